Source: an optimization exercise on an open RTL-to-GDS flow (aim: small area, a short achievable clock period and few clock cycles). Production flows keep margins and buffers that such runs may drop. At most, simulation tests tie the RTL to the original design; equivalence was not proved. Runs are listed by start time; runs that overlapped did not see each other's results, and the first one shown may already differ from the original design. The series may have gaps, and a smaller design here may also do less where the tests do not look. For runs 2 to 5, 8 to 15, 26 and 36, only the layout was checked, not whether the RTL still works. The flow treats the clock pin as an ideal source, which a real chip does not have. Power is estimated from default activity; no workload was simulated.

$ cat design.v
package bfrv_pkg;
  localparam int unsigned MODE_W   = 2;
  localparam int unsigned VALUE_W  = 32;
  localparam int unsigned STATUS_W = 2;
  localparam int unsigned OCC_W    = 5;
  localparam int unsigned LIMIT_W  = 5;
  localparam int unsigned DEPTH_DEF      = 16;
  localparam int unsigned DATA_WIDTH_DEF = 32;
  localparam logic [LIMIT_W-1:0] LIMIT_RESET = 5'd16;
  localparam logic [MODE_W-1:0] MODE_PUSH   = 2'd0;
  localparam logic [MODE_W-1:0] MODE_POP    = 2'd1;
  localparam logic [MODE_W-1:0] MODE_REMOVE = 2'd2;
  localparam logic [STATUS_W-1:0] ST_DONE      = 2'd0;
  localparam logic [STATUS_W-1:0] ST_FULL      = 2'd1;
  localparam logic [STATUS_W-1:0] ST_EMPTY     = 2'd2;
  localparam logic [STATUS_W-1:0] ST_NOT_FOUND = 2'd3;
  typedef struct packed {
    logic [MODE_W-1:0]  mode;
    logic [VALUE_W-1:0] value;
  } req_t;
  typedef struct packed {
    logic [STATUS_W-1:0] status;
    logic [VALUE_W-1:0]  popped_value;
    logic [OCC_W-1:0]    occupancy;
  } rsp_t;
  typedef struct packed {
    logic load;     
    logic shift;    
    logic cmp_en;   
  } cell_ctrl_t;
endpackage
import bfrv_pkg::*;
module bfrv_cell #(
  parameter int unsigned DATA_WIDTH = DATA_WIDTH_DEF
) (
  input  logic                  clk_i,
  input  bfrv_pkg::cell_ctrl_t  ctrl_i,
  input  logic [DATA_WIDTH-1:0] bus_data_i,
  input  logic [DATA_WIDTH-1:0] next_data_i,
  output logic [DATA_WIDTH-1:0] data_o,
  output logic                  match_o
);
  logic [DATA_WIDTH-1:0] data_q;
  logic                  match_q;
  always_ff @(posedge clk_i) begin
    if (ctrl_i.load) begin
      data_q <= bus_data_i;
    end else if (ctrl_i.shift) begin
      data_q <= next_data_i;
    end
  end
  always_ff @(posedge clk_i) begin
    if (ctrl_i.cmp_en) begin
      match_q <= (data_q == bus_data_i);
    end
  end
  assign data_o  = data_q;
  assign match_o = match_q;
endmodule
import bfrv_pkg::*;
module bfrv_seek #(
  parameter int unsigned DEPTH = DEPTH_DEF
) (
  input  logic [DEPTH-1:0] match_i,
  output logic [DEPTH-1:0] shift_o,
  output logic             found_o
);
  localparam int unsigned LV = $clog2(DEPTH);
  logic [DEPTH-1:0] pre [LV+1];
  always_comb begin
    pre[0] = match_i;
    for (int l = 0; l < LV; l++) begin
      for (int i = 0; i < DEPTH; i++) begin
        if (i >= (1 << l)) begin
          pre[l+1][i] = pre[l][i] | pre[l][i - (1 << l)];
        end else begin
          pre[l+1][i] = pre[l][i];
        end
      end
    end
  end
  assign shift_o = pre[LV];
  assign found_o = pre[LV][DEPTH-1];
endmodule
import bfrv_pkg::*;
module bounded_fifo_with_remove_by_value #(
  parameter int unsigned DEPTH      = DEPTH_DEF,
  parameter int unsigned DATA_WIDTH = DATA_WIDTH_DEF
) (
  input  logic               clk_i,
  input  logic               rst_ni,
  input  logic               cfg_we_i,
  input  logic [LIMIT_W-1:0] cfg_wdata_i,
  input  logic               in_valid_i,
  output logic               in_stall_o,
  input  logic [MODE_W+VALUE_W-1:0]          in_word_i,
  output logic               out_valid_o,
  input  logic               out_stall_i,
  output logic [STATUS_W+VALUE_W+OCC_W-1:0] out_word_o
);
  bfrv_pkg::req_t in_req;
  assign in_req = bfrv_pkg::req_t'(in_word_i);
  localparam int unsigned CNT_W = $clog2(DEPTH + 1);
  localparam int unsigned CMP_W = (CNT_W > LIMIT_W) ? CNT_W : LIMIT_W;
  typedef enum logic [1:0] {
    S_IDLE = 2'b01,
    S_SEEK = 2'b10
  } state_e;
  state_e             state_q, state_d;
  logic [CNT_W-1:0]   cnt_q, cnt_d;
  logic [LIMIT_W-1:0] limit_q;
  logic                  in_acc;
  logic                  room;
  logic                  is_push, is_pop, is_remove;
  logic                  seek;
  logic [DATA_WIDTH-1:0] bus_data;
  logic [DATA_WIDTH-1:0] cell_data [DEPTH];
  logic [DEPTH-1:0]      cell_match;
  logic [DEPTH-1:0]      match_vld;
  logic [DEPTH-1:0]      seek_shift;
  logic                  found;
  logic                res_wr;
  logic [STATUS_W-1:0] res_status;
  logic [VALUE_W-1:0]  res_value;
  bfrv_pkg::rsp_t      res;
  bfrv_pkg::rsp_t oq0_q, oq1_q;
  logic [1:0] oq_cnt_q, oq_cnt_d;
  logic       oq_pop;
  assign in_stall_o = (state_q != S_IDLE) | (oq_cnt_q == 2'd2);
  assign in_acc     = in_valid_i & ~in_stall_o;
  assign is_push    = (in_req.mode == MODE_PUSH);
  assign is_pop     = (in_req.mode == MODE_POP);
  assign is_remove  = (in_req.mode == MODE_REMOVE);
  assign seek       = (state_q == S_SEEK);
  assign bus_data   = DATA_WIDTH'(in_req.value);
  assign room       = (cnt_q < CNT_W'(DEPTH)) & (CMP_W'(cnt_q) < CMP_W'(limit_q));
  always_ff @(posedge clk_i or negedge rst_ni) begin
    if (!rst_ni) begin
      limit_q <= LIMIT_RESET;
    end else if (cfg_we_i) begin
      limit_q <= cfg_wdata_i;
    end
  end
  for (genvar i = 0; i < DEPTH; i++) begin : g_cell
    logic [DATA_WIDTH-1:0] nbr;
    bfrv_pkg::cell_ctrl_t  ctrl;
    if (i + 1 < DEPTH) begin : g_mid
      assign nbr = cell_data[i+1];
    end else begin : g_end
      assign nbr = cell_data[i];
    end
    assign ctrl.load   = in_acc & is_push & room & (cnt_q == CNT_W'(i));
    assign ctrl.shift  = (in_acc & is_pop & (cnt_q != '0))
                          | (seek & found & seek_shift[i]);
    assign ctrl.cmp_en = in_acc & is_remove;
    assign match_vld[i]   = cell_match[i] & (CNT_W'(i) < cnt_q);
    bfrv_cell #(
      .DATA_WIDTH (DATA_WIDTH)
    ) u_cell (
      .clk_i       (clk_i),
      .ctrl_i      (ctrl),
      .bus_data_i  (bus_data),
      .next_data_i (nbr),
      .data_o      (cell_data[i]),
      .match_o     (cell_match[i])
    );
  end
  bfrv_seek #(
    .DEPTH (DEPTH)
  ) u_seek (
    .match_i (match_vld),
    .shift_o (seek_shift),
    .found_o (found)
  );
  always_comb begin
    state_d          = state_q;
    cnt_d            = cnt_q;
    res_wr           = 1'b0;
    res_status       = ST_DONE;
    res_value = '0;
    unique case (state_q)
      S_IDLE: begin
        if (in_acc) begin
          res_wr = 1'b1;
          priority if (is_push) begin
            if (room) begin
              cnt_d = cnt_q + CNT_W'(1);
            end else begin
              res_status = ST_FULL;
            end
          end else if (is_pop) begin
            if (cnt_q != '0) begin
              cnt_d            = cnt_q - CNT_W'(1);
              res_value = VALUE_W'(cell_data[0]);
            end else begin
              res_status = ST_EMPTY;
            end
          end else if (is_remove) begin
            res_wr  = 1'b0;
            state_d = S_SEEK;
          end else begin
            res_status = ST_DONE;
          end
        end
      end
      S_SEEK: begin
        res_wr  = 1'b1;
        state_d = S_IDLE;
        if (found) begin
          cnt_d = cnt_q - CNT_W'(1);
        end else begin
          res_status = ST_NOT_FOUND;
        end
      end
      default: begin
        state_d = S_IDLE;
      end
    endcase
  end
  assign res = {res_status, res_value, OCC_W'(cnt_d)};
  always_ff @(posedge clk_i or negedge rst_ni) begin
    if (!rst_ni) begin
      state_q <= S_IDLE;
      cnt_q   <= '0;
    end else begin
      state_q <= state_d;
      cnt_q   <= cnt_d;
    end
  end
  assign out_valid_o = (oq_cnt_q != 2'd0);
  assign out_word_o  = oq0_q;
  assign oq_pop      = out_valid_o & ~out_stall_i;
  assign oq_cnt_d    = oq_cnt_q + {1'b0, res_wr} - {1'b0, oq_pop};
  always_ff @(posedge clk_i) begin
    if (oq_pop) begin
      oq0_q <= (res_wr && oq_cnt_q == 2'd1) ? res : oq1_q;
    end else if (res_wr && oq_cnt_q == 2'd0) begin
      oq0_q <= res;
    end
    if (res_wr && (oq_cnt_q - {1'b0, oq_pop}) == 2'd1) begin
      oq1_q <= res;
    end
  end
  always_ff @(posedge clk_i or negedge rst_ni) begin
    if (!rst_ni) begin
      oq_cnt_q <= 2'd0;
    end else begin
      oq_cnt_q <= oq_cnt_d;
    end
  end
endmodule
$ cat run.sh
#!/bin/bash
# synth_recipe.tcl (not shown) runs the flow's synth.tcl, then flattens the netlist and writes it again
# the make line also repeats each setting of config.mk as NAME=value (left out here)
make -C /OpenROAD-flow-scripts/flow DESIGN_CONFIG=/design/flow/config.mk WORK_HOME=/design/flow/orfs CLKGATE_MAP_FILE= SYNTH_SCRIPT=/design/flow/synth_recipe.tcl finish
$ cat config.mk
export PLATFORM = sky130hd
export DESIGN_NAME = bounded_fifo_with_remove_by_value
export DESIGN_NICKNAME = bounded_fifo_with_remove_by_value
export VERILOG_FILES = /design/flow/design.v
export SDC_FILE = /design/flow/constraint.sdc
export NUM_CORES = 4
export LEC_CHECK = 0
export CAP_MARGIN = 20
export CORE_MARGIN = 2
export CORE_UTILIZATION = 40
export SLEW_MARGIN = 20
$ cat constraint.sdc
create_clock -name core_clock -period 5.0 [get_ports {clk_i}]
set_input_delay 1.0000 -clock core_clock [delete_from_list [all_inputs] [get_ports {clk_i}]]
set_output_delay 1.0000 -clock core_clock [all_outputs]
set_load 0.01 [all_outputs]
==> flow_summary_export.csv, run 1 <==
group,metric,value,unit
setup_path,worst-setup-path-type,"reg2reg",
setup_path,path_cells,"ha_1 > a21oi_1 > o21ai_1 > a2111oi_4 > nand2_1 > nor2_1 > nand3_1 > buf_4 > o211ai_1 > buf_4",
min_path,min_to,"oq0_q[37]",
power,power_density,442,mW/mm2
setup_path,cpMaxStageDelayCell,"dfrtp_1",
timing,grt_setup_unrepaired,"no",
clock_tree,ctsResizeCount,0,
synthesis,post_synth.cell_area_avg,14.2,um2
die,start_util,40.3,%
power,p_int,11.3,mW
job,drv_cap,0,
status,status,"timing/DRC/antenna clean",
global_route,grt_pass1_wl,134000,um
power,max-vdd-ir-drop,0.283,mV
setup_path,slowest_delay,730,ps
clock_tree,cts_max_level,3,
setup_path,start_kind,"register",
final_layout,num_antenna_cells,0,
clock_tree,post_cts_buffers,0,
clock_tree,numClockSinks,620,
setup_path,r2r_end,"g_cell[5].u_cell.data_q[7]",
setup_path,worstReg2RegStart,"cnt_q[2]",
routing,drt-initial-drc-count,1589,
clock_tree,root_buffer,"clkbuf_16",
timing,setup_slack,1080,ps
routing,final_antenna_net_count,0,
placed_design,gp_congestion,0.893,
setup_path,crit_top_cell,"buf_4",
die,die_h,288,um
synthesis,synth_edf_count,606,
clock_tree,cts_tree,"built",
final_layout,layout-drive-gt1-share,28.5,%
clock_tree,clock_path_buffers,3,
routing,wl_per_cell,26.0,um
routing,firstDrtPassIters,6,
setup_path,crit_required,5250,ps
placed_design,placed_area,0.0344,mm2
placed_design,io_buffers,84,
setup_path,path_max_fanout,33,
timing,slew_headroom,27.2,%
global_route,grtUsageTotal,21.8,%
final_layout,syn_to_final_growth,12.9,%
global_route,grt_antenna_before_repair,5,
power,p_sw,4.81,mW
power,switching_share,29.8,%
power,p_seq_share,47.8,%
routing,viasPerCell,5.46,
synthesis,ys.flop_type,"edfxtp_1",
synthesis,synth_area,0.0324,mm2
power,power.leakage,12.5,nW
synthesis,ys_seq_area_share,57.3,%
power,p_clk_share,30.3,%
synthesis,synth_nets,2331,
die,pin_count,85,
global_route,grt_pass1_vias,19900,
clock_tree,ctsHoldBuffers,0,
die,fp.dieArea,0.0832,mm2
placed_design,dp_hpwl,63500,um
setup_path,reg2reg_slack,1080,ps
setup_path,arrival,4170,ps
final_layout,final_area,0.0365,mm2
synthesis,synth_cell_types,63,
synthesis,synthArstFlopShare,2.26,%
setup_path,critPathBufInv,2,
timing,final.min_clock_period,3920,ps
setup_path,end_kind,"register",
global_route,grt_overflow,0,
final_layout,final_nets,2407,
routing,totalWireLength,89800,um
timing,setup_violations,0,
timing,timing.fmax,255,MHz
power,combPwrFrac,21.8,%
synthesis,ys_warn_count,5,
timing,fin_crit_sh,78.3,%
min_path,hold_path_class,"reg2reg",
clock_tree,cts_made_buffers,71,
timing,maxSlewViolCount,0,
timing,hold_viol,0,
placed_design,place_ws,746,ps
synthesis,ys_ff_latch,620,
clock_tree,clock_latency,620,ps
min_path,min_path_cells,1,
timing,finalSetupTns,0,ps
timing,fin_worst_skew,31.7,ps
synthesis,postSynthCellCount,2274,
global_route,grt_max_degree,43,
die,core,0.0803,mm2
min_path,min_from,"oq1_q[37]",
die,placementRows,104,
setup_path,crit_family,"compound AO/OA/AOI/OAI gates",
setup_path,r2r_cells,10,
die,die_w,288,um
clock_tree,clkTransAtPathRegs,60,ps
timing,worst_pin_slew,1090,ps
routing,vias,18900,
routing,drc,0,
==> flip-flops by register name, summed over array words and instances (netlist names) <==
signal,flops
cnt_q,5
oq1_q,39
state_q,2
g_cell.u_cell.match_q,16
limit_q,5
g_cell.u_cell.data_q,512
oq_cnt_q,2
oq0_q,39
==> cell usage after synthesis (all sizes together), types with 2 or more instances <==
cell type / instances / share of area [%]
nor2b: 4 / 0.077
o2bb2ai: 2 / 0.054
and2: 38 / 0.73
o211ai: 6 / 0.18
nor2: 46 / 0.54
and3: 5 / 0.097
clkbuf: 52 / 0.60
edfxtp: 606 / 56
a21o: 2 / 0.046
nor4: 130 / 2.6
a21oi: 15 / 0.24
o21ai: 24 / 0.37
buf: 118 / 1.6
dfrtp: 12 / 0.93
dfstp: 2 / 0.16
o31ai: 2 / 0.046
a211o: 3 / 0.081
nand2: 36 / 0.42
o31a: 2 / 0.054
nor3: 7 / 0.14
nand4: 34 / 0.66
o22ai: 4 / 0.077
a41oi: 2 / 0.054
ha: 13 / 0.50
nand2b: 10 / 0.19
a2111oi: 4 / 0.17
and4: 3 / 0.081
nand3: 8 / 0.12
nor3b: 2 / 0.046
or4: 2 / 0.046
a31oi: 8 / 0.15
inv: 19 / 0.22
xor2: 512 / 14
nand3b: 4 / 0.093
o21a: 3 / 0.070
a211oi: 2 / 0.062
xnor2: 2 / 0.054
mux2: 517 / 18
==> power groups by stage <==
stage / clock network (mW) / logic, mW / registers [mW]
after CTS: 4.98 / 3.54 / 7.74
after detailed placement: 0 / 3.50 / 7.84
after floorplan: 0 / 2.31 / 7.61
after global placement: 0 / 3.46 / 7.83
final: 4.90 / 3.53 / 7.72
after global routing: 5.17 / 3.85 / 7.82
==> per-layer routing <==
metal  share of wire, %  GRT usage [%]
met1                 41           27.5
met2                 50           38.0
met3                4.6           3.24
met4                3.6           7.80
met5              0.026              0
==> cells in the final DEF, fill, tap and decap left out, types with 36 or more instances in the layout <==
master and n:
mux2_2 449, buf_4 88, clkdlybuf4s50_1 52, xor2_1 512, edfxtp_1 606, and2_1 38
nor2_1 39, nor4_1 128, mux2_1 68, clkbuf_16 72, nand2_1 36
==> how the worst max path moves through the flow <==
| stage | endpoint | start | cells after the start | slack, ps |
|---|---|---|---|---|
| finish | g_cell[5].u_cell.data_q[7] | cnt_q[2] | 10 | 1080 |
| global route | g_cell[5].u_cell.data_q[28] | cnt_q[2] | 10 | 920 |
| CTS | g_cell[5].u_cell.data_q[28] | cnt_q[2] | 10 | 1190 |
| detailed placement | g_cell[5].u_cell.data_q[23] | in_word_i[32] | 11 | 750 |
| global placement | g_cell[5].u_cell.data_q[16] | in_word_i[32] | 11 | 710 |
| floorplan | g_cell[9].u_cell.data_q[0] | cnt_q[1] | 9 | 350 |
==> stage by stage <==
stage	power [mW]	instances	hold slack, ps	util, %
floorplan	9.92	2274	473	-
global placement	11.3	3337	502	42.9
detailed placement	11.3	3337	526	42.9
CTS	16.3	3459	529	45.5
global route	16.8	3459	554	45.5
finish	16.1	3459	533	45.5
==> final cells by class <==
class,count,area [um2]
repair buffers,173,1360
well taps,1060,1330
multi-input cells,1465,13100
clock inverters,33,245
flip-flops and latches,620,18600
clock buffers,89,1870
inverters,19,71.3
fillers,7090,43700
==> cells by family after synthesis <==
| family | Yosys count | share of synthesized area, % |
|---|---|---|
| compound gates | 90 | 1.99 |
| xor+xnor | 514 | 13.9 |
| fa+ha+maj | 13 | 0.503 |
| buf+inv | 189 | 2.44 |
| flops | 620 | 57.3 |
| mux | 517 | 18.0 |
| simple gates | 331 | 5.87 |
Testbench counts, summed over its fixed seeds: cycles 15,628.
==> run 2: changes to the inputs <==
==> design.v (replaced) <==
package bfrv_pkg;
  localparam int unsigned MODE_W   = 2;
  localparam int unsigned VALUE_W  = 32;
  localparam int unsigned STATUS_W = 2;
  localparam int unsigned OCC_W    = 5;
  localparam int unsigned LIMIT_W  = 5;
  localparam int unsigned DEPTH_DEF      = 16;
  localparam int unsigned DATA_WIDTH_DEF = 32;
  localparam logic [LIMIT_W-1:0] LIMIT_RESET = 5'd16;
  localparam logic [MODE_W-1:0] MODE_PUSH   = 2'd0;
  localparam logic [MODE_W-1:0] MODE_POP    = 2'd1;
  localparam logic [MODE_W-1:0] MODE_REMOVE = 2'd2;
  localparam logic [STATUS_W-1:0] ST_DONE      = 2'd0;
  localparam logic [STATUS_W-1:0] ST_FULL      = 2'd1;
  localparam logic [STATUS_W-1:0] ST_EMPTY     = 2'd2;
  localparam logic [STATUS_W-1:0] ST_NOT_FOUND = 2'd3;
  typedef struct packed {
    logic [MODE_W-1:0]  mode;
    logic [VALUE_W-1:0] value;
  } req_t;
  typedef struct packed {
    logic [STATUS_W-1:0] status;
    logic [VALUE_W-1:0]  popped_value;
    logic [OCC_W-1:0]    occupancy;
  } rsp_t;
  typedef struct packed {
    logic load;     
    logic shift;    
    logic cmp_en;   
  } cell_ctrl_t;
endpackage
import bfrv_pkg::*;
module bfrv_cell #(
  parameter int unsigned DATA_WIDTH = DATA_WIDTH_DEF
) (
  input  logic                  clk_i,
  input  logic                  shift_i,     
  input  logic [DATA_WIDTH-1:0] prev_i,      
  input  logic [DATA_WIDTH-1:0] cmp_data_i,  
  output logic [DATA_WIDTH-1:0] data_o,
  output logic                  eq_o
);
  logic [DATA_WIDTH-1:0] data_q;
  always_ff @(posedge clk_i) begin
    if (shift_i) begin
      data_q <= prev_i;
    end
  end
  assign data_o = data_q;
  assign eq_o   = (data_q == cmp_data_i);
endmodule
import bfrv_pkg::*;
module bfrv_seek #(
  parameter int unsigned DEPTH = DEPTH_DEF
) (
  input  logic [DEPTH-1:0] req_i,
  output logic [DEPTH-1:0] onehot_o,
  output logic             found_o
);
  logic [DEPTH-1:0] above;
  always_comb begin
    above[DEPTH-1] = 1'b0;
    for (int i = DEPTH - 2; i >= 0; i--) begin
      above[i] = above[i+1] | req_i[i+1];
    end
  end
  assign onehot_o = req_i & ~above;
  assign found_o  = |req_i;
endmodule
import bfrv_pkg::*;
module bounded_fifo_with_remove_by_value #(
  parameter int unsigned DEPTH      = DEPTH_DEF,
  parameter int unsigned DATA_WIDTH = DATA_WIDTH_DEF
) (
  input  logic               clk_i,
  input  logic               rst_ni,
  input  logic               cfg_we_i,
  input  logic [LIMIT_W-1:0] cfg_wdata_i,
  input  logic               in_valid_i,
  output logic               in_stall_o,
  input  logic [MODE_W+VALUE_W-1:0]          in_word_i,
  output logic               out_valid_o,
  input  logic               out_stall_i,
  output logic [STATUS_W+VALUE_W+OCC_W-1:0] out_word_o
);
  localparam int unsigned CNT_W = $clog2(DEPTH + 1);
  localparam int unsigned CMP_W = (CNT_W > LIMIT_W) ? CNT_W : LIMIT_W;
  localparam int unsigned RSP_W = STATUS_W + VALUE_W + OCC_W;
  logic                       v0_q;
  logic [MODE_W+VALUE_W-1:0]  w0_q;
  logic [MODE_W-1:0]          mode0;
  logic [DATA_WIDTH-1:0]      val0;
  logic                  v1_q;
  logic [MODE_W-1:0]     mode1_q;
  logic [DATA_WIDTH-1:0] val1_q;
  logic [DEPTH-1:0]      m1_q;
  logic                  r1_free;
  logic [DEPTH-1:0]      vld_q, vld_d;
  logic [CNT_W-1:0]      cnt_q, cnt_d;
  logic [LIMIT_W-1:0]    limit_q;
  logic [DATA_WIDTH-1:0] cell_data [DEPTH];
  logic [DEPTH-1:0]      cell_eq;
  logic [DEPTH-1:0]      below_full;    
  logic [DEPTH-1:0]      shift_en;
  logic [DEPTH-1:0]      m_next;
  logic                  eq01;
  logic                  fire;
  logic                  is_push, is_pop, is_remove;
  logic                  room, push_ok;
  logic [DEPTH-1:0]      old_oh, hit_oh, hit_vec, clr;
  logic                  any_vld, found;
  logic [STATUS_W-1:0]   res_status;
  logic [VALUE_W-1:0]    res_value;
  logic [RSP_W-1:0]      res;
  logic                  ov_q, sv_q;
  logic [RSP_W-1:0]      ow_q, sw_q;
  logic                  deliver;
  assign in_stall_o = v0_q & v1_q & sv_q;
  assign mode0      = w0_q[MODE_W+VALUE_W-1:VALUE_W];
  assign val0       = DATA_WIDTH'(w0_q[VALUE_W-1:0]);
  always_ff @(posedge clk_i or negedge rst_ni) begin
    if (!rst_ni) begin
      v0_q <= 1'b0;
    end else if (!in_stall_o) begin
      v0_q <= in_valid_i;
    end
  end
  always_ff @(posedge clk_i) begin
    if (!in_stall_o) begin
      w0_q <= in_word_i;
    end
  end
  assign r1_free = ~(v1_q & sv_q);
  assign eq01    = (val0 == val1_q);
  for (genvar i = 0; i < DEPTH; i++) begin : g_fwd
    if (i == 0) begin : g_first
      assign m_next[i] = shift_en[i] ? eq01 : cell_eq[i];
    end else begin : g_rest
      assign m_next[i] = shift_en[i] ? cell_eq[i-1] : cell_eq[i];
    end
  end
  always_ff @(posedge clk_i or negedge rst_ni) begin
    if (!rst_ni) begin
      v1_q <= 1'b0;
    end else if (r1_free) begin
      v1_q <= v0_q;
    end
  end
  always_ff @(posedge clk_i) begin
    if (r1_free) begin
      mode1_q <= mode0;
      val1_q  <= val0;
      m1_q    <= m_next;
    end
  end
  assign fire      = v1_q & ~sv_q;
  assign is_push   = (mode1_q == MODE_PUSH);
  assign is_pop    = (mode1_q == MODE_POP);
  assign is_remove = (mode1_q == MODE_REMOVE);
  assign room      = (cnt_q < CNT_W'(DEPTH)) & (CMP_W'(cnt_q) < CMP_W'(limit_q));
  assign push_ok   = fire & is_push & room;
  always_comb begin
    below_full[0] = 1'b1;
    for (int i = 1; i < DEPTH; i++) begin
      below_full[i] = below_full[i-1] & vld_q[i-1];
    end
  end
  assign shift_en = {DEPTH{push_ok}} & below_full;
  for (genvar i = 0; i < DEPTH; i++) begin : g_cell
    logic [DATA_WIDTH-1:0] prev;
    if (i == 0) begin : g_first
      assign prev = val1_q;
    end else begin : g_rest
      assign prev = cell_data[i-1];
    end
    bfrv_cell #(
      .DATA_WIDTH (DATA_WIDTH)
    ) u_cell (
      .clk_i      (clk_i),
      .shift_i    (shift_en[i]),
      .prev_i     (prev),
      .cmp_data_i (val0),
      .data_o     (cell_data[i]),
      .eq_o       (cell_eq[i])
    );
  end
  bfrv_seek #(.DEPTH(DEPTH)) u_oldest (
    .req_i    (vld_q),
    .onehot_o (old_oh),
    .found_o  (any_vld)
  );
  assign hit_vec = m1_q & vld_q;
  bfrv_seek #(.DEPTH(DEPTH)) u_hit (
    .req_i    (hit_vec),
    .onehot_o (hit_oh),
    .found_o  (found)
  );
  always_comb begin
    clr = '0;
    if (fire & is_pop) clr = old_oh;
    if (fire & is_remove) clr = hit_oh;
  end
  always_comb begin
    for (int i = 0; i < DEPTH; i++) begin
      if (shift_en[i]) begin
        vld_d[i] = (i == 0) ? 1'b1 : vld_q[(i == 0) ? 0 : i-1];
      end else begin
        vld_d[i] = vld_q[i] & ~clr[i];
      end
    end
  end
  always_comb begin
    res_value = '0;
    for (int i = 0; i < DEPTH; i++) begin
      res_value = res_value | ({VALUE_W{old_oh[i]}} & VALUE_W'(cell_data[i]));
    end
    if (!is_pop) res_value = '0;
  end
  always_comb begin
    cnt_d      = cnt_q;
    res_status = ST_DONE;
    if (is_push) begin
      if (room) cnt_d = cnt_q + CNT_W'(1);
      else      res_status = ST_FULL;
    end else if (is_pop) begin
      if (any_vld) cnt_d = cnt_q - CNT_W'(1);
      else         res_status = ST_EMPTY;
    end else if (is_remove) begin
      if (found) cnt_d = cnt_q - CNT_W'(1);
      else       res_status = ST_NOT_FOUND;
    end
  end
  assign res = {res_status, res_value, OCC_W'(cnt_d)};
  always_ff @(posedge clk_i or negedge rst_ni) begin
    if (!rst_ni) begin
      vld_q   <= '0;
      cnt_q   <= '0;
    end else if (fire) begin
      vld_q   <= vld_d;
      cnt_q   <= cnt_d;
    end
  end
  always_ff @(posedge clk_i or negedge rst_ni) begin
    if (!rst_ni) begin
      limit_q <= LIMIT_RESET;
    end else if (cfg_we_i) begin
      limit_q <= cfg_wdata_i;
    end
  end
  assign out_valid_o = ov_q;
  assign out_word_o  = ow_q;
  assign deliver     = ov_q & ~out_stall_i;
  always_ff @(posedge clk_i or negedge rst_ni) begin
    if (!rst_ni) begin
      ov_q <= 1'b0;
      sv_q <= 1'b0;
    end else begin
      if (sv_q) begin
        if (deliver) sv_q <= 1'b0;
      end else if (fire && ov_q && !deliver) begin
        sv_q <= 1'b1;
      end
      if (!ov_q || deliver) begin
        ov_q <= sv_q | fire;
      end
    end
  end
  always_ff @(posedge clk_i) begin
    if (!ov_q || deliver) begin
      ow_q <= sv_q ? sw_q : res;
    end
    if (!sv_q && fire && ov_q && !deliver) begin
      sw_q <= res;
    end
  end
endmodule
==> flow_summary_export.csv, run 2 <==
group,metric,value,unit
status,status,"timing/DRC/antenna clean",
final_layout,num_antenna_cells,0,
synthesis,ys.flop_type,"edfxtp_1",
die,start_util,40.4,%
placed_design,gp_congestion,0.969,
die,die_h,292,um
routing,wl_per_cell,33.3,um
clock_tree,cts_tree,"built",
routing,drt-initial-drc-count,3396,
global_route,grt_pass1_wl,173000,um
timing,setup_violations,0,
synthesis,ys_seq_area_share,63.1,%
job,drv_cap,0,
global_route,grt_antenna_before_repair,4,
final_layout,final_common_cell,"edfxtp_1",
timing,timing.fmax,255,MHz
timing,slew_headroom,16.7,%
routing,totalWireLength,123000,um
routing,final_antenna_net_count,0,
timing,maxSlewViolCount,0,
setup_path,crit_required,5360,ps
placed_design,dp_hpwl,89400,um
placed_design,placed_area,0.0356,mm2
setup_path,path_cells,"or4_1 > or2_1 > a21oi_1 > a2111oi_0 > a31oi_1 > mux2_2",
clock_tree,cts_made_buffers,77,
timing,grt_setup_unrepaired,"no",
power,power.leakage,12.2,nW
setup_path,cpMaxStageDelayCell,"a2111oi_0",
synthesis,synth_compound_area_share,9.04,%
clock_tree,ctsResizeCount,0,
placed_design,io_buffers,84,
synthesis,yosysMostFrequentCell,"edfxtp_1",
global_route,grtUsageTotal,28.4,%
routing,viasPerCell,6.25,
final_layout,final_cell_mix,"674 x edfxtp_1, 330 x xnor2_1, 216 x xor2_1, 175 x nand2_1, 118 x nand4_1",
die,pin_count,85,
timing,finalSetupTns,0,ps
clock_tree,post_cts_buffers,0,
synthesis,postSynthCellCount,2475,
synthesis,synth_comb_area_leader,"XOR/XNOR gates",
die,placementRows,105,
routing,drc,0,
final_layout,syn_to_final_growth,14.3,%
timing,fin_worst_skew,31.0,ps
setup_path,worst-setup-path-type,"reg2reg",
synthesis,synthSimpleGateAreaFrac,9.64,%
die,die_w,292,um
clock_tree,root_buffer,"clkbuf_16",
synthesis,synth_nets,2525,
timing,hold_viol,0,
setup_path,critPathBufInv,0,
setup_path,end_kind,"register",
synthesis,synth_area,0.0332,mm2
setup_path,arrival,4290,ps
final_layout,reg_top3,"g_cell.u_cell.data_q x512, ow_q x39, sw_q x39",
setup_path,path_max_fanout,19,
die,core,0.0822,mm2
synthesis,synth_commonest_cells,"674 x edfxtp_1, 330 x xnor2_1, 216 x xor2_1",
synthesis,ys_ff_latch,704,
final_layout,final_nets,2611,
routing,firstDrtPassIters,8,
synthesis,yosysTopAreaCellShare,60.9,%
synthesis,synthMuxAreaShare,1.13,%
timing,fin_crit_sh,78.5,%
final_layout,largest_reg_flops,512,
clock_tree,numClockSinks,704,
clock_tree,clock_latency,640,ps
clock_tree,clock_path_buffers,3,
final_layout,top_register,"g_cell.u_cell.data_q",
synthesis,synth_cell_types,71,
global_route,grt_max_degree,72,
timing,final.min_clock_period,3930,ps
global_route,grt_overflow,0,
synthesis,synthAdderAreaFrac,0.226,%
synthesis,ys_top_cells_by_area,"edfxtp_1 61%, xnor2_1 8.7%, xor2_1 5.7%",
synthesis,synthArstFlopShare,4.26,%
clock_tree,cts_max_level,3,
die,fp.dieArea,0.0854,mm2
final_layout,layout-drive-gt1-share,9.93,%
synthesis,yosys.area.top_type,"edfxtp_1",
timing,worst_pin_slew,1220,ps
synthesis,ys_warn_count,4,
clock_tree,clkTransAtPathRegs,60,ps
setup_path,crit_family,"compound AO/OA/AOI/OAI gates",
synthesis,synth_edf_count,674,
routing,vias,23100,
global_route,grt_pass1_vias,22100,
synthesis,synth-xor-area-share,14.4,%
timing,holdWs,445,ps
min_path,hold_path_class,"reg2reg",
setup_path,slowest_delay,1070,ps
power,max-vdd-ir-drop,0.304,mV
synthesis,post_synth.cell_area_avg,13.4,um2
final_layout,final_area,0.0380,mm2
clock_tree,ctsHoldBuffers,0,
setup_path,start_kind,"register",
power,power_density,401,mW/mm2
-- run 2: changes by cell type after synthesis, sizes merged, moves of 58 or more --
cell	before	now
a21oi	15	73
a22oi	1	65
buf	118	22
clkbuf	52	151
edfxtp	606	674
mux2	517	27
nand2	36	177
nand4	34	118
xnor2	2	330
xor2	512	216
-- run 2: power breakdown --
part / switching (mW) / internal, mW / total (mW)
registers: 0.383 / 6.80 / 7.18
logic: 1.51 / 0.900 / 2.41
clock network: 2.44 / 3.21 / 5.65
total: 4.33 / 10.9 / 15.2
-- run 2: final timing paths --
| kind | start | slack, ps | to | depth (start not counted) |
|---|---|---|---|---|
| setup / recovery | vld_q[8] | 1070 | ow_q[6] | 6 |
| hold / removal | w0_q[32] | 440 | mode1_q[0] | 0 |
| setup reg to reg | vld_q[8] | 1070 | ow_q[6] | 6 |
| hold reg to reg | w0_q[32] | 440 | mode1_q[0] | 0 |
| max in group asynchronous | rst_ni | 3950 | sv_q | 1 |
| min in group asynchronous | rst_ni | 460 | vld_q[13] | 1 |
-- run 2: worst register-to-register path: cells and delay by family, from the launching register on --
family / cells / cell delay [ps]
AO/OA/AOI/OAI: 3 / 1390
flip-flops: 1 / 660
multiplexers: 1 / 340
AND/OR/NAND/NOR: 2 / 1280
-- run 2: cells by family after synthesis --
logic type | after synthesis
AOI/OAI and AO/OA | 405
buffers and inverters | 197
DFF | 704
xor gates and xnor gates | 546
muxes | 34
and+or+nand+nor | 583
adders and majority gates | 6
-- run 2: stage by stage --
step	setup WS, ps	util (%)	cells	power, mW
2_1_floorplan	298	-	2475	8.52
3_3_place_gp	1250	43.2	3551	9.60
3_5_place_dp	1230	43.2	3551	9.62
4_1_cts	1210	46.2	3688	15.2
5_1_grt	960	46.2	3689	15.6
6_report	1070	46.2	3689	15.2
-- run 2: cell type report --
type / instances / area [um2]
Timing Repair Buffer: 180 / 1560
Inverter: 24 / 90.1
Clock buffer: 100 / 2050
Multi-Input combinational cell: 1574 / 11600
Clock inverter: 37 / 348
Tap cell: 1070 / 1340
Sequential cell: 704 / 21000
Fill cell: 7248 / 44300
-- run 2: per-layer routing --
layer  track usage, %  up-vias  wire, um
met5                0        -        64
met4             9.06       10      4490
met3             8.35      214     15400
met2             41.5     1571     52700
met1             40.6    11700     50100
li1                 -     9583         -
==> run 3: changes to the inputs <==
--- a/config.mk
+++ b/config.mk
@@ -5,7 +5,9 @@
 export SDC_FILE = /design/flow/constraint.sdc
 export NUM_CORES = 4
 export LEC_CHECK = 0
+export ABC_CLOCK_PERIOD_IN_PS = 1700
 export CAP_MARGIN = 20
 export CORE_MARGIN = 2
 export CORE_UTILIZATION = 40
+export SETUP_SLACK_MARGIN = 3.3
 export SLEW_MARGIN = 20
==> flow_summary_export.csv, run 3 <==
group,metric,value,unit
status,status,"timing/DRC/antenna clean",
timing,hold_viol,0,
setup_path,crit_family,"compound AO/OA/AOI/OAI gates",
setup_path,critPathBufInv,4,
routing,vias,27300,
synthesis,yosys.area.top_type,"edfxtp_1",
final_layout,largest_reg_flops,512,
global_route,grtUsageTotal,35.2,%
placed_design,place_ws,1010,ps
synthesis,ys_warn_count,4,
synthesis,postSynthCellCount,2475,
timing,setup_slack,1920,ps
timing,setup_violations,0,
min_path,hold_path_class,"in2async",
routing,firstDrtPassIters,6,
clock_tree,root_buffer,"clkbuf_16",
placed_design,placedCellCount,3545,
global_route,grt_antenna_before_repair,7,
synthesis,synth_cell_types,71,
timing,worst_pin_slew,960,ps
placed_design,dp_hpwl,93400,um
power,power.leakage,15.7,nW
final_layout,final_common_cell,"edfxtp_1",
setup_path,path_max_fanout,8,
die,start_util,40.4,%
final_layout,seq_area,0.0210,mm2
synthesis,synthArstFlopShare,4.26,%
global_route,grt_pass1_wl,209000,um
final_layout,top_register,"g_cell.u_cell.data_q",
synthesis,yosysTopAreaCellShare,60.9,%
setup_path,end_kind,"register",
timing,final.min_clock_period,3080,ps
global_route,grt_pass1_vias,25300,
clock_tree,cts_max_level,3,
final_layout,reg_top3,"g_cell.u_cell.data_q x512, ow_q x39, sw_q x39",
routing,drt-initial-drc-count,4771,
synthesis,ys_top_cells_by_area,"edfxtp_1 61%, xnor2_1 8.7%, xor2_1 5.7%",
global_route,grt_max_degree,37,
final_layout,finalNonFillerCells,4107,
timing,slew_headroom,36.0,%
routing,drc,0,
setup_path,cpMaxStageDelayCell,"a2111o_2",
synthesis,synth_commonest_cells,"674 x edfxtp_1, 330 x xnor2_1, 216 x xor2_1",
job,drv_cap,0,
power,max-vdd-ir-drop,0.260,mV
routing,final_antenna_net_count,0,
timing,maxSlewViolCount,0,
die,pin_count,85,
setup_path,worst-setup-path-type,"reg2reg",
timing,holdWs,457,ps
final_layout,final_nets,3020,
timing,fin_worst_skew,55.3,ps
power,power_density,366,mW/mm2
setup_path,crit_required,5380,ps
final_layout,fill_cells,6350,
setup_path,start_kind,"register",
clock_tree,clock_path_buffers,3,
final_layout,multiInputGateArea,0.0137,mm2
routing,wl_per_cell,38.7,um
synthesis,synth_area,0.0332,mm2
die,placementRows,105,
final_layout,final_cell_mix,"674 x edfxtp_1, 317 x xnor2_1, 216 x xor2_1, 204 x buf_4, 166 x nand2_1",
die,die_w,292,um
timing,timing.fmax,325,MHz
synthesis,ys.flop_type,"edfxtp_1",
global_route,grt_overflow,0,
clock_tree,cts_tree,"built",
timing,grt_setup_unrepaired,"yes",
clock_tree,ctsHoldBuffers,0,
synthesis,ys_seq_area_share,63.1,%
clock_tree,cts_made_buffers,79,
setup_path,path_cells,"ha_1 > a21oi_2 > o21ai_1 > a2111o_2 > or3_4 > buf_6 > nor2_4 > buf_4 > buf_12 > buf_16",
die,core,0.0822,mm2
synthesis,synth_edf_count,674,
setup_path,arrival,3450,ps
placed_design,gp_congestion,0.962,
timing,fin_crit_sh,61.5,%
clock_tree,clock_latency,670,ps
setup_path,slowest_delay,550,ps
synthesis,post_synth.cell_area_avg,13.4,um2
synthesis,ys_ff_latch,704,
final_layout,syn_to_final_growth,39.0,%
die,die_h,292,um
clock_tree,numClockSinks,704,
final_layout,layout-drive-gt1-share,33.1,%
timing,finalSetupTns,0,ps
routing,totalWireLength,159000,um
routing,viasPerCell,6.64,
placed_design,io_buffers,84,
synthesis,synth_nets,2525,
clock_tree,clkTransAtPathRegs,70,ps
synthesis,yosysMostFrequentCell,"edfxtp_1",
die,fp.dieArea,0.0854,mm2
[run 3: cells by family (layout without fill, tap and decap cells)]
kind of cell,count (synthesis),after routing,synth area share (%)
DFF,704,704,63.1
and+or+nand+nor,583,589,9.64
xor gates and xnor gates,546,546,14.4
AOI/OAI and AO/OA,405,405,9.04
buffers and inverters,197,750,2.43
muxes,34,34,1.13
adders and majority gates,6,6,0.226
other,0,3,0
[run 3: per-stage QoR]
step	instance area (um2)	power, mW	utilization, %
finish	46200	16.9	56.2
CTS	44300	16.3	53.9
detailed placement	35600	9.67	43.3
global placement	35600	9.65	43.3
global route	46200	17.2	56.2
floorplan	33400	8.55	-
[run 3: what timing repair did]
action | in CTS | in global routing
gates cloned | 65 | 15
pin swaps | 109 | 81
setup buffers | 255 | 79
endpoints found under the setup margin | 793 | 741
gates resized for setup | 728 | 184
[run 3: routing by layer]
metal / part of all wire, % / global-route usage [%]
met5: 0.040 / 0
met4: 6.5 / 15.5
met3: 18 / 15.2
met2: 40 / 49.2
met1: 36 / 47.5
[run 3: final timing paths]
check	startpoint	endpoint	slack [ps]	depth (start not counted)
max	cnt_q[1]	g_cell[9].u_cell.data_q[7]	1920	10
min	rst_ni	vld_q[13]	460	1
min reg2reg	w0_q[33]	mode1_q[1]	460	0
max in group asynchronous	rst_ni	vld_q[2]	3880	1
max reg2reg	cnt_q[1]	g_cell[9].u_cell.data_q[7]	1920	10
min in group core_clock	w0_q[33]	mode1_q[1]	460	0
[run 3: worst reg2reg max path, delay by kind of cell (launching register included)]
kind	cells	cell delay, ps
adder cells (fa/ha/maj)	1	230
buffers and inverters	4	580
flip-flops	1	460
AND/OR/NAND/NOR	2	600
AO/OA/AOI/OAI	3	910
[run 3: cell type report]
cell class,instances,share of cell area [%]
repair buffers,581,16.4
clock buffers,101,4.48
flip-flops and latches,704,45.5
multi-input cells,1580,29.7
diodes,3,0.0162
inverters,24,0.246
well taps,1070,2.90
clock inverters,44,0.866
[run 3: power by group]
| part | switching, mW | internal, mW |
|---|---|---|
| clock | 2.68 | 3.08 |
| combinational | 2.30 | 1.78 |
| sequential | 0.300 | 6.80 |
==> run 4: changes to the inputs <==
--- a/design.v
+++ b/design.v
@@ -86,8 +86,6 @@
   localparam int unsigned CNT_W = $clog2(DEPTH + 1);
   localparam int unsigned CMP_W = (CNT_W > LIMIT_W) ? CNT_W : LIMIT_W;
   localparam int unsigned RSP_W = STATUS_W + VALUE_W + OCC_W;
-  logic                       v0_q;
-  logic [MODE_W+VALUE_W-1:0]  w0_q;
   logic [MODE_W-1:0]          mode0;
   logic [DATA_WIDTH-1:0]      val0;
   logic                  v1_q;
@@ -98,6 +96,7 @@
   logic [DEPTH-1:0]      vld_q, vld_d;
   logic [CNT_W-1:0]      cnt_q, cnt_d;
   logic [LIMIT_W-1:0]    limit_q;
+  logic                  room_q, room_d;
   logic [DATA_WIDTH-1:0] cell_data [DEPTH];
   logic [DEPTH-1:0]      cell_eq;
   logic [DEPTH-1:0]      below_full;    
@@ -115,22 +114,10 @@
   logic                  ov_q, sv_q;
   logic [RSP_W-1:0]      ow_q, sw_q;
   logic                  deliver;
-  assign in_stall_o = v0_q & v1_q & sv_q;
-  assign mode0      = w0_q[MODE_W+VALUE_W-1:VALUE_W];
-  assign val0       = DATA_WIDTH'(w0_q[VALUE_W-1:0]);
-  always_ff @(posedge clk_i or negedge rst_ni) begin
-    if (!rst_ni) begin
-      v0_q <= 1'b0;
-    end else if (!in_stall_o) begin
-      v0_q <= in_valid_i;
-    end
-  end
-  always_ff @(posedge clk_i) begin
-    if (!in_stall_o) begin
-      w0_q <= in_word_i;
-    end
-  end
-  assign r1_free = ~(v1_q & sv_q);
+  assign r1_free    = ~(v1_q & sv_q);
+  assign in_stall_o = ~r1_free;
+  assign mode0      = in_word_i[MODE_W+VALUE_W-1:VALUE_W];
+  assign val0       = DATA_WIDTH'(in_word_i[VALUE_W-1:0]);
   assign eq01    = (val0 == val1_q);
   for (genvar i = 0; i < DEPTH; i++) begin : g_fwd
     if (i == 0) begin : g_first
@@ -143,7 +130,7 @@
     if (!rst_ni) begin
       v1_q <= 1'b0;
     end else if (r1_free) begin
-      v1_q <= v0_q;
+      v1_q <= in_valid_i;
     end
   end
   always_ff @(posedge clk_i) begin
@@ -157,7 +144,7 @@
   assign is_push   = (mode1_q == MODE_PUSH);
   assign is_pop    = (mode1_q == MODE_POP);
   assign is_remove = (mode1_q == MODE_REMOVE);
-  assign room      = (cnt_q < CNT_W'(DEPTH)) & (CMP_W'(cnt_q) < CMP_W'(limit_q));
+  assign room      = room_q;
   assign push_ok   = fire & is_push & room;
   always_comb begin
     below_full[0] = 1'b1;
@@ -247,6 +234,20 @@
       limit_q <= cfg_wdata_i;
     end
   end
+  always_comb begin
+    if (cfg_we_i) begin
+      room_d = (cnt_q < CNT_W'(DEPTH)) & (CMP_W'(cnt_q) < CMP_W'(cfg_wdata_i));
+    end else begin
+      room_d = (cnt_d < CNT_W'(DEPTH)) & (CMP_W'(cnt_d) < CMP_W'(limit_q));
+    end
+  end
+  always_ff @(posedge clk_i or negedge rst_ni) begin
+    if (!rst_ni) begin
+      room_q <= 1'b1;
+    end else if (fire || cfg_we_i) begin
+      room_q <= room_d;
+    end
+  end
   assign out_valid_o = ov_q;
   assign out_word_o  = ow_q;
   assign deliver     = ov_q & ~out_stall_i;
--- a/config.mk
+++ b/config.mk
@@ -5,9 +5,8 @@
 export SDC_FILE = /design/flow/constraint.sdc
 export NUM_CORES = 4
 export LEC_CHECK = 0
-export ABC_CLOCK_PERIOD_IN_PS = 1700
 export CAP_MARGIN = 20
 export CORE_MARGIN = 2
 export CORE_UTILIZATION = 40
-export SETUP_SLACK_MARGIN = 3.3
+export SETUP_SLACK_MARGIN = 2.6
 export SLEW_MARGIN = 20
==> flow_summary_export.csv, run 4 <==
group,metric,value,unit
min_path,min_from,"val1_q[10]",
die,core,0.0791,mm2
timing,maxSlewViolCount,0,
setup_path,r2r_cells,12,
clock_tree,clock_latency,660,ps
setup_path,r2r_end,"room_q",
setup_path,worst-setup-path-type,"reg2reg",
final_layout,num_antenna_cells,0,
timing,fin_crit_sh,70.6,%
final_layout,final_common_cell,"edfxtp_1",
global_route,grt_max_degree,55,
power,switching_share,28.8,%
synthesis,synth_area,0.0320,mm2
power,combPwrFrac,21.1,%
power,power.leakage,13.6,nW
power,power_density,378,mW/mm2
die,pin_count,85,
routing,vias,23300,
synthesis,synth_nets,2496,
synthesis,ys_warn_count,4,
synthesis,post_synth.cell_area_avg,13.1,um2
setup_path,crit_family,"compound AO/OA/AOI/OAI gates",
final_layout,final_cell_mix,"640 x edfxtp_1, 427 x xnor2_1, 168 x nand2_1, 159 x buf_4, 126 x nand4_1",
placed_design,io_buffers,84,
timing,fin_worst_skew,37.8,ps
routing,drt-initial-drc-count,3142,
clock_tree,numClockSinks,670,
timing,slew_headroom,35.8,%
setup_path,crit_required,5540,ps
routing,wl_per_cell,32.5,um
synthesis,ys_top_cells_by_area,"edfxtp_1 60%, xnor2_1 13%, nand4_1 2.5%",
min_path,hold_path_class,"reg2reg",
synthesis,postSynthCellCount,2442,
clock_tree,clock_path_buffers,3,
synthesis,synthArstFlopShare,4.48,%
global_route,grt_overflow,0,
setup_path,end_kind,"register",
global_route,grt_antenna_before_repair,0,
job,drv_cap,0,
min_path,min_path_cells,0,
synthesis,yosys.area.top_type,"edfxtp_1",
routing,viasPerCell,6.08,
routing,totalWireLength,124000,um
setup_path,reg2reg_slack,1470,ps
power,p_sw,4.46,mW
setup_path,cpMaxStageDelayCell,"or4_4",
global_route,grt_pass1_wl,170000,um
global_route,grt_pass1_vias,22800,
die,die_h,287,um
synthesis,yosysTopAreaCellShare,60.0,%
setup_path,critPathBufInv,0,
setup_path,slowest_delay,490,ps
routing,firstDrtPassIters,6,
timing,holdWs,472,ps
setup_path,path_max_fanout,4,
final_layout,syn_to_final_growth,28.1,%
timing,finalSetupTns,0,ps
final_layout,layout-drive-gt1-share,23.9,%
status,status,"timing/DRC/antenna clean",
setup_path,path_cells,"or3_4 > or4_4 > o31ai_4 > a21boi_2 > a31oi_1 > xnor2_1 > ha_1 > a211oi_2 > o21ai_2 > or3_1 > o211a_1 > a32oi_1",
die,start_util,40.5,%
final_layout,reg_top3,"g_cell.u_cell.data_q x512, ow_q x39, sw_q x39",
timing,hold_viol,0,
global_route,grtUsageTotal,29.3,%
setup_path,worstReg2RegStart,"vld_q[5]",
synthesis,ys.flop_type,"edfxtp_1",
final_layout,final_nets,2771,
timing,setup_violations,0,
synthesis,ys_seq_area_share,62.3,%
power,p_clk_share,36.5,%
timing,timing.fmax,283,MHz
final_layout,top_register,"g_cell.u_cell.data_q",
routing,final_antenna_net_count,0,
clock_tree,root_buffer,"clkbuf_16",
timing,worst_pin_slew,958,ps
synthesis,synth_commonest_cells,"640 x edfxtp_1, 462 x xnor2_1, 173 x nand2_1",
placed_design,dp_hpwl,84700,um
final_layout,largest_reg_flops,512,
synthesis,synth_edf_count,640,
setup_path,arrival,4070,ps
timing,grt_setup_unrepaired,"yes",
synthesis,synth_cell_types,69,
synthesis,yosysMostFrequentCell,"edfxtp_1",
die,placementRows,103,
final_layout,multiInputGateArea,0.0132,mm2
clock_tree,clkTransAtPathRegs,60,ps
power,p_seq_share,42.4,%
timing,final.min_clock_period,3530,ps
clock_tree,cts_tree,"built",
placed_design,gp_congestion,0.923,
die,die_w,287,um
setup_path,start_kind,"register",
clock_tree,cts_max_level,3,
min_path,min_to,"g_cell[0].u_cell.data_q[10]",
routing,drc,0,
power,max-vdd-ir-drop,0.326,mV
synthesis,ys_ff_latch,670,
power,p_int,11.0,mW
clock_tree,cts_made_buffers,75,
die,fp.dieArea,0.0824,mm2
final_layout,fill_cells,6660,
final_layout,seq_area,0.0200,mm2
==> run 4: power groups by stage <==
stage	registers, mW	logic, mW	clock network, mW
after floorplan	6.62	1.25	0
after global placement	6.68	2.34	0
after detailed placement	6.69	2.34	0
after CTS	6.56	3.07	5.70
after global routing	6.59	3.36	5.91
final	6.57	3.27	5.66
==> run 4: what timing repair did <==
item | 4_1_cts | 5_1_grt
cloned | 25 | 12
pin swaps | 50 | 32
resized for setup | 437 | 137
hold buffers | 0 | 0
setup buffers | 113 | 42
setup endpoints to repair | 604 | 392
==> run 4: metrics by stage <==
stage	setup WS, ps	cells	util, %	power, mW	instance area [um2]
after detailed placement	875	3496	43.5	9.03	34500
after CTS	1460	3772	50.6	15.3	40000
final	1470	3828	51.9	15.5	41000
after global routing	1320	3828	51.9	15.9	41000
after floorplan	1610	2442	-	7.87	32400
after global placement	621	3496	43.6	9.02	34500
==> run 4: logic make-up (layout without fill, tap and decap cells) <==
| family | Yosys count | after routing | share of synthesized area [%] |
|---|---|---|---|
| flip-flops | 670 | 670 | 62.3 |
| AND/OR/NAND/NOR | 554 | 566 | 9.00 |
| XOR/XNOR | 552 | 552 | 15.1 |
| AO/OA/AOI/OAI | 440 | 440 | 10.2 |
| buffers and inverters | 198 | 522 | 2.40 |
| multiplexers | 18 | 18 | 0.586 |
| adder cells (fa/ha/maj) | 10 | 10 | 0.391 |
==> run 4: cell type report <==
class / instances / area share, %
clock buffers: 95 / 4.83
clock inverters: 43 / 1.20
inverters: 25 / 0.302
multi-input cells: 1586 / 32.2
flip-flops and latches: 670 / 48.7
well taps: 1050 / 3.20
repair buffers: 352 / 9.44
repair inverters: 7 / 0.128
==> run 4: routing by layer <==
metal | up-vias | routed length [um] | global-route usage, %
li1 | 9851 | - | -
met1 | 11800 | 47200 | 37.4
met2 | 1346 | 57800 | 46.4
met3 | 320 | 9760 | 4.51
met4 | 0 | 9760 | 19.0
met5 | - | 0 | 0
==> run 4: worst max path at each step <==
stage / from / to / cells past startpoint
2_1_floorplan: vld_q[6] / room_q / 14
3_3_place_gp: in_word_i[22] / m1_q[4] / 7
3_5_place_dp: in_word_i[14] / m1_q[5] / 8
4_1_cts: vld_q[5] / room_q / 12
5_1_grt: vld_q[5] / room_q / 12
6_report: vld_q[5] / room_q / 12
==> run 5: changes to the inputs <==
--- a/config.mk
+++ b/config.mk
@@ -8,5 +8,5 @@
 export CAP_MARGIN = 20
 export CORE_MARGIN = 2
 export CORE_UTILIZATION = 40
-export SETUP_SLACK_MARGIN = 2.6
+export SETUP_SLACK_MARGIN = 2.0
 export SLEW_MARGIN = 20
==> flow_summary_export.csv, run 5 <==
group,metric,value,unit
status,status,"timing/DRC/antenna clean",
timing,worst_pin_slew,1100,ps
die,start_util,40.5,%
final_layout,final_cell_mix,"640 x edfxtp_1, 459 x xnor2_1, 169 x nand2_1, 135 x buf_4, 126 x nand4_1",
timing,final.min_clock_period,3630,ps
routing,drc,0,
setup_path,start_kind,"register",
synthesis,postSynthCellCount,2442,
setup_path,worst-setup-path-type,"reg2reg",
timing,fin_worst_skew,29.2,ps
synthesis,synth_commonest_cells,"640 x edfxtp_1, 462 x xnor2_1, 173 x nand2_1",
synthesis,ys_warn_count,4,
routing,viasPerCell,6.03,
routing,firstDrtPassIters,8,
timing,finalSetupTns,0,ps
final_layout,layout-drive-gt1-share,14.3,%
die,fp.dieArea,0.0824,mm2
min_path,hold_path_class,"reg2reg",
clock_tree,clkTransAtPathRegs,60,ps
clock_tree,ctsHoldBuffers,0,
placed_design,dp_hpwl,87200,um
synthesis,yosysTopAreaCellShare,60.0,%
placed_design,gp_congestion,0.990,
timing,slew_headroom,27.0,%
global_route,grt_max_degree,54,
setup_path,path_max_fanout,4,
final_layout,final_nets,2641,
setup_path,arrival,4170,ps
die,pin_count,85,
timing,fin_crit_sh,72.6,%
global_route,grt_pass1_wl,163000,um
synthesis,yosys.area.top_type,"edfxtp_1",
final_layout,utilization,47.8,%
timing,setup_violations,0,
job,drv_cap,0,
final_layout,fill_cells,6996,
synthesis,ys_top_cells_by_area,"edfxtp_1 60%, xnor2_1 13%, nand4_1 2.5%",
synthesis,ys_seq_area_share,62.3,%
power,p_seq_share,44.6,%
synthesis,ys.flop_type,"edfxtp_1",
die,placementRows,103,
power,combPwrFrac,18.3,%
global_route,grt_pass1_vias,22100,
power,p_clk_share,37.1,%
power,switching_share,28.4,%
clock_tree,cts_made_buffers,75,
routing,totalWireLength,117000,um
clock_tree,numClockSinks,670,
final_layout,largest_reg_flops,512,
routing,wl_per_cell,31.6,um
timing,maxSlewViolCount,0,
synthesis,yosysMostFrequentCell,"edfxtp_1",
synthesis,post_synth.cell_area_avg,13.1,um2
timing,hold_viol,0,
die,die_w,287,um
final_layout,syn_to_final_growth,18.0,%
placed_design,io_buffers,84,
clock_tree,root_buffer,"clkbuf_16",
setup_path,crit_required,5530,ps
synthesis,synth_nets,2496,
synthesis,synthArstFlopShare,4.48,%
final_layout,reg_top3,"g_cell.u_cell.data_q x512, ow_q x39, sw_q x39",
clock_tree,clock_path_buffers,3,
timing,grt_setup_unrepaired,"yes",
routing,dr_wl_met2,54600,um
global_route,grt_antenna_before_repair,0,
final_layout,final_common_cell,"edfxtp_1",
power,p_total,14.8,mW
synthesis,synth_cell_types,69,
synthesis,synth_edf_count,640,
routing,vias,22300,
routing,top_layer_used,"met4",
routing,final_antenna_net_count,0,
setup_path,end_kind,"register",
clock_tree,cts_max_level,3,
global_route,grtUsageTotal,28.1,%
timing,timing.fmax,275,MHz
global_route,grt_overflow,0,
final_layout,top_register,"g_cell.u_cell.data_q",
routing,dr_wl_met3,8570,um
power,p_sw,4.19,mW
power,power_density,390,mW/mm2
synthesis,ys_ff_latch,670,
clock_tree,cts_tree,"built",
clock_tree,clock_latency,640,ps
synthesis,synth_area,0.0320,mm2
power,p_int,10.6,mW
power,max-vdd-ir-drop,0.287,mV
routing,wl_met1,45600,um
die,die_h,287,um
final_layout,finalNonFillerCells,3698,
placed_design,placedCellCount,3514,
die,core,0.0791,mm2
power,power.leakage,12.1,nW
routing,drt-initial-drc-count,2748,
-- run 5: power by group through the flow --
stage / Clock [mW] / Combinational, mW / Sequential, mW
after floorplan: 0 / 1.24 / 6.62
after global placement: 0 / 2.33 / 6.69
after detailed placement: 0 / 2.34 / 6.70
after CTS: 5.51 / 2.57 / 6.58
after global routing: 5.71 / 2.80 / 6.61
final: 5.48 / 2.70 / 6.58
-- run 5: kinds of logic (layout without fill, tap and decap cells) --
family                     count (synthesis)  count (layout)  share of synthesized area, %
DFF                                      670             670                          62.3
and+or+nand+nor                          554             557                          9.00
xor gates and xnor gates                 552             552                          15.1
AOI/OAI and AO/OA                        440             440                          10.2
buffers and inverters                    198             400                          2.40
muxes                                     18              18                         0.586
adders and majority gates                 10              10                         0.391
other                                      0               1                             0
-- run 5: what timing repair did --
action	in CTS	in global routing
gates resized for setup	100	36
endpoints found under the setup margin	252	101
pin swaps	19	16
setup buffers	26	11
gates cloned	7	1
endpoints found under the hold margin	0	0
-- run 5: worst max-delay path: stages, from the launching register on --
cell      delay [ps]
dfrtp_2          410
or3_4            420
or4_4            500
o31ai_4          390
a21boi_2         120
a31oi_2          230
xnor2_2          120
ha_1             330
a211oi_2         240
o21ai_2          100
or3_1            320
o211a_1          210
a32oi_1          140
-- run 5: worst paths after layout --
check,from,end,slack [ps],depth (start not counted)
worst max-delay path,vld_q[7],room_q,1370,12
worst min-delay path,val1_q[8],g_cell[0].u_cell.data_q[8],470,0
worst max register to register,vld_q[7],room_q,1370,12
worst min register to register,val1_q[8],g_cell[0].u_cell.data_q[8],470,0
max in group asynchronous,rst_ni,vld_q[15],3900,1
min in group asynchronous,rst_ni,vld_q[5],480,1
-- run 5: stage by stage --
step	worst slack, ps	hold slack [ps]	cell area [um2]
2_1_floorplan	1610	449	32200
3_3_place_gp	397	452	34600
3_5_place_dp	908	456	34600
4_1_cts	1430	467	37500
5_1_grt	1270	476	37800
6_report	1370	466	37800
-- run 5: area by class of cell --
class / count / area (um2) / area share, %
repair buffers: 234 / 2070 / 5.46
repair inverters: 4 / 30.0 / 0.0794
multi-input cells: 1577 / 11900 / 31.5
clock buffers: 97 / 2020 / 5.35
inverters: 25 / 113 / 0.298
flip-flops and latches: 670 / 20000 / 52.9
diodes: 1 / 2.50 / 0.00662
well taps: 1050 / 1310 / 3.48
clock inverters: 40 / 358 / 0.947
-- run 5: metal layers --
layer / track usage [%] / vias to the layer above
li1: - / 9561
met1: 36.4 / 11200
met2: 45.0 / 1225
met3: 3.98 / 269
met4: 16.3 / 0
met5: 0 / -
==> run 6: changes to the inputs <==
--- a/design.v
+++ b/design.v
@@ -54,18 +54,16 @@
   parameter int unsigned DEPTH = DEPTH_DEF
 ) (
   input  logic [DEPTH-1:0] req_i,
-  output logic [DEPTH-1:0] onehot_o,
-  output logic             found_o
+  output logic [DEPTH-1:0] onehot_o
 );
-  logic [DEPTH-1:0] above;
-  always_comb begin
-    above[DEPTH-1] = 1'b0;
-    for (int i = DEPTH - 2; i >= 0; i--) begin
-      above[i] = above[i+1] | req_i[i+1];
-    end
-  end
-  assign onehot_o = req_i & ~above;
-  assign found_o  = |req_i;
+  always_comb begin
+    for (int i = 0; i < DEPTH; i++) begin
+      onehot_o[i] = req_i[i];
+      for (int j = i + 1; j < DEPTH; j++) begin
+        onehot_o[i] = onehot_o[i] & ~req_i[j];
+      end
+    end
+  end
 endmodule
 import bfrv_pkg::*;
 module bounded_fifo_with_remove_by_value #(
@@ -86,39 +84,42 @@
   localparam int unsigned CNT_W = $clog2(DEPTH + 1);
   localparam int unsigned CMP_W = (CNT_W > LIMIT_W) ? CNT_W : LIMIT_W;
   localparam int unsigned RSP_W = STATUS_W + VALUE_W + OCC_W;
-  logic [MODE_W-1:0]          mode0;
-  logic [DATA_WIDTH-1:0]      val0;
+  logic [MODE_W-1:0]     mode0;
+  logic [DATA_WIDTH-1:0] val0;
   logic                  v1_q;
   logic [MODE_W-1:0]     mode1_q;
   logic [DATA_WIDTH-1:0] val1_q;
   logic [DEPTH-1:0]      m1_q;
   logic                  r1_free;
+  logic                  stall_q;
   logic [DEPTH-1:0]      vld_q, vld_d;
   logic [CNT_W-1:0]      cnt_q, cnt_d;
   logic [LIMIT_W-1:0]    limit_q;
-  logic                  room_q, room_d;
+  logic                  room_q, room_d;    
+  logic                  any_q, any_d;      
   logic [DATA_WIDTH-1:0] cell_data [DEPTH];
   logic [DEPTH-1:0]      cell_eq;
-  logic [DEPTH-1:0]      below_full;    
+  logic [DEPTH-1:0]      below_full;        
   logic [DEPTH-1:0]      shift_en;
   logic [DEPTH-1:0]      m_next;
   logic                  eq01;
   logic                  fire;
   logic                  is_push, is_pop, is_remove;
-  logic                  room, push_ok;
+  logic                  push_ok, dec;
   logic [DEPTH-1:0]      old_oh, hit_oh, hit_vec, clr;
-  logic                  any_vld, found;
+  logic                  found;
+  logic                  room_inc, room_dec;
   logic [STATUS_W-1:0]   res_status;
   logic [VALUE_W-1:0]    res_value;
   logic [RSP_W-1:0]      res;
-  logic                  ov_q, sv_q;
+  logic                  ov_q, sv_q, sv_d;
   logic [RSP_W-1:0]      ow_q, sw_q;
   logic                  deliver;
-  assign r1_free    = ~(v1_q & sv_q);
-  assign in_stall_o = ~r1_free;
+  assign r1_free    = ~stall_q;
+  assign in_stall_o = stall_q;
   assign mode0      = in_word_i[MODE_W+VALUE_W-1:VALUE_W];
   assign val0       = DATA_WIDTH'(in_word_i[VALUE_W-1:0]);
-  assign eq01    = (val0 == val1_q);
+  assign eq01       = (val0 == val1_q);
   for (genvar i = 0; i < DEPTH; i++) begin : g_fwd
     if (i == 0) begin : g_first
       assign m_next[i] = shift_en[i] ? eq01 : cell_eq[i];
@@ -144,12 +145,13 @@
   assign is_push   = (mode1_q == MODE_PUSH);
   assign is_pop    = (mode1_q == MODE_POP);
   assign is_remove = (mode1_q == MODE_REMOVE);
-  assign room      = room_q;
-  assign push_ok   = fire & is_push & room;
-  always_comb begin
-    below_full[0] = 1'b1;
-    for (int i = 1; i < DEPTH; i++) begin
-      below_full[i] = below_full[i-1] & vld_q[i-1];
+  assign push_ok   = fire & is_push & room_q;
+  always_comb begin
+    for (int i = 0; i < DEPTH; i++) begin
+      below_full[i] = 1'b1;
+      for (int j = 0; j < i; j++) begin
+        below_full[i] = below_full[i] & vld_q[j];
+      end
     end
   end
   assign shift_en = {DEPTH{push_ok}} & below_full;
@@ -173,19 +175,18 @@
   end
   bfrv_seek #(.DEPTH(DEPTH)) u_oldest (
     .req_i    (vld_q),
-    .onehot_o (old_oh),
-    .found_o  (any_vld)
+    .onehot_o (old_oh)
   );
   assign hit_vec = m1_q & vld_q;
+  assign found   = |hit_vec;
   bfrv_seek #(.DEPTH(DEPTH)) u_hit (
     .req_i    (hit_vec),
-    .onehot_o (hit_oh),
-    .found_o  (found)
+    .onehot_o (hit_oh)
   );
   always_comb begin
     clr = '0;
-    if (fire & is_pop) clr = old_oh;
-    if (fire & is_remove) clr = hit_oh;
+    if (is_pop)    clr = old_oh;
+    if (is_remove) clr = hit_oh;
   end
   always_comb begin
     for (int i = 0; i < DEPTH; i++) begin
@@ -203,28 +204,40 @@
     end
     if (!is_pop) res_value = '0;
   end
-  always_comb begin
-    cnt_d      = cnt_q;
+  assign dec      = (is_pop & any_q) | (is_remove & found);
+  assign room_inc = (CNT_W'(cnt_q + CNT_W'(1)) < CNT_W'(DEPTH))
+                    & (CMP_W'(cnt_q + CNT_W'(1)) < CMP_W'(limit_q));
+  assign room_dec = (CMP_W'(cnt_q) <= CMP_W'(DEPTH)) & (CMP_W'(cnt_q) <= CMP_W'(limit_q));
+  always_comb begin
+    cnt_d  = cnt_q;
+    room_d = room_q;
+    any_d  = any_q;
+    if (is_push && room_q) begin
+      cnt_d  = cnt_q + CNT_W'(1);
+      room_d = room_inc;
+      any_d  = 1'b1;
+    end else if (dec) begin
+      cnt_d  = cnt_q - CNT_W'(1);
+      room_d = room_dec;
+      any_d  = (cnt_q != CNT_W'(1));
+    end
+  end
+  always_comb begin
     res_status = ST_DONE;
-    if (is_push) begin
-      if (room) cnt_d = cnt_q + CNT_W'(1);
-      else      res_status = ST_FULL;
-    end else if (is_pop) begin
-      if (any_vld) cnt_d = cnt_q - CNT_W'(1);
-      else         res_status = ST_EMPTY;
-    end else if (is_remove) begin
-      if (found) cnt_d = cnt_q - CNT_W'(1);
-      else       res_status = ST_NOT_FOUND;
-    end
+    if (is_push && !room_q)      res_status = ST_FULL;
+    if (is_pop && !any_q)        res_status = ST_EMPTY;
+    if (is_remove && !found)     res_status = ST_NOT_FOUND;
   end
   assign res = {res_status, res_value, OCC_W'(cnt_d)};
   always_ff @(posedge clk_i or negedge rst_ni) begin
     if (!rst_ni) begin
-      vld_q   <= '0;
-      cnt_q   <= '0;
+      vld_q <= '0;
+      cnt_q <= '0;
+      any_q <= 1'b0;
     end else if (fire) begin
-      vld_q   <= vld_d;
-      cnt_q   <= cnt_d;
+      vld_q <= vld_d;
+      cnt_q <= cnt_d;
+      any_q <= any_d;
     end
   end
   always_ff @(posedge clk_i or negedge rst_ni) begin
@@ -234,36 +247,37 @@
       limit_q <= cfg_wdata_i;
     end
   end
-  always_comb begin
-    if (cfg_we_i) begin
-      room_d = (cnt_q < CNT_W'(DEPTH)) & (CMP_W'(cnt_q) < CMP_W'(cfg_wdata_i));
-    end else begin
-      room_d = (cnt_d < CNT_W'(DEPTH)) & (CMP_W'(cnt_d) < CMP_W'(limit_q));
-    end
-  end
   always_ff @(posedge clk_i or negedge rst_ni) begin
     if (!rst_ni) begin
       room_q <= 1'b1;
-    end else if (fire || cfg_we_i) begin
+    end else if (cfg_we_i) begin
+      room_q <= (cnt_q < CNT_W'(DEPTH)) & (CMP_W'(cnt_q) < CMP_W'(cfg_wdata_i));
+    end else if (fire) begin
       room_q <= room_d;
     end
   end
   assign out_valid_o = ov_q;
   assign out_word_o  = ow_q;
   assign deliver     = ov_q & ~out_stall_i;
-  always_ff @(posedge clk_i or negedge rst_ni) begin
-    if (!rst_ni) begin
-      ov_q <= 1'b0;
-      sv_q <= 1'b0;
+  always_comb begin
+    sv_d = sv_q;
+    if (sv_q) begin
+      if (deliver) sv_d = 1'b0;
+    end else if (fire && ov_q && !deliver) begin
+      sv_d = 1'b1;
+    end
+  end
+  always_ff @(posedge clk_i or negedge rst_ni) begin
+    if (!rst_ni) begin
+      ov_q    <= 1'b0;
+      sv_q    <= 1'b0;
+      stall_q <= 1'b0;
     end else begin
-      if (sv_q) begin
-        if (deliver) sv_q <= 1'b0;
-      end else if (fire && ov_q && !deliver) begin
-        sv_q <= 1'b1;
-      end
+      sv_q <= sv_d;
       if (!ov_q || deliver) begin
         ov_q <= sv_q | fire;
       end
+      stall_q <= sv_d & (r1_free ? in_valid_i : v1_q);
     end
   end
   always_ff @(posedge clk_i) begin
--- a/config.mk
+++ b/config.mk
@@ -8,5 +8,5 @@
 export CAP_MARGIN = 20
 export CORE_MARGIN = 2
 export CORE_UTILIZATION = 40
-export SETUP_SLACK_MARGIN = 2.0
+export SETUP_SLACK_MARGIN = 2.9
 export SLEW_MARGIN = 20
==> flow_summary_export.csv, run 6 <==
group,metric,value,unit
status,status,"timing/DRC/antenna clean",
final_layout,largest_reg_flops,512,
setup_path,path_max_fanout,8,
die,core,0.0803,mm2
synthesis,yosysMostFrequentCell,"edfxtp_1",
synthesis,post_synth.cell_area_avg,13.0,um2
power,max-vdd-ir-drop,0.227,mV
routing,vias,26100,
synthesis,ys_top_cells_by_area,"edfxtp_1 59%, xnor2_1 15%, nand4_1 2.8%",
routing,final_antenna_net_count,0,
timing,setup_violations,0,
die,start_util,40.2,%
synthesis,synth_cell_types,61,
power,power_density,352,mW/mm2
synthesis,ys_ff_latch,672,
timing,grt_setup_unrepaired,"yes",
routing,drt-initial-drc-count,5144,
global_route,grt_pass1_vias,23800,
synthesis,postSynthCellCount,2495,
setup_path,r2r_cells,5,
clock_tree,clock_path_buffers,3,
timing,setup_slack,2190,ps
clock_tree,clkTransAtPathRegs,60,ps
die,die_h,288,um
setup_path,worstReg2RegStart,"vld_q[8]",
synthesis,yosysTopAreaCellShare,59.5,%
timing,fin_crit_sh,56.2,%
final_layout,reg_top3,"g_cell.u_cell.data_q x512, ow_q x39, sw_q x39",
setup_path,reg2reg_slack,2190,ps
timing,fin_worst_skew,24.5,ps
setup_path,worst-setup-path-type,"reg2reg",
placed_design,dp_hpwl,93400,um
global_route,grt_max_degree,63,
synthesis,synth_commonest_cells,"640 x edfxtp_1, 550 x xnor2_1, 159 x clkbuf_1",
clock_tree,cts_max_level,3,
clock_tree,numClockSinks,672,
setup_path,slowest_delay,660,ps
setup_path,start_kind,"register",
die,placementRows,104,
clock_tree,cts_made_buffers,74,
synthesis,ys_warn_count,4,
timing,maxSlewViolCount,0,
setup_path,crit_top_cell,"or4_4",
placed_design,gp_congestion,0.982,
synthesis,synth_nets,2556,
synthesis,ys.flop_type,"edfxtp_1",
setup_path,path_cells,"or4_4 > buf_6 > or4_4 > or4_1 > a31o_1",
global_route,grtUsageTotal,33.8,%
routing,wl_per_cell,36.8,um
die,die_w,288,um
synthesis,ys_seq_area_share,62.0,%
power,p_total,15.3,mW
clock_tree,root_buffer,"clkbuf_16",
clock_tree,clock_latency,650,ps
routing,totalWireLength,147000,um
synthesis,synthArstFlopShare,4.76,%
synthesis,synth_edf_count,640,
timing,timing.fmax,356,MHz
final_layout,syn_to_final_growth,34.6,%
routing,drc,0,
timing,hold_viol,0,
setup_path,r2r_end,"vld_q[4]",
power,power.leakage,14.8,nW
timing,finalSetupTns,0,ps
global_route,grt_antenna_before_repair,3,
global_route,grt_pass1_wl,194000,um
setup_path,cpMaxStageDelayCell,"or4_4",
final_layout,final_nets,2938,
placed_design,io_buffers,84,
min_path,hold_path_class,"in2async",
setup_path,crit_family,"simple AND/OR/NAND/NOR gates",
clock_tree,cts_tree,"built",
timing,final.min_clock_period,2810,ps
final_layout,layout-drive-gt1-share,30.2,%
synthesis,yosys.area.top_type,"edfxtp_1",
final_layout,top_register,"g_cell.u_cell.data_q",
global_route,grt_overflow,0,
setup_path,worst-path-stages,5,
job,drv_cap,0,
placed_design,place_ws,1030,ps
final_layout,final_cell_mix,"640 x edfxtp_1, 470 x xnor2_1, 171 x buf_4, 145 x nand4_1, 138 x nand2_1",
setup_path,end_kind,"register",
clock_tree,ctsHoldBuffers,0,
final_layout,final_common_cell,"edfxtp_1",
routing,viasPerCell,6.52,
setup_path,crit_required,5530,ps
routing,firstDrtPassIters,10,
setup_path,arrival,3340,ps
timing,slew_headroom,35.6,%
setup_path,critPathBufInv,1,
die,fp.dieArea,0.0831,mm2
synthesis,synth_area,0.0323,mm2
die,pin_count,85,
timing,worst_pin_slew,966,ps
-- run 6: worst max-delay path by stage --
stage | from | end
floorplan | room_q | g_cell[15].u_cell.data_q[0]
global placement | in_word_i[18] | m1_q[13]
detailed placement | in_word_i[18] | m1_q[14]
CTS | vld_q[11] | ow_q[16]
global route | vld_q[12] | ow_q[5]
finish | vld_q[8] | vld_q[4]
-- run 6: power by group --
| group | switching (mW) | internal, mW |
|---|---|---|
| Clock | 2.47 | 3.11 |
| Sequential | 0.170 | 6.39 |
| Combinational | 1.78 | 1.39 |
| Total | 4.42 | 10.9 |
-- run 6: through the flow --
| step | instance area, um2 | utilization (%) | instances | hold WS (ps) |
|---|---|---|---|---|
| 3_5_place_dp | 34700 | 43.3 | 3568 | 456 |
| 2_1_floorplan | 32400 | - | 2495 | 449 |
| 5_1_grt | 43500 | 54.2 | 3999 | 483 |
| 3_3_place_gp | 34700 | 43.3 | 3568 | 452 |
| 4_1_cts | 41500 | 51.7 | 3900 | 470 |
| 6_report | 43500 | 54.2 | 4001 | 454 |
-- run 6: cell families (layout without fill, tap and decap cells) --
kind of cell               Yosys count  count (layout)  share of synthesized area, %
other                                0               2                             0
AOI/OAI and AO/OA                  458             458                          10.4
xor gates and xnor gates           553             553                          15.0
DFF                                672             672                          62.0
and+or+nand+nor                    537             547                          8.40
buffers and inverters              234             668                          2.81
adders and majority gates           17              17                         0.658
muxes                               24              24                         0.778
-- run 6: area by class of cell --
class | count | area, um2
timing repair buffer | 466 | 5620
multi-input combinational | 1599 | 13800
clock inverter | 44 | 445
antenna | 2 | 5.00
tap | 1060 | 1330
inverter | 58 | 284
clock buffer | 94 | 1950
timing repair inverter | 6 | 45.0
fill | 6477 | 36800
sequential | 672 | 20100
-- run 6: what timing repair did --
action	CTS	global route
pin swaps	88	81
setup buffers	153	86
resized for setup	813	223
gates cloned	41	13
hold endpoints to repair	0	0
setup endpoints to repair	668	627
-- run 6: layer usage --
layer | wire length, um | GRT usage (%)
met5 | 69 | 0
met4 | 7810 | 12.8
met3 | 25200 | 13.2
met2 | 59300 | 47.2
met1 | 54800 | 47.3
Testbench counts for the RTL of run 6, summed over its fixed seeds: cycles 12,016.
==> run 7: changes to the inputs <==
--- a/config.mk
+++ b/config.mk
@@ -8,5 +8,5 @@
 export CAP_MARGIN = 20
 export CORE_MARGIN = 2
 export CORE_UTILIZATION = 40
-export SETUP_SLACK_MARGIN = 2.9
+export SETUP_SLACK_MARGIN = 2.5
 export SLEW_MARGIN = 20
==> flow_summary_export.csv, run 7 <==
group,metric,value,unit
timing,finalSetupTns,0,ps
global_route,top_usage_layer,"met2",
final_layout,reg_top3,"g_cell.u_cell.data_q x512, ow_q x39, sw_q x39",
power,max-vdd-ir-drop,0.251,mV
synthesis,post_synth.cell_area_avg,13.0,um2
clock_tree,clock_latency,650,ps
final_layout,num_antenna_cells,0,
routing,drt-initial-drc-count,4848,
placed_design,dp_hpwl,93400,um
setup_path,arrival,3310,ps
routing,drc,0,
synthesis,ys_ff_latch,672,
global_route,grt_pass1_vias,22900,
setup_path,worst-path-stages,5,
setup_path,crit_top_cell,"or4_4",
global_route,grt_antenna_before_repair,4,
die,start_util,40.2,%
synthesis,synthArstFlopShare,4.76,%
die,fp.dieArea,0.0831,mm2
global_route,grt_use_met3,12.1,%
status,status,"timing/DRC/antenna clean",
synthesis,yosys.area.top_type,"edfxtp_1",
final_layout,syn_to_final_growth,25.9,%
setup_path,end_kind,"register",
routing,viasPerCell,6.39,
final_layout,final_nets,2800,
die,die_h,288,um
synthesis,ys_seq_area_share,62.0,%
routing,vias,24700,
final_layout,fill_cells,6828,
placed_design,gp_congestion,0.982,
placed_design,placedCellCount,3568,
timing,setup_slack,2220,ps
clock_tree,numClockSinks,672,
timing,fin_worst_skew,24.0,ps
power,power.leakage,13.6,nW
synthesis,yosysMostFrequentCell,"edfxtp_1",
die,pin_count,85,
final_layout,layout-drive-gt1-share,22.7,%
timing,worst_pin_slew,949,ps
routing,wl_per_cell,36.0,um
placed_design,io_buffers,84,
setup_path,crit_family,"simple AND/OR/NAND/NOR gates",
global_route,grt_pass1_wl,187000,um
clock_tree,ctsHoldBuffers,0,
placed_design,place_ws,1030,ps
global_route,grtUsageTotal,32.5,%
synthesis,ys_top_cells_by_area,"edfxtp_1 59%, xnor2_1 15%, nand4_1 2.8%",
routing,final_antenna_net_count,0,
timing,grt_setup_unrepaired,"yes",
min_path,hold_path_class,"in2async",
timing,hold_viol,0,
clock_tree,clkTransAtPathRegs,60,ps
setup_path,start_kind,"register",
clock_tree,clock_path_buffers,3,
global_route,grt_overflow,0,
routing,totalWireLength,139000,um
clock_tree,cts_made_buffers,74,
timing,fin_crit_sh,55.7,%
timing,final.min_clock_period,2780,ps
synthesis,synth_edf_count,640,
final_layout,top_register,"g_cell.u_cell.data_q",
die,placementRows,104,
timing,slew_headroom,36.7,%
global_route,grt_use_met1,45.2,%
global_route,met2_usage,46.9,%
setup_path,crit_required,5520,ps
final_layout,largest_reg_flops,512,
timing,maxSlewViolCount,0,
final_layout,finalNonFillerCells,3861,
final_layout,final_cell_mix,"640 x edfxtp_1, 494 x xnor2_1, 152 x buf_4, 145 x nand4_1, 144 x nand2_1",
synthesis,postSynthCellCount,2495,
setup_path,slowest_delay,650,ps
die,core,0.0803,mm2
power,p_total,15.0,mW
power,power_density,368,mW/mm2
routing,firstDrtPassIters,9,
final_layout,final_common_cell,"edfxtp_1",
setup_path,path_max_fanout,7,
final_layout,utilization,50.7,%
setup_path,path_cells,"or4_4 > buf_4 > or4_4 > or4_1 > a31o_1",
synthesis,synth_area,0.0323,mm2
synthesis,synth_cell_types,61,
setup_path,critPathBufInv,1,
synthesis,synth_nets,2556,
timing,setup_violations,0,
job,drv_cap,0,
synthesis,synth_commonest_cells,"640 x edfxtp_1, 550 x xnor2_1, 159 x clkbuf_1",
timing,timing.fmax,359,MHz
die,die_w,288,um
clock_tree,cts_tree,"built",
setup_path,worst-setup-path-type,"reg2reg",
setup_path,r2r_cells,5,
clock_tree,root_buffer,"clkbuf_16",
synthesis,ys.flop_type,"edfxtp_1",
setup_path,cpMaxStageDelayCell,"or4_4",
synthesis,yosysTopAreaCellShare,59.5,%
clock_tree,cts_max_level,3,
synthesis,ys_warn_count,4,
global_route,grt_max_degree,63,
==> run 7: cell counts after synthesis <==
No cell type changed its count.
==> run 7: final timing paths <==
path / slack (ps) / end / start
setup reg to reg: 2220 / vld_q[4] / vld_q[8]
setup / recovery: 2220 / vld_q[4] / vld_q[8]
max in group asynchronous: 3910 / vld_q[2] / rst_ni
hold reg to reg: 470 / g_cell[0].u_cell.data_q[24] / val1_q[24]
min in group core_clock: 470 / g_cell[0].u_cell.data_q[24] / val1_q[24]
hold / removal: 460 / vld_q[12] / rst_ni
==> run 7: cells by family (layout without fill, tap and decap cells) <==
logic type               Yosys count  after routing  share of synthesized area (%)
AO/OA/AOI/OAI                    458            458                           10.4
XOR/XNOR                         553            553                           15.0
adder cells (fa/ha/maj)           17             17                          0.658
buffers and inverters            234            532                           2.81
flip-flops                       672            672                           62.0
multiplexers                      24             24                          0.778
AND/OR/NAND/NOR                  537            545                           8.40
==> run 7: cell type report <==
cell class / instances / area [um2] / area share (%)
Timing Repair inverter: 6 / 45.0 / 0.111
Inverter: 58 / 260 / 0.640
Sequential cell: 672 / 20000 / 49.3
Clock inverter: 44 / 445 / 1.09
Multi-Input combinational cell: 1597 / 13100 / 32.1
Timing Repair Buffer: 330 / 3540 / 8.70
Clock buffer: 94 / 1950 / 4.79
Tap cell: 1060 / 1330 / 3.26
==> run 7: per-layer routing <==
metal  routed length, um  up-vias
met1               53100    12400
met5                  54        -
met4                5520        8
met2               58200     2129
met3               22000      287
li1                    -     9900
==> run 7: stage by stage <==
stage	hold slack, ps	cell area [um2]
4_1_cts	470	39400
5_1_grt	482	40700
2_1_floorplan	449	32400
6_report	458	40700
3_5_place_dp	456	34700
3_3_place_gp	452	34700
==> run 7: power breakdown <==
group / total, mW / internal, mW / leakage (nW) / switching, mW
clock: 5.57 / 3.11 / 1.16 / 2.46
combinational: 2.84 / 1.20 / 6.21 / 1.64
sequential: 6.56 / 6.39 / 6.28 / 0.171
total: 15.0 / 10.7 / 13.6 / 4.27
==> run 7: repair_timing <==
item,in CTS,in global routing
pin swaps,64,53
endpoints found under the setup margin,651,375
gates resized for setup,367,171
setup buffers,81,50
gates cloned,20,4
==> run 8: changes to the inputs <==
--- a/design.v
+++ b/design.v
@@ -84,14 +84,10 @@
   localparam int unsigned CNT_W = $clog2(DEPTH + 1);
   localparam int unsigned CMP_W = (CNT_W > LIMIT_W) ? CNT_W : LIMIT_W;
   localparam int unsigned RSP_W = STATUS_W + VALUE_W + OCC_W;
-  logic [MODE_W-1:0]     mode0;
-  logic [DATA_WIDTH-1:0] val0;
-  logic                  v1_q;
-  logic [MODE_W-1:0]     mode1_q;
-  logic [DATA_WIDTH-1:0] val1_q;
-  logic [DEPTH-1:0]      m1_q;
-  logic                  r1_free;
-  logic                  stall_q;
+  logic [MODE_W-1:0]     mode;
+  logic [DATA_WIDTH-1:0] value;
+  logic                  fire;
+  logic                  is_push, is_pop, is_remove;
   logic [DEPTH-1:0]      vld_q, vld_d;
   logic [CNT_W-1:0]      cnt_q, cnt_d;
   logic [LIMIT_W-1:0]    limit_q;
@@ -101,10 +97,6 @@
   logic [DEPTH-1:0]      cell_eq;
   logic [DEPTH-1:0]      below_full;        
   logic [DEPTH-1:0]      shift_en;
-  logic [DEPTH-1:0]      m_next;
-  logic                  eq01;
-  logic                  fire;
-  logic                  is_push, is_pop, is_remove;
   logic                  push_ok, dec;
   logic [DEPTH-1:0]      old_oh, hit_oh, hit_vec, clr;
   logic                  found;
@@ -115,37 +107,14 @@
   logic                  ov_q, sv_q, sv_d;
   logic [RSP_W-1:0]      ow_q, sw_q;
   logic                  deliver;
-  assign r1_free    = ~stall_q;
-  assign in_stall_o = stall_q;
-  assign mode0      = in_word_i[MODE_W+VALUE_W-1:VALUE_W];
-  assign val0       = DATA_WIDTH'(in_word_i[VALUE_W-1:0]);
-  assign eq01       = (val0 == val1_q);
-  for (genvar i = 0; i < DEPTH; i++) begin : g_fwd
-    if (i == 0) begin : g_first
-      assign m_next[i] = shift_en[i] ? eq01 : cell_eq[i];
-    end else begin : g_rest
-      assign m_next[i] = shift_en[i] ? cell_eq[i-1] : cell_eq[i];
-    end
-  end
-  always_ff @(posedge clk_i or negedge rst_ni) begin
-    if (!rst_ni) begin
-      v1_q <= 1'b0;
-    end else if (r1_free) begin
-      v1_q <= in_valid_i;
-    end
-  end
-  always_ff @(posedge clk_i) begin
-    if (r1_free) begin
-      mode1_q <= mode0;
-      val1_q  <= val0;
-      m1_q    <= m_next;
-    end
-  end
-  assign fire      = v1_q & ~sv_q;
-  assign is_push   = (mode1_q == MODE_PUSH);
-  assign is_pop    = (mode1_q == MODE_POP);
-  assign is_remove = (mode1_q == MODE_REMOVE);
-  assign push_ok   = fire & is_push & room_q;
+  assign in_stall_o = sv_q;
+  assign fire       = in_valid_i & ~sv_q;
+  assign mode       = in_word_i[MODE_W+VALUE_W-1:VALUE_W];
+  assign value      = DATA_WIDTH'(in_word_i[VALUE_W-1:0]);
+  assign is_push    = (mode == MODE_PUSH);
+  assign is_pop     = (mode == MODE_POP);
+  assign is_remove  = (mode == MODE_REMOVE);
+  assign push_ok    = fire & is_push & room_q;
   always_comb begin
     for (int i = 0; i < DEPTH; i++) begin
       below_full[i] = 1'b1;
@@ -158,7 +127,7 @@
   for (genvar i = 0; i < DEPTH; i++) begin : g_cell
     logic [DATA_WIDTH-1:0] prev;
     if (i == 0) begin : g_first
-      assign prev = val1_q;
+      assign prev = value;
     end else begin : g_rest
       assign prev = cell_data[i-1];
     end
@@ -168,7 +137,7 @@
       .clk_i      (clk_i),
       .shift_i    (shift_en[i]),
       .prev_i     (prev),
-      .cmp_data_i (val0),
+      .cmp_data_i (value),
       .data_o     (cell_data[i]),
       .eq_o       (cell_eq[i])
     );
@@ -177,7 +146,7 @@
     .req_i    (vld_q),
     .onehot_o (old_oh)
   );
-  assign hit_vec = m1_q & vld_q;
+  assign hit_vec = cell_eq & vld_q;
   assign found   = |hit_vec;
   bfrv_seek #(.DEPTH(DEPTH)) u_hit (
     .req_i    (hit_vec),
@@ -269,15 +238,13 @@
   end
   always_ff @(posedge clk_i or negedge rst_ni) begin
     if (!rst_ni) begin
-      ov_q    <= 1'b0;
-      sv_q    <= 1'b0;
-      stall_q <= 1'b0;
+      ov_q <= 1'b0;
+      sv_q <= 1'b0;
     end else begin
       sv_q <= sv_d;
       if (!ov_q || deliver) begin
         ov_q <= sv_q | fire;
       end
-      stall_q <= sv_d & (r1_free ? in_valid_i : v1_q);
     end
   end
   always_ff @(posedge clk_i) begin
--- a/config.mk
+++ b/config.mk
@@ -8,5 +8,5 @@
 export CAP_MARGIN = 20
 export CORE_MARGIN = 2
 export CORE_UTILIZATION = 40
-export SETUP_SLACK_MARGIN = 2.5
+export SETUP_SLACK_MARGIN = 2.7
 export SLEW_MARGIN = 20
==> flow_summary_export.csv, run 8 <==
group,metric,value,unit
synthesis,synth_cell_types,69,
die,core,0.0756,mm2
power,p_sw,4.13,mW
clock_tree,clock_path_buffers,3,
die,start_util,40.2,%
routing,viasPerCell,6.40,
setup_path,path_cells,"buf_8 > bufbuf_16 > xor2_1 > nor4_2 > nand4_1 > or4_4 > and4_4 > a41o_4 > buf_6 > nand2_8 > buf_4 > nor3_4 > o31ai_1",
timing,holdWs,501,ps
setup_path,worst-setup-path-type,"in2reg",
placed_design,place_ws,206,ps
setup_path,r2r_end,"ow_q[10]",
clock_tree,cts_tree,"built",
routing,final_antenna_net_count,0,
job,drv_cap,0,
placed_design,dp_hpwl,78700,um
synthesis,ys_seq_area_share,60.9,%
timing,grt_setup_unrepaired,"yes",
final_layout,syn_to_final_growth,43.4,%
global_route,grt_overflow,0,
timing,hold_viol,0,
clock_tree,root_buffer,"clkbuf_16",
routing,vias,24600,
synthesis,synthArstFlopShare,4.84,%
power,p_clk_share,35.9,%
setup_path,crit_required,5450,ps
final_layout,top_register,"g_cell.u_cell.data_q",
synthesis,postSynthCellCount,2350,
power,max-vdd-ir-drop,0.304,mV
setup_path,worstReg2RegStart,"vld_q[14]",
global_route,grt_pass1_wl,178000,um
global_route,grtUsageTotal,32.3,%
final_layout,multiInputGateArea,0.0146,mm2
clock_tree,ctsHoldBuffers,0,
routing,dr_wl_met3,18300,um
die,fp.dieArea,0.0781,mm2
synthesis,ys_ff_latch,620,
final_layout,largest_reg_flops,512,
placed_design,placedCellCount,3354,
final_layout,seq_area,0.0185,mm2
synthesis,yosys.area.top_type,"edfxtp_1",
setup_path,crit_family,"simple AND/OR/NAND/NOR gates",
power,power.leakage,15.1,nW
final_layout,finalNonFillerCells,3843,
synthesis,yosysMostFrequentCell,"edfxtp_1",
global_route,grt_antenna_before_repair,4,
timing,slew_headroom,40.1,%
placed_design,placed_area,0.0329,mm2
synthesis,synth_nets,2411,
global_route,grt_pass1_vias,23000,
timing,worst_pin_slew,899,ps
routing,wl_met1,50800,um
routing,firstDrtPassIters,10,
die,die_h,279,um
die,placementRows,101,
global_route,grt_max_degree,72,
timing,fin_crit_sh,65.1,%
timing,maxSlewViolCount,0,
timing,setup_violations,0,
synthesis,synth_edf_count,590,
synthesis,synth_commonest_cells,"590 x edfxtp_1, 276 x xnor2_1, 239 x xor2_1",
placed_design,io_buffers,84,
setup_path,start_kind,"input pin",
timing,fin_worst_skew,38.2,ps
setup_path,worst-path-stages,13,
synthesis,synth_area,0.0304,mm2
status,status,"timing/DRC/antenna clean",
synthesis,ys_top_cells_by_area,"edfxtp_1 58%, xnor2_1 8.0%, xor2_1 6.9%",
setup_path,reg2reg_slack,1840,ps
clock_tree,numClockSinks,620,
final_layout,fill_cells,5760,
synthesis,ys.flop_type,"edfxtp_1",
setup_path,cpMaxStageDelayCell,"or4_4",
placed_design,gp_congestion,0.947,
clock_tree,clock_latency,650,ps
synthesis,yosysTopAreaCellShare,58.4,%
clock_tree,cts_max_level,3,
power,combPwrFrac,21.9,%
power,switching_share,29.1,%
synthesis,ys_warn_count,4,
final_layout,layout-drive-gt1-share,37.6,%
routing,dr_wl_met2,56100,um
die,pin_count,85,
final_layout,reg_top3,"g_cell.u_cell.data_q x512, ow_q x39, sw_q x39",
routing,wl_per_cell,34.2,um
routing,drt-initial-drc-count,4034,
timing,final.min_clock_period,3250,ps
clock_tree,cts_made_buffers,71,
setup_path,critPathBufInv,4,
setup_path,arrival,3700,ps
synthesis,post_synth.cell_area_avg,12.9,um2
setup_path,end_kind,"register",
final_layout,utilization,57.6,%
power,p_seq_share,42.2,%
power,p_int,10.0,mW
setup_path,r2r_cells,12,
timing,finalSetupTns,0,ps
routing,totalWireLength,131000,um
power,p_total,14.2,mW
timing,setup_slack,1750,ps
power,power_density,326,mW/mm2
setup_path,path_max_fanout,5,
final_layout,final_cell_mix,"590 x edfxtp_1, 204 x xnor2_1, 202 x buf_4, 170 x nand2_1, 159 x xor2_1",
min_path,hold_path_class,"in2async",
routing,drc,0,
die,die_w,279,um
final_layout,final_common_cell,"edfxtp_1",
clock_tree,clkTransAtPathRegs,70,ps
routing,top_layer_used,"met5",
final_layout,final_area,0.0435,mm2
final_layout,final_nets,2867,
setup_path,slowest_delay,470,ps
timing,timing.fmax,307,MHz
[run 8: cell types whose count changed in the layout (fill, tap and decap cells not counted), moves of 59 or more]
cell / before / now
a22o_1: 60 / 1
a22oi_1: 102 / 8
buf_12: 40 / 104
nand4_1: 145 / 79
xnor2_1: 494 / 204
xor2_1: 3 / 159
[run 8: power by group through the flow]
stage / clock, mW / sequential, mW / combinational, mW
after CTS: 5.06 / 5.98 / 2.43
after detailed placement: 0 / 6.08 / 1.87
final: 5.08 / 5.99 / 3.10
after global routing: 5.27 / 6.00 / 3.20
after floorplan: 0 / 6.04 / 1.20
after global placement: 0 / 6.08 / 1.86
[run 8: logic make-up (layout without fill, tap and decap cells)]
kind of cell             count (synthesis)  count (layout)  synth area share (%)
other                                    0               3                     0
AO/OA/AOI/OAI                          320             320                  7.90
adder cells (fa/ha/maj)                 17              17                 0.701
buffers and inverters                  176             677                  2.90
AND/OR/NAND/NOR                        698             709                  12.6
XOR/XNOR                               515             515                  14.9
multiplexers                             4               4                 0.144
flip-flops                             620             620                  60.9
[run 8: cell type report]
class                      instances  share of cell area, %
timing repair inverter             1                 0.0173
inverter                          28                  0.270
clock buffer                      94                   4.40
multi-input combinational       1565                   33.5
clock inverter                    35                  0.610
timing repair buffer             519                   15.9
sequential                       620                   42.5
antenna                            3                 0.0173
tap                              978                   2.81
[run 8: worst register-to-register path, cell delays in order (launching register included)]
cell and delay [ps]:
dfrtp_2 410, or4_4 590, nor4_4 330, nand2b_4 140
nor4_4 350, nand2b_4 130, nor3b_4 280, buf_12 180
buf_12 130, buf_12 100, a22oi_2 40, and4_1 230
o21ai_1 130
[run 8: timing repair]
action / 4_1_cts / 5_1_grt
endpoints found under the setup margin: 688 / 533
setup buffers: 228 / 61
gates cloned: 57 / 11
pin swaps: 122 / 135
resized for setup: 764 / 327
[run 8: per-layer routing]
layer  up-vias  track usage, %
li1       9799               -
met1     12400            45.5
met2      2017            47.6
met3       343            9.41
met4         4            11.6
met5         -               0
[run 8: worst max path at each step]
| stage | from | endpoint |
|---|---|---|
| after floorplan | in_word_i[32] | g_cell[15].u_cell.data_q[0] |
| after global placement | in_word_i[21] | ow_q[4] |
| after detailed placement | in_word_i[21] | ow_q[4] |
| after CTS | in_word_i[2] | ow_q[4] |
| after global routing | in_word_i[11] | ow_q[0] |
| final | in_word_i[2] | ow_q[0] |
==> run 9: changes to the inputs <==
--- a/design.v
+++ b/design.v
@@ -98,7 +98,9 @@
   logic [DEPTH-1:0]      below_full;        
   logic [DEPTH-1:0]      shift_en;
   logic                  push_ok, dec;
-  logic [DEPTH-1:0]      old_oh, hit_oh, hit_vec, clr;
+  logic [DEPTH-1:0]      old_q, old_d;      
+  logic [DEPTH-1:0]      next_old;          
+  logic [DEPTH-1:0]      hit_oh, hit_vec, clr;
   logic                  found;
   logic                  room_inc, room_dec;
   logic [STATUS_W-1:0]   res_status;
@@ -142,10 +144,32 @@
       .eq_o       (cell_eq[i])
     );
   end
-  bfrv_seek #(.DEPTH(DEPTH)) u_oldest (
-    .req_i    (vld_q),
-    .onehot_o (old_oh)
+  bfrv_seek #(.DEPTH(DEPTH)) u_next_old (
+    .req_i    (vld_q & ~old_q),
+    .onehot_o (next_old)
   );
+  always_comb begin
+    old_d = old_q;
+    if (push_ok) begin
+      if (!any_q) begin
+        old_d = DEPTH'(1);
+      end else begin
+        for (int i = 1; i < DEPTH; i++) begin
+          old_d[i] = shift_en[i] ? old_q[i-1] : old_q[i];
+        end
+        old_d[0] = shift_en[0] ? 1'b0 : old_q[0];
+      end
+    end else if ((clr & old_q) != '0) begin
+      old_d = next_old;
+    end
+  end
+  always_ff @(posedge clk_i or negedge rst_ni) begin
+    if (!rst_ni) begin
+      old_q <= '0;
+    end else if (fire) begin
+      old_q <= old_d;
+    end
+  end
   assign hit_vec = cell_eq & vld_q;
   assign found   = |hit_vec;
   bfrv_seek #(.DEPTH(DEPTH)) u_hit (
@@ -154,7 +178,7 @@
   );
   always_comb begin
     clr = '0;
-    if (is_pop)    clr = old_oh;
+    if (is_pop)    clr = old_q;
     if (is_remove) clr = hit_oh;
   end
   always_comb begin
@@ -169,7 +193,7 @@
   always_comb begin
     res_value = '0;
     for (int i = 0; i < DEPTH; i++) begin
-      res_value = res_value | ({VALUE_W{old_oh[i]}} & VALUE_W'(cell_data[i]));
+      res_value = res_value | ({VALUE_W{old_q[i]}} & VALUE_W'(cell_data[i]));
     end
     if (!is_pop) res_value = '0;
   end
==> flow_summary_export.csv, run 9 <==
group,metric,value,unit
status,status,"timing/DRC/antenna clean",
synthesis,synth_cell_types,70,
placed_design,placed_area,0.0371,mm2
power,max-vdd-ir-drop,0.290,mV
routing,top_layer_used,"met5",
synthesis,synth_commonest_cells,"590 x edfxtp_1, 306 x xnor2_1, 219 x xor2_1",
setup_path,critPathBufInv,4,
die,placementRows,103,
timing,fin_worst_skew,32.3,ps
global_route,grtUsageTotal,50.1,%
setup_path,slowest_delay,460,ps
final_layout,final_cell_mix,"590 x edfxtp_1, 424 x buf_4, 242 x xnor2_1, 155 x nand4_1, 141 x a22oi_1",
final_layout,fill_cells,6275,
clock_tree,clkTransAtPathRegs,70,ps
setup_path,crit_family,"simple AND/OR/NAND/NOR gates",
clock_tree,root_buffer,"clkbuf_16",
synthesis,synth_comb_area_leader,"XOR/XNOR gates",
routing,firstDrtPassIters,8,
die,core,0.0793,mm2
global_route,grt_overflow,0,
power,p_int,10.9,mW
synthesis,synth_edf_count,590,
setup_path,arrival,4110,ps
global_route,grt_pass1_vias,27800,
final_layout,final_common_cell,"edfxtp_1",
clock_tree,cts_max_level,3,
global_route,grt_antenna_before_repair,21,
setup_path,path_cells,"buf_2 > buf_12 > buf_8 > buf_4 > xor2_1 > nor4_1 > nand4_1 > nor3_1 > and3b_1 > nand4_1 > a21oi_1 > a211o_4 > and2_4 > mux2_4",
synthesis,ys.flop_type,"edfxtp_1",
synthesis,synthSimpleGateAreaFrac,12.4,%
power,p_sw,5.86,mW
die,fp.dieArea,0.0827,mm2
global_route,grt_max_degree,53,
clock_tree,numClockSinks,636,
die,die_h,288,um
synthesis,yosysTopAreaCellShare,55.1,%
synthesis,synthAdderAreaFrac,0.662,%
timing,slew_headroom,26.9,%
routing,drt-initial-drc-count,5041,
routing,dr_wl_met2,84200,um
synthesis,synth_area,0.0322,mm2
placed_design,dp_hpwl,143000,um
timing,grt_setup_unrepaired,"yes",
timing,maxSlewViolCount,0,
clock_tree,cts_made_buffers,73,
synthesis,postSynthCellCount,2562,
power,combPwrFrac,28.3,%
global_route,grt_pass1_wl,269000,um
synthesis,ys_ff_latch,636,
placed_design,placedCellCount,3910,
final_layout,utilization,58.8,%
power,power.leakage,16.6,nW
setup_path,start_kind,"input pin",
power,p_total,16.8,mW
timing,setup_violations,0,
die,start_util,40.6,%
final_layout,layout-drive-gt1-share,38.1,%
synthesis,ys_seq_area_share,58.7,%
job,drv_cap,0,
routing,drc,0,
routing,vias,30500,
clock_tree,clock_path_buffers,3,
placed_design,gp_congestion,1.10,
placed_design,io_buffers,84,
timing,final.min_clock_period,3570,ps
timing,finalSetupTns,0,ps
power,p_clk_share,33.9,%
setup_path,crit_top_cell,"nand4_1",
setup_path,worst-setup-path-type,"in2reg",
power,power_density,359,mW/mm2
placed_design,place_ws,-7.57,ps
final_layout,final_area,0.0466,mm2
power,switching_share,35.0,%
timing,setup_slack,1430,ps
power,p_seq_share,37.9,%
synthesis,synth-xor-area-share,14.3,%
setup_path,cpMaxStageDelayCell,"nor3_1",
synthesis,synthArstFlopShare,7.23,%
synthesis,ys_warn_count,4,
synthesis,synth_nets,2623,
timing,timing.fmax,280,MHz
routing,dr_wl_met3,34200,um
final_layout,finalNonFillerCells,4340,
final_layout,syn_to_final_growth,45.0,%
final_layout,top_register,"g_cell.u_cell.data_q",
clock_tree,clock_latency,670,ps
setup_path,end_kind,"register",
setup_path,path_max_fanout,8,
routing,wl_met1,72100,um
setup_path,crit_required,5540,ps
synthesis,synth_compound_area_share,10.4,%
clock_tree,cts_tree,"built",
final_layout,largest_reg_flops,512,
final_layout,final_nets,3274,
synthesis,yosysMostFrequentCell,"edfxtp_1",
synthesis,post_synth.cell_area_avg,12.6,um2
clock_tree,ctsHoldBuffers,0,
routing,final_antenna_net_count,0,
routing,totalWireLength,213000,um
synthesis,synthMuxAreaShare,0.747,%
timing,hold_viol,0,
final_layout,reg_top3,"g_cell.u_cell.data_q x512, ow_q x39, sw_q x39",
die,die_w,288,um
routing,wl_per_cell,49.1,um
timing,holdWs,376,ps
timing,fin_crit_sh,71.5,%
min_path,hold_path_class,"in2async",
synthesis,ys_top_cells_by_area,"edfxtp_1 55%, xnor2_1 8.3%, xor2_1 6.0%",
timing,worst_pin_slew,1100,ps
die,pin_count,85,
synthesis,yosys.area.top_type,"edfxtp_1",
routing,viasPerCell,7.04,
## run 9: cell count changes in the layout (fill, tap and decap cells not counted), moves of 38 or more
cell and change:
a22o_1 +56, a22oi_1 +133, buf_12 -45, buf_4 +222
nand2_1 -75, nand4_1 +76, xnor2_1 +38, xor2_1 -47
## run 9: power groups by stage
stage | sequential (mW) | combinational [mW] | clock, mW
6_report | 6.34 | 4.74 | 5.68
5_1_grt | 6.33 | 4.66 | 5.83
4_1_cts | 6.36 | 4.23 | 5.63
3_5_place_dp | 6.69 | 3.35 | 0
3_3_place_gp | 6.69 | 3.34 | 0
2_1_floorplan | 6.21 | 1.84 | 0
## run 9: worst paths after layout
| kind | start | endpoint | slack [ps] | depth (start not counted) |
|---|---|---|---|---|
| min reg2reg | g_cell[14].u_cell.data_q[31] | g_cell[15].u_cell.data_q[31] | 500 | 0 |
| min | rst_ni | cnt_q[1] | 380 | 1 |
| max in group asynchronous | rst_ni | old_q[13] | 4080 | 1 |
| min in group core_clock | g_cell[14].u_cell.data_q[31] | g_cell[15].u_cell.data_q[31] | 500 | 0 |
| max | in_word_i[18] | old_q[0] | 1430 | 14 |
| max reg2reg | g_cell[4].u_cell.data_q[20] | old_q[13] | 1480 | 11 |
## run 9: final cells by class
type                    count  area [um2]  share of cell area, %
flip-flops and latches    636       18900                   40.6
multi-input cells        1725       15600                   33.4
repair buffers            732        8120                   17.4
clock buffers              89        1970                   4.23
well taps                1050        1310                   2.82
clock inverters            45         479                   1.03
inverters                  45         225                  0.483
diodes                     18        45.0                 0.0966
## run 9: repair_timing
| item | in CTS | in global routing |
|---|---|---|
| pin swaps | 113 | 63 |
| resized for setup | 773 | 194 |
| setup buffers | 178 | 47 |
| gates cloned | 42 | 11 |
| endpoints found under the setup margin | 698 | 460 |
## run 9: logic make-up after synthesis
logic type | Yosys count
AND/OR/NAND/NOR | 711
flip-flops | 636
XOR/XNOR | 525
AO/OA/AOI/OAI | 450
buffers and inverters | 202
multiplexers | 21
adder cells (fa/ha/maj) | 17
## run 9: routing by layer
metal	up-vias	GRT usage [%]
met5	-	0.814
met4	14	36.4
met3	982	23.6
met2	3185	69.5
met1	15200	60.6
li1	11100	-
==> run 10: changes to the inputs <==
--- a/design.v
+++ b/design.v
@@ -84,10 +84,14 @@
   localparam int unsigned CNT_W = $clog2(DEPTH + 1);
   localparam int unsigned CMP_W = (CNT_W > LIMIT_W) ? CNT_W : LIMIT_W;
   localparam int unsigned RSP_W = STATUS_W + VALUE_W + OCC_W;
-  logic [MODE_W-1:0]     mode;
-  logic [DATA_WIDTH-1:0] value;
-  logic                  fire;
-  logic                  is_push, is_pop, is_remove;
+  logic [MODE_W-1:0]     mode0;
+  logic [DATA_WIDTH-1:0] val0;
+  logic                  v1_q;
+  logic [MODE_W-1:0]     mode1_q;
+  logic [DATA_WIDTH-1:0] val1_q;
+  logic [DEPTH-1:0]      m1_q;
+  logic                  r1_free;
+  logic                  stall_q;
   logic [DEPTH-1:0]      vld_q, vld_d;
   logic [CNT_W-1:0]      cnt_q, cnt_d;
   logic [LIMIT_W-1:0]    limit_q;
@@ -97,6 +101,10 @@
   logic [DEPTH-1:0]      cell_eq;
   logic [DEPTH-1:0]      below_full;        
   logic [DEPTH-1:0]      shift_en;
+  logic [DEPTH-1:0]      m_next;
+  logic                  eq01;
+  logic                  fire;
+  logic                  is_push, is_pop, is_remove;
   logic                  push_ok, dec;
   logic [DEPTH-1:0]      old_q, old_d;      
   logic [DEPTH-1:0]      next_old;          
@@ -109,14 +117,37 @@
   logic                  ov_q, sv_q, sv_d;
   logic [RSP_W-1:0]      ow_q, sw_q;
   logic                  deliver;
-  assign in_stall_o = sv_q;
-  assign fire       = in_valid_i & ~sv_q;
-  assign mode       = in_word_i[MODE_W+VALUE_W-1:VALUE_W];
-  assign value      = DATA_WIDTH'(in_word_i[VALUE_W-1:0]);
-  assign is_push    = (mode == MODE_PUSH);
-  assign is_pop     = (mode == MODE_POP);
-  assign is_remove  = (mode == MODE_REMOVE);
-  assign push_ok    = fire & is_push & room_q;
+  assign r1_free    = ~stall_q;
+  assign in_stall_o = stall_q;
+  assign mode0      = in_word_i[MODE_W+VALUE_W-1:VALUE_W];
+  assign val0       = DATA_WIDTH'(in_word_i[VALUE_W-1:0]);
+  assign eq01       = (val0 == val1_q);
+  for (genvar i = 0; i < DEPTH; i++) begin : g_fwd
+    if (i == 0) begin : g_first
+      assign m_next[i] = shift_en[i] ? eq01 : cell_eq[i];
+    end else begin : g_rest
+      assign m_next[i] = shift_en[i] ? cell_eq[i-1] : cell_eq[i];
+    end
+  end
+  always_ff @(posedge clk_i or negedge rst_ni) begin
+    if (!rst_ni) begin
+      v1_q <= 1'b0;
+    end else if (r1_free) begin
+      v1_q <= in_valid_i;
+    end
+  end
+  always_ff @(posedge clk_i) begin
+    if (r1_free) begin
+      mode1_q <= mode0;
+      val1_q  <= val0;
+      m1_q    <= m_next;
+    end
+  end
+  assign fire      = v1_q & ~sv_q;
+  assign is_push   = (mode1_q == MODE_PUSH);
+  assign is_pop    = (mode1_q == MODE_POP);
+  assign is_remove = (mode1_q == MODE_REMOVE);
+  assign push_ok   = fire & is_push & room_q;
   always_comb begin
     for (int i = 0; i < DEPTH; i++) begin
       below_full[i] = 1'b1;
@@ -129,7 +160,7 @@
   for (genvar i = 0; i < DEPTH; i++) begin : g_cell
     logic [DATA_WIDTH-1:0] prev;
     if (i == 0) begin : g_first
-      assign prev = value;
+      assign prev = val1_q;
     end else begin : g_rest
       assign prev = cell_data[i-1];
     end
@@ -139,7 +170,7 @@
       .clk_i      (clk_i),
       .shift_i    (shift_en[i]),
       .prev_i     (prev),
-      .cmp_data_i (value),
+      .cmp_data_i (val0),
       .data_o     (cell_data[i]),
       .eq_o       (cell_eq[i])
     );
@@ -150,14 +181,14 @@
   );
   always_comb begin
     old_d = old_q;
-    if (push_ok) begin
+    if (is_push && room_q) begin
       if (!any_q) begin
         old_d = DEPTH'(1);
       end else begin
         for (int i = 1; i < DEPTH; i++) begin
-          old_d[i] = shift_en[i] ? old_q[i-1] : old_q[i];
+          old_d[i] = below_full[i] ? old_q[i-1] : old_q[i];
         end
-        old_d[0] = shift_en[0] ? 1'b0 : old_q[0];
+        old_d[0] = 1'b0;
       end
     end else if ((clr & old_q) != '0) begin
       old_d = next_old;
@@ -170,7 +201,7 @@
       old_q <= old_d;
     end
   end
-  assign hit_vec = cell_eq & vld_q;
+  assign hit_vec = m1_q & vld_q;
   assign found   = |hit_vec;
   bfrv_seek #(.DEPTH(DEPTH)) u_hit (
     .req_i    (hit_vec),
@@ -262,13 +293,15 @@
   end
   always_ff @(posedge clk_i or negedge rst_ni) begin
     if (!rst_ni) begin
-      ov_q <= 1'b0;
-      sv_q <= 1'b0;
+      ov_q    <= 1'b0;
+      sv_q    <= 1'b0;
+      stall_q <= 1'b0;
     end else begin
       sv_q <= sv_d;
       if (!ov_q || deliver) begin
         ov_q <= sv_q | fire;
       end
+      stall_q <= sv_d & (r1_free ? in_valid_i : v1_q);
     end
   end
   always_ff @(posedge clk_i) begin
--- a/config.mk
+++ b/config.mk
@@ -8,5 +8,5 @@
 export CAP_MARGIN = 20
 export CORE_MARGIN = 2
 export CORE_UTILIZATION = 40
-export SETUP_SLACK_MARGIN = 2.7
+export SETUP_SLACK_MARGIN = 2.6
 export SLEW_MARGIN = 20
==> flow_summary_export.csv, run 10 <==
group,metric,value,unit
timing,timing.fmax,326,MHz
placed_design,io_buffers,84,
final_layout,final_nets,2717,
timing,final.min_clock_period,3070,ps
job,drv_cap,0,
die,die_w,289,um
die,core,0.0804,mm2
setup_path,crit_required,5380,ps
final_layout,seq_area,0.0205,mm2
global_route,grt_max_degree,62,
synthesis,synthMuxAreaShare,1.26,%
global_route,grt_antenna_before_repair,25,
clock_tree,clkTransAtPathRegs,60,ps
synthesis,synth_cell_types,60,
setup_path,critPathBufInv,0,
power,power.leakage,13.7,nW
routing,final_antenna_net_count,0,
global_route,grt_overflow,0,
synthesis,synth_area,0.0324,mm2
final_layout,syn_to_final_growth,25.8,%
synthesis,synth_commonest_cells,"640 x edfxtp_1, 550 x xnor2_1, 168 x nand4_1",
synthesis,synthArstFlopShare,6.98,%
final_layout,multiInputGateArea,0.0127,mm2
setup_path,arrival,3440,ps
synthesis,post_synth.cell_area_avg,13.5,um2
clock_tree,cts_made_buffers,77,
synthesis,yosysTopAreaCellShare,59.2,%
synthesis,postSynthCellCount,2406,
die,die_h,289,um
timing,grt_setup_unrepaired,"yes",
setup_path,cpMaxStageDelayCell,"or4b_4",
final_layout,reg_top3,"g_cell.u_cell.data_q x512, ow_q x39, sw_q x39",
routing,totalWireLength,163000,um
setup_path,end_kind,"register",
clock_tree,root_buffer,"clkbuf_16",
final_layout,layout-drive-gt1-share,22.2,%
routing,wl_per_cell,43.2,um
synthesis,yosys.area.top_type,"edfxtp_1",
timing,slew_headroom,37.5,%
routing,firstDrtPassIters,6,
status,status,"timing/DRC/antenna clean",
clock_tree,numClockSinks,688,
timing,setup_violations,0,
clock_tree,cts_tree,"built",
placed_design,gp_congestion,1.11,
setup_path,path_max_fanout,5,
routing,viasPerCell,6.78,
synthesis,ys_top_cells_by_area,"edfxtp_1 59%, xnor2_1 15%, dfrtp_1 3.5%",
final_layout,largest_reg_flops,512,
synthesis,ys_seq_area_share,62.9,%
timing,holdWs,470,ps
timing,maxSlewViolCount,0,
clock_tree,cts_max_level,3,
setup_path,slowest_delay,580,ps
global_route,grt_pass1_vias,23300,
final_layout,final_cell_mix,"640 x edfxtp_1, 457 x xnor2_1, 168 x nand4_1, 152 x a22oi_1, 147 x buf_4",
synthesis,synth_comb_area_leader,"XOR/XNOR gates",
timing,worst_pin_slew,937,ps
timing,hold_viol,0,
power,max-vdd-ir-drop,0.373,mV
timing,finalSetupTns,0,ps
die,start_util,40.3,%
final_layout,fill_cells,6861,
final_layout,final_common_cell,"edfxtp_1",
clock_tree,clock_path_buffers,3,
setup_path,crit_family,"compound AO/OA/AOI/OAI gates",
setup_path,start_kind,"register",
setup_path,path_cells,"a222oi_1 > nand4_1 > or4b_4 > a22o_4 > a311o_1 > and3_4 > mux2_4",
clock_tree,clock_latency,640,ps
placed_design,place_ws,578,ps
min_path,hold_path_class,"reg2reg",
synthesis,ys.flop_type,"edfxtp_1",
routing,drt-initial-drc-count,4882,
placed_design,dp_hpwl,109000,um
setup_path,worst-setup-path-type,"reg2reg",
die,pin_count,85,
synthesis,synthSimpleGateAreaFrac,8.03,%
synthesis,synth-xor-area-share,14.9,%
global_route,grtUsageTotal,37.7,%
global_route,grt_pass1_wl,210000,um
die,placementRows,104,
synthesis,synth_nets,2467,
routing,drc,0,
synthesis,ys_warn_count,4,
routing,vias,25600,
synthesis,synth_edf_count,640,
final_layout,top_register,"g_cell.u_cell.data_q",
synthesis,ys_ff_latch,688,
synthesis,synth_compound_area_share,9.89,%
timing,fin_crit_sh,61.3,%
timing,setup_slack,1930,ps
die,fp.dieArea,0.0834,mm2
timing,fin_worst_skew,29.9,ps
synthesis,synthAdderAreaFrac,0.656,%
synthesis,yosysMostFrequentCell,"edfxtp_1",
power,power_density,425,mW/mm2
-- run 10: changes by cell type in the layout (fill, tap and decap cells not counted), moves of 29 or more --
cell / previous run / this run
buf_16: 45 / 13
buf_4: 424 / 147
buf_6: 96 / 36
dlygate4sd2_1: 1 / 42
edfxtp_1: 590 / 640
nand3_1: 63 / 34
nor4_1: 63 / 22
xnor2_1: 242 / 457
xor2_1: 112 / 2
xor2_2: 71 / 1
xor2_4: 36 / 0
-- run 10: final cells by class --
class	count	share of cell area (%)
repair inverters	2	0.0307
inverters	28	0.340
flip-flops and latches	688	50.2
multi-input cells	1524	31.1
well taps	1060	3.25
repair buffers	335	9.16
clock inverters	36	0.708
diodes	9	0.0552
clock buffers	100	5.14
-- run 10: worst reg2reg max path: cells and delay by family, from the launching register on --
family           cells  cell delay, ps
AND/OR/NAND/NOR      3            1010
flip-flops           1             490
AO/OA/AOI/OAI        3            1030
multiplexers         1             270
-- run 10: through the flow --
stage / utilization, % / cell area [um2] / std cells / power, mW
after floorplan: - / 32800 / 2406 / 9.13
after global placement: 43.6 / 35000 / 3498 / 11.1
after detailed placement: 43.6 / 35000 / 3498 / 11.1
after CTS: 49.0 / 39400 / 3715 / 16.9
after global routing: 50.7 / 40800 / 3773 / 17.6
final: 50.8 / 40800 / 3782 / 17.3
-- run 10: kinds of logic after synthesis --
group | after synthesis
adder cells (fa/ha/maj) | 17
buffers and inverters | 195
multiplexers | 38
flip-flops | 688
XOR/XNOR | 553
AO/OA/AOI/OAI | 432
AND/OR/NAND/NOR | 483
-- run 10: final timing paths --
path                            slack [ps]                          end  depth (start not counted)       start
worst max-delay path                  1930                      ow_q[4]                          7     m1_q[5]
worst max register to register        1930                      ow_q[4]                          7     m1_q[5]
worst min-delay path                   470  g_cell[0].u_cell.data_q[11]                          0  val1_q[11]
min in group asynchronous              490                   limit_q[3]                          2      rst_ni
max in group asynchronous             3880                     old_q[3]                          2      rst_ni
worst min register to register         470  g_cell[0].u_cell.data_q[11]                          0  val1_q[11]
-- run 10: what timing repair did --
action	4_1_cts	5_1_grt
hold buffers	0	0
setup endpoints to repair	619	421
resized for setup	374	156
setup buffers	70	41
pin swaps	40	37
cloned	11	17
-- run 10: report_power, final --
group	switching, mW	total [mW]	internal (mW)	leakage, nW
Combinational	2.96	4.52	1.56	6.03
Clock	2.43	5.63	3.20	1.17
Sequential	0.538	7.18	6.64	6.48
Total	5.92	17.3	11.4	13.7
-- run 10: layer usage --
| metal | vias up | part of all wire (%) | wire (um) | GRT usage [%] |
|---|---|---|---|---|
| li1 | 9734 | - | - | - |
| met1 | 12800 | 36 | 59600 | 50.7 |
| met2 | 2481 | 42 | 68300 | 54.9 |
| met3 | 614 | 14 | 22100 | 9.52 |
| met4 | 26 | 8.1 | 13200 | 23.1 |
| met5 | - | 0.12 | 191 | 0 |
==> run 11: changes to the inputs <==
--- a/config.mk
+++ b/config.mk
@@ -7,6 +7,6 @@
 export LEC_CHECK = 0
 export CAP_MARGIN = 20
 export CORE_MARGIN = 2
-export CORE_UTILIZATION = 40
+export CORE_UTILIZATION = 60
 export SETUP_SLACK_MARGIN = 2.6
 export SLEW_MARGIN = 20
==> flow_summary_export.csv, run 11 <==
group,metric,value,unit
clock_tree,clock_path_buffers,3,
synthesis,ys_ff_latch,688,
clock_tree,ctsHoldBuffers,0,
setup_path,r2r_end,"ow_q[4]",
synthesis,ys_seq_area_share,62.9,%
synthesis,synth_nets,2467,
synthesis,post_synth.cell_area_avg,13.5,um2
routing,firstDrtPassIters,10,
power,max-vdd-ir-drop,0.390,mV
timing,hold_viol,0,
synthesis,synth_commonest_cells,"640 x edfxtp_1, 550 x xnor2_1, 168 x nand4_1",
routing,wl_per_cell,44.7,um
global_route,grt_overflow,0,
clock_tree,cts_made_buffers,74,
final_layout,reg_top3,"g_cell.u_cell.data_q x512, ow_q x39, sw_q x39",
placed_design,place_ws,929,ps
die,start_util,60.5,%
final_layout,finalNonFillerCells,3407,
global_route,grt_max_degree,63,
min_path,hold_path_class,"in2async",
synthesis,synthArstFlopShare,6.98,%
clock_tree,clock_latency,660,ps
setup_path,worstReg2RegStart,"m1_q[5]",
final_layout,fill_cells,3268,
synthesis,yosys.area.top_type,"edfxtp_1",
routing,viasPerCell,7.87,
final_layout,seq_area,0.0205,mm2
synthesis,postSynthCellCount,2406,
placed_design,gp_congestion,1.20,
timing,final.min_clock_period,3050,ps
synthesis,yosysMostFrequentCell,"edfxtp_1",
routing,totalWireLength,152000,um
final_layout,final_cell_mix,"640 x edfxtp_1, 440 x xnor2_1, 168 x nand4_1, 166 x buf_4, 152 x a22oi_1",
synthesis,ys.flop_type,"edfxtp_1",
placed_design,io_buffers,84,
global_route,grt_antenna_before_repair,12,
setup_path,r2r_cells,7,
setup_path,path_max_fanout,5,
final_layout,multiInputGateArea,0.0131,mm2
global_route,grtUsageTotal,52.8,%
timing,grt_setup_unrepaired,"yes",
die,pin_count,85,
clock_tree,cts_max_level,3,
routing,drc,0,
status,status,"timing/DRC/antenna clean",
setup_path,arrival,3440,ps
die,die_w,237,um
die,core,0.0536,mm2
timing,fin_worst_skew,23.6,ps
synthesis,synth_area,0.0324,mm2
final_layout,final_common_cell,"edfxtp_1",
global_route,grt_pass1_wl,200000,um
synthesis,synth_edf_count,640,
synthesis,ys_top_cells_by_area,"edfxtp_1 59%, xnor2_1 15%, dfrtp_1 3.5%",
timing,finalSetupTns,0,ps
setup_path,start_kind,"register",
timing,fin_crit_sh,61.0,%
placed_design,dp_hpwl,100000,um
timing,slew_headroom,30.8,%
final_layout,top_register,"g_cell.u_cell.data_q",
die,die_h,237,um
synthesis,yosysTopAreaCellShare,59.2,%
timing,setup_slack,1950,ps
die,fp.dieArea,0.0559,mm2
clock_tree,clkTransAtPathRegs,60,ps
synthesis,ys_warn_count,4,
routing,vias,26800,
timing,maxSlewViolCount,0,
job,drv_cap,0,
final_layout,syn_to_final_growth,23.8,%
die,placementRows,85,
routing,final_antenna_net_count,0,
timing,worst_pin_slew,1030,ps
power,power.leakage,13.6,nW
final_layout,largest_reg_flops,512,
power,power_density,429,mW/mm2
timing,timing.fmax,328,MHz
clock_tree,root_buffer,"clkbuf_16",
routing,drt-initial-drc-count,5904,
synthesis,synth_cell_types,60,
final_layout,layout-drive-gt1-share,23.4,%
final_layout,final_nets,2706,
setup_path,worst-setup-path-type,"reg2reg",
clock_tree,cts_tree,"built",
setup_path,crit_required,5400,ps
global_route,grt_pass1_vias,24100,
timing,setup_violations,0,
setup_path,end_kind,"register",
clock_tree,numClockSinks,688,
placed_design,placedCellCount,3111,
setup_path,reg2reg_slack,1950,ps
==> run 11: changes by cell type in the layout (fill, tap and decap cells not counted), moves of 8 or more <==
cell,before,now
a21oi_2,2,10
xnor2_1,457,440
nor4_1,22,13
nor4_2,7,16
xnor2_2,76,91
buf_6,36,25
buf_16,13,1
clkbuf_16,94,81
a21oi_1,28,20
buf_4,147,166
==> run 11: repair_timing <==
item                       CTS  global route
gates resized for setup    308           201
setup buffers               74            63
hold endpoints to repair     0             0
cloned                       8             9
pin swaps                   47            53
setup endpoints to repair  652           210
==> run 11: metrics by stage <==
| stage | instance area [um2] | power, mW | util [%] | hold slack (ps) |
|---|---|---|---|---|
| 4_1_cts | 38500 | 16.4 | 71.8 | 465 |
| 2_1_floorplan | 32800 | 9.13 | - | 449 |
| 3_5_place_dp | 34300 | 10.9 | 64.1 | 458 |
| 5_1_grt | 40100 | 17.3 | 74.9 | 484 |
| 6_report | 40200 | 17.2 | 74.9 | 458 |
| 3_3_place_gp | 34400 | 10.8 | 64.1 | 453 |
==> run 11: per-layer routing <==
metal,GRT usage [%],share of wire (%),vias up
li1,-,-,9742
met1,66.2,31,12700
met2,72.0,39,3319
met3,25.1,19,1031
met4,36.5,11,24
met5,1.04,0.22,-
==> run 11: worst max-delay path: stages (launching register included) <==
cell and delay [ps]:
edfxtp_1 490, a222oi_1 510, nand4_1 260, or4b_4 580
a22o_4 270, a311o_1 270, and3_4 150, mux2_2 250
==> run 11: cell type report <==
| cell class | instances | area share (%) |
|---|---|---|
| well taps | 696 | 2.17 |
| multi-input cells | 1524 | 32.5 |
| flip-flops and latches | 688 | 51.0 |
| repair buffers | 325 | 8.20 |
| diodes | 7 | 0.0436 |
| inverters | 28 | 0.368 |
| clock inverters | 45 | 0.869 |
| repair inverters | 4 | 0.0779 |
| clock buffers | 90 | 4.81 |
==> run 11: cells by family (layout without fill, tap and decap cells) <==
family,count (synthesis),after routing,synth area share [%]
adder cells (fa/ha/maj),17,17,0.656
AND/OR/NAND/NOR,483,484,8.03
XOR/XNOR,553,553,14.9
multiplexers,38,38,1.26
buffers and inverters,195,492,2.28
other,0,7,0
AO/OA/AOI/OAI,432,432,9.89
flip-flops,688,688,62.9
==> run 11: report_power, final <==
| group | internal (mW) | switching [mW] | leakage, nW |
|---|---|---|---|
| clock | 2.89 | 2.46 | 1.10 |
| combinational | 1.68 | 3.08 | 6.05 |
| sequential | 6.63 | 0.504 | 6.48 |
==> run 11: worst max-delay path by stage <==
stage / startpoint / end / slack, ps
after floorplan: vld_q[0] / g_cell[14].u_cell.data_q[0] / 1300
after global placement: in_word_i[5] / m1_q[7] / 900
after detailed placement: in_word_i[5] / m1_q[7] / 930
after CTS: m1_q[5] / ow_q[4] / 2110
after global routing: m1_q[11] / old_q[5] / 1940
final: m1_q[5] / ow_q[4] / 1950
==> run 12: changes to the inputs <==
==> design.v (replaced) <==
package bfrv_pkg;
  localparam int unsigned MODE_W   = 2;
  localparam int unsigned VALUE_W  = 32;
  localparam int unsigned STATUS_W = 2;
  localparam int unsigned OCC_W    = 5;
  localparam int unsigned LIMIT_W  = 5;
  localparam int unsigned DEPTH_DEF      = 16;
  localparam int unsigned DATA_WIDTH_DEF = 32;
  localparam logic [LIMIT_W-1:0] LIMIT_RESET = 5'd16;
  localparam logic [MODE_W-1:0] MODE_PUSH   = 2'd0;
  localparam logic [MODE_W-1:0] MODE_POP    = 2'd1;
  localparam logic [MODE_W-1:0] MODE_REMOVE = 2'd2;
  localparam logic [STATUS_W-1:0] ST_DONE      = 2'd0;
  localparam logic [STATUS_W-1:0] ST_FULL      = 2'd1;
  localparam logic [STATUS_W-1:0] ST_EMPTY     = 2'd2;
  localparam logic [STATUS_W-1:0] ST_NOT_FOUND = 2'd3;
  typedef struct packed {
    logic [MODE_W-1:0]  mode;
    logic [VALUE_W-1:0] value;
  } req_t;
  typedef struct packed {
    logic [STATUS_W-1:0] status;
    logic [VALUE_W-1:0]  popped_value;
    logic [OCC_W-1:0]    occupancy;
  } rsp_t;
  typedef struct packed {
    logic load;     
    logic shift;    
    logic cmp_en;   
  } cell_ctrl_t;
endpackage
import bfrv_pkg::*;
module bfrv_cell #(
  parameter int unsigned DATA_WIDTH = DATA_WIDTH_DEF
) (
  input  logic                  clk_i,
  input  logic                  shift_i,     
  input  logic [DATA_WIDTH-1:0] prev_i,      
  input  logic [DATA_WIDTH-1:0] cmp_data_i,  
  output logic [DATA_WIDTH-1:0] data_o,
  output logic                  eq_o
);
  logic [DATA_WIDTH-1:0] data_q;
  always_ff @(posedge clk_i) begin
    if (shift_i) begin
      data_q <= prev_i;
    end
  end
  assign data_o = data_q;
  assign eq_o   = (data_q == cmp_data_i);
endmodule
import bfrv_pkg::*;
module bfrv_seek #(
  parameter int unsigned DEPTH = DEPTH_DEF
) (
  input  logic [DEPTH-1:0] req_i,
  output logic [DEPTH-1:0] onehot_o
);
  always_comb begin
    for (int i = 0; i < DEPTH; i++) begin
      onehot_o[i] = req_i[i];
      for (int j = i + 1; j < DEPTH; j++) begin
        onehot_o[i] = onehot_o[i] & ~req_i[j];
      end
    end
  end
endmodule
import bfrv_pkg::*;
module bounded_fifo_with_remove_by_value #(
  parameter int unsigned DEPTH      = DEPTH_DEF,
  parameter int unsigned DATA_WIDTH = DATA_WIDTH_DEF
) (
  input  logic               clk_i,
  input  logic               rst_ni,
  input  logic               cfg_we_i,
  input  logic [LIMIT_W-1:0] cfg_wdata_i,
  input  logic               in_valid_i,
  output logic               in_stall_o,
  input  logic [MODE_W+VALUE_W-1:0]          in_word_i,
  output logic               out_valid_o,
  input  logic               out_stall_i,
  output logic [STATUS_W+VALUE_W+OCC_W-1:0] out_word_o
);
  localparam int unsigned CNT_W = $clog2(DEPTH + 1);
  localparam int unsigned CMP_W = (CNT_W > LIMIT_W) ? CNT_W : LIMIT_W;
  localparam int unsigned RSP_W = STATUS_W + VALUE_W + OCC_W;
  logic [MODE_W-1:0]     mode0;
  logic [DATA_WIDTH-1:0] val0;
  logic                  acc;               
  logic                  acc_push;          
  logic                  push_now;          
  logic                  room_now;          
  logic                  v1_q;
  logic [MODE_W-1:0]     mode1_q;
  logic [DEPTH-1:0]      m1_q;
  logic                  full1_q;           
  logic                  r1_free;
  logic                  stall_q;
  logic [DEPTH-1:0]      vld_q, vld_d, vld_clr;
  logic [CNT_W-1:0]      cnt_q, cnt_d;
  logic [LIMIT_W-1:0]    limit_q;
  logic                  room_same, room_dec;
  logic [DATA_WIDTH-1:0] cell_data [DEPTH];
  logic [DEPTH-1:0]      cell_eq;
  logic [DEPTH-1:0]      below_full;        
  logic [DEPTH-1:0]      hit_above;         
  logic [DEPTH-1:0]      shift_rng;         
  logic [DEPTH-1:0]      shift_en;
  logic [DEPTH-1:0]      old_q, old_d;      
  logic [DEPTH-1:0]      next_old;          
  logic [DEPTH-1:0]      old_sel;
  logic                  fire;
  logic                  is_push, is_pop, is_remove;
  logic                  dec, dec_fire;
  logic [DEPTH-1:0]      hit_oh, hit_vec, clr;
  logic                  found, any;
  logic [STATUS_W-1:0]   res_status;
  logic [VALUE_W-1:0]    res_value;
  logic [RSP_W-1:0]      res;
  logic                  ov_q, sv_q, sv_d;
  logic [RSP_W-1:0]      ow_q, sw_q;
  logic                  deliver;
  assign in_stall_o = stall_q;
  assign acc        = in_valid_i & ~stall_q;
  assign mode0      = in_word_i[MODE_W+VALUE_W-1:VALUE_W];
  assign val0       = DATA_WIDTH'(in_word_i[VALUE_W-1:0]);
  assign acc_push   = acc & (mode0 == MODE_PUSH);
  assign room_same = (cnt_q < CNT_W'(DEPTH)) & (CMP_W'(cnt_q) < CMP_W'(limit_q));
  assign room_dec  = (CMP_W'(cnt_q) <= CMP_W'(DEPTH)) & (CMP_W'(cnt_q) <= CMP_W'(limit_q));
  assign room_now  = dec_fire ? room_dec : room_same;
  assign push_now  = acc_push & room_now;
  assign r1_free = ~(v1_q & sv_q);
  always_ff @(posedge clk_i or negedge rst_ni) begin
    if (!rst_ni) begin
      v1_q <= 1'b0;
    end else if (r1_free) begin
      v1_q <= acc;
    end
  end
  always_ff @(posedge clk_i) begin
    if (r1_free) begin
      mode1_q <= mode0;
      m1_q    <= cell_eq;
      full1_q <= ~room_now;
    end
  end
  always_comb begin
    for (int i = 0; i < DEPTH; i++) begin
      below_full[i] = 1'b1;
      for (int j = 0; j < i; j++) begin
        below_full[i] = below_full[i] & vld_q[j];
      end
    end
  end
  always_comb begin
    for (int i = 0; i < DEPTH; i++) begin
      hit_above[i] = 1'b0;
      for (int j = i; j < DEPTH; j++) begin
        hit_above[i] = hit_above[i] | hit_vec[j];
      end
    end
  end
  assign shift_rng = below_full & (hit_above | {DEPTH{~(is_remove & (cnt_q == CNT_W'(DEPTH)))}});
  assign shift_en  = {DEPTH{push_now}} & shift_rng;
  for (genvar i = 0; i < DEPTH; i++) begin : g_cell
    logic [DATA_WIDTH-1:0] prev;
    if (i == 0) begin : g_first
      assign prev = val0;
    end else begin : g_rest
      assign prev = cell_data[i-1];
    end
    bfrv_cell #(
      .DATA_WIDTH (DATA_WIDTH)
    ) u_cell (
      .clk_i      (clk_i),
      .shift_i    (shift_en[i]),
      .prev_i     (prev),
      .cmp_data_i (val0),
      .data_o     (cell_data[i]),
      .eq_o       (cell_eq[i])
    );
  end
  assign hit_vec = m1_q & vld_q;
  assign found   = |hit_vec;
  bfrv_seek #(.DEPTH(DEPTH)) u_hit (
    .req_i    (hit_vec),
    .onehot_o (hit_oh)
  );
  assign fire      = v1_q & ~sv_q;
  assign is_push   = (mode1_q == MODE_PUSH);
  assign is_pop    = (mode1_q == MODE_POP);
  assign is_remove = (mode1_q == MODE_REMOVE);
  assign any       = (cnt_q != '0);
  assign dec       = (is_pop & any) | (is_remove & found);
  assign dec_fire  = fire & dec;
  always_comb begin
    clr = '0;
    if (fire && is_pop)    clr = old_q;
    if (fire && is_remove) clr = hit_oh;
  end
  assign vld_clr = vld_q & ~clr;
  always_comb begin
    for (int i = 0; i < DEPTH; i++) begin
      if (shift_en[i]) begin
        vld_d[i] = (i == 0) ? 1'b1 : vld_clr[(i == 0) ? 0 : i-1];
      end else begin
        vld_d[i] = vld_clr[i];
      end
    end
  end
  bfrv_seek #(.DEPTH(DEPTH)) u_next_old (
    .req_i    (vld_q & ~old_q),
    .onehot_o (next_old)
  );
  assign old_sel = ((clr & old_q) != '0) ? next_old : old_q;
  always_comb begin
    old_d = old_sel;
    if (push_now) begin
      if (old_sel == '0) begin
        old_d = DEPTH'(1);
      end else begin
        for (int i = 1; i < DEPTH; i++) begin
          old_d[i] = shift_rng[i] ? old_sel[i-1] : old_sel[i];
        end
        old_d[0] = 1'b0;
      end
    end
  end
  assign cnt_d = cnt_q + CNT_W'(push_now) - CNT_W'(dec_fire);
  always_ff @(posedge clk_i or negedge rst_ni) begin
    if (!rst_ni) begin
      vld_q <= '0;
      old_q <= '0;
      cnt_q <= '0;
    end else begin
      vld_q <= vld_d;
      old_q <= old_d;
      cnt_q <= cnt_d;
    end
  end
  always_ff @(posedge clk_i or negedge rst_ni) begin
    if (!rst_ni) begin
      limit_q <= LIMIT_RESET;
    end else if (cfg_we_i) begin
      limit_q <= cfg_wdata_i;
    end
  end
  always_comb begin
    res_value = '0;
    for (int i = 0; i < DEPTH; i++) begin
      res_value = res_value | ({VALUE_W{old_q[i]}} & VALUE_W'(cell_data[i]));
    end
    if (!is_pop) res_value = '0;
  end
  always_comb begin
    res_status = ST_DONE;
    if (is_push && full1_q)  res_status = ST_FULL;
    if (is_pop && !any)      res_status = ST_EMPTY;
    if (is_remove && !found) res_status = ST_NOT_FOUND;
  end
  assign res = {res_status, res_value, OCC_W'(dec ? cnt_q - CNT_W'(1) : cnt_q)};
  assign out_valid_o = ov_q;
  assign out_word_o  = ow_q;
  assign deliver     = ov_q & ~out_stall_i;
  always_comb begin
    sv_d = sv_q;
    if (sv_q) begin
      if (deliver) sv_d = 1'b0;
    end else if (fire && ov_q && !deliver) begin
      sv_d = 1'b1;
    end
  end
  always_ff @(posedge clk_i or negedge rst_ni) begin
    if (!rst_ni) begin
      ov_q    <= 1'b0;
      sv_q    <= 1'b0;
      stall_q <= 1'b0;
    end else begin
      sv_q <= sv_d;
      if (!ov_q || deliver) begin
        ov_q <= sv_q | fire;
      end
      stall_q <= sv_d & (r1_free ? acc : v1_q);
    end
  end
  always_ff @(posedge clk_i) begin
    if (!ov_q || deliver) begin
      ow_q <= sv_q ? sw_q : res;
    end
    if (!sv_q && fire && ov_q && !deliver) begin
      sw_q <= res;
    end
  end
endmodule
--- a/config.mk
+++ b/config.mk
@@ -7,6 +7,6 @@
 export LEC_CHECK = 0
 export CAP_MARGIN = 20
 export CORE_MARGIN = 2
-export CORE_UTILIZATION = 60
+export CORE_UTILIZATION = 40
 export SETUP_SLACK_MARGIN = 2.6
 export SLEW_MARGIN = 20
==> flow_summary_export.csv, run 12 <==
group,metric,value,unit
status,status,"timing/DRC/antenna clean",
routing,drc,0,
placed_design,io_buffers,84,
die,die_h,283,um
setup_path,path_max_fanout,16,
global_route,grt_overflow,0,
global_route,grtUsageTotal,35.1,%
die,die_w,283,um
routing,final_antenna_net_count,0,
global_route,grt_pass1_vias,22900,
synthesis,synth_nets,2371,
setup_path,r2r_end,"g_cell[4].u_cell.data_q[30]",
timing,fin_crit_sh,63.6,%
setup_path,arrival,3510,ps
setup_path,worstReg2RegStart,"cnt_q[0]",
final_layout,utilization,51.7,%
synthesis,yosysMostFrequentCell,"edfxtp_1",
final_layout,layout-drive-gt1-share,23.4,%
setup_path,path_cells,"inv_1 > ha_1 > and2_2 > o21ai_1 > a21boi_4 > nand2_8 > buf_6 > buf_12 > buf_4 > buf_6 > nor2_4 > buf_12",
synthesis,yosys.area.top_type,"edfxtp_1",
synthesis,ys_warn_count,4,
die,placementRows,102,
synthesis,postSynthCellCount,2312,
timing,setup_slack,1820,ps
timing,worst_pin_slew,1190,ps
power,max-vdd-ir-drop,0.265,mV
synthesis,ys_top_cells_by_area,"edfxtp_1 59%, xor2_1 14%, dfrtp_1 3.6%",
setup_path,r2r_cells,12,
routing,wl_per_cell,40.4,um
clock_tree,cts_made_buffers,75,
final_layout,final_common_cell,"edfxtp_1",
routing,totalWireLength,149000,um
timing,final.min_clock_period,3180,ps
die,core,0.0773,mm2
clock_tree,clock_path_buffers,3,
synthesis,synthArstFlopShare,7.02,%
synthesis,synth_area,0.0312,mm2
final_layout,final_nets,2651,
setup_path,start_kind,"register",
setup_path,slowest_delay,380,ps
power,power.leakage,14.0,nW
routing,drt-initial-drc-count,4572,
final_layout,top_register,"g_cell.u_cell.data_q",
synthesis,ys_ff_latch,655,
placed_design,dp_hpwl,95500,um
clock_tree,cts_max_level,3,
synthesis,synth_edf_count,609,
routing,viasPerCell,6.78,
synthesis,ys_seq_area_share,62.3,%
placed_design,place_ws,999,ps
clock_tree,clkTransAtPathRegs,60,ps
timing,hold_viol,0,
setup_path,end_kind,"register",
placed_design,placedCellCount,3381,
synthesis,post_synth.cell_area_avg,13.5,um2
global_route,grt_max_degree,42,
final_layout,syn_to_final_growth,28.0,%
job,drv_cap,0,
timing,finalSetupTns,0,ps
placed_design,gp_congestion,1.11,
final_layout,final_cell_mix,"609 x edfxtp_1, 510 x xor2_1, 131 x buf_4, 130 x a22oi_1, 92 x clkbuf_16",
setup_path,reg2reg_slack,1820,ps
clock_tree,clock_latency,660,ps
timing,maxSlewViolCount,0,
setup_path,crit_family,"buffers and inverters",
setup_path,critPathBufInv,6,
die,start_util,40.4,%
global_route,grt_antenna_before_repair,6,
synthesis,yosysTopAreaCellShare,58.6,%
final_layout,reg_top3,"g_cell.u_cell.data_q x512, ow_q x39, sw_q x39",
timing,setup_violations,0,
final_layout,fill_cells,6526,
clock_tree,numClockSinks,655,
setup_path,cpMaxStageDelayCell,"dfrtp_1",
synthesis,synth_cell_types,70,
min_path,hold_path_class,"in2async",
timing,fin_worst_skew,44.4,ps
final_layout,finalNonFillerCells,3700,
setup_path,crit_required,5330,ps
clock_tree,cts_tree,"built",
timing,timing.fmax,314,MHz
power,power_density,493,mW/mm2
routing,vias,25100,
routing,firstDrtPassIters,8,
die,fp.dieArea,0.0803,mm2
global_route,grt_pass1_wl,195000,um
power,p_total,19.7,mW
synthesis,ys.flop_type,"edfxtp_1",
die,pin_count,85,
timing,slew_headroom,20.5,%
setup_path,worst-setup-path-type,"reg2reg",
clock_tree,ctsHoldBuffers,0,
final_layout,largest_reg_flops,512,
synthesis,synth_commonest_cells,"609 x edfxtp_1, 514 x xor2_1, 132 x nor4_1",
clock_tree,root_buffer,"clkbuf_16",
timing,grt_setup_unrepaired,"yes",
run 12: changes by cell type in the layout (fill, tap and decap cells not counted), moves of 21 or more:
cell,before,now
mux2i_1,14,35
nand4_1,168,60
nor4_1,13,87
edfxtp_1,640,609
a22oi_1,152,130
xnor2_2,91,3
xor2_1,2,510
nor4_2,16,37
buf_6,25,52
xnor2_1,440,2
o21ai_0,42,14
buf_4,166,131
run 12: per-stage QoR:
stage	hold WS (ps)	area, um2
after CTS	364	38200
after global routing	392	39900
final	365	40000
after global placement	480	33800
after detailed placement	484	33800
after floorplan	472	31400
run 12: worst max path at each step:
| stage | startpoint | cells past startpoint | to |
|---|---|---|---|
| 2_1_floorplan | in_valid_i | 6 | g_cell[12].u_cell.data_q[0] |
| 3_3_place_gp | in_word_i[10] | 5 | m1_q[1] |
| 3_5_place_dp | in_valid_i | 7 | g_cell[10].u_cell.data_q[12] |
| 4_1_cts | m1_q[6] | 16 | cnt_q[4] |
| 5_1_grt | m1_q[9] | 16 | cnt_q[4] |
| 6_report | cnt_q[0] | 12 | g_cell[4].u_cell.data_q[30] |
run 12: per-layer routing:
layer,wire [um],global-route usage (%),vias to the layer above
met3,21700,10.1,614
met4,12900,23.2,4
met1,53000,46.0,12500
met2,61800,50.7,2484
li1,-,-,9484
met5,22,0,-
run 12: kinds of logic after synthesis:
family                   share of synthesized area, %
AO/OA/AOI/OAI                                    9.39
XOR/XNOR                                         14.6
adder cells (fa/ha/maj)                         0.625
buffers and inverters                            2.26
flip-flops                                       62.3
multiplexers                                     2.22
AND/OR/NAND/NOR                                  8.64
run 12: repair_timing:
item | CTS | global route
pin swaps | 29 | 32
endpoints found under the setup margin | 657 | 580
gates cloned | 18 | 19
setup buffers | 68 | 69
gates resized for setup | 326 | 179
run 12: final cells by class:
cell class	instances	area, um2	share of cell area [%]
Multi-Input combinational cell	1478	12300	30.7
Sequential cell	655	19500	48.8
Clock inverter	45	387	0.967
Tap cell	1040	1300	3.26
Antenna cell	7	17.5	0.0438
Timing Repair Buffer	356	4290	10.7
Clock buffer	93	2000	5.00
Inverter	25	186	0.466
Timing Repair inverter	1	11.3	0.0282
run 12: where the power goes:
part | switching (mW) | leakage, nW | internal [mW]
sequential | 0.629 | 6.12 | 6.66
clock | 2.46 | 1.16 | 3.11
combinational | 4.13 | 6.69 | 2.73
total | 7.21 | 14.0 | 12.5
==> run 13: changes to the inputs <==
--- a/design.v
+++ b/design.v
@@ -99,7 +99,10 @@
   logic [DEPTH-1:0]      vld_q, vld_d, vld_clr;
   logic [CNT_W-1:0]      cnt_q, cnt_d;
   logic [LIMIT_W-1:0]    limit_q;
-  logic                  room_same, room_dec;
+  logic                  room_q, room_dec_q;   
+  logic                  any_q;                
+  logic                  room_d, room_dec_d, any_d;
+  logic                  fits_m2, fits_m1, fits_0, fits_p1;
   logic [DATA_WIDTH-1:0] cell_data [DEPTH];
   logic [DEPTH-1:0]      cell_eq;
   logic [DEPTH-1:0]      below_full;        
@@ -125,9 +128,7 @@
   assign mode0      = in_word_i[MODE_W+VALUE_W-1:VALUE_W];
   assign val0       = DATA_WIDTH'(in_word_i[VALUE_W-1:0]);
   assign acc_push   = acc & (mode0 == MODE_PUSH);
-  assign room_same = (cnt_q < CNT_W'(DEPTH)) & (CMP_W'(cnt_q) < CMP_W'(limit_q));
-  assign room_dec  = (CMP_W'(cnt_q) <= CMP_W'(DEPTH)) & (CMP_W'(cnt_q) <= CMP_W'(limit_q));
-  assign room_now  = dec_fire ? room_dec : room_same;
+  assign room_now  = dec_fire ? room_dec_q : room_q;
   assign push_now  = acc_push & room_now;
   assign r1_free = ~(v1_q & sv_q);
   always_ff @(posedge clk_i or negedge rst_ni) begin
@@ -160,7 +161,7 @@
       end
     end
   end
-  assign shift_rng = below_full & (hit_above | {DEPTH{~(is_remove & (cnt_q == CNT_W'(DEPTH)))}});
+  assign shift_rng = below_full & (hit_above | {DEPTH{~(is_remove & cnt_q[CNT_W-1])}});
   assign shift_en  = {DEPTH{push_now}} & shift_rng;
   for (genvar i = 0; i < DEPTH; i++) begin : g_cell
     logic [DATA_WIDTH-1:0] prev;
@@ -190,7 +191,7 @@
   assign is_push   = (mode1_q == MODE_PUSH);
   assign is_pop    = (mode1_q == MODE_POP);
   assign is_remove = (mode1_q == MODE_REMOVE);
-  assign any       = (cnt_q != '0);
+  assign any       = any_q;
   assign dec       = (is_pop & any) | (is_remove & found);
   assign dec_fire  = fire & dec;
   always_comb begin
@@ -227,15 +228,47 @@
     end
   end
   assign cnt_d = cnt_q + CNT_W'(push_now) - CNT_W'(dec_fire);
+  function automatic logic fits(input logic [CMP_W:0] c, input logic [LIMIT_W-1:0] lim);
+    fits = (c < (CMP_W+1)'(DEPTH)) && (c < (CMP_W+1)'(lim));
+  endfunction
+  assign fits_m2 = (cnt_q >= CNT_W'(2)) & fits((CMP_W+1)'(cnt_q) - (CMP_W+1)'(2), limit_q);
+  assign fits_m1 = (cnt_q >= CNT_W'(1)) & fits((CMP_W+1)'(cnt_q) - (CMP_W+1)'(1), limit_q);
+  assign fits_0  = fits((CMP_W+1)'(cnt_q), limit_q);
+  assign fits_p1 = fits((CMP_W+1)'(cnt_q) + (CMP_W+1)'(1), limit_q);
+  always_comb begin
+    room_d     = room_q;
+    room_dec_d = room_dec_q;
+    any_d      = any_q;
+    if (push_now && !dec_fire) begin
+      room_d     = fits_p1;
+      room_dec_d = fits_0;
+      any_d      = 1'b1;
+    end else if (dec_fire && !push_now) begin
+      room_d     = fits_m1;
+      room_dec_d = fits_m2;
+      any_d      = (cnt_q != CNT_W'(1));
+    end
+    if (cfg_we_i) begin
+      room_d     = fits((CMP_W+1)'(cnt_q), cfg_wdata_i);
+      room_dec_d = (cnt_q >= CNT_W'(1))
+                   & fits((CMP_W+1)'(cnt_q) - (CMP_W+1)'(1), cfg_wdata_i);
+    end
+  end
   always_ff @(posedge clk_i or negedge rst_ni) begin
     if (!rst_ni) begin
-      vld_q <= '0;
-      old_q <= '0;
-      cnt_q <= '0;
+      vld_q      <= '0;
+      old_q      <= '0;
+      cnt_q      <= '0;
+      room_q     <= 1'b1;
+      room_dec_q <= 1'b0;
+      any_q      <= 1'b0;
     end else begin
-      vld_q <= vld_d;
-      old_q <= old_d;
-      cnt_q <= cnt_d;
+      vld_q      <= vld_d;
+      old_q      <= old_d;
+      cnt_q      <= cnt_d;
+      room_q     <= room_d;
+      room_dec_q <= room_dec_d;
+      any_q      <= any_d;
     end
   end
   always_ff @(posedge clk_i or negedge rst_ni) begin
==> flow_summary_export.csv, run 13 <==
group,metric,value,unit
setup_path,reg2reg_slack,1650,ps
clock_tree,root_buffer,"clkbuf_16",
timing,holdWs,497,ps
final_layout,layout-drive-gt1-share,23.9,%
setup_path,path_cells,"a222oi_1 > nand4_4 > o31ai_4 > nand3_4 > and2_4 > nand2b_4 > inv_8 > nand2_8 > or3_4 > clkinvlp_4 > buf_12 > buf_12 > buf_16",
timing,fin_crit_sh,67.0,%
synthesis,synthMuxAreaShare,1.99,%
final_layout,final_nets,2811,
power,combPwrFrac,33.0,%
global_route,grt_overflow,0,
global_route,grtUsageTotal,36.5,%
timing,fin_worst_skew,39.3,ps
synthesis,ys_top_cells_by_area,"edfxtp_1 57%, xor2_1 14%, dfrtp_1 3.7%",
routing,totalWireLength,155000,um
global_route,top_usage_layer,"met2",
placed_design,io_buffers,84,
synthesis,ys.flop_type,"edfxtp_1",
synthesis,synth_nets,2494,
global_route,grt_max_degree,51,
routing,drt-initial-drc-count,5482,
synthesis,ys_ff_latch,658,
final_layout,top_register,"g_cell.u_cell.data_q",
setup_path,slowest_delay,520,ps
synthesis,synthAdderAreaFrac,1.70,%
synthesis,ys_warn_count,4,
clock_tree,cts_max_level,3,
clock_tree,ctsHoldBuffers,0,
timing,finalSetupTns,0,ps
die,pin_count,85,
die,core,0.0791,mm2
synthesis,synthSimpleGateAreaFrac,8.82,%
final_layout,largest_reg_flops,512,
clock_tree,cts_tree,"built",
placed_design,placedCellCount,3478,
setup_path,end_kind,"register",
die,die_h,287,um
final_layout,reg_top3,"g_cell.u_cell.data_q x512, ow_q x39, sw_q x39",
clock_tree,clock_latency,660,ps
synthesis,yosysMostFrequentCell,"edfxtp_1",
setup_path,start_kind,"register",
global_route,grt_pass1_vias,24200,
global_route,grt_use_met3,18.8,%
synthesis,postSynthCellCount,2407,
setup_path,arrival,3710,ps
synthesis,yosysTopAreaCellShare,57.1,%
clock_tree,clock_path_buffers,3,
power,max-vdd-ir-drop,0.365,mV
setup_path,crit_required,5360,ps
routing,firstDrtPassIters,12,
setup_path,crit_family,"simple AND/OR/NAND/NOR gates",
min_path,min_from,"g_cell[1].u_cell.data_q[31]",
synthesis,synthArstFlopShare,7.45,%
power,p_sw,7.04,mW
global_route,met2_usage,49.5,%
synthesis,synth_area,0.0320,mm2
final_layout,final_common_cell,"edfxtp_1",
timing,slew_headroom,7.18,%
setup_path,critPathBufInv,5,
timing,timing.fmax,298,MHz
power,power_density,461,mW/mm2
setup_path,cpMaxStageDelayCell,"edfxtp_1",
synthesis,synth-xor-area-share,14.4,%
power,p_clk_share,29.6,%
synthesis,synth_commonest_cells,"609 x edfxtp_1, 518 x xor2_1, 138 x a22oi_1",
placed_design,gp_congestion,1.12,
routing,wl_per_cell,40.5,um
routing,viasPerCell,6.89,
setup_path,r2r_cells,13,
final_layout,final_cell_mix,"609 x edfxtp_1, 499 x xor2_1, 135 x a22oi_1, 123 x buf_4, 93 x nor4_1",
synthesis,synth_comb_area_leader,"XOR/XNOR gates",
routing,vias,26500,
clock_tree,numClockSinks,658,
placed_design,dp_hpwl,93300,um
die,placementRows,103,
final_layout,syn_to_final_growth,30.6,%
final_layout,finalNonFillerCells,3839,
timing,hold_viol,0,
timing,setup_violations,0,
timing,maxSlewViolCount,0,
power,power.leakage,14.8,nW
routing,drc,0,
global_route,grt_antenna_before_repair,13,
power,p_int,12.2,mW
timing,grt_setup_unrepaired,"yes",
clock_tree,clkTransAtPathRegs,70,ps
setup_path,worst-setup-path-type,"reg2reg",
setup_path,r2r_end,"g_cell[3].u_cell.data_q[22]",
setup_path,path_max_fanout,6,
synthesis,post_synth.cell_area_avg,13.3,um2
power,p_seq_share,37.5,%
min_path,min_to,"g_cell[2].u_cell.data_q[31]",
setup_path,worstReg2RegStart,"m1_q[3]",
job,drv_cap,0,
synthesis,synth_cell_types,77,
synthesis,ys_seq_area_share,61.0,%
min_path,hold_path_class,"reg2reg",
die,fp.dieArea,0.0823,mm2
synthesis,synth_edf_count,609,
timing,final.min_clock_period,3350,ps
min_path,min_path_cells,0,
synthesis,yosys.area.top_type,"edfxtp_1",
clock_tree,cts_made_buffers,74,
status,status,"timing/DRC/antenna clean",
power,switching_share,36.5,%
die,start_util,40.5,%
timing,worst_pin_slew,1390,ps
synthesis,synth_compound_area_share,9.75,%
global_route,grt_use_met1,44.1,%
die,die_w,287,um
setup_path,crit_top_cell,"buf_12",
global_route,grt_pass1_wl,205000,um
routing,final_antenna_net_count,0,
run 13: metrics by stage:
stage / worst slack [ps] / area, um2 / power [mW] / util [%]
3_5_place_dp: 931 / 34500 / 12.4 / 43.6
3_3_place_gp: 1080 / 34500 / 12.4 / 43.6
5_1_grt: 1640 / 41800 / 19.6 / 52.8
6_report: 1650 / 41800 / 19.3 / 52.8
4_1_cts: 1770 / 40800 / 18.7 / 51.5
2_1_floorplan: 1150 / 32100 / 10.2 / -
run 13: worst max-delay path by stage:
stage	start	endpoint	slack (ps)	depth (start not counted)
after CTS	m1_q[1]	g_cell[3].u_cell.data_q[11]	1770	13
after global placement	m1_q[13]	g_cell[3].u_cell.data_q[31]	1080	12
final	m1_q[3]	g_cell[3].u_cell.data_q[22]	1650	13
after detailed placement	m1_q[13]	g_cell[3].u_cell.data_q[31]	930	12
after global routing	m1_q[7]	ow_q[3]	1640	9
after floorplan	m1_q[9]	old_q[12]	1150	9
run 13: kinds of logic (layout without fill, tap and decap cells):
family / after synthesis / count (layout)
other: 0 / 6
muxes: 60 / 60
DFF: 658 / 658
and+or+nand+nor: 516 / 517
xor gates and xnor gates: 527 / 527
adders and majority gates: 43 / 43
buffers and inverters: 196 / 571
AOI/OAI and AO/OA: 407 / 407
run 13: power groups by stage:
stage / clock network, mW / logic [mW] / registers [mW]
floorplan: 0 / 3.07 / 7.11
global placement: 0 / 4.99 / 7.38
detailed placement: 0 / 5.00 / 7.40
CTS: 5.64 / 5.85 / 7.18
global route: 5.86 / 6.53 / 7.26
finish: 5.69 / 6.36 / 7.22
run 13: per-layer routing:
layer,up-vias,wire length [um]
li1,9861,-
met1,13000,52000
met2,2775,61700
met3,817,26200
met4,16,15100
met5,-,294
run 13: layout make-up:
cell class,instances,area (um2)
fillers,6559,37300
flip-flops and latches,658,19600
multi-input cells,1554,12900
repair buffers,395,5360
clock buffers,95,2020
well taps,1050,1310
clock inverters,40,423
inverters,41,178
diodes,6,15.0
run 13: repair_timing:
action	CTS	global route
cloned	42	9
endpoints found under the setup margin	682	588
resized for setup	382	115
setup buffers	137	32
pin swaps	42	32
==> run 14: changes to the inputs <==
--- a/config.mk
+++ b/config.mk
@@ -8,5 +8,7 @@
 export CAP_MARGIN = 20
 export CORE_MARGIN = 2
 export CORE_UTILIZATION = 40
+export CTS_BUF_LIST = sky130_fd_sc_hd__clkbuf_8
+export CTS_CLUSTER_SIZE = 20
 export SETUP_SLACK_MARGIN = 2.6
 export SLEW_MARGIN = 20
==> flow_summary_export.csv, run 14 <==
group,metric,value,unit
status,status,"timing/DRC/antenna clean",
setup_path,worst-setup-path-type,"reg2reg",
global_route,grt_pass1_wl,209000,um
routing,firstDrtPassIters,7,
setup_path,path_cells,"a222oi_1 > buf_4 > nand2_4 > o31ai_4 > nand3_4 > and2_4 > nand2b_4 > inv_8 > nand2_8 > or3_4 > clkinvlp_4 > buf_12 > clkbuf_16",
final_layout,final_area,0.0413,mm2
clock_tree,clkTransAtPathRegs,80,ps
synthesis,ys_warn_count,4,
synthesis,synthMuxAreaShare,1.99,%
final_layout,finalNonFillerCells,3906,
synthesis,ys_ff_latch,658,
synthesis,synth_comb_area_leader,"XOR/XNOR gates",
final_layout,final_common_cell,"edfxtp_1",
placed_design,io_buffers,84,
die,placementRows,103,
final_layout,syn_to_final_growth,29.1,%
global_route,grt_pass1_vias,24700,
power,max-vdd-ir-drop,0.296,mV
synthesis,synthSimpleGateAreaFrac,8.82,%
synthesis,synth-xor-area-share,14.4,%
clock_tree,root_buffer,"clkbuf_8",
die,die_h,287,um
setup_path,reg2reg_slack,1640,ps
synthesis,synth_edf_count,609,
final_layout,top_register,"g_cell.u_cell.data_q",
synthesis,postSynthCellCount,2407,
timing,timing.fmax,298,MHz
timing,maxSlewViolCount,0,
timing,holdWs,395,ps
clock_tree,cts_max_level,3,
synthesis,ys_top_cells_by_area,"edfxtp_1 57%, xor2_1 14%, dfrtp_1 3.7%",
final_layout,layout-drive-gt1-share,24.3,%
setup_path,arrival,3850,ps
die,die_w,287,um
synthesis,synth_nets,2494,
final_layout,final_cell_mix,"609 x edfxtp_1, 503 x xor2_1, 135 x a22oi_1, 113 x clkbuf_8",
placed_design,gp_congestion,1.12,
routing,final_antenna_net_count,0,
synthesis,synthAdderAreaFrac,1.70,%
clock_tree,cts_tree,"built",
synthesis,yosysMostFrequentCell,"edfxtp_1",
routing,wl_per_cell,40.4,um
die,start_util,40.5,%
die,fp.dieArea,0.0823,mm2
global_route,grt_antenna_before_repair,14,
synthesis,ys_seq_area_share,61.0,%
timing,fin_worst_skew,75.2,ps
power,p_total,18.7,mW
routing,drc,0,
setup_path,cpMaxStageDelayCell,"edfxtp_1",
final_layout,utilization,52.2,%
synthesis,synth_compound_area_share,9.75,%
synthesis,synth_cell_types,77,
die,core,0.0791,mm2
synthesis,post_synth.cell_area_avg,13.3,um2
setup_path,crit_family,"simple AND/OR/NAND/NOR gates",
clock_tree,numClockSinks,658,
timing,setup_violations,0,
final_layout,final_nets,2840,
setup_path,path_max_fanout,6,
timing,grt_setup_unrepaired,"yes",
synthesis,yosys.area.top_type,"edfxtp_1",
global_route,grt_max_degree,51,
timing,slew_headroom,20.6,%
timing,hold_viol,0,
final_layout,reg_top3,"g_cell.u_cell.data_q x512, ow_q x39, sw_q x39",
setup_path,start_kind,"register",
routing,vias,26600,
synthesis,synth_commonest_cells,"609 x edfxtp_1, 518 x xor2_1, 138 x a22oi_1",
die,pin_count,85,
min_path,hold_path_class,"in2async",
clock_tree,clock_latency,790,ps
timing,final.min_clock_period,3360,ps
setup_path,slowest_delay,530,ps
timing,worst_pin_slew,1190,ps
placed_design,placedCellCount,3478,
synthesis,synth_area,0.0320,mm2
clock_tree,clock_path_buffers,3,
timing,setup_slack,1640,ps
synthesis,ys.flop_type,"edfxtp_1",
final_layout,largest_reg_flops,512,
synthesis,synthArstFlopShare,7.45,%
global_route,grtUsageTotal,37.2,%
setup_path,end_kind,"register",
synthesis,yosysTopAreaCellShare,57.1,%
placed_design,placed_area,0.0345,mm2
routing,drt-initial-drc-count,5533,
routing,viasPerCell,6.80,
placed_design,place_ws,931,ps
timing,finalSetupTns,0,ps
timing,fin_crit_sh,67.2,%
global_route,grt_overflow,0,
setup_path,critPathBufInv,5,
power,power.leakage,14.7,nW
placed_design,dp_hpwl,93300,um
power,power_density,452,mW/mm2
job,drv_cap,0,
routing,totalWireLength,158000,um
clock_tree,cts_made_buffers,111,
setup_path,crit_required,5490,ps
-- run 14: cell counts after synthesis --
Identical to the previous run, type by type.
-- run 14: cells by family after synthesis --
kind of cell,count (synthesis)
DFF,658
buffers and inverters,196
AOI/OAI and AO/OA,407
and+or+nand+nor,516
adders and majority gates,43
xor gates and xnor gates,527
muxes,60
-- run 14: timing repair --
action,in CTS,in global routing
hold buffers,0,0
setup endpoints to repair,668,598
gates resized for setup,433,122
pin swaps,35,27
setup buffers,128,31
gates cloned,48,5
endpoints found under the hold margin,0,0
-- run 14: area by class of cell --
class | count | area [um2]
Antenna cell | 10 | 25.0
Clock buffer | 113 | 1560
Fill cell | 6615 | 37800
Inverter | 41 | 178
Tap cell | 1050 | 1310
Sequential cell | 658 | 19600
Clock inverter | 93 | 633
Timing Repair Buffer | 387 | 5230
Multi-Input combinational cell | 1554 | 12800
-- run 14: final timing paths --
check,startpoint,to,depth (start not counted)
max reg2reg,m1_q[13],g_cell[3].u_cell.data_q[23],13
min,rst_ni,vld_q[15],2
max,m1_q[13],g_cell[3].u_cell.data_q[23],13
min reg2reg,g_cell[1].u_cell.data_q[14],g_cell[2].u_cell.data_q[14],0
max in group asynchronous,rst_ni,old_q[7],2
min in group core_clock,g_cell[1].u_cell.data_q[14],g_cell[2].u_cell.data_q[14],0
-- run 14: power by group --
| group | total, mW | internal, mW | switching (mW) |
|---|---|---|---|
| clock | 5.01 | 2.53 | 2.48 |
| combinational | 6.45 | 2.36 | 4.09 |
| sequential | 7.21 | 6.68 | 0.530 |
| total | 18.7 | 11.6 | 7.10 |
-- run 14: metal layers --
metal | share of wire, % | vias to the layer above | global-route usage, % | wire, um
met5 | 0.36 | - | 1.45 | 575
met4 | 10 | 26 | 29.0 | 16200
met3 | 18 | 839 | 20.8 | 27800
met2 | 38 | 2842 | 49.2 | 60600
met1 | 33 | 12900 | 44.0 | 52500
li1 | - | 9939 | - | -
-- run 14: worst register-to-register path, delay by kind of cell (launching register included) --
family	cells	cell delay, ps
and+or+nand+nor	6	950
DFF	1	530
AOI/OAI and AO/OA	2	790
buffers and inverters	5	800
==> run 15: changes to the inputs <==
==> design.v: back to that of run 10 <==
--- a/config.mk
+++ b/config.mk
@@ -8,7 +8,6 @@
 export CAP_MARGIN = 20
 export CORE_MARGIN = 2
 export CORE_UTILIZATION = 40
-export CTS_BUF_LIST = sky130_fd_sc_hd__clkbuf_8
-export CTS_CLUSTER_SIZE = 20
 export SETUP_SLACK_MARGIN = 2.6
 export SLEW_MARGIN = 20
+export TNS_END_PERCENT = 0
==> flow_summary_export.csv, run 15 <==
group,metric,value,unit
setup_path,crit_required,5470,ps
clock_tree,clock_latency,640,ps
die,die_w,289,um
global_route,grt_pass1_vias,23200,
final_layout,top_register,"g_cell.u_cell.data_q",
placed_design,io_buffers,84,
die,fp.dieArea,0.0834,mm2
global_route,grtUsageTotal,37.3,%
synthesis,post_synth.cell_area_avg,13.5,um2
power,power.leakage,12.4,nW
final_layout,finalNonFillerCells,3688,
final_layout,multiInputGateArea,0.0118,mm2
synthesis,yosysTopAreaCellShare,59.2,%
clock_tree,clkTransAtPathRegs,60,ps
routing,drt-initial-drc-count,4146,
setup_path,worstReg2RegStart,"m1_q[5]",
timing,hold_viol,0,
routing,top_layer_used,"met5",
final_layout,largest_reg_flops,512,
synthesis,ys_warn_count,4,
final_layout,final_common_cell,"edfxtp_1",
setup_path,r2r_cells,7,
clock_tree,root_buffer,"clkbuf_16",
clock_tree,cts_tree,"built",
setup_path,reg2reg_slack,2030,ps
setup_path,end_kind,"register",
timing,maxSlewViolCount,0,
placed_design,placedCellCount,3515,
setup_path,startpoint,"in_word_i[17]",
setup_path,crit_path_end,"m1_q[7]",
setup_path,arrival,3480,ps
routing,firstDrtPassIters,8,
global_route,grt_antenna_before_repair,11,
synthesis,synth_area,0.0324,mm2
final_layout,final_area,0.0384,mm2
final_layout,fill_cells,7160,
timing,grt_setup_unrepaired,"yes",
clock_tree,cts_max_level,3,
routing,wl_per_cell,42.3,um
timing,worst_pin_slew,1180,ps
timing,finalSetupTns,0,ps
synthesis,synth_edf_count,640,
final_layout,final_nets,2623,
clock_tree,clock_path_buffers,3,
die,die_h,289,um
routing,viasPerCell,6.64,
routing,dr_wl_met3,18100,um
synthesis,yosysMostFrequentCell,"edfxtp_1",
job,drv_cap,0,
global_route,grt_pass1_wl,208000,um
routing,dr_wl_met2,67100,um
timing,fin_worst_skew,21.2,ps
clock_tree,numClockSinks,688,
synthesis,ys_top_cells_by_area,"edfxtp_1 59%, xnor2_1 15%, dfrtp_1 3.5%",
final_layout,final_cell_mix,"640 x edfxtp_1, 521 x xnor2_1, 168 x nand4_1, 152 x a22oi_1, 146 x buf_4",
synthesis,ys.flop_type,"edfxtp_1",
timing,timing.fmax,332,MHz
timing,setup_slack,1990,ps
die,start_util,40.3,%
synthesis,synthArstFlopShare,6.98,%
synthesis,synth_commonest_cells,"640 x edfxtp_1, 550 x xnor2_1, 168 x nand4_1",
setup_path,start_kind,"input pin",
synthesis,ys_ff_latch,688,
routing,final_antenna_net_count,0,
synthesis,synth_cell_types,60,
status,status,"timing/DRC/antenna clean",
routing,vias,24500,
synthesis,ys_seq_area_share,62.9,%
final_layout,reg_top3,"g_cell.u_cell.data_q x512, ow_q x39, sw_q x39",
routing,totalWireLength,156000,um
synthesis,synth_nets,2467,
final_layout,syn_to_final_growth,18.4,%
min_path,hold_path_class,"reg2reg",
global_route,grt_overflow,0,
die,pin_count,85,
die,core,0.0804,mm2
die,placementRows,104,
power,power_density,450,mW/mm2
clock_tree,ctsHoldBuffers,0,
final_layout,seq_area,0.0205,mm2
placed_design,dp_hpwl,112000,um
timing,slew_headroom,21.2,%
synthesis,yosys.area.top_type,"edfxtp_1",
placed_design,gp_congestion,1.14,
timing,setup_violations,0,
timing,final.min_clock_period,3010,ps
setup_path,r2r_end,"ow_q[4]",
clock_tree,cts_made_buffers,78,
placed_design,placed_area,0.0351,mm2
routing,wl_met1,59900,um
timing,fin_crit_sh,60.2,%
setup_path,path_max_fanout,12,
power,max-vdd-ir-drop,0.324,mV
synthesis,postSynthCellCount,2406,
setup_path,worst-setup-path-type,"in2reg",
routing,drc,0,
global_route,grt_max_degree,63,
placed_design,place_ws,614,ps
final_layout,layout-drive-gt1-share,15.4,%
final_layout,utilization,47.8,%
## run 15: cell count changes after synthesis, moves of 14 or more
cell,before,now
a22oi_1,138,152
buf_1,30,14
clkbuf_1,121,151
edfxtp_1,609,640
ha_1,42,17
mux2i_1,35,14
nand4_1,66,168
nor2_1,82,66
nor4_1,132,38
o21ai_0,19,46
xnor2_1,9,550
xor2_1,518,3
## run 15: area by class of cell
type / count / share of cell area, %
clock inverters: 46 / 1.23
repair buffers: 243 / 5.60
clock buffers: 97 / 5.49
inverters: 28 / 0.355
diodes: 3 / 0.0195
flip-flops and latches: 688 / 53.2
well taps: 1060 / 3.45
multi-input cells: 1523 / 30.6
## run 15: kinds of logic (layout without fill, tap and decap cells)
| family | after synthesis | in the layout | share of synthesized area (%) |
|---|---|---|---|
| multiplexers | 38 | 38 | 1.26 |
| AO/OA/AOI/OAI | 432 | 432 | 9.89 |
| buffers and inverters | 195 | 414 | 2.28 |
| other | 0 | 3 | 0 |
| AND/OR/NAND/NOR | 483 | 483 | 8.03 |
| adder cells (fa/ha/maj) | 17 | 17 | 0.656 |
| XOR/XNOR | 553 | 553 | 14.9 |
| flip-flops | 688 | 688 | 62.9 |
## run 15: report_power, final
group	switching [mW]	total, mW	internal (mW)	leakage [nW]
combinational	2.67	4.07	1.40	4.69
sequential	0.639	7.27	6.63	6.49
clock	2.52	5.95	3.42	1.24
total	5.83	17.3	11.5	12.4
## run 15: metal layers
layer	track usage [%]	vias to the layer above
li1	-	9530
met1	49.9	12500
met2	55.2	2034
met3	9.90	452
met4	20.7	14
met5	0.114	-
## run 15: worst min-delay path by stage
| stage | startpoint | end | slack [ps] | cells past startpoint |
|---|---|---|---|---|
| 2_1_floorplan | val1_q[0] | g_cell[0].u_cell.data_q[0] | 450 | 0 |
| 6_report | val1_q[4] | g_cell[0].u_cell.data_q[4] | 470 | 0 |
| 3_3_place_gp | val1_q[15] | g_cell[0].u_cell.data_q[15] | 450 | 0 |
| 3_5_place_dp | val1_q[29] | g_cell[0].u_cell.data_q[29] | 460 | 0 |
| 5_1_grt | val1_q[12] | g_cell[0].u_cell.data_q[12] | 480 | 0 |
| 4_1_cts | val1_q[12] | g_cell[0].u_cell.data_q[12] | 470 | 0 |
## run 15: through the flow
step	hold slack [ps]	total power, mW
after floorplan	449	9.11
after global placement	452	11.0
after detailed placement	458	11.1
after CTS	471	17.1
after global routing	483	17.6
final	473	17.3
## run 15: repair_timing
item / CTS / global route
resized for setup: 100 / 11
pin swaps: 11 / 3
setup buffers: 27 / 0
setup endpoints to repair: 630 / 574
## run 15: critical path: stages
cell and delay (ps):
dlygate4sd2_1 550, buf_4 350, xnor2_1 250, nand4_1 340, nor4_4 510, buf_4 190, nand2_1 110, mux2i_1 170
==> run 16: changes to the inputs <==
--- a/design.v
+++ b/design.v
@@ -106,9 +106,7 @@
   logic                  fire;
   logic                  is_push, is_pop, is_remove;
   logic                  push_ok, dec;
-  logic [DEPTH-1:0]      old_q, old_d;      
-  logic [DEPTH-1:0]      next_old;          
-  logic [DEPTH-1:0]      hit_oh, hit_vec, clr;
+  logic [DEPTH-1:0]      old_oh, hit_oh, hit_vec, clr;
   logic                  found;
   logic                  room_inc, room_dec;
   logic [STATUS_W-1:0]   res_status;
@@ -175,32 +173,10 @@
       .eq_o       (cell_eq[i])
     );
   end
-  bfrv_seek #(.DEPTH(DEPTH)) u_next_old (
-    .req_i    (vld_q & ~old_q),
-    .onehot_o (next_old)
+  bfrv_seek #(.DEPTH(DEPTH)) u_oldest (
+    .req_i    (vld_q),
+    .onehot_o (old_oh)
   );
-  always_comb begin
-    old_d = old_q;
-    if (is_push && room_q) begin
-      if (!any_q) begin
-        old_d = DEPTH'(1);
-      end else begin
-        for (int i = 1; i < DEPTH; i++) begin
-          old_d[i] = below_full[i] ? old_q[i-1] : old_q[i];
-        end
-        old_d[0] = 1'b0;
-      end
-    end else if ((clr & old_q) != '0) begin
-      old_d = next_old;
-    end
-  end
-  always_ff @(posedge clk_i or negedge rst_ni) begin
-    if (!rst_ni) begin
-      old_q <= '0;
-    end else if (fire) begin
-      old_q <= old_d;
-    end
-  end
   assign hit_vec = m1_q & vld_q;
   assign found   = |hit_vec;
   bfrv_seek #(.DEPTH(DEPTH)) u_hit (
@@ -209,7 +185,7 @@
   );
   always_comb begin
     clr = '0;
-    if (is_pop)    clr = old_q;
+    if (is_pop)    clr = old_oh;
     if (is_remove) clr = hit_oh;
   end
   always_comb begin
@@ -224,7 +200,7 @@
   always_comb begin
     res_value = '0;
     for (int i = 0; i < DEPTH; i++) begin
-      res_value = res_value | ({VALUE_W{old_q[i]}} & VALUE_W'(cell_data[i]));
+      res_value = res_value | ({VALUE_W{old_oh[i]}} & VALUE_W'(cell_data[i]));
     end
     if (!is_pop) res_value = '0;
   end
==> flow_summary_export.csv, run 16 <==
group,metric,value,unit
min_path,min_from,"val1_q[31]",
power,power.leakage,12.6,nW
timing,final.min_clock_period,2820,ps
setup_path,path_max_fanout,7,
routing,totalWireLength,134000,um
synthesis,ys_seq_area_share,62.0,%
die,fp.dieArea,0.0831,mm2
clock_tree,clkTransAtPathRegs,60,ps
synthesis,post_synth.cell_area_avg,13.0,um2
die,core,0.0803,mm2
routing,final_antenna_net_count,0,
timing,worst_pin_slew,1150,ps
final_layout,final_cell_mix,"640 x edfxtp_1, 541 x xnor2_1, 148 x nand2_1, 145 x nand4_1, 122 x buf_4",
setup_path,start_kind,"input pin",
timing,hold_viol,0,
final_layout,top_register,"g_cell.u_cell.data_q",
timing,timing.fmax,354,MHz
status,status,"timing/DRC/antenna clean",
clock_tree,clock_latency,640,ps
routing,drc,0,
global_route,grt_use_met3,11.0,%
routing,vias,24400,
routing,firstDrtPassIters,8,
final_layout,syn_to_final_growth,19.8,%
die,die_h,288,um
placed_design,io_buffers,84,
synthesis,ys_top_cells_by_area,"edfxtp_1 59%, xnor2_1 15%, nand4_1 2.8%",
timing,maxSlewViolCount,0,
global_route,met2_usage,45.6,%
setup_path,startpoint,"in_word_i[11]",
die,placementRows,104,
clock_tree,numClockSinks,672,
placed_design,placed_area,0.0346,mm2
routing,wl_per_cell,35.5,um
timing,holdWs,470,ps
global_route,grt_pass1_vias,22800,
timing,fin_worst_skew,33.7,ps
synthesis,yosysTopAreaCellShare,59.5,%
synthesis,synth_nets,2556,
synthesis,synth_commonest_cells,"640 x edfxtp_1, 550 x xnor2_1, 159 x clkbuf_1",
timing,grt_setup_unrepaired,"yes",
synthesis,ys_warn_count,4,
routing,drt-initial-drc-count,4310,
synthesis,ys_ff_latch,672,
final_layout,num_antenna_cells,0,
clock_tree,clock_path_buffers,3,
synthesis,synthArstFlopShare,4.76,%
synthesis,synth_cell_types,61,
power,power_density,374,mW/mm2
setup_path,arrival,3300,ps
global_route,top_usage_layer,"met2",
final_layout,final_common_cell,"edfxtp_1",
routing,viasPerCell,6.46,
min_path,min_to,"g_cell[0].u_cell.data_q[31]",
placed_design,dp_hpwl,92800,um
die,start_util,40.2,%
global_route,grt_use_met1,43.9,%
global_route,grt_overflow,0,
global_route,grt_antenna_before_repair,1,
setup_path,crit_required,5480,ps
synthesis,yosys.area.top_type,"edfxtp_1",
synthesis,postSynthCellCount,2495,
clock_tree,root_buffer,"clkbuf_16",
synthesis,ys.flop_type,"edfxtp_1",
timing,fin_crit_sh,56.5,%
final_layout,final_nets,2717,
setup_path,reg2reg_slack,2260,ps
die,pin_count,85,
setup_path,r2r_cells,7,
die,die_w,288,um
clock_tree,ctsHoldBuffers,0,
placed_design,gp_congestion,1.01,
final_layout,fill_cells,6955,
setup_path,r2r_end,"ow_q[15]",
timing,slew_headroom,22.8,%
min_path,min_path_cells,0,
clock_tree,cts_max_level,3,
final_layout,final_area,0.0387,mm2
global_route,grt_max_degree,65,
global_route,grt_pass1_wl,183000,um
final_layout,largest_reg_flops,512,
clock_tree,cts_tree,"built",
job,drv_cap,0,
timing,setup_violations,0,
global_route,grtUsageTotal,31.7,%
final_layout,reg_top3,"g_cell.u_cell.data_q x512, ow_q x39, sw_q x39",
setup_path,worst-setup-path-type,"in2reg",
synthesis,synth_area,0.0323,mm2
synthesis,synth_edf_count,640,
clock_tree,cts_made_buffers,74,
synthesis,yosysMostFrequentCell,"edfxtp_1",
timing,finalSetupTns,0,ps
power,max-vdd-ir-drop,0.243,mV
min_path,hold_path_class,"reg2reg",
setup_path,end_kind,"register",
final_layout,layout-drive-gt1-share,16.0,%
setup_path,worstReg2RegStart,"vld_q[12]",
run 16: per-stage QoR:
step / util (%) / std cells / power, mW / setup WS (ps)
floorplan: - / 2495 / 7.68 / 867
global placement: 43.1 / 3555 / 8.65 / 610
detailed placement: 43.1 / 3555 / 8.67 / 1020
CTS: 48.0 / 3763 / 14.4 / 2330
global route: 48.2 / 3771 / 14.8 / 2210
finish: 48.2 / 3771 / 14.5 / 2180
run 16: what timing repair did:
item,CTS,global route
cloned,14,1
gates resized for setup,210,23
setup buffers,63,7
endpoints found under the setup margin,672,668
pin swaps,37,10
run 16: area by class of cell:
class	count	area [um2]	share of cell area [%]
sequential	672	20000	51.8
multi-input combinational	1595	12200	31.5
timing repair buffer	252	2580	6.67
clock buffer	92	1950	5.04
tap	1060	1330	3.43
clock inverter	39	349	0.902
inverter	58	241	0.624
timing repair inverter	3	22.5	0.0582
run 16: metal layers:
layer  up-vias  part of all wire, %
met1     12200                   39
met4         0                  4.5
met5         -                    0
met2      2077                   42
li1       9743                    -
met3       297                   15
run 16: cells by family after synthesis:
logic type / after synthesis / synth area share, %
and+or+nand+nor: 537 / 8.40
AOI/OAI and AO/OA: 458 / 10.4
DFF: 672 / 62.0
xor gates and xnor gates: 553 / 15.0
adders and majority gates: 17 / 0.658
muxes: 24 / 0.778
buffers and inverters: 234 / 2.81
run 16: worst max-delay path by stage:
stage,slack (ps),endpoint
floorplan,870,g_cell[15].u_cell.data_q[0]
global placement,610,ow_q[18]
detailed placement,1020,ow_q[26]
CTS,2330,ow_q[20]
global route,2210,g_cell[14].u_cell.data_q[12]
finish,2180,m1_q[3]
run 16: power breakdown:
part | total, mW | internal, mW | switching [mW]
Clock | 5.43 | 3.04 | 2.39
Combinational | 2.47 | 0.967 | 1.50
Sequential | 6.57 | 6.39 | 0.185
run 16: worst max-delay path, stage by stage:
cell             delay, ps
clkdlybuf4s50_1        660
buf_4                  320
xnor2_1                330
nand4_1                160
nor4_2                 420
nand2_1                210
mux2i_1                180
Testbench counts for the RTL of run 16, summed over its fixed seeds: cycles 12,016.
==> run 17: changes to the inputs <==
==> flow/run.sh (new file) <==
#!/bin/bash
set -euo pipefail
export BUFFER_PORTS_ARGS="-buffer_cell sky130_fd_sc_hd__buf_2"
bash standard.sh > standard_flow.log 2>&1
==> standard.sh (new file) <==
#!/bin/bash
# synth_recipe.tcl (not shown) runs the flow's synth.tcl, then flattens the netlist and writes it again
# the make line also repeats each setting of config.mk as NAME=value (left out here)
make -C /OpenROAD-flow-scripts/flow DESIGN_CONFIG=/design/flow/config.mk WORK_HOME=/design/flow/orfs CLKGATE_MAP_FILE= SYNTH_SCRIPT=/design/flow/synth_recipe.tcl "${@:-finish}"
--- a/config.mk
+++ b/config.mk
@@ -8,6 +8,6 @@
 export CAP_MARGIN = 20
 export CORE_MARGIN = 2
 export CORE_UTILIZATION = 40
-export SETUP_SLACK_MARGIN = 2.6
+export SETUP_SLACK_MARGIN = 2.8
 export SLEW_MARGIN = 20
 export TNS_END_PERCENT = 0
removed: run.sh
==> flow_summary_export.csv, run 17 <==
group,metric,value,unit
job,drv_cap,0,
synthesis,ys_warn_count,4,
clock_tree,numClockSinks,672,
placed_design,placedCellCount,3525,
global_route,grt_pass1_wl,183000,um
setup_path,end_kind,"register",
die,placementRows,104,
timing,grt_setup_unrepaired,"yes",
synthesis,synth_nets,2556,
final_layout,final_common_cell,"edfxtp_1",
routing,drt-initial-drc-count,4746,
clock_tree,ctsHoldBuffers,0,
global_route,grt_max_degree,62,
setup_path,path_max_fanout,7,
routing,drc,0,
routing,vias,24000,
die,fp.dieArea,0.0831,mm2
synthesis,ys.flop_type,"edfxtp_1",
final_layout,finalNonFillerCells,3745,
placed_design,dp_hpwl,95400,um
final_layout,layout-drive-gt1-share,17.5,%
synthesis,synth_comb_area_leader,"XOR/XNOR gates",
timing,timing.fmax,365,MHz
timing,fin_worst_skew,30.6,ps
synthesis,synth_area,0.0323,mm2
synthesis,synth-xor-area-share,15.0,%
timing,finalSetupTns,0,ps
global_route,grt_overflow,0,
timing,slew_headroom,33.9,%
clock_tree,clock_latency,650,ps
setup_path,arrival,3180,ps
synthesis,synthMuxAreaShare,0.778,%
clock_tree,cts_tree,"built",
setup_path,r2r_cells,7,
die,start_util,40.2,%
final_layout,top_register,"g_cell.u_cell.data_q",
setup_path,worstReg2RegStart,"vld_q[11]",
setup_path,crit_required,5440,ps
die,die_w,288,um
power,max-vdd-ir-drop,0.251,mV
synthesis,ys_seq_area_share,62.0,%
global_route,grt_pass1_vias,22600,
min_path,hold_path_class,"reg2reg",
synthesis,synth_compound_area_share,10.4,%
power,p_total,14.5,mW
final_layout,final_nets,2689,
timing,setup_violations,0,
setup_path,r2r_end,"ow_q[32]",
die,core,0.0803,mm2
setup_path,start_kind,"register",
synthesis,yosysMostFrequentCell,"edfxtp_1",
clock_tree,cts_made_buffers,74,
placed_design,gp_congestion,1.01,
routing,totalWireLength,134000,um
synthesis,synth_edf_count,640,
die,die_h,288,um
final_layout,largest_reg_flops,512,
routing,final_antenna_net_count,0,
clock_tree,clock_path_buffers,3,
final_layout,reg_top3,"g_cell.u_cell.data_q x512, ow_q x39, sw_q x39",
die,pin_count,85,
synthesis,synthArstFlopShare,4.76,%
timing,holdWs,464,ps
timing,fin_crit_sh,54.7,%
synthesis,postSynthCellCount,2495,
setup_path,worst-setup-path-type,"reg2reg",
routing,viasPerCell,6.41,
min_path,min_to,"g_cell[0].u_cell.data_q[28]",
routing,wl_per_cell,35.9,um
global_route,grt_antenna_before_repair,9,
min_path,min_path_cells,0,
clock_tree,clkTransAtPathRegs,60,ps
timing,worst_pin_slew,981,ps
timing,maxSlewViolCount,0,
synthesis,post_synth.cell_area_avg,13.0,um2
synthesis,yosysTopAreaCellShare,59.5,%
synthesis,synth_cell_types,61,
placed_design,io_buffers,84,
final_layout,syn_to_final_growth,17.9,%
synthesis,synthSimpleGateAreaFrac,8.40,%
clock_tree,cts_max_level,3,
synthesis,ys_ff_latch,672,
clock_tree,root_buffer,"clkbuf_16",
status,status,"timing/DRC/antenna clean",
synthesis,synth_commonest_cells,"640 x edfxtp_1, 550 x xnor2_1, 159 x clkbuf_1",
synthesis,yosys.area.top_type,"edfxtp_1",
setup_path,reg2reg_slack,2260,ps
min_path,min_from,"val1_q[28]",
routing,firstDrtPassIters,10,
timing,hold_viol,0,
global_route,grtUsageTotal,31.7,%
timing,final.min_clock_period,2740,ps
power,power.leakage,12.4,nW
synthesis,synthAdderAreaFrac,0.658,%
synthesis,ys_top_cells_by_area,"edfxtp_1 59%, xnor2_1 15%, nand4_1 2.8%",
power,power_density,380,mW/mm2
final_layout,final_cell_mix,"640 x edfxtp_1, 547 x xnor2_1, 149 x nand2_1, 145 x nand4_1, 108 x a22oi_1",
run 17: cell counts after synthesis:
No cell type changed its count.
run 17: power breakdown:
part	switching [mW]	total, mW	internal, mW
registers	0.215	6.61	6.39
logic	1.41	2.23	0.815
clock network	2.39	5.66	3.27
total	4.02	14.5	10.5
run 17: metrics by stage:
step                      cell area, um2  worst slack [ps]  utilization, %
final                              38100              2260            47.5
after CTS                          37500              2220            46.8
after detailed placement           34000              1270            42.3
after floorplan                    32400               867               -
after global routing               38100              2240            47.5
after global placement             34000              1270            42.3
run 17: critical path, cell delays in order (launching register included):
cell and delay [ps]:
dfrtp_2 440, buf_12 130, or4_4 600, buf_6 180, or4_4 660, nor2_1 220
a2111oi_2 100, o31ai_1 220
run 17: area by class of cell:
cell class	instances	area, um2
Antenna cell	4	10.0
Clock buffer	99	2030
Clock inverter	30	385
Fill cell	7039	42200
Inverter	58	233
Multi-Input combinational cell	1592	12100
Sequential cell	672	20000
Tap cell	1060	1330
Timing Repair Buffer	227	1920
Timing Repair inverter	3	22.5
run 17: repair_timing:
| item | CTS | global route |
|---|---|---|
| pin swaps | 27 | 33 |
| cloned | 10 | 1 |
| endpoints found under the hold margin | 0 | 0 |
| setup buffers | 53 | 23 |
| setup endpoints to repair | 647 | 648 |
| resized for setup | 125 | 83 |
run 17: logic make-up after synthesis:
logic type	count (synthesis)
AO/OA/AOI/OAI	458
XOR/XNOR	553
adder cells (fa/ha/maj)	17
buffers and inverters	234
flip-flops	672
multiplexers	24
AND/OR/NAND/NOR	537
run 17: how the worst max path moves through the flow:
stage               startpoint                           to  slack [ps]
CTS                   vld_q[9]                     ow_q[16]        2220
finish               vld_q[11]                     ow_q[32]        2260
floorplan               room_q  g_cell[15].u_cell.data_q[0]         870
global route         vld_q[11]                     ow_q[32]        2240
detailed placement   vld_q[11]                     ow_q[16]        1270
global placement     vld_q[11]                     ow_q[16]        1270
run 17: layer usage:
metal	vias to the layer above	track usage (%)	routed length [um]
met2	1941	48.1	59100
met4	12	7.90	4250
met5	-	0	78
met1	12100	44.0	51800
li1	9678	-	-
met3	266	10.5	19200
==> run 18: changes to the inputs <==
--- a/design.v
+++ b/design.v
@@ -92,6 +92,7 @@
   logic [DEPTH-1:0]      m1_q;
   logic                  r1_free;
   logic                  stall_q;
+  logic                  pr_q;         
   logic [DEPTH-1:0]      vld_q, vld_d;
   logic [CNT_W-1:0]      cnt_q, cnt_d;
   logic [LIMIT_W-1:0]    limit_q;
@@ -106,7 +107,10 @@
   logic                  fire;
   logic                  is_push, is_pop, is_remove;
   logic                  push_ok, dec;
-  logic [DEPTH-1:0]      old_oh, hit_oh, hit_vec, clr;
+  logic [DEPTH-1:0]      old_q, old_d;      
+  logic [DEPTH-1:0]      next_old;          
+  logic                  old_clr;
+  logic [DEPTH-1:0]      hit_oh, hit_vec, clr;
   logic                  found;
   logic                  room_inc, room_dec;
   logic [STATUS_W-1:0]   res_status;
@@ -145,7 +149,7 @@
   assign is_push   = (mode1_q == MODE_PUSH);
   assign is_pop    = (mode1_q == MODE_POP);
   assign is_remove = (mode1_q == MODE_REMOVE);
-  assign push_ok   = fire & is_push & room_q;
+  assign push_ok   = pr_q & ~sv_q;
   always_comb begin
     for (int i = 0; i < DEPTH; i++) begin
       below_full[i] = 1'b1;
@@ -173,10 +177,33 @@
       .eq_o       (cell_eq[i])
     );
   end
-  bfrv_seek #(.DEPTH(DEPTH)) u_oldest (
-    .req_i    (vld_q),
-    .onehot_o (old_oh)
+  bfrv_seek #(.DEPTH(DEPTH)) u_next_old (
+    .req_i    (vld_q & ~old_q),
+    .onehot_o (next_old)
   );
+  assign old_clr = (is_pop & any_q) | (is_remove & ((m1_q & old_q) != '0));
+  always_comb begin
+    old_d = old_q;
+    if (is_push && room_q) begin
+      if (!any_q) begin
+        old_d = DEPTH'(1);
+      end else begin
+        for (int i = 1; i < DEPTH; i++) begin
+          old_d[i] = below_full[i] ? old_q[i-1] : old_q[i];
+        end
+        old_d[0] = 1'b0;
+      end
+    end else if (old_clr) begin
+      old_d = next_old;
+    end
+  end
+  always_ff @(posedge clk_i or negedge rst_ni) begin
+    if (!rst_ni) begin
+      old_q <= '0;
+    end else if (fire) begin
+      old_q <= old_d;
+    end
+  end
   assign hit_vec = m1_q & vld_q;
   assign found   = |hit_vec;
   bfrv_seek #(.DEPTH(DEPTH)) u_hit (
@@ -185,7 +212,7 @@
   );
   always_comb begin
     clr = '0;
-    if (is_pop)    clr = old_oh;
+    if (is_pop)    clr = old_q;
     if (is_remove) clr = hit_oh;
   end
   always_comb begin
@@ -200,7 +227,7 @@
   always_comb begin
     res_value = '0;
     for (int i = 0; i < DEPTH; i++) begin
-      res_value = res_value | ({VALUE_W{old_oh[i]}} & VALUE_W'(cell_data[i]));
+      res_value = res_value | ({VALUE_W{old_q[i]}} & VALUE_W'(cell_data[i]));
     end
     if (!is_pop) res_value = '0;
   end
@@ -247,13 +274,24 @@
       limit_q <= cfg_wdata_i;
     end
   end
+  logic room_next;
+  always_comb begin
+    room_next = room_q;
+    if (cfg_we_i) begin
+      room_next = (cnt_q < CNT_W'(DEPTH)) & (CMP_W'(cnt_q) < CMP_W'(cfg_wdata_i));
+    end else if (fire) begin
+      room_next = room_d;
+    end
+  end
   always_ff @(posedge clk_i or negedge rst_ni) begin
     if (!rst_ni) begin
       room_q <= 1'b1;
-    end else if (cfg_we_i) begin
-      room_q <= (cnt_q < CNT_W'(DEPTH)) & (CMP_W'(cnt_q) < CMP_W'(cfg_wdata_i));
-    end else if (fire) begin
-      room_q <= room_d;
+      pr_q   <= 1'b0;
+    end else begin
+      room_q <= room_next;
+      if (r1_free) begin
+        pr_q <= in_valid_i & (mode0 == MODE_PUSH) & room_next;
+      end
     end
   end
   assign out_valid_o = ov_q;
==> flow/run.sh (replaced) <==
#!/bin/bash
set -euo pipefail
here=$(pwd)
export BUFFER_PORTS_ARGS="-buffer_cell sky130_fd_sc_hd__buf_4"
export POST_CTS_TCL="$here/flow/post_cts.tcl"
bash standard.sh > standard_flow.log 2>&1
==> flow/post_cts.tcl (new file) <==
# Runs inside ORFS's cts.tcl (POST_CTS_TCL hook), after its own repair and
# legalisation: more setup repair passes on the worst paths, then legalise.
estimate_parasitics -placement
repair_timing -setup -setup_margin $::env(SETUP_SLACK_MARGIN) -repair_tns 0 \
  -max_passes 2000 -verbose
detailed_placement
check_placement -verbose
--- a/config.mk
+++ b/config.mk
@@ -8,6 +8,6 @@
 export CAP_MARGIN = 20
 export CORE_MARGIN = 2
 export CORE_UTILIZATION = 40
-export SETUP_SLACK_MARGIN = 2.8
+export SETUP_SLACK_MARGIN = 2.9
 export SLEW_MARGIN = 20
 export TNS_END_PERCENT = 0
==> flow_summary_export.csv, run 18 <==
group,metric,value,unit
timing,fin_worst_skew,26.5,ps
setup_path,slowest_delay,950,ps
timing,slew_headroom,30.0,%
synthesis,yosysMostFrequentCell,"edfxtp_1",
clock_tree,cts_tree,"built",
power,p_clk_share,31.9,%
power,power_density,476,mW/mm2
global_route,grt_antenna_before_repair,15,
synthesis,yosys.area.top_type,"edfxtp_1",
timing,fin_crit_sh,52.0,%
synthesis,ys_top_cells_by_area,"edfxtp_1 59%, xnor2_1 13%, dfrtp_1 3.6%",
die,fp.dieArea,0.0838,mm2
die,pin_count,85,
synthesis,synth_commonest_cells,"640 x edfxtp_1, 501 x xnor2_1, 132 x nand4_1",
synthesis,synth_edf_count,640,
global_route,grtUsageTotal,35.9,%
synthesis,synthArstFlopShare,7.11,%
synthesis,post_synth.cell_area_avg,13.9,um2
final_layout,syn_to_final_growth,16.4,%
setup_path,crit_required,5280,ps
routing,drt-initial-drc-count,4206,
setup_path,cpMaxStageDelayCell,"and3_2",
placed_design,io_buffers,84,
power,switching_share,35.2,%
routing,totalWireLength,151000,um
placed_design,dp_hpwl,104000,um
synthesis,ys.flop_type,"edfxtp_1",
routing,wl_per_cell,42.2,um
job,drv_cap,0,
power,p_seq_share,40.1,%
routing,drc,0,
setup_path,crit_family,"simple AND/OR/NAND/NOR gates",
placed_design,place_ws,1270,ps
clock_tree,clkTransAtPathRegs,60,ps
setup_path,end_kind,"register",
final_layout,largest_reg_flops,512,
synthesis,synth_nets,2404,
synthesis,ys_ff_latch,689,
die,die_h,289,um
die,die_w,289,um
final_layout,top_register,"g_cell.u_cell.data_q",
setup_path,path_cells,"nand4_1 > nor2_1 > and3_2",
die,placementRows,104,
placed_design,gp_congestion,1.12,
clock_tree,numClockSinks,689,
setup_path,worst-path-stages,3,
clock_tree,clock_latency,660,ps
min_path,hold_path_class,"in2async",
routing,final_antenna_net_count,0,
power,p_sw,6.37,mW
timing,worst_pin_slew,1040,ps
synthesis,synth_cell_types,73,
final_layout,final_common_cell,"edfxtp_1",
global_route,grt_max_degree,50,
timing,timing.fmax,385,MHz
timing,hold_viol,0,
setup_path,arrival,2880,ps
global_route,grt_overflow,0,
setup_path,critPathBufInv,0,
power,combPwrFrac,28.1,%
timing,final.min_clock_period,2600,ps
synthesis,postSynthCellCount,2343,
timing,grt_setup_unrepaired,"yes",
timing,finalSetupTns,0,ps
final_layout,reg_top3,"g_cell.u_cell.data_q x512, ow_q x39, sw_q x39",
setup_path,r2r_cells,3,
final_layout,final_nets,2517,
routing,firstDrtPassIters,9,
final_layout,fill_cells,7115,
timing,setup_slack,2400,ps
setup_path,path_max_fanout,17,
synthesis,ys_warn_count,4,
timing,setup_violations,0,
power,power.leakage,12.2,nW
routing,vias,24600,
status,status,"timing/DRC/antenna clean",
global_route,grt_pass1_vias,22600,
setup_path,worst-setup-path-type,"reg2reg",
setup_path,start_kind,"register",
final_layout,multiInputGateArea,0.0117,mm2
global_route,grt_pass1_wl,202000,um
synthesis,synth_area,0.0326,mm2
final_layout,layout-drive-gt1-share,17.6,%
power,p_int,11.7,mW
final_layout,seq_area,0.0205,mm2
die,core,0.0805,mm2
synthesis,yosysTopAreaCellShare,59.0,%
power,max-vdd-ir-drop,0.271,mV
routing,viasPerCell,6.87,
synthesis,ys_seq_area_share,62.7,%
die,start_util,40.5,%
timing,maxSlewViolCount,0,
final_layout,final_cell_mix,"640 x edfxtp_1, 497 x xnor2_1, 162 x buf_4, 132 x nand4_1, 101 x a22o_1",
run 18: changes by cell type in the layout (fill, tap and decap cells not counted), sizes merged, moves of 28 or more:
cell    before  now
a221oi       9  102
nor2       104   26
nand2      153   83
a21oi       70   12
a31oi        3   59
xor2         3   53
xnor2      550  501
a22o        61  101
a22oi      110   76
and3         3   37
mux2         9   42
buf        222  190
inv         55   27
run 18: metrics by stage:
| step | cell area (um2) | total power [mW] | instances | utilization (%) | hold WS (ps) |
|---|---|---|---|---|---|
| global route | 37900 | 18.3 | 3577 | 47.1 | 460 |
| global placement | 34300 | 11.4 | 3368 | 42.6 | 452 |
| finish | 37900 | 18.1 | 3579 | 47.1 | 391 |
| detailed placement | 34300 | 11.4 | 3370 | 42.6 | 457 |
| floorplan | 32700 | 9.45 | 2343 | - | 447 |
run 18: cells by family after synthesis:
| logic type | after synthesis | synth area share, % |
|---|---|---|
| compound gates | 435 | 10.3 |
| simple gates | 406 | 7.07 |
| xor+xnor | 554 | 14.9 |
| buf+inv | 186 | 2.43 |
| flops | 689 | 62.7 |
| mux | 56 | 1.89 |
| fa+ha+maj | 17 | 0.653 |
run 18: area by class of cell:
cell class                 count  share of cell area (%)
clock inverter                49                    1.28
antenna                        2                  0.0132
clock buffer                  91                    5.22
tap                         1060                    3.50
multi-input combinational   1471                    30.9
timing repair buffer         191                    4.69
timing repair inverter         1                  0.0231
inverter                      25                   0.363
sequential                   689                    54.0
run 18: path summary, 6_finish.rpt:
kind                            start                          end  slack [ps]
max in group asynchronous      rst_ni                     old_q[7]        4050
min in group core_clock    val1_q[16]  g_cell[0].u_cell.data_q[16]         470
setup / recovery             vld_q[6]  g_cell[14].u_cell.data_q[4]        2400
hold reg to reg            val1_q[16]  g_cell[0].u_cell.data_q[16]         470
setup reg to reg             vld_q[6]  g_cell[14].u_cell.data_q[4]        2400
hold / removal                 rst_ni                     old_q[2]         390
run 18: power by group through the flow:
stage / registers [mW] / clock network, mW / logic [mW]
global placement: 7.70 / 0 / 3.73
finish: 7.24 / 5.75 / 5.07
detailed placement: 7.70 / 0 / 3.73
floorplan: 6.95 / 0 / 2.50
global route: 7.25 / 5.96 / 5.11
run 18: metal layers:
metal	wire, um	global-route usage (%)	up-vias
met2	61300	50.2	2365
met5	212	0.682	-
met1	54900	47.3	12300
met3	24400	14.9	549
met4	10200	18.7	24
li1	-	-	9325
Testbench counts for the RTL of run 18, summed over its fixed seeds: cycles 12,016.
==> run 19: changes to the inputs <==
==> flow/run.sh (replaced) <==
#!/bin/bash
set -euo pipefail
export BUFFER_PORTS_ARGS="-buffer_cell sky130_fd_sc_hd__buf_2"
bash standard.sh > standard_flow.log 2>&1
--- a/config.mk
+++ b/config.mk
@@ -8,6 +8,7 @@
 export CAP_MARGIN = 20
 export CORE_MARGIN = 2
 export CORE_UTILIZATION = 40
-export SETUP_SLACK_MARGIN = 2.9
+export PLACE_DENSITY = 0.8
+export SETUP_SLACK_MARGIN = 2.8
 export SLEW_MARGIN = 20
 export TNS_END_PERCENT = 0
removed: flow/post_cts.tcl
==> flow_summary_export.csv, run 19 <==
group,metric,value,unit
status,status,"timing/DRC/antenna clean",
final_layout,final_nets,2488,
power,p_total,17.2,mW
placed_design,placedCellCount,3386,
global_route,grt_overflow,0,
final_layout,final_common_cell,"edfxtp_1",
final_layout,final_area,0.0374,mm2
setup_path,slowest_delay,740,ps
timing,finalSetupTns,0,ps
power,max-vdd-ir-drop,0.278,mV
clock_tree,cts_tree,"built",
placed_design,dp_hpwl,101000,um
clock_tree,clock_path_buffers,3,
timing,fin_worst_skew,25.8,ps
synthesis,postSynthCellCount,2343,
setup_path,worst-setup-path-type,"in2reg",
timing,final.min_clock_period,2480,ps
final_layout,fill_cells,7007,
placed_design,gp_congestion,1.13,
power,power.leakage,12.0,nW
synthesis,ys_warn_count,4,
final_layout,final_cell_mix,"640 x edfxtp_1, 473 x xnor2_1, 132 x nand4_1, 101 x a22o_1, 101 x a221oi_1",
routing,dr_wl_met3,23700,um
placed_design,placed_area,0.0342,mm2
routing,wl_met1,51000,um
clock_tree,clock_latency,640,ps
synthesis,synth_area,0.0326,mm2
synthesis,post_synth.cell_area_avg,13.9,um2
routing,vias,24400,
routing,firstDrtPassIters,9,
timing,timing.fmax,403,MHz
power,power_density,461,mW/mm2
final_layout,finalNonFillerCells,3548,
final_layout,seq_area,0.0205,mm2
routing,wl_per_cell,40.6,um
global_route,grt_max_degree,50,
synthesis,yosysMostFrequentCell,"edfxtp_1",
routing,drt-initial-drc-count,4966,
placed_design,io_buffers,84,
final_layout,reg_top3,"g_cell.u_cell.data_q x512, ow_q x39, sw_q x39",
setup_path,critPathBufInv,1,
setup_path,start_kind,"input pin",
routing,final_antenna_net_count,0,
clock_tree,numClockSinks,689,
timing,maxSlewViolCount,0,
final_layout,largest_reg_flops,512,
synthesis,synth_commonest_cells,"640 x edfxtp_1, 501 x xnor2_1, 132 x nand4_1",
die,die_h,289,um
setup_path,arrival,2980,ps
timing,grt_setup_unrepaired,"yes",
job,drv_cap,0,
synthesis,ys.flop_type,"edfxtp_1",
clock_tree,ctsHoldBuffers,0,
synthesis,ys_seq_area_share,62.7,%
min_path,hold_path_class,"reg2reg",
clock_tree,clkTransAtPathRegs,60,ps
setup_path,cpMaxStageDelayCell,"xnor2_1",
timing,slew_headroom,25.0,%
setup_path,crit_required,5500,ps
clock_tree,cts_made_buffers,72,
die,start_util,40.5,%
die,fp.dieArea,0.0838,mm2
synthesis,yosys.area.top_type,"edfxtp_1",
die,core,0.0805,mm2
timing,fin_crit_sh,49.6,%
synthesis,synth_nets,2404,
synthesis,synthArstFlopShare,7.11,%
global_route,grt_antenna_before_repair,16,
setup_path,path_cells,"clkbuf_4 > xnor2_1 > nand4_1 > nor4_2 > a22o_1",
synthesis,synth_edf_count,640,
routing,totalWireLength,144000,um
timing,hold_viol,0,
final_layout,top_register,"g_cell.u_cell.data_q",
final_layout,utilization,46.4,%
die,pin_count,85,
setup_path,end_kind,"register",
timing,worst_pin_slew,1120,ps
clock_tree,root_buffer,"clkbuf_16",
synthesis,synth_cell_types,73,
setup_path,path_max_fanout,18,
routing,viasPerCell,6.88,
routing,drc,0,
synthesis,yosysTopAreaCellShare,59.0,%
clock_tree,cts_max_level,3,
final_layout,layout-drive-gt1-share,17.0,%
synthesis,ys_top_cells_by_area,"edfxtp_1 59%, xnor2_1 13%, dfrtp_1 3.6%",
global_route,grtUsageTotal,34.0,%
routing,top_layer_used,"met5",
global_route,grt_pass1_wl,193000,um
final_layout,multiInputGateArea,0.0118,mm2
die,placementRows,104,
routing,dr_wl_met2,59000,um
global_route,grt_pass1_vias,22300,
synthesis,ys_ff_latch,689,
die,die_w,289,um
final_layout,syn_to_final_growth,14.7,%
timing,setup_violations,0,
setup_path,crit_family,"simple AND/OR/NAND/NOR gates",
==> run 19: changes by cell type in the layout (fill, tap and decap cells not counted), moves of 9 or more <==
cell      before  now
buf_4        162   81
buf_2          0   60
xnor2_1      497  473
xnor2_2        4   28
buf_12        16    7
clkinv_2      18    9
dfrtp_4       14    5
==> run 19: worst register-to-register path: stages, from the launching register on <==
cell and delay [ps]:
dfrtp_2 480, nand4_4 230, nor3_4 240, buf_8 260
and3_4 240, nand2_1 230, clkinvlp_4 220, buf_12 200
==> run 19: power breakdown <==
group / switching, mW / total (mW) / leakage [nW] / internal [mW]
sequential: 0.414 / 7.09 / 6.50 / 6.68
clock: 2.37 / 5.50 / 1.12 / 3.13
combinational: 3.15 / 4.66 / 4.40 / 1.51
total: 5.93 / 17.2 / 12.0 / 11.3
==> run 19: layer usage <==
metal  vias up  track usage [%]
li1       9267                -
met1     12100             44.9
met2      2489             49.1
met3       569             13.2
met4        20             16.3
met5         -                0
==> run 19: path summary, 6_finish.rpt <==
| check | from | to | slack (ps) | cells after the start |
|---|---|---|---|---|
| min in group asynchronous | rst_ni | limit_q[3] | 490 | 2 |
| max | in_word_i[8] | m1_q[0] | 2520 | 5 |
| max reg2reg | vld_q[0] | g_cell[15].u_cell.data_q[1] | 2550 | 7 |
| max in group asynchronous | rst_ni | old_q[12] | 3960 | 2 |
| min | val1_q[13] | g_cell[0].u_cell.data_q[13] | 470 | 0 |
| min reg2reg | val1_q[13] | g_cell[0].u_cell.data_q[13] | 470 | 0 |
==> run 19: logic make-up after synthesis <==
logic type                 share of synthesized area (%)
AOI/OAI and AO/OA                                   10.3
muxes                                               1.89
buffers and inverters                               2.43
xor gates and xnor gates                            14.9
DFF                                                 62.7
adders and majority gates                          0.653
and+or+nand+nor                                     7.07
==> run 19: final cells by class <==
cell class	count	share of cell area, %
clock inverters	36	0.977
clock buffers	94	5.24
repair buffers	169	3.41
multi-input cells	1469	31.7
inverters	25	0.311
diodes	5	0.0335
flip-flops and latches	689	54.8
well taps	1060	3.55
repair inverters	1	0.0201
==> run 19: metrics by stage <==
stage / hold slack (ps) / setup WS (ps)
floorplan: 447 / 1870
global placement: 451 / 1540
detailed placement: 457 / 1580
CTS: 469 / 2640
global route: 475 / 2570
finish: 469 / 2520
==> run 19: what timing repair did <==
action	4_1_cts	5_1_grt
gates cloned	1	1
endpoints found under the setup margin	591	415
endpoints found under the hold margin	0	0
setup buffers	25	0
pin swaps	5	2
gates resized for setup	90	29
==> run 20: changes to the inputs <==
--- a/config.mk
+++ b/config.mk
@@ -8,7 +8,6 @@
 export CAP_MARGIN = 20
 export CORE_MARGIN = 2
 export CORE_UTILIZATION = 40
-export PLACE_DENSITY = 0.8
 export SETUP_SLACK_MARGIN = 2.8
 export SLEW_MARGIN = 20
 export TNS_END_PERCENT = 0
==> flow_summary_export.csv, run 20 <==
group,metric,value,unit
status,status,"timing/DRC/antenna clean",
power,max-vdd-ir-drop,0.286,mV
setup_path,r2r_end,"ow_q[0]",
synthesis,ys_warn_count,4,
synthesis,synth_area,0.0326,mm2
final_layout,multiInputGateArea,0.0119,mm2
power,power.leakage,12.2,nW
final_layout,final_cell_mix,"640 x edfxtp_1, 481 x xnor2_1, 132 x nand4_1, 101 x a22o_1, 101 x a221oi_1",
setup_path,r2r_cells,7,
synthesis,yosys.area.top_type,"edfxtp_1",
routing,totalWireLength,152000,um
synthesis,synth_edf_count,640,
timing,slew_headroom,35.3,%
routing,drc,0,
setup_path,start_kind,"register",
die,core,0.0805,mm2
setup_path,worstReg2RegStart,"vld_q[13]",
synthesis,synth_cell_types,73,
setup_path,cpMaxStageDelayCell,"dfrtp_1",
setup_path,crit_family,"compound AO/OA/AOI/OAI gates",
synthesis,postSynthCellCount,2343,
die,start_util,40.5,%
final_layout,fill_cells,7052,
clock_tree,cts_max_level,3,
timing,worst_pin_slew,964,ps
final_layout,final_common_cell,"edfxtp_1",
timing,finalSetupTns,0,ps
routing,wl_per_cell,42.5,um
global_route,grt_max_degree,50,
timing,hold_viol,0,
setup_path,worst-setup-path-type,"reg2reg",
global_route,grt_antenna_before_repair,12,
placed_design,io_buffers,84,
final_layout,finalNonFillerCells,3569,
setup_path,crit_required,5400,ps
timing,fin_worst_skew,40.7,ps
setup_path,path_cells,"a222oi_1 > buf_4 > nand4_1 > o21ai_4 > nand3_2 > xnor2_1 > mux2_2",
die,pin_count,85,
placed_design,dp_hpwl,102000,um
clock_tree,cts_made_buffers,77,
timing,setup_violations,0,
routing,drt-initial-drc-count,4395,
placed_design,placedCellCount,3368,
job,drv_cap,0,
power,power_density,481,mW/mm2
final_layout,final_nets,2505,
synthesis,ys_top_cells_by_area,"edfxtp_1 59%, xnor2_1 13%, dfrtp_1 3.6%",
die,placementRows,104,
clock_tree,cts_tree,"built",
global_route,grt_pass1_vias,22600,
die,die_h,289,um
final_layout,layout-drive-gt1-share,18.2,%
routing,firstDrtPassIters,6,
setup_path,worst-path-stages,7,
die,fp.dieArea,0.0838,mm2
final_layout,largest_reg_flops,512,
final_layout,reg_top3,"g_cell.u_cell.data_q x512, ow_q x39, sw_q x39",
synthesis,yosysMostFrequentCell,"edfxtp_1",
synthesis,post_synth.cell_area_avg,13.9,um2
synthesis,synthArstFlopShare,7.11,%
final_layout,top_register,"g_cell.u_cell.data_q",
routing,viasPerCell,6.80,
synthesis,ys_ff_latch,689,
routing,vias,24300,
timing,fin_crit_sh,51.0,%
min_path,hold_path_class,"in2async",
final_layout,syn_to_final_growth,16.2,%
timing,final.min_clock_period,2550,ps
clock_tree,clkTransAtPathRegs,60,ps
synthesis,yosysTopAreaCellShare,59.0,%
clock_tree,root_buffer,"clkbuf_16",
setup_path,path_max_fanout,7,
synthesis,ys.flop_type,"edfxtp_1",
placed_design,gp_congestion,1.10,
clock_tree,ctsHoldBuffers,0,
synthesis,synth_nets,2404,
timing,maxSlewViolCount,0,
final_layout,seq_area,0.0205,mm2
global_route,grt_pass1_wl,202000,um
synthesis,ys_seq_area_share,62.7,%
timing,grt_setup_unrepaired,"yes",
setup_path,arrival,2950,ps
setup_path,end_kind,"register",
setup_path,critPathBufInv,1,
timing,timing.fmax,392,MHz
global_route,grt_overflow,0,
die,die_w,289,um
routing,final_antenna_net_count,0,
clock_tree,numClockSinks,689,
clock_tree,clock_latency,660,ps
setup_path,reg2reg_slack,2450,ps
global_route,grtUsageTotal,36.0,%
clock_tree,clock_path_buffers,3,
synthesis,synth_commonest_cells,"640 x edfxtp_1, 501 x xnor2_1, 132 x nand4_1",
setup_path,slowest_delay,540,ps
[run 20: cell count changes in the layout (fill, tap and decap cells not counted), sizes merged, moves of 2 or more]
cell      before  now
and3          36   38
clkinvlp       9   11
diode          5    3
nor2          24   26
bufinv         7   14
clkbuf       102   87
clkinv        23   28
buf          161  177
inv           23   26
[run 20: worst max path at each step]
stage	from	end	slack (ps)
floorplan	vld_q[2]	g_cell[10].u_cell.data_q[0]	1870
global placement	vld_q[0]	g_cell[15].u_cell.data_q[23]	1350
detailed placement	vld_q[0]	g_cell[13].u_cell.data_q[9]	1390
CTS	m1_q[4]	ow_q[0]	2630
global route	m1_q[11]	ow_q[2]	2380
finish	vld_q[13]	ow_q[0]	2450
[run 20: per-stage QoR]
stage               total power, mW  hold WS, ps  setup WS [ps]  util (%)  cell area [um2]
floorplan                      9.45          447           1870         -            32700
finish                         18.2          469           2450      47.0            37900
global placement               11.3          451           1350      42.3            34100
global route                   18.4          474           2380      47.0            37900
CTS                            17.9          469           2630      47.0            37900
detailed placement             11.3          457           1390      42.3            34100
[run 20: repair_timing]
action                     CTS  global route
gates resized for setup    115             1
pin swaps                   15             2
setup buffers               49             2
cloned                       6             0
setup endpoints to repair  560           434
[run 20: layout make-up]
cell class / count / share of cell area (%)
diodes: 3 / 0.0198
well taps: 1060 / 3.50
clock inverters: 54 / 1.75
inverters: 25 / 0.370
flip-flops and latches: 689 / 54.2
multi-input cells: 1473 / 31.4
clock buffers: 87 / 5.19
repair buffers: 178 / 3.61
[run 20: routing by layer]
layer / track usage [%] / part of all wire (%)
met1: 47.6 / 37
met2: 50.9 / 41
met3: 13.8 / 16
met4: 19.1 / 6.7
met5: 0 / 0.058
[run 20: power breakdown]
part	switching, mW	internal [mW]
Clock	2.55	3.53
Combinational	3.19	1.59
Sequential	0.658	6.70
[run 20: cell families after synthesis]
kind of cell | share of synthesized area (%)
compound gates | 10.3
xor+xnor | 14.9
fa+ha+maj | 0.653
buf+inv | 2.43
flops | 62.7
mux | 1.89
simple gates | 7.07
==> run 21: changes to the inputs <==
--- a/config.mk
+++ b/config.mk
@@ -8,6 +8,9 @@
 export CAP_MARGIN = 20
 export CORE_MARGIN = 2
 export CORE_UTILIZATION = 40
+export CTS_CLUSTER_DIAMETER = 100
+export CTS_CLUSTER_SIZE = 18
+export PLACE_DENSITY = 0.8
 export SETUP_SLACK_MARGIN = 2.8
 export SLEW_MARGIN = 20
 export TNS_END_PERCENT = 0
==> flow_summary_export.csv, run 21 <==
group,metric,value,unit
setup_path,path_max_fanout,18,
min_path,hold_path_class,"reg2reg",
die,fp.dieArea,0.0838,mm2
placed_design,gp_congestion,1.13,
synthesis,synthArstFlopShare,7.11,%
routing,drc,0,
setup_path,path_cells,"clkbuf_4 > xnor2_1 > nand4_1 > nor4_1 > nand2_1 > mux2i_1",
synthesis,ys_warn_count,4,
final_layout,syn_to_final_growth,10.4,%
setup_path,worst-setup-path-type,"in2reg",
routing,drt-initial-drc-count,4778,
final_layout,largest_reg_flops,512,
synthesis,yosys.area.top_type,"edfxtp_1",
global_route,grt_pass1_vias,21900,
final_layout,fill_cells,7113,
timing,final.min_clock_period,2650,ps
routing,totalWireLength,142000,um
synthesis,ys_ff_latch,689,
clock_tree,numClockSinks,689,
power,power.leakage,11.4,nW
setup_path,start_kind,"input pin",
clock_tree,clkTransAtPathRegs,90,ps
die,die_h,289,um
final_layout,top_register,"g_cell.u_cell.data_q",
job,drv_cap,0,
die,start_util,40.5,%
die,placementRows,104,
synthesis,yosysTopAreaCellShare,59.0,%
clock_tree,root_buffer,"clkbuf_16",
final_layout,reg_top3,"g_cell.u_cell.data_q x512, ow_q x39, sw_q x39",
synthesis,synth_edf_count,640,
setup_path,crit_family,"simple AND/OR/NAND/NOR gates",
setup_path,crit_required,5470,ps
clock_tree,cts_tree,"built",
setup_path,cpMaxStageDelayCell,"nor4_1",
die,die_w,289,um
final_layout,final_nets,2455,
clock_tree,clock_path_buffers,3,
routing,wl_per_cell,41.1,um
clock_tree,clock_latency,620,ps
timing,finalSetupTns,0,ps
die,core,0.0805,mm2
placed_design,io_buffers,84,
status,status,"timing/DRC/antenna clean",
timing,maxSlewViolCount,0,
setup_path,end_kind,"register",
global_route,grtUsageTotal,33.5,%
power,p_total,15.3,mW
timing,setup_violations,0,
clock_tree,cts_max_level,2,
power,max-vdd-ir-drop,0.294,mV
timing,timing.fmax,378,MHz
synthesis,synth_commonest_cells,"640 x edfxtp_1, 501 x xnor2_1, 132 x nand4_1",
synthesis,yosysMostFrequentCell,"edfxtp_1",
global_route,grt_overflow,0,
die,pin_count,85,
synthesis,postSynthCellCount,2343,
synthesis,ys_top_cells_by_area,"edfxtp_1 59%, xnor2_1 13%, dfrtp_1 3.6%",
synthesis,ys_seq_area_share,62.7,%
routing,vias,24000,
synthesis,post_synth.cell_area_avg,13.9,um2
synthesis,ys.flop_type,"edfxtp_1",
placed_design,dp_hpwl,101000,um
clock_tree,cts_made_buffers,44,
routing,final_antenna_net_count,0,
power,power_density,426,mW/mm2
final_layout,final_common_cell,"edfxtp_1",
routing,firstDrtPassIters,9,
routing,viasPerCell,6.91,
synthesis,synth_cell_types,73,
synthesis,synth_area,0.0326,mm2
timing,grt_setup_unrepaired,"yes",
timing,fin_worst_skew,23.7,ps
timing,worst_pin_slew,1100,ps
global_route,grt_antenna_before_repair,10,
setup_path,critPathBufInv,1,
setup_path,slowest_delay,620,ps
global_route,grt_pass1_wl,191000,um
timing,hold_viol,0,
setup_path,arrival,3110,ps
timing,slew_headroom,26.6,%
synthesis,synth_nets,2404,
global_route,grt_max_degree,50,
final_layout,final_cell_mix,"640 x edfxtp_1, 482 x xnor2_1, 132 x nand4_1, 102 x a221oi_1, 101 x a22o_1",
final_layout,layout-drive-gt1-share,14.3,%
clock_tree,ctsHoldBuffers,0,
timing,fin_crit_sh,53.0,%
==> run 21: where the power goes <==
part | internal [mW] | switching, mW | total (mW)
clock network | 1.63 | 2.00 | 3.63
logic | 1.50 | 3.12 | 4.62
registers | 6.67 | 0.400 | 7.07
==> run 21: logic make-up after synthesis <==
group           count (synthesis)  share of synthesized area, %
flops                         689                          62.7
mux                            56                          1.89
buf+inv                       186                          2.43
compound gates                435                          10.3
simple gates                  406                          7.07
fa+ha+maj                      17                         0.653
xor+xnor                      554                          14.9
==> run 21: timing repair <==
item / CTS / global route
pin swaps: 3 / 2
gates resized for setup: 61 / 23
setup buffers: 20 / 1
gates cloned: 1 / 0
endpoints found under the hold margin: 0 / 0
setup endpoints to repair: 592 / 462
==> run 21: cell type report <==
class	instances	area [um2]	area share, %
Sequential cell	689	20500	56.9
Clock inverter	2	17.5	0.0487
Timing Repair Buffer	165	1200	3.34
Multi-Input combinational cell	1468	11700	32.5
Timing Repair inverter	1	7.51	0.0209
Inverter	25	116	0.323
Tap cell	1060	1330	3.69
Antenna cell	4	10.0	0.0278
Clock buffer	52	1150	3.20
==> run 21: worst paths after layout <==
path | startpoint | to | slack [ps] | cells after the start
max in group asynchronous | rst_ni | old_q[12] | 3940 | 2
hold / removal | val1_q[26] | g_cell[0].u_cell.data_q[26] | 480 | 0
min in group asynchronous | rst_ni | limit_q[3] | 490 | 2
setup / recovery | in_word_i[20] | m1_q[8] | 2350 | 6
setup reg to reg | old_q[0] | ow_q[8] | 2430 | 6
hold reg to reg | val1_q[26] | g_cell[0].u_cell.data_q[26] | 480 | 0
==> run 21: stage by stage <==
step | utilization [%] | worst slack, ps | std cells | cell area [um2] | hold slack [ps]
3_5_place_dp | 42.5 | 1580 | 3386 | 34200 | 457
3_3_place_gp | 42.5 | 1540 | 3384 | 34200 | 451
2_1_floorplan | - | 1870 | 2343 | 32700 | 447
4_1_cts | 44.6 | 2570 | 3461 | 35900 | 470
6_report | 44.7 | 2350 | 3466 | 36000 | 476
5_1_grt | 44.7 | 2490 | 3462 | 36000 | 482
==> run 21: routing by layer <==
layer,vias to the layer above,track usage (%),wire length [um]
li1,9133,-,-
met1,11800,44.9,51300
met2,2477,47.8,58300
met3,531,11.7,22300
met4,16,17.6,10300
met5,-,0.852,208
==> run 22: changes to the inputs <==
--- a/config.mk
+++ b/config.mk
@@ -8,8 +8,8 @@
 export CAP_MARGIN = 20
 export CORE_MARGIN = 2
 export CORE_UTILIZATION = 40
-export CTS_CLUSTER_DIAMETER = 100
-export CTS_CLUSTER_SIZE = 18
+export CTS_CLUSTER_DIAMETER = 80
+export CTS_CLUSTER_SIZE = 22
 export PLACE_DENSITY = 0.8
 export SETUP_SLACK_MARGIN = 2.8
 export SLEW_MARGIN = 20
==> flow_summary_export.csv, run 22 <==
group,metric,value,unit
final_layout,syn_to_final_growth,12.1,%
min_path,min_from,"val1_q[26]",
final_layout,largest_reg_flops,512,
clock_tree,numClockSinks,689,
setup_path,worstReg2RegStart,"m1_q[13]",
synthesis,synthArstFlopShare,7.11,%
global_route,grt_pass1_wl,193000,um
global_route,grt_antenna_before_repair,12,
setup_path,worst-setup-path-type,"reg2reg",
global_route,grt_overflow,0,
routing,totalWireLength,144000,um
min_path,hold_path_class,"reg2reg",
timing,setup_slack,2580,ps
setup_path,cpMaxStageDelayCell,"edfxtp_1",
synthesis,postSynthCellCount,2343,
setup_path,r2r_cells,8,
setup_path,crit_required,5370,ps
placed_design,io_buffers,84,
job,drv_cap,0,
min_path,min_path_cells,0,
timing,grt_setup_unrepaired,"yes",
clock_tree,cts_made_buffers,40,
final_layout,final_nets,2470,
power,power_density,424,mW/mm2
power,switching_share,36.4,%
status,status,"timing/DRC/antenna clean",
final_layout,reg_top3,"g_cell.u_cell.data_q x512, ow_q x39, sw_q x39",
setup_path,path_max_fanout,7,
global_route,grtUsageTotal,33.9,%
clock_tree,cts_tree,"built",
timing,worst_pin_slew,1080,ps
synthesis,post_synth.cell_area_avg,13.9,um2
routing,vias,24200,
routing,final_antenna_net_count,0,
final_layout,final_cell_mix,"640 x edfxtp_1, 465 x xnor2_1, 132 x nand4_1, 101 x a22o_1, 101 x a221oi_1",
power,p_total,15.5,mW
power,p_seq_share,45.6,%
power,p_int,9.86,mW
routing,viasPerCell,6.94,
timing,finalSetupTns,0,ps
die,fp.dieArea,0.0838,mm2
setup_path,path_cells,"a222oi_1 > nand4_1 > buf_4 > o21ai_4 > buf_12 > nand3_4 > xnor2_2 > mux2_2",
global_route,grt_pass1_vias,22100,
placed_design,dp_hpwl,101000,um
die,pin_count,85,
synthesis,yosysTopAreaCellShare,59.0,%
synthesis,ys_ff_latch,689,
synthesis,yosysMostFrequentCell,"edfxtp_1",
timing,timing.fmax,413,MHz
timing,fin_worst_skew,32.1,ps
routing,wl_per_cell,41.2,um
timing,setup_violations,0,
setup_path,end_kind,"register",
power,max-vdd-ir-drop,0.305,mV
clock_tree,clkTransAtPathRegs,90,ps
placed_design,gp_congestion,1.13,
synthesis,ys_top_cells_by_area,"edfxtp_1 59%, xnor2_1 13%, dfrtp_1 3.6%",
synthesis,ys_seq_area_share,62.7,%
clock_tree,cts_max_level,2,
clock_tree,clock_latency,630,ps
die,start_util,40.5,%
die,die_w,289,um
synthesis,ys.flop_type,"edfxtp_1",
synthesis,ys_warn_count,4,
global_route,grt_max_degree,50,
clock_tree,clock_path_buffers,3,
setup_path,start_kind,"register",
final_layout,seq_area,0.0205,mm2
final_layout,fill_cells,7074,
synthesis,synth_commonest_cells,"640 x edfxtp_1, 501 x xnor2_1, 132 x nand4_1",
clock_tree,root_buffer,"clkbuf_16",
synthesis,synth_edf_count,640,
synthesis,synth_nets,2404,
synthesis,yosys.area.top_type,"edfxtp_1",
synthesis,synth_cell_types,73,
timing,hold_viol,0,
final_layout,multiInputGateArea,0.0120,mm2
setup_path,arrival,2790,ps
setup_path,r2r_end,"ow_q[0]",
timing,slew_headroom,28.2,%
final_layout,final_common_cell,"edfxtp_1",
routing,drc,0,
setup_path,slowest_delay,530,ps
power,power.leakage,11.6,nW
synthesis,synth_area,0.0326,mm2
routing,firstDrtPassIters,8,
power,combPwrFrac,31.0,%
die,die_h,289,um
placed_design,place_ws,1580,ps
min_path,min_to,"g_cell[0].u_cell.data_q[26]",
power,p_sw,5.64,mW
die,core,0.0805,mm2
setup_path,reg2reg_slack,2580,ps
power,p_clk_share,23.4,%
final_layout,top_register,"g_cell.u_cell.data_q",
timing,maxSlewViolCount,0,
timing,fin_crit_sh,48.4,%
routing,drt-initial-drc-count,4792,
die,placementRows,104,
timing,final.min_clock_period,2420,ps
final_layout,layout-drive-gt1-share,16.9,%
## run 22: cell counts after synthesis
Identical to the previous run, type by type.
## run 22: critical path, delay by kind of cell (launching register included)
family	cells	cell delay [ps]
buffers and inverters	2	340
AND/OR/NAND/NOR	2	250
XOR/XNOR	1	170
AO/OA/AOI/OAI	2	590
flip-flops	1	530
multiplexers	1	270
## run 22: what timing repair did
item | 4_1_cts | 5_1_grt
cloned | 2 | 0
hold buffers | 0 | 0
resized for setup | 124 | 31
setup buffers | 33 | 6
pin swaps | 6 | 9
setup endpoints to repair | 593 | 353
## run 22: worst max-delay path by stage
stage                     slack, ps                     endpoint     startpoint  cells after the start
after floorplan                1870  g_cell[10].u_cell.data_q[0]       vld_q[2]                      4
after global placement         1540                      m1_q[0]  in_word_i[22]                      6
after detailed placement       1580                      m1_q[0]   in_word_i[0]                      6
after CTS                      2720  g_cell[15].u_cell.data_q[7]       vld_q[1]                      7
after global routing           2600                      ow_q[0]        m1_q[4]                      8
final                          2580                      ow_q[0]       m1_q[13]                      8
## run 22: cell families (layout without fill, tap and decap cells)
logic type                 Yosys count  count (layout)  share of synthesized area (%)
DFF                                689             689                           62.7
xor gates and xnor gates           554             554                           14.9
AOI/OAI and AO/OA                  435             435                           10.3
and+or+nand+nor                    406             407                           7.07
buffers and inverters              186             268                           2.43
muxes                               56              56                           1.89
adders and majority gates           17              17                          0.653
other                                0               5                              0
## run 22: metrics by stage
| stage | cells | area, um2 | util [%] | hold WS [ps] |
|---|---|---|---|---|
| floorplan | 2343 | 32700 | - | 447 |
| global placement | 3384 | 34200 | 42.5 | 451 |
| detailed placement | 3386 | 34200 | 42.5 | 457 |
| CTS | 3480 | 36300 | 45.1 | 477 |
| global route | 3486 | 36500 | 45.3 | 485 |
| finish | 3491 | 36500 | 45.4 | 478 |
## run 22: power groups by stage
stage                     Combinational (mW)  Sequential (mW)  Clock [mW]
after floorplan                         2.50             6.95           0
after global placement                  3.99             7.32           0
after detailed placement                4.01             7.32           0
after CTS                               4.49             7.03        3.62
after global routing                    4.81             7.08        3.80
final                                   4.80             7.06        3.63
## run 22: per-layer routing
metal / vias up / routed length (um) / track usage, %
met4: 16 / 10300 / 17.2
met5: - / 105 / 0
met2: 2510 / 59000 / 48.6
met3: 564 / 23300 / 12.4
li1: 9188 / - / -
met1: 11900 / 51000 / 44.9
## run 22: final cells by class
| type | instances | share of cell area (%) |
|---|---|---|
| flip-flops and latches | 689 | 56.1 |
| multi-input cells | 1469 | 32.7 |
| repair buffers | 183 | 3.93 |
| well taps | 1060 | 3.63 |
| clock buffers | 46 | 2.89 |
| clock inverters | 13 | 0.390 |
| inverters | 25 | 0.319 |
| diodes | 5 | 0.0343 |
| repair inverters | 1 | 0.0206 |
==> run 23: changes to the inputs <==
--- a/config.mk
+++ b/config.mk
@@ -10,7 +10,7 @@
 export CORE_UTILIZATION = 40
 export CTS_CLUSTER_DIAMETER = 80
 export CTS_CLUSTER_SIZE = 22
-export PLACE_DENSITY = 0.8
+export PLACE_DENSITY = 0.9
 export SETUP_SLACK_MARGIN = 2.8
 export SLEW_MARGIN = 20
 export TNS_END_PERCENT = 0
==> flow_summary_export.csv, run 23 <==
group,metric,value,unit
final_layout,layout-drive-gt1-share,14.7,%
synthesis,postSynthCellCount,2343,
final_layout,final_nets,2461,
timing,fin_crit_sh,54.1,%
synthesis,yosysMostFrequentCell,"edfxtp_1",
global_route,grt_pass1_vias,22500,
setup_path,crit_required,5510,ps
clock_tree,clkTransAtPathRegs,90,ps
final_layout,final_area,0.0363,mm2
timing,fin_worst_skew,45.9,ps
synthesis,synth_cell_types,73,
synthesis,synth_nets,2404,
routing,final_antenna_net_count,0,
final_layout,final_common_cell,"edfxtp_1",
final_layout,multiInputGateArea,0.0118,mm2
setup_path,start_kind,"input pin",
synthesis,yosysTopAreaCellShare,59.0,%
die,die_h,289,um
synthesis,ys_top_cells_by_area,"edfxtp_1 59%, xnor2_1 13%, dfrtp_1 3.6%",
timing,timing.fmax,370,MHz
routing,wl_per_cell,40.2,um
timing,grt_setup_unrepaired,"yes",
routing,totalWireLength,140000,um
setup_path,arrival,3210,ps
min_path,hold_path_class,"in2async",
timing,setup_slack,2300,ps
synthesis,post_synth.cell_area_avg,13.9,um2
power,power.leakage,11.4,nW
clock_tree,numClockSinks,689,
clock_tree,root_buffer,"clkbuf_16",
global_route,grt_pass1_wl,188000,um
routing,firstDrtPassIters,22,
clock_tree,clock_path_buffers,3,
global_route,grt_antenna_before_repair,22,
synthesis,synthArstFlopShare,7.11,%
global_route,grt_max_degree,50,
global_route,grt_overflow,0,
setup_path,r2r_end,"ow_q[34]",
die,placementRows,104,
routing,vias,25100,
global_route,grt_use_met1,40.1,%
die,core,0.0805,mm2
die,start_util,40.5,%
synthesis,synth_edf_count,640,
setup_path,reg2reg_slack,2480,ps
setup_path,end_kind,"register",
clock_tree,cts_max_level,2,
placed_design,placedCellCount,3371,
clock_tree,cts_made_buffers,39,
synthesis,ys.flop_type,"edfxtp_1",
timing,worst_pin_slew,986,ps
synthesis,yosys.area.top_type,"edfxtp_1",
clock_tree,cts_tree,"built",
synthesis,ys_ff_latch,689,
final_layout,fill_cells,6965,
placed_design,gp_congestion,1.22,
global_route,top_usage_layer,"met2",
timing,final.min_clock_period,2700,ps
die,pin_count,85,
final_layout,finalNonFillerCells,3486,
power,max-vdd-ir-drop,0.304,mV
synthesis,synth_area,0.0326,mm2
timing,maxSlewViolCount,0,
final_layout,syn_to_final_growth,11.2,%
power,power_density,423,mW/mm2
final_layout,largest_reg_flops,512,
routing,viasPerCell,7.20,
final_layout,seq_area,0.0205,mm2
die,fp.dieArea,0.0838,mm2
setup_path,path_max_fanout,18,
placed_design,dp_hpwl,92700,um
routing,drt-initial-drc-count,5574,
placed_design,placed_area,0.0341,mm2
status,status,"timing/DRC/antenna clean",
job,drv_cap,0,
setup_path,worstReg2RegStart,"old_q[4]",
die,die_w,289,um
synthesis,ys_seq_area_share,62.7,%
global_route,grtUsageTotal,32.9,%
setup_path,r2r_cells,5,
timing,slew_headroom,34.0,%
setup_path,worst-setup-path-type,"in2reg",
global_route,met2_usage,45.2,%
placed_design,place_ws,1510,ps
timing,hold_viol,0,
timing,finalSetupTns,0,ps
global_route,grt_use_met3,17.4,%
final_layout,reg_top3,"g_cell.u_cell.data_q x512, ow_q x39, sw_q x39",
clock_tree,clock_latency,650,ps
placed_design,io_buffers,84,
timing,setup_violations,0,
final_layout,top_register,"g_cell.u_cell.data_q",
synthesis,synth_commonest_cells,"640 x edfxtp_1, 501 x xnor2_1, 132 x nand4_1",
routing,drc,0,
final_layout,final_cell_mix,"640 x edfxtp_1, 486 x xnor2_1, 132 x nand4_1, 102 x a221oi_1, 101 x a22o_1",
synthesis,ys_warn_count,4,
## run 23: changes by cell type in the layout (fill, tap and decap cells not counted), moves of 4 or more
cell / before / now
xnor2_2: 36 / 14
nor4_2: 10 / 3
diode_2: 5 / 11
inv_6: 6 / 2
nor4_1: 36 / 42
buf_4: 100 / 77
xnor2_1: 465 / 486
buf_12: 9 / 13
buf_8: 4 / 0
buf_2: 53 / 68
## run 23: how the worst max path moves through the flow
| stage | startpoint | end |
|---|---|---|
| finish | in_word_i[30] | m1_q[0] |
| global route | m1_q[4] | ow_q[4] |
| CTS | m1_q[11] | ow_q[0] |
| detailed placement | in_word_i[3] | m1_q[1] |
| global placement | vld_q[0] | g_cell[15].u_cell.data_q[3] |
| floorplan | vld_q[2] | g_cell[10].u_cell.data_q[0] |
## run 23: worst max-delay path, stage by stage
cell,delay (ps)
buf_2,290
xnor2_1,810
nand3_1,350
nor3_1,490
a22o_1,240
## run 23: layout make-up
class                      instances  area share [%]
timing repair buffer             172            3.85
tap                             1060            3.66
timing repair inverter             2          0.0414
clock inverter                     9           0.328
inverter                          25           0.314
multi-input combinational       1471            32.4
sequential                       689            56.5
antenna                           11          0.0759
clock buffer                      47            2.83
## run 23: timing repair
action / CTS / global route
cloned: 8 / 0
gates resized for setup: 102 / 4
pin swaps: 11 / 2
setup buffers: 39 / 0
setup endpoints to repair: 565 / 418
hold buffers: 0 / 0
## run 23: power breakdown
part | total (mW) | internal, mW | switching (mW)
logic | 4.65 | 1.50 | 3.15
registers | 7.09 | 6.66 | 0.434
clock network | 3.59 | 1.55 | 2.04
total | 15.3 | 9.71 | 5.62
## run 23: logic make-up after synthesis
group	after synthesis	synth area share [%]
flip-flops	689	62.7
XOR/XNOR	554	14.9
AO/OA/AOI/OAI	435	10.3
AND/OR/NAND/NOR	406	7.07
buffers and inverters	186	2.43
multiplexers	56	1.89
adder cells (fa/ha/maj)	17	0.653
## run 23: layer usage
metal | share of wire (%) | vias to the layer above
met5 | 0.30 | -
met4 | 9.0 | 30
met3 | 19 | 784
met2 | 40 | 3035
met1 | 32 | 12100
li1 | - | 9165
## run 23: per-stage QoR
stage	power [mW]	util [%]	hold WS (ps)
6_report	15.3	45.0	479
5_1_grt	15.4	45.0	483
4_1_cts	14.9	44.9	476
3_5_place_dp	11.2	42.3	456
3_3_place_gp	11.1	42.3	450
2_1_floorplan	9.45	-	447
==> run 24: changes to the inputs <==
--- a/config.mk
+++ b/config.mk
@@ -7,10 +7,10 @@
 export LEC_CHECK = 0
 export CAP_MARGIN = 20
 export CORE_MARGIN = 2
-export CORE_UTILIZATION = 40
+export CORE_UTILIZATION = 55
 export CTS_CLUSTER_DIAMETER = 80
 export CTS_CLUSTER_SIZE = 22
-export PLACE_DENSITY = 0.9
+export PLACE_DENSITY = 0.8
 export SETUP_SLACK_MARGIN = 2.8
 export SLEW_MARGIN = 20
 export TNS_END_PERCENT = 0
==> flow_summary_export.csv, run 24 <==
group,metric,value,unit
synthesis,postSynthCellCount,2343,
timing,slew_headroom,27.2,%
final_layout,final_nets,2456,
placed_design,gp_congestion,1.15,
placed_design,placed_area,0.0338,mm2
setup_path,path_max_fanout,36,
routing,drc,0,
timing,maxSlewViolCount,0,
timing,fin_worst_skew,28.0,ps
global_route,grt_overflow,0,
die,placementRows,89,
timing,setup_violations,0,
job,drv_cap,0,
routing,vias,24700,
routing,wl_per_cell,46.9,um
timing,final.min_clock_period,2660,ps
setup_path,worst-setup-path-type,"reg2reg",
die,core,0.0588,mm2
setup_path,crit_required,5480,ps
placed_design,dp_hpwl,101000,um
timing,holdWs,474,ps
die,start_util,55.4,%
final_layout,reg_top3,"g_cell.u_cell.data_q x512, ow_q x39, sw_q x39",
synthesis,yosys.area.top_type,"edfxtp_1",
final_layout,layout-drive-gt1-share,15.4,%
global_route,grtUsageTotal,49.2,%
routing,viasPerCell,7.73,
placed_design,place_ws,1300,ps
synthesis,synth_area,0.0326,mm2
die,fp.dieArea,0.0612,mm2
timing,setup_slack,2340,ps
synthesis,synth_edf_count,640,
clock_tree,cts_made_buffers,41,
die,pin_count,85,
routing,firstDrtPassIters,7,
clock_tree,numClockSinks,689,
timing,worst_pin_slew,1080,ps
setup_path,start_kind,"register",
timing,fin_crit_sh,53.3,%
synthesis,ys_top_cells_by_area,"edfxtp_1 59%, xnor2_1 13%, dfrtp_1 3.6%",
routing,drt-initial-drc-count,5086,
final_layout,syn_to_final_growth,10.8,%
power,power_density,435,mW/mm2
clock_tree,clkTransAtPathRegs,100,ps
placed_design,io_buffers,84,
power,p_total,15.7,mW
final_layout,top_register,"g_cell.u_cell.data_q",
synthesis,synth_cell_types,73,
final_layout,final_area,0.0361,mm2
synthesis,ys.flop_type,"edfxtp_1",
final_layout,utilization,61.4,%
synthesis,ys_ff_latch,689,
routing,totalWireLength,150000,um
placed_design,placedCellCount,3087,
min_path,hold_path_class,"reg2reg",
status,status,"timing/DRC/antenna clean",
clock_tree,clock_latency,640,ps
timing,finalSetupTns,0,ps
synthesis,ys_seq_area_share,62.7,%
die,die_h,247,um
synthesis,synthArstFlopShare,7.11,%
final_layout,finalNonFillerCells,3201,
routing,final_antenna_net_count,0,
global_route,grt_max_degree,50,
timing,timing.fmax,375,MHz
timing,grt_setup_unrepaired,"yes",
final_layout,largest_reg_flops,512,
power,power.leakage,11.5,nW
power,max-vdd-ir-drop,0.350,mV
setup_path,end_kind,"register",
clock_tree,cts_tree,"built",
global_route,grt_antenna_before_repair,18,
final_layout,final_cell_mix,"640 x edfxtp_1, 482 x xnor2_1, 132 x nand4_1, 102 x a221oi_1, 101 x a22o_1",
clock_tree,clock_path_buffers,3,
global_route,grt_pass1_wl,200000,um
synthesis,yosysTopAreaCellShare,59.0,%
synthesis,ys_warn_count,4,
synthesis,synth_nets,2404,
synthesis,synth_commonest_cells,"640 x edfxtp_1, 501 x xnor2_1, 132 x nand4_1",
final_layout,final_common_cell,"edfxtp_1",
clock_tree,root_buffer,"clkbuf_16",
global_route,grt_pass1_vias,22700,
clock_tree,cts_max_level,2,
die,die_w,247,um
synthesis,post_synth.cell_area_avg,13.9,um2
timing,hold_viol,0,
setup_path,arrival,3140,ps
synthesis,yosysMostFrequentCell,"edfxtp_1",
## run 24: cell counts after synthesis
No cell type changed its count.
## run 24: final cells by class
cell class | instances | area [um2]
diodes | 13 | 32.5
clock buffers | 45 | 1080
clock inverters | 18 | 224
fillers | 4501 | 22700
inverters | 25 | 114
multi-input cells | 1473 | 11900
flip-flops and latches | 689 | 20500
well taps | 773 | 967
repair buffers | 163 | 1260
repair inverters | 2 | 15.0
## run 24: layer usage
metal  global-route usage [%]  wire length, um  vias to the layer above
met5                    0.715              157                        -
met4                     31.4            13900                       20
met3                     21.6            25800                      758
met2                     68.7            60100                     2787
met1                     62.3            50200                    12000
li1                         -                -                     9157
## run 24: what timing repair did
action                                  4_1_cts  5_1_grt
setup buffers                                23        7
pin swaps                                    10        5
hold buffers                                  0        0
gates resized for setup                     105       23
cloned                                        8        0
endpoints found under the setup margin      602      517
## run 24: cell families (layout without fill, tap and decap cells)
logic type | Yosys count | after routing | synth area share (%)
DFF | 689 | 689 | 62.7
xor gates and xnor gates | 554 | 554 | 14.9
AOI/OAI and AO/OA | 435 | 435 | 10.3
and+or+nand+nor | 406 | 411 | 7.07
buffers and inverters | 186 | 253 | 2.43
muxes | 56 | 56 | 1.89
adders and majority gates | 17 | 17 | 0.653
other | 0 | 13 | 0
## run 24: worst max-delay path, cell delays in order (launching register included)
cell	delay, ps
dfrtp_1	380
buf_4	730
a22o_1	280
a221oi_1	60
a31oi_2	740
mux2_2	290
## run 24: final timing paths
kind,startpoint,to,slack [ps],depth (start not counted)
hold reg to reg,val1_q[1],g_cell[0].u_cell.data_q[1],470,0
min in group asynchronous,rst_ni,vld_q[2],490,2
hold / removal,val1_q[1],g_cell[0].u_cell.data_q[1],470,0
max in group asynchronous,rst_ni,vld_q[0],3970,2
setup reg to reg,old_q[4],ow_q[21],2340,5
setup / recovery,old_q[4],ow_q[21],2340,5
## run 24: power breakdown
group | switching [mW] | leakage, nW | internal [mW] | total (mW)
clock | 2.09 | 0.631 | 1.75 | 3.85
combinational | 3.32 | 4.38 | 1.47 | 4.79
sequential | 0.400 | 6.51 | 6.66 | 7.06
total | 5.81 | 11.5 | 9.88 | 15.7
==> run 25: changes to the inputs <==
--- a/config.mk
+++ b/config.mk
@@ -7,10 +7,10 @@
 export LEC_CHECK = 0
 export CAP_MARGIN = 20
 export CORE_MARGIN = 2
-export CORE_UTILIZATION = 55
+export CORE_UTILIZATION = 40
 export CTS_CLUSTER_DIAMETER = 80
 export CTS_CLUSTER_SIZE = 22
 export PLACE_DENSITY = 0.8
 export SETUP_SLACK_MARGIN = 2.8
 export SLEW_MARGIN = 20
-export TNS_END_PERCENT = 0
+export TNS_END_PERCENT = 10
==> flow_summary_export.csv, run 25 <==
group,metric,value,unit
status,status,"timing/DRC/antenna clean",
placed_design,io_buffers,84,
final_layout,layout-drive-gt1-share,20.9,%
min_path,min_to,"g_cell[0].u_cell.data_q[0]",
power,power.leakage,12.2,nW
synthesis,synthAdderAreaFrac,0.653,%
clock_tree,clkTransAtPathRegs,90,ps
clock_tree,ctsHoldBuffers,0,
routing,drc,0,
final_layout,fill_cells,6921,
power,p_total,15.9,mW
final_layout,final_area,0.0378,mm2
setup_path,worst-setup-path-type,"in2reg",
timing,fin_crit_sh,50.7,%
setup_path,arrival,3010,ps
timing,grt_setup_unrepaired,"yes",
synthesis,post_synth.cell_area_avg,13.9,um2
synthesis,ys_ff_latch,689,
setup_path,end_kind,"register",
routing,totalWireLength,145000,um
synthesis,synth_compound_area_share,10.3,%
timing,timing.fmax,394,MHz
power,combPwrFrac,33.1,%
clock_tree,clock_path_buffers,3,
synthesis,ys_top_cells_by_area,"edfxtp_1 59%, xnor2_1 13%, dfrtp_1 3.6%",
power,p_clk_share,22.5,%
final_layout,reg_top3,"g_cell.u_cell.data_q x512, ow_q x39, sw_q x39",
min_path,min_from,"val1_q[0]",
die,fp.dieArea,0.0838,mm2
routing,viasPerCell,6.98,
power,power_density,420,mW/mm2
synthesis,ys.flop_type,"edfxtp_1",
timing,hold_viol,0,
timing,setup_violations,0,
clock_tree,root_buffer,"clkbuf_16",
placed_design,gp_congestion,1.18,
setup_path,reg2reg_slack,2490,ps
setup_path,path_max_fanout,18,
setup_path,start_kind,"input pin",
setup_path,path_cells,"buf_4 > xnor2_1 > nand4_1 > nor4_1 > nand2_1 > mux2i_1",
die,placementRows,104,
synthesis,synthSimpleGateAreaFrac,7.07,%
setup_path,r2r_end,"ow_q[2]",
final_layout,largest_reg_flops,512,
clock_tree,clock_latency,620,ps
synthesis,synth_nets,2404,
setup_path,worstReg2RegStart,"m1_q[7]",
global_route,grt_pass1_wl,190000,um
timing,finalSetupTns,0,ps
power,p_sw,5.82,mW
setup_path,r2r_cells,7,
min_path,hold_path_class,"reg2reg",
routing,vias,24700,
synthesis,postSynthCellCount,2343,
clock_tree,numClockSinks,689,
timing,holdWs,479,ps
global_route,grt_antenna_before_repair,20,
timing,worst_pin_slew,959,ps
final_layout,finalNonFillerCells,3537,
global_route,grt_pass1_vias,22100,
timing,final.min_clock_period,2540,ps
die,die_w,289,um
routing,wl_per_cell,40.9,um
setup_path,crit_required,5470,ps
synthesis,synthMuxAreaShare,1.89,%
final_layout,final_nets,2509,
placed_design,placed_area,0.0342,mm2
synthesis,ys_seq_area_share,62.7,%
synthesis,ys_warn_count,4,
synthesis,synth_comb_area_leader,"XOR/XNOR gates",
routing,firstDrtPassIters,9,
placed_design,placedCellCount,3379,
job,drv_cap,0,
die,die_h,289,um
final_layout,final_common_cell,"edfxtp_1",
placed_design,dp_hpwl,97200,um
power,max-vdd-ir-drop,0.361,mV
routing,drt-initial-drc-count,5141,
power,p_seq_share,44.4,%
setup_path,slowest_delay,790,ps
timing,fin_worst_skew,38.3,ps
synthesis,yosysMostFrequentCell,"edfxtp_1",
synthesis,synth_area,0.0326,mm2
timing,maxSlewViolCount,0,
die,core,0.0805,mm2
clock_tree,cts_made_buffers,40,
die,start_util,40.5,%
synthesis,yosys.area.top_type,"edfxtp_1",
final_layout,final_cell_mix,"640 x edfxtp_1, 419 x xnor2_1, 132 x nand4_1, 110 x buf_4, 101 x a22o_1",
synthesis,synth_cell_types,73,
final_layout,top_register,"g_cell.u_cell.data_q",
synthesis,synth-xor-area-share,14.9,%
min_path,min_path_cells,0,
global_route,grtUsageTotal,33.5,%
timing,slew_headroom,36.0,%
die,pin_count,85,
clock_tree,cts_max_level,2,
synthesis,synthArstFlopShare,7.11,%
synthesis,synth_commonest_cells,"640 x edfxtp_1, 501 x xnor2_1, 132 x nand4_1",
setup_path,cpMaxStageDelayCell,"xnor2_1",
routing,final_antenna_net_count,0,
power,p_int,10.0,mW
synthesis,synth_edf_count,640,
synthesis,yosysTopAreaCellShare,59.0,%
global_route,grt_max_degree,50,
power,switching_share,36.7,%
clock_tree,cts_tree,"built",
final_layout,syn_to_final_growth,15.8,%
global_route,grt_overflow,0,
==> run 25: cell types whose count changed in the layout (fill, tap and decap cells not counted), moves of 9 or more <==
| cell | previous run | this run |
|---|---|---|
| a31oi_1 | 41 | 52 |
| a31oi_2 | 16 | 5 |
| buf_2 | 67 | 53 |
| buf_4 | 67 | 110 |
| buf_6 | 11 | 24 |
| clkbuf_1 | 2 | 11 |
| dfrtp_1 | 38 | 28 |
| nor4_1 | 38 | 23 |
| nor4_2 | 4 | 16 |
| xnor2_1 | 482 | 419 |
| xnor2_2 | 18 | 69 |
| xnor2_4 | 1 | 13 |
==> run 25: cell families after synthesis <==
group / after synthesis
muxes: 56
DFF: 689
xor gates and xnor gates: 554
adders and majority gates: 17
buffers and inverters: 186
and+or+nand+nor: 406
AOI/OAI and AO/OA: 435
==> run 25: worst max-delay path: cells and delay by family <==
| kind | cells | cell delay, ps |
|---|---|---|
| and+or+nand+nor | 3 | 790 |
| xor gates and xnor gates | 1 | 790 |
| buffers and inverters | 1 | 230 |
| muxes | 1 | 180 |
==> run 25: power by group through the flow <==
stage | Clock, mW | Sequential [mW] | Combinational [mW]
floorplan | 0 | 6.95 | 2.50
global placement | 0 | 7.21 | 4.06
detailed placement | 0 | 7.21 | 4.09
CTS | 3.54 | 7.04 | 4.47
global route | 3.72 | 7.05 | 5.21
finish | 3.57 | 7.03 | 5.25
==> run 25: cell type report <==
cell class,instances,area (um2),area share [%]
Clock buffer,52,1070,2.83
Inverter,25,113,0.298
Timing Repair Buffer,217,1910,5.05
Sequential cell,689,20500,54.3
Tap cell,1060,1330,3.51
Antenna cell,7,17.5,0.0464
Multi-Input combinational cell,1473,12700,33.7
Clock inverter,12,108,0.285
Timing Repair inverter,2,15.0,0.0398
==> run 25: how the worst max path moves through the flow <==
stage / endpoint / from / cells after the start
after detailed placement: m1_q[1] / in_word_i[30] / 7
after global placement: m1_q[1] / in_word_i[30] / 7
after floorplan: g_cell[10].u_cell.data_q[0] / vld_q[2] / 4
after global routing: ow_q[2] / m1_q[4] / 7
final: m1_q[13] / in_word_i[10] / 6
after CTS: m1_q[15] / in_word_i[15] / 7
==> run 25: timing repair <==
action,4_1_cts,5_1_grt
endpoints found under the setup margin,545,339
resized for setup,117,181
setup buffers,35,42
cloned,8,2
pin swaps,12,26
==> run 25: metal layers <==
layer,share of wire [%],track usage [%]
met1,34,43.1
met2,40,47.5
met3,16,12.1
met4,9.4,21.6
met5,0.10,0
==> run 25: per-stage QoR <==
step                setup slack, ps  util (%)
floorplan                      1870         -
global placement               1580      42.4
detailed placement             1550      42.4
CTS                            2660      45.1
global route                   2470      46.9
finish                         2460      46.9
==> run 26: changes to the inputs <==
--- a/design.v
+++ b/design.v
@@ -94,6 +94,7 @@
   logic                  stall_q;
   logic                  pr_q;         
   logic [DEPTH-1:0]      vld_q, vld_d;
+  logic [DEPTH-1:0]      vld_next;          
   logic [CNT_W-1:0]      cnt_q, cnt_d;
   logic [LIMIT_W-1:0]    limit_q;
   logic                  room_q, room_d;    
@@ -142,7 +143,7 @@
     if (r1_free) begin
       mode1_q <= mode0;
       val1_q  <= val0;
-      m1_q    <= m_next;
+      m1_q    <= m_next & vld_next;
     end
   end
   assign fire      = v1_q & ~sv_q;
@@ -204,7 +205,7 @@
       old_q <= old_d;
     end
   end
-  assign hit_vec = m1_q & vld_q;
+  assign hit_vec = m1_q;
   assign found   = |hit_vec;
   bfrv_seek #(.DEPTH(DEPTH)) u_hit (
     .req_i    (hit_vec),
@@ -256,6 +257,7 @@
     if (is_remove && !found)     res_status = ST_NOT_FOUND;
   end
   assign res = {res_status, res_value, OCC_W'(cnt_d)};
+  assign vld_next = fire ? vld_d : vld_q;
   always_ff @(posedge clk_i or negedge rst_ni) begin
     if (!rst_ni) begin
       vld_q <= '0;
--- a/config.mk
+++ b/config.mk
@@ -13,4 +13,4 @@
 export PLACE_DENSITY = 0.8
 export SETUP_SLACK_MARGIN = 2.8
 export SLEW_MARGIN = 20
-export TNS_END_PERCENT = 10
+export TNS_END_PERCENT = 0
==> flow_summary_export.csv, run 26 <==
group,metric,value,unit
routing,drt-initial-drc-count,4902,
die,placementRows,104,
final_layout,top_register,"g_cell.u_cell.data_q",
clock_tree,clkTransAtPathRegs,100,ps
job,drv_cap,0,
final_layout,largest_reg_flops,512,
power,combPwrFrac,28.3,%
timing,fin_worst_skew,39.8,ps
final_layout,final_common_cell,"edfxtp_1",
power,p_sw,5.36,mW
setup_path,path_max_fanout,18,
synthesis,yosysMostFrequentCell,"edfxtp_1",
synthesis,postSynthCellCount,2352,
global_route,grt_overflow,0,
setup_path,crit_family,"XOR/XNOR gates",
placed_design,dp_hpwl,94600,um
setup_path,slowest_delay,850,ps
routing,firstDrtPassIters,10,
setup_path,path_cells,"buf_4 > xor2_1 > nor4_2 > nand4_1 > nor2_1 > mux2_2 > and2_1",
global_route,grt_antenna_before_repair,9,
final_layout,reg_top3,"g_cell.u_cell.data_q x512, ow_q x39, sw_q x39",
clock_tree,cts_tree,"built",
routing,vias,24100,
synthesis,yosys.area.top_type,"edfxtp_1",
placed_design,io_buffers,84,
min_path,hold_path_class,"reg2reg",
power,p_total,15.0,mW
timing,setup_slack,2330,ps
synthesis,ys_seq_area_share,62.6,%
synthesis,synth_edf_count,640,
power,max-vdd-ir-drop,0.279,mV
placed_design,gp_congestion,1.16,
timing,hold_viol,0,
timing,slew_headroom,30.0,%
power,p_int,9.64,mW
synthesis,yosysTopAreaCellShare,58.9,%
setup_path,critPathBufInv,1,
power,switching_share,35.7,%
timing,setup_violations,0,
routing,wl_per_cell,39.8,um
setup_path,start_kind,"input pin",
routing,totalWireLength,139000,um
power,p_clk_share,23.8,%
timing,final.min_clock_period,2670,ps
timing,grt_setup_unrepaired,"yes",
final_layout,final_nets,2479,
clock_tree,root_buffer,"clkbuf_16",
clock_tree,cts_max_level,2,
synthesis,post_synth.cell_area_avg,13.9,um2
setup_path,cpMaxStageDelayCell,"xor2_1",
synthesis,synth_commonest_cells,"640 x edfxtp_1, 519 x xor2_1, 134 x nor4_1",
synthesis,synth_nets,2413,
timing,finalSetupTns,0,ps
status,status,"timing/DRC/antenna clean",
setup_path,end_kind,"register",
synthesis,ys_ff_latch,689,
synthesis,synth_cell_types,66,
power,power_density,409,mW/mm2
synthesis,ys_top_cells_by_area,"edfxtp_1 59%, xor2_1 14%, dfrtp_1 3.6%",
setup_path,worst-setup-path-type,"in2reg",
power,p_seq_share,48.0,%
setup_path,arrival,3060,ps
setup_path,crit_required,5390,ps
synthesis,ys.flop_type,"edfxtp_1",
global_route,grt_pass1_vias,22100,
clock_tree,clock_path_buffers,3,
clock_tree,ctsHoldBuffers,0,
placed_design,place_ws,1260,ps
final_layout,layout-drive-gt1-share,16.7,%
final_layout,final_cell_mix,"640 x edfxtp_1, 519 x xor2_1, 104 x a22o_1, 100 x a221oi_1, 90 x buf_4",
routing,final_antenna_net_count,0,
global_route,grt_pass1_wl,187000,um
synthesis,ys_warn_count,4,
timing,fin_crit_sh,53.4,%
timing,maxSlewViolCount,0,
die,die_w,290,um
clock_tree,cts_made_buffers,39,
die,core,0.0807,mm2
clock_tree,numClockSinks,689,
die,pin_count,85,
global_route,grtUsageTotal,32.6,%
synthesis,synth_area,0.0326,mm2
timing,worst_pin_slew,1040,ps
timing,timing.fmax,375,MHz
die,start_util,40.5,%
global_route,grt_max_degree,50,
die,fp.dieArea,0.0839,mm2
final_layout,utilization,45.5,%
die,die_h,290,um
clock_tree,clock_latency,620,ps
routing,drc,0,
routing,viasPerCell,6.90,
synthesis,synthArstFlopShare,7.11,%
power,power.leakage,12.5,nW
final_layout,syn_to_final_growth,12.4,%
run 26: metal layers:
layer  share of wire [%]  wire (um)  GRT usage [%]
met1                  33      46400           41.0
met2                  39      54700           45.4
met3                  19      26200           16.2
met4                 8.4      11600           18.5
met5               0.090        125          0.227
run 26: through the flow:
step | hold slack [ps] | instance area [um2] | instances
detailed placement | 456 | 34300 | 3393
floorplan | 447 | 32700 | 2352
global placement | 453 | 34200 | 3392
finish | 477 | 36700 | 3498
global route | 486 | 36700 | 3495
CTS | 478 | 36400 | 3485
run 26: layout make-up:
cell class	instances	area, um2
timing repair buffer	175	1470
multi-input combinational	1487	12100
antenna	3	7.51
sequential	689	20500
fill	7106	44000
timing repair inverter	2	15.0
tap	1060	1330
clock inverter	8	93.8
clock buffer	50	1060
inverter	24	100
run 26: kinds of logic after synthesis:
family	synth area share, %
AND/OR/NAND/NOR	7.59
flip-flops	62.6
buffers and inverters	2.27
XOR/XNOR	14.8
adder cells (fa/ha/maj)	0.652
multiplexers	1.95
AO/OA/AOI/OAI	10.1
run 26: worst paths after layout:
check	startpoint	slack, ps	end	cells after the start
max	in_word_i[4]	2330	m1_q[7]	7
min	val1_q[10]	480	g_cell[0].u_cell.data_q[10]	0
max reg2reg	old_q[2]	2380	ow_q[29]	5
min reg2reg	val1_q[10]	480	g_cell[0].u_cell.data_q[10]	0
max in group asynchronous	rst_ni	3970	old_q[11]	2
min in group asynchronous	rst_ni	500	limit_q[0]	2
run 26: power groups by stage:
stage	combinational, mW	clock [mW]	sequential, mW
global placement	3.69	0	7.27
CTS	3.91	3.53	7.15
global route	4.29	3.70	7.20
floorplan	2.36	0	6.97
finish	4.24	3.56	7.20
detailed placement	3.73	0	7.28
run 26: timing repair:
item,4_1_cts,5_1_grt
cloned,7,0
setup buffers,27,10
setup endpoints to repair,575,414
resized for setup,132,34
pin swaps,12,8
==> run 27: changes to the inputs <==
--- a/design.v
+++ b/design.v
@@ -94,7 +94,6 @@
   logic                  stall_q;
   logic                  pr_q;         
   logic [DEPTH-1:0]      vld_q, vld_d;
-  logic [DEPTH-1:0]      vld_next;          
   logic [CNT_W-1:0]      cnt_q, cnt_d;
   logic [LIMIT_W-1:0]    limit_q;
   logic                  room_q, room_d;    
@@ -143,7 +142,7 @@
     if (r1_free) begin
       mode1_q <= mode0;
       val1_q  <= val0;
-      m1_q    <= m_next & vld_next;
+      m1_q    <= m_next;
     end
   end
   assign fire      = v1_q & ~sv_q;
@@ -205,7 +204,7 @@
       old_q <= old_d;
     end
   end
-  assign hit_vec = m1_q;
+  assign hit_vec = m1_q & vld_q;
   assign found   = |hit_vec;
   bfrv_seek #(.DEPTH(DEPTH)) u_hit (
     .req_i    (hit_vec),
@@ -257,7 +256,6 @@
     if (is_remove && !found)     res_status = ST_NOT_FOUND;
   end
   assign res = {res_status, res_value, OCC_W'(cnt_d)};
-  assign vld_next = fire ? vld_d : vld_q;
   always_ff @(posedge clk_i or negedge rst_ni) begin
     if (!rst_ni) begin
       vld_q <= '0;
--- a/config.mk
+++ b/config.mk
@@ -5,6 +5,7 @@
 export SDC_FILE = /design/flow/constraint.sdc
 export NUM_CORES = 4
 export LEC_CHECK = 0
+export ABC_AREA = 1
 export CAP_MARGIN = 20
 export CORE_MARGIN = 2
 export CORE_UTILIZATION = 40
==> flow_summary_export.csv, run 27 <==
group,metric,value,unit
status,status,"timing/DRC/antenna clean",
synthesis,synth_commonest_cells,"748 x nand2_1, 640 x edfxtp_1, 247 x xnor2_1",
global_route,grt_overflow,0,
setup_path,crit_required,5380,ps
synthesis,ys_ff_latch,689,
synthesis,synth_nets,3156,
routing,vias,26200,
global_route,grt_pass1_vias,24300,
min_path,min_to,"g_cell[0].u_cell.data_q[19]",
synthesis,ys_warn_count,4,
die,die_h,294,um
synthesis,synthArstFlopShare,7.11,%
synthesis,post_synth.cell_area_avg,10.9,um2
timing,worst_pin_slew,888,ps
timing,holdWs,452,ps
die,core,0.0834,mm2
power,power.leakage,13.6,nW
die,die_w,294,um
power,max-vdd-ir-drop,0.311,mV
final_layout,top_register,"g_cell.u_cell.data_q",
final_layout,utilization,45.7,%
timing,finalSetupTns,0,ps
clock_tree,numClockSinks,689,
placed_design,dp_hpwl,86700,um
power,p_total,16.0,mW
routing,wl_per_cell,28.7,um
clock_tree,clock_path_buffers,3,
clock_tree,ctsHoldBuffers,0,
setup_path,start_kind,"register",
setup_path,r2r_cells,6,
min_path,hold_path_class,"reg2reg",
setup_path,cpMaxStageDelayCell,"inv_1",
final_layout,reg_top3,"g_cell.u_cell.data_q x512, ow_q x39, sw_q x39",
timing,final.min_clock_period,2580,ps
die,pin_count,85,
placed_design,placed_area,0.0353,mm2
routing,firstDrtPassIters,6,
job,drv_cap,0,
setup_path,worstReg2RegStart,"old_q[9]",
final_layout,final_cell_mix,"746 x nand2_1, 640 x edfxtp_1, 247 x xnor2_1, 165 x inv_1",
timing,fin_worst_skew,52.5,ps
synthesis,ys_top_cells_by_area,"edfxtp_1 57%, nand2_1 8.4%, xnor2_1 6.4%",
synthesis,synth_area,0.0336,mm2
placed_design,placedCellCount,4162,
setup_path,crit_top_cell,"nand2_1",
final_layout,syn_to_final_growth,13.3,%
placed_design,gp_congestion,0.991,
timing,setup_slack,2420,ps
timing,timing.fmax,388,MHz
synthesis,synth_edf_count,640,
setup_path,path_max_fanout,13,
setup_path,r2r_end,"ow_q[20]",
timing,setup_violations,0,
synthesis,yosysTopAreaCellShare,57.2,%
final_layout,layout-drive-gt1-share,14.4,%
setup_path,end_kind,"register",
final_layout,final_nets,3267,
timing,fin_crit_sh,51.6,%
synthesis,synth_cell_types,55,
clock_tree,clkTransAtPathRegs,90,ps
synthesis,yosys.area.top_type,"edfxtp_1",
placed_design,place_ws,1300,ps
setup_path,reg2reg_slack,2420,ps
final_layout,final_common_cell,"nand2_1",
setup_path,slowest_delay,630,ps
timing,slew_headroom,40.0,%
min_path,min_path_cells,0,
global_route,grtUsageTotal,27.8,%
placed_design,io_buffers,84,
final_layout,final_area,0.0381,mm2
die,placementRows,106,
clock_tree,root_buffer,"clkbuf_16",
power,power_density,421,mW/mm2
timing,grt_setup_unrepaired,"yes",
die,start_util,40.3,%
synthesis,ys.flop_type,"edfxtp_1",
final_layout,finalNonFillerCells,4306,
routing,totalWireLength,123000,um
clock_tree,clock_latency,640,ps
synthesis,postSynthCellCount,3095,
synthesis,yosysMostFrequentCell,"nand2_1",
global_route,grt_max_degree,53,
routing,viasPerCell,6.08,
global_route,grt_antenna_before_repair,5,
min_path,min_from,"val1_q[19]",
routing,drt-initial-drc-count,4536,
clock_tree,cts_made_buffers,42,
setup_path,worst-setup-path-type,"reg2reg",
clock_tree,cts_max_level,2,
setup_path,arrival,2960,ps
routing,final_antenna_net_count,0,
timing,maxSlewViolCount,0,
final_layout,largest_reg_flops,512,
routing,drc,0,
timing,hold_viol,0,
synthesis,ys_seq_area_share,60.8,%
die,fp.dieArea,0.0864,mm2
global_route,grt_pass1_wl,172000,um
clock_tree,cts_tree,"built",
setup_path,path_cells,"inv_1 > o21ai_0 > a221oi_1 > a41oi_2 > nand2_1 > nand2_1",
-- run 27: changes by cell type in the layout (fill, tap and decap cells not counted), sizes merged, moves of 52 or more --
cell	previous run	this run
nor4	136	46
a22o	104	23
a22oi	73	5
o21ai	40	103
or2	2	69
mux2	53	1
nor2	52	163
xor2	519	145
inv	26	177
xnor2	34	247
nand2	63	750
nand3	16	117
-- run 27: cells by family (layout without fill, tap and decap cells) --
group           after synthesis  count (layout)  share of synthesized area [%]
buf+inv                     341             470                           3.93
mux                           1               1                         0.0335
simple gates               1295            1296                           17.1
fa+ha+maj                    17              17                          0.633
xor+xnor                    392             392                           10.2
flops                       689             689                           60.8
other cells                   0               1                              0
compound gates              360             360                           7.30
-- run 27: worst max-delay path by stage --
stage / from / endpoint / slack [ps] / cells past startpoint
floorplan: sv_q / g_cell[15].u_cell.data_q[0] / 530 / 11
global placement: in_word_i[9] / m1_q[0] / 1250 / 9
detailed placement: in_word_i[9] / m1_q[0] / 1300 / 9
CTS: sv_q / m1_q[4] / 2530 / 8
global route: vld_q[1] / g_cell[15].u_cell.data_q[7] / 2520 / 12
finish: old_q[9] / ow_q[20] / 2420 / 6
-- run 27: power breakdown --
group	internal, mW	switching, mW
registers	6.88	0.543
clock network	1.81	2.11
logic	1.35	3.34
total	10.0	5.99
-- run 27: worst max-delay path, delay by kind of cell (launching register included) --
kind / cells / cell delay [ps]
compound gates: 3 / 1110
buf+inv: 1 / 630
flops: 1 / 420
simple gates: 2 / 190
-- run 27: cell type report --
class / count / area (um2)
fill: 7464 / 45300
sequential: 689 / 20500
multi-input combinational: 2066 / 12300
timing repair buffer: 212 / 1790
tap: 1080 / 1350
clock buffer: 45 / 1070
inverter: 193 / 808
clock inverter: 18 / 287
timing repair inverter: 2 / 15.0
antenna: 1 / 2.50
-- run 27: what timing repair did --
action	4_1_cts	5_1_grt
cloned	6	3
pin swaps	8	5
setup buffers	37	34
resized for setup	80	84
endpoints found under the setup margin	492	447
-- run 27: layer usage --
layer	up-vias	global-route usage [%]	part of all wire, %
met5	-	0	0.022
met4	4	17.1	7.3
met3	417	9.91	16
met2	2262	39.2	41
met1	12400	36.4	35
li1	11000	-	-
Testbench counts for the RTL of run 27, summed over its fixed seeds: cycles 12,016.
==> run 28: changes to the inputs <==
--- a/config.mk
+++ b/config.mk
@@ -5,13 +5,12 @@
 export SDC_FILE = /design/flow/constraint.sdc
 export NUM_CORES = 4
 export LEC_CHECK = 0
-export ABC_AREA = 1
 export CAP_MARGIN = 20
 export CORE_MARGIN = 2
 export CORE_UTILIZATION = 40
 export CTS_CLUSTER_DIAMETER = 80
 export CTS_CLUSTER_SIZE = 22
 export PLACE_DENSITY = 0.8
-export SETUP_SLACK_MARGIN = 2.8
+export SETUP_SLACK_MARGIN = 3.0
 export SLEW_MARGIN = 20
 export TNS_END_PERCENT = 0
==> flow_summary_export.csv, run 28 <==
group,metric,value,unit
status,status,"timing/DRC/antenna clean",
timing,fin_crit_sh,48.4,%
timing,timing.fmax,413,MHz
setup_path,startpoint,"in_word_i[17]",
setup_path,crit_family,"simple AND/OR/NAND/NOR gates",
routing,totalWireLength,145000,um
synthesis,yosysTopAreaCellShare,59.0,%
timing,hold_viol,0,
setup_path,arrival,2880,ps
final_layout,top_register,"g_cell.u_cell.data_q",
die,pin_count,85,
final_layout,syn_to_final_growth,12.5,%
setup_path,path_cells,"buf_4 > xnor2_1 > nand4_1 > nor4_1 > nand2_1 > mux2i_1",
final_layout,final_common_cell,"edfxtp_1",
die,fp.dieArea,0.0838,mm2
placed_design,io_buffers,84,
setup_path,slowest_delay,510,ps
final_layout,fill_cells,7055,
setup_path,end_kind,"register",
timing,maxSlewViolCount,0,
setup_path,critPathBufInv,1,
setup_path,cpMaxStageDelayCell,"xnor2_1",
routing,vias,24200,
clock_tree,cts_made_buffers,40,
timing,slew_headroom,26.3,%
die,core,0.0805,mm2
synthesis,synth_area,0.0326,mm2
power,combPwrFrac,31.3,%
setup_path,crit_required,5460,ps
setup_path,worstReg2RegStart,"old_q[12]",
die,start_util,40.5,%
timing,grt_setup_unrepaired,"yes",
placed_design,place_ws,1580,ps
min_path,hold_path_class,"reg2reg",
job,drv_cap,0,
power,p_clk_share,23.3,%
routing,firstDrtPassIters,11,
routing,wl_per_cell,41.4,um
clock_tree,clock_path_buffers,3,
final_layout,layout-drive-gt1-share,17.2,%
synthesis,yosysMostFrequentCell,"edfxtp_1",
clock_tree,clkTransAtPathRegs,100,ps
timing,worst_pin_slew,1110,ps
global_route,grtUsageTotal,34.1,%
global_route,grt_overflow,0,
clock_tree,numClockSinks,689,
clock_tree,ctsHoldBuffers,0,
timing,setup_violations,0,
routing,viasPerCell,6.91,
global_route,grt_max_degree,50,
final_layout,final_cell_mix,"640 x edfxtp_1, 465 x xnor2_1, 132 x nand4_1, 105 x buf_4, 101 x a22o_1",
timing,finalSetupTns,0,ps
synthesis,ys_top_cells_by_area,"edfxtp_1 59%, xnor2_1 13%, dfrtp_1 3.6%",
final_layout,multiInputGateArea,0.0120,mm2
power,p_sw,5.67,mW
clock_tree,cts_max_level,2,
synthesis,ys.flop_type,"edfxtp_1",
synthesis,synthArstFlopShare,7.11,%
placed_design,gp_congestion,1.13,
routing,final_antenna_net_count,0,
min_path,min_from,"val1_q[14]",
synthesis,ys_seq_area_share,62.7,%
synthesis,post_synth.cell_area_avg,13.9,um2
timing,setup_slack,2580,ps
power,power_density,424,mW/mm2
clock_tree,cts_tree,"built",
synthesis,synth_edf_count,640,
synthesis,synth_cell_types,73,
global_route,grt_antenna_before_repair,7,
synthesis,yosys.area.top_type,"edfxtp_1",
global_route,grt_pass1_vias,22200,
routing,drt-initial-drc-count,5138,
final_layout,final_nets,2480,
placed_design,dp_hpwl,101000,um
setup_path,path_max_fanout,18,
power,max-vdd-ir-drop,0.304,mV
synthesis,ys_ff_latch,689,
timing,fin_worst_skew,28.5,ps
routing,drc,0,
power,switching_share,36.4,%
synthesis,synth_nets,2404,
die,die_w,289,um
final_layout,largest_reg_flops,512,
timing,holdWs,475,ps
setup_path,worst-setup-path-type,"in2reg",
final_layout,reg_top3,"g_cell.u_cell.data_q x512, ow_q x39, sw_q x39",
synthesis,ys_warn_count,4,
clock_tree,root_buffer,"clkbuf_16",
power,p_int,9.89,mW
clock_tree,clock_latency,620,ps
synthesis,synth_commonest_cells,"640 x edfxtp_1, 501 x xnor2_1, 132 x nand4_1",
global_route,grt_pass1_wl,194000,um
setup_path,start_kind,"input pin",
final_layout,seq_area,0.0205,mm2
timing,final.min_clock_period,2420,ps
synthesis,postSynthCellCount,2343,
die,placementRows,104,
power,p_seq_share,45.4,%
power,power.leakage,11.7,nW
die,die_h,289,um
[run 28: changes by cell type in the layout (fill, tap and decap cells not counted), sizes merged, moves of 59 or more]
cell | before | now
inv | 177 | 27
a22o | 23 | 101
xnor2 | 247 | 501
a22oi | 5 | 76
nand2 | 750 | 83
nand3 | 117 | 21
xor2 | 145 | 53
or2 | 69 | 2
o21ai | 103 | 44
nor2 | 163 | 24
[run 28: power by group through the flow]
stage	Sequential [mW]	Combinational (mW)	Clock, mW
after floorplan	6.95	2.50	0
after global placement	7.32	3.99	0
after detailed placement	7.32	4.01	0
after CTS	7.03	4.57	3.62
after global routing	7.08	4.87	3.79
final	7.06	4.87	3.63
[run 28: per-stage QoR]
stage,instances,util (%),area (um2),total power [mW]
CTS,3490,45.3,36500,15.2
global placement,3384,42.5,34200,11.3
finish,3499,45.5,36700,15.6
detailed placement,3386,42.5,34200,11.3
global route,3496,45.5,36700,15.7
floorplan,2343,-,32700,9.45
[run 28: worst paths after layout]
path | end | slack [ps] | cells past startpoint
max in group asynchronous | old_q[14] | 3950 | 2
max reg2reg | ow_q[34] | 2610 | 5
min in group asynchronous | limit_q[2] | 500 | 2
max | m1_q[10] | 2580 | 6
min reg2reg | g_cell[0].u_cell.data_q[14] | 480 | 0
min | g_cell[0].u_cell.data_q[14] | 480 | 0
[run 28: repair_timing]
item / 4_1_cts / 5_1_grt
endpoints found under the hold margin: 0 / 0
gates cloned: 3 / 0
endpoints found under the setup margin: 718 / 619
pin swaps: 8 / 8
resized for setup: 143 / 16
setup buffers: 42 / 6
[run 28: kinds of logic (layout without fill, tap and decap cells)]
group	count (synthesis)	in the layout	synth area share [%]
buf+inv	186	277	2.43
compound gates	435	435	10.3
simple gates	406	408	7.07
other cells	0	3	0
flops	689	689	62.7
mux	56	56	1.89
xor+xnor	554	554	14.9
fa+ha+maj	17	17	0.653
[run 28: area by class of cell]
type	instances	share of cell area, %
inverter	25	0.317
tap	1060	3.62
timing repair inverter	1	0.0205
multi-input combinational	1470	32.6
sequential	689	55.8
clock inverter	13	0.389
clock buffer	46	2.88
timing repair buffer	192	4.27
antenna	3	0.0205
[run 28: routing by layer]
layer / track usage (%) / wire (um) / up-vias
met5: 0 / 69 / -
met4: 17.9 / 10400 / 10
met3: 12.4 / 23700 / 530
met2: 48.8 / 59300 / 2522
met1: 45.2 / 51300 / 11900
li1: - / - / 9210
==> run 29: changes to the inputs <==
--- a/config.mk
+++ b/config.mk
@@ -10,7 +10,7 @@
 export CORE_UTILIZATION = 40
 export CTS_CLUSTER_DIAMETER = 80
 export CTS_CLUSTER_SIZE = 22
-export PLACE_DENSITY = 0.8
+export PLACE_DENSITY = 0.7
 export SETUP_SLACK_MARGIN = 3.0
 export SLEW_MARGIN = 20
 export TNS_END_PERCENT = 0
==> flow_summary_export.csv, run 29 <==
group,metric,value,unit
final_layout,layout-drive-gt1-share,16.7,%
final_layout,syn_to_final_growth,12.5,%
synthesis,postSynthCellCount,2343,
die,die_w,289,um
global_route,grt_pass1_vias,22300,
setup_path,cpMaxStageDelayCell,"nor4_1",
routing,wl_per_cell,42.8,um
placed_design,io_buffers,84,
synthesis,synthMuxAreaShare,1.89,%
clock_tree,root_buffer,"clkbuf_16",
synthesis,ys_ff_latch,689,
timing,hold_viol,0,
synthesis,ys_warn_count,4,
setup_path,crit_required,5480,ps
placed_design,dp_hpwl,103000,um
synthesis,synthArstFlopShare,7.11,%
timing,final.min_clock_period,2540,ps
synthesis,synth-xor-area-share,14.9,%
clock_tree,clock_path_buffers,3,
timing,finalSetupTns,0,ps
die,start_util,40.5,%
final_layout,reg_top3,"g_cell.u_cell.data_q x512, ow_q x39, sw_q x39",
power,max-vdd-ir-drop,0.277,mV
synthesis,synth_area,0.0326,mm2
global_route,grt_antenna_before_repair,12,
timing,timing.fmax,394,MHz
synthesis,synth_cell_types,73,
synthesis,synthAdderAreaFrac,0.653,%
die,core,0.0805,mm2
final_layout,finalNonFillerCells,3488,
clock_tree,cts_tree,"built",
die,die_h,289,um
timing,grt_setup_unrepaired,"yes",
setup_path,reg2reg_slack,2470,ps
status,status,"timing/DRC/antenna clean",
power,combPwrFrac,30.0,%
final_layout,fill_cells,7068,
routing,drc,0,
synthesis,synthSimpleGateAreaFrac,7.07,%
final_layout,seq_area,0.0205,mm2
timing,maxSlewViolCount,0,
setup_path,startpoint,"in_word_i[14]",
synthesis,yosysMostFrequentCell,"edfxtp_1",
routing,final_antenna_net_count,0,
global_route,grt_overflow,0,
routing,drt-initial-drc-count,4724,
setup_path,path_cells,"buf_4 > xnor2_1 > nand4_1 > nor4_1 > nand2_1 > mux2i_1",
setup_path,crit_family,"simple AND/OR/NAND/NOR gates",
final_layout,final_cell_mix,"640 x edfxtp_1, 479 x xnor2_1, 132 x nand4_1, 101 x a22o_1, 101 x a221oi_1",
final_layout,multiInputGateArea,0.0120,mm2
global_route,grt_max_degree,50,
routing,totalWireLength,149000,um
synthesis,ys_top_cells_by_area,"edfxtp_1 59%, xnor2_1 13%, dfrtp_1 3.6%",
placed_design,placedCellCount,3379,
clock_tree,ctsHoldBuffers,0,
final_layout,largest_reg_flops,512,
placed_design,placed_area,0.0342,mm2
clock_tree,clkTransAtPathRegs,100,ps
routing,firstDrtPassIters,6,
timing,setup_violations,0,
setup_path,path_max_fanout,18,
power,p_seq_share,46.3,%
die,placementRows,104,
timing,worst_pin_slew,1090,ps
power,p_clk_share,23.7,%
synthesis,ys.flop_type,"edfxtp_1",
synthesis,synth_compound_area_share,10.3,%
synthesis,synth_edf_count,640,
timing,slew_headroom,27.3,%
final_layout,final_nets,2466,
min_path,hold_path_class,"reg2reg",
global_route,grt_pass1_wl,200000,um
synthesis,synth_comb_area_leader,"XOR/XNOR gates",
job,drv_cap,0,
setup_path,critPathBufInv,1,
setup_path,worst-path-stages,6,
setup_path,r2r_end,"ow_q[28]",
synthesis,synth_nets,2404,
timing,fin_crit_sh,50.8,%
setup_path,worst-setup-path-type,"in2reg",
setup_path,start_kind,"input pin",
placed_design,gp_congestion,1.12,
die,fp.dieArea,0.0838,mm2
final_layout,final_area,0.0367,mm2
synthesis,post_synth.cell_area_avg,13.9,um2
timing,fin_worst_skew,45.5,ps
synthesis,yosysTopAreaCellShare,59.0,%
final_layout,final_common_cell,"edfxtp_1",
routing,viasPerCell,6.90,
global_route,grtUsageTotal,35.4,%
synthesis,yosys.area.top_type,"edfxtp_1",
die,pin_count,85,
routing,vias,24100,
power,p_int,9.91,mW
final_layout,top_register,"g_cell.u_cell.data_q",
setup_path,arrival,3020,ps
synthesis,synth_commonest_cells,"640 x edfxtp_1, 501 x xnor2_1, 132 x nand4_1",
setup_path,worstReg2RegStart,"old_q[3]",
setup_path,crit_path_end,"m1_q[13]",
setup_path,slowest_delay,540,ps
setup_path,end_kind,"register",
power,power_density,430,mW/mm2
clock_tree,cts_max_level,2,
synthesis,ys_seq_area_share,62.7,%
min_path,min_from,"val1_q[20]",
power,switching_share,37.2,%
setup_path,r2r_cells,5,
clock_tree,numClockSinks,689,
power,power.leakage,11.6,nW
clock_tree,cts_made_buffers,42,
final_layout,utilization,45.5,%
power,p_sw,5.86,mW
clock_tree,clock_latency,630,ps
==> run 29: changes by cell type in the layout (fill, tap and decap cells not counted), sizes merged <==
cell	change
and2	+1
diode	+1
and3	+1
bufbuf	+1
buf	-17
inv	-1
clkbuf	-1
clkinv	+4
==> run 29: worst min-delay path by stage <==
stage | endpoint | depth (start not counted) | slack, ps
3_3_place_gp | g_cell[0].u_cell.data_q[6] | 0 | 450
5_1_grt | g_cell[0].u_cell.data_q[25] | 0 | 480
2_1_floorplan | g_cell[0].u_cell.data_q[0] | 0 | 450
3_5_place_dp | g_cell[0].u_cell.data_q[21] | 0 | 450
4_1_cts | g_cell[0].u_cell.data_q[20] | 0 | 470
6_report | g_cell[0].u_cell.data_q[20] | 0 | 470
==> run 29: timing repair <==
item	in CTS	in global routing
cloned	5	0
endpoints found under the setup margin	688	670
gates resized for setup	148	15
pin swaps	9	4
setup buffers	34	3
==> run 29: final cells by class <==
| class | count | share of cell area (%) |
|---|---|---|
| sequential | 689 | 55.9 |
| multi-input combinational | 1472 | 32.6 |
| antenna | 4 | 0.0273 |
| timing repair buffer | 175 | 4.03 |
| clock inverter | 17 | 0.488 |
| inverter | 25 | 0.382 |
| clock buffer | 46 | 2.96 |
| tap | 1060 | 3.62 |
==> run 29: power by group through the flow <==
| stage | clock network [mW] | registers (mW) | logic [mW] |
|---|---|---|---|
| CTS | 3.73 | 7.28 | 4.44 |
| floorplan | 0 | 6.95 | 2.50 |
| detailed placement | 0 | 7.54 | 3.88 |
| finish | 3.74 | 7.30 | 4.74 |
| global placement | 0 | 7.53 | 3.86 |
| global route | 3.92 | 7.29 | 4.80 |
==> run 29: per-layer routing <==
layer	part of all wire, %	track usage, %	wire length (um)	vias to the layer above
li1	-	-	-	9169
met2	41	50.0	60800	2338
met1	37	47.7	55300	12000
met4	7.3	19.2	10900	12
met5	0.054	0	80	-
met3	15	12.4	22200	514
==> run 29: logic make-up after synthesis <==
group / count (synthesis)
mux: 56
simple gates: 406
flops: 689
buf+inv: 186
fa+ha+maj: 17
compound gates: 435
xor+xnor: 554
==> run 29: through the flow <==
step                worst slack [ps]  hold WS (ps)  total power, mW
floorplan                       1870           447             9.45
global placement                1240           452             11.4
detailed placement              1320           454             11.4
CTS                             2650           474             15.4
global route                    2510           482             16.0
finish                          2460           474             15.8
==> run 30: changes to the inputs <==
--- a/config.mk
+++ b/config.mk
@@ -5,12 +5,12 @@
 export SDC_FILE = /design/flow/constraint.sdc
 export NUM_CORES = 4
 export LEC_CHECK = 0
-export CAP_MARGIN = 20
+export CAP_MARGIN = 10
 export CORE_MARGIN = 2
 export CORE_UTILIZATION = 40
 export CTS_CLUSTER_DIAMETER = 80
 export CTS_CLUSTER_SIZE = 22
-export PLACE_DENSITY = 0.7
+export PLACE_DENSITY = 0.8
 export SETUP_SLACK_MARGIN = 3.0
-export SLEW_MARGIN = 20
+export SLEW_MARGIN = 10
 export TNS_END_PERCENT = 0
==> flow_summary_export.csv, run 30 <==
group,metric,value,unit
die,start_util,40.5,%
setup_path,reg2reg_slack,2590,ps
die,pin_count,85,
setup_path,arrival,2770,ps
power,p_total,15.7,mW
clock_tree,clock_latency,630,ps
final_layout,top_register,"g_cell.u_cell.data_q",
global_route,grt_overflow,0,
setup_path,crit_required,5360,ps
timing,slew_headroom,28.0,%
min_path,min_from,"val1_q[23]",
global_route,grt_max_degree,50,
power,power_density,429,mW/mm2
setup_path,end_kind,"register",
global_route,grt_pass1_vias,22200,
routing,vias,24300,
clock_tree,clock_path_buffers,3,
timing,worst_pin_slew,1080,ps
synthesis,ys_top_cells_by_area,"edfxtp_1 59%, xnor2_1 13%, dfrtp_1 3.6%",
synthesis,post_synth.cell_area_avg,13.9,um2
setup_path,path_max_fanout,7,
final_layout,fill_cells,7003,
synthesis,synth_area,0.0326,mm2
clock_tree,cts_made_buffers,41,
placed_design,dp_hpwl,101000,um
timing,finalSetupTns,0,ps
routing,drt-initial-drc-count,4759,
job,drv_cap,0,
power,power.leakage,11.7,nW
clock_tree,ctsHoldBuffers,0,
timing,timing.fmax,415,MHz
timing,holdWs,476,ps
setup_path,worst-setup-path-type,"reg2reg",
routing,wl_per_cell,41.4,um
final_layout,layout-drive-gt1-share,17.3,%
final_layout,final_cell_mix,"640 x edfxtp_1, 466 x xnor2_1, 132 x nand4_1, 102 x buf_4, 101 x a22o_1",
clock_tree,root_buffer,"clkbuf_16",
global_route,grtUsageTotal,34.1,%
die,fp.dieArea,0.0838,mm2
synthesis,synth_cell_types,73,
setup_path,startpoint,"m1_q[12]",
synthesis,yosysMostFrequentCell,"edfxtp_1",
power,max-vdd-ir-drop,0.280,mV
timing,final.min_clock_period,2410,ps
routing,viasPerCell,6.93,
clock_tree,numClockSinks,689,
synthesis,ys_warn_count,4,
final_layout,reg_top3,"g_cell.u_cell.data_q x512, ow_q x39, sw_q x39",
synthesis,yosys.area.top_type,"edfxtp_1",
routing,final_antenna_net_count,0,
die,core,0.0805,mm2
global_route,grt_pass1_wl,194000,um
timing,fin_crit_sh,48.2,%
die,die_w,289,um
timing,hold_viol,0,
timing,setup_slack,2590,ps
timing,fin_worst_skew,23.2,ps
synthesis,synth_commonest_cells,"640 x edfxtp_1, 501 x xnor2_1, 132 x nand4_1",
synthesis,synth_nets,2404,
placed_design,gp_congestion,1.13,
timing,maxSlewViolCount,0,
setup_path,worstReg2RegStart,"m1_q[12]",
clock_tree,clkTransAtPathRegs,100,ps
min_path,hold_path_class,"reg2reg",
final_layout,largest_reg_flops,512,
timing,grt_setup_unrepaired,"yes",
synthesis,postSynthCellCount,2343,
global_route,grt_antenna_before_repair,16,
synthesis,synth_edf_count,640,
synthesis,ys_ff_latch,689,
die,die_h,289,um
final_layout,finalNonFillerCells,3498,
routing,totalWireLength,145000,um
die,placementRows,104,
clock_tree,cts_tree,"built",
final_layout,final_common_cell,"edfxtp_1",
final_layout,final_nets,2478,
status,status,"timing/DRC/antenna clean",
final_layout,syn_to_final_growth,12.7,%
synthesis,ys.flop_type,"edfxtp_1",
clock_tree,cts_max_level,2,
synthesis,synthArstFlopShare,7.11,%
routing,firstDrtPassIters,9,
synthesis,ys_seq_area_share,62.7,%
placed_design,place_ws,1560,ps
placed_design,placedCellCount,3384,
setup_path,start_kind,"register",
routing,drc,0,
timing,setup_violations,0,
synthesis,yosysTopAreaCellShare,59.0,%
placed_design,io_buffers,84,
## run 30: cell counts after synthesis
No cell type changed its count.
## run 30: cell families after synthesis
group	after synthesis	synth area share (%)
buffers and inverters	186	2.43
xor gates and xnor gates	554	14.9
DFF	689	62.7
muxes	56	1.89
adders and majority gates	17	0.653
and+or+nand+nor	406	7.07
AOI/OAI and AO/OA	435	10.3
## run 30: final cells by class
type / count / area (um2) / area share (%)
clock buffers: 44 / 1080 / 2.94
inverters: 25 / 119 / 0.324
multi-input cells: 1471 / 12000 / 32.7
well taps: 1060 / 1330 / 3.61
repair buffers: 187 / 1480 / 4.03
diodes: 3 / 7.51 / 0.0204
repair inverters: 2 / 15.0 / 0.0409
flip-flops and latches: 689 / 20500 / 55.8
clock inverters: 17 / 219 / 0.596
## run 30: final timing paths
check / endpoint / cells after the start
worst max-delay path: ow_q[0] / 8
worst min-delay path: g_cell[0].u_cell.data_q[23] / 0
worst max register to register: ow_q[0] / 8
worst min register to register: g_cell[0].u_cell.data_q[23] / 0
max in group asynchronous: old_q[12] / 2
min in group asynchronous: limit_q[3] / 2
## run 30: power by group
| part | total, mW | internal [mW] | switching (mW) |
|---|---|---|---|
| clock | 3.84 | 1.75 | 2.08 |
| combinational | 4.85 | 1.61 | 3.24 |
| sequential | 7.06 | 6.67 | 0.393 |
| total | 15.7 | 10.0 | 5.72 |
## run 30: metal layers
metal	wire length (um)	track usage [%]
met1	51300	44.8
met2	59400	49.2
met3	23500	13.1
met4	10400	17.3
met5	149	0
## run 30: worst max-delay path: stages (launching register included)
cell and delay, ps:
edfxtp_1 530, a222oi_1 480, nand4_1 130, buf_4 190, o21ai_4 140, buf_12 140
nand3_4 110, xnor2_2 170, mux2_2 260
## run 30: what timing repair did
item,in CTS,in global routing
pin swaps,10,5
setup endpoints to repair,720,602
setup buffers,44,1
gates resized for setup,153,16
gates cloned,5,0
## run 30: through the flow
stage                     util [%]  instance area [um2]
after global routing          45.6                36700
after global placement        42.5                34200
after CTS                     45.5                36600
after floorplan                  -                32700
final                         45.6                36700
after detailed placement      42.5                34200
==> run 31: changes to the inputs <==
==> flow/run.sh (replaced) <==
#!/bin/bash
set -euo pipefail
export BUFFER_PORTS_ARGS="-buffer_cell sky130_fd_sc_hd__buf_4"
bash standard.sh > standard_flow.log 2>&1
--- a/config.mk
+++ b/config.mk
@@ -5,12 +5,12 @@
 export SDC_FILE = /design/flow/constraint.sdc
 export NUM_CORES = 4
 export LEC_CHECK = 0
-export CAP_MARGIN = 10
+export CAP_MARGIN = 20
 export CORE_MARGIN = 2
 export CORE_UTILIZATION = 40
 export CTS_CLUSTER_DIAMETER = 80
 export CTS_CLUSTER_SIZE = 22
 export PLACE_DENSITY = 0.8
 export SETUP_SLACK_MARGIN = 3.0
-export SLEW_MARGIN = 10
+export SLEW_MARGIN = 20
 export TNS_END_PERCENT = 0
==> flow_summary_export.csv, run 31 <==
group,metric,value,unit
status,status,"timing/DRC/antenna clean",
die,fp.dieArea,0.0838,mm2
routing,final_antenna_net_count,0,
die,placementRows,104,
synthesis,synth_area,0.0326,mm2
synthesis,postSynthCellCount,2343,
global_route,grt_pass1_wl,183000,um
power,power.leakage,11.4,nW
synthesis,ys_top_cells_by_area,"edfxtp_1 59%, xnor2_1 13%, dfrtp_1 3.6%",
setup_path,arrival,3110,ps
routing,drc,0,
clock_tree,cts_made_buffers,38,
clock_tree,clock_latency,610,ps
synthesis,ys_seq_area_share,62.7,%
die,die_w,289,um
timing,timing.fmax,378,MHz
routing,totalWireLength,135000,um
global_route,grt_antenna_before_repair,12,
timing,fin_crit_sh,53.0,%
synthesis,post_synth.cell_area_avg,13.9,um2
final_layout,top_register,"g_cell.u_cell.data_q",
timing,hold_viol,0,
job,drv_cap,0,
final_layout,layout-drive-gt1-share,15.2,%
setup_path,end_kind,"register",
power,switching_share,36.2,%
routing,drt-initial-drc-count,5450,
setup_path,worst-setup-path-type,"in2reg",
clock_tree,numClockSinks,689,
setup_path,path_max_fanout,18,
synthesis,ys.flop_type,"edfxtp_1",
synthesis,synth_edf_count,640,
placed_design,gp_congestion,1.17,
final_layout,final_cell_mix,"640 x edfxtp_1, 493 x xnor2_1, 151 x buf_4, 132 x nand4_1, 101 x a22o_1",
synthesis,yosysTopAreaCellShare,59.0,%
synthesis,synth_commonest_cells,"640 x edfxtp_1, 501 x xnor2_1, 132 x nand4_1",
die,start_util,40.5,%
min_path,hold_path_class,"in2async",
clock_tree,ctsHoldBuffers,0,
timing,worst_pin_slew,1070,ps
timing,maxSlewViolCount,0,
synthesis,ys_warn_count,4,
timing,setup_violations,0,
timing,slew_headroom,28.1,%
final_layout,final_common_cell,"edfxtp_1",
power,power_density,419,mW/mm2
global_route,grt_pass1_vias,22000,
routing,vias,24300,
die,pin_count,85,
power,p_sw,5.52,mW
synthesis,synthArstFlopShare,7.11,%
timing,fin_worst_skew,24.4,ps
synthesis,synth_nets,2404,
final_layout,utilization,45.1,%
clock_tree,clock_path_buffers,3,
global_route,grtUsageTotal,31.7,%
final_layout,reg_top3,"g_cell.u_cell.data_q x512, ow_q x39, sw_q x39",
final_layout,final_nets,2466,
power,p_seq_share,46.5,%
timing,final.min_clock_period,2650,ps
setup_path,start_kind,"input pin",
final_layout,largest_reg_flops,512,
routing,wl_per_cell,38.9,um
clock_tree,clkTransAtPathRegs,100,ps
synthesis,synth_cell_types,73,
routing,firstDrtPassIters,8,
timing,finalSetupTns,0,ps
die,core,0.0805,mm2
setup_path,crit_required,5460,ps
clock_tree,cts_max_level,2,
die,die_h,289,um
routing,viasPerCell,6.96,
clock_tree,root_buffer,"clkbuf_16",
final_layout,syn_to_final_growth,11.5,%
power,max-vdd-ir-drop,0.347,mV
synthesis,yosys.area.top_type,"edfxtp_1",
clock_tree,cts_tree,"built",
timing,grt_setup_unrepaired,"yes",
power,p_int,9.72,mW
placed_design,dp_hpwl,91100,um
synthesis,yosysMostFrequentCell,"edfxtp_1",
power,p_clk_share,22.3,%
global_route,grt_overflow,0,
final_layout,fill_cells,6978,
global_route,grt_max_degree,50,
synthesis,ys_ff_latch,689,
power,combPwrFrac,31.2,%
placed_design,io_buffers,84,
[run 31: changes by cell type in the layout (fill, tap and decap cells not counted), moves of 4 or more]
cell	previous run	this run
clkbuf_1	1	7
xnor2_1	466	493
clkbuf_16	43	39
xor2_1	53	48
xnor2_2	35	8
xor2_2	0	5
buf_4	102	151
buf_2	53	0
[run 31: worst max-delay path: stages]
cell and delay [ps]:
buf_4 210, xnor2_1 550, nand4_1 330, nor4_1 560
nand2_1 240, mux2i_1 210
[run 31: power groups by stage]
stage                     clock network, mW  logic [mW]  registers, mW
after detailed placement                  0        3.90           7.32
after CTS                              3.37        4.40           7.05
after global routing                   3.57        4.75           7.10
after floorplan                           0        2.50           6.95
final                                  3.40        4.76           7.08
after global placement                    0        3.86           7.33
[run 31: layer usage]
| layer | global-route usage (%) | part of all wire, % |
|---|---|---|
| met5 | 0.341 | 0.097 |
| met4 | 20.0 | 8.8 |
| met3 | 14.9 | 19 |
| met2 | 42.8 | 39 |
| met1 | 40.7 | 33 |
[run 31: area by class of cell]
type	instances	area, um2	share of cell area, %
Antenna cell	6	15.0	0.0413
Sequential cell	689	20500	56.4
Timing Repair inverter	2	15.0	0.0413
Timing Repair Buffer	178	1540	4.24
Clock inverter	7	56.3	0.155
Tap cell	1060	1330	3.65
Inverter	25	109	0.300
Multi-Input combinational cell	1471	11800	32.5
Clock buffer	46	1000	2.76
[run 31: final timing paths]
kind                                     from                          to  slack, ps  cells past startpoint
worst max-delay path            in_word_i[14]                     m1_q[3]       2350                      6
worst min-delay path                   rst_ni                  limit_q[3]        420                      1
worst max register to register       old_q[1]                     ow_q[6]       2490                      5
worst min register to register      val1_q[2]  g_cell[0].u_cell.data_q[2]        480                      0
max in group asynchronous              rst_ni                   old_q[12]       4040                      1
min in group core_clock             val1_q[2]  g_cell[0].u_cell.data_q[2]        480                      0
[run 31: kinds of logic (layout without fill, tap and decap cells)]
kind of cell             count (synthesis)  count (layout)  synth area share, %
buffers and inverters                  186             258                 2.43
other                                    0               6                    0
AND/OR/NAND/NOR                        406             409                 7.07
flip-flops                             689             689                 62.7
XOR/XNOR                               554             554                 14.9
adder cells (fa/ha/maj)                 17              17                0.653
AO/OA/AOI/OAI                          435             435                 10.3
multiplexers                            56              56                 1.89
[run 31: per-stage QoR]
| step | hold slack [ps] | total power, mW | setup WS, ps | cell area (um2) | std cells |
|---|---|---|---|---|---|
| global route | 473 | 15.4 | 2460 | 36300 | 3479 |
| detailed placement | 456 | 11.2 | 1530 | 34300 | 3370 |
| finish | 416 | 15.2 | 2350 | 36300 | 3484 |
| global placement | 449 | 11.2 | 1530 | 34300 | 3369 |
| CTS | 432 | 14.8 | 2730 | 36200 | 3473 |
| floorplan | 447 | 9.45 | 1870 | 32700 | 2343 |
[run 31: timing repair]
action | 4_1_cts | 5_1_grt
setup buffers | 44 | 5
gates cloned | 6 | 0
endpoints found under the setup margin | 705 | 567
pin swaps | 12 | 10
resized for setup | 84 | 18
==> run 32: changes to the inputs <==
==> flow/run.sh (replaced) <==
#!/bin/bash
set -euo pipefail
export BUFFER_PORTS_ARGS="-buffer_cell sky130_fd_sc_hd__buf_2"
bash standard.sh > standard_flow.log 2>&1
--- a/config.mk
+++ b/config.mk
@@ -10,6 +10,7 @@
 export CORE_UTILIZATION = 40
 export CTS_CLUSTER_DIAMETER = 80
 export CTS_CLUSTER_SIZE = 22
+export GPL_TIMING_DRIVEN = 0
 export PLACE_DENSITY = 0.8
 export SETUP_SLACK_MARGIN = 3.0
 export SLEW_MARGIN = 20
==> flow_summary_export.csv, run 32 <==
group,metric,value,unit
final_layout,final_common_cell,"edfxtp_1",
power,combPwrFrac,36.3,%
clock_tree,cts_tree,"built",
synthesis,synth_cell_types,73,
placed_design,gp_congestion,1.09,
setup_path,crit_path_end,"ow_q[16]",
setup_path,reg2reg_slack,2220,ps
timing,fin_worst_skew,37.5,ps
final_layout,final_nets,2597,
global_route,grtUsageTotal,40.8,%
setup_path,crit_top_cell,"buf_4",
global_route,grt_pass1_wl,222000,um
power,max-vdd-ir-drop,0.610,mV
synthesis,ys_top_cells_by_area,"edfxtp_1 59%, xnor2_1 13%, dfrtp_1 3.6%",
synthesis,yosysTopAreaCellShare,59.0,%
synthesis,ys_seq_area_share,62.7,%
synthesis,synth_nets,2404,
power,p_seq_share,40.1,%
power,power.leakage,12.9,nW
die,pin_count,85,
final_layout,reg_top3,"g_cell.u_cell.data_q x512, ow_q x39, sw_q x39",
global_route,grt_antenna_before_repair,19,
setup_path,critPathBufInv,3,
die,placementRows,104,
synthesis,ys.flop_type,"edfxtp_1",
clock_tree,cts_max_level,2,
timing,worst_pin_slew,1030,ps
power,p_total,17.1,mW
placed_design,io_buffers,84,
power,power_density,441,mW/mm2
timing,fin_crit_sh,55.5,%
final_layout,largest_reg_flops,512,
setup_path,end_kind,"register",
synthesis,post_synth.cell_area_avg,13.9,um2
synthesis,ys_warn_count,4,
power,p_sw,6.89,mW
synthesis,synthAdderAreaFrac,0.653,%
synthesis,synthMuxAreaShare,1.89,%
die,start_util,40.5,%
clock_tree,root_buffer,"clkbuf_16",
routing,drt-initial-drc-count,4583,
power,p_clk_share,23.6,%
clock_tree,clock_path_buffers,3,
synthesis,postSynthCellCount,2343,
synthesis,synthArstFlopShare,7.11,%
min_path,hold_path_class,"in2async",
setup_path,worst-path-stages,6,
timing,hold_viol,0,
routing,final_antenna_net_count,0,
setup_path,crit_required,5480,ps
global_route,grt_pass1_vias,23000,
clock_tree,clock_latency,630,ps
synthesis,synth_comb_area_leader,"XOR/XNOR gates",
routing,drc,0,
routing,wl_per_cell,47.5,um
routing,totalWireLength,172000,um
synthesis,synth_commonest_cells,"640 x edfxtp_1, 501 x xnor2_1, 132 x nand4_1",
synthesis,synth-xor-area-share,14.9,%
setup_path,worst-setup-path-type,"reg2reg",
final_layout,fill_cells,7017,
synthesis,synth_compound_area_share,10.3,%
synthesis,synth_edf_count,640,
synthesis,yosysMostFrequentCell,"edfxtp_1",
setup_path,start_kind,"register",
timing,maxSlewViolCount,0,
setup_path,path_cells,"clkbuf_4 > buf_4 > buf_4 > a221oi_1 > a31oi_1 > mux2_2",
routing,firstDrtPassIters,6,
timing,setup_violations,0,
die,die_h,289,um
status,status,"timing/DRC/antenna clean",
clock_tree,cts_made_buffers,43,
setup_path,cpMaxStageDelayCell,"a31oi_1",
clock_tree,clkTransAtPathRegs,90,ps
final_layout,final_cell_mix,"640 x edfxtp_1, 400 x xnor2_1, 132 x nand4_1, 101 x a22o_1, 98 x a221oi_1",
setup_path,arrival,3260,ps
job,drv_cap,0,
synthesis,ys_ff_latch,689,
clock_tree,ctsHoldBuffers,0,
final_layout,layout-drive-gt1-share,22.5,%
timing,grt_setup_unrepaired,"yes",
setup_path,startpoint,"old_q[7]",
setup_path,path_max_fanout,10,
die,fp.dieArea,0.0838,mm2
setup_path,slowest_delay,560,ps
clock_tree,numClockSinks,689,
synthesis,yosys.area.top_type,"edfxtp_1",
routing,vias,24900,
global_route,grt_max_degree,50,
power,switching_share,40.4,%
timing,finalSetupTns,0,ps
setup_path,r2r_end,"ow_q[16]",
final_layout,top_register,"g_cell.u_cell.data_q",
power,p_int,10.2,mW
placed_design,place_ws,742,ps
timing,timing.fmax,360,MHz
setup_path,worstReg2RegStart,"old_q[7]",
global_route,grt_overflow,0,
routing,viasPerCell,6.87,
die,die_w,289,um
timing,final.min_clock_period,2780,ps
final_layout,syn_to_final_growth,18.8,%
setup_path,crit_family,"buffers and inverters",
die,core,0.0805,mm2
synthesis,synthSimpleGateAreaFrac,7.07,%
timing,setup_slack,2220,ps
synthesis,synth_area,0.0326,mm2
timing,slew_headroom,31.3,%
placed_design,dp_hpwl,128000,um
setup_path,r2r_cells,6,
## run 32: cell counts after synthesis
No cell type changed its count.
## run 32: what timing repair did
action | 4_1_cts | 5_1_grt
resized for setup | 328 | 25
endpoints found under the setup margin | 727 | 586
cloned | 2 | 0
setup buffers | 18 | 9
pin swaps | 36 | 10
hold endpoints to repair | 0 | 0
## run 32: power by group through the flow
stage	logic (mW)	clock network, mW	registers, mW
final	6.20	4.02	6.85
after global routing	6.06	4.17	6.88
after CTS	5.76	4.00	6.84
after detailed placement	5.48	0	6.97
after global placement	5.42	0	6.97
after floorplan	2.50	0	6.95
## run 32: layer usage
metal	GRT usage [%]	part of all wire (%)	vias to the layer above
met1	53.3	37	12600
met5	0	0.18	-
met4	25.5	8.1	24
li1	-	-	9477
met3	13.8	13	579
met2	58.3	41	2210
## run 32: layout make-up
cell class                      count  area, um2  area share, %
Sequential cell                   689      20400           52.8
Multi-Input combinational cell   1469      12800           33.0
Timing Repair Buffer              147       1380           3.56
Tap cell                         1060       1330           3.43
Buffer                            161       1240           3.21
Clock buffer                       49       1140           2.95
Clock inverter                     20        260          0.672
Inverter                           25        119          0.307
Antenna cell                        2       5.00         0.0129
## run 32: metrics by stage
| step | hold WS [ps] | util (%) | cell area (um2) | std cells |
|---|---|---|---|---|
| finish | 433 | 48.1 | 38700 | 3622 |
| global route | 468 | 48.1 | 38700 | 3620 |
| CTS | 441 | 47.8 | 38500 | 3611 |
| detailed placement | 457 | 43.7 | 35200 | 3522 |
| global placement | 452 | 42.8 | 34500 | 3487 |
| floorplan | 447 | - | 32700 | 2343 |
## run 32: cells by family (layout without fill, tap and decap cells)
family | after synthesis | in the layout
compound gates | 435 | 435
xor+xnor | 554 | 554
fa+ha+maj | 17 | 17
buf+inv | 186 | 402
flops | 689 | 689
mux | 56 | 56
other cells | 0 | 2
simple gates | 406 | 407
## run 32: worst min path at each step
stage,startpoint,to,slack (ps),depth (start not counted)
floorplan,val1_q[0],g_cell[0].u_cell.data_q[0],450,0
global placement,val1_q[2],g_cell[0].u_cell.data_q[2],450,0
detailed placement,val1_q[12],g_cell[0].u_cell.data_q[12],460,0
CTS,rst_ni,limit_q[3],440,1
global route,rst_ni,limit_q[2],470,1
finish,rst_ni,cnt_q[4],430,1
==> run 33: changes to the inputs <==
--- a/config.mk
+++ b/config.mk
@@ -10,8 +10,7 @@
 export CORE_UTILIZATION = 40
 export CTS_CLUSTER_DIAMETER = 80
 export CTS_CLUSTER_SIZE = 22
-export GPL_TIMING_DRIVEN = 0
 export PLACE_DENSITY = 0.8
-export SETUP_SLACK_MARGIN = 3.0
+export SETUP_SLACK_MARGIN = 3.6
 export SLEW_MARGIN = 20
 export TNS_END_PERCENT = 0
==> flow_summary_export.csv, run 33 <==
group,metric,value,unit
synthesis,synthArstFlopShare,7.11,%
setup_path,r2r_end,"ow_q[34]",
synthesis,ys_top_cells_by_area,"edfxtp_1 59%, xnor2_1 13%, dfrtp_1 3.6%",
min_path,hold_path_class,"reg2reg",
setup_path,reg2reg_slack,2610,ps
routing,drt-initial-drc-count,5138,
synthesis,yosysTopAreaCellShare,59.0,%
timing,maxSlewViolCount,0,
final_layout,final_common_cell,"edfxtp_1",
clock_tree,cts_tree,"built",
routing,firstDrtPassIters,11,
timing,fin_worst_skew,28.5,ps
final_layout,finalNonFillerCells,3499,
min_path,min_path_cells,0,
routing,drc,0,
synthesis,post_synth.cell_area_avg,13.9,um2
final_layout,reg_top3,"g_cell.u_cell.data_q x512, ow_q x39, sw_q x39",
synthesis,ys_ff_latch,689,
global_route,grtUsageTotal,34.1,%
timing,fin_crit_sh,48.4,%
die,fp.dieArea,0.0838,mm2
final_layout,utilization,45.5,%
die,placementRows,104,
synthesis,synth_cell_types,73,
final_layout,final_nets,2480,
setup_path,slowest_delay,510,ps
timing,final.min_clock_period,2420,ps
synthesis,ys_seq_area_share,62.7,%
timing,holdWs,475,ps
synthesis,synth_edf_count,640,
clock_tree,ctsHoldBuffers,0,
setup_path,crit_family,"simple AND/OR/NAND/NOR gates",
setup_path,crit_required,5460,ps
die,pin_count,85,
placed_design,placedCellCount,3386,
clock_tree,clkTransAtPathRegs,100,ps
die,start_util,40.5,%
final_layout,seq_area,0.0205,mm2
global_route,grt_max_degree,50,
final_layout,syn_to_final_growth,12.5,%
final_layout,top_register,"g_cell.u_cell.data_q",
clock_tree,clock_path_buffers,3,
setup_path,start_kind,"input pin",
final_layout,layout-drive-gt1-share,17.2,%
min_path,min_to,"g_cell[0].u_cell.data_q[14]",
timing,grt_setup_unrepaired,"yes",
setup_path,r2r_cells,5,
timing,hold_viol,0,
synthesis,ys_warn_count,4,
setup_path,arrival,2880,ps
setup_path,critPathBufInv,1,
setup_path,cpMaxStageDelayCell,"xnor2_1",
global_route,grt_overflow,0,
clock_tree,cts_max_level,2,
clock_tree,cts_made_buffers,40,
power,power_density,424,mW/mm2
timing,setup_violations,0,
setup_path,path_cells,"buf_4 > xnor2_1 > nand4_1 > nor4_1 > nand2_1 > mux2i_1",
clock_tree,root_buffer,"clkbuf_16",
synthesis,synth_commonest_cells,"640 x edfxtp_1, 501 x xnor2_1, 132 x nand4_1",
routing,wl_per_cell,41.4,um
global_route,grt_pass1_wl,194000,um
power,max-vdd-ir-drop,0.304,mV
global_route,grt_pass1_vias,22200,
final_layout,fill_cells,7055,
timing,finalSetupTns,0,ps
power,power.leakage,11.7,nW
final_layout,final_cell_mix,"640 x edfxtp_1, 465 x xnor2_1, 132 x nand4_1, 105 x buf_4, 101 x a22o_1",
job,drv_cap,0,
setup_path,path_max_fanout,18,
routing,totalWireLength,145000,um
placed_design,dp_hpwl,101000,um
clock_tree,numClockSinks,689,
min_path,min_from,"val1_q[14]",
setup_path,worst-setup-path-type,"in2reg",
routing,vias,24200,
timing,slew_headroom,26.3,%
timing,timing.fmax,413,MHz
final_layout,multiInputGateArea,0.0120,mm2
final_layout,largest_reg_flops,512,
routing,viasPerCell,6.91,
synthesis,synth_nets,2404,
synthesis,yosys.area.top_type,"edfxtp_1",
status,status,"timing/DRC/antenna clean",
synthesis,yosysMostFrequentCell,"edfxtp_1",
synthesis,ys.flop_type,"edfxtp_1",
die,core,0.0805,mm2
routing,final_antenna_net_count,0,
timing,worst_pin_slew,1110,ps
setup_path,worstReg2RegStart,"old_q[12]",
placed_design,gp_congestion,1.13,
synthesis,synth_area,0.0326,mm2
global_route,grt_antenna_before_repair,7,
die,die_h,289,um
placed_design,io_buffers,84,
die,die_w,289,um
synthesis,postSynthCellCount,2343,
clock_tree,clock_latency,620,ps
setup_path,end_kind,"register",
-- run 33: cell types whose count changed in the layout (fill, tap and decap cells not counted), moves of 9 or more --
cell      change
xnor2_1      +65
xnor2_2      -45
buf_2        -42
buf_4        +40
clkbuf_2     -33
clkbuf_4     -26
xnor2_4      -20
dfrtp_1      -17
clkbuf_1     -15
nor4_1       +13
dfrtp_2      +12
buf_12       -10
nor4_4        -9
-- run 33: final cells by class --
type	count	share of cell area, %
multi-input combinational	1470	32.6
timing repair inverter	1	0.0205
antenna	3	0.0205
sequential	689	55.8
inverter	25	0.317
clock inverter	13	0.389
timing repair buffer	192	4.27
clock buffer	46	2.88
tap	1060	3.62
-- run 33: power by group --
part	switching [mW]	leakage, nW	internal, mW	total (mW)
Combinational	3.25	4.62	1.62	4.87
Sequential	0.389	6.50	6.67	7.06
Clock	2.03	0.584	1.60	3.63
Total	5.67	11.7	9.89	15.6
-- run 33: metrics by stage --
step                area, um2  setup slack (ps)  power [mW]
floorplan               32700              1870        9.45
global placement        34200              1540        11.3
detailed placement      34200              1580        11.3
CTS                     36500              2730        15.2
global route            36700              2570        15.7
finish                  36700              2580        15.6
-- run 33: per-layer routing --
layer | part of all wire [%] | track usage, % | up-vias
li1 | - | - | 9210
met1 | 35 | 45.2 | 11900
met2 | 41 | 48.8 | 2522
met3 | 16 | 12.4 | 530
met4 | 7.2 | 17.9 | 10
met5 | 0.048 | 0 | -
-- run 33: repair_timing --
item | in CTS | in global routing
cloned | 3 | 0
endpoints found under the setup margin | 817 | 818
setup buffers | 42 | 6
pin swaps | 8 | 8
hold endpoints to repair | 0 | 0
gates resized for setup | 143 | 16
-- run 33: kinds of logic after synthesis --
group	after synthesis	synth area share, %
flops	689	62.7
xor+xnor	554	14.9
compound gates	435	10.3
simple gates	406	7.07
buf+inv	186	2.43
mux	56	1.89
fa+ha+maj	17	0.653
-- run 33: worst max path at each step --
stage,endpoint,slack (ps),cells after the start,startpoint
CTS,ow_q[0],2730,7,m1_q[12]
finish,m1_q[10],2580,6,in_word_i[17]
detailed placement,m1_q[0],1580,6,in_word_i[0]
floorplan,g_cell[10].u_cell.data_q[0],1870,4,vld_q[2]
global placement,m1_q[0],1540,6,in_word_i[22]
global route,ow_q[0],2570,8,m1_q[12]
==> run 34: changes to the inputs <==
--- a/config.mk
+++ b/config.mk
@@ -11,6 +11,6 @@
 export CTS_CLUSTER_DIAMETER = 80
 export CTS_CLUSTER_SIZE = 22
 export PLACE_DENSITY = 0.8
-export SETUP_SLACK_MARGIN = 3.6
+export SETUP_SLACK_MARGIN = 3.3
 export SLEW_MARGIN = 20
 export TNS_END_PERCENT = 0
==> flow_summary_export.csv, run 34 <==
group,metric,value,unit
timing,worst_pin_slew,1110,ps
timing,finalSetupTns,0,ps
setup_path,crit_path_end,"m1_q[10]",
setup_path,r2r_end,"ow_q[34]",
timing,grt_setup_unrepaired,"yes",
synthesis,synthMuxAreaShare,1.89,%
synthesis,yosysMostFrequentCell,"edfxtp_1",
synthesis,post_synth.cell_area_avg,13.9,um2
synthesis,synth_compound_area_share,10.3,%
setup_path,worst-setup-path-type,"in2reg",
global_route,grt_antenna_before_repair,7,
setup_path,r2r_cells,5,
routing,vias,24200,
synthesis,ys_ff_latch,689,
timing,setup_slack,2580,ps
clock_tree,cts_made_buffers,40,
setup_path,startpoint,"in_word_i[17]",
die,fp.dieArea,0.0838,mm2
setup_path,crit_required,5460,ps
routing,wl_per_cell,41.4,um
global_route,grt_overflow,0,
setup_path,arrival,2880,ps
synthesis,ys.flop_type,"edfxtp_1",
final_layout,fill_cells,7055,
setup_path,reg2reg_slack,2610,ps
global_route,grt_pass1_vias,22200,
synthesis,postSynthCellCount,2343,
routing,drc,0,
setup_path,path_max_fanout,18,
final_layout,largest_reg_flops,512,
final_layout,top_register,"g_cell.u_cell.data_q",
clock_tree,numClockSinks,689,
die,pin_count,85,
die,die_h,289,um
clock_tree,root_buffer,"clkbuf_16",
timing,setup_violations,0,
die,core,0.0805,mm2
global_route,grtUsageTotal,34.1,%
clock_tree,ctsHoldBuffers,0,
synthesis,synth-xor-area-share,14.9,%
power,power.leakage,11.7,nW
power,power_density,424,mW/mm2
routing,drt-initial-drc-count,5138,
final_layout,final_common_cell,"edfxtp_1",
final_layout,final_cell_mix,"640 x edfxtp_1, 465 x xnor2_1, 132 x nand4_1, 105 x buf_4, 101 x a22o_1",
final_layout,utilization,45.5,%
synthesis,synth_comb_area_leader,"XOR/XNOR gates",
placed_design,dp_hpwl,101000,um
timing,slew_headroom,26.3,%
synthesis,synth_edf_count,640,
die,placementRows,104,
synthesis,yosys.area.top_type,"edfxtp_1",
min_path,min_path_cells,0,
placed_design,place_ws,1580,ps
setup_path,end_kind,"register",
synthesis,synth_cell_types,73,
global_route,grt_max_degree,50,
routing,firstDrtPassIters,11,
min_path,hold_path_class,"reg2reg",
timing,fin_crit_sh,48.4,%
final_layout,final_nets,2480,
synthesis,yosysTopAreaCellShare,59.0,%
clock_tree,cts_max_level,2,
clock_tree,clock_path_buffers,3,
clock_tree,cts_tree,"built",
die,start_util,40.5,%
synthesis,synthAdderAreaFrac,0.653,%
final_layout,reg_top3,"g_cell.u_cell.data_q x512, ow_q x39, sw_q x39",
routing,viasPerCell,6.91,
synthesis,synth_area,0.0326,mm2
placed_design,io_buffers,84,
clock_tree,clock_latency,620,ps
timing,final.min_clock_period,2420,ps
synthesis,synth_commonest_cells,"640 x edfxtp_1, 501 x xnor2_1, 132 x nand4_1",
synthesis,ys_top_cells_by_area,"edfxtp_1 59%, xnor2_1 13%, dfrtp_1 3.6%",
final_layout,layout-drive-gt1-share,17.2,%
timing,timing.fmax,413,MHz
job,drv_cap,0,
setup_path,start_kind,"input pin",
timing,maxSlewViolCount,0,
die,die_w,289,um
synthesis,synth_nets,2404,
final_layout,syn_to_final_growth,12.5,%
routing,final_antenna_net_count,0,
timing,hold_viol,0,
routing,totalWireLength,145000,um
synthesis,synthArstFlopShare,7.11,%
global_route,grt_pass1_wl,194000,um
synthesis,ys_warn_count,4,
power,max-vdd-ir-drop,0.304,mV
timing,fin_worst_skew,28.5,ps
synthesis,synthSimpleGateAreaFrac,7.07,%
status,status,"timing/DRC/antenna clean",
synthesis,ys_seq_area_share,62.7,%
clock_tree,clkTransAtPathRegs,100,ps
placed_design,gp_congestion,1.13,
setup_path,worstReg2RegStart,"old_q[12]",
==> run 34: stage by stage <==
stage          hold slack [ps]  cell area (um2)  instances  total power [mW]
2_1_floorplan              447            32700       2343              9.45
3_3_place_gp               451            34200       3384              11.3
3_5_place_dp               457            34200       3386              11.3
4_1_cts                    477            36500       3490              15.2
5_1_grt                    485            36700       3496              15.7
6_report                   475            36700       3499              15.6
==> run 34: per-layer routing <==
layer	vias to the layer above	part of all wire, %	global-route usage [%]
met5	-	0.048	0
met4	10	7.2	17.9
met3	530	16	12.4
met2	2522	41	48.8
met1	11900	35	45.2
li1	9210	-	-
==> run 34: final cells by class <==
type	instances	area, um2	share of cell area, %
repair buffers	192	1570	4.27
multi-input cells	1470	12000	32.6
inverters	25	116	0.317
repair inverters	1	7.51	0.0205
clock buffers	46	1050	2.88
clock inverters	13	143	0.389
well taps	1060	1330	3.62
flip-flops and latches	689	20500	55.8
diodes	3	7.51	0.0205
==> run 34: how the worst min path moves through the flow <==
| stage | startpoint | endpoint | slack (ps) |
|---|---|---|---|
| after floorplan | val1_q[0] | g_cell[0].u_cell.data_q[0] | 450 |
| after global placement | val1_q[21] | g_cell[0].u_cell.data_q[21] | 450 |
| after detailed placement | val1_q[13] | g_cell[0].u_cell.data_q[13] | 460 |
| after CTS | val1_q[21] | g_cell[0].u_cell.data_q[21] | 480 |
| after global routing | val1_q[13] | g_cell[0].u_cell.data_q[13] | 480 |
| final | val1_q[14] | g_cell[0].u_cell.data_q[14] | 480 |
==> run 34: power by group <==
| part | switching [mW] | total, mW | internal (mW) |
|---|---|---|---|
| Sequential | 0.389 | 7.06 | 6.67 |
| Combinational | 3.25 | 4.87 | 1.62 |
| Clock | 2.03 | 3.63 | 1.60 |
| Total | 5.67 | 15.6 | 9.89 |
==> run 34: critical path, cell delays in order <==
cell,delay (ps)
buf_4,210
xnor2_1,510
nand4_1,330
nor4_1,360
nand2_1,240
mux2i_1,200
==> run 34: logic make-up (layout without fill, tap and decap cells) <==
group / count (synthesis) / count (layout)
mux: 56 / 56
other cells: 0 / 3
simple gates: 406 / 408
buf+inv: 186 / 277
fa+ha+maj: 17 / 17
flops: 689 / 689
compound gates: 435 / 435
xor+xnor: 554 / 554
==> run 34: timing repair <==
| action | CTS | global route |
|---|---|---|
| setup buffers | 42 | 6 |
| pin swaps | 8 | 8 |
| cloned | 3 | 0 |
| setup endpoints to repair | 747 | 734 |
| endpoints found under the hold margin | 0 | 0 |
| resized for setup | 143 | 16 |
==> run 35: changes to the inputs <==
==> design.v: back to that of run 6 <==
--- a/config.mk
+++ b/config.mk
@@ -11,6 +11,6 @@
 export CTS_CLUSTER_DIAMETER = 80
 export CTS_CLUSTER_SIZE = 22
 export PLACE_DENSITY = 0.8
-export SETUP_SLACK_MARGIN = 3.3
+export SETUP_SLACK_MARGIN = 3.0
 export SLEW_MARGIN = 20
 export TNS_END_PERCENT = 0
==> flow_summary_export.csv, run 35 <==
group,metric,value,unit
timing,worst_pin_slew,1070,ps
power,p_int,8.51,mW
timing,fin_crit_sh,57.8,%
final_layout,syn_to_final_growth,11.8,%
power,p_total,11.9,mW
global_route,grt_pass1_wl,169000,um
die,fp.dieArea,0.0831,mm2
clock_tree,numClockSinks,672,
placed_design,dp_hpwl,85600,um
timing,hold_viol,0,
clock_tree,clkTransAtPathRegs,90,ps
final_layout,final_cell_mix,"640 x edfxtp_1, 549 x xnor2_1, 149 x nand2_1, 145 x nand4_1, 109 x a22oi_1",
synthesis,synth_cell_types,61,
synthesis,synth_area,0.0323,mm2
die,die_w,288,um
min_path,hold_path_class,"reg2reg",
routing,firstDrtPassIters,9,
power,max-vdd-ir-drop,0.224,mV
global_route,grt_max_degree,62,
setup_path,worst-setup-path-type,"in2reg",
synthesis,ys_seq_area_share,62.0,%
synthesis,postSynthCellCount,2495,
global_route,grtUsageTotal,28.8,%
synthesis,ys.flop_type,"edfxtp_1",
job,drv_cap,0,
power,switching_share,28.2,%
die,start_util,40.2,%
final_layout,fill_cells,7094,
global_route,grt_overflow,0,
synthesis,ys_ff_latch,672,
die,placementRows,104,
setup_path,start_kind,"input pin",
setup_path,slowest_delay,410,ps
power,combPwrFrac,16.2,%
placed_design,io_buffers,84,
timing,grt_setup_unrepaired,"yes",
die,pin_count,85,
setup_path,crit_required,5370,ps
placed_design,place_ws,1310,ps
routing,viasPerCell,6.53,
routing,final_antenna_net_count,0,
power,power_density,328,mW/mm2
timing,maxSlewViolCount,0,
placed_design,gp_congestion,0.980,
die,core,0.0803,mm2
routing,wl_per_cell,33.7,um
synthesis,ys_warn_count,4,
power,p_sw,3.35,mW
setup_path,end_kind,"register",
final_layout,layout-drive-gt1-share,12.5,%
final_layout,final_nets,2612,
routing,drt-initial-drc-count,4728,
final_layout,reg_top3,"g_cell.u_cell.data_q x512, ow_q x39, sw_q x39",
routing,totalWireLength,122000,um
synthesis,post_synth.cell_area_avg,13.0,um2
timing,final.min_clock_period,2890,ps
routing,vias,23700,
synthesis,yosysMostFrequentCell,"edfxtp_1",
global_route,grt_pass1_vias,22200,
setup_path,cpMaxStageDelayCell,"buf_2",
final_layout,multiInputGateArea,0.0117,mm2
clock_tree,cts_made_buffers,37,
timing,fin_worst_skew,23.9,ps
clock_tree,clock_path_buffers,3,
clock_tree,root_buffer,"clkbuf_16",
timing,finalSetupTns,0,ps
power,power.leakage,11.4,nW
power,p_seq_share,55.6,%
synthesis,synth_nets,2556,
synthesis,ys_top_cells_by_area,"edfxtp_1 59%, xnor2_1 15%, nand4_1 2.8%",
synthesis,synthArstFlopShare,4.76,%
status,status,"timing/DRC/antenna clean",
clock_tree,clock_latency,610,ps
global_route,grt_antenna_before_repair,7,
final_layout,seq_area,0.0200,mm2
timing,timing.fmax,346,MHz
final_layout,final_common_cell,"edfxtp_1",
clock_tree,cts_tree,"built",
final_layout,num_antenna_cells,0,
synthesis,yosysTopAreaCellShare,59.5,%
final_layout,largest_reg_flops,512,
setup_path,path_cells,"buf_2 > buf_4 > xnor2_1 > nand4_1 > nor4_1 > nand2_1 > o21ai_0",
timing,slew_headroom,28.0,%
timing,setup_violations,0,
die,die_h,288,um
setup_path,arrival,3260,ps
setup_path,reg2reg_slack,2210,ps
synthesis,synth_commonest_cells,"640 x edfxtp_1, 550 x xnor2_1, 159 x clkbuf_1",
clock_tree,cts_max_level,2,
synthesis,yosys.area.top_type,"edfxtp_1",
power,p_clk_share,28.2,%
setup_path,path_max_fanout,10,
final_layout,top_register,"g_cell.u_cell.data_q",
synthesis,synth_edf_count,640,
timing,setup_slack,2110,ps
routing,drc,0,
==> run 35: worst max-delay path: cells and delay by family <==
family          cells  cell delay [ps]
xor+xnor            1              160
buf+inv             2              820
compound gates      1              400
simple gates        3              860
==> run 35: area by class of cell <==
type	count	share of cell area, %
multi-input cells	1593	32.5
inverters	58	0.655
repair buffers	186	4.74
repair inverters	3	0.0623
clock inverters	6	0.173
flip-flops and latches	672	55.5
clock buffers	51	2.71
well taps	1060	3.67
==> run 35: repair_timing <==
item	in CTS	in global routing
setup buffers	44	3
gates cloned	16	0
setup endpoints to repair	695	651
hold buffers	0	0
gates resized for setup	112	14
pin swaps	12	0
==> run 35: power groups by stage <==
| stage | logic [mW] | registers (mW) | clock network [mW] |
|---|---|---|---|
| floorplan | 1.04 | 6.64 | 0 |
| global placement | 1.63 | 6.71 | 0 |
| detailed placement | 1.65 | 6.71 | 0 |
| CTS | 1.82 | 6.59 | 3.31 |
| global route | 2.01 | 6.61 | 3.49 |
| finish | 1.92 | 6.59 | 3.34 |
==> run 35: routing by layer <==
metal | GRT usage (%) | vias to the layer above | part of all wire (%)
met5 | 0 | - | 0.053
met1 | 38.2 | 11600 | 35
met3 | 10.4 | 401 | 16
li1 | - | 9460 | -
met2 | 41.6 | 2288 | 42
met4 | 14.8 | 10 | 6.8
==> run 35: per-stage QoR <==
step / instances / hold WS, ps / instance area, um2 / utilization [%]
2_1_floorplan: 2495 / 449 / 32400 / -
3_3_place_gp: 3509 / 451 / 33800 / 42.1
3_5_place_dp: 3509 / 456 / 33800 / 42.1
4_1_cts: 3626 / 477 / 36000 / 44.9
5_1_grt: 3629 / 487 / 36100 / 45.0
6_report: 3629 / 472 / 36100 / 45.0
==> run 35: kinds of logic (layout without fill, tap and decap cells) <==
kind of cell	after synthesis	after routing	synth area share, %
compound gates	458	458	10.4
xor+xnor	553	553	15.0
fa+ha+maj	17	17	0.658
buf+inv	234	304	2.81
flops	672	672	62.0
mux	24	24	0.778
simple gates	537	541	8.40
==> run 35: worst paths after layout <==
path	endpoint	start	depth (start not counted)
min reg2reg	g_cell[0].u_cell.data_q[21]	val1_q[21]	0
min	g_cell[0].u_cell.data_q[21]	val1_q[21]	0
min in group asynchronous	limit_q[3]	rst_ni	1
max reg2reg	ow_q[34]	vld_q[6]	8
max	m1_q[0]	in_word_i[19]	7
max in group asynchronous	vld_q[3]	rst_ni	1
Testbench counts for the RTL of run 35, summed over its fixed seeds: cycles 12,016.
==> run 36: changes to the inputs <==
--- a/design.v
+++ b/design.v
@@ -106,7 +106,10 @@
   logic                  fire;
   logic                  is_push, is_pop, is_remove;
   logic                  push_ok, dec;
-  logic [DEPTH-1:0]      old_oh, hit_oh, hit_vec, clr;
+  logic [DEPTH-1:0]      old_q, old_d;      
+  logic [DEPTH-1:0]      next_old;          
+  logic                  old_clr;
+  logic [DEPTH-1:0]      hit_oh, hit_vec, clr;
   logic                  found;
   logic                  room_inc, room_dec;
   logic [STATUS_W-1:0]   res_status;
@@ -173,10 +176,33 @@
       .eq_o       (cell_eq[i])
     );
   end
-  bfrv_seek #(.DEPTH(DEPTH)) u_oldest (
-    .req_i    (vld_q),
-    .onehot_o (old_oh)
+  bfrv_seek #(.DEPTH(DEPTH)) u_next_old (
+    .req_i    (vld_q & ~old_q),
+    .onehot_o (next_old)
   );
+  assign old_clr = (is_pop & any_q) | (is_remove & ((m1_q & old_q) != '0));
+  always_comb begin
+    old_d = old_q;
+    if (is_push && room_q) begin
+      if (!any_q) begin
+        old_d = DEPTH'(1);
+      end else begin
+        for (int i = 1; i < DEPTH; i++) begin
+          old_d[i] = below_full[i] ? old_q[i-1] : old_q[i];
+        end
+        old_d[0] = 1'b0;
+      end
+    end else if (old_clr) begin
+      old_d = next_old;
+    end
+  end
+  always_ff @(posedge clk_i or negedge rst_ni) begin
+    if (!rst_ni) begin
+      old_q <= '0;
+    end else if (fire) begin
+      old_q <= old_d;
+    end
+  end
   assign hit_vec = m1_q & vld_q;
   assign found   = |hit_vec;
   bfrv_seek #(.DEPTH(DEPTH)) u_hit (
@@ -185,7 +211,7 @@
   );
   always_comb begin
     clr = '0;
-    if (is_pop)    clr = old_oh;
+    if (is_pop)    clr = old_q;
     if (is_remove) clr = hit_oh;
   end
   always_comb begin
@@ -200,7 +226,7 @@
   always_comb begin
     res_value = '0;
     for (int i = 0; i < DEPTH; i++) begin
-      res_value = res_value | ({VALUE_W{old_oh[i]}} & VALUE_W'(cell_data[i]));
+      res_value = res_value | ({VALUE_W{old_q[i]}} & VALUE_W'(cell_data[i]));
     end
     if (!is_pop) res_value = '0;
   end
@@ -247,13 +273,20 @@
       limit_q <= cfg_wdata_i;
     end
   end
+  logic room_next;
+  always_comb begin
+    room_next = room_q;
+    if (cfg_we_i) begin
+      room_next = (cnt_q < CNT_W'(DEPTH)) & (CMP_W'(cnt_q) < CMP_W'(cfg_wdata_i));
+    end else if (fire) begin
+      room_next = room_d;
+    end
+  end
   always_ff @(posedge clk_i or negedge rst_ni) begin
     if (!rst_ni) begin
       room_q <= 1'b1;
-    end else if (cfg_we_i) begin
-      room_q <= (cnt_q < CNT_W'(DEPTH)) & (CMP_W'(cnt_q) < CMP_W'(cfg_wdata_i));
-    end else if (fire) begin
-      room_q <= room_d;
+    end else begin
+      room_q <= room_next;
     end
   end
   assign out_valid_o = ov_q;
==> flow_summary_export.csv, run 36 <==
group,metric,value,unit
final_layout,top_register,"g_cell.u_cell.data_q",
routing,drc,0,
clock_tree,clkTransAtPathRegs,100,ps
synthesis,ys_ff_latch,688,
setup_path,arrival,2990,ps
setup_path,path_max_fanout,18,
routing,viasPerCell,6.99,
die,placementRows,104,
timing,slew_headroom,43.7,%
clock_tree,cts_made_buffers,39,
global_route,grtUsageTotal,33.0,%
global_route,grt_overflow,0,
power,switching_share,35.6,%
die,core,0.0803,mm2
power,combPwrFrac,29.0,%
status,status,"timing/DRC/antenna clean",
final_layout,final_common_cell,"edfxtp_1",
synthesis,yosys.area.top_type,"edfxtp_1",
timing,finalSetupTns,0,ps
synthesis,ys_seq_area_share,63.1,%
die,die_w,288,um
clock_tree,clock_path_buffers,3,
die,pin_count,85,
global_route,grt_pass1_vias,21900,
synthesis,synth_area,0.0324,mm2
final_layout,finalNonFillerCells,3482,
setup_path,end_kind,"register",
timing,fin_crit_sh,51.0,%
synthesis,postSynthCellCount,2324,
clock_tree,numClockSinks,688,
power,p_sw,5.32,mW
synthesis,synthArstFlopShare,6.98,%
synthesis,ys_warn_count,4,
routing,drt-initial-drc-count,5400,
timing,worst_pin_slew,838,ps
setup_path,start_kind,"input pin",
routing,firstDrtPassIters,6,
synthesis,yosysTopAreaCellShare,59.4,%
final_layout,largest_reg_flops,512,
synthesis,post_synth.cell_area_avg,13.9,um2
setup_path,worst-setup-path-type,"in2reg",
timing,fin_worst_skew,46.6,ps
synthesis,ys.flop_type,"edfxtp_1",
power,p_clk_share,23.7,%
setup_path,crit_required,5440,ps
global_route,grt_antenna_before_repair,10,
timing,grt_setup_unrepaired,"yes",
synthesis,synth_commonest_cells,"640 x edfxtp_1, 526 x xnor2_1, 135 x nand4_1",
final_layout,final_cell_mix,"640 x edfxtp_1, 497 x xnor2_1, 135 x nand4_1, 102 x a22o_1, 100 x a221oi_1",
routing,final_antenna_net_count,0,
power,power_density,407,mW/mm2
timing,maxSlewViolCount,0,
placed_design,io_buffers,84,
final_layout,syn_to_final_growth,13.3,%
die,die_h,288,um
synthesis,synth_nets,2385,
final_layout,reg_top3,"g_cell.u_cell.data_q x512, ow_q x39, sw_q x39",
synthesis,synth_edf_count,640,
final_layout,layout-drive-gt1-share,16.6,%
final_layout,utilization,45.7,%
min_path,hold_path_class,"reg2reg",
synthesis,ys_top_cells_by_area,"edfxtp_1 59%, xnor2_1 14%, dfrtp_1 3.6%",
clock_tree,cts_max_level,2,
clock_tree,clock_latency,630,ps
timing,setup_violations,0,
clock_tree,cts_tree,"built",
global_route,grt_pass1_wl,188000,um
die,fp.dieArea,0.0832,mm2
placed_design,gp_congestion,1.12,
power,p_seq_share,47.2,%
power,p_int,9.61,mW
synthesis,synth_cell_types,52,
die,start_util,40.3,%
timing,setup_slack,2450,ps
timing,hold_viol,0,
final_layout,final_nets,2457,
power,power.leakage,11.6,nW
job,drv_cap,0,
routing,totalWireLength,141000,um
global_route,grt_max_degree,49,
placed_design,placedCellCount,3361,
power,max-vdd-ir-drop,0.334,mV
placed_design,place_ws,1240,ps
timing,timing.fmax,392,MHz
timing,final.min_clock_period,2550,ps
synthesis,yosysMostFrequentCell,"edfxtp_1",
placed_design,dp_hpwl,96700,um
routing,wl_per_cell,40.5,um
routing,vias,24300,
clock_tree,root_buffer,"clkbuf_16",
-- run 36: changes by cell type after synthesis, sizes merged, moves of 34 or more --
cell    change
a221oi     +91
nand2      -82
nor2       -81
clkbuf     -70
a31oi      +51
buf        +51
a22o       +41
and3       +36
a22oi      -35
a21oi      -34
mux2       +34
-- run 36: worst paths after layout --
check | from | end | slack [ps] | depth (start not counted)
min in group asynchronous | rst_ni | v1_q | 480 | 2
worst min register to register | val1_q[5] | g_cell[0].u_cell.data_q[5] | 460 | 0
worst max-delay path | in_word_i[30] | m1_q[0] | 2450 | 6
worst min-delay path | val1_q[5] | g_cell[0].u_cell.data_q[5] | 460 | 0
worst max register to register | old_q[7] | ow_q[19] | 2510 | 5
max in group asynchronous | rst_ni | old_q[6] | 3980 | 2
-- run 36: power groups by stage --
stage / logic, mW / registers (mW) / clock network, mW
2_1_floorplan: 2.29 / 6.89 / 0
3_3_place_gp: 3.73 / 7.15 / 0
3_5_place_dp: 3.76 / 7.16 / 0
4_1_cts: 3.83 / 7.05 / 3.50
5_1_grt: 4.32 / 7.05 / 3.68
6_report: 4.33 / 7.05 / 3.54
-- run 36: layout make-up --
type	count	area [um2]
antenna	9	22.5
clock inverter	10	98.8
clock buffer	48	1050
tap	1060	1330
multi-input combinational	1459	11900
timing repair buffer	182	1640
inverter	24	128
sequential	688	20500
fill	6973	43600
timing repair inverter	2	16.3
-- run 36: routing by layer --
metal / global-route usage [%] / vias to the layer above / wire length, um
met2: 46.6 / 2723 / 56700
met1: 42.3 / 11900 / 47900
met3: 13.8 / 637 / 24400
li1: - / 9101 / -
met4: 19.5 / 12 / 11900
met5: 0 / - / 154
-- run 36: through the flow --
step | area (um2) | power, mW | hold WS [ps]
floorplan | 32500 | 9.18 | 449
finish | 36700 | 14.9 | 459
detailed placement | 34000 | 10.9 | 456
global route | 36700 | 15.1 | 477
CTS | 36000 | 14.4 | 451
global placement | 34000 | 10.9 | 450
-- run 36: cell families after synthesis --
group	share of synthesized area (%)
muxes	1.93
and+or+nand+nor	6.72
AOI/OAI and AO/OA	10.3
adders and majority gates	0.657
buffers and inverters	2.29
xor gates and xnor gates	15.0
DFF	63.1
-- run 36: critical path: stages --
cell and delay, ps:
buf_4 210, xnor2_1 360, nand4_1 350, nor4_4 520, nand2_1 250, o21ai_1 280
-- run 36: what timing repair did --
action / 4_1_cts / 5_1_grt
pin swaps: 5 / 12
endpoints found under the setup margin: 724 / 668
cloned: 5 / 2
setup buffers: 22 / 25
resized for setup: 117 / 83
hold endpoints to repair: 0 / 0
hold buffers: 0 / 0
==> run 37: changes to the inputs <==
--- a/design.v
+++ b/design.v
@@ -92,6 +92,7 @@
   logic [DEPTH-1:0]      m1_q;
   logic                  r1_free;
   logic                  stall_q;
+  logic                  pr_q;         
   logic [DEPTH-1:0]      vld_q, vld_d;
   logic [CNT_W-1:0]      cnt_q, cnt_d;
   logic [LIMIT_W-1:0]    limit_q;
@@ -148,7 +149,7 @@
   assign is_push   = (mode1_q == MODE_PUSH);
   assign is_pop    = (mode1_q == MODE_POP);
   assign is_remove = (mode1_q == MODE_REMOVE);
-  assign push_ok   = fire & is_push & room_q;
+  assign push_ok   = pr_q & ~sv_q;
   always_comb begin
     for (int i = 0; i < DEPTH; i++) begin
       below_full[i] = 1'b1;
@@ -285,8 +286,12 @@
   always_ff @(posedge clk_i or negedge rst_ni) begin
     if (!rst_ni) begin
       room_q <= 1'b1;
+      pr_q   <= 1'b0;
     end else begin
       room_q <= room_next;
+      if (r1_free) begin
+        pr_q <= in_valid_i & (mode0 == MODE_PUSH) & room_next;
+      end
     end
   end
   assign out_valid_o = ov_q;
--- a/config.mk
+++ b/config.mk
@@ -10,7 +10,7 @@
 export CORE_UTILIZATION = 40
 export CTS_CLUSTER_DIAMETER = 80
 export CTS_CLUSTER_SIZE = 22
-export PLACE_DENSITY = 0.8
+export PLACE_DENSITY = 0.85
 export SETUP_SLACK_MARGIN = 3.0
 export SLEW_MARGIN = 20
 export TNS_END_PERCENT = 0
==> flow_summary_export.csv, run 37 <==
group,metric,value,unit
synthesis,synthSimpleGateAreaFrac,7.07,%
routing,vias,24000,
power,p_total,15.5,mW
power,power.leakage,11.5,nW
placed_design,placedCellCount,3377,
clock_tree,cts_tree,"built",
global_route,grt_antenna_before_repair,11,
global_route,grt_pass1_vias,21900,
routing,final_antenna_net_count,0,
synthesis,ys.flop_type,"edfxtp_1",
timing,maxSlewViolCount,0,
setup_path,crit_required,5420,ps
power,switching_share,36.5,%
placed_design,place_ws,1560,ps
clock_tree,clock_path_buffers,3,
final_layout,fill_cells,7138,
synthesis,yosysMostFrequentCell,"edfxtp_1",
die,die_w,289,um
timing,holdWs,466,ps
clock_tree,clock_latency,630,ps
power,power_density,427,mW/mm2
final_layout,final_common_cell,"edfxtp_1",
routing,drt-initial-drc-count,4842,
final_layout,largest_reg_flops,512,
synthesis,post_synth.cell_area_avg,13.9,um2
routing,firstDrtPassIters,6,
setup_path,r2r_end,"ow_q[32]",
setup_path,worstReg2RegStart,"old_q[0]",
synthesis,synth_commonest_cells,"640 x edfxtp_1, 501 x xnor2_1, 132 x nand4_1",
synthesis,synth_compound_area_share,10.3,%
synthesis,synth_edf_count,640,
power,p_sw,5.68,mW
synthesis,ys_warn_count,4,
synthesis,synthAdderAreaFrac,0.653,%
timing,fin_worst_skew,28.2,ps
die,core,0.0805,mm2
routing,totalWireLength,141000,um
final_layout,reg_top3,"g_cell.u_cell.data_q x512, ow_q x39, sw_q x39",
final_layout,final_cell_mix,"640 x edfxtp_1, 479 x xnor2_1, 132 x nand4_1, 101 x a22o_1, 100 x a221oi_1",
global_route,grt_pass1_wl,190000,um
setup_path,reg2reg_slack,2440,ps
clock_tree,root_buffer,"clkbuf_16",
routing,drc,0,
synthesis,yosysTopAreaCellShare,59.0,%
timing,setup_violations,0,
clock_tree,numClockSinks,689,
placed_design,gp_congestion,1.16,
setup_path,end_kind,"register",
timing,fin_crit_sh,51.8,%
timing,worst_pin_slew,1010,ps
final_layout,top_register,"g_cell.u_cell.data_q",
setup_path,path_cells,"clkbuf_4 > xnor2_1 > nand4_1 > nor4_1 > nand2_1 > mux2i_1",
final_layout,layout-drive-gt1-share,15.1,%
synthesis,postSynthCellCount,2343,
timing,timing.fmax,386,MHz
die,start_util,40.5,%
timing,grt_setup_unrepaired,"yes",
synthesis,synth_cell_types,73,
die,fp.dieArea,0.0838,mm2
placed_design,io_buffers,84,
synthesis,synthArstFlopShare,7.11,%
final_layout,syn_to_final_growth,11.7,%
synthesis,synth_area,0.0326,mm2
power,p_seq_share,46.1,%
setup_path,cpMaxStageDelayCell,"xnor2_1",
timing,hold_viol,0,
setup_path,worst-setup-path-type,"in2reg",
synthesis,ys_ff_latch,689,
status,status,"timing/DRC/antenna clean",
setup_path,path_max_fanout,18,
setup_path,arrival,3010,ps
timing,finalSetupTns,0,ps
die,pin_count,85,
final_layout,final_nets,2454,
placed_design,dp_hpwl,97500,um
synthesis,synth_nets,2404,
global_route,grtUsageTotal,33.3,%
global_route,grt_overflow,0,
final_layout,finalNonFillerCells,3478,
clock_tree,ctsHoldBuffers,0,
global_route,grt_max_degree,50,
synthesis,ys_seq_area_share,62.7,%
routing,wl_per_cell,40.7,um
synthesis,synth-xor-area-share,14.9,%
synthesis,ys_top_cells_by_area,"edfxtp_1 59%, xnor2_1 13%, dfrtp_1 3.6%",
power,max-vdd-ir-drop,0.313,mV
routing,viasPerCell,6.90,
setup_path,r2r_cells,5,
synthesis,synth_comb_area_leader,"XOR/XNOR gates",
die,placementRows,104,
setup_path,start_kind,"input pin",
power,combPwrFrac,29.4,%
timing,final.min_clock_period,2590,ps
job,drv_cap,0,
power,p_clk_share,24.5,%
clock_tree,clkTransAtPathRegs,100,ps
timing,slew_headroom,32.4,%
die,die_h,289,um
power,p_int,9.87,mW
setup_path,slowest_delay,450,ps
synthesis,yosys.area.top_type,"edfxtp_1",
clock_tree,cts_max_level,2,
clock_tree,cts_made_buffers,41,
min_path,hold_path_class,"in2async",
synthesis,synthMuxAreaShare,1.89,%
timing,setup_slack,2410,ps
[run 37: cell types whose count changed in the layout (fill, tap and decap cells not counted), moves of 7 or more]
cell,change
xor2_1,+26
a21oi_1,-24
xnor2_1,-18
buf_4,-17
buf_2,+16
nand2_1,+16
a31oi_1,+14
buf_12,-13
nor4_1,+13
a31oi_2,-9
dfrtp_1,+9
dfrtp_2,-9
nor4_2,-7
o21ai_0,-7
[run 37: metal layers]
metal	vias to the layer above	global-route usage (%)	wire, um
met5	-	0	104
met4	18	17.6	10300
met3	520	11.7	22900
met2	2430	47.9	58500
met1	11900	44.1	49600
li1	9148	-	-
[run 37: worst max-delay path by stage]
stage                       start                      endpoint  depth (start not counted)
floorplan                vld_q[2]   g_cell[10].u_cell.data_q[0]                          4
global placement     in_word_i[0]                       m1_q[0]                          6
detailed placement       vld_q[0]  g_cell[15].u_cell.data_q[23]                          5
CTS                      m1_q[12]                       ow_q[4]                          7
global route              m1_q[4]                      ow_q[37]                          6
finish              in_word_i[28]                       m1_q[3]                          6
[run 37: layout make-up]
cell class / count / area (um2) / area share [%]
sequential: 689 / 20500 / 56.2
multi-input combinational: 1470 / 11900 / 32.6
timing repair buffer: 165 / 1340 / 3.67
tap: 1060 / 1330 / 3.64
clock buffer: 49 / 1130 / 3.10
clock inverter: 15 / 158 / 0.433
inverter: 25 / 114 / 0.313
antenna: 4 / 10.0 / 0.0275
timing repair inverter: 1 / 7.51 / 0.0206
[run 37: timing repair]
| action | 4_1_cts | 5_1_grt |
|---|---|---|
| setup buffers | 23 | 5 |
| gates resized for setup | 93 | 28 |
| pin swaps | 7 | 7 |
| endpoints found under the setup margin | 691 | 651 |
| cloned | 5 | 0 |
[run 37: logic make-up after synthesis]
kind of cell | after synthesis
AO/OA/AOI/OAI | 435
XOR/XNOR | 554
adder cells (fa/ha/maj) | 17
buffers and inverters | 186
flip-flops | 689
multiplexers | 56
AND/OR/NAND/NOR | 406
[run 37: power by group through the flow]
stage | sequential, mW | combinational (mW) | clock [mW]
after global routing | 7.17 | 4.59 | 3.97
final | 7.17 | 4.57 | 3.81
after detailed placement | 7.25 | 4.02 | 0
after floorplan | 6.95 | 2.50 | 0
after global placement | 7.25 | 3.99 | 0
after CTS | 7.13 | 4.28 | 3.80
[run 37: critical path: cells and delay by family]
family                 cells  cell delay, ps
XOR/XNOR                   1             450
AND/OR/NAND/NOR            3             920
multiplexers               1             350
buffers and inverters      1             260
[run 37: through the flow]
step | instance area, um2 | util [%]
finish | 36400 | 45.2
global route | 36400 | 45.2
CTS | 36200 | 44.9
detailed placement | 34200 | 42.4
global placement | 34100 | 42.4
floorplan | 32700 | -
Testbench counts for the RTL of run 37, summed over its fixed seeds: cycles 12,016.
==> run 38: changes to the inputs <==
--- a/config.mk
+++ b/config.mk
@@ -8,9 +8,9 @@
 export CAP_MARGIN = 20
 export CORE_MARGIN = 2
 export CORE_UTILIZATION = 40
-export CTS_CLUSTER_DIAMETER = 80
-export CTS_CLUSTER_SIZE = 22
-export PLACE_DENSITY = 0.85
+export CTS_CLUSTER_DIAMETER = 90
+export CTS_CLUSTER_SIZE = 20
+export PLACE_DENSITY = 0.8
 export SETUP_SLACK_MARGIN = 3.0
 export SLEW_MARGIN = 20
 export TNS_END_PERCENT = 0
==> flow_summary_export.csv, run 38 <==
group,metric,value,unit
status,status,"timing/DRC/antenna clean",
synthesis,post_synth.cell_area_avg,13.9,um2
routing,final_antenna_net_count,0,
global_route,met2_usage,49.0,%
synthesis,ys_top_cells_by_area,"edfxtp_1 59%, xnor2_1 13%, dfrtp_1 3.6%",
routing,totalWireLength,144000,um
global_route,top_usage_layer,"met2",
synthesis,yosys.area.top_type,"edfxtp_1",
power,switching_share,36.2,%
clock_tree,numClockSinks,689,
global_route,grt_pass1_vias,22100,
timing,final.min_clock_period,2420,ps
synthesis,synth_cell_types,73,
job,drv_cap,0,
setup_path,path_max_fanout,18,
clock_tree,clock_latency,630,ps
die,core,0.0805,mm2
power,p_sw,5.58,mW
setup_path,r2r_end,"ow_q[0]",
setup_path,path_cells,"buf_4 > xnor2_1 > nand4_1 > nor4_1 > buf_4 > nand2_1 > mux2i_1",
timing,maxSlewViolCount,0,
final_layout,top_register,"g_cell.u_cell.data_q",
setup_path,r2r_cells,8,
clock_tree,cts_tree,"built",
die,die_w,289,um
routing,vias,24100,
setup_path,worst-setup-path-type,"in2reg",
die,start_util,40.5,%
die,fp.dieArea,0.0838,mm2
setup_path,arrival,2870,ps
final_layout,num_antenna_cells,0,
clock_tree,root_buffer,"clkbuf_16",
clock_tree,cts_made_buffers,41,
setup_path,crit_family,"simple AND/OR/NAND/NOR gates",
synthesis,postSynthCellCount,2343,
synthesis,ys_warn_count,4,
timing,setup_slack,2580,ps
timing,grt_setup_unrepaired,"yes",
synthesis,synth_nets,2404,
timing,worst_pin_slew,1110,ps
final_layout,final_nets,2480,
placed_design,place_ws,1580,ps
synthesis,synth_commonest_cells,"640 x edfxtp_1, 501 x xnor2_1, 132 x nand4_1",
routing,drt-initial-drc-count,4885,
timing,timing.fmax,413,MHz
setup_path,critPathBufInv,2,
die,die_h,289,um
global_route,grt_overflow,0,
clock_tree,ctsHoldBuffers,0,
die,placementRows,104,
power,max-vdd-ir-drop,0.298,mV
final_layout,reg_top3,"g_cell.u_cell.data_q x512, ow_q x39, sw_q x39",
setup_path,crit_top_cell,"buf_4",
min_path,hold_path_class,"reg2reg",
power,p_int,9.82,mW
clock_tree,clkTransAtPathRegs,90,ps
synthesis,yosysTopAreaCellShare,59.0,%
setup_path,slowest_delay,430,ps
power,p_seq_share,45.8,%
routing,wl_per_cell,41.4,um
timing,hold_viol,0,
clock_tree,clock_path_buffers,3,
power,combPwrFrac,31.1,%
global_route,grt_pass1_wl,194000,um
final_layout,largest_reg_flops,512,
timing,setup_violations,0,
clock_tree,cts_max_level,2,
setup_path,end_kind,"register",
synthesis,synth_edf_count,640,
placed_design,gp_congestion,1.13,
global_route,grt_max_degree,50,
power,power.leakage,11.7,nW
synthesis,yosysMostFrequentCell,"edfxtp_1",
die,pin_count,85,
synthesis,ys_seq_area_share,62.7,%
setup_path,crit_required,5450,ps
setup_path,startpoint,"in_word_i[2]",
final_layout,fill_cells,7072,
final_layout,final_common_cell,"edfxtp_1",
timing,fin_crit_sh,48.4,%
routing,firstDrtPassIters,6,
placed_design,dp_hpwl,101000,um
synthesis,synthArstFlopShare,7.11,%
timing,slew_headroom,26.2,%
setup_path,worstReg2RegStart,"m1_q[12]",
timing,finalSetupTns,0,ps
timing,fin_worst_skew,40.6,ps
final_layout,final_cell_mix,"640 x edfxtp_1, 464 x xnor2_1, 132 x nand4_1, 107 x buf_4, 101 x a22o_1",
routing,drc,0,
final_layout,syn_to_final_growth,12.2,%
setup_path,crit_path_end,"m1_q[10]",
power,p_clk_share,23.1,%
synthesis,synth_area,0.0326,mm2
setup_path,reg2reg_slack,2630,ps
setup_path,cpMaxStageDelayCell,"xnor2_1",
global_route,grt_use_met1,44.8,%
setup_path,worst-path-stages,7,
power,power_density,421,mW/mm2
global_route,grt_antenna_before_repair,5,
synthesis,ys_ff_latch,689,
final_layout,layout-drive-gt1-share,17.2,%
routing,viasPerCell,6.91,
global_route,grt_use_met3,12.2,%
global_route,grtUsageTotal,34.0,%
synthesis,ys.flop_type,"edfxtp_1",
setup_path,start_kind,"input pin",
placed_design,io_buffers,84,
run 38: kinds of logic (layout without fill, tap and decap cells):
family,count (synthesis),in the layout,share of synthesized area (%)
adder cells (fa/ha/maj),17,17,0.653
buffers and inverters,186,274,2.43
AND/OR/NAND/NOR,406,407,7.07
XOR/XNOR,554,554,14.9
AO/OA/AOI/OAI,435,435,10.3
flip-flops,689,689,62.7
multiplexers,56,56,1.89
run 38: through the flow:
step	total power, mW	util [%]	std cells	hold WS [ps]	instance area (um2)
after floorplan	9.45	-	2343	447	32700
after global placement	11.3	42.5	3384	451	34200
after CTS	15.1	45.2	3488	476	36400
final	15.4	45.4	3492	473	36600
after global routing	15.6	45.4	3492	483	36600
after detailed placement	11.3	42.5	3386	457	34200
run 38: worst reg2reg max path, stage by stage (launching register included):
cell and delay (ps):
edfxtp_1 520, a222oi_1 400, nand4_1 140, buf_4 190
o21ai_4 180, buf_12 140, nand3_4 100, xnor2_2 170
mux2_2 260
run 38: per-layer routing:
layer / vias up / share of wire, %
met4: 10 / 7.3
met5: - / 0.043
li1: 9191 / -
met3: 525 / 16
met1: 11900 / 35
met2: 2513 / 41
run 38: final cells by class:
| type | instances | area, um2 | area share [%] |
|---|---|---|---|
| repair buffers | 192 | 1530 | 4.18 |
| clock buffers | 49 | 1100 | 3.00 |
| flip-flops and latches | 689 | 20500 | 56.0 |
| clock inverters | 7 | 50.0 | 0.137 |
| repair inverters | 1 | 7.51 | 0.0205 |
| well taps | 1060 | 1330 | 3.62 |
| multi-input cells | 1469 | 12000 | 32.7 |
| inverters | 25 | 116 | 0.318 |
run 38: worst min path at each step:
| stage | from | end | cells past startpoint |
|---|---|---|---|
| finish | val1_q[25] | g_cell[0].u_cell.data_q[25] | 0 |
| global route | val1_q[13] | g_cell[0].u_cell.data_q[13] | 0 |
| CTS | val1_q[13] | g_cell[0].u_cell.data_q[13] | 0 |
| detailed placement | val1_q[13] | g_cell[0].u_cell.data_q[13] | 0 |
| global placement | val1_q[21] | g_cell[0].u_cell.data_q[21] | 0 |
| floorplan | val1_q[0] | g_cell[0].u_cell.data_q[0] | 0 |
run 38: repair_timing:
| item | CTS | global route |
|---|---|---|
| setup endpoints to repair | 718 | 617 |
| gates resized for setup | 140 | 24 |
| setup buffers | 44 | 4 |
| cloned | 2 | 0 |
| pin swaps | 8 | 4 |
run 38: power by group through the flow:
stage               Combinational, mW  Sequential [mW]  Clock (mW)
global placement                 3.99             7.32           0
detailed placement               4.01             7.32           0
finish                           4.78             7.06        3.56
global route                     4.79             7.08        3.72
floorplan                        2.50             6.95           0
CTS                              4.51             7.03        3.55
==> run 39: changes to the inputs <==
--- a/config.mk
+++ b/config.mk
@@ -8,8 +8,8 @@
 export CAP_MARGIN = 20
 export CORE_MARGIN = 2
 export CORE_UTILIZATION = 40
-export CTS_CLUSTER_DIAMETER = 90
-export CTS_CLUSTER_SIZE = 20
+export CTS_CLUSTER_DIAMETER = 70
+export CTS_CLUSTER_SIZE = 26
 export PLACE_DENSITY = 0.8
 export SETUP_SLACK_MARGIN = 3.0
 export SLEW_MARGIN = 20
==> flow_summary_export.csv, run 39 <==
group,metric,value,unit
routing,viasPerCell,6.85,
synthesis,synthAdderAreaFrac,0.653,%
placed_design,dp_hpwl,101000,um
timing,setup_violations,0,
synthesis,synth_area,0.0326,mm2
final_layout,seq_area,0.0205,mm2
synthesis,ys.flop_type,"edfxtp_1",
timing,timing.fmax,404,MHz
power,p_clk_share,24.9,%
synthesis,yosys.area.top_type,"edfxtp_1",
synthesis,synthArstFlopShare,7.11,%
job,drv_cap,0,
synthesis,synth_commonest_cells,"640 x edfxtp_1, 501 x xnor2_1, 132 x nand4_1",
final_layout,final_cell_mix,"640 x edfxtp_1, 472 x xnor2_1, 132 x nand4_1, 102 x a221oi_1, 101 x a22o_1",
clock_tree,cts_tree,"built",
routing,totalWireLength,143000,um
placed_design,io_buffers,84,
setup_path,crit_required,5370,ps
clock_tree,clock_path_buffers,3,
synthesis,ys_ff_latch,689,
synthesis,synthSimpleGateAreaFrac,7.07,%
routing,vias,23900,
min_path,hold_path_class,"reg2reg",
clock_tree,root_buffer,"clkbuf_16",
routing,drc,0,
power,power.leakage,11.6,nW
setup_path,arrival,2850,ps
synthesis,ys_seq_area_share,62.7,%
timing,worst_pin_slew,1110,ps
power,power_density,429,mW/mm2
timing,slew_headroom,26.3,%
final_layout,syn_to_final_growth,11.9,%
routing,drt-initial-drc-count,4739,
timing,fin_crit_sh,49.5,%
global_route,grt_pass1_vias,21900,
final_layout,layout-drive-gt1-share,16.2,%
final_layout,top_register,"g_cell.u_cell.data_q",
clock_tree,clock_latency,640,ps
die,fp.dieArea,0.0838,mm2
die,core,0.0805,mm2
clock_tree,cts_max_level,2,
clock_tree,clkTransAtPathRegs,90,ps
power,p_seq_share,45.1,%
die,die_h,289,um
die,pin_count,85,
die,placementRows,104,
global_route,grt_overflow,0,
timing,grt_setup_unrepaired,"yes",
synthesis,synth_nets,2404,
synthesis,synth-xor-area-share,14.9,%
clock_tree,ctsHoldBuffers,0,
final_layout,final_nets,2462,
synthesis,post_synth.cell_area_avg,13.9,um2
setup_path,start_kind,"register",
final_layout,largest_reg_flops,512,
routing,firstDrtPassIters,9,
routing,wl_per_cell,40.9,um
status,status,"timing/DRC/antenna clean",
synthesis,postSynthCellCount,2343,
clock_tree,cts_made_buffers,40,
synthesis,synth_cell_types,73,
power,switching_share,36.6,%
final_layout,multiInputGateArea,0.0118,mm2
global_route,grtUsageTotal,33.8,%
synthesis,synth_edf_count,640,
final_layout,fill_cells,7084,
synthesis,ys_warn_count,4,
global_route,grt_antenna_before_repair,11,
setup_path,path_max_fanout,18,
synthesis,synth_comb_area_leader,"XOR/XNOR gates",
global_route,grt_pass1_wl,192000,um
global_route,grt_max_degree,50,
synthesis,yosysTopAreaCellShare,59.0,%
timing,holdWs,478,ps
power,max-vdd-ir-drop,0.293,mV
synthesis,ys_top_cells_by_area,"edfxtp_1 59%, xnor2_1 13%, dfrtp_1 3.6%",
die,die_w,289,um
setup_path,end_kind,"register",
die,start_util,40.5,%
power,combPwrFrac,30.1,%
power,p_sw,5.73,mW
routing,final_antenna_net_count,0,
placed_design,gp_congestion,1.13,
power,p_int,9.93,mW
final_layout,final_common_cell,"edfxtp_1",
synthesis,synth_compound_area_share,10.3,%
clock_tree,numClockSinks,689,
setup_path,worst-setup-path-type,"reg2reg",
synthesis,synthMuxAreaShare,1.89,%
synthesis,yosysMostFrequentCell,"edfxtp_1",
timing,finalSetupTns,0,ps
timing,maxSlewViolCount,0,
final_layout,reg_top3,"g_cell.u_cell.data_q x512, ow_q x39, sw_q x39",
timing,final.min_clock_period,2470,ps
timing,fin_worst_skew,36.4,ps
timing,hold_viol,0,
run 39: cell types whose count changed in the layout (fill, tap and decap cells not counted), moves of 4 or more:
cell,previous run,this run
buf_2,52,57
buf_4,107,94
buf_6,15,11
clkbuf_1,6,2
xnor2_1,464,472
xnor2_2,37,29
run 39: per-stage QoR:
step	power, mW	area (um2)	setup slack (ps)	instances	utilization [%]
2_1_floorplan	9.45	32700	1870	2343	-
3_3_place_gp	11.3	34200	1540	3384	42.5
3_5_place_dp	11.3	34200	1580	3386	42.5
4_1_cts	15.4	36500	2710	3488	45.3
5_1_grt	15.9	36500	2550	3488	45.3
6_report	15.7	36500	2530	3491	45.3
run 39: worst max-delay path, cell delays in order (launching register included):
cell	delay, ps
dfrtp_4	570
buf_4	290
a22o_1	260
a221oi_1	290
a31oi_2	380
mux2_2	380
run 39: per-layer routing:
metal  global-route usage [%]  share of wire [%]
met5                        0              0.087
met4                     17.7                7.1
met3                     12.3                 16
met2                     48.1                 41
met1                     44.9                 36
run 39: final timing paths:
path / start / to / slack, ps / cells past startpoint
setup / recovery: old_q[12] / ow_q[34] / 2530 / 5
hold / removal: val1_q[13] / g_cell[0].u_cell.data_q[13] / 480 / 0
setup reg to reg: old_q[12] / ow_q[34] / 2530 / 5
hold reg to reg: val1_q[13] / g_cell[0].u_cell.data_q[13] / 480 / 0
max in group asynchronous: rst_ni / old_q[12] / 3960 / 2
min in group asynchronous: rst_ni / cnt_q[4] / 500 / 2
run 39: final cells by class:
type | instances | share of cell area (%)
flip-flops and latches | 689 | 56.1
repair inverters | 1 | 0.0206
clock buffers | 43 | 2.83
inverters | 25 | 0.319
multi-input cells | 1469 | 32.4
well taps | 1060 | 3.64
repair buffers | 175 | 3.70
diodes | 3 | 0.0206
clock inverters | 26 | 0.916
run 39: what timing repair did:
item	4_1_cts	5_1_grt
setup buffers	31	0
endpoints found under the setup margin	718	618
gates cloned	2	0
gates resized for setup	124	3
pin swaps	6	0
run 39: cell families after synthesis:
logic type / Yosys count
buf+inv: 186
flops: 689
xor+xnor: 554
fa+ha+maj: 17
mux: 56
simple gates: 406
compound gates: 435
run 39: power groups by stage:
| stage | Combinational (mW) | Sequential, mW | Clock [mW] |
|---|---|---|---|
| finish | 4.71 | 7.06 | 3.89 |
| floorplan | 2.50 | 6.95 | 0 |
| global placement | 3.99 | 7.32 | 0 |
| global route | 4.72 | 7.08 | 4.06 |
| detailed placement | 4.01 | 7.32 | 0 |
| CTS | 4.47 | 7.04 | 3.88 |

## re-timing with driven ports
In the flow no input, the clock included, has a driving cell. The finished layouts below were timed again as built, in two steps.
Step 1 sets driving cells, clkbuf_16 on the clock port and buf_2 on the other inputs (assumed; they add their load-dependent delay and slew).
Step 2 times the ports against the registers' clock, not the clock port: input delays grow and output delays shrink by t, the midpoint of the rising clock arrivals with the driver on.
a / b / c = no drivers / after step 1 / after step 2; a / b = the first two.
| run | t, ns | slack for setup (ns) | clock arrival spread, ns | worst data-port slew with drivers (ns) | cell pins on the clock port's net |
|---|---|---|---|---|---|
| run 1 | 0.671 | 1.085 / 1.085 / 0.590 | 0.035 / 0.035 | 0.07 | 1 |
| run 2 | 0.695 | 1.073 / 1.073 / 1.073 | 0.032 / 0.031 | 0.06 | 1 |
| run 3 | 0.726 | 1.924 / 1.924 / 1.924 | 0.058 / 0.057 | 0.06 | 1 |
| run 4 | 0.705 | 1.469 / 1.469 / 1.469 | 0.040 / 0.040 | 0.07 | 1 |
| run 5 | 0.689 | 1.368 / 1.368 / 1.268 | 0.032 / 0.032 | 0.07 | 1 |
| run 6 | 0.710 | 2.188 / 2.188 / 1.869 | 0.026 / 0.026 | 0.08 | 1 |
| run 7 | 0.707 | 2.215 / 2.215 / 1.769 | 0.025 / 0.026 | 0.08 | 1 |
| run 8 | 0.697 | 1.747 / 1.777 / 1.080 | 0.040 / 0.040 | 0.08 | 1 |
| run 9 | 0.724 | 1.425 / 1.465 / 0.741 | 0.033 / 0.033 | 0.08 | 1 |
| run 10 | 0.694 | 1.935 / 1.935 / 1.749 | 0.030 / 0.030 | 0.07 | 1 |
| run 11 | 0.712 | 1.952 / 1.952 / 1.804 | 0.026 / 0.026 | 0.09 | 1 |
| run 12 | 0.709 | 1.819 / 1.819 / 1.266 | 0.045 / 0.046 | 0.05 | 1 |
| run 13 | 0.714 | 1.648 / 1.648 / 1.491 | 0.040 / 0.039 | 0.05 | 1 |
| run 14 | 0.814 | 1.639 / 1.639 / 1.404 | 0.075 / 0.076 | 0.05 | 1 |
| run 15 | 0.703 | 1.989 / 2.029 / 1.336 | 0.022 / 0.022 | 0.11 | 1 |
| run 16 | 0.696 | 2.177 / 2.218 / 1.522 | 0.034 / 0.034 | 0.06 | 1 |
| run 17 | 0.701 | 2.264 / 2.244 / 1.543 | 0.036 / 0.036 | 0.18 | 1 |
| run 18 | 0.718 | 2.400 / 2.400 / 1.740 | 0.028 / 0.027 | 0.06 | 1 |
| run 19 | 0.697 | 2.519 / 2.552 / 1.872 | 0.029 / 0.029 | 0.07 | 1 |
| run 20 | 0.705 | 2.451 / 2.451 / 1.792 | 0.043 / 0.042 | 0.07 | 1 |
| run 21 | 0.679 | 2.351 / 2.393 / 1.713 | 0.025 / 0.025 | 0.06 | 1 |
| run 22 | 0.679 | 2.580 / 2.580 / 1.949 | 0.035 / 0.035 | 0.07 | 1 |
| run 23 | 0.697 | 2.297 / 2.322 / 1.625 | 0.047 / 0.046 | 0.11 | 1 |
| run 24 | 0.683 | 2.336 / 2.336 / 1.742 | 0.029 / 0.030 | 0.09 | 1 |
| run 25 | 0.672 | 2.463 / 2.485 / 1.813 | 0.039 / 0.039 | 0.08 | 1 |
| run 26 | 0.668 | 2.330 / 2.305 / 1.637 | 0.046 / 0.045 | 0.09 | 1 |
| run 27 | 0.682 | 2.421 / 2.421 / 1.792 | 0.067 / 0.067 | 0.07 | 1 |
| run 28 | 0.669 | 2.580 / 2.608 / 1.947 | 0.031 / 0.031 | 0.07 | 1 |
| run 29 | 0.674 | 2.462 / 2.468 / 1.821 | 0.048 / 0.048 | 0.10 | 1 |
| run 30 | 0.680 | 2.589 / 2.589 / 1.935 | 0.025 / 0.025 | 0.07 | 1 |
| run 31 | 0.669 | 2.352 / 2.376 / 1.708 | 0.029 / 0.029 | 0.15 | 1 |
| run 32 | 0.683 | 2.223 / 2.223 / 1.617 | 0.039 / 0.039 | 0.06 | 1 |
| run 33 | 0.669 | 2.580 / 2.608 / 1.947 | 0.031 / 0.031 | 0.07 | 1 |
| run 34 | 0.669 | 2.580 / 2.608 / 1.947 | 0.031 / 0.031 | 0.07 | 1 |
| run 35 | 0.665 | 2.109 / 2.114 / 1.450 | 0.028 / 0.027 | 0.15 | 1 |
| run 36 | 0.685 | 2.449 / 2.495 / 1.810 | 0.056 / 0.056 | 0.09 | 1 |
| run 37 | 0.689 | 2.411 / 2.440 / 1.774 | 0.030 / 0.030 | 0.06 | 1 |
| run 38 | 0.674 | 2.582 / 2.620 / 1.945 | 0.041 / 0.041 | 0.07 | 1 |
| run 39 | 0.689 | 2.525 / 2.525 / 1.926 | 0.039 / 0.040 | 0.06 | 1 |
After both steps setup and hold are still met in every run listed. For run 17, which loses most, drivers alone change the setup slack by -0.020 ns; drivers and shift together by -0.721 ns.
